From an optimization exercise on the open Yosys and OpenROAD flow, aimed at small area, a short achievable clock period and few clock cycles per item; shortcuts taken in it are not production practice.
Where RTL was checked, it was by simulation tests only, not by an equivalence proof against the original.
The runs stand in the order in which they began. Some may have run side by side, so a run need not build on the results above it, and the first need not be the original design.
Not every run is shown, and edits may drop behaviour that the tests do not exercise.
Function not checked in runs 1, 3, 5 to 7, 9 to 11 and 20: the RTL went through the layout flow alone.
Power and IR drop assume default switching activity.

==> design.v <==
package pdtp_pkg;
    localparam int          C_MAX_CODES = 16;
    localparam logic [3:0] C_CODE_SKIP       = 4'd0;
    localparam logic [3:0] C_CODE_YY         = 4'd1;
    localparam logic [3:0] C_CODE_YYYY       = 4'd2;
    localparam logic [3:0] C_CODE_MONTH_FLEX = 4'd3;
    localparam logic [3:0] C_CODE_MONTH      = 4'd4;
    localparam logic [3:0] C_CODE_DAY_FLEX   = 4'd5;
    localparam logic [3:0] C_CODE_DAY        = 4'd6;
    localparam logic [3:0] C_CODE_HOUR       = 4'd7;
    localparam logic [3:0] C_CODE_MINUTE     = 4'd8;
    localparam logic [3:0] C_CODE_SECOND     = 4'd9;
    localparam logic [0:0] C_REG_PATTERN_CODES  = 1'b0;
    localparam logic [0:0] C_REG_PATTERN_LENGTH = 1'b1;
    function automatic logic is_field(input logic [3:0] code);
        is_field = (code != 4'd0) && (code <= 4'd9);
    endfunction
    function automatic logic is_flex(input logic [3:0] code);
        is_flex = (code == C_CODE_MONTH_FLEX) || (code == C_CODE_DAY_FLEX);
    endfunction
endpackage
module pdtp_parse (
    input  logic        i_clk,
    input  logic        i_rst_n,
    input  logic        i_valid,
    input  logic        i_last,
    input  logic        i_dig,
    input  logic [3:0]  i_d,
    input  logic [63:0] i_codes,
    input  logic [4:0]  i_len,
    input  logic [4:0]  i_lf,
    input  logic        i_out_stall,
    output logic        o_step,
    output logic        o_valid,
    output logic [13:0] o_year,
    output logic        o_leap,
    output logic [6:0]  o_month,
    output logic [6:0]  o_day,
    output logic [6:0]  o_hour,
    output logic [6:0]  o_minute,
    output logic [6:0]  o_second,
    output logic        o_matched
);
    logic [4:0]  r_idx;
    logic [1:0]  r_n;
    logic        r_bad, r_failed;
    logic [3:0]  r_a;            
    logic        r_fresh;        
    logic        r_ov;           
    logic [13:0] r_year;
    logic        r_leap;
    logic [6:0]  r_month, r_day, r_hour, r_minute, r_second;
    logic        r_matched;
    logic        step;
    logic [3:0]  c0, c1;
    logic        act0, act1, run;
    logic        f0, flex0, y4, isyear, f1, flex1;
    logic        badn, done_fx;
    logic [4:0]  idx_n;
    logic [1:0]  n_n;
    logic        bad_n, failed_n;
    logic        wr7, wry, wrleap;
    logic [6:0]  v7;
    logic [13:0] vy;
    logic        vleap;
    logic        lo_zero, lo_div4;
    logic        matched;
    logic [13:0] b_year;
    logic        b_leap;
    logic [6:0]  b_month, b_day, b_hour, b_minute, b_second;
    logic [13:0] n_year;
    logic        n_leap;
    logic [6:0]  n_month, n_day, n_hour, n_minute, n_second;
    logic [63:0] codes_sh;
    assign step = i_valid && (!r_ov || !i_out_stall);
    assign codes_sh = {4'd0, i_codes[63:4]};
    always_comb begin
        c0    = i_codes[{r_idx[3:0], 2'b00} +: 4];
        c1    = codes_sh[{r_idx[3:0], 2'b00} +: 4];
        act0  = r_idx < i_len;
        act1  = (6'(r_idx) + 6'd1) < 6'(i_len);
        run   = !r_failed && act0;
        f0    = pdtp_pkg::is_field(c0);
        flex0 = pdtp_pkg::is_flex(c0);
        y4    = (c0 == pdtp_pkg::C_CODE_YYYY);
        isyear = (c0 == pdtp_pkg::C_CODE_YY) || y4;
        f1    = pdtp_pkg::is_field(c1);
        flex1 = pdtp_pkg::is_flex(c1);
        badn  = r_bad || !i_dig;
        done_fx = y4 ? (r_n == 2'd3) : (r_n == 2'd1);
        idx_n    = r_idx;
        n_n      = r_n;
        bad_n    = r_bad;
        failed_n = r_failed;
        wr7      = 1'b0;
        wry      = 1'b0;
        if (run) begin
            if (!f0) begin
                idx_n = 5'(r_idx + 5'd1);
            end else if (flex0) begin
                if (r_n == 2'd0) begin
                    if (i_dig) begin
                        n_n = 2'd1;
                        wr7 = 1'b1;
                    end else begin
                        failed_n = 1'b1;
                    end
                end else begin
                    idx_n = 5'(r_idx + 5'd1);
                    n_n   = 2'd0;
                    if (i_dig) begin
                        wr7 = 1'b1;
                    end else if (act1) begin
                        if (!f1) begin
                            idx_n = 5'(r_idx + 5'd2);
                        end else if (flex1) begin
                            failed_n = 1'b1;
                        end else begin
                            bad_n = 1'b1;
                            n_n   = 2'd1;
                        end
                    end
                end
            end else begin
                if (done_fx) begin
                    idx_n = 5'(r_idx + 5'd1);
                    n_n   = 2'd0;
                    bad_n = 1'b0;
                end else begin
                    n_n   = 2'(r_n + 2'd1);
                    bad_n = badn;
                end
                if (isyear)
                    wry = 1'b1;
                else if (done_fx)
                    wr7 = 1'b1;
            end
        end
        matched = !r_failed && (6'(r_idx) + 6'd1 >= 6'(i_lf)) &&
                  (!act0 || !f0 || (flex0 && (r_n[0] || i_dig)) || (!flex0 && done_fx));
        v7 = (flex0 && r_n == 2'd0) ? 7'(i_d) :
             badn ? 7'd0 : 7'(7'(i_d) + 7'(r_a) * 7'd10);
        if (badn)
            vy = (c0 == pdtp_pkg::C_CODE_YY) ? 14'd1900 : 14'd0;
        else if (r_n == 2'd0)
            vy = (c0 == pdtp_pkg::C_CODE_YY) ? 14'(8'd190 + 8'(i_d)) : 14'(i_d);
        else
            vy = 14'(r_year * 14'd10 + 14'(i_d));
        lo_zero = (r_a == 4'd0) && (i_d == 4'd0);
        lo_div4 = !i_d[0] && (r_a[0] == i_d[1]);
        wrleap  = wry && ((y4 && r_n == 2'd1) || done_fx);
        vleap   = (y4 && r_n == 2'd1) ? lo_div4 :
                  (!badn && (lo_zero ? (y4 && r_leap) : lo_div4));
        b_year   = r_fresh ? 14'd0 : r_year;
        b_leap   = r_fresh ? 1'b0  : r_leap;
        b_month  = r_fresh ? 7'd0  : r_month;
        b_day    = r_fresh ? 7'd0  : r_day;
        b_hour   = r_fresh ? 7'd0  : r_hour;
        b_minute = r_fresh ? 7'd0  : r_minute;
        b_second = r_fresh ? 7'd0  : r_second;
        n_year   = wry    ? vy    : b_year;
        n_leap   = wrleap ? vleap : b_leap;
        n_month  = (wr7 && (c0 == pdtp_pkg::C_CODE_MONTH_FLEX || c0 == pdtp_pkg::C_CODE_MONTH)) ? v7 : b_month;
        n_day    = (wr7 && (c0 == pdtp_pkg::C_CODE_DAY_FLEX   || c0 == pdtp_pkg::C_CODE_DAY))   ? v7 : b_day;
        n_hour   = (wr7 && c0 == pdtp_pkg::C_CODE_HOUR)   ? v7 : b_hour;
        n_minute = (wr7 && c0 == pdtp_pkg::C_CODE_MINUTE) ? v7 : b_minute;
        n_second = (wr7 && c0 == pdtp_pkg::C_CODE_SECOND) ? v7 : b_second;
        if (i_last && !matched) begin
            n_year   = 14'd0;
            n_leap   = 1'b0;
            n_month  = 7'd0;
            n_day    = 7'd0;
            n_hour   = 7'd0;
            n_minute = 7'd0;
            n_second = 7'd0;
        end
    end
    always_ff @(posedge i_clk) begin
        if (!i_rst_n) begin
            r_idx    <= '0;
            r_n      <= '0;
            r_bad    <= 1'b0;
            r_failed <= 1'b0;
            r_fresh  <= 1'b1;
            r_ov     <= 1'b0;
        end else begin
            if (step) begin
                r_idx    <= i_last ? 5'd0 : idx_n;
                r_n      <= i_last ? 2'd0 : n_n;
                r_bad    <= i_last ? 1'b0 : bad_n;
                r_failed <= i_last ? 1'b0 : failed_n;
                r_fresh  <= i_last;
            end
            r_ov <= (step && i_last) || (r_ov && i_out_stall);
        end
    end
    always_ff @(posedge i_clk) begin
        if (step) begin
            r_a       <= i_d;
            r_year    <= n_year;
            r_leap    <= n_leap;
            r_month   <= n_month;
            r_day     <= n_day;
            r_hour    <= n_hour;
            r_minute  <= n_minute;
            r_second  <= n_second;
        end
        if (step && i_last)
            r_matched <= matched;
    end
    assign o_step    = step;
    assign o_valid   = r_ov;
    assign o_year    = r_year;
    assign o_leap    = r_leap;
    assign o_month   = r_month;
    assign o_day     = r_day;
    assign o_hour    = r_hour;
    assign o_minute  = r_minute;
    assign o_second  = r_second;
    assign o_matched = r_matched;
endmodule
module pdtp_calendar (
    input  logic        i_matched,
    input  logic [13:0] i_year,
    input  logic        i_leap,
    input  logic [6:0]  i_month,
    input  logic [6:0]  i_day,
    input  logic [6:0]  i_hour,
    input  logic [6:0]  i_minute,
    input  logic [6:0]  i_second,
    output logic        o_valid
);
    logic month_ok, m31, m2, day_ok;
    always_comb begin
        month_ok = (i_month >= 7'd1) && (i_month <= 7'd12);
        m2       = (i_month == 7'd2);
        m31      = (i_month == 7'd1) || (i_month == 7'd3) || (i_month == 7'd5) ||
                   (i_month == 7'd7) || (i_month == 7'd8) || (i_month == 7'd10) ||
                   (i_month == 7'd12);
        day_ok   = (i_day >= 7'd1) &&
                   ((i_day <= 7'd28) ||
                    (i_day == 7'd29 && (!m2 || i_leap)) ||
                    (i_day == 7'd30 && !m2) ||
                    (i_day == 7'd31 && m31));
        o_valid  = i_matched && (i_year != 14'd0) && month_ok && day_ok &&
                   (i_hour < 7'd24) && (i_minute < 7'd60) && (i_second < 7'd60);
    end
endmodule
module pattern_date_time_parser_top (
    input  logic                i_clk,
    input  logic                i_rst_n,
    input  logic                i_in_valid,
    output logic                o_in_stall,
    input  logic [8:0]          i_in_data,
    output logic                o_out_valid,
    input  logic                i_out_stall,
    output logic [50:0]         o_out_data,
    input  logic                i_cfg_wr_en,
    input  logic [0:0]          i_cfg_index,
    input  logic [63:0]         i_cfg_wdata
);
    logic [63:0] r_codes;
    logic [4:0]  r_len;          
    logic [4:0]  r_lf;           
    logic        r_hv, r_sv;     
    logic [5:0]  r_head, r_skid;
    logic [5:0]  in_item;
    logic        in_dig;
    logic        step;
    logic        head_load;
    logic [4:0]  lf;
    logic [13:0] year;
    logic [6:0]  month, day, hour, minute, second;
    logic        leap, matched, valid;
    always_ff @(posedge i_clk) begin
        if (!i_rst_n) begin
            r_codes <= '0;
            r_len   <= '0;
        end else if (i_cfg_wr_en) begin
            if (i_cfg_index == pdtp_pkg::C_REG_PATTERN_CODES)
                r_codes <= i_cfg_wdata;
            else
                r_len <= i_cfg_wdata[4] ? 5'd16 : {1'b0, i_cfg_wdata[3:0]};
        end
    end
    always_comb begin
        lf = 5'd0;
        for (int i = 0; i < pdtp_pkg::C_MAX_CODES; i++) begin
            if (5'(i) < r_len && pdtp_pkg::is_field(r_codes[4*i +: 4]))
                lf = 5'(i + 1);
        end
    end
    always_ff @(posedge i_clk) begin
        r_lf <= lf;
    end
    assign in_dig  = (i_in_data[8:5] == 4'd3) && (i_in_data[4:1] <= 4'd9);
    assign in_item = {i_in_data[0], in_dig, i_in_data[4:1]};
    assign head_load  = !r_hv || step;
    assign o_in_stall = r_sv;
    always_ff @(posedge i_clk) begin
        if (!i_rst_n) begin
            r_hv <= 1'b0;
            r_sv <= 1'b0;
        end else begin
            if (head_load)
                r_hv <= r_sv || i_in_valid;
            if (r_sv)
                r_sv <= !head_load;
            else
                r_sv <= !head_load && i_in_valid;
        end
    end
    always_ff @(posedge i_clk) begin
        if (head_load)
            r_head <= r_sv ? r_skid : in_item;
        if (!r_sv)
            r_skid <= in_item;
    end
    pdtp_parse u_parse (
        .i_clk       (i_clk),
        .i_rst_n     (i_rst_n),
        .i_valid     (r_hv),
        .i_last      (r_head[5]),
        .i_dig       (r_head[4]),
        .i_d         (r_head[3:0]),
        .i_codes     (r_codes),
        .i_len       (r_len),
        .i_lf        (r_lf),
        .i_out_stall (i_out_stall),
        .o_step      (step),
        .o_valid     (o_out_valid),
        .o_year      (year),
        .o_leap      (leap),
        .o_month     (month),
        .o_day       (day),
        .o_hour      (hour),
        .o_minute    (minute),
        .o_second    (second),
        .o_matched   (matched)
    );
    pdtp_calendar u_calendar (
        .i_matched (matched),
        .i_year    (year),
        .i_leap    (leap),
        .i_month   (month),
        .i_day     (day),
        .i_hour    (hour),
        .i_minute  (minute),
        .i_second  (second),
        .o_valid   (valid)
    );
    assign o_out_data = {year, month, day, hour, minute, second, matched, valid};
endmodule
==> run.sh <==
#!/bin/bash
# synth_recipe.tcl (not shown) runs the flow's synth.tcl, then flattens the netlist and writes it again
# the make line also repeats each setting of config.mk as NAME=value (left out here)
make -C /OpenROAD-flow-scripts/flow DESIGN_CONFIG=/design/flow/config.mk WORK_HOME=/design/flow/orfs CLKGATE_MAP_FILE= SYNTH_SCRIPT=/design/flow/synth_recipe.tcl finish
==> config.mk <==
export PLATFORM = sky130hd
export DESIGN_NAME = pattern_date_time_parser_top
export DESIGN_NICKNAME = pattern_date_time_parser_top
export VERILOG_FILES = /design/flow/design.v
export SDC_FILE = /design/flow/constraint.sdc
export NUM_CORES = 4
export LEC_CHECK = 0
export CAP_MARGIN = 20
export CORE_MARGIN = 2
export CORE_UTILIZATION = 40
export SLEW_MARGIN = 20
==> constraint.sdc <==
create_clock -name core_clock -period 10.5 [get_ports {i_clk}]
set_input_delay 2.1000 -clock core_clock [delete_from_list [all_inputs] [get_ports {i_clk}]]
set_output_delay 2.1000 -clock core_clock [all_outputs]
set_load 0.01 [all_outputs]
==> run_results.csv, run 1 <==
group,metric,value,unit
outcome,outcome,"complete, no violations",
timing,totalNegativeSetupSlack,0,ns
yosys,synth_top_area_share,19.41,%
timing,report.final.hold_viol_count,0,
worst_setup_path,critPathKind,"flip-flop to primary output",
yosys,distinct_cell_type_count_after_synthesis,79,
route,post_drt_wl_per_cell,16.84,um
worst_setup_path,critical_path.top_delay_family,"simple AND/OR/NAND/NOR gates",
worst_setup_path,worstPathCellList,"or4_1, a21oi_1, o21ai_0, nor4_1, clkdlybuf4s50_1",
yosys,post-synth-top-area-cell,"sky130_fd_sc_hd__dfxtp_1",
clocking,cts_buffers,17,
timing,finalMaxSlewViolations,0,
worst_setup_path,cp_data_required_time,8.40,ns
finish,syn2layout_area_growth,21.87,%
route,drt_first_pass_iters,5,
timing,timing.final.crit_period,4.527,ns
global_routing,grt_overflow,0,
worst_setup_path,crit_buf_inv,1,
floorplanning,placementRows,56,
clocking,worstSkewPairLatency,0.44,ns
route,totalWireLength,24740,um
job,maxCapViolations,0,
hold_path,hold_depth,1,
timing,period_share,43.12,%
worst_setup_path,r2r_end,"u_parse.r_hour[1]$_SDFFCE_PP0P_",
worst_setup_path,path_max_fanout,2,
worst_setup_path,r2r.worst_path.cells,10,
worst_setup_path,setup.worst_path.end_class,"primary output",
clocking,cts.reportedPaths.clkPinSlew,0.07,ns
worst_setup_path,max_stage_delay,0.59,ns
finish,drive_gt1_share,7.043,%
timing,maxClockFrequency,220.9,MHz
clocking,ctsRootBufferMaster,"sky130_fd_sc_hd__clkbuf_16",
route,route.antenna.remaining_nets,0,
finish,layout.cell_area.non_filler,11690,um^2
placement,placed_area,11040,um^2
yosys,yosys_register_bits,154,
yosys,synth_edf_count,61,
hold_path,hp-class,"flip-flop to flip-flop",
floorplanning,dieArea,25240,um^2
yosys,synthFlopType,"sky130_fd_sc_hd__dfxtp_1",
global_routing,first_pass_grt_wire_length,40120,um
clocking,post_cts.resized_instances,0,
yosys,dominant_cells_by_area_after_synthesis,"sky130_fd_sc_hd__dfxtp_1 (19%), sky130_fd_sc_hd__edfxtp_1 (19%), sky130_fd_sc_hd__nand2_1 (7.3%)",
yosys,postSynthAreaPerCell,9.225,um^2
hold_path,end_point_of_the_worst_hold_path,"r_skid[1]$_DFF_P_",
clocking,hold_buffers,0,
placement,gp_congestion,0.9027,
yosys,synth.net_count,1171,
floorplanning,die_height,158.9,um
pwr,worst_ir_drop_vdd,0.0001322,V
clocking,numClockSinks,154,
clocking,postcts_setup_bufs,0,
yosys,netlist_instances,1040,
yosys,yosysWarnings,3,
worst_setup_path,timing.critical_path.slowest_stage_cell,"sky130_fd_sc_hd__clkdlybuf4s50_1",
pwr,cellLeakagePower,4.197,nW
timing,timing_worst_slew_pin_value,0.9383,ns
global_routing,first_global_vias,7696,
yosys,async_flop_share,0,%
route,num_vias,7964,
global_routing,antenna_violations_before_repair,0,
worst_setup_path,timing.critical_path.from_type,"flip-flop",
floorplanning,initial_utilization,40.75,%
pwr,fin_total_pwr,0.001600,W
hold_path,hold_path_startpoint,"r_skid[1]$_DFF_P_",
floorplanning,io_pins,132,
finish,nets,1268,
route,vias_per_cell,5.421,
global_routing,gr-usage-all-layers,19.66,%
finish,antenna_cells,0,
floorplanning,die_width,158.9,um
yosys,synth_most_common_cell,"sky130_fd_sc_hd__nand2_1",
clocking,cts_tree,"built",
timing,holdWs,0.4747,ns
timing,rsz_0062_raised_after_global_routing,"no",
timing,max-slew-margin-rel,37.32,%
worst_setup_path,worstReg2RegStart,"u_parse.r_idx[0]$_SDFFE_PN0P_",
timing,final_setup_violation_count,0,
placement,portBuffers,131,
clocking,htree_num_levels,4,
global_routing,pin_count_of_the_biggest_net_entering_global_routing,84,
clocking,clock_tree.buffer_depth,2,
route,drcViolationCount,0,
pwr,power.density_cell_area,136.9,nW/um^2
floorplanning,placeableCoreArea,23540,um^2
worst_setup_path,critPathArrivalTime,2.43,ns
timing,timing.clock.skew,0.01497,ns
placement,dp_hpwl,18510,um
yosys,seq_area_frac_synth,38.50,%
route,drt_first_iter_violations,517,
yosys,ys_top_cells_by_count,"sky130_fd_sc_hd__nand2_1 (186), sky130_fd_sc_hd__dfxtp_1 (93), sky130_fd_sc_hd__nor2_1 (83)",
yosys,synthesis.area,9594,um^2
worst_setup_path,reg2reg_setup_slack,6.09,ns
==> through the flow <==
step           instances  util, %  worst slack (ns)
3_5_place_dp        1437    46.91             6.142
3_3_place_gp        1437    46.91             6.289
5_1_grt             1469    49.67             5.738
4_1_cts             1469    49.64             5.957
2_1_floorplan       1040        -             6.773
6_report            1469    49.67             5.973
==> area by class of cell <==
| class | count | area (um^2) |
|---|---|---|
| well taps | 319 | 399.1 |
| clock buffers | 17 | 425.4 |
| flip-flops and latches | 154 | 3695 |
| clock inverters | 15 | 219.0 |
| multi-input cells | 794 | 5475 |
| inverters | 32 | 120.1 |
| repair buffers | 138 | 1359 |
| fillers | 2321 | 11850 |
==> flip-flops by register name, summed over array words and instances (netlist names), 2 cells and up <==
name and flops:
r_codes 64, u_parse.r_year 14, u_parse.r_day 7, u_parse.r_hour 7, u_parse.r_minute 7, u_parse.r_month 7, u_parse.r_second 7, r_head 6
r_skid 6, r_len 5, r_lf 5, u_parse.r_idx 5, u_parse.r_a 4, u_parse.r_n 2
==> worst max path at each step <==
stage	from	to	slack, ns	depth (start not counted)
detailed placement	u_parse.r_idx[0]$_SDFFE_PN0P_	u_parse.r_second[0]$_SDFFCE_PP0P_	6.14	10
finish	u_parse.r_day[5]$_SDFFCE_PP0P_	o_out_data[0]	5.97	5
CTS	u_parse.r_day[5]$_SDFFCE_PP0P_	o_out_data[0]	5.96	5
global route	u_parse.r_idx[0]$_SDFFE_PN0P_	u_parse.r_second[4]$_SDFFCE_PP0P_	5.74	10
global placement	u_parse.r_idx[0]$_SDFFE_PN0P_	u_parse.r_second[0]$_SDFFCE_PP0P_	6.29	10
floorplan	u_parse.r_idx[0]$_SDFFE_PN0P_	u_parse.r_year[0]$_SDFFCE_PP0P_	6.77	12
==> logic make-up (layout without fill, tap and decap cells) <==
kind of cell,Yosys count,in the layout,share of synthesized area [%]
simple gates,424,424,20.94
compound gates,235,235,16.76
flops,154,154,38.50
buf+inv,92,202,4.590
fa+ha+maj,52,52,7.094
mux,52,52,9.142
xor+xnor,31,31,2.973
==> cell usage in the layout (no fill, tap or decap), drive strengths merged, types with 12 or more instances in the layout <==
cell           count
nand2            186
nand3             27
clkdlybuf4s50    130
o21ai             35
nor4              15
ha                48
clkbuf            17
a21o              13
inv               38
nand2b            12
xnor2             22
a21oi             56
mux2i             22
or4               13
edfxtp            61
nor3              23
a21boi            71
dfxtp             93
nor2              83
mux4              24
nor2b             16
==> metal layers <==
layer  share of wire [%]  track usage (%)  routed length [um]  vias up
li1                    -                -                   -     3957
met1                  44            23.97               10770     3713
met2                  49            34.22               12050      237
met3                 4.6            3.736                1129       57
met4                 3.2            7.851                 782        0
met5                   0                0                   0        -
==> report_power, final <==
part | switching [W] | total (W) | internal [W]
combinational | 0.000126 | 0.000250 | 0.000124
clock | 0.000297 | 0.000666 | 0.000369
sequential | 0.0000333 | 0.000683 | 0.000650
total | 0.000457 | 0.00160 | 0.00114
==> run 2: changes to the inputs <==
--- a/design.v
+++ b/design.v
@@ -34,12 +34,16 @@
     output logic        o_valid,
-    output logic [13:0] o_year,
-    output logic        o_leap,
-    output logic [6:0]  o_month,
-    output logic [6:0]  o_day,
-    output logic [6:0]  o_hour,
-    output logic [6:0]  o_minute,
-    output logic [6:0]  o_second,
-    output logic        o_matched
+    output logic [50:0] o_data
 );
+    localparam logic [1:0] C_M_BAD = 2'd0;
+    localparam logic [1:0] C_M_FEB = 2'd1;
+    localparam logic [1:0] C_M_30  = 2'd2;
+    localparam logic [1:0] C_M_31  = 2'd3;
+    localparam logic [2:0] C_D_BAD = 3'd0;
+    localparam logic [2:0] C_D_28  = 3'd1;    
+    localparam logic [2:0] C_D_29  = 3'd2;
+    localparam logic [2:0] C_D_30  = 3'd3;
+    localparam logic [2:0] C_D_31  = 3'd4;
     logic [4:0]  r_idx;
+    logic        r_act;          
+    logic [3:0]  r_c0;           
     logic [1:0]  r_n;
@@ -50,11 +54,15 @@
     logic [13:0] r_year;
-    logic        r_leap;
+    logic        r_leap, r_ynz;
     logic [6:0]  r_month, r_day, r_hour, r_minute, r_second;
-    logic        r_matched;
+    logic [1:0]  r_mc;
+    logic [2:0]  r_dc;
+    logic        r_hok, r_mok, r_sok;
+    logic        r_matched, r_valid;
     logic        step;
-    logic [3:0]  c0, c1;
-    logic        act0, act1, run;
-    logic        f0, flex0, y4, isyear, f1, flex1;
+    logic [3:0]  c1, c2, cz;
+    logic        act1, act2, actz;
+    logic        run;
+    logic        f0, flex0, y4, yy, isyear, f1, flex1;
     logic        badn, done_fx;
-    logic [4:0]  idx_n;
+    logic [1:0]  inc;
     logic [1:0]  n_n;
@@ -62,31 +70,41 @@
     logic        wr7, wry, wrleap;
+    logic        we_mon, we_day, we_hour, we_min, we_sec;
+    logic [3:0]  hi;
     logic [6:0]  v7;
     logic [13:0] vy;
-    logic        vleap;
+    logic        vleap, vynz;
+    logic [1:0]  vmc;
+    logic [2:0]  vdc;
+    logic        vtok_h, vtok_m;
     logic        lo_zero, lo_div4;
     logic        matched;
-    logic [13:0] b_year;
-    logic        b_leap;
-    logic [6:0]  b_month, b_day, b_hour, b_minute, b_second;
+    logic        day_ok, valid;
     logic [13:0] n_year;
-    logic        n_leap;
+    logic        n_leap, n_ynz;
     logic [6:0]  n_month, n_day, n_hour, n_minute, n_second;
-    logic [63:0] codes_sh;
+    logic [1:0]  n_mc;
+    logic [2:0]  n_dc;
+    logic        n_hok, n_mok, n_sok;
+    logic [63:0] codes_sh1, codes_sh2;
     assign step = i_valid && (!r_ov || !i_out_stall);
-    assign codes_sh = {4'd0, i_codes[63:4]};
+    assign codes_sh1 = {4'd0, i_codes[63:4]};
+    assign codes_sh2 = {8'd0, i_codes[63:8]};
     always_comb begin
-        c0    = i_codes[{r_idx[3:0], 2'b00} +: 4];
-        c1    = codes_sh[{r_idx[3:0], 2'b00} +: 4];
-        act0  = r_idx < i_len;
-        act1  = (6'(r_idx) + 6'd1) < 6'(i_len);
-        run   = !r_failed && act0;
-        f0    = pdtp_pkg::is_field(c0);
-        flex0 = pdtp_pkg::is_flex(c0);
-        y4    = (c0 == pdtp_pkg::C_CODE_YYYY);
-        isyear = (c0 == pdtp_pkg::C_CODE_YY) || y4;
-        f1    = pdtp_pkg::is_field(c1);
-        flex1 = pdtp_pkg::is_flex(c1);
-        badn  = r_bad || !i_dig;
+        c1   = codes_sh1[{r_idx[3:0], 2'b00} +: 4];
+        c2   = codes_sh2[{r_idx[3:0], 2'b00} +: 4];
+        cz   = i_codes[3:0];
+        act1 = (6'(r_idx) + 6'd1) < 6'(i_len);
+        act2 = (6'(r_idx) + 6'd2) < 6'(i_len);
+        actz = i_len != 5'd0;
+        run    = !r_failed && r_act;
+        f0     = pdtp_pkg::is_field(r_c0);
+        flex0  = pdtp_pkg::is_flex(r_c0);
+        y4     = (r_c0 == pdtp_pkg::C_CODE_YYYY);
+        yy     = (r_c0 == pdtp_pkg::C_CODE_YY);
+        isyear = yy || y4;
+        f1     = pdtp_pkg::is_field(c1);
+        flex1  = pdtp_pkg::is_flex(c1);
+        badn   = r_bad || !i_dig;
         done_fx = y4 ? (r_n == 2'd3) : (r_n == 2'd1);
-        idx_n    = r_idx;
+        inc      = 2'd0;
         n_n      = r_n;
@@ -98,3 +116,3 @@
             if (!f0) begin
-                idx_n = 5'(r_idx + 5'd1);
+                inc = 2'd1;
             end else if (flex0) begin
@@ -108,4 +126,4 @@
                 end else begin
-                    idx_n = 5'(r_idx + 5'd1);
-                    n_n   = 2'd0;
+                    inc = 2'd1;
+                    n_n = 2'd0;
                     if (i_dig) begin
@@ -114,3 +132,3 @@
                         if (!f1) begin
-                            idx_n = 5'(r_idx + 5'd2);
+                            inc = 2'd2;
                         end else if (flex1) begin
@@ -125,3 +143,3 @@
                 if (done_fx) begin
-                    idx_n = 5'(r_idx + 5'd1);
+                    inc   = 2'd1;
                     n_n   = 2'd0;
@@ -139,11 +157,17 @@
         matched = !r_failed && (6'(r_idx) + 6'd1 >= 6'(i_lf)) &&
-                  (!act0 || !f0 || (flex0 && (r_n[0] || i_dig)) || (!flex0 && done_fx));
-        v7 = (flex0 && r_n == 2'd0) ? 7'(i_d) :
-             badn ? 7'd0 : 7'(7'(i_d) + 7'(r_a) * 7'd10);
+                  (!r_act || !f0 || (flex0 && (r_n[0] || i_dig)) || (!flex0 && done_fx));
+        hi = (flex0 && r_n == 2'd0) ? 4'd0 : r_a;
+        v7 = (badn && !(flex0 && r_n == 2'd0)) ? 7'd0 : 7'(7'(i_d) + 7'(hi) * 7'd10);
         if (badn)
-            vy = (c0 == pdtp_pkg::C_CODE_YY) ? 14'd1900 : 14'd0;
+            vy = yy ? 14'd1900 : 14'd0;
         else if (r_n == 2'd0)
-            vy = (c0 == pdtp_pkg::C_CODE_YY) ? 14'(8'd190 + 8'(i_d)) : 14'(i_d);
+            vy = yy ? 14'(8'd190 + 8'(i_d)) : 14'(i_d);
         else
             vy = 14'(r_year * 14'd10 + 14'(i_d));
+        if (badn)
+            vynz = yy;
+        else if (r_n == 2'd0)
+            vynz = yy || (i_d != 4'd0);
+        else
+            vynz = r_ynz || (i_d != 4'd0);
         lo_zero = (r_a == 4'd0) && (i_d == 4'd0);
@@ -153,19 +177,50 @@
                   (!badn && (lo_zero ? (y4 && r_leap) : lo_div4));
-        b_year   = r_fresh ? 14'd0 : r_year;
-        b_leap   = r_fresh ? 1'b0  : r_leap;
-        b_month  = r_fresh ? 7'd0  : r_month;
-        b_day    = r_fresh ? 7'd0  : r_day;
-        b_hour   = r_fresh ? 7'd0  : r_hour;
-        b_minute = r_fresh ? 7'd0  : r_minute;
-        b_second = r_fresh ? 7'd0  : r_second;
-        n_year   = wry    ? vy    : b_year;
-        n_leap   = wrleap ? vleap : b_leap;
-        n_month  = (wr7 && (c0 == pdtp_pkg::C_CODE_MONTH_FLEX || c0 == pdtp_pkg::C_CODE_MONTH)) ? v7 : b_month;
-        n_day    = (wr7 && (c0 == pdtp_pkg::C_CODE_DAY_FLEX   || c0 == pdtp_pkg::C_CODE_DAY))   ? v7 : b_day;
-        n_hour   = (wr7 && c0 == pdtp_pkg::C_CODE_HOUR)   ? v7 : b_hour;
-        n_minute = (wr7 && c0 == pdtp_pkg::C_CODE_MINUTE) ? v7 : b_minute;
-        n_second = (wr7 && c0 == pdtp_pkg::C_CODE_SECOND) ? v7 : b_second;
+        vmc = C_M_BAD;
+        vdc = C_D_BAD;
+        if (!(badn && !(flex0 && r_n == 2'd0))) begin
+            if (hi == 4'd0) begin
+                case (i_d)
+                    4'd1, 4'd3, 4'd5, 4'd7, 4'd8: vmc = C_M_31;
+                    4'd2:                         vmc = C_M_FEB;
+                    4'd4, 4'd6, 4'd9:             vmc = C_M_30;
+                    default:                      vmc = C_M_BAD;
+                endcase
+                vdc = (i_d != 4'd0) ? C_D_28 : C_D_BAD;
+            end else if (hi == 4'd1) begin
+                vmc = (i_d == 4'd0 || i_d == 4'd2) ? C_M_31 :
+                      (i_d == 4'd1) ? C_M_30 : C_M_BAD;
+                vdc = C_D_28;
+            end else if (hi == 4'd2) begin
+                vdc = (i_d == 4'd9) ? C_D_29 : C_D_28;
+            end else if (hi == 4'd3) begin
+                vdc = (i_d == 4'd0) ? C_D_30 : (i_d == 4'd1) ? C_D_31 : C_D_BAD;
+            end
+        end
+        vtok_h = badn || (hi < 4'd2) || (hi == 4'd2 && i_d < 4'd4);
+        vtok_m = badn || (hi < 4'd6);
+        we_mon  = wr7 && (r_c0 == pdtp_pkg::C_CODE_MONTH_FLEX || r_c0 == pdtp_pkg::C_CODE_MONTH);
+        we_day  = wr7 && (r_c0 == pdtp_pkg::C_CODE_DAY_FLEX   || r_c0 == pdtp_pkg::C_CODE_DAY);
+        we_hour = wr7 && (r_c0 == pdtp_pkg::C_CODE_HOUR);
+        we_min  = wr7 && (r_c0 == pdtp_pkg::C_CODE_MINUTE);
+        we_sec  = wr7 && (r_c0 == pdtp_pkg::C_CODE_SECOND);
+        n_year   = wry     ? vy     : (r_fresh ? 14'd0 : r_year);
+        n_ynz    = wry     ? vynz   : (!r_fresh && r_ynz);
+        n_leap   = wrleap  ? vleap  : (!r_fresh && r_leap);
+        n_month  = we_mon  ? v7     : (r_fresh ? 7'd0 : r_month);
+        n_mc     = we_mon  ? vmc    : (r_fresh ? C_M_BAD : r_mc);
+        n_day    = we_day  ? v7     : (r_fresh ? 7'd0 : r_day);
+        n_dc     = we_day  ? vdc    : (r_fresh ? C_D_BAD : r_dc);
+        n_hour   = we_hour ? v7     : (r_fresh ? 7'd0 : r_hour);
+        n_hok    = we_hour ? vtok_h : (r_fresh || r_hok);
+        n_minute = we_min  ? v7     : (r_fresh ? 7'd0 : r_minute);
+        n_mok    = we_min  ? vtok_m : (r_fresh || r_mok);
+        n_second = we_sec  ? v7     : (r_fresh ? 7'd0 : r_second);
+        n_sok    = we_sec  ? vtok_m : (r_fresh || r_sok);
+        day_ok = (n_dc == C_D_28) ||
+                 (n_dc == C_D_29 && (n_mc != C_M_FEB || n_leap)) ||
+                 (n_dc == C_D_30 && n_mc != C_M_FEB) ||
+                 (n_dc == C_D_31 && n_mc == C_M_31);
+        valid  = matched && n_ynz && (n_mc != C_M_BAD) && day_ok && n_hok && n_mok && n_sok;
         if (i_last && !matched) begin
             n_year   = 14'd0;
-            n_leap   = 1'b0;
             n_month  = 7'd0;
@@ -187,3 +242,3 @@
             if (step) begin
-                r_idx    <= i_last ? 5'd0 : idx_n;
+                r_idx    <= i_last ? 5'd0 : 5'(r_idx + 5'(inc));
                 r_n      <= i_last ? 2'd0 : n_n;
@@ -198,51 +253,42 @@
         if (step) begin
-            r_a       <= i_d;
-            r_year    <= n_year;
-            r_leap    <= n_leap;
-            r_month   <= n_month;
-            r_day     <= n_day;
-            r_hour    <= n_hour;
-            r_minute  <= n_minute;
-            r_second  <= n_second;
+            if (i_last) begin
+                r_c0  <= cz;
+                r_act <= actz;
+            end else if (inc == 2'd1) begin
+                r_c0  <= c1;
+                r_act <= act1;
+            end else if (inc == 2'd2) begin
+                r_c0  <= c2;
+                r_act <= act2;
+            end
+        end else if (r_idx == 5'd0) begin
+            r_c0  <= cz;
+            r_act <= actz;
         end
-        if (step && i_last)
-            r_matched <= matched;
     end
-    assign o_step    = step;
-    assign o_valid   = r_ov;
-    assign o_year    = r_year;
-    assign o_leap    = r_leap;
-    assign o_month   = r_month;
-    assign o_day     = r_day;
-    assign o_hour    = r_hour;
-    assign o_minute  = r_minute;
-    assign o_second  = r_second;
-    assign o_matched = r_matched;
-endmodule
-module pdtp_calendar (
-    input  logic        i_matched,
-    input  logic [13:0] i_year,
-    input  logic        i_leap,
-    input  logic [6:0]  i_month,
-    input  logic [6:0]  i_day,
-    input  logic [6:0]  i_hour,
-    input  logic [6:0]  i_minute,
-    input  logic [6:0]  i_second,
-    output logic        o_valid
-);
-    logic month_ok, m31, m2, day_ok;
-    always_comb begin
-        month_ok = (i_month >= 7'd1) && (i_month <= 7'd12);
-        m2       = (i_month == 7'd2);
-        m31      = (i_month == 7'd1) || (i_month == 7'd3) || (i_month == 7'd5) ||
-                   (i_month == 7'd7) || (i_month == 7'd8) || (i_month == 7'd10) ||
-                   (i_month == 7'd12);
-        day_ok   = (i_day >= 7'd1) &&
-                   ((i_day <= 7'd28) ||
-                    (i_day == 7'd29 && (!m2 || i_leap)) ||
-                    (i_day == 7'd30 && !m2) ||
-                    (i_day == 7'd31 && m31));
-        o_valid  = i_matched && (i_year != 14'd0) && month_ok && day_ok &&
-                   (i_hour < 7'd24) && (i_minute < 7'd60) && (i_second < 7'd60);
+    always_ff @(posedge i_clk) begin
+        if (step) begin
+            r_a      <= i_d;
+            r_year   <= n_year;
+            r_ynz    <= n_ynz;
+            r_leap   <= n_leap;
+            r_month  <= n_month;
+            r_mc     <= n_mc;
+            r_day    <= n_day;
+            r_dc     <= n_dc;
+            r_hour   <= n_hour;
+            r_hok    <= n_hok;
+            r_minute <= n_minute;
+            r_mok    <= n_mok;
+            r_second <= n_second;
+            r_sok    <= n_sok;
+        end
+        if (step && i_last) begin
+            r_matched <= matched;
+            r_valid   <= valid;
+        end
     end
+    assign o_step  = step;
+    assign o_valid = r_ov;
+    assign o_data  = {r_year, r_month, r_day, r_hour, r_minute, r_second, r_matched, r_valid};
 endmodule
@@ -271,5 +317,2 @@
     logic [4:0]  lf;
-    logic [13:0] year;
-    logic [6:0]  month, day, hour, minute, second;
-    logic        leap, matched, valid;
     always_ff @(posedge i_clk) begin
@@ -331,23 +374,4 @@
         .o_valid     (o_out_valid),
-        .o_year      (year),
-        .o_leap      (leap),
-        .o_month     (month),
-        .o_day       (day),
-        .o_hour      (hour),
-        .o_minute    (minute),
-        .o_second    (second),
-        .o_matched   (matched)
-    );
-    pdtp_calendar u_calendar (
-        .i_matched (matched),
-        .i_year    (year),
-        .i_leap    (leap),
-        .i_month   (month),
-        .i_day     (day),
-        .i_hour    (hour),
-        .i_minute  (minute),
-        .i_second  (second),
-        .o_valid   (valid)
+        .o_data      (o_out_data)
     );
-    assign o_out_data = {year, month, day, hour, minute, second, matched, valid};
 endmodule
==> run 2 against run 1 <==
  * Still clean
  * Flip-flop and latch count increased by 17
  * Utilization down 0.92 points
  * Clock skew down 0.0037 ns
  * Register-to-register slack better by 0.04 ns
  * Worst setup slack worse by 0.065 ns
  * Wire length up 5.1%
  * Critical path type is now input pin to flip-flop
  * Critical endpoint is now u_parse.r_n[0]$_SDFFE_PN0P_
  * Highest routed layer unchanged
==> run_results.csv, run 2 <==
group,metric,value,unit
outcome,outcome,"complete, no violations",
worst_setup_path,critPathArrivalTime,4.92,ns
clocking,cts_buffers,17,
finish,antenna_cells,0,
finish,largest_register,"r_codes",
global_routing,antenna_violations_before_repair,0,
floorplanning,initial_utilization,40.64,%
finish,multi_input_area,5957,um^2
route,vias_per_cell,5.406,
clocking,hold_buffers,0,
pwr,power.density_cell_area,134.1,nW/um^2
finish,nets,1375,
finish,layout.cells.most_common,"sky130_fd_sc_hd__nand2_1",
pwr,cellLeakagePower,4.612,nW
timing,timing_worst_slew_pin_value,0.9348,ns
worst_setup_path,r2r.worst_path.cells,17,
finish,layout.cell_area.non_filler,12700,um^2
global_routing,first_pass_grt_wire_length,42600,um
timing,timing.final.crit_period,4.593,ns
route,totalWireLength,26000,um
finish,seq_cell_area,4185,um^2
route,num_vias,8585,
yosys,netlist_instances,1147,
worst_setup_path,cp-startpoint,"i_out_stall",
route,drcViolationCount,0,
yosys,async_flop_share,0,%
timing,period_share,43.74,%
placement,pre_cts_ws,5.452,ns
finish,filler_cell_count,2520,
floorplanning,placementRows,59,
worst_setup_path,max_stage_delay,0.74,ns
job,maxCapViolations,0,
global_routing,gr-usage-all-layers,18.87,%
yosys,synth_most_common_cell,"sky130_fd_sc_hd__nand2_1",
worst_setup_path,worstPathCellList,"clkdlybuf4s50_1, nand2_1, nand2_1, inv_1, nand2b_1, a31oi_1, o21ai_0, a211oi_2, nor2_1",
timing,report.final.hold_viol_count,0,
finish,syn2layout_area_growth,19.94,%
clocking,numClockSinks,171,
global_routing,pin_count_of_the_biggest_net_entering_global_routing,84,
finish,mostFrequentLayoutCells,"sky130_fd_sc_hd__nand2_1 (203), sky130_fd_sc_hd__clkdlybuf4s50_1 (130), sky130_fd_sc_hd__dfxtp_1 (94), sky130_fd_sc_hd__nor2_1 (93), sky130_fd_sc_hd__edfxtp_1 (76)",
yosys,ys_top_cells_by_count,"sky130_fd_sc_hd__nand2_1 (203), sky130_fd_sc_hd__dfxtp_1 (95), sky130_fd_sc_hd__nor2_1 (93)",
worst_setup_path,worstReg2RegStart,"u_parse.r_idx[3]$_SDFFE_PN0P_",
worst_setup_path,worst_path_most_repeated_cell,"sky130_fd_sc_hd__nand2_1",
yosys,distinct_cell_type_count_after_synthesis,81,
floorplanning,die_height,166.7,um
global_routing,first_global_vias,8325,
worst_setup_path,setup.worst_path.end_class,"flip-flop",
yosys,postSynthAreaPerCell,9.234,um^2
clocking,postcts_setup_bufs,0,
hold_path,hold_depth,2,
yosys,synthesis.area,10590,um^2
finish,max_ffs_per_register,64,
clocking,htree_num_levels,4,
yosys,synth_top_area_share,21.55,%
yosys,dominant_cells_by_area_after_synthesis,"sky130_fd_sc_hd__edfxtp_1 (22%), sky130_fd_sc_hd__dfxtp_1 (18%), sky130_fd_sc_hd__nand2_1 (7.2%)",
placement,portBuffers,131,
yosys,yosysWarnings,2,
yosys,synth_edf_count,76,
worst_setup_path,timing.critical_path.from_type,"input pin",
pwr,worst_ir_drop_vdd,0.00009783,V
worst_setup_path,cp_data_required_time,10.83,ns
yosys,yosys_register_bits,171,
clocking,cts_tree,"built",
floorplanning,placeableCoreArea,26060,um^2
worst_setup_path,path_max_fanout,20,
timing,maxClockFrequency,217.7,MHz
global_routing,grt_overflow,0,
finish,finalCoreUtilization,48.75,%
yosys,synthFlopType,"sky130_fd_sc_hd__dfxtp_1",
timing,final.setup.worst_slack,5.907,ns
floorplanning,io_pins,132,
yosys,post-synth-top-area-cell,"sky130_fd_sc_hd__edfxtp_1",
worst_setup_path,critPathKind,"input pin to flip-flop",
placement,gp_congestion,0.8725,
floorplanning,dieArea,27800,um^2
timing,finalMaxSlewViolations,0,
timing,rsz_0062_raised_after_global_routing,"no",
hold_path,hp-class,"flip-flop to flip-flop",
clocking,post_cts.resized_instances,0,
route,route.antenna.remaining_nets,0,
route,drt_first_pass_iters,7,
timing,totalNegativeSetupSlack,0,ns
placement,placed_area,12090,um^2
hold_path,hold_path_startpoint,"u_parse.r_bad$_SDFFE_PN0P_",
yosys,synth.net_count,1282,
clocking,worstSkewPairLatency,0.44,ns
yosys,seq_area_frac_synth,39.50,%
worst_setup_path,timing.critical_path.slowest_stage_cell,"sky130_fd_sc_hd__inv_1",
clocking,clock_tree.buffer_depth,2,
timing,max-slew-margin-rel,36.80,%
clocking,cts.reportedPaths.clkPinSlew,0.07,ns
finish,drive_gt1_share,7.821,%
timing,final_setup_violation_count,0,
timing,timing.clock.skew,0.01130,ns
finish,largestRegisters,"r_codes: 64 flops, u_parse.r_year: 14 flops",
route,post_drt_wl_per_cell,16.37,um
placement,dp_hpwl,19460,um
clocking,ctsRootBufferMaster,"sky130_fd_sc_hd__clkbuf_16",
floorplanning,die_width,166.7,um
route,drt_first_iter_violations,525,
-- run 2: kinds of logic after synthesis --
kind of cell               after synthesis  share of synthesized area, %
buffers and inverters                  109                         4.347
xor gates and xnor gates                33                         2.906
DFF                                    171                         39.50
AOI/OAI and AO/OA                      254                         16.61
adders and majority gates               56                         6.899
muxes                                   58                         8.482
and+or+nand+nor                        466                         21.25
-- run 2: per-layer routing --
| layer | track usage [%] | vias to the layer above | part of all wire [%] |
|---|---|---|---|
| met2 | 32.27 | 234 | 49 |
| met5 | 0 | - | 0 |
| met3 | 2.614 | 41 | 3.4 |
| met4 | 6.597 | 0 | 2.4 |
| li1 | - | 4294 | - |
| met1 | 24.54 | 4016 | 46 |
-- run 2: final timing paths --
path,end,slack [ns]
max,u_parse.r_n[0]$_SDFFE_PN0P_,5.91
min,u_parse.r_bad$_SDFFE_PN0P_,0.49
max reg2reg,u_parse.r_idx[4]$_SDFFE_PN0P_,6.13
min reg2reg,u_parse.r_bad$_SDFFE_PN0P_,0.49
-- run 2: through the flow --
step                total power (W)  std cells  hold slack, ns
finish                     0.001704       1588          0.4896
floorplan                 0.0009582       1147          0.4307
global placement           0.001059       1556          0.4650
global route               0.001779       1588          0.5090
CTS                        0.001716       1588          0.4882
detailed placement         0.001061       1556          0.4782
-- run 2: worst max-delay path, delay by kind of cell --
kind | cells | cell delay [ns]
AO/OA/AOI/OAI | 3 | 0.78
AND/OR/NAND/NOR | 4 | 0.81
buffers and inverters | 2 | 1.21
-- run 2: layout make-up --
| class | count | share of cell area [%] |
|---|---|---|
| clock buffer | 18 | 3.457 |
| clock inverter | 14 | 1.349 |
| inverter | 44 | 1.300 |
| multi-input combinational | 867 | 46.89 |
| sequential | 171 | 32.95 |
| tap | 335 | 3.300 |
| timing repair buffer | 139 | 10.76 |
-- run 2: power by group --
group	internal, W	total, W	switching [W]	leakage (nW)
Sequential	0.000729	0.000766	0.0000377	1.51
Clock	0.000349	0.000658	0.000309	0.301
Combinational	0.000133	0.000279	0.000147	2.80
Total	0.00121	0.00170	0.000494	4.61
Testbench counts for the RTL of run 2, summed over its fixed seeds: cycles 233,137, chars 233,009.
==> run 3: changes to the inputs <==
==> design.v: back to that of run 1 <==
==> flow/run.sh (new file) <==
#!/bin/bash
# Own layout flow: the standard ORFS flow (standard.sh), unchanged except
#  - port buffers use a small fast buffer cell (every port still gets one);
set -euo pipefail
export BUFFER_PORTS_ARGS="-buffer_cell sky130_fd_sc_hd__buf_2"
export SETUP_SLACK_MARGIN=7.0
bash standard.sh > standard.log 2>&1
==> standard.sh (new file) <==
#!/bin/bash
# synth_recipe.tcl (not shown) runs the flow's synth.tcl, then flattens the netlist and writes it again
# the make line also repeats each setting of config.mk as NAME=value (left out here)
make -C /OpenROAD-flow-scripts/flow DESIGN_CONFIG=/design/flow/config.mk WORK_HOME=/design/flow/orfs CLKGATE_MAP_FILE= SYNTH_SCRIPT=/design/flow/synth_recipe.tcl "${@:-finish}"
removed: run.sh
==> run 3 against run 2 <==
  * Wire length down 1.3%
  * Global-route usage rose by 1.3 points
  * Clock skew increased by 0.0044 ns
  * Via count decreased by 4.5%
  * Critical endpoint is now o_out_data[0]
  * Die area decreased by 9.2%
  * Sequential share of layout area is 0.69 points lower
  * Synthesized cell count down 9.3%
  * Highest routed layer unchanged
  * First-iteration DRC count grew 18%
  * Maximum frequency rose by 12%
==> run_results.csv, run 3 <==
group,metric,value,unit
finish,max_ffs_per_register,64,
clocking,worstSkewPairLatency,0.44,ns
yosys,synth_top_area_share,19.41,%
outcome,outcome,"complete, no violations",
floorplanning,initial_utilization,40.75,%
clocking,cts_tree,"built",
worst_setup_path,setup.worst_path.end_class,"primary output",
timing,timing_worst_slew_pin_value,0.9361,ns
yosys,seq_area_frac_synth,38.50,%
route,post_drt_wl_per_cell,17.25,um
floorplanning,die_width,158.9,um
worst_setup_path,path_max_fanout,2,
placement,portBuffers,131,
global_routing,pin_count_of_the_biggest_net_entering_global_routing,84,
global_routing,gr-usage-all-layers,20.17,%
yosys,synth_most_common_cell,"sky130_fd_sc_hd__nand2_1",
clocking,clock_tree.buffer_depth,2,
pwr,worst_ir_drop_vdd,0.00008548,V
hold_path,hold_depth,1,
timing,finalMaxSlewViolations,0,
finish,antenna_cells,0,
timing,maxClockFrequency,243.3,MHz
worst_setup_path,timing.critical_path.from_type,"flip-flop",
timing,max-slew-margin-rel,37.46,%
yosys,synth.net_count,1171,
global_routing,first_pass_grt_wire_length,40760,um
global_routing,grt_overflow,0,
floorplanning,io_pins,132,
finish,layout.cells.most_common,"sky130_fd_sc_hd__nand2_1",
floorplanning,placementRows,56,
floorplanning,die_height,158.9,um
worst_setup_path,reg2reg_setup_slack,7.13,ns
finish,drive_gt1_share,22.84,%
worst_setup_path,critPathKind,"flip-flop to primary output",
finish,largest_register,"r_codes",
floorplanning,dieArea,25240,um^2
timing,final_setup_violation_count,0,
yosys,ys_top_cells_by_count,"sky130_fd_sc_hd__nand2_1 (186), sky130_fd_sc_hd__dfxtp_1 (93), sky130_fd_sc_hd__nor2_1 (83)",
timing,totalNegativeSetupSlack,0,ns
worst_setup_path,r2r.worst_path.cells,13,
worst_setup_path,worstPathCellList,"or4_4, a21oi_2, o21ai_1, nor4_2, buf_2",
clocking,htree_num_levels,4,
yosys,async_flop_share,0,%
clocking,ctsRootBufferMaster,"sky130_fd_sc_hd__clkbuf_16",
timing,timing.final.crit_period,4.111,ns
hold_path,end_point_of_the_worst_hold_path,"r_skid[2]$_DFF_P_",
clocking,cts.reportedPaths.clkPinSlew,0.08,ns
worst_setup_path,r2r_end,"u_parse.r_year[13]$_SDFFCE_PP0P_",
finish,mostFrequentLayoutCells,"sky130_fd_sc_hd__nand2_1 (185), sky130_fd_sc_hd__buf_2 (131), sky130_fd_sc_hd__dfxtp_1 (90), sky130_fd_sc_hd__nor2_1 (80), sky130_fd_sc_hd__a21boi_0 (69)",
finish,syn2layout_area_growth,19.56,%
yosys,post-synth-top-area-cell,"sky130_fd_sc_hd__dfxtp_1",
timing,timing.clock.skew,0.01566,ns
route,num_vias,8200,
placement,gp_congestion,0.9063,
global_routing,first_global_vias,7734,
timing,rsz_0062_raised_after_global_routing,"yes",
pwr,cellLeakagePower,4.365,nW
timing,holdWs,0.4754,ns
worst_setup_path,worstReg2RegStart,"u_parse.r_year[1]$_SDFFCE_PP0P_",
yosys,synth_edf_count,61,
hold_path,hp-class,"flip-flop to flip-flop",
worst_setup_path,cp-startpoint,"u_parse.r_second[6]$_SDFFCE_PP0P_",
route,drt_first_pass_iters,5,
worst_setup_path,timing.critical_path.slowest_stage_cell,"sky130_fd_sc_hd__or4_4",
clocking,cts_buffers,17,
route,route.antenna.remaining_nets,0,
timing,period_share,39.15,%
yosys,synthFlopType,"sky130_fd_sc_hd__dfxtp_1",
clocking,numClockSinks,154,
pwr,power.density_cell_area,135.8,nW/um^2
yosys,netlist_instances,1040,
yosys,postSynthAreaPerCell,9.225,um^2
placement,dp_hpwl,18480,um
yosys,synthesis.area,9594,um^2
timing,report.final.hold_viol_count,0,
yosys,dominant_cells_by_area_after_synthesis,"sky130_fd_sc_hd__dfxtp_1 (19%), sky130_fd_sc_hd__edfxtp_1 (19%), sky130_fd_sc_hd__nand2_1 (7.3%)",
route,totalWireLength,25670,um
worst_setup_path,critPathArrivalTime,2.01,ns
yosys,yosysWarnings,3,
finish,nets,1287,
floorplanning,placeableCoreArea,23540,um^2
route,drcViolationCount,0,
worst_setup_path,cp_data_required_time,8.40,ns
finish,largestRegisters,"r_codes: 64 flops, u_parse.r_year: 14 flops",
yosys,yosys_register_bits,154,
yosys,distinct_cell_type_count_after_synthesis,79,
worst_setup_path,max_stage_delay,0.54,ns
route,vias_per_cell,5.511,
route,drt_first_iter_violations,619,
hold_path,hold_path_startpoint,"r_skid[2]$_DFF_P_",
global_routing,antenna_violations_before_repair,0,
job,maxCapViolations,0,
==> run 3: changes by cell type after synthesis, moves of 12 or more <==
| cell | delta |
|---|---|
| sky130_fd_sc_hd__clkbuf_1 | -12 |
| sky130_fd_sc_hd__mux4_2 | -12 |
| sky130_fd_sc_hd__mux4_1 | +12 |
| sky130_fd_sc_hd__o21ai_0 | -16 |
| sky130_fd_sc_hd__edfxtp_1 | -15 |
| sky130_fd_sc_hd__inv_1 | -13 |
| sky130_fd_sc_hd__nand2_1 | -17 |
==> run 3: cells by family after synthesis <==
kind of cell / count (synthesis) / share of synthesized area, %
compound gates: 235 / 16.76
mux: 52 / 9.142
fa+ha+maj: 52 / 7.094
flops: 154 / 38.50
buf+inv: 92 / 4.590
xor+xnor: 31 / 2.973
simple gates: 424 / 20.94
==> run 3: stage by stage <==
| step | std cells | power (W) | instance area (um^2) | utilization (%) | worst slack (ns) |
|---|---|---|---|---|---|
| CTS | 1477 | 0.001559 | 11250 | 47.78 | 6.373 |
| global placement | 1438 | 0.0009208 | 10400 | 44.19 | 6.199 |
| detailed placement | 1438 | 0.0009240 | 10400 | 44.19 | 6.088 |
| global route | 1488 | 0.001630 | 11470 | 48.72 | 6.290 |
| floorplan | 1040 | 0.0008522 | 9598 | - | 6.895 |
| finish | 1488 | 0.001558 | 11470 | 48.72 | 6.389 |
==> run 3: metal layers <==
metal  vias to the layer above  global-route usage (%)  share of wire, %
met4                         0                   9.174               4.0
met5                         -                       0                 0
li1                       3996                       -                 -
met3                        74                   3.553               4.5
met1                      3862                   24.87                43
met2                       268                   34.48                48
==> run 3: how the worst max path moves through the flow <==
stage                                 endpoint  slack, ns  cells past startpoint
2_1_floorplan                    o_out_data[0]       6.89                      5
3_3_place_gp   u_parse.r_year[9]$_SDFFCE_PP0P_       6.20                     10
3_5_place_dp   u_parse.r_year[9]$_SDFFCE_PP0P_       6.09                     10
4_1_cts                          o_out_data[0]       6.37                      5
5_1_grt                          o_out_data[0]       6.29                      5
6_report                         o_out_data[0]       6.39                      5
==> run 3: layout make-up <==
class                   instances  area (um^2)
clock inverters                15        181.4
clock buffers                  17        425.4
flip-flops and latches        154         3700
well taps                     319        399.1
repair buffers                157        925.9
inverters                      32        120.1
fillers                      2284        12070
multi-input cells             794         5719
==> run 3: critical path, delay by kind of cell (launching register included) <==
family	cells	cell delay, ns
flops	1	0.39
buf+inv	1	0.17
compound gates	2	0.20
simple gates	2	0.81
==> run 3: repair_timing <==
action | 4_1_cts | 5_1_grt
gates cloned | 1 | 1
setup buffers | 6 | 10
pin swaps | 5 | 17
resized for setup | 32 | 26
setup endpoints to repair | 105 | 89
hold buffers | 0 | 0
==> run 3: where the power goes <==
group          switching [W]  total [W]  internal (W)
Combinational       0.000138   0.000256      0.000118
Sequential         0.0000342   0.000684      0.000650
Clock               0.000294   0.000617      0.000323
==> run 4: changes to the inputs <==
==> design.v: back to that of run 2 <==
==> run 4 against run 3 <==
  * Worst hold slack got worse by 0.0073 ns
  * Still clean
  * Largest cell class unchanged
  * Non-clock buffer count rose by 7
  * Synthesized cell count rose by 10%
  * Area after synthesis rose by 10%
  * Global-route usage fell by 0.94 points
  * Critical path type is now flip-flop to flip-flop
==> run_results.csv, run 4 <==
group,metric,value,unit
yosys,post_synth_fa_ha_maj_area_fraction,6.899,%
pwr,power_frac_clock,38.0,%
pwr,fin_total_pwr,0.001675,W
finish,multi_input_area,6088,um^2
yosys,synth_mux_area_share,8.482,%
route,totalWireLength,26960,um
yosys,seq_area_frac_synth,39.50,%
yosys,post-synth-top-area-cell,"sky130_fd_sc_hd__edfxtp_1",
timing,rsz_0062_raised_after_global_routing,"yes",
yosys,postSynthAreaPerCell,9.234,um^2
global_routing,first_global_vias,8331,
yosys,synth-simple-area-share,21.25,%
worst_setup_path,path_max_fanout,8,
outcome,outcome,"complete, no violations",
route,vias_per_cell,5.441,
finish,max_ffs_per_register,64,
finish,seq_cell_area,4198,um^2
worst_setup_path,critPathKind,"flip-flop to flip-flop",
placement,dp_hpwl,19470,um
route,route.antenna.remaining_nets,0,
clocking,htree_num_levels,4,
yosys,dominant_cells_by_area_after_synthesis,"sky130_fd_sc_hd__edfxtp_1 (22%), sky130_fd_sc_hd__dfxtp_1 (18%), sky130_fd_sc_hd__nand2_1 (7.2%)",
clocking,cts_tree,"built",
placement,gp_congestion,0.9444,
route,drt_first_iter_violations,703,
yosys,synth_compound_gate_area_share,16.61,%
finish,filler_cell_count,2500,
timing,totalNegativeSetupSlack,0,ns
finish,syn2layout_area_growth,18.20,%
timing,finalMaxSlewViolations,0,
global_routing,pin_count_of_the_biggest_net_entering_global_routing,84,
floorplanning,placeableCoreArea,26060,um^2
yosys,synth_most_common_cell,"sky130_fd_sc_hd__nand2_1",
yosys,synth_edf_count,76,
yosys,distinct_cell_type_count_after_synthesis,81,
floorplanning,io_pins,132,
worst_setup_path,cp_data_required_time,10.87,ns
yosys,yosys_register_bits,171,
timing,max-slew-margin-rel,41.88,%
clocking,cts_buffers,17,
pwr,cellLeakagePower,4.806,nW
hold_path,hp-class,"flip-flop to flip-flop",
yosys,synth_top_area_share,21.55,%
worst_setup_path,max_stage_delay,0.49,ns
global_routing,grt_overflow,0,
clocking,clock_tree.buffer_depth,2,
timing,timing_worst_slew_pin_value,0.8597,ns
clocking,cts.reportedPaths.clkPinSlew,0.07,ns
clocking,worstSkewPairLatency,0.43,ns
worst_setup_path,setup.worst_path.end_class,"flip-flop",
finish,layout.cells.most_common,"sky130_fd_sc_hd__nand2_1",
yosys,async_flop_share,0,%
worst_setup_path,timing.critical_path.slowest_stage_cell,"sky130_fd_sc_hd__mux4_2",
timing,timing.final.crit_period,3.640,ns
timing,final_setup_violation_count,0,
job,maxCapViolations,0,
floorplanning,initial_utilization,40.64,%
timing,maxClockFrequency,274.8,MHz
clocking,ctsRootBufferMaster,"sky130_fd_sc_hd__clkbuf_16",
finish,nets,1400,
route,drcViolationCount,0,
pwr,pwr-share-seq,45.8,%
placement,portBuffers,131,
worst_setup_path,worstPathCellList,"buf_12, clkbuf_16, mux4_2, a22oi_1, o211ai_1, nor2_2, mux2_4, nor3_4, nand2b_4, a31oi_4, ha_2, inv_2, fa_2, or4_4, a21oi_2, a21oi_1, nor2b_1",
route,drt_first_pass_iters,6,
floorplanning,placementRows,59,
finish,mostFrequentLayoutCells,"sky130_fd_sc_hd__nand2_1 (200), sky130_fd_sc_hd__buf_2 (131), sky130_fd_sc_hd__nor2_1 (93), sky130_fd_sc_hd__dfxtp_1 (90), sky130_fd_sc_hd__edfxtp_1 (76)",
timing,timing.clock.skew,0.01097,ns
pwr,p_int,0.001199,W
global_routing,gr-usage-all-layers,19.24,%
yosys,largest_family_of_logic_cells_by_synthesized_area,"simple AND/OR/NAND/NOR gates",
yosys,synthesis.area,10590,um^2
global_routing,antenna_violations_before_repair,0,
finish,drive_gt1_share,21.91,%
global_routing,first_pass_grt_wire_length,43410,um
yosys,netlist_instances,1147,
pwr,p_sw_share,28.40,%
floorplanning,dieArea,27800,um^2
pwr,worst_ir_drop_vdd,0.00009727,V
yosys,synthFlopType,"sky130_fd_sc_hd__dfxtp_1",
clocking,hold_buffers,0,
route,post_drt_wl_per_cell,16.72,um
finish,antenna_cells,0,
clocking,numClockSinks,171,
yosys,ys_top_cells_by_count,"sky130_fd_sc_hd__nand2_1 (203), sky130_fd_sc_hd__dfxtp_1 (95), sky130_fd_sc_hd__nor2_1 (93)",
pwr,p_comb_share,16.2,%
floorplanning,die_width,166.7,um
finish,largestRegisters,"r_codes: 64 flops, u_parse.r_year: 14 flops",
timing,report.final.hold_viol_count,0,
yosys,synth.net_count,1282,
worst_setup_path,critPathArrivalTime,4.01,ns
finish,largest_register,"r_codes",
pwr,power.density_cell_area,133.8,nW/um^2
timing,period_share,34.66,%
pwr,netSwitchingPower,0.0004757,W
floorplanning,die_height,166.7,um
route,num_vias,8777,
yosys,yosysWarnings,2,
worst_setup_path,timing.critical_path.from_type,"flip-flop",
yosys,post_synth_xor_area_fraction,2.906,%
[run 4: cell count changes after synthesis, sizes merged, moves of 8 or more]
cell    delta
nor3       +8
or2        -8
nand3     -11
inv       +13
nand2     +17
edfxtp    +15
and2       +9
nor2      +11
clkbuf    +12
nor2b      +8
o21ai     +17
[run 4: layout make-up]
| cell class | instances | area share, % |
|---|---|---|
| inverter | 44 | 1.439 |
| multi-input combinational | 867 | 48.63 |
| sequential | 171 | 33.53 |
| clock buffer | 21 | 4.028 |
| timing repair buffer | 164 | 8.275 |
| clock inverter | 11 | 0.7496 |
| tap | 335 | 3.348 |
[run 4: routing by layer]
| metal | track usage [%] | share of wire, % | up-vias |
|---|---|---|---|
| li1 | - | - | 4343 |
| met1 | 25.20 | 46 | 4087 |
| met2 | 32.23 | 47 | 291 |
| met3 | 2.780 | 4.7 | 56 |
| met4 | 7.421 | 2.8 | 0 |
| met5 | 0 | 0 | - |
[run 4: final timing paths]
path / cells after the start / startpoint / endpoint / slack (ns)
max: 17 / u_parse.r_idx[0]$_SDFFE_PN0P_ / u_parse.r_idx[4]$_SDFFE_PN0P_ / 6.86
max reg2reg: 17 / u_parse.r_idx[0]$_SDFFE_PN0P_ / u_parse.r_idx[4]$_SDFFE_PN0P_ / 6.86
min: 2 / r_skid[4]$_DFF_P_ / r_skid[4]$_DFF_P_ / 0.47
min reg2reg: 2 / r_skid[4]$_DFF_P_ / r_skid[4]$_DFF_P_ / 0.47
[run 4: stage by stage]
stage | cell area [um^2] | hold WS (ns) | util, % | cells | worst slack (ns)
floorplan | 10680 | 0.4307 | - | 1147 | 6.763
global placement | 11490 | 0.4568 | 44.08 | 1555 | 6.087
detailed placement | 11490 | 0.4560 | 44.08 | 1555 | 5.986
CTS | 12260 | 0.4733 | 47.04 | 1597 | 6.881
global route | 12520 | 0.5152 | 48.04 | 1613 | 6.730
finish | 12520 | 0.4680 | 48.04 | 1613 | 6.860
[run 4: power by group through the flow]
stage                     combinational [W]  sequential [W]  clock, W
after detailed placement           0.000257        0.000782         0
after CTS                          0.000265        0.000766  0.000649
after global routing               0.000304        0.000771  0.000676
final                              0.000272        0.000767  0.000636
after global placement             0.000254        0.000781         0
after floorplan                    0.000195        0.000765         0
[run 4: worst max-delay path, delay by kind of cell (launching register included)]
family | cells | cell delay, ns
buffers and inverters | 3 | 0.29
AO/OA/AOI/OAI | 5 | 0.73
flip-flops | 1 | 0.39
adder cells (fa/ha/maj) | 2 | 0.62
multiplexers | 2 | 0.68
AND/OR/NAND/NOR | 5 | 0.87
[run 4: kinds of logic (layout without fill, tap and decap cells)]
family,count (synthesis),count (layout)
AO/OA/AOI/OAI,254,254
XOR/XNOR,33,33
adder cells (fa/ha/maj),56,56
buffers and inverters,109,240
flip-flops,171,171
multiplexers,58,58
AND/OR/NAND/NOR,466,466
[run 4: repair_timing]
item,in CTS,in global routing
setup buffers,9,15
pin swaps,2,15
gates resized for setup,10,19
endpoints found under the setup margin,104,59
gates cloned,1,1
Testbench counts for the RTL of run 4, summed over its fixed seeds: cycles 233,137, chars 233,009.
==> run 5: changes to the inputs <==
--- a/design.v
+++ b/design.v
@@ -31,2 +31,3 @@
     input  logic [4:0]  i_lf,
+    input  logic        i_lf_le1,
     input  logic        i_out_stall,
@@ -47,2 +48,3 @@
     logic        r_act;          
+    logic        r_ge1;          
     logic [3:0]  r_c0;           
@@ -88,2 +90,5 @@
     logic [63:0] codes_sh1, codes_sh2;
+    logic [4:0]  idx_p1, idx_p2, idx_n;
+    logic        ge_p2, ge_p3;
+    logic        e_l1, e_l2, e_g2, e_g3;
     assign step = i_valid && (!r_ov || !i_out_stall);
@@ -95,5 +100,13 @@
         cz   = i_codes[3:0];
-        act1 = (6'(r_idx) + 6'd1) < 6'(i_len);
-        act2 = (6'(r_idx) + 6'd2) < 6'(i_len);
-        actz = i_len != 5'd0;
+        e_l1   = r_idx == 5'(i_len - 5'd1);
+        e_l2   = r_idx == 5'(i_len - 5'd2);
+        e_g2   = r_idx == 5'(i_lf - 5'd2);
+        e_g3   = r_idx == 5'(i_lf - 5'd3);
+        act1   = r_act && !e_l1;
+        act2   = r_act && !e_l1 && !e_l2;
+        actz   = i_len != 5'd0;
+        ge_p2  = r_ge1 || e_g2;
+        ge_p3  = r_ge1 || e_g2 || e_g3;
+        idx_p1 = 5'(r_idx + 5'd1);
+        idx_p2 = 5'(r_idx + 5'd2);
         run    = !r_failed && r_act;
@@ -130,4 +143,4 @@
                         wr7 = 1'b1;
-                    end else if (act1) begin
-                        if (!f1) begin
+                    end else begin
+                        if (!act1 || !f1) begin
                             inc = 2'd2;
@@ -156,3 +169,5 @@
         end
-        matched = !r_failed && (6'(r_idx) + 6'd1 >= 6'(i_lf)) &&
+        idx_n = ({5{inc == 2'd2}} & idx_p2) | ({5{inc == 2'd1}} & idx_p1) |
+                ({5{inc == 2'd0}} & r_idx);
+        matched = !r_failed && r_ge1 &&
                   (!r_act || !f0 || (flex0 && (r_n[0] || i_dig)) || (!flex0 && done_fx));
@@ -242,3 +257,3 @@
             if (step) begin
-                r_idx    <= i_last ? 5'd0 : 5'(r_idx + 5'(inc));
+                r_idx    <= i_last ? 5'd0 : idx_n;
                 r_n      <= i_last ? 2'd0 : n_n;
@@ -256,2 +271,3 @@
                 r_act <= actz;
+                r_ge1 <= i_lf_le1;
             end else if (inc == 2'd1) begin
@@ -259,2 +275,3 @@
                 r_act <= act1;
+                r_ge1 <= ge_p2;
             end else if (inc == 2'd2) begin
@@ -262,2 +279,3 @@
                 r_act <= act2;
+                r_ge1 <= ge_p3;
             end
@@ -266,2 +284,3 @@
             r_act <= actz;
+            r_ge1 <= i_lf_le1;
         end
@@ -371,2 +390,3 @@
         .i_lf        (r_lf),
+        .i_lf_le1    (lf <= 5'd1),
         .i_out_stall (i_out_stall),
--- a/flow/run.sh
+++ b/flow/run.sh
@@ -5,3 +5,3 @@
 export BUFFER_PORTS_ARGS="-buffer_cell sky130_fd_sc_hd__buf_2"
-export SETUP_SLACK_MARGIN=7.0
+export SETUP_SLACK_MARGIN=7.5
 bash standard.sh > standard.log 2>&1
==> run 5 against run 4 <==
  * Synthesized cell count up 1.7%
  * Non-clock buffer count increased by 52
  * Highest routed layer unchanged
  * Worst hold slack better by 0.017 ns
  * Sequential share of layout area decreased by 1.6 points
  * Via count is 6.0% higher
  * Final area increased by 6.1%
  * Global-route usage up 1.3 points
  * Area after synthesis shrank 0.21%
  * Critical path type unchanged
  * Sequential power is 0.9% higher
==> run_results.csv, run 5 <==
group,metric,value,unit
timing,timing.clock.skew,0.01452,ns
yosys,synth_top_area_share,21.88,%
clocking,cts_tree,"built",
clocking,numClockSinks,172,
worst_setup_path,path_max_fanout,7,
clocking,hold_buffers,0,
global_routing,first_pass_grt_wire_length,46440,um
timing,max-slew-margin-rel,52.41,%
finish,largest_register,"r_codes",
worst_setup_path,setup.worst_path.end_class,"flip-flop",
placement,gp_congestion,0.8959,
yosys,synth.net_count,1300,
timing,period_share,30.48,%
yosys,dominant_cells_by_area_after_synthesis,"sky130_fd_sc_hd__edfxtp_1 (22%), sky130_fd_sc_hd__dfxtp_1 (18%), sky130_fd_sc_hd__nand2_1 (7.1%)",
yosys,async_flop_share,0,%
timing,totalNegativeSetupSlack,0,ns
global_routing,first_global_vias,8920,
yosys,synth_most_common_cell,"sky130_fd_sc_hd__nand2_1",
route,post_drt_wl_per_cell,17.15,um
route,totalWireLength,28950,um
floorplanning,initial_utilization,40.67,%
placement,portBuffers,131,
global_routing,gr-usage-all-layers,20.51,%
worst_setup_path,timing.critical_path.slowest_stage_cell,"sky130_fd_sc_hd__mux4_2",
finish,largestRegisters,"r_codes: 64 flops, u_parse.r_year: 14 flops",
finish,max_ffs_per_register,64,
worst_setup_path,max_stage_delay,0.50,ns
clocking,cts_buffers,17,
timing,report.final.hold_viol_count,0,
floorplanning,dieArea,27740,um^2
outcome,outcome,"complete, no violations",
timing,maxClockFrequency,312.5,MHz
timing,final_setup_violation_count,0,
yosys,synthesis.area,10570,um^2
yosys,synthFlopType,"sky130_fd_sc_hd__dfxtp_1",
route,drcViolationCount,0,
global_routing,pin_count_of_the_biggest_net_entering_global_routing,85,
clocking,worstSkewPairLatency,0.44,ns
yosys,ys_top_cells_by_count,"sky130_fd_sc_hd__nand2_1 (200), sky130_fd_sc_hd__dfxtp_1 (95), sky130_fd_sc_hd__nor2_1 (93)",
global_routing,antenna_violations_before_repair,0,
hold_path,hp-class,"flip-flop to flip-flop",
pwr,worst_ir_drop_vdd,0.0001014,V
finish,finalCoreUtilization,51.11,%
job,maxCapViolations,0,
worst_setup_path,critPathArrivalTime,3.53,ns
worst_setup_path,timing.critical_path.from_type,"flip-flop",
timing,finalMaxSlewViolations,0,
timing,timing_worst_slew_pin_value,0.7091,ns
finish,seq_cell_area,4234,um^2
worst_setup_path,cp_data_required_time,10.83,ns
yosys,netlist_instances,1167,
route,drt_first_pass_iters,5,
pwr,power.density_cell_area,135.7,nW/um^2
floorplanning,io_pins,132,
clocking,clock_tree.buffer_depth,2,
pwr,cellLeakagePower,5.059,nW
timing,timing.final.crit_period,3.200,ns
yosys,postSynthAreaPerCell,9.056,um^2
finish,multi_input_area,6411,um^2
yosys,seq_area_frac_synth,39.87,%
timing,rsz_0062_raised_after_global_routing,"yes",
finish,filler_cell_count,2476,
yosys,distinct_cell_type_count_after_synthesis,82,
floorplanning,die_height,166.6,um
timing,holdWs,0.4849,ns
global_routing,grt_overflow,0,
route,vias_per_cell,5.511,
yosys,yosysWarnings,2,
yosys,synth_edf_count,77,
placement,dp_hpwl,20020,um
worst_setup_path,critPathKind,"flip-flop to flip-flop",
route,num_vias,9303,
clocking,htree_num_levels,4,
route,drt_first_iter_violations,768,
finish,nets,1473,
finish,layout.cells.most_common,"sky130_fd_sc_hd__nand2_1",
route,route.antenna.remaining_nets,0,
finish,mostFrequentLayoutCells,"sky130_fd_sc_hd__nand2_1 (190), sky130_fd_sc_hd__buf_2 (129), sky130_fd_sc_hd__nor2_1 (87), sky130_fd_sc_hd__dfxtp_1 (87), sky130_fd_sc_hd__edfxtp_1 (77)",
worst_setup_path,worstPathCellList,"buf_12, mux4_2, a22o_1, a221oi_4, nand2b_4, o31ai_4, nor2_2, or2_4, ha_2, inv_1, o21a_1, a21oi_2, a21oi_1, o21ai_1, and2_1",
finish,syn2layout_area_growth,25.65,%
finish,antenna_cells,0,
yosys,post-synth-top-area-cell,"sky130_fd_sc_hd__edfxtp_1",
floorplanning,placementRows,59,
floorplanning,die_width,166.6,um
clocking,cts.reportedPaths.clkPinSlew,0.07,ns
clocking,ctsRootBufferMaster,"sky130_fd_sc_hd__clkbuf_16",
finish,drive_gt1_share,28.97,%
yosys,yosys_register_bits,172,
floorplanning,placeableCoreArea,25980,um^2
[run 5: cell count changes in the layout (fill, tap and decap cells not counted), sizes merged, moves of 5 or more]
cell | previous run | this run
or4 | 15 | 10
buf | 162 | 215
a31oi | 9 | 17
nor4b | 7 | 2
o22ai | 0 | 8
o211a | 5 | 0
o21ai | 52 | 67
xnor2 | 20 | 25
o221ai | 2 | 7
a21oi | 49 | 60
[run 5: area by class of cell]
| class | count | share of cell area [%] |
|---|---|---|
| Tap cell | 335 | 3.156 |
| Clock inverter | 14 | 1.112 |
| Clock buffer | 18 | 3.392 |
| Inverter | 44 | 1.394 |
| Timing Repair Buffer | 216 | 10.79 |
| Multi-Input combinational cell | 889 | 48.28 |
| Sequential cell | 172 | 31.88 |
[run 5: per-stage QoR]
step	instances	power, W	setup WS, ns	instance area (um^2)
floorplan	1167	0.001001	7.362	10770
finish	1688	0.001802	7.300	13280
CTS	1650	0.001778	7.348	12750
global route	1688	0.001885	7.149	13280
detailed placement	1575	0.001081	6.247	11510
global placement	1575	0.001077	6.408	11510
[run 5: power breakdown]
part | total, W | switching, W | internal (W)
logic | 0.000376 | 0.000201 | 0.000176
registers | 0.000774 | 0.0000394 | 0.000735
clock network | 0.000652 | 0.000301 | 0.000351
[run 5: critical path, delay by kind of cell, from the launching register on]
kind                     cells  cell delay, ns
AND/OR/NAND/NOR              4            0.62
AO/OA/AOI/OAI                7            1.19
buffers and inverters        2            0.23
flip-flops                   1            0.38
multiplexers                 1            0.50
adder cells (fa/ha/maj)      1            0.20
[run 5: kinds of logic (layout without fill, tap and decap cells)]
group / count (synthesis) / count (layout) / share of synthesized area [%]
compound gates: 293 / 293 / 18.26
mux: 48 / 48 / 7.020
simple gates: 452 / 452 / 20.11
fa+ha+maj: 54 / 54 / 6.677
xor+xnor: 42 / 42 / 3.480
buf+inv: 106 / 292 / 4.581
flops: 172 / 172 / 39.87
[run 5: what timing repair did]
| action | CTS | global route |
|---|---|---|
| setup buffers | 41 | 38 |
| setup endpoints to repair | 162 | 115 |
| pin swaps | 23 | 32 |
| cloned | 2 | 0 |
| gates resized for setup | 72 | 63 |
[run 5: final timing paths]
path | startpoint | endpoint | slack [ns] | cells past startpoint
max | u_parse.r_idx[0]$_SDFFE_PN0P_ | u_parse.r_idx[2]$_SDFFE_PN0P_ | 7.30 | 15
min | r_skid[4]$_DFF_P_ | r_skid[4]$_DFF_P_ | 0.48 | 2
max reg2reg | u_parse.r_idx[0]$_SDFFE_PN0P_ | u_parse.r_idx[2]$_SDFFE_PN0P_ | 7.30 | 15
min reg2reg | r_skid[4]$_DFF_P_ | r_skid[4]$_DFF_P_ | 0.48 | 2
[run 5: per-layer routing]
metal,routed length (um),track usage [%]
met1,12630,26.40
met2,13700,33.74
met3,1561,3.137
met4,1055,10.08
met5,0,0
==> run 6: changes to the inputs <==
--- a/design.v
+++ b/design.v
@@ -76,2 +76,3 @@
     logic [13:0] vy;
+    logic [9:0]  y_in;
     logic        vleap, vynz;
@@ -89,3 +90,4 @@
     logic        n_hok, n_mok, n_sok;
-    logic [63:0] codes_sh1, codes_sh2;
+    logic [63:0] codes_sh1, codes_sh2, codes_sh3;
+    logic [3:0]  w0, w1, w2;
     logic [4:0]  idx_p1, idx_p2, idx_n;
@@ -96,5 +98,9 @@
     assign codes_sh2 = {8'd0, i_codes[63:8]};
+    assign codes_sh3 = {12'd0, i_codes[63:12]};
     always_comb begin
-        c1   = codes_sh1[{r_idx[3:0], 2'b00} +: 4];
-        c2   = codes_sh2[{r_idx[3:0], 2'b00} +: 4];
+        w0   = codes_sh1[{r_idx[3:1], 3'b000} +: 4];
+        w1   = codes_sh2[{r_idx[3:1], 3'b000} +: 4];
+        w2   = codes_sh3[{r_idx[3:1], 3'b000} +: 4];
+        c1   = r_idx[0] ? w1 : w0;
+        c2   = r_idx[0] ? w2 : w1;
         cz   = i_codes[3:0];
@@ -175,8 +181,4 @@
         v7 = (badn && !(flex0 && r_n == 2'd0)) ? 7'd0 : 7'(7'(i_d) + 7'(hi) * 7'd10);
-        if (badn)
-            vy = yy ? 14'd1900 : 14'd0;
-        else if (r_n == 2'd0)
-            vy = yy ? 14'(8'd190 + 8'(i_d)) : 14'(i_d);
-        else
-            vy = 14'(r_year * 14'd10 + 14'(i_d));
+        y_in = (r_n == 2'd0) ? (yy ? 10'd19 : 10'd0) : r_year[9:0];
+        vy   = badn ? (yy ? 14'd1900 : 14'd0) : 14'(14'(y_in) * 14'd10 + 14'(i_d));
         if (badn)
@@ -328,2 +330,4 @@
     logic [4:0]  r_len;          
+    logic        r_cz;           
+    logic [4:0]  len;            
     logic [4:0]  r_lf;           
@@ -338,7 +342,7 @@
         if (!i_rst_n) begin
-            r_codes <= '0;
-            r_len   <= '0;
+            r_len <= '0;
+            r_cz  <= 1'b1;
         end else if (i_cfg_wr_en) begin
             if (i_cfg_index == pdtp_pkg::C_REG_PATTERN_CODES)
-                r_codes <= i_cfg_wdata;
+                r_cz <= 1'b0;
             else
@@ -347,2 +351,7 @@
     end
+    always_ff @(posedge i_clk) begin
+        if (i_cfg_wr_en && i_cfg_index == pdtp_pkg::C_REG_PATTERN_CODES)
+            r_codes <= i_cfg_wdata;
+    end
+    assign len = r_cz ? 5'd0 : r_len;
     always_comb begin
@@ -350,3 +359,3 @@
         for (int i = 0; i < pdtp_pkg::C_MAX_CODES; i++) begin
-            if (5'(i) < r_len && pdtp_pkg::is_field(r_codes[4*i +: 4]))
+            if (5'(i) < len && pdtp_pkg::is_field(r_codes[4*i +: 4]))
                 lf = 5'(i + 1);
@@ -388,3 +397,3 @@
         .i_codes     (r_codes),
-        .i_len       (r_len),
+        .i_len       (len),
         .i_lf        (r_lf),
==> run 6 against run 5 <==
  * Wire length shrank 9.6%
  * First-iteration DRC count is 15% lower
  * Synthesized cell count down 17%
  * Final area down 1.8%
  * Non-clock buffer count shrank 6
  * Power down 2.0%
==> run_results.csv, run 6 <==
group,metric,value,unit
timing,maxClockFrequency,286.9,MHz
route,drcViolationCount,0,
floorplanning,io_pins,132,
yosys,netlist_instances,964,
clocking,cts_tree,"built",
hold_path,end_point_of_the_worst_hold_path,"r_skid[5]$_DFF_P_",
placement,dp_hpwl,18040,um
route,post_drt_wl_per_cell,17.62,um
finish,nets,1268,
finish,syn2layout_area_growth,31.07,%
route,route.antenna.remaining_nets,0,
pwr,fin_total_pwr,0.001767,W
yosys,postSynthAreaPerCell,10.32,um^2
timing,final_setup_violation_count,0,
global_routing,grt_overflow,0,
route,vias_per_cell,5.487,
worst_setup_path,critPathArrivalTime,3.67,ns
finish,max_ffs_per_register,64,
timing,report.final.hold_viol_count,0,
route,num_vias,8143,
yosys,yosys_register_bits,173,
finish,largest_register,"r_codes",
floorplanning,placeableCoreArea,24390,um^2
yosys,synthesis.area,9946,um^2
outcome,outcome,"complete, no violations",
finish,largestRegisters,"r_codes: 64 flops, u_parse.r_year: 14 flops",
pwr,cellLeakagePower,4.816,nW
timing,rsz_0062_raised_after_global_routing,"yes",
worst_setup_path,r2r.worst_path.cells,15,
worst_setup_path,path_max_fanout,10,
global_routing,first_pass_grt_wire_length,40630,um
timing,holdWs,0.4867,ns
finish,mostFrequentLayoutCells,"sky130_fd_sc_hd__edfxtp_1 (141), sky130_fd_sc_hd__buf_2 (128), sky130_fd_sc_hd__nor2_1 (91), sky130_fd_sc_hd__nand2_1 (68), sky130_fd_sc_hd__buf_4 (64)",
clocking,worstSkewPairLatency,0.44,ns
clocking,clock_tree.buffer_depth,2,
placement,gp_congestion,0.9899,
global_routing,gr-usage-all-layers,19.71,%
yosys,ys_top_cells_by_count,"sky130_fd_sc_hd__edfxtp_1 (141), sky130_fd_sc_hd__nor2_1 (98), sky130_fd_sc_hd__nand2_1 (76)",
yosys,seq_area_frac_synth,49.01,%
yosys,synth_top_area_share,42.57,%
yosys,post-synth-top-area-cell,"sky130_fd_sc_hd__edfxtp_1",
global_routing,first_global_vias,7833,
pwr,worst_ir_drop_vdd,0.00009412,V
clocking,ctsRootBufferMaster,"sky130_fd_sc_hd__clkbuf_16",
finish,finalCoreUtilization,53.45,%
clocking,htree_num_levels,4,
floorplanning,die_height,161.7,um
timing,timing_worst_slew_pin_value,0.9406,ns
worst_setup_path,reg2reg_setup_slack,7.01,ns
floorplanning,placementRows,57,
hold_path,hold_path_startpoint,"r_skid[5]$_DFF_P_",
floorplanning,die_width,161.7,um
worst_setup_path,r2r_end,"u_parse.r_act$_DFFE_PP_",
timing,period_share,33.19,%
yosys,synthFlopType,"sky130_fd_sc_hd__edfxtp_1",
yosys,synth_most_common_cell,"sky130_fd_sc_hd__edfxtp_1",
job,maxCapViolations,0,
clocking,cts_buffers,17,
finish,layout.cell_area.non_filler,13040,um^2
hold_path,hp-class,"flip-flop to flip-flop",
timing,timing.clock.skew,0.01462,ns
clocking,hold_buffers,0,
yosys,async_flop_share,0,%
timing,max-slew-margin-rel,36.41,%
placement,placed_area,11180,um^2
hold_path,hold_depth,1,
finish,layout.cells.most_common,"sky130_fd_sc_hd__edfxtp_1",
clocking,numClockSinks,173,
pwr,power.density_cell_area,135.6,nW/um^2
placement,portBuffers,131,
clocking,cts.reportedPaths.clkPinSlew,0.08,ns
yosys,yosysWarnings,2,
worst_setup_path,timing.critical_path.from_type,"flip-flop",
timing,totalNegativeSetupSlack,0,ns
route,totalWireLength,26150,um
worst_setup_path,setup.worst_path.end_class,"flip-flop",
yosys,synth_edf_count,141,
floorplanning,initial_utilization,40.78,%
route,drt_first_iter_violations,651,
finish,antenna_cells,0,
yosys,synth.net_count,1085,
worst_setup_path,cp_data_required_time,10.68,ns
worst_setup_path,critPathKind,"flip-flop to flip-flop",
route,drt_first_pass_iters,5,
global_routing,antenna_violations_before_repair,0,
floorplanning,dieArea,26140,um^2
finish,drive_gt1_share,35.52,%
timing,timing.final.crit_period,3.485,ns
worst_setup_path,worstReg2RegStart,"u_parse.r_idx[2]$_SDFFE_PN0P_",
global_routing,pin_count_of_the_biggest_net_entering_global_routing,66,
timing,finalMaxSlewViolations,0,
yosys,dominant_cells_by_area_after_synthesis,"sky130_fd_sc_hd__edfxtp_1 (43%), sky130_fd_sc_hd__dfxtp_1 (6.4%), sky130_fd_sc_hd__ha_1 (4.8%)",
yosys,distinct_cell_type_count_after_synthesis,72,
run 6: cell count changes in the layout (fill, tap and decap cells not counted), moves of 16 or more:
cell                       delta
sky130_fd_sc_hd__edfxtp_1    +64
sky130_fd_sc_hd__ha_1        -16
sky130_fd_sc_hd__nand2_1    -122
sky130_fd_sc_hd__a21boi_0    -64
sky130_fd_sc_hd__dfxtp_1     -69
run 6: stage by stage:
stage          std cells  setup slack (ns)
3_3_place_gp        1375             6.328
5_1_grt             1484             6.869
3_5_place_dp        1375             6.200
2_1_floorplan        964             6.990
6_report            1484             7.015
4_1_cts             1454             7.039
run 6: report_power, final:
group / switching, W / internal (W)
registers: 0.0000379 / 0.000782
logic: 0.000165 / 0.000138
clock network: 0.000305 / 0.000340
total: 0.000508 / 0.00126
run 6: cell type report:
cell class | count | area [um^2]
Clock buffer | 17 | 425.4
Clock inverter | 15 | 177.7
Fill cell | 2177 | 11350
Inverter | 40 | 160.2
Multi-Input combinational cell | 704 | 5565
Sequential cell | 173 | 4915
Tap cell | 324 | 405.4
Timing Repair Buffer | 210 | 1383
Timing Repair inverter | 1 | 5.005
run 6: repair_timing:
| action | CTS | global route |
|---|---|---|
| resized for setup | 79 | 67 |
| gates cloned | 3 | 0 |
| endpoints found under the hold margin | 0 | 0 |
| pin swaps | 27 | 51 |
| setup endpoints to repair | 162 | 155 |
| setup buffers | 44 | 30 |
run 6: worst max-delay path, cell delays in order (launching register included):
cell	delay [ns]
sky130_fd_sc_hd__dfxtp_4	0.41
sky130_fd_sc_hd__buf_12	0.17
sky130_fd_sc_hd__mux2i_2	0.28
sky130_fd_sc_hd__nand2_1	0.08
sky130_fd_sc_hd__a32oi_1	0.25
sky130_fd_sc_hd__o21ai_2	0.16
sky130_fd_sc_hd__or4_4	0.54
sky130_fd_sc_hd__a31oi_4	0.20
sky130_fd_sc_hd__nor3_4	0.06
sky130_fd_sc_hd__o31a_1	0.27
sky130_fd_sc_hd__ha_4	0.20
sky130_fd_sc_hd__buf_4	0.18
sky130_fd_sc_hd__nor3_2	0.10
sky130_fd_sc_hd__o2111ai_1	0.12
sky130_fd_sc_hd__a21oi_1	0.16
sky130_fd_sc_hd__a31oi_1	0.05
run 6: worst max path at each step:
stage                                        startpoint                             to  slack (ns)  cells after the start
after floorplan                             i_cfg_wr_en           r_codes[0]$_DFFE_PP_        6.99                      1
after global placement    u_parse.r_idx[1]$_SDFFE_PN0P_  u_parse.r_idx[4]$_SDFFE_PN0P_        6.33                     13
after detailed placement  u_parse.r_idx[1]$_SDFFE_PN0P_  u_parse.r_idx[4]$_SDFFE_PN0P_        6.20                     14
after CTS                 u_parse.r_idx[1]$_SDFFE_PN0P_  u_parse.r_idx[2]$_SDFFE_PN0P_        7.04                     15
after global routing      u_parse.r_idx[1]$_SDFFE_PN0P_  u_parse.r_idx[3]$_SDFFE_PN0P_        6.87                     13
final                     u_parse.r_idx[2]$_SDFFE_PN0P_        u_parse.r_act$_DFFE_PP_        7.01                     15
run 6: layer usage:
layer  routed length [um]  GRT usage (%)  up-vias
met1                10850          23.71     3854
met5                    0              0        -
li1                     -              -     3959
met3                 1175          3.830       63
met2                13220          34.27      267
met4                  899          9.010        0
run 6: cells by family (layout without fill, tap and decap cells):
kind of cell	after synthesis	in the layout	synth area share, %
DFF	173	173	49.01
adders and majority gates	42	42	5.586
and+or+nand+nor	343	343	17.61
buffers and inverters	87	283	3.560
AOI/OAI and AO/OA	231	231	14.77
xor gates and xnor gates	40	40	3.522
muxes	48	48	5.938
==> run 7: changes to the inputs <==
--- a/design.v
+++ b/design.v
@@ -30,4 +30,2 @@
     input  logic [4:0]  i_len,
-    input  logic [4:0]  i_lf,
-    input  logic        i_lf_le1,
     input  logic        i_out_stall,
@@ -90,17 +88,33 @@
     logic        n_hok, n_mok, n_sok;
-    logic [63:0] codes_sh1, codes_sh2, codes_sh3;
-    logic [3:0]  w0, w1, w2;
+    logic [15:0] fld;            
+    logic [16:0] nf;             
+    logic [79:0] ent;            
+    logic [39:0] ent1, ent2, ent3;
+    logic [4:0]  w0, w1, w2;
     logic [4:0]  idx_p1, idx_p2, idx_n;
     logic        ge_p2, ge_p3;
-    logic        e_l1, e_l2, e_g2, e_g3;
+    logic        e_l1, e_l2;
     assign step = i_valid && (!r_ov || !i_out_stall);
-    assign codes_sh1 = {4'd0, i_codes[63:4]};
-    assign codes_sh2 = {8'd0, i_codes[63:8]};
-    assign codes_sh3 = {12'd0, i_codes[63:12]};
     always_comb begin
-        w0   = codes_sh1[{r_idx[3:1], 3'b000} +: 4];
-        w1   = codes_sh2[{r_idx[3:1], 3'b000} +: 4];
-        w2   = codes_sh3[{r_idx[3:1], 3'b000} +: 4];
-        c1   = r_idx[0] ? w1 : w0;
-        c2   = r_idx[0] ? w2 : w1;
+        for (int i = 0; i < 16; i++)
+            fld[i] = (5'(i) < i_len) && pdtp_pkg::is_field(i_codes[4*i +: 4]);
+        nf[16] = 1'b1;
+        for (int i = 15; i >= 0; i--)
+            nf[i] = nf[i + 1] && !fld[i];
+        for (int i = 0; i < 16; i++)
+            ent[5*i +: 5] = {nf[i + 1], i_codes[4*i +: 4]};
+        for (int k = 0; k < 8; k++) begin
+            ent1[5*k +: 5] = ent[5*(2*k+1) +: 5];
+            ent2[5*k +: 5] = (k < 7) ? ent[5*(2*k+2) +: 5] : 5'b10000;
+            ent3[5*k +: 5] = (k < 7) ? ent[5*(2*k+3) +: 5] : 5'b10000;
+        end
+    end
+    always_comb begin
+        w0   = ent1[5*r_idx[3:1] +: 5];
+        w1   = ent2[5*r_idx[3:1] +: 5];
+        w2   = ent3[5*r_idx[3:1] +: 5];
+        c1   = r_idx[0] ? w1[3:0] : w0[3:0];
+        c2   = r_idx[0] ? w2[3:0] : w1[3:0];
+        ge_p2 = r_idx[0] ? w1[4] : w0[4];
+        ge_p3 = r_idx[0] ? w2[4] : w1[4];
         cz   = i_codes[3:0];
@@ -108,4 +122,2 @@
         e_l2   = r_idx == 5'(i_len - 5'd2);
-        e_g2   = r_idx == 5'(i_lf - 5'd2);
-        e_g3   = r_idx == 5'(i_lf - 5'd3);
         act1   = r_act && !e_l1;
@@ -113,4 +125,2 @@
         actz   = i_len != 5'd0;
-        ge_p2  = r_ge1 || e_g2;
-        ge_p3  = r_ge1 || e_g2 || e_g3;
         idx_p1 = 5'(r_idx + 5'd1);
@@ -273,3 +283,3 @@
                 r_act <= actz;
-                r_ge1 <= i_lf_le1;
+                r_ge1 <= nf[1];
             end else if (inc == 2'd1) begin
@@ -286,3 +296,3 @@
             r_act <= actz;
-            r_ge1 <= i_lf_le1;
+            r_ge1 <= nf[1];
         end
@@ -332,3 +342,2 @@
     logic [4:0]  len;            
-    logic [4:0]  r_lf;           
     logic        r_hv, r_sv;     
@@ -339,3 +348,2 @@
     logic        head_load;
-    logic [4:0]  lf;
     always_ff @(posedge i_clk) begin
@@ -356,12 +364,2 @@
     assign len = r_cz ? 5'd0 : r_len;
-    always_comb begin
-        lf = 5'd0;
-        for (int i = 0; i < pdtp_pkg::C_MAX_CODES; i++) begin
-            if (5'(i) < len && pdtp_pkg::is_field(r_codes[4*i +: 4]))
-                lf = 5'(i + 1);
-        end
-    end
-    always_ff @(posedge i_clk) begin
-        r_lf <= lf;
-    end
     assign in_dig  = (i_in_data[8:5] == 4'd3) && (i_in_data[4:1] <= 4'd9);
@@ -398,4 +396,2 @@
         .i_len       (len),
-        .i_lf        (r_lf),
-        .i_lf_le1    (lf <= 5'd1),
         .i_out_stall (i_out_stall),
==> run 7 against run 6 <==
  * Maximum frequency fell by 2.1%
  * Power decreased by 1.3%
  * Global-route usage is essentially flat
  * Critical path depth up 1
  * Wire length shrank 4.1%
  * Still clean on timing, DRC and antenna
  * First-iteration DRC count down 2.5%
  * Synthesized cell count fell by 6.7%
  * Clock skew shrank 0.0022 ns
  * Non-clock buffer count increased by 3
  * Combinational power is 12% lower
  * Count of clock-buffer cells in the layout is 1 higher
  * Final cell count is 4.4% lower
  * Highest routed layer unchanged
==> run_results.csv, run 7 <==
group,metric,value,unit
timing,maxClockFrequency,280.8,MHz
yosys,synthFlopType,"sky130_fd_sc_hd__edfxtp_1",
global_routing,grt_overflow,0,
route,totalWireLength,25070,um
pwr,p_sw_share,26.11,%
timing,report.final.hold_viol_count,0,
yosys,distinct_cell_type_count_after_synthesis,75,
timing,timing_worst_slew_pin_value,0.7670,ns
clocking,clock_tree.buffer_depth,2,
route,drt_first_pass_iters,5,
floorplanning,die_width,158.9,um
route,drt_first_iter_violations,635,
yosys,yosysWarnings,2,
worst_setup_path,cp_data_required_time,10.83,ns
yosys,dominant_cells_by_area_after_synthesis,"sky130_fd_sc_hd__edfxtp_1 (44%), sky130_fd_sc_hd__dfxtp_1 (5.6%), sky130_fd_sc_hd__ha_1 (4.6%)",
timing,final_setup_violation_count,0,
global_routing,gr-usage-all-layers,19.66,%
worst_setup_path,path_max_fanout,5,
yosys,seq_area_frac_synth,49.73,%
pwr,cellLeakagePower,4.624,nW
floorplanning,dieArea,25260,um^2
floorplanning,die_height,158.9,um
global_routing,first_global_vias,7560,
global_routing,antenna_violations_before_repair,0,
worst_setup_path,critPathArrivalTime,3.89,ns
yosys,netlist_instances,899,
route,drcViolationCount,0,
finish,syn2layout_area_growth,30.34,%
placement,placed_area,10660,um^2
clocking,hold_buffers,0,
timing,holdWs,0.4745,ns
pwr,power.density_cell_area,139.4,nW/um^2
outcome,outcome,"complete, no violations",
clocking,htree_num_levels,4,
route,route.antenna.remaining_nets,0,
yosys,synth_top_area_share,44.10,%
hold_path,hp-class,"flip-flop to flip-flop",
timing,timing.final.crit_period,3.561,ns
clocking,cts.reportedPaths.clkPinSlew,0.07,ns
yosys,synthesis.area,9600,um^2
finish,antenna_cells,0,
floorplanning,io_pins,132,
finish,multi_input_area,5114,um^2
yosys,postSynthAreaPerCell,10.68,um^2
yosys,synth.net_count,1017,
timing,max-slew-margin-rel,48.87,%
finish,largest_register,"r_codes",
floorplanning,initial_utilization,40.78,%
finish,largestRegisters,"r_codes: 64 flops, u_parse.r_year: 14 flops",
clocking,worstSkewPairLatency,0.44,ns
route,vias_per_cell,5.483,
route,post_drt_wl_per_cell,17.67,um
pwr,p_int,0.001289,W
clocking,numClockSinks,168,
pwr,netSwitchingPower,0.0004554,W
yosys,synth_most_common_cell,"sky130_fd_sc_hd__edfxtp_1",
finish,drive_gt1_share,35.64,%
timing,period_share,33.92,%
pwr,p_comb_share,15.3,%
finish,filler_cell_count,2105,
timing,timing.clock.skew,0.01245,ns
job,maxCapViolations,0,
placement,dp_hpwl,17090,um
placement,gp_congestion,0.9211,
yosys,async_flop_share,0,%
placement,portBuffers,131,
yosys,yosys_register_bits,168,
timing,rsz_0062_raised_after_global_routing,"yes",
worst_setup_path,setup.worst_path.end_class,"flip-flop",
finish,seq_cell_area,4803,um^2
finish,nets,1205,
clocking,ctsRootBufferMaster,"sky130_fd_sc_hd__clkbuf_16",
clocking,cts_buffers,17,
floorplanning,placementRows,56,
pwr,worst_ir_drop_vdd,0.0001184,V
floorplanning,placeableCoreArea,23540,um^2
yosys,ys_top_cells_by_count,"sky130_fd_sc_hd__edfxtp_1 (141), sky130_fd_sc_hd__nor2_1 (86), sky130_fd_sc_hd__o21ai_0 (69)",
finish,mostFrequentLayoutCells,"sky130_fd_sc_hd__edfxtp_1 (141), sky130_fd_sc_hd__buf_2 (130), sky130_fd_sc_hd__nor2_1 (81), sky130_fd_sc_hd__buf_4 (63), sky130_fd_sc_hd__nand2_1 (54)",
worst_setup_path,critPathKind,"flip-flop to flip-flop",
route,num_vias,7780,
finish,layout.cells.most_common,"sky130_fd_sc_hd__edfxtp_1",
timing,totalNegativeSetupSlack,0,ns
finish,layout.cell_area.non_filler,12510,um^2
yosys,post-synth-top-area-cell,"sky130_fd_sc_hd__edfxtp_1",
clocking,cts_tree,"built",
yosys,synth_edf_count,141,
pwr,pwr-share-seq,45.4,%
worst_setup_path,timing.critical_path.from_type,"flip-flop",
finish,max_ffs_per_register,64,
pwr,power_frac_clock,39.4,%
global_routing,pin_count_of_the_biggest_net_entering_global_routing,66,
timing,finalMaxSlewViolations,0,
global_routing,first_pass_grt_wire_length,39630,um
## run 7: changes by cell type in the layout (fill, tap and decap cells not counted), moves of 6 or more
cell,previous run,this run
sky130_fd_sc_hd__nand2_1,68,54
sky130_fd_sc_hd__a21oi_4,7,1
sky130_fd_sc_hd__inv_1,34,25
sky130_fd_sc_hd__nor2_1,91,81
sky130_fd_sc_hd__or4_1,13,6
sky130_fd_sc_hd__o21ai_0,35,49
sky130_fd_sc_hd__and3_1,3,9
sky130_fd_sc_hd__a21oi_2,11,18
sky130_fd_sc_hd__a21oi_1,47,38
sky130_fd_sc_hd__o21ai_2,11,5
## run 7: final timing paths
kind	start	end	slack, ns	cells past startpoint
min reg2reg	u_parse.r_n[1]$_SDFFE_PN0P_	u_parse.r_n[1]$_SDFFE_PN0P_	0.47	2
max	u_parse.r_idx[1]$_SDFFE_PN0P_	u_parse.r_idx[2]$_SDFFE_PN0P_	6.94	16
min	u_parse.r_n[1]$_SDFFE_PN0P_	u_parse.r_n[1]$_SDFFE_PN0P_	0.47	2
max reg2reg	u_parse.r_idx[1]$_SDFFE_PN0P_	u_parse.r_idx[2]$_SDFFE_PN0P_	6.94	16
## run 7: area by class of cell
cell class / count / share of cell area (%)
Tap cell: 319 / 3.190
Timing Repair inverter: 1 / 0.04000
Inverter: 34 / 1.260
Timing Repair Buffer: 213 / 11.16
Clock buffer: 18 / 3.430
Sequential cell: 168 / 38.39
Clock inverter: 14 / 1.670
Multi-Input combinational cell: 652 / 40.87
## run 7: power by group through the flow
| stage | sequential (W) | combinational (W) | clock, W |
|---|---|---|---|
| 4_1_cts | 0.000791 | 0.000243 | 0.000696 |
| 5_1_grt | 0.000796 | 0.000290 | 0.000724 |
| 2_1_floorplan | 0.000795 | 0.000148 | 0 |
| 3_5_place_dp | 0.000811 | 0.000198 | 0 |
| 6_report | 0.000792 | 0.000266 | 0.000686 |
| 3_3_place_gp | 0.000811 | 0.000197 | 0 |
## run 7: worst max-delay path, stage by stage, from the launching register on
cell	delay (ns)
sky130_fd_sc_hd__dfxtp_4	0.40
sky130_fd_sc_hd__buf_6	0.11
sky130_fd_sc_hd__mux4_2	0.49
sky130_fd_sc_hd__nand2_2	0.07
sky130_fd_sc_hd__o311a_1	0.21
sky130_fd_sc_hd__a21oi_2	0.06
sky130_fd_sc_hd__or4_4	0.57
sky130_fd_sc_hd__and3_4	0.19
sky130_fd_sc_hd__or4_4	0.45
sky130_fd_sc_hd__ha_4	0.18
sky130_fd_sc_hd__buf_6	0.13
sky130_fd_sc_hd__buf_6	0.11
sky130_fd_sc_hd__a21oi_2	0.13
sky130_fd_sc_hd__a21oi_2	0.04
sky130_fd_sc_hd__a21oi_1	0.11
sky130_fd_sc_hd__o22ai_1	0.07
sky130_fd_sc_hd__and2_1	0.14
## run 7: per-layer routing
| layer | routed length (um) | up-vias | global-route usage [%] |
|---|---|---|---|
| met5 | 0 | - | 0 |
| met4 | 907 | 0 | 8.347 |
| met3 | 1030 | 56 | 3.344 |
| met2 | 12790 | 234 | 34.82 |
| met1 | 10350 | 3703 | 23.68 |
| li1 | - | 3787 | - |
## run 7: through the flow
step / utilization (%) / power, W / instances / setup slack (ns)
after detailed placement: 45.28 / 0.001009 / 1306 / 6.315
after global routing: 53.15 / 0.001810 / 1419 / 6.840
final: 53.15 / 0.001744 / 1419 / 6.939
after global placement: 45.28 / 0.001007 / 1306 / 6.388
after floorplan: - / 0.0009434 / 899 / 6.990
after CTS: 51.29 / 0.001730 / 1396 / 7.003
## run 7: cell families after synthesis
family,Yosys count,share of synthesized area [%]
simple gates,302,15.99
compound gates,232,15.47
flops,168,49.73
buf+inv,79,3.545
mux,50,7.142
fa+ha+maj,39,5.396
xor+xnor,29,2.724
## run 7: timing repair
| item | CTS | global route |
|---|---|---|
| gates cloned | 2 | 0 |
| endpoints found under the setup margin | 153 | 140 |
| gates resized for setup | 80 | 58 |
| setup buffers | 56 | 23 |
| pin swaps | 33 | 34 |
==> run 8: changes to the inputs <==
--- a/design.v
+++ b/design.v
@@ -66,3 +66,4 @@
     logic        badn, done_fx;
-    logic [1:0]  inc;
+    logic        s_skip, s_fl0d, s_fl0n, s_fl1d, p2, s_fxd, s_fxm, adv1;
+    logic        t2, t2f, t2b;
     logic [1:0]  n_n;
@@ -74,3 +75,3 @@
     logic [13:0] vy;
-    logic [9:0]  y_in;
+    logic [13:0] y_mac;
     logic        vleap, vynz;
@@ -96,2 +97,25 @@
     logic        e_l1, e_l2;
+    function automatic logic [13:0] mul10_add(input logic [9:0] y, input logic [3:0] d);
+        logic [13:0] a, b, c, s, cy, p, g, pp, gg, pn, gn;
+        a  = {1'b0, y, 3'b000};
+        b  = {3'b000, y, 1'b0};
+        c  = {10'd0, d};
+        s  = a ^ b ^ c;
+        cy = {((a[12:0] & b[12:0]) | (a[12:0] & c[12:0]) | (b[12:0] & c[12:0])), 1'b0};
+        p  = s ^ cy;
+        g  = s & cy;
+        pp = p;
+        gg = g;
+        for (int k = 1; k < 14; k = k * 2) begin
+            pn = pp;
+            gn = gg;
+            for (int i = k; i < 14; i++) begin
+                gn[i] = gg[i] | (pp[i] & gg[i - k]);
+                pn[i] = pp[i] & pp[i - k];
+            end
+            pp = pn;
+            gg = gn;
+        end
+        mul10_add = p ^ {gg[12:0], 1'b0};
+    endfunction
     assign step = i_valid && (!r_ov || !i_out_stall);
@@ -137,52 +161,20 @@
         done_fx = y4 ? (r_n == 2'd3) : (r_n == 2'd1);
-        inc      = 2'd0;
-        n_n      = r_n;
-        bad_n    = r_bad;
-        failed_n = r_failed;
-        wr7      = 1'b0;
-        wry      = 1'b0;
-        if (run) begin
-            if (!f0) begin
-                inc = 2'd1;
-            end else if (flex0) begin
-                if (r_n == 2'd0) begin
-                    if (i_dig) begin
-                        n_n = 2'd1;
-                        wr7 = 1'b1;
-                    end else begin
-                        failed_n = 1'b1;
-                    end
-                end else begin
-                    inc = 2'd1;
-                    n_n = 2'd0;
-                    if (i_dig) begin
-                        wr7 = 1'b1;
-                    end else begin
-                        if (!act1 || !f1) begin
-                            inc = 2'd2;
-                        end else if (flex1) begin
-                            failed_n = 1'b1;
-                        end else begin
-                            bad_n = 1'b1;
-                            n_n   = 2'd1;
-                        end
-                    end
-                end
-            end else begin
-                if (done_fx) begin
-                    inc   = 2'd1;
-                    n_n   = 2'd0;
-                    bad_n = 1'b0;
-                end else begin
-                    n_n   = 2'(r_n + 2'd1);
-                    bad_n = badn;
-                end
-                if (isyear)
-                    wry = 1'b1;
-                else if (done_fx)
-                    wr7 = 1'b1;
-            end
-        end
-        idx_n = ({5{inc == 2'd2}} & idx_p2) | ({5{inc == 2'd1}} & idx_p1) |
-                ({5{inc == 2'd0}} & r_idx);
+        s_skip = run && !f0;                             
+        s_fl0d = run && flex0 && !r_n[0] && i_dig;       
+        s_fl0n = run && flex0 && !r_n[0] && !i_dig;      
+        s_fl1d = run && flex0 && r_n[0] && i_dig;        
+        p2     = run && flex0 && r_n[0] && !i_dig;       
+        s_fxd  = run && f0 && !flex0 && done_fx;         
+        s_fxm  = run && f0 && !flex0 && !done_fx;        
+        adv1   = s_skip || s_fl1d || s_fxd;
+        t2     = !act1 || !f1;
+        t2f    = act1 && flex1;
+        t2b    = act1 && f1 && !flex1;
+        wr7    = s_fl0d || s_fl1d || (s_fxd && !isyear);
+        wry    = run && isyear;
+        idx_n    = adv1 ? idx_p1 : p2 ? (t2 ? idx_p2 : idx_p1) : r_idx;
+        n_n      = s_fl0d ? 2'd1 : (s_fl1d || s_fxd) ? 2'd0 :
+                   s_fxm ? 2'(r_n + 2'd1) : p2 ? {1'b0, t2b} : r_n;
+        bad_n    = s_fxd ? 1'b0 : s_fxm ? badn : p2 ? t2b : r_bad;
+        failed_n = s_fl0n || (p2 && t2f) || r_failed;
         matched = !r_failed && r_ge1 &&
@@ -191,4 +183,5 @@
         v7 = (badn && !(flex0 && r_n == 2'd0)) ? 7'd0 : 7'(7'(i_d) + 7'(hi) * 7'd10);
-        y_in = (r_n == 2'd0) ? (yy ? 10'd19 : 10'd0) : r_year[9:0];
-        vy   = badn ? (yy ? 14'd1900 : 14'd0) : 14'(14'(y_in) * 14'd10 + 14'(i_d));
+        y_mac = mul10_add(r_year[9:0], i_d);
+        vy   = badn ? (yy ? 14'd1900 : 14'd0) :
+               (r_n == 2'd0) ? (yy ? 14'(8'd190 + 8'(i_d)) : 14'(i_d)) : y_mac;
         if (badn)
@@ -284,3 +277,3 @@
                 r_ge1 <= nf[1];
-            end else if (inc == 2'd1) begin
+            end else if (adv1 || (p2 && !t2)) begin
                 r_c0  <= c1;
@@ -288,3 +281,3 @@
                 r_ge1 <= ge_p2;
-            end else if (inc == 2'd2) begin
+            end else if (p2) begin
                 r_c0  <= c2;
==> run 8 against run 7 <==
  * Utilization decreased by 1.8 points
  * Clock skew increased by 0.0031 ns
  * Final cell count decreased by 1.7%
  * Clock power decreased by 9.6%
  * Sequential power about the same
  * Final area decreased by 3.0%
  * Count of clock-buffer cells in the layout unchanged
  * Combinational power increased by 8.3%
  * Global-route usage decreased by 0.12 points
  * Worst hold slack improved by 0.0057 ns
  * First-iteration DRC count decreased by 6.8%
  * Non-clock buffer count decreased by 22
  * Largest cell class unchanged
==> run_results.csv, run 8 <==
group,metric,value,unit
outcome,outcome,"complete, no violations",
timing,timing.final.crit_period,3.155,ns
clocking,cts_buffers,17,
floorplanning,die_height,159.7,um
worst_setup_path,critPathArrivalTime,1.05,ns
global_routing,pin_count_of_the_biggest_net_entering_global_routing,66,
clocking,cts_tree,"built",
global_routing,antenna_violations_before_repair,0,
floorplanning,placementRows,56,
finish,largest_register,"r_codes",
yosys,async_flop_share,0,%
timing,finalMaxSlewViolations,0,
route,num_vias,7743,
hold_path,hp-class,"flip-flop to flip-flop",
global_routing,first_global_vias,7221,
pwr,p_int,0.001221,W
worst_setup_path,max_stage_delay,0.45,ns
yosys,yosys_register_bits,168,
pwr,p_sw_share,28.26,%
finish,drive_gt1_share,32.06,%
yosys,synth_edf_count,141,
worst_setup_path,critical_path.top_delay_family,"flip-flops",
timing,maxClockFrequency,317.0,MHz
worst_setup_path,worstPathCellList,"buf_2",
clocking,cts.reportedPaths.clkPinSlew,0.07,ns
route,drt_first_pass_iters,5,
clocking,ctsRootBufferMaster,"sky130_fd_sc_hd__clkbuf_16",
floorplanning,die_width,159.7,um
placement,gp_congestion,0.8947,
clocking,worstSkewPairLatency,0.44,ns
pwr,power_frac_clock,36.4,%
yosys,distinct_cell_type_count_after_synthesis,90,
yosys,postSynthAreaPerCell,10.79,um^2
pwr,power.density_cell_area,140.3,nW/um^2
finish,antenna_cells,0,
pwr,pwr-share-seq,46.7,%
worst_setup_path,timing.critical_path.slowest_stage_cell,"sky130_fd_sc_hd__edfxtp_1",
placement,portBuffers,131,
timing,final_setup_violation_count,0,
yosys,synthFlopType,"sky130_fd_sc_hd__edfxtp_1",
finish,layout.cells.most_common,"sky130_fd_sc_hd__edfxtp_1",
worst_setup_path,timing.critical_path.from_type,"flip-flop",
timing,report.final.hold_viol_count,0,
yosys,netlist_instances,899,
route,drt_first_iter_violations,592,
timing,timing.clock.skew,0.01557,ns
worst_setup_path,critPathKind,"flip-flop to primary output",
floorplanning,io_pins,132,
floorplanning,dieArea,25500,um^2
yosys,synth_top_area_share,43.66,%
job,maxCapViolations,0,
yosys,synth_most_common_cell,"sky130_fd_sc_hd__edfxtp_1",
route,post_drt_wl_per_cell,18.47,um
global_routing,gr-usage-all-layers,19.54,%
global_routing,first_pass_grt_wire_length,39350,um
timing,max-slew-margin-rel,46.22,%
floorplanning,placeableCoreArea,23610,um^2
clocking,numClockSinks,168,
finish,finalCoreUtilization,51.39,%
clocking,htree_num_levels,4,
pwr,p_comb_share,16.9,%
finish,max_ffs_per_register,64,
yosys,ys_top_cells_by_count,"sky130_fd_sc_hd__edfxtp_1 (141), sky130_fd_sc_hd__nor2_1 (100), sky130_fd_sc_hd__nand2_1 (66)",
pwr,netSwitchingPower,0.0004811,W
pwr,worst_ir_drop_vdd,0.0001057,V
worst_setup_path,cp_data_required_time,8.40,ns
route,drcViolationCount,0,
finish,syn2layout_area_growth,25.15,%
route,totalWireLength,25770,um
yosys,synth.net_count,1016,
worst_setup_path,path_max_fanout,3,
route,vias_per_cell,5.551,
pwr,cellLeakagePower,4.469,nW
floorplanning,initial_utilization,41.07,%
yosys,post-synth-top-area-cell,"sky130_fd_sc_hd__edfxtp_1",
placement,dp_hpwl,18090,um
finish,nets,1181,
yosys,synthesis.area,9697,um^2
worst_setup_path,setup.worst_path.end_class,"primary output",
timing,totalNegativeSetupSlack,0,ns
yosys,yosysWarnings,2,
finish,largestRegisters,"r_codes: 64 flops, u_parse.r_year: 14 flops",
timing,holdWs,0.4802,ns
timing,rsz_0062_raised_after_global_routing,"yes",
finish,mostFrequentLayoutCells,"sky130_fd_sc_hd__edfxtp_1 (141), sky130_fd_sc_hd__buf_2 (128), sky130_fd_sc_hd__nor2_1 (95), sky130_fd_sc_hd__nand2_1 (62), sky130_fd_sc_hd__buf_4 (53)",
yosys,seq_area_frac_synth,49.24,%
route,route.antenna.remaining_nets,0,
timing,period_share,30.05,%
worst_setup_path,crit_buf_inv,1,
timing,timing_worst_slew_pin_value,0.8047,ns
clocking,clock_tree.buffer_depth,2,
yosys,dominant_cells_by_area_after_synthesis,"sky130_fd_sc_hd__edfxtp_1 (44%), sky130_fd_sc_hd__dfxtp_1 (5.6%), sky130_fd_sc_hd__ha_1 (4.4%)",
global_routing,grt_overflow,0,
-- run 8: worst paths after layout --
path | start | to | slack, ns | cells past startpoint
worst min register to register | r_skid[5]$_DFF_P_ | r_skid[5]$_DFF_P_ | 0.48 | 1
worst min-delay path | r_skid[5]$_DFF_P_ | r_skid[5]$_DFF_P_ | 0.48 | 1
worst max-delay path | u_parse.r_year[2]$_SDFFCE_PP0P_ | o_out_data[39] | 7.35 | 1
worst max register to register | u_parse.r_c0[3]$_DFFE_PP_ | u_parse.r_valid$_DFFE_PP_ | 7.56 | 9
-- run 8: what timing repair did --
action | 4_1_cts | 5_1_grt
pin swaps | 3 | 24
hold buffers | 0 | 0
cloned | 1 | 3
endpoints found under the setup margin | 160 | 163
gates resized for setup | 43 | 44
setup buffers | 30 | 23
endpoints found under the hold margin | 0 | 0
-- run 8: through the flow --
step	total power, W	std cells	area [um^2]	worst slack [ns]
after global placement	0.001045	1307	10710	6.982
final	0.001703	1395	12140	7.345
after detailed placement	0.001045	1307	10710	6.954
after floorplan	0.0009726	899	9916	6.990
after global routing	0.001771	1395	12140	7.295
after CTS	0.001687	1369	11750	7.318
-- run 8: power by group through the flow --
stage	combinational [W]	clock, W	sequential (W)
after CTS	0.000264	0.000628	0.000795
after detailed placement	0.000231	0	0.000815
final	0.000288	0.000620	0.000795
after global routing	0.000313	0.000658	0.000799
after global placement	0.000230	0	0.000815
after floorplan	0.000175	0	0.000797
-- run 8: logic make-up (layout without fill, tap and decap cells) --
logic type,Yosys count,in the layout,synth area share (%)
DFF,168,168,49.24
buffers and inverters,84,261,3.845
and+or+nand+nor,306,306,15.91
adders and majority gates,39,39,5.316
muxes,57,57,7.832
xor gates and xnor gates,23,23,2.077
AOI/OAI and AO/OA,222,222,15.78
-- run 8: per-layer routing --
layer | routed length (um) | share of wire [%] | up-vias | track usage [%]
met3 | 1417 | 5.5 | 54 | 3.065
met1 | 11060 | 43 | 3646 | 25.79
met5 | 0 | 0 | - | 0
li1 | - | - | 3705 | -
met4 | 772 | 3.0 | 0 | 7.107
met2 | 12520 | 49 | 338 | 32.61
-- run 8: area by class of cell --
class	count	area [um^2]
Clock inverter	13	135.1
Clock buffer	18	429.2
Tap cell	319	399.1
Inverter	37	171.4
Sequential cell	168	4802
Fill cell	2147	11480
Timing Repair inverter	2	21.27
Timing Repair Buffer	191	1231
Multi-Input combinational cell	647	4946
Testbench counts for the RTL of run 8, summed over its fixed seeds: cycles 233,137, chars 233,009.
==> run 9: changes to the inputs <==
--- a/design.v
+++ b/design.v
@@ -54,7 +54,7 @@
     logic [13:0] r_year;
-    logic        r_leap, r_ynz;
+    logic        r_leap;
     logic [6:0]  r_month, r_day, r_hour, r_minute, r_second;
-    logic [1:0]  r_mc;
-    logic [2:0]  r_dc;
-    logic        r_hok, r_mok, r_sok;
+    logic        c_ynz, c_hok, c_mok, c_sok;
+    logic [1:0]  c_mc;
+    logic [2:0]  c_dc;
     logic        r_matched, r_valid;
@@ -181,2 +181,16 @@
                   (!r_act || !f0 || (flex0 && (r_n[0] || i_dig)) || (!flex0 && done_fx));
+        c_ynz = r_year != 14'd0;
+        c_hok = r_hour < 7'd24;
+        c_mok = r_minute < 7'd60;
+        c_sok = r_second < 7'd60;
+        case (r_month)
+            7'd1, 7'd3, 7'd5, 7'd7, 7'd8, 7'd10, 7'd12: c_mc = C_M_31;
+            7'd4, 7'd6, 7'd9, 7'd11:                     c_mc = C_M_30;
+            7'd2:                                        c_mc = C_M_FEB;
+            default:                                     c_mc = C_M_BAD;
+        endcase
+        c_dc = (r_day == 7'd0 || r_day > 7'd31) ? C_D_BAD :
+               (r_day <= 7'd28) ? C_D_28 :
+               (r_day == 7'd29) ? C_D_29 :
+               (r_day == 7'd30) ? C_D_30 : C_D_31;
         hi = (flex0 && r_n == 2'd0) ? 4'd0 : r_a;
@@ -191,3 +205,3 @@
         else
-            vynz = r_ynz || (i_d != 4'd0);
+            vynz = c_ynz || (i_d != 4'd0);
         lo_zero = (r_a == 4'd0) && (i_d == 4'd0);
@@ -226,14 +240,14 @@
         n_year   = wry     ? vy     : (r_fresh ? 14'd0 : r_year);
-        n_ynz    = wry     ? vynz   : (!r_fresh && r_ynz);
+        n_ynz    = wry     ? vynz   : (!r_fresh && c_ynz);
         n_leap   = wrleap  ? vleap  : (!r_fresh && r_leap);
         n_month  = we_mon  ? v7     : (r_fresh ? 7'd0 : r_month);
-        n_mc     = we_mon  ? vmc    : (r_fresh ? C_M_BAD : r_mc);
+        n_mc     = we_mon  ? vmc    : (r_fresh ? C_M_BAD : c_mc);
         n_day    = we_day  ? v7     : (r_fresh ? 7'd0 : r_day);
-        n_dc     = we_day  ? vdc    : (r_fresh ? C_D_BAD : r_dc);
+        n_dc     = we_day  ? vdc    : (r_fresh ? C_D_BAD : c_dc);
         n_hour   = we_hour ? v7     : (r_fresh ? 7'd0 : r_hour);
-        n_hok    = we_hour ? vtok_h : (r_fresh || r_hok);
+        n_hok    = we_hour ? vtok_h : (r_fresh || c_hok);
         n_minute = we_min  ? v7     : (r_fresh ? 7'd0 : r_minute);
-        n_mok    = we_min  ? vtok_m : (r_fresh || r_mok);
+        n_mok    = we_min  ? vtok_m : (r_fresh || c_mok);
         n_second = we_sec  ? v7     : (r_fresh ? 7'd0 : r_second);
-        n_sok    = we_sec  ? vtok_m : (r_fresh || r_sok);
+        n_sok    = we_sec  ? vtok_m : (r_fresh || c_sok);
         day_ok = (n_dc == C_D_28) ||
@@ -296,14 +310,8 @@
             r_year   <= n_year;
-            r_ynz    <= n_ynz;
             r_leap   <= n_leap;
             r_month  <= n_month;
-            r_mc     <= n_mc;
             r_day    <= n_day;
-            r_dc     <= n_dc;
             r_hour   <= n_hour;
-            r_hok    <= n_hok;
             r_minute <= n_minute;
-            r_mok    <= n_mok;
             r_second <= n_second;
-            r_sok    <= n_sok;
         end
==> run 9 against run 8 <==
  * First-iteration DRC count increased by 42%
  * Maximum frequency increased by 0.93%
  * Largest cell class unchanged
  * Die area increased by 0.35%
  * Via count increased by 10%
  * Area after synthesis increased by 0.36%
  * Utilization increased by 1.8 points
  * Count of clock-buffer cells in the layout unchanged
  * Clock power decreased by 1%
  * Flip-flop and latch count decreased by 7
  * Clock skew decreased by 0.0066 ns
  * Critical path depth unchanged
  * Sequential share of layout area decreased by 3.9 points
==> run_results.csv, run 9 <==
group,metric,value,unit
floorplanning,die_height,160.0,um
worst_setup_path,worstPathCellList,"buf_2",
finish,max_ffs_per_register,64,
finish,antenna_cells,0,
clocking,worstSkewPairLatency,0.43,ns
timing,totalNegativeSetupSlack,0,ns
yosys,yosysWarnings,2,
worst_setup_path,r2r.worst_path.cells,9,
worst_setup_path,path_max_fanout,2,
yosys,synthesis.area,9732,um^2
yosys,yosys_register_bits,161,
floorplanning,placeableCoreArea,24110,um^2
yosys,distinct_cell_type_count_after_synthesis,81,
clocking,clock_tree.buffer_depth,2,
yosys,seq_area_frac_synth,46.70,%
yosys,synthFlopType,"sky130_fd_sc_hd__edfxtp_1",
finish,largest_register,"r_codes",
clocking,htree_num_levels,4,
worst_setup_path,timing.critical_path.slowest_stage_cell,"sky130_fd_sc_hd__edfxtp_1",
yosys,postSynthAreaPerCell,10.50,um^2
finish,syn2layout_area_growth,31.78,%
timing,final_setup_violation_count,0,
placement,pre_cts_ws,6.739,ns
placement,dp_hpwl,18540,um
finish,drive_gt1_share,36.75,%
global_routing,antenna_violations_before_repair,0,
yosys,synth.net_count,1044,
global_routing,gr-usage-all-layers,21.06,%
worst_setup_path,timing.critical_path.from_type,"flip-flop",
timing,timing.final.crit_period,3.126,ns
pwr,power.density_cell_area,131.6,nW/um^2
worst_setup_path,crit_buf_inv,1,
clocking,cts_buffers,17,
route,vias_per_cell,5.737,
yosys,dominant_cells_by_area_after_synthesis,"sky130_fd_sc_hd__edfxtp_1 (41%), sky130_fd_sc_hd__dfxtp_1 (6.0%), sky130_fd_sc_hd__ha_1 (4.4%)",
placement,portBuffers,131,
worst_setup_path,worstReg2RegStart,"u_parse.r_idx[2]$_SDFFE_PN0P_",
global_routing,grt_overflow,0,
pwr,p_comb_share,18.6,%
floorplanning,io_pins,132,
finish,nets,1266,
yosys,post-synth-top-area-cell,"sky130_fd_sc_hd__edfxtp_1",
pwr,pwr-share-seq,45.0,%
timing,timing_worst_slew_pin_value,0.9061,ns
pwr,p_sw_share,28.65,%
timing,report.final.hold_viol_count,0,
route,drcViolationCount,0,
yosys,netlist_instances,927,
clocking,cts.reportedPaths.clkPinSlew,0.07,ns
placement,gp_congestion,0.9107,
pwr,worst_ir_drop_vdd,0.0001012,V
floorplanning,initial_utilization,40.37,%
floorplanning,die_width,160.0,um
timing,rsz_0062_raised_after_global_routing,"yes",
pwr,netSwitchingPower,0.0004835,W
timing,final.setup.worst_slack,7.374,ns
yosys,synth_most_common_cell,"sky130_fd_sc_hd__edfxtp_1",
worst_setup_path,critPathArrivalTime,1.03,ns
worst_setup_path,r2r_end,"u_parse.r_ge1$_DFFE_PP_",
route,drt_first_pass_iters,5,
hold_path,hold_depth,2,
timing,timing.clock.skew,0.008958,ns
clocking,numClockSinks,161,
worst_setup_path,setup.worst_path.end_class,"primary output",
route,route.antenna.remaining_nets,0,
timing,maxClockFrequency,319.9,MHz
yosys,synth_edf_count,132,
pwr,p_int,0.001204,W
timing,period_share,29.77,%
job,maxCapViolations,0,
worst_setup_path,max_stage_delay,0.43,ns
floorplanning,placementRows,57,
worst_setup_path,critPathKind,"flip-flop to primary output",
timing,finalMaxSlewViolations,0,
worst_setup_path,critical_path.top_delay_family,"flip-flops",
yosys,ys_top_cells_by_count,"sky130_fd_sc_hd__edfxtp_1 (132), sky130_fd_sc_hd__nor2_1 (83), sky130_fd_sc_hd__nand2_1 (71)",
hold_path,hp-class,"flip-flop to flip-flop",
hold_path,hold_path_startpoint,"r_skid[4]$_DFF_P_",
worst_setup_path,cp_data_required_time,8.40,ns
hold_path,end_point_of_the_worst_hold_path,"r_skid[4]$_DFF_P_",
global_routing,first_pass_grt_wire_length,42690,um
route,post_drt_wl_per_cell,19.07,um
outcome,outcome,"complete, no violations",
finish,mostFrequentLayoutCells,"sky130_fd_sc_hd__edfxtp_1 (132), sky130_fd_sc_hd__buf_2 (127), sky130_fd_sc_hd__buf_4 (109), sky130_fd_sc_hd__nor2_1 (78), sky130_fd_sc_hd__nand2_1 (61)",
global_routing,pin_count_of_the_biggest_net_entering_global_routing,66,
clocking,hold_buffers,0,
pwr,cellLeakagePower,4.801,nW
yosys,async_flop_share,0,%
timing,max-slew-margin-rel,38.82,%
worst_setup_path,reg2reg_setup_slack,7.53,ns
floorplanning,dieArea,25590,um^2
global_routing,first_global_vias,7907,
clocking,cts_tree,"built",
pwr,power_frac_clock,36.4,%
route,num_vias,8525,
route,totalWireLength,28340,um
finish,largestRegisters,"r_codes: 64 flops, u_parse.r_year: 14 flops",
route,drt_first_iter_violations,840,
finish,layout.cells.most_common,"sky130_fd_sc_hd__edfxtp_1",
yosys,synth_top_area_share,40.73,%
clocking,ctsRootBufferMaster,"sky130_fd_sc_hd__clkbuf_16",
==> run 9: cell count changes after synthesis, sizes merged, moves of 8 or more <==
cell	previous run	this run
edfxtp	141	132
clkbuf	26	34
nor4	11	24
nor2	100	84
a21oi	66	52
inv	36	20
a31oi	5	13
nand4	7	15
==> run 9: area by class of cell <==
class / instances / area (um^2)
repair buffers: 255 / 1787
flip-flops and latches: 161 / 4576
fillers: 2154 / 11280
well taps: 324 / 405.4
inverters: 22 / 103.9
multi-input cells: 692 / 5379
clock buffers: 18 / 429.2
clock inverters: 14 / 145.1
==> run 9: per-layer routing <==
metal / vias to the layer above / GRT usage (%) / wire (um)
met4: 0 / 6.593 / 771
met1: 4099 / 26.48 / 11440
met3: 59 / 3.558 / 1561
met5: - / 0 / 0
met2: 356 / 37.09 / 14570
li1: 4011 / - / -
==> run 9: stage by stage <==
stage               hold slack [ns]  area (um^2)  utilization, %  power [W]  instances
global placement             0.4597        10760           44.64   0.001004       1337
finish                       0.4718        12820           53.20   0.001688       1486
CTS                          0.4747        12040           49.95   0.001655       1429
floorplan                    0.4244         9901               -  0.0009300        927
detailed placement           0.4572        10760           44.64   0.001006       1337
global route                 0.5039        12820           53.20   0.001758       1486
==> run 9: worst max path at each step <==
stage	start	endpoint	slack, ns	cells after the start
finish	u_parse.r_month[4]$_SDFFCE_PP0P_	o_out_data[34]	7.37	1
global route	u_parse.r_year[6]$_SDFFCE_PP0P_	o_out_data[43]	7.34	1
CTS	u_parse.r_month[4]$_SDFFCE_PP0P_	o_out_data[34]	7.36	1
global placement	r_cz$_SDFFE_PN1P_	u_parse.r_ge1$_DFFE_PP_	6.81	10
detailed placement	r_cz$_SDFFE_PN1P_	u_parse.r_ge1$_DFFE_PP_	6.74	10
floorplan	i_cfg_wr_en	r_codes[0]$_DFFE_PP_	6.99	1
==> run 9: repair_timing <==
item,4_1_cts,5_1_grt
setup buffers,59,53
resized for setup,52,85
setup endpoints to repair,139,155
gates cloned,1,4
pin swaps,16,40
==> run 9: cells by family after synthesis <==
family                   Yosys count  synth area share, %
flip-flops                       161                46.70
adder cells (fa/ha/maj)           38                5.194
AND/OR/NAND/NOR                  330                17.77
AO/OA/AOI/OAI                    235                16.42
XOR/XNOR                          28                2.520
multiplexers                      60                8.010
buffers and inverters             75                3.394
==> run 9: power by group through the flow <==
stage / registers, W / logic, W / clock network [W]
2_1_floorplan: 0.000762 / 0.000168 / 0
3_3_place_gp: 0.000781 / 0.000223 / 0
3_5_place_dp: 0.000782 / 0.000224 / 0
4_1_cts: 0.000760 / 0.000268 / 0.000628
5_1_grt: 0.000763 / 0.000339 / 0.000655
6_report: 0.000759 / 0.000314 / 0.000614
==> run 10: changes to the inputs <==
--- a/design.v
+++ b/design.v
@@ -54,7 +54,7 @@
     logic [13:0] r_year;
-    logic        r_leap;
+    logic        r_leap, r_ynz;
     logic [6:0]  r_month, r_day, r_hour, r_minute, r_second;
-    logic        c_ynz, c_hok, c_mok, c_sok;
-    logic [1:0]  c_mc;
-    logic [2:0]  c_dc;
+    logic [1:0]  r_mc;
+    logic [2:0]  r_dc;
+    logic        r_hok, r_mok, r_sok;
     logic        r_matched, r_valid;
@@ -91,8 +91,7 @@
     logic [16:0] nf;             
-    logic [79:0] ent;            
-    logic [39:0] ent1, ent2, ent3;
-    logic [4:0]  w0, w1, w2;
+    logic [95:0] ent;            
+    logic [47:0] ent1, ent2, ent3;
+    logic [5:0]  w0, w1, w2;
     logic [4:0]  idx_p1, idx_p2, idx_n;
     logic        ge_p2, ge_p3;
-    logic        e_l1, e_l2;
     function automatic logic [13:0] mul10_add(input logic [9:0] y, input logic [3:0] d);
@@ -128,7 +127,7 @@
         for (int i = 0; i < 16; i++)
-            ent[5*i +: 5] = {nf[i + 1], i_codes[4*i +: 4]};
+            ent[6*i +: 6] = {5'(i) < i_len, nf[i + 1], i_codes[4*i +: 4]};
         for (int k = 0; k < 8; k++) begin
-            ent1[5*k +: 5] = ent[5*(2*k+1) +: 5];
-            ent2[5*k +: 5] = (k < 7) ? ent[5*(2*k+2) +: 5] : 5'b10000;
-            ent3[5*k +: 5] = (k < 7) ? ent[5*(2*k+3) +: 5] : 5'b10000;
+            ent1[6*k +: 6] = ent[6*(2*k+1) +: 6];
+            ent2[6*k +: 6] = (k < 7) ? ent[6*(2*k+2) +: 6] : 6'b010000;
+            ent3[6*k +: 6] = (k < 7) ? ent[6*(2*k+3) +: 6] : 6'b010000;
         end
@@ -136,5 +135,7 @@
     always_comb begin
-        w0   = ent1[5*r_idx[3:1] +: 5];
-        w1   = ent2[5*r_idx[3:1] +: 5];
-        w2   = ent3[5*r_idx[3:1] +: 5];
+        w0   = ent1[6*r_idx[3:1] +: 6];
+        w1   = ent2[6*r_idx[3:1] +: 6];
+        w2   = ent3[6*r_idx[3:1] +: 6];
+        act1 = r_idx[0] ? w1[5] : w0[5];
+        act2 = r_idx[0] ? w2[5] : w1[5];
         c1   = r_idx[0] ? w1[3:0] : w0[3:0];
@@ -144,6 +145,2 @@
         cz   = i_codes[3:0];
-        e_l1   = r_idx == 5'(i_len - 5'd1);
-        e_l2   = r_idx == 5'(i_len - 5'd2);
-        act1   = r_act && !e_l1;
-        act2   = r_act && !e_l1 && !e_l2;
         actz   = i_len != 5'd0;
@@ -181,18 +178,4 @@
                   (!r_act || !f0 || (flex0 && (r_n[0] || i_dig)) || (!flex0 && done_fx));
-        c_ynz = r_year != 14'd0;
-        c_hok = r_hour < 7'd24;
-        c_mok = r_minute < 7'd60;
-        c_sok = r_second < 7'd60;
-        case (r_month)
-            7'd1, 7'd3, 7'd5, 7'd7, 7'd8, 7'd10, 7'd12: c_mc = C_M_31;
-            7'd4, 7'd6, 7'd9, 7'd11:                     c_mc = C_M_30;
-            7'd2:                                        c_mc = C_M_FEB;
-            default:                                     c_mc = C_M_BAD;
-        endcase
-        c_dc = (r_day == 7'd0 || r_day > 7'd31) ? C_D_BAD :
-               (r_day <= 7'd28) ? C_D_28 :
-               (r_day == 7'd29) ? C_D_29 :
-               (r_day == 7'd30) ? C_D_30 : C_D_31;
         hi = (flex0 && r_n == 2'd0) ? 4'd0 : r_a;
-        v7 = (badn && !(flex0 && r_n == 2'd0)) ? 7'd0 : 7'(7'(i_d) + 7'(hi) * 7'd10);
+        v7 = (flex0 && r_n == 2'd0) ? 7'(i_d) : badn ? 7'd0 : 7'(7'(i_d) + 7'(r_a) * 7'd10);
         y_mac = mul10_add(r_year[9:0], i_d);
@@ -205,3 +188,3 @@
         else
-            vynz = c_ynz || (i_d != 4'd0);
+            vynz = r_ynz || (i_d != 4'd0);
         lo_zero = (r_a == 4'd0) && (i_d == 4'd0);
@@ -240,14 +223,14 @@
         n_year   = wry     ? vy     : (r_fresh ? 14'd0 : r_year);
-        n_ynz    = wry     ? vynz   : (!r_fresh && c_ynz);
+        n_ynz    = wry     ? vynz   : (!r_fresh && r_ynz);
         n_leap   = wrleap  ? vleap  : (!r_fresh && r_leap);
         n_month  = we_mon  ? v7     : (r_fresh ? 7'd0 : r_month);
-        n_mc     = we_mon  ? vmc    : (r_fresh ? C_M_BAD : c_mc);
+        n_mc     = we_mon  ? vmc    : (r_fresh ? C_M_BAD : r_mc);
         n_day    = we_day  ? v7     : (r_fresh ? 7'd0 : r_day);
-        n_dc     = we_day  ? vdc    : (r_fresh ? C_D_BAD : c_dc);
+        n_dc     = we_day  ? vdc    : (r_fresh ? C_D_BAD : r_dc);
         n_hour   = we_hour ? v7     : (r_fresh ? 7'd0 : r_hour);
-        n_hok    = we_hour ? vtok_h : (r_fresh || c_hok);
+        n_hok    = we_hour ? vtok_h : (r_fresh || r_hok);
         n_minute = we_min  ? v7     : (r_fresh ? 7'd0 : r_minute);
-        n_mok    = we_min  ? vtok_m : (r_fresh || c_mok);
+        n_mok    = we_min  ? vtok_m : (r_fresh || r_mok);
         n_second = we_sec  ? v7     : (r_fresh ? 7'd0 : r_second);
-        n_sok    = we_sec  ? vtok_m : (r_fresh || c_sok);
+        n_sok    = we_sec  ? vtok_m : (r_fresh || r_sok);
         day_ok = (n_dc == C_D_28) ||
@@ -310,8 +293,14 @@
             r_year   <= n_year;
+            r_ynz    <= n_ynz;
             r_leap   <= n_leap;
             r_month  <= n_month;
+            r_mc     <= n_mc;
             r_day    <= n_day;
+            r_dc     <= n_dc;
             r_hour   <= n_hour;
+            r_hok    <= n_hok;
             r_minute <= n_minute;
+            r_mok    <= n_mok;
             r_second <= n_second;
+            r_sok    <= n_sok;
         end
==> run 10 against run 9 <==
  * Synthesized cell count is 4.5% lower
  * Critical path depth is the same
  * Count of clock-buffer cells in the layout down 1
  * Sequential share of layout area rose by 4.6 points
  * Area after synthesis fell by 2.1%
  * Worst setup slack improved by 0.0065 ns
  * Final area is 7.1% lower
  * Clock power increased by 2%
  * Global-route usage down 1.4 points
  * Critical path type unchanged
  * Critical endpoint is now o_out_data[37]
  * Largest power group unchanged
==> run_results.csv, run 10 <==
group,metric,value,unit
outcome,outcome,"complete, no violations",
global_routing,first_pass_grt_wire_length,38210,um
pwr,netSwitchingPower,0.0004651,W
timing,totalNegativeSetupSlack,0,ns
yosys,netlist_instances,885,
clocking,clock_tree.buffer_depth,2,
pwr,power.density_cell_area,140.3,nW/um^2
yosys,synth_top_area_share,44.46,%
floorplanning,io_pins,132,
yosys,yosysWarnings,2,
pwr,pwr-share-seq,47.3,%
yosys,dominant_cells_by_area_after_synthesis,"sky130_fd_sc_hd__edfxtp_1 (44%), sky130_fd_sc_hd__dfxtp_1 (5.7%), sky130_fd_sc_hd__ha_1 (4.3%)",
timing,final_setup_violation_count,0,
clocking,htree_num_levels,4,
timing,timing.clock.skew,0.01465,ns
yosys,synthesis.area,9524,um^2
timing,max-slew-margin-rel,49.49,%
worst_setup_path,critPathArrivalTime,1.02,ns
global_routing,first_global_vias,7404,
finish,drive_gt1_share,30.71,%
route,num_vias,7638,
finish,max_ffs_per_register,64,
finish,multi_input_area,4738,um^2
timing,final.setup.worst_slack,7.380,ns
floorplanning,dieArea,25060,um^2
route,drcViolationCount,0,
hold_path,hp-class,"flip-flop to flip-flop",
floorplanning,placementRows,56,
route,route.antenna.remaining_nets,0,
pwr,cellLeakagePower,4.357,nW
global_routing,grt_overflow,0,
worst_setup_path,max_stage_delay,0.43,ns
timing,report.final.hold_viol_count,0,
global_routing,antenna_violations_before_repair,0,
timing,period_share,29.71,%
global_routing,pin_count_of_the_biggest_net_entering_global_routing,66,
placement,pre_cts_ws,6.571,ns
worst_setup_path,timing.critical_path.from_type,"flip-flop",
clocking,ctsRootBufferMaster,"sky130_fd_sc_hd__clkbuf_16",
pwr,p_sw_share,27.81,%
clocking,cts_buffers,17,
floorplanning,die_width,158.3,um
yosys,post-synth-top-area-cell,"sky130_fd_sc_hd__edfxtp_1",
yosys,yosys_register_bits,168,
route,vias_per_cell,5.507,
route,drt_first_iter_violations,504,
yosys,synth.net_count,1001,
floorplanning,initial_utilization,40.70,%
floorplanning,placeableCoreArea,23400,um^2
timing,timing_worst_slew_pin_value,0.7458,ns
worst_setup_path,path_max_fanout,2,
finish,largest_register,"r_codes",
worst_setup_path,cp_data_required_time,8.40,ns
placement,dp.cells,1294,
worst_setup_path,setup.worst_path.end_class,"primary output",
job,maxCapViolations,0,
yosys,postSynthAreaPerCell,10.76,um^2
placement,portBuffers,131,
yosys,synthFlopType,"sky130_fd_sc_hd__edfxtp_1",
finish,filler_cell_count,2193,
route,totalWireLength,24700,um
route,drt_first_pass_iters,5,
worst_setup_path,timing.critical_path.slowest_stage_cell,"sky130_fd_sc_hd__edfxtp_1",
worst_setup_path,critPathKind,"flip-flop to primary output",
timing,holdWs,0.4734,ns
floorplanning,die_height,158.3,um
placement,dp_hpwl,17160,um
finish,final_cells,1387,
pwr,fin_total_pwr,0.001673,W
yosys,synth_edf_count,141,
clocking,numClockSinks,168,
global_routing,gr-usage-all-layers,19.69,%
clocking,cts.reportedPaths.clkPinSlew,0.08,ns
route,post_drt_wl_per_cell,17.81,um
finish,largestRegisters,"r_codes: 64 flops, u_parse.r_year: 14 flops",
clocking,cts_tree,"built",
yosys,seq_area_frac_synth,50.13,%
timing,maxClockFrequency,320.6,MHz
worst_setup_path,critical_path.top_delay_family,"flip-flops",
timing,finalMaxSlewViolations,0,
yosys,ys_top_cells_by_count,"sky130_fd_sc_hd__edfxtp_1 (141), sky130_fd_sc_hd__nor2_1 (96), sky130_fd_sc_hd__nand2_1 (69)",
yosys,async_flop_share,0,%
finish,layout.cells.most_common,"sky130_fd_sc_hd__edfxtp_1",
pwr,p_comb_share,15.2,%
finish,mostFrequentLayoutCells,"sky130_fd_sc_hd__edfxtp_1 (141), sky130_fd_sc_hd__buf_2 (128), sky130_fd_sc_hd__nor2_1 (92), sky130_fd_sc_hd__nand2_1 (65), sky130_fd_sc_hd__buf_4 (57)",
worst_setup_path,crit_buf_inv,1,
finish,nets,1171,
pwr,p_int,0.001208,W
timing,rsz_0062_raised_after_global_routing,"yes",
finish,syn2layout_area_growth,25.16,%
clocking,worstSkewPairLatency,0.43,ns
pwr,power_frac_clock,37.5,%
yosys,synth_most_common_cell,"sky130_fd_sc_hd__edfxtp_1",
timing,timing.final.crit_period,3.120,ns
worst_setup_path,worstPathCellList,"buf_2",
pwr,worst_ir_drop_vdd,0.0001058,V
yosys,distinct_cell_type_count_after_synthesis,77,
placement,gp_congestion,0.9029,
finish,antenna_cells,0,
finish,seq_cell_area,4801,um^2
[run 10: cell count changes in the layout (fill, tap and decap cells not counted), sizes merged, moves of 8 or more]
cell / change
buf: -57
inv: +16
a21oi: +15
nand3: -15
nor4: -14
nor2: +12
edfxtp: +9
or4: +9
xnor2: -9
nor3: -8
[run 10: final cells by class]
type                    instances  share of cell area (%)
clock buffers                  17                   3.569
clock inverters                15                   1.260
inverters                      32                   1.165
multi-input cells             639                   39.75
flip-flops and latches        168                   40.27
well taps                     319                   3.348
repair buffers                196                   10.56
repair inverters                1                 0.07348
[run 10: through the flow]
stage	util, %	area (um^2)
2_1_floorplan	-	9707
3_3_place_gp	45.03	10540
3_5_place_dp	45.03	10540
4_1_cts	49.56	11600
5_1_grt	50.94	11920
6_report	50.94	11920
[run 10: metal layers]
metal	track usage [%]	vias to the layer above	wire length [um]
met5	0	-	0
li1	-	3711	-
met1	23.57	3636	10180
met3	3.157	52	1019
met2	35.96	239	12820
met4	6.650	0	682
[run 10: final timing paths]
kind,start,end,slack [ns],cells past startpoint
max reg2reg,r_len[0]$_SDFFE_PN0P_,u_parse.r_ge1$_DFFE_PP_,7.50,9
min,u_parse.r_idx[4]$_SDFFE_PN0P_,u_parse.r_idx[4]$_SDFFE_PN0P_,0.47,2
max,u_parse.r_year[0]$_SDFFCE_PP0P_,o_out_data[37],7.38,1
min reg2reg,u_parse.r_idx[4]$_SDFFE_PN0P_,u_parse.r_idx[4]$_SDFFE_PN0P_,0.47,2
[run 10: cells by family (layout without fill, tap and decap cells)]
family / after synthesis / in the layout / share of synthesized area, %
AND/OR/NAND/NOR: 291 / 291 / 15.34
flip-flops: 168 / 168 / 50.13
multiplexers: 58 / 58 / 7.396
buffers and inverters: 78 / 261 / 3.705
adder cells (fa/ha/maj): 37 / 37 / 5.176
XOR/XNOR: 18 / 18 / 1.655
AO/OA/AOI/OAI: 235 / 235 / 16.59
[run 10: worst reg2reg max path: stages, from the launching register on]
cell and delay (ns):
sky130_fd_sc_hd__dfxtp_1 0.55, sky130_fd_sc_hd__o211ai_1 0.17, sky130_fd_sc_hd__a2111oi_0 0.51, sky130_fd_sc_hd__a2111oi_1 0.12, sky130_fd_sc_hd__a211oi_2 0.31, sky130_fd_sc_hd__a21oi_2 0.20, sky130_fd_sc_hd__o41ai_4 0.41, sky130_fd_sc_hd__buf_4 0.21
sky130_fd_sc_hd__xnor2_1 0.07, sky130_fd_sc_hd__a31o_1 0.22
[run 10: power by group through the flow]
stage                     Combinational (W)  Clock [W]  Sequential, W
final                              0.000255   0.000627       0.000791
after detailed placement           0.000206          0       0.000814
after global placement             0.000204          0       0.000814
after CTS                          0.000240   0.000636       0.000791
after global routing               0.000282   0.000661       0.000795
after floorplan                    0.000156          0       0.000796
[run 10: repair_timing]
item / 4_1_cts / 5_1_grt
cloned: 1 / 2
pin swaps: 9 / 11
setup endpoints to repair: 126 / 87
hold buffers: 0 / 0
setup buffers: 41 / 17
gates resized for setup: 42 / 37
==> run 11: changes to the inputs <==
--- a/flow/run.sh
+++ b/flow/run.sh
@@ -5,3 +5,3 @@
 export BUFFER_PORTS_ARGS="-buffer_cell sky130_fd_sc_hd__buf_2"
-export SETUP_SLACK_MARGIN=7.5
+export SETUP_SLACK_MARGIN=7.3
 bash standard.sh > standard.log 2>&1
==> run 11 against run 10 <==
  * Still clean
  * Flip-flop and latch count unchanged
  * First-iteration DRC count up 18%
  * Utilization down 2.0 points
  * Largest cell class unchanged
==> run_results.csv, run 11 <==
group,metric,value,unit
outcome,outcome,"complete, no violations",
global_routing,grt_overflow,0,
yosys,postSynthAreaPerCell,10.76,um^2
route,post_drt_wl_per_cell,17.89,um
worst_setup_path,timing.critical_path.slowest_stage_cell,"sky130_fd_sc_hd__edfxtp_1",
global_routing,pin_count_of_the_biggest_net_entering_global_routing,66,
floorplanning,io_pins,132,
placement,pre_cts_ws,6.561,ns
placement,portBuffers,131,
yosys,post_synth_xor_area_fraction,1.655,%
yosys,synth_top_area_share,44.46,%
yosys,seq_area_frac_synth,50.13,%
finish,antenna_cells,0,
yosys,synthFlopType,"sky130_fd_sc_hd__edfxtp_1",
worst_setup_path,setup.worst_path.end_class,"primary output",
clocking,htree_num_levels,4,
timing,period_share,30.06,%
yosys,largest_family_of_logic_cells_by_synthesized_area,"compound AO/OA/AOI/OAI gates",
finish,max_ffs_per_register,64,
finish,drive_gt1_share,25.53,%
job,maxCapViolations,0,
yosys,async_flop_share,0,%
floorplanning,placeableCoreArea,23400,um^2
yosys,ys_top_cells_by_count,"sky130_fd_sc_hd__edfxtp_1 (141), sky130_fd_sc_hd__nor2_1 (96), sky130_fd_sc_hd__nand2_1 (69)",
yosys,synth_most_common_cell,"sky130_fd_sc_hd__edfxtp_1",
placement,dp_hpwl,17330,um
yosys,synthesis.area,9524,um^2
worst_setup_path,crit_buf_inv,1,
route,drcViolationCount,0,
timing,rsz_0062_raised_after_global_routing,"yes",
finish,nets,1134,
yosys,netlist_instances,885,
timing,final_setup_violation_count,0,
yosys,synth_edf_count,141,
clocking,ctsRootBufferMaster,"sky130_fd_sc_hd__clkbuf_16",
timing,totalNegativeSetupSlack,0,ns
route,route.antenna.remaining_nets,0,
worst_setup_path,r2r.worst_path.cells,7,
clocking,clock_tree.buffer_depth,2,
yosys,distinct_cell_type_count_after_synthesis,77,
timing,timing.clock.skew,0.01026,ns
timing,maxClockFrequency,316.9,MHz
yosys,post_synth_fa_ha_maj_area_fraction,5.176,%
floorplanning,die_width,158.3,um
clocking,worstSkewPairLatency,0.44,ns
floorplanning,die_height,158.3,um
clocking,cts_buffers,17,
timing,report.final.hold_viol_count,0,
timing,timing.final.crit_period,3.156,ns
clocking,cts.reportedPaths.clkPinSlew,0.07,ns
worst_setup_path,critical_path.top_delay_family,"flip-flops",
clocking,numClockSinks,168,
route,drt_first_pass_iters,5,
worst_setup_path,path_max_fanout,3,
timing,max-slew-margin-rel,29.07,%
clocking,cts_tree,"built",
floorplanning,placementRows,56,
route,num_vias,7503,
route,vias_per_cell,5.562,
finish,largestRegisters,"r_codes: 64 flops, u_parse.r_year: 14 flops",
global_routing,gr-usage-all-layers,19.37,%
finish,largest_register,"r_codes",
route,totalWireLength,24130,um
yosys,post-synth-top-area-cell,"sky130_fd_sc_hd__edfxtp_1",
hold_path,hold_depth,2,
timing,finalMaxSlewViolations,0,
global_routing,antenna_violations_before_repair,0,
worst_setup_path,max_stage_delay,0.45,ns
finish,mostFrequentLayoutCells,"sky130_fd_sc_hd__edfxtp_1 (141), sky130_fd_sc_hd__buf_2 (131), sky130_fd_sc_hd__nor2_1 (94), sky130_fd_sc_hd__nand2_1 (67), sky130_fd_sc_hd__a21oi_1 (55)",
timing,final.setup.worst_slack,7.344,ns
pwr,worst_ir_drop_vdd,0.00009667,V
yosys,synth.net_count,1001,
floorplanning,initial_utilization,40.70,%
finish,layout.cells.most_common,"sky130_fd_sc_hd__edfxtp_1",
yosys,synth_mux_area_share,7.396,%
route,drt_first_iter_violations,593,
worst_setup_path,worstPathCellList,"buf_2",
finish,syn2layout_area_growth,20.32,%
worst_setup_path,cp_num_cells,1,
global_routing,first_pass_grt_wire_length,37300,um
worst_setup_path,critPathKind,"flip-flop to primary output",
pwr,cellLeakagePower,4.150,nW
hold_path,hp-class,"flip-flop to flip-flop",
yosys,dominant_cells_by_area_after_synthesis,"sky130_fd_sc_hd__edfxtp_1 (44%), sky130_fd_sc_hd__dfxtp_1 (5.7%), sky130_fd_sc_hd__ha_1 (4.3%)",
global_routing,first_global_vias,7073,
worst_setup_path,critPathArrivalTime,1.06,ns
yosys,synth-simple-area-share,15.34,%
yosys,synth_compound_gate_area_share,16.59,%
timing,timing_worst_slew_pin_value,1.051,ns
pwr,power.density_cell_area,149.0,nW/um^2
worst_setup_path,timing.critical_path.from_type,"flip-flop",
worst_setup_path,cp_data_required_time,8.40,ns
yosys,yosys_register_bits,168,
yosys,yosysWarnings,2,
placement,gp_congestion,0.8998,
floorplanning,dieArea,25060,um^2
-- run 11: cell counts after synthesis --
Identical to the previous run, type by type.
-- run 11: kinds of logic (layout without fill, tap and decap cells) --
family,after synthesis,after routing
and+or+nand+nor,291,291
AOI/OAI and AO/OA,235,235
DFF,168,168
buffers and inverters,78,223
muxes,58,58
adders and majority gates,37,37
xor gates and xnor gates,18,18
-- run 11: where the power goes --
group / switching, W / internal (W) / leakage (nW)
combinational: 0.000128 / 0.0000941 / 2.26
sequential: 0.0000358 / 0.000761 / 1.58
clock: 0.000284 / 0.000405 / 0.310
-- run 11: final timing paths --
| path | from | endpoint | slack (ns) |
|---|---|---|---|
| min | r_skid[4]$_DFF_P_ | r_skid[4]$_DFF_P_ | 0.48 |
| min reg2reg | r_skid[4]$_DFF_P_ | r_skid[4]$_DFF_P_ | 0.48 |
| max reg2reg | u_parse.r_c0[3]$_DFFE_PP_ | u_parse.r_valid$_DFFE_PP_ | 7.41 |
| max | u_parse.r_year[0]$_SDFFCE_PP0P_ | o_out_data[37] | 7.34 |
-- run 11: area by class of cell --
cell class	count	area, um^2
fill	2199	11940
sequential	168	4791
multi-input combinational	639	4571
timing repair buffer	159	915.9
clock buffer	17	425.4
tap	319	399.1
clock inverter	14	210.2
inverter	32	138.9
timing repair inverter	1	8.758
-- run 11: what timing repair did --
item / CTS / global route
pin swaps: 2 / 4
gates resized for setup: 12 / 30
setup endpoints to repair: 52 / 73
gates cloned: 1 / 1
hold buffers: 0 / 0
setup buffers: 7 / 16
-- run 11: per-layer routing --
metal  part of all wire [%]  GRT usage, %  wire length (um)
met1                     43         23.78             10280
met5                      0             0                 0
met4                    3.6         9.309               878
met3                    4.7         3.457              1125
met2                     49         33.06             11840
-- run 11: metrics by stage --
stage	hold WS [ns]	std cells	total power, W	area (um^2)	utilization, %
floorplan	0.4244	885	0.0009482	9600	-
global placement	0.4582	1293	0.001015	10440	44.63
detailed placement	0.4618	1293	0.001018	10440	44.63
CTS	0.4796	1332	0.001710	11190	47.80
global route	0.5125	1349	0.001778	11460	48.97
finish	0.4792	1349	0.001707	11460	48.97
==> run 12: changes to the inputs <==
--- a/design.v
+++ b/design.v
@@ -60,2 +60,3 @@
     logic        r_matched, r_valid;
+    logic        zl, k_fresh, ld_y, ld_mon, ld_day, ld_hour, ld_min, ld_sec, ld_res;
     logic        step;
@@ -292,20 +293,31 @@
             r_a      <= i_d;
-            r_year   <= n_year;
             r_ynz    <= n_ynz;
             r_leap   <= n_leap;
-            r_month  <= n_month;
             r_mc     <= n_mc;
-            r_day    <= n_day;
             r_dc     <= n_dc;
-            r_hour   <= n_hour;
             r_hok    <= n_hok;
-            r_minute <= n_minute;
             r_mok    <= n_mok;
-            r_second <= n_second;
             r_sok    <= n_sok;
         end
-        if (step && i_last) begin
-            r_matched <= matched;
-            r_valid   <= valid;
-        end
+    end
+    always_comb begin
+        zl      = i_last && !matched;
+        k_fresh = !step || (!r_fresh && !zl);
+        ld_y    = step && wry && !zl;
+        ld_mon  = step && we_mon && !zl;
+        ld_day  = step && we_day && !zl;
+        ld_hour = step && we_hour && !zl;
+        ld_min  = step && we_min && !zl;
+        ld_sec  = step && we_sec && !zl;
+        ld_res  = step && i_last;
+    end
+    always_ff @(posedge i_clk) begin
+        r_year    <= ({14{ld_y}}    & vy) | ({14{k_fresh && !(step && wry)}}    & r_year);
+        r_month   <= ({7{ld_mon}}   & v7) | ({7{k_fresh && !(step && we_mon)}}  & r_month);
+        r_day     <= ({7{ld_day}}   & v7) | ({7{k_fresh && !(step && we_day)}}  & r_day);
+        r_hour    <= ({7{ld_hour}}  & v7) | ({7{k_fresh && !(step && we_hour)}} & r_hour);
+        r_minute  <= ({7{ld_min}}   & v7) | ({7{k_fresh && !(step && we_min)}}  & r_minute);
+        r_second  <= ({7{ld_sec}}   & v7) | ({7{k_fresh && !(step && we_sec)}}  & r_second);
+        r_matched <= (ld_res && matched) | (!ld_res && r_matched);
+        r_valid   <= (ld_res && valid)   | (!ld_res && r_valid);
     end
--- a/flow/run.sh
+++ b/flow/run.sh
@@ -5,3 +5,3 @@
 export BUFFER_PORTS_ARGS="-buffer_cell sky130_fd_sc_hd__buf_2"
-export SETUP_SLACK_MARGIN=7.3
+export SETUP_SLACK_MARGIN=7.5
 bash standard.sh > standard.log 2>&1
==> run 12 against run 11 <==
  * Maximum frequency up 3.2%
  * Count of clock-buffer cells in the layout up 1
  * First-iteration DRC count up 3.0%
  * Sequential power down 5.4%
  * Synthesized cell count up 0.56%
  * Clock skew down 0.0015 ns
  * Area after synthesis down 3.6%
  * Global-route usage up 1.1 points
  * Worst setup slack better by 0.099 ns
  * Largest power group unchanged
  * Highest routed layer unchanged
==> run_results.csv, run 12 <==
group,metric,value,unit
outcome,outcome,"complete, no violations",
pwr,pwr-share-seq,48.1,%
yosys,synth_mux_area_share,7.374,%
timing,final.setup.worst_slack,7.443,ns
yosys,synth-simple-area-share,14.71,%
global_routing,antenna_violations_before_repair,0,
worst_setup_path,max_stage_delay,0.37,ns
yosys,synth_top_area_share,30.09,%
finish,layout.cell_area.non_filler,12060,um^2
clocking,cts_buffers,17,
yosys,synth_most_common_cell,"sky130_fd_sc_hd__edfxtp_1",
yosys,ys_top_cells_by_count,"sky130_fd_sc_hd__edfxtp_1 (92), sky130_fd_sc_hd__dfxtp_1 (76), sky130_fd_sc_hd__nand2_1 (70)",
worst_setup_path,reg2reg_setup_slack,7.54,ns
yosys,async_flop_share,0,%
worst_setup_path,crit_buf_inv,1,
yosys,synthesis.area,9180,um^2
floorplanning,io_pins,132,
timing,report.final.hold_viol_count,0,
clocking,ctsRootBufferMaster,"sky130_fd_sc_hd__clkbuf_16",
yosys,yosysWarnings,2,
timing,timing_worst_slew_pin_value,1.100,ns
finish,mostFrequentLayoutCells,"sky130_fd_sc_hd__edfxtp_1 (92), sky130_fd_sc_hd__buf_2 (79), sky130_fd_sc_hd__nand2_1 (66), sky130_fd_sc_hd__buf_4 (62), sky130_fd_sc_hd__o21ai_0 (58)",
route,post_drt_wl_per_cell,18.42,um
placement,pre_cts_ws,6.715,ns
yosys,synth.net_count,1006,
finish,largestRegisters,"r_codes: 64 flops, u_parse.r_year: 14 flops",
finish,syn2layout_area_growth,31.32,%
timing,period_share,29.11,%
yosys,seq_area_frac_synth,46.67,%
pwr,netSwitchingPower,0.0004236,W
finish,finalCoreUtilization,53.41,%
pwr,p_comb_share,12.9,%
finish,antenna_cells,0,
yosys,post-synth-top-area-cell,"sky130_fd_sc_hd__edfxtp_1",
route,num_vias,7789,
route,drt_first_iter_violations,611,
placement,portBuffers,131,
global_routing,grt_overflow,0,
route,drt_first_pass_iters,5,
finish,max_ffs_per_register,64,
yosys,netlist_instances,890,
finish,drive_gt1_share,35.97,%
worst_setup_path,worstPathCellList,"buf_2",
clocking,clock_tree.buffer_depth,2,
placement,gp_congestion,0.9141,
worst_setup_path,critPathArrivalTime,0.96,ns
floorplanning,die_height,155.5,um
worst_setup_path,timing.critical_path.from_type,"flip-flop",
clocking,cts.reportedPaths.clkPinSlew,0.07,ns
global_routing,gr-usage-all-layers,20.49,%
global_routing,pin_count_of_the_biggest_net_entering_global_routing,66,
worst_setup_path,critical_path.top_delay_family,"flip-flops",
clocking,htree_num_levels,4,
timing,timing.final.crit_period,3.057,ns
route,drcViolationCount,0,
floorplanning,placementRows,55,
route,totalWireLength,25070,um
yosys,post_synth_xor_area_fraction,1.717,%
global_routing,first_global_vias,7211,
yosys,largest_family_of_logic_cells_by_synthesized_area,"compound AO/OA/AOI/OAI gates",
global_routing,first_pass_grt_wire_length,39150,um
yosys,distinct_cell_type_count_after_synthesis,82,
floorplanning,die_width,155.5,um
worst_setup_path,path_max_fanout,1,
worst_setup_path,cp_data_required_time,8.40,ns
yosys,synthFlopType,"sky130_fd_sc_hd__edfxtp_1",
placement,dp_hpwl,17500,um
floorplanning,dieArea,24180,um^2
clocking,worstSkewPairLatency,0.44,ns
pwr,power.density_cell_area,130.0,nW/um^2
yosys,postSynthAreaPerCell,10.31,um^2
floorplanning,initial_utilization,40.67,%
hold_path,hp-class,"flip-flop to flip-flop",
pwr,fin_total_pwr,0.001567,W
job,maxCapViolations,0,
finish,layout.cells.most_common,"sky130_fd_sc_hd__edfxtp_1",
pwr,power_frac_clock,39.0,%
pwr,p_sw_share,27.03,%
yosys,post_synth_fa_ha_maj_area_fraction,5.479,%
timing,max-slew-margin-rel,25.90,%
placement,placed_area,10210,um^2
worst_setup_path,setup.worst_path.end_class,"primary output",
pwr,p_int,0.001144,W
worst_setup_path,critPathKind,"flip-flop to primary output",
floorplanning,placeableCoreArea,22570,um^2
clocking,numClockSinks,168,
yosys,dominant_cells_by_area_after_synthesis,"sky130_fd_sc_hd__edfxtp_1 (30%), sky130_fd_sc_hd__dfxtp_1 (17%), sky130_fd_sc_hd__ha_1 (4.5%)",
yosys,yosys_register_bits,168,
clocking,hold_buffers,0,
yosys,synth_edf_count,92,
timing,final_setup_violation_count,0,
pwr,worst_ir_drop_vdd,0.0001070,V
timing,timing.clock.skew,0.008717,ns
timing,rsz_0062_raised_after_global_routing,"yes",
finish,nets,1179,
route,vias_per_cell,5.723,
timing,maxClockFrequency,327.2,MHz
finish,largest_register,"r_codes",
route,route.antenna.remaining_nets,0,
timing,totalNegativeSetupSlack,0,ns
pwr,cellLeakagePower,4.572,nW
yosys,synth_compound_gate_area_share,20.17,%
timing,finalMaxSlewViolations,0,
clocking,cts_tree,"built",
worst_setup_path,timing.critical_path.slowest_stage_cell,"sky130_fd_sc_hd__edfxtp_1",
==> run 12: cell count changes after synthesis, sizes merged, moves of 8 or more <==
cell	change
dfxtp	+49
edfxtp	-49
nor2	-42
a22o	+38
o21ai	+20
a21oi	-11
nand3	+10
nand2b	-9
mux2i	-8
==> run 12: path summary, 6_finish.rpt <==
| kind | startpoint | endpoint | cells after the start |
|---|---|---|---|
| setup / recovery | flip-flop | o_out_data[0] | 1 |
| hold / removal | u_parse.r_month[3]$_DFF_P_ | u_parse.r_month[3]$_DFF_P_ | 2 |
| setup reg to reg | u_parse.r_idx[1]$_SDFFE_PN0P_ | u_parse.r_c0[2]$_DFFE_PP_ | 10 |
| hold reg to reg | u_parse.r_month[3]$_DFF_P_ | u_parse.r_month[3]$_DFF_P_ | 2 |
==> run 12: logic make-up after synthesis <==
logic type               after synthesis
flip-flops                           168
buffers and inverters                 86
multiplexers                          51
XOR/XNOR                              18
adder cells (fa/ha/maj)               38
AO/OA/AOI/OAI                        271
AND/OR/NAND/NOR                      258
==> run 12: power by group through the flow <==
stage | combinational (W) | sequential [W] | clock [W]
after floorplan | 0.000129 | 0.000753 | 0
after global placement | 0.000165 | 0.000772 | 0
after detailed placement | 0.000165 | 0.000773 | 0
after CTS | 0.000187 | 0.000753 | 0.000623
after global routing | 0.000222 | 0.000757 | 0.000645
final | 0.000203 | 0.000753 | 0.000611
==> run 12: area by class of cell <==
| class | count | area [um^2] |
|---|---|---|
| inverter | 38 | 168.9 |
| fill | 2011 | 10520 |
| clock inverter | 14 | 136.4 |
| timing repair buffer | 200 | 1608 |
| clock buffer | 18 | 429.2 |
| timing repair inverter | 2 | 22.52 |
| tap | 285 | 356.6 |
| sequential | 168 | 4380 |
| multi-input combinational | 636 | 4954 |
==> run 12: repair_timing <==
| item | in CTS | in global routing |
|---|---|---|
| gates cloned | 2 | 3 |
| setup buffers | 31 | 29 |
| endpoints found under the setup margin | 128 | 116 |
| pin swaps | 7 | 12 |
| gates resized for setup | 129 | 58 |
==> run 12: routing by layer <==
metal / vias to the layer above / GRT usage (%) / part of all wire [%]
li1: 3758 / - / -
met1: 3718 / 28.27 / 46
met2: 274 / 32.81 / 47
met3: 39 / 3.370 / 5.0
met4: 0 / 7.034 / 2.1
met5: - / 0 / 0
==> run 12: through the flow <==
stage / std cells / hold slack (ns)
final: 1361 / 0.4648
after global routing: 1361 / 0.4863
after CTS: 1329 / 0.4518
after detailed placement: 1264 / 0.4465
after global placement: 1264 / 0.4407
after floorplan: 890 / 0.4307
Testbench counts for the RTL of run 12, summed over its fixed seeds: cycles 233,137, chars 233,009.
==> run 13: changes to the inputs <==
--- a/flow/run.sh
+++ b/flow/run.sh
@@ -5,3 +5,3 @@
 export BUFFER_PORTS_ARGS="-buffer_cell sky130_fd_sc_hd__buf_2"
-export SETUP_SLACK_MARGIN=7.5
+export SETUP_SLACK_MARGIN=7.1
 bash standard.sh > standard.log 2>&1
==> run 13 against run 12 <==
  * Maximum frequency shrank 6.6%
  * Global-route usage fell by 0.75 points
  * Worst hold slack got worse by 0.013 ns
  * Sequential power increased by 0.5%
  * Count of clock-buffer cells in the layout is 1 higher
  * Final area shrank 10%
  * Still clean on timing, DRC and antenna
==> run_results.csv, run 13 <==
group,metric,value,unit
hold_path,hold_depth,2,
clocking,cts_buffers,17,
floorplanning,die_height,155.5,um
yosys,async_flop_share,0,%
placement,pre_cts_ws,6.135,ns
global_routing,first_global_vias,7089,
yosys,synthesis.area,9180,um^2
route,num_vias,7422,
pwr,p_comb_share,10.6,%
pwr,pwr-share-seq,48.3,%
pwr,p_int,0.001152,W
timing,finalMaxSlewViolations,0,
timing,max-slew-margin-rel,30.71,%
worst_setup_path,worstPathCellList,"buf_2, nand2_1, nand2_4, clkinvlp_4, buf_4, nand2b_2, nor2_1, and4_1, mux2i_1, o311ai_1",
floorplanning,die_width,155.5,um
worst_setup_path,critical_path.top_delay_family,"simple AND/OR/NAND/NOR gates",
route,drcViolationCount,0,
finish,largestRegisters,"r_codes: 64 flops, u_parse.r_year: 14 flops",
job,maxCapViolations,0,
route,vias_per_cell,5.696,
finish,max_ffs_per_register,64,
floorplanning,io_pins,132,
worst_setup_path,critPathArrivalTime,3.44,ns
finish,layout.cell_area.non_filler,10810,um^2
worst_setup_path,timing.critical_path.slowest_stage_cell,"sky130_fd_sc_hd__buf_4",
floorplanning,initial_utilization,40.67,%
route,totalWireLength,23510,um
finish,antenna_cells,0,
finish,drive_gt1_share,23.38,%
clocking,hold_buffers,0,
worst_setup_path,timing.critical_path.from_type,"input pin",
timing,timing.clock.skew,0.02010,ns
pwr,power.density_cell_area,144.8,nW/um^2
pwr,netSwitchingPower,0.0004134,W
timing,final_setup_violation_count,0,
yosys,synth.net_count,1006,
finish,mostFrequentLayoutCells,"sky130_fd_sc_hd__buf_2 (131), sky130_fd_sc_hd__edfxtp_1 (92), sky130_fd_sc_hd__dfxtp_1 (73), sky130_fd_sc_hd__nand2_1 (68), sky130_fd_sc_hd__o21ai_0 (62)",
finish,nets,1121,
route,drt_first_pass_iters,5,
global_routing,grt_overflow,0,
yosys,distinct_cell_type_count_after_synthesis,82,
yosys,seq_area_frac_synth,46.67,%
worst_setup_path,cp_data_required_time,10.67,ns
yosys,yosys_register_bits,168,
clocking,clock_tree.buffer_depth,2,
clocking,worstSkewPairLatency,0.44,ns
clocking,numClockSinks,168,
timing,totalNegativeSetupSlack,0,ns
placement,gp_congestion,0.8608,
finish,largest_register,"r_codes",
floorplanning,placeableCoreArea,22570,um^2
clocking,ctsRootBufferMaster,"sky130_fd_sc_hd__clkbuf_16",
pwr,p_sw_share,26.41,%
floorplanning,placementRows,55,
worst_setup_path,critPathKind,"input pin to flip-flop",
worst_setup_path,r2r.worst_path.cells,9,
worst_setup_path,reg2reg_setup_slack,7.25,ns
yosys,synthFlopType,"sky130_fd_sc_hd__edfxtp_1",
global_routing,first_pass_grt_wire_length,37700,um
yosys,yosysWarnings,2,
clocking,cts_tree,"built",
placement,portBuffers,131,
route,route.antenna.remaining_nets,0,
pwr,power_frac_clock,41.1,%
timing,report.final.hold_viol_count,0,
timing,period_share,31.16,%
yosys,dominant_cells_by_area_after_synthesis,"sky130_fd_sc_hd__edfxtp_1 (30%), sky130_fd_sc_hd__dfxtp_1 (17%), sky130_fd_sc_hd__ha_1 (4.5%)",
worst_setup_path,path_max_fanout,15,
yosys,postSynthAreaPerCell,10.31,um^2
worst_setup_path,crit_buf_inv,3,
pwr,worst_ir_drop_vdd,0.0001008,V
placement,dp_hpwl,17380,um
yosys,ys_top_cells_by_count,"sky130_fd_sc_hd__edfxtp_1 (92), sky130_fd_sc_hd__dfxtp_1 (76), sky130_fd_sc_hd__nand2_1 (70)",
hold_path,hp-class,"flip-flop to flip-flop",
route,drt_first_iter_violations,449,
finish,finalCoreUtilization,47.89,%
global_routing,antenna_violations_before_repair,0,
worst_setup_path,cp_num_cells,10,
timing,maxClockFrequency,305.7,MHz
placement,placed_area,10030,um^2
finish,syn2layout_area_growth,17.75,%
yosys,synth_edf_count,92,
clocking,htree_num_levels,4,
worst_setup_path,max_stage_delay,0.20,ns
floorplanning,dieArea,24180,um^2
timing,rsz_0062_raised_after_global_routing,"yes",
yosys,netlist_instances,890,
pwr,cellLeakagePower,4.140,nW
yosys,post-synth-top-area-cell,"sky130_fd_sc_hd__edfxtp_1",
finish,layout.cells.most_common,"sky130_fd_sc_hd__buf_2",
outcome,outcome,"complete, no violations",
clocking,cts.reportedPaths.clkPinSlew,0.07,ns
route,post_drt_wl_per_cell,18.04,um
yosys,synth_most_common_cell,"sky130_fd_sc_hd__edfxtp_1",
timing,timing_worst_slew_pin_value,1.028,ns
global_routing,gr-usage-all-layers,19.74,%
timing,final.setup.worst_slack,7.228,ns
yosys,synth_top_area_share,30.09,%
worst_setup_path,setup.worst_path.end_class,"flip-flop",
timing,timing.final.crit_period,3.272,ns
global_routing,pin_count_of_the_biggest_net_entering_global_routing,66,
[run 13: stage by stage]
stage / std cells / hold slack [ns] / total power, W
floorplan: 890 / 0.4307 / 0.0008721
global placement: 1263 / 0.4459 / 0.0009272
detailed placement: 1263 / 0.4419 / 0.0009289
CTS: 1297 / 0.4569 / 0.001571
global route: 1303 / 0.4898 / 0.001622
finish: 1303 / 0.4514 / 0.001565
[run 13: cell families (layout without fill, tap and decap cells)]
logic type	after synthesis	after routing	share of synthesized area (%)
adder cells (fa/ha/maj)	38	38	5.479
flip-flops	168	168	46.67
buffers and inverters	86	214	3.884
AO/OA/AOI/OAI	271	271	20.17
AND/OR/NAND/NOR	258	258	14.71
multiplexers	51	51	7.374
XOR/XNOR	18	18	1.717
[run 13: worst reg2reg max path, cell delays in order (launching register included)]
cell                       delay, ns
sky130_fd_sc_hd__edfxtp_1       0.60
sky130_fd_sc_hd__nor4b_4        0.53
sky130_fd_sc_hd__mux2i_2        0.48
sky130_fd_sc_hd__o31ai_4        0.18
sky130_fd_sc_hd__and3_2         0.31
sky130_fd_sc_hd__a31oi_1        0.33
sky130_fd_sc_hd__a21oi_1        0.13
sky130_fd_sc_hd__nor3_1         0.17
sky130_fd_sc_hd__a21oi_1        0.09
sky130_fd_sc_hd__nor4b_1        0.26
[run 13: final cells by class]
cell class	instances	area [um^2]
multi-input cells	636	4653
well taps	285	356.6
clock buffers	19	432.9
clock inverters	13	161.4
inverters	38	146.4
repair buffers	144	768.2
fillers	2170	11760
flip-flops and latches	168	4290
[run 13: what timing repair did]
action / CTS / global route
resized for setup: 17 / 14
setup endpoints to repair: 73 / 64
cloned: 0 / 0
setup buffers: 2 / 6
pin swaps: 0 / 2
[run 13: metal layers]
metal | GRT usage (%) | share of wire [%] | vias up
met3 | 3.231 | 5.0 | 24
met2 | 33.25 | 48 | 240
met5 | 0 | 0 | -
li1 | - | - | 3632
met4 | 5.898 | 1.7 | 0
met1 | 26.21 | 46 | 3526
[run 13: power groups by stage]
| stage | Clock, W | Sequential [W] | Combinational [W] |
|---|---|---|---|
| 2_1_floorplan | 0 | 0.000752 | 0.000120 |
| 3_3_place_gp | 0 | 0.000774 | 0.000153 |
| 3_5_place_dp | 0 | 0.000774 | 0.000154 |
| 4_1_cts | 0.000652 | 0.000759 | 0.000160 |
| 5_1_grt | 0.000677 | 0.000761 | 0.000184 |
| 6_report | 0.000643 | 0.000757 | 0.000166 |
[run 13: final timing paths]
check,endpoint,start
max,u_parse.r_ge1$_DFFE_PP_,i_out_stall
min reg2reg,u_parse.r_hour[4]$_DFF_P_,u_parse.r_hour[4]$_DFF_P_
min,u_parse.r_hour[4]$_DFF_P_,u_parse.r_hour[4]$_DFF_P_
max reg2reg,flip-flop,u_parse.r_c0[2]$_DFFE_PP_
==> run 14: changes to the inputs <==
--- a/flow/run.sh
+++ b/flow/run.sh
@@ -5,3 +5,3 @@
 export BUFFER_PORTS_ARGS="-buffer_cell sky130_fd_sc_hd__buf_2"
-export SETUP_SLACK_MARGIN=7.1
+export SETUP_SLACK_MARGIN=6.8
 bash standard.sh > standard.log 2>&1
==> run 14 against run 13 <==
  * Still clean on timing, DRC and antenna
  * First-iteration DRC count rose by 32%
  * Maximum frequency fell by 8.1%
  * Sequential power about the same
  * Worst setup slack worse by 0.29 ns
  * Clock power fell by 4.4%
  * Combinational power down 4%
  * Sequential share of layout area is 0.63 points higher
  * Critical path type is now flip-flop to flip-flop
  * Largest cell class unchanged
==> run_results.csv, run 14 <==
group,metric,value,unit
placement,dp_hpwl,17400,um
worst_setup_path,critPathKind,"flip-flop to flip-flop",
floorplanning,placeableCoreArea,22570,um^2
yosys,post-synth-top-area-cell,"sky130_fd_sc_hd__edfxtp_1",
timing,timing.clock.skew,0.01104,ns
floorplanning,die_height,155.5,um
timing,totalNegativeSetupSlack,0,ns
yosys,netlist_instances,890,
route,drt_first_pass_iters,5,
floorplanning,dieArea,24180,um^2
job,maxCapViolations,0,
pwr,cellLeakagePower,4.096,nW
yosys,yosys_register_bits,168,
clocking,ctsRootBufferMaster,"sky130_fd_sc_hd__clkbuf_16",
finish,nets,1113,
timing,final_setup_violation_count,0,
yosys,dominant_cells_by_area_after_synthesis,"sky130_fd_sc_hd__edfxtp_1 (30%), sky130_fd_sc_hd__dfxtp_1 (17%), sky130_fd_sc_hd__ha_1 (4.5%)",
worst_setup_path,critPathArrivalTime,3.84,ns
worst_setup_path,setup.worst_path.end_class,"flip-flop",
route,drcViolationCount,0,
yosys,synthesis.area,9180,um^2
clocking,cts_tree,"built",
finish,syn2layout_area_growth,15.85,%
timing,report.final.hold_viol_count,0,
timing,timing_worst_slew_pin_value,0.9599,ns
finish,layout.cell_area.non_filler,10640,um^2
timing,timing.final.crit_period,3.559,ns
finish,drive_gt1_share,21.29,%
floorplanning,die_width,155.5,um
yosys,seq_area_frac_synth,46.67,%
pwr,fin_total_pwr,0.001534,W
timing,finalMaxSlewViolations,0,
pwr,p_sw_share,26.56,%
route,vias_per_cell,5.707,
clocking,postcts_setup_bufs,0,
yosys,distinct_cell_type_count_after_synthesis,82,
placement,placed_area,10030,um^2
pwr,netSwitchingPower,0.0004074,W
timing,maxClockFrequency,281.0,MHz
yosys,synth.net_count,1006,
outcome,outcome,"complete, no violations",
timing,max-slew-margin-rel,35.33,%
placement,portBuffers,131,
pwr,worst_ir_drop_vdd,0.0001057,V
clocking,cts.reportedPaths.clkPinSlew,0.07,ns
pwr,p_int,0.001126,W
worst_setup_path,timing.critical_path.from_type,"flip-flop",
clocking,numClockSinks,168,
finish,largestRegisters,"r_codes: 64 flops, u_parse.r_year: 14 flops",
finish,mostFrequentLayoutCells,"sky130_fd_sc_hd__buf_2 (131), sky130_fd_sc_hd__edfxtp_1 (92), sky130_fd_sc_hd__dfxtp_1 (75), sky130_fd_sc_hd__nand2_1 (70), sky130_fd_sc_hd__o21ai_0 (63)",
finish,finalCoreUtilization,47.12,%
pwr,p_comb_share,10.4,%
yosys,async_flop_share,0,%
yosys,synth_edf_count,92,
hold_path,hp-class,"flip-flop to flip-flop",
pwr,power_frac_clock,40.1,%
global_routing,pin_count_of_the_biggest_net_entering_global_routing,66,
global_routing,first_pass_grt_wire_length,37470,um
route,totalWireLength,23380,um
floorplanning,placementRows,55,
route,route.antenna.remaining_nets,0,
worst_setup_path,path_max_fanout,21,
pwr,power.density_cell_area,144.2,nW/um^2
yosys,synth_top_area_share,30.09,%
route,post_drt_wl_per_cell,18.06,um
global_routing,gr-usage-all-layers,19.60,%
route,drt_first_iter_violations,593,
global_routing,first_global_vias,6953,
finish,layout.cells.most_common,"sky130_fd_sc_hd__buf_2",
floorplanning,initial_utilization,40.67,%
finish,largest_register,"r_codes",
worst_setup_path,cp_data_required_time,10.78,ns
yosys,yosysWarnings,2,
route,num_vias,7391,
clocking,cts_buffers,17,
finish,max_ffs_per_register,64,
clocking,clock_tree.buffer_depth,2,
placement,pre_cts_ws,6.462,ns
pwr,pwr-share-seq,49.5,%
global_routing,antenna_violations_before_repair,0,
yosys,ys_top_cells_by_count,"sky130_fd_sc_hd__edfxtp_1 (92), sky130_fd_sc_hd__dfxtp_1 (76), sky130_fd_sc_hd__nand2_1 (70)",
clocking,worstSkewPairLatency,0.44,ns
timing,rsz_0062_raised_after_global_routing,"yes",
clocking,htree_num_levels,4,
floorplanning,io_pins,132,
global_routing,grt_overflow,0,
timing,period_share,33.90,%
yosys,synth_most_common_cell,"sky130_fd_sc_hd__edfxtp_1",
yosys,postSynthAreaPerCell,10.31,um^2
placement,gp_congestion,0.8717,
yosys,synthFlopType,"sky130_fd_sc_hd__edfxtp_1",
timing,final.setup.worst_slack,6.941,ns
finish,antenna_cells,0,
[run 14: path summary, 6_finish.rpt]
kind / from / end / slack (ns) / cells past startpoint
worst max register to register: u_parse.r_idx[3]$_SDFFE_PN0P_ / u_parse.r_c0[2]$_DFFE_PP_ / 6.94 / 9
worst max-delay path: u_parse.r_idx[3]$_SDFFE_PN0P_ / u_parse.r_c0[2]$_DFFE_PP_ / 6.94 / 9
worst min-delay path: u_parse.r_hour[4]$_DFF_P_ / u_parse.r_hour[4]$_DFF_P_ / 0.46 / 2
worst min register to register: u_parse.r_hour[4]$_DFF_P_ / u_parse.r_hour[4]$_DFF_P_ / 0.46 / 2
[run 14: final cells by class]
type	instances	area [um^2]
Clock buffer	19	454.2
Timing Repair Buffer	136	693.2
Inverter	38	142.6
Tap cell	285	356.6
Fill cell	2175	11940
Clock inverter	13	120.1
Multi-Input combinational cell	636	4581
Sequential cell	168	4288
[run 14: timing repair]
item                                   CTS  global route
hold buffers                             0             0
endpoints found under the hold margin    0             0
resized for setup                        2             6
setup endpoints to repair                4            58
[run 14: cells by family (layout without fill, tap and decap cells)]
group | after synthesis | count (layout) | share of synthesized area [%]
AOI/OAI and AO/OA | 271 | 271 | 20.17
and+or+nand+nor | 258 | 258 | 14.71
DFF | 168 | 168 | 46.67
buffers and inverters | 86 | 206 | 3.884
muxes | 51 | 51 | 7.374
adders and majority gates | 38 | 38 | 5.479
xor gates and xnor gates | 18 | 18 | 1.717
[run 14: stage by stage]
stage	hold slack, ns	instances
6_report	0.4569	1295
5_1_grt	0.4895	1295
4_1_cts	0.4611	1295
3_5_place_dp	0.4458	1263
3_3_place_gp	0.4366	1263
2_1_floorplan	0.4307	890
[run 14: worst max-delay path, cell delays in order, from the launching register on]
cell and delay [ns]:
sky130_fd_sc_hd__dfxtp_1 0.80, sky130_fd_sc_hd__inv_1 0.43, sky130_fd_sc_hd__a221o_1 0.42, sky130_fd_sc_hd__a31oi_2 0.36, sky130_fd_sc_hd__nand2_2 0.13, sky130_fd_sc_hd__nor3_4 0.26, sky130_fd_sc_hd__nor3_2 0.10, sky130_fd_sc_hd__a31oi_4 0.38
sky130_fd_sc_hd__mux2_1 0.38, sky130_fd_sc_hd__o21ai_1 0.14
[run 14: power groups by stage]
stage / Combinational, W / Clock [W] / Sequential, W
2_1_floorplan: 0.000120 / 0 / 0.000752
3_3_place_gp: 0.000155 / 0 / 0.000773
3_5_place_dp: 0.000156 / 0 / 0.000774
4_1_cts: 0.000157 / 0.000629 / 0.000759
5_1_grt: 0.000176 / 0.000657 / 0.000765
6_report: 0.000159 / 0.000615 / 0.000760
[run 14: per-layer routing]
| metal | global-route usage (%) | vias up | share of wire, % |
|---|---|---|---|
| met5 | 0 | - | 0 |
| met4 | 4.325 | 0 | 1.2 |
| met3 | 4.596 | 32 | 5.6 |
| met2 | 31.58 | 250 | 47 |
| met1 | 26.99 | 3490 | 47 |
| li1 | - | 3619 | - |
==> run 15: changes to the inputs <==
--- a/flow/run.sh
+++ b/flow/run.sh
@@ -5,3 +5,3 @@
 export BUFFER_PORTS_ARGS="-buffer_cell sky130_fd_sc_hd__buf_2"
-export SETUP_SLACK_MARGIN=6.8
+export SETUP_SLACK_MARGIN=7.2
 bash standard.sh > standard.log 2>&1
==> run 15 against run 14 <==
  * Critical path depth is 1 lower
  * Via count is 0.76% higher
  * Utilization is 1.3 points higher
  * Maximum frequency is 11% higher
  * Worst setup slack better by 0.34 ns
  * Count of clock-buffer cells in the layout stayed put
  * Power is 4.1% higher
  * Worst hold slack worse by 0.00057 ns
  * Final area is 2.7% higher
  * Area after synthesis stayed put
  * Synthesized cell count stayed put
  * Critical endpoint is now u_parse.r_year[0]$_DFF_P_
  * Largest power group unchanged
==> run_results.csv, run 15 <==
group,metric,value,unit
outcome,outcome,"complete, no violations",
timing,report.final.hold_viol_count,0,
placement,gp_congestion,0.8485,
clocking,clock_tree.buffer_depth,2,
worst_setup_path,critPathKind,"input pin to flip-flop",
yosys,ys_top_cells_by_count,"sky130_fd_sc_hd__edfxtp_1 (92), sky130_fd_sc_hd__dfxtp_1 (76), sky130_fd_sc_hd__nand2_1 (70)",
worst_setup_path,worstPathCellList,"buf_2, nand2_1, nand2_4, clkinvlp_4, buf_4, nand2_1, nor3_1, a22o_1",
pwr,cellLeakagePower,4.176,nW
global_routing,grt.busiest_layer,"met2",
floorplanning,dieArea,24180,um^2
clocking,numClockSinks,168,
yosys,async_flop_share,0,%
finish,final_cells,1305,
floorplanning,placementRows,55,
clocking,cts.reportedPaths.clkPinSlew,0.07,ns
global_routing,gr_util_met2,31.69,%
placement,placed_area,10040,um^2
global_routing,grt.met1_usage,25.68,%
finish,max_ffs_per_register,64,
clocking,worstSkewPairLatency,0.44,ns
pwr,netSwitchingPower,0.0004107,W
timing,final.setup.worst_slack,7.281,ns
timing,final_setup_violation_count,0,
worst_setup_path,worst_path_most_repeated_cell,"sky130_fd_sc_hd__nand2_1",
pwr,pwr-share-seq,47.4,%
route,totalWireLength,23440,um
yosys,distinct_cell_type_count_after_synthesis,82,
global_routing,gr-usage-all-layers,19.50,%
route,drt_first_iter_violations,597,
pwr,p_comb_share,10.9,%
yosys,synth_edf_count,92,
route,post_drt_wl_per_cell,17.96,um
worst_setup_path,critPathArrivalTime,3.59,ns
global_routing,pin_count_of_the_biggest_net_entering_global_routing,66,
floorplanning,io_pins,132,
pwr,worst_ir_drop_vdd,0.0001003,V
finish,drive_gt1_share,24.41,%
worst_setup_path,timing.critical_path.from_type,"input pin",
floorplanning,initial_utilization,40.67,%
worst_setup_path,reg2reg_setup_slack,7.32,ns
yosys,synth_most_common_cell,"sky130_fd_sc_hd__edfxtp_1",
pwr,power_frac_clock,41.7,%
pwr,p_int,0.001185,W
pwr,p_sw_share,25.73,%
timing,timing.final.crit_period,3.219,ns
timing,timing.clock.skew,0.009327,ns
route,route.antenna.remaining_nets,0,
yosys,synth.net_count,1006,
placement,pre_cts_ws,6.315,ns
finish,nets,1123,
yosys,postSynthAreaPerCell,10.31,um^2
placement,dp_hpwl,17390,um
hold_path,hp-class,"flip-flop to flip-flop",
yosys,synthFlopType,"sky130_fd_sc_hd__edfxtp_1",
finish,layout.cells.most_common,"sky130_fd_sc_hd__buf_2",
finish,antenna_cells,0,
finish,layout.cell_area.non_filler,10920,um^2
clocking,hold_buffers,0,
global_routing,grt.met3_usage,4.457,%
finish,mostFrequentLayoutCells,"sky130_fd_sc_hd__buf_2 (131), sky130_fd_sc_hd__edfxtp_1 (92), sky130_fd_sc_hd__dfxtp_1 (72), sky130_fd_sc_hd__nand2_1 (68), sky130_fd_sc_hd__o21ai_0 (63)",
global_routing,grt_overflow,0,
global_routing,first_global_vias,7011,
timing,maxClockFrequency,310.7,MHz
route,drcViolationCount,0,
pwr,power.density_cell_area,146.2,nW/um^2
floorplanning,die_height,155.5,um
route,num_vias,7447,
worst_setup_path,cp_data_required_time,10.87,ns
finish,largestRegisters,"r_codes: 64 flops, u_parse.r_year: 14 flops",
worst_setup_path,path_max_fanout,8,
yosys,dominant_cells_by_area_after_synthesis,"sky130_fd_sc_hd__edfxtp_1 (30%), sky130_fd_sc_hd__dfxtp_1 (17%), sky130_fd_sc_hd__ha_1 (4.5%)",
global_routing,first_pass_grt_wire_length,37120,um
worst_setup_path,max_stage_delay,0.48,ns
route,drt_first_pass_iters,6,
floorplanning,die_width,155.5,um
placement,dp.cells,1264,
yosys,yosysWarnings,2,
yosys,seq_area_frac_synth,46.67,%
worst_setup_path,crit_buf_inv,3,
worst_setup_path,critical_path.top_delay_family,"simple AND/OR/NAND/NOR gates",
worst_setup_path,timing.critical_path.slowest_stage_cell,"sky130_fd_sc_hd__nor3_1",
timing,totalNegativeSetupSlack,0,ns
clocking,cts_tree,"built",
timing,rsz_0062_raised_after_global_routing,"yes",
yosys,synthesis.area,9180,um^2
timing,finalMaxSlewViolations,0,
timing,period_share,30.66,%
finish,syn2layout_area_growth,18.93,%
worst_setup_path,setup.worst_path.end_class,"flip-flop",
clocking,cts_buffers,17,
finish,largest_register,"r_codes",
timing,timing_worst_slew_pin_value,1.132,ns
global_routing,antenna_violations_before_repair,0,
floorplanning,placeableCoreArea,22570,um^2
pwr,fin_total_pwr,0.001596,W
clocking,ctsRootBufferMaster,"sky130_fd_sc_hd__clkbuf_16",
yosys,yosys_register_bits,168,
route,vias_per_cell,5.707,
yosys,synth_top_area_share,30.09,%
yosys,netlist_instances,890,
placement,portBuffers,131,
yosys,post-synth-top-area-cell,"sky130_fd_sc_hd__edfxtp_1",
job,maxCapViolations,0,
clocking,htree_num_levels,4,
timing,max-slew-margin-rel,23.73,%
run 15: cell counts after synthesis:
No cell type changed its count.
run 15: cells by family after synthesis:
logic type / Yosys count / synth area share [%]
fa+ha+maj: 38 / 5.479
simple gates: 258 / 14.71
compound gates: 271 / 20.17
mux: 51 / 7.374
flops: 168 / 46.67
buf+inv: 86 / 3.884
xor+xnor: 18 / 1.717
run 15: through the flow:
stage,hold slack [ns],util [%]
detailed placement,0.4390,44.48
finish,0.4564,48.37
CTS,0.4551,47.74
floorplan,0.4307,-
global route,0.4845,48.37
global placement,0.4384,44.48
run 15: tightest hold or removal path, cell delays in order (launching register included):
cell	delay, ns
sky130_fd_sc_hd__dfxtp_1	0.33
sky130_fd_sc_hd__nand2_1	0.04
sky130_fd_sc_hd__o21ai_0	0.05
run 15: per-layer routing:
| layer | up-vias | wire length, um |
|---|---|---|
| met1 | 3518 | 10390 |
| met3 | 33 | 1505 |
| met5 | - | 0 |
| met2 | 254 | 11080 |
| met4 | 0 | 467 |
| li1 | 3642 | - |
run 15: layout make-up:
class / count / area, um^2
multi-input combinational: 637 / 4713
tap: 285 / 356.6
clock buffer: 19 / 442.9
timing repair buffer: 145 / 789.5
fill: 2085 / 11650
sequential: 168 / 4289
inverter: 38 / 146.4
clock inverter: 13 / 180.2
run 15: worst paths after layout:
kind,end,cells past startpoint,start
max,u_parse.r_year[0]$_DFF_P_,8,i_out_stall
min,u_parse.r_hour[3]$_DFF_P_,2,u_parse.r_hour[3]$_DFF_P_
max reg2reg,u_parse.r_c0[2]$_DFFE_PP_,10,u_parse.r_idx[1]$_SDFFE_PN0P_
min reg2reg,u_parse.r_hour[3]$_DFF_P_,2,u_parse.r_hour[3]$_DFF_P_
run 15: repair_timing:
| action | CTS | global route |
|---|---|---|
| gates cloned | 0 | 1 |
| hold endpoints to repair | 0 | 0 |
| endpoints found under the setup margin | 72 | 67 |
| pin swaps | 0 | 4 |
| gates resized for setup | 22 | 19 |
| setup buffers | 3 | 5 |
run 15: power by group through the flow:
stage / combinational (W) / clock [W] / sequential (W)
2_1_floorplan: 0.000120 / 0 / 0.000752
3_3_place_gp: 0.000157 / 0 / 0.000772
3_5_place_dp: 0.000157 / 0 / 0.000773
4_1_cts: 0.000163 / 0.000678 / 0.000758
5_1_grt: 0.000191 / 0.000704 / 0.000760
6_report: 0.000173 / 0.000666 / 0.000756
==> run 16: changes to the inputs <==
--- a/flow/run.sh
+++ b/flow/run.sh
@@ -5,3 +5,3 @@
 export BUFFER_PORTS_ARGS="-buffer_cell sky130_fd_sc_hd__buf_2"
-export SETUP_SLACK_MARGIN=7.2
+export SETUP_SLACK_MARGIN=7.3
 bash standard.sh > standard.log 2>&1
--- a/config.mk
+++ b/config.mk
@@ -10,2 +10,4 @@
 export CORE_UTILIZATION = 40
+export CTS_BUF_LIST = sky130_fd_sc_hd__clkbuf_8
+export CTS_CLUSTER_SIZE = 30
 export SLEW_MARGIN = 20
==> run 16 against run 15 <==
  * Critical endpoint is now o_out_data[42]
  * Non-clock buffer count is 10 higher
  * Register-to-register slack improved by 0.10 ns
  * Final area decreased by 0.40%
  * First-iteration DRC count fell by 2.7%
  * Wire length is 1.2% higher
  * Still clean
  * Utilization fell by 0.19 points
  * Die area unchanged
  * Worst setup slack gained 0.077 ns
  * Largest power group unchanged
  * Combinational power is 4% higher
  * Final cell count is 0.69% higher
  * Largest cell class unchanged
==> run_results.csv, run 16 <==
group,metric,value,unit
worst_setup_path,worstPathCellList,"buf_2",
yosys,ys_top_cells_by_count,"sky130_fd_sc_hd__edfxtp_1 (92), sky130_fd_sc_hd__dfxtp_1 (76), sky130_fd_sc_hd__nand2_1 (70)",
worst_setup_path,worstReg2RegStart,"r_len[2]$_SDFFE_PN0P_",
hold_path,hold_depth,2,
global_routing,antenna_violations_before_repair,0,
finish,max_ffs_per_register,64,
global_routing,first_global_vias,6800,
clocking,hold_buffers,0,
route,totalWireLength,23720,um
yosys,yosys_register_bits,168,
clocking,ctsRootBufferMaster,"sky130_fd_sc_hd__clkbuf_8",
placement,placed_area,10070,um^2
timing,rsz_0062_raised_after_global_routing,"yes",
timing,timing.final.crit_period,3.142,ns
global_routing,grt_overflow,0,
clocking,cts.reportedPaths.clkPinSlew,0.09,ns
yosys,yosysWarnings,2,
yosys,netlist_instances,890,
hold_path,hp-class,"flip-flop to flip-flop",
floorplanning,die_height,155.5,um
yosys,async_flop_share,0,%
timing,final_setup_violation_count,0,
timing,timing_worst_slew_pin_value,1.010,ns
timing,maxClockFrequency,318.3,MHz
route,post_drt_wl_per_cell,18.05,um
hold_path,hold_path_startpoint,"u_parse.r_hour[4]$_DFF_P_",
floorplanning,die_width,155.5,um
route,num_vias,7437,
route,vias_per_cell,5.660,
yosys,synthFlopType,"sky130_fd_sc_hd__edfxtp_1",
pwr,worst_ir_drop_vdd,0.00008314,V
global_routing,first_pass_grt_wire_length,36700,um
finish,syn2layout_area_growth,18.45,%
timing,final.setup.worst_slack,7.358,ns
finish,mostFrequentLayoutCells,"sky130_fd_sc_hd__buf_2 (131), sky130_fd_sc_hd__edfxtp_1 (92), sky130_fd_sc_hd__nand2_1 (68), sky130_fd_sc_hd__o21ai_0 (62), sky130_fd_sc_hd__dfxtp_1 (62)",
clocking,htree_num_levels,4,
clocking,cts_buffers,17,
worst_setup_path,r2r_end,"u_parse.r_ge1$_DFFE_PP_",
worst_setup_path,critical_path.top_delay_family,"flip-flops",
route,drcViolationCount,0,
worst_setup_path,max_stage_delay,0.42,ns
yosys,distinct_cell_type_count_after_synthesis,82,
pwr,fin_total_pwr,0.001443,W
worst_setup_path,cp_data_required_time,8.40,ns
hold_path,end_point_of_the_worst_hold_path,"u_parse.r_hour[4]$_DFF_P_",
finish,drive_gt1_share,26.14,%
worst_setup_path,critPathKind,"flip-flop to primary output",
yosys,synth.net_count,1006,
job,maxCapViolations,0,
floorplanning,dieArea,24180,um^2
clocking,clock_tree.buffer_depth,2,
route,route.antenna.remaining_nets,0,
outcome,outcome,"complete, no violations",
finish,antenna_cells,0,
placement,dp_hpwl,17230,um
finish,largest_register,"r_codes",
pwr,cellLeakagePower,4.158,nW
yosys,synth_edf_count,92,
global_routing,pin_count_of_the_biggest_net_entering_global_routing,66,
yosys,synthesis.area,9180,um^2
worst_setup_path,timing.critical_path.slowest_stage_cell,"sky130_fd_sc_hd__dfxtp_1",
worst_setup_path,reg2reg_setup_slack,7.42,ns
finish,layout.cells.most_common,"sky130_fd_sc_hd__buf_2",
worst_setup_path,timing.critical_path.from_type,"flip-flop",
placement,portBuffers,131,
clocking,cts_tree,"built",
route,drt_first_iter_violations,581,
floorplanning,io_pins,132,
route,drt_first_pass_iters,5,
floorplanning,placementRows,55,
timing,finalMaxSlewViolations,0,
yosys,seq_area_frac_synth,46.67,%
worst_setup_path,setup.worst_path.end_class,"primary output",
worst_setup_path,r2r.worst_path.cells,9,
yosys,dominant_cells_by_area_after_synthesis,"sky130_fd_sc_hd__edfxtp_1 (30%), sky130_fd_sc_hd__dfxtp_1 (17%), sky130_fd_sc_hd__ha_1 (4.5%)",
yosys,postSynthAreaPerCell,10.31,um^2
placement,gp_congestion,0.8571,
floorplanning,placeableCoreArea,22570,um^2
timing,timing.clock.skew,0.01451,ns
timing,max-slew-margin-rel,31.92,%
worst_setup_path,path_max_fanout,4,
yosys,post-synth-top-area-cell,"sky130_fd_sc_hd__edfxtp_1",
floorplanning,initial_utilization,40.67,%
pwr,power.density_cell_area,132.7,nW/um^2
finish,nets,1132,
timing,totalNegativeSetupSlack,0,ns
timing,period_share,29.92,%
timing,report.final.hold_viol_count,0,
global_routing,gr-usage-all-layers,19.27,%
yosys,synth_most_common_cell,"sky130_fd_sc_hd__edfxtp_1",
finish,largestRegisters,"r_codes: 64 flops, u_parse.r_year: 14 flops",
placement,pre_cts_ws,6.214,ns
worst_setup_path,crit_buf_inv,1,
clocking,worstSkewPairLatency,0.47,ns
clocking,numClockSinks,168,
finish,layout.cell_area.non_filler,10870,um^2
worst_setup_path,critPathArrivalTime,1.04,ns
yosys,synth_top_area_share,30.09,%
-- run 16: cell counts after synthesis --
Identical to the previous run, type by type.
-- run 16: cell type report --
| cell class | count | area (um^2) |
|---|---|---|
| Timing Repair Buffer | 155 | 895.9 |
| Clock inverter | 15 | 198.9 |
| Fill cell | 2104 | 11700 |
| Tap cell | 285 | 356.6 |
| Multi-Input combinational cell | 636 | 4723 |
| Inverter | 38 | 158.9 |
| Clock buffer | 17 | 234.0 |
| Sequential cell | 168 | 4307 |
-- run 16: power breakdown --
group | switching [W] | leakage (nW) | internal [W]
Clock | 0.000249 | 0.218 | 0.000260
Combinational | 0.000105 | 2.45 | 0.0000750
Sequential | 0.0000297 | 1.49 | 0.000724
-- run 16: layer usage --
metal	global-route usage, %	up-vias	share of wire, %
met5	0	-	0
met4	4.980	0	1.7
met3	4.150	36	5.1
met2	31.31	226	47
met1	26.25	3522	46
li1	-	3653	-
-- run 16: logic make-up after synthesis --
logic type	count (synthesis)	share of synthesized area, %
simple gates	258	14.71
flops	168	46.67
compound gates	271	20.17
xor+xnor	18	1.717
mux	51	7.374
buf+inv	86	3.884
fa+ha+maj	38	5.479
-- run 16: worst max-delay path by stage --
stage | slack (ns) | startpoint | to | cells past startpoint
finish | 7.36 | u_parse.r_year[5]$_DFF_P_ | o_out_data[42] | 1
global route | 7.21 | u_parse.r_c0[1]$_DFFE_PP_ | flip-flop | 9
CTS | 7.26 | u_parse.r_n[0]$_SDFFE_PN0P_ | flip-flop | 10
detailed placement | 6.21 | i_out_stall | u_parse.r_year[2]$_DFF_P_ | 8
global placement | 6.31 | i_out_stall | u_parse.r_year[2]$_DFF_P_ | 8
floorplan | 6.99 | i_cfg_wr_en | r_codes[0]$_DFFE_PP_ | 1
-- run 16: repair_timing --
| item | CTS | global route |
|---|---|---|
| gates cloned | 0 | 2 |
| pin swaps | 1 | 3 |
| setup endpoints to repair | 64 | 73 |
| hold endpoints to repair | 0 | 0 |
| setup buffers | 5 | 12 |
| gates resized for setup | 25 | 35 |
-- run 16: stage by stage --
stage	hold WS (ns)	cells	util [%]
after floorplan	0.4307	890	-
after global placement	0.4520	1263	44.57
after detailed placement	0.4394	1263	44.60
after CTS	0.4596	1300	47.07
after global routing	0.4893	1314	48.18
final	0.4545	1314	48.18
-- run 16: worst register-to-register path, stage by stage, from the launching register on --
cell and delay, ns:
sky130_fd_sc_hd__dfxtp_1 0.70, sky130_fd_sc_hd__o211ai_1 0.22, sky130_fd_sc_hd__a2111oi_0 0.81, sky130_fd_sc_hd__a31oi_2 0.10, sky130_fd_sc_hd__or4b_4 0.28, sky130_fd_sc_hd__nand4b_1 0.16, sky130_fd_sc_hd__o221ai_1 0.13, sky130_fd_sc_hd__and4_1 0.19
sky130_fd_sc_hd__mux2i_1 0.12, sky130_fd_sc_hd__o311ai_1 0.11
==> run 17: changes to the inputs <==
--- a/config.mk
+++ b/config.mk
@@ -9,3 +9,3 @@
 export CORE_MARGIN = 2
-export CORE_UTILIZATION = 40
+export CORE_UTILIZATION = 55
 export CTS_BUF_LIST = sky130_fd_sc_hd__clkbuf_8
==> run 17 against run 16 <==
  * Via count grew 3.6%
  * Final cell count decreased by 5.1%
  * Die area decreased by 27%
  * Critical endpoint is now o_out_data[40]
  * Worst setup slack better by 0.0015 ns
  * Worst hold slack improved by 0.0089 ns
  * Critical path depth is the same
==> run_results.csv, run 17 <==
group,metric,value,unit
pwr,p_int,0.001023,W
route,vias_per_cell,6.180,
route,drt_first_iter_violations,677,
floorplanning,io_pins,132,
placement,placed_area,9978,um^2
timing,report.final.hold_viol_count,0,
worst_setup_path,critical_path.top_delay_family,"flip-flops",
pwr,p_sw_share,28.31,%
clocking,worstSkewPairLatency,0.48,ns
global_routing,first_global_vias,7658,
worst_setup_path,max_stage_delay,0.41,ns
finish,multi_input_area,4723,um^2
timing,timing.final.crit_period,3.141,ns
timing,period_share,29.91,%
worst_setup_path,crit_buf_inv,1,
global_routing,grt.met1_usage,32.54,%
timing,totalNegativeSetupSlack,0,ns
floorplanning,dieArea,17740,um^2
global_routing,pin_count_of_the_biggest_net_entering_global_routing,66,
worst_setup_path,critPathArrivalTime,1.04,ns
yosys,post-synth-top-area-cell,"sky130_fd_sc_hd__edfxtp_1",
yosys,netlist_instances,890,
placement,portBuffers,131,
worst_setup_path,path_max_fanout,4,
floorplanning,die_height,133.2,um
pwr,netSwitchingPower,0.0004040,W
pwr,cellLeakagePower,4.146,nW
finish,antenna_cells,0,
worst_setup_path,setup.worst_path.end_class,"primary output",
placement,pre_cts_ws,6.257,ns
clocking,cts.reportedPaths.clkPinSlew,0.11,ns
finish,drive_gt1_share,26.48,%
timing,maxClockFrequency,318.4,MHz
yosys,synth.net_count,1006,
timing,max-slew-margin-rel,28.15,%
global_routing,grt.met3_usage,4.338,%
floorplanning,die_width,133.2,um
global_routing,grt_overflow,0,
global_routing,antenna_violations_before_repair,0,
yosys,yosys_register_bits,168,
floorplanning,placeableCoreArea,16470,um^2
yosys,synthFlopType,"sky130_fd_sc_hd__edfxtp_1",
hold_path,hp-class,"flip-flop to flip-flop",
yosys,synth_edf_count,92,
finish,max_ffs_per_register,64,
finish,layout.cell_area.non_filler,10760,um^2
worst_setup_path,reg2reg_setup_slack,7.43,ns
clocking,cts_tree,"built",
placement,dp.cells,1198,
hold_path,hold_depth,2,
global_routing,gr_util_met2,49.88,%
pwr,power.density_cell_area,132.6,nW/um^2
global_routing,gr-usage-all-layers,27.40,%
timing,finalMaxSlewViolations,0,
job,maxCapViolations,0,
worst_setup_path,timing.critical_path.slowest_stage_cell,"sky130_fd_sc_hd__dfxtp_1",
route,drcViolationCount,0,
finish,syn2layout_area_growth,17.21,%
worst_setup_path,timing.critical_path.from_type,"flip-flop",
yosys,dominant_cells_by_area_after_synthesis,"sky130_fd_sc_hd__edfxtp_1 (30%), sky130_fd_sc_hd__dfxtp_1 (17%), sky130_fd_sc_hd__ha_1 (4.5%)",
worst_setup_path,worstReg2RegStart,"u_parse.r_idx[1]$_SDFFE_PN0P_",
yosys,ys_top_cells_by_count,"sky130_fd_sc_hd__edfxtp_1 (92), sky130_fd_sc_hd__dfxtp_1 (76), sky130_fd_sc_hd__nand2_1 (70)",
timing,timing.clock.skew,0.01989,ns
yosys,postSynthAreaPerCell,10.31,um^2
route,num_vias,7707,
yosys,async_flop_share,0,%
hold_path,end_point_of_the_worst_hold_path,"u_parse.r_day[4]$_DFF_P_",
timing,final.setup.worst_slack,7.360,ns
yosys,synth_most_common_cell,"sky130_fd_sc_hd__edfxtp_1",
route,totalWireLength,24260,um
yosys,seq_area_frac_synth,46.67,%
placement,dp_hpwl,17530,um
pwr,pwr-share-seq,52.9,%
global_routing,first_pass_grt_wire_length,38650,um
finish,nets,1130,
finish,largest_register,"r_codes",
pwr,p_comb_share,12.7,%
finish,largestRegisters,"r_codes: 64 flops, u_parse.r_year: 14 flops",
clocking,cts_buffers,17,
yosys,distinct_cell_type_count_after_synthesis,82,
placement,gp_congestion,0.9118,
timing,rsz_0062_raised_after_global_routing,"yes",
yosys,synth_top_area_share,30.09,%
route,post_drt_wl_per_cell,19.45,um
worst_setup_path,r2r_end,"u_parse.r_c0[2]$_DFFE_PP_",
outcome,outcome,"complete, no violations",
pwr,power_frac_clock,34.4,%
global_routing,grt.busiest_layer,"met2",
floorplanning,placementRows,47,
finish,mostFrequentLayoutCells,"sky130_fd_sc_hd__buf_2 (131), sky130_fd_sc_hd__edfxtp_1 (92), sky130_fd_sc_hd__nand2_1 (68), sky130_fd_sc_hd__o21ai_0 (62), sky130_fd_sc_hd__dfxtp_1 (59)",
finish,seq_cell_area,4308,um^2
timing,timing_worst_slew_pin_value,1.066,ns
clocking,htree_num_levels,4,
finish,layout.cells.most_common,"sky130_fd_sc_hd__buf_2",
timing,final_setup_violation_count,0,
yosys,yosysWarnings,2,
worst_setup_path,worstPathCellList,"buf_2",
route,drt_first_pass_iters,5,
clocking,hold_buffers,0,
clocking,numClockSinks,168,
finish,filler_cell_count,1304,
route,route.antenna.remaining_nets,0,
hold_path,hold_path_startpoint,"u_parse.r_day[4]$_DFF_P_",
worst_setup_path,cp_data_required_time,8.40,ns
pwr,worst_ir_drop_vdd,0.0001190,V
worst_setup_path,r2r.worst_path.cells,11,
floorplanning,initial_utilization,55.75,%
worst_setup_path,critPathKind,"flip-flop to primary output",
yosys,synthesis.area,9180,um^2
clocking,clock_tree.buffer_depth,2,
finish,final_cells,1247,
clocking,ctsRootBufferMaster,"sky130_fd_sc_hd__clkbuf_8",
## run 17: cell counts after synthesis
Identical to the previous run, type by type.
## run 17: how the worst max path moves through the flow
| stage | from | endpoint | depth (start not counted) |
|---|---|---|---|
| floorplan | i_cfg_wr_en | r_codes[0]$_DFFE_PP_ | 1 |
| global placement | i_out_stall | u_parse.r_year[2]$_DFF_P_ | 8 |
| detailed placement | i_out_stall | u_parse.r_year[2]$_DFF_P_ | 8 |
| CTS | u_parse.r_c0[2]$_DFFE_PP_ | flip-flop | 9 |
| global route | u_parse.r_c0[2]$_DFFE_PP_ | flip-flop | 9 |
| finish | u_parse.r_year[3]$_DFF_P_ | o_out_data[40] | 1 |
## run 17: layout make-up
class,instances,share of cell area (%)
clock buffer,17,2.174
inverter,38,1.395
multi-input combinational,636,43.90
clock inverter,15,1.640
tap,220,2.558
timing repair buffer,153,8.302
sequential,168,40.03
## run 17: power groups by stage
stage / Clock [W] / Combinational (W) / Sequential [W]
after floorplan: 0 / 0.000122 / 0.000752
after global placement: 0 / 0.000154 / 0.000771
after detailed placement: 0 / 0.000158 / 0.000772
after CTS: 0.000499 / 0.000165 / 0.000756
after global routing: 0.000529 / 0.000197 / 0.000760
final: 0.000491 / 0.000181 / 0.000755
## run 17: kinds of logic (layout without fill, tap and decap cells)
| group | count (synthesis) | after routing | share of synthesized area [%] |
|---|---|---|---|
| AND/OR/NAND/NOR | 258 | 258 | 14.71 |
| multiplexers | 51 | 51 | 7.374 |
| flip-flops | 168 | 168 | 46.67 |
| adder cells (fa/ha/maj) | 38 | 38 | 5.479 |
| AO/OA/AOI/OAI | 271 | 271 | 20.17 |
| XOR/XNOR | 18 | 18 | 1.717 |
| buffers and inverters | 86 | 223 | 3.884 |
## run 17: repair_timing
item                                    in CTS  in global routing
gates cloned                                 0                  2
resized for setup                           28                 33
setup buffers                                2                 13
pin swaps                                    1                  4
endpoints found under the setup margin      65                 56
## run 17: per-layer routing
metal	up-vias	wire (um)
li1	3638	-
met1	3766	9786
met2	248	12660
met3	55	965
met4	0	840
met5	-	0
## run 17: per-stage QoR
step | utilization (%) | hold slack [ns] | total power [W]
floorplan | - | 0.4307 | 0.0008742
global placement | 60.60 | 0.4287 | 0.0009249
detailed placement | 60.60 | 0.4416 | 0.0009300
CTS | 63.78 | 0.4663 | 0.001420
global route | 65.35 | 0.4945 | 0.001486
finish | 65.35 | 0.4634 | 0.001427
==> run 18: changes to the inputs <==
--- a/design.v
+++ b/design.v
@@ -32,2 +32,3 @@
     output logic        o_step,
+    output logic        o_first,
     output logic        o_valid,
@@ -52,2 +53,3 @@
     logic        r_fresh;        
+    logic        r_clr;          
     logic        r_ov;           
@@ -60,3 +62,7 @@
     logic        r_matched, r_valid;
-    logic        zl, k_fresh, ld_y, ld_mon, ld_day, ld_hour, ld_min, ld_sec, ld_res;
+    logic        zl, ld_y, ld_mon, ld_day, ld_hour, ld_min, ld_sec, ld_res;
+    logic        exempt, fstep, k_base;
+    logic [6:0]  t7;
+    logic [3:0]  lo;
+    logic        zero7;
     logic        step;
@@ -120,3 +126,5 @@
     endfunction
-    assign step = i_valid && (!r_ov || !i_out_stall);
+    assign exempt = r_fresh && !i_last;
+    assign step   = i_valid && (exempt || !r_ov);
+    assign fstep  = step && !exempt;
     always_comb begin
@@ -170,4 +178,4 @@
         t2b    = act1 && f1 && !flex1;
-        wr7    = s_fl0d || s_fl1d || (s_fxd && !isyear);
-        wry    = run && isyear;
+        wr7    = (s_fl0d && i_last) || s_fl1d || p2 || (s_fxd && !isyear);
+        wry    = run && isyear && (r_n != 2'd0);
         idx_n    = adv1 ? idx_p1 : p2 ? (t2 ? idx_p2 : idx_p1) : r_idx;
@@ -179,11 +187,14 @@
                   (!r_act || !f0 || (flex0 && (r_n[0] || i_dig)) || (!flex0 && done_fx));
-        hi = (flex0 && r_n == 2'd0) ? 4'd0 : r_a;
-        v7 = (flex0 && r_n == 2'd0) ? 7'(i_d) : badn ? 7'd0 : 7'(7'(i_d) + 7'(r_a) * 7'd10);
+        t7    = 7'(7'(i_d) + 7'(r_a) * 7'd10);
+        lo    = p2 ? r_a : i_d;
+        hi    = (p2 || s_fl0d) ? 4'd0 : r_a;
+        zero7 = badn && !(p2 || s_fl0d);
+        v7    = p2 ? 7'(r_a) : s_fl0d ? 7'(i_d) : badn ? 7'd0 : t7;
         y_mac = mul10_add(r_year[9:0], i_d);
         vy   = badn ? (yy ? 14'd1900 : 14'd0) :
-               (r_n == 2'd0) ? (yy ? 14'(8'd190 + 8'(i_d)) : 14'(i_d)) : y_mac;
+               (r_n == 2'd1) ? (yy ? 14'(14'd1900 + 14'(t7)) : 14'(t7)) : y_mac;
         if (badn)
             vynz = yy;
-        else if (r_n == 2'd0)
-            vynz = yy || (i_d != 4'd0);
+        else if (r_n == 2'd1)
+            vynz = yy || (r_a != 4'd0) || (i_d != 4'd0);
         else
@@ -197,5 +208,5 @@
         vdc = C_D_BAD;
-        if (!(badn && !(flex0 && r_n == 2'd0))) begin
+        if (!zero7) begin
             if (hi == 4'd0) begin
-                case (i_d)
+                case (lo)
                     4'd1, 4'd3, 4'd5, 4'd7, 4'd8: vmc = C_M_31;
@@ -205,15 +216,15 @@
                 endcase
-                vdc = (i_d != 4'd0) ? C_D_28 : C_D_BAD;
+                vdc = (lo != 4'd0) ? C_D_28 : C_D_BAD;
             end else if (hi == 4'd1) begin
-                vmc = (i_d == 4'd0 || i_d == 4'd2) ? C_M_31 :
-                      (i_d == 4'd1) ? C_M_30 : C_M_BAD;
+                vmc = (lo == 4'd0 || lo == 4'd2) ? C_M_31 :
+                      (lo == 4'd1) ? C_M_30 : C_M_BAD;
                 vdc = C_D_28;
             end else if (hi == 4'd2) begin
-                vdc = (i_d == 4'd9) ? C_D_29 : C_D_28;
+                vdc = (lo == 4'd9) ? C_D_29 : C_D_28;
             end else if (hi == 4'd3) begin
-                vdc = (i_d == 4'd0) ? C_D_30 : (i_d == 4'd1) ? C_D_31 : C_D_BAD;
+                vdc = (lo == 4'd0) ? C_D_30 : (lo == 4'd1) ? C_D_31 : C_D_BAD;
             end
         end
-        vtok_h = badn || (hi < 4'd2) || (hi == 4'd2 && i_d < 4'd4);
-        vtok_m = badn || (hi < 4'd6);
+        vtok_h = zero7 || (hi < 4'd2) || (hi == 4'd2 && lo < 4'd4);
+        vtok_m = zero7 || (hi < 4'd6);
         we_mon  = wr7 && (r_c0 == pdtp_pkg::C_CODE_MONTH_FLEX || r_c0 == pdtp_pkg::C_CODE_MONTH);
@@ -223,15 +234,15 @@
         we_sec  = wr7 && (r_c0 == pdtp_pkg::C_CODE_SECOND);
-        n_year   = wry     ? vy     : (r_fresh ? 14'd0 : r_year);
-        n_ynz    = wry     ? vynz   : (!r_fresh && r_ynz);
-        n_leap   = wrleap  ? vleap  : (!r_fresh && r_leap);
-        n_month  = we_mon  ? v7     : (r_fresh ? 7'd0 : r_month);
-        n_mc     = we_mon  ? vmc    : (r_fresh ? C_M_BAD : r_mc);
-        n_day    = we_day  ? v7     : (r_fresh ? 7'd0 : r_day);
-        n_dc     = we_day  ? vdc    : (r_fresh ? C_D_BAD : r_dc);
-        n_hour   = we_hour ? v7     : (r_fresh ? 7'd0 : r_hour);
-        n_hok    = we_hour ? vtok_h : (r_fresh || r_hok);
-        n_minute = we_min  ? v7     : (r_fresh ? 7'd0 : r_minute);
-        n_mok    = we_min  ? vtok_m : (r_fresh || r_mok);
-        n_second = we_sec  ? v7     : (r_fresh ? 7'd0 : r_second);
-        n_sok    = we_sec  ? vtok_m : (r_fresh || r_sok);
+        n_year   = wry     ? vy     : (r_clr ? 14'd0 : r_year);
+        n_ynz    = wry     ? vynz   : (!r_clr && r_ynz);
+        n_leap   = wrleap  ? vleap  : (!r_clr && r_leap);
+        n_month  = we_mon  ? v7     : (r_clr ? 7'd0 : r_month);
+        n_mc     = we_mon  ? vmc    : (r_clr ? C_M_BAD : r_mc);
+        n_day    = we_day  ? v7     : (r_clr ? 7'd0 : r_day);
+        n_dc     = we_day  ? vdc    : (r_clr ? C_D_BAD : r_dc);
+        n_hour   = we_hour ? v7     : (r_clr ? 7'd0 : r_hour);
+        n_hok    = we_hour ? vtok_h : (r_clr || r_hok);
+        n_minute = we_min  ? v7     : (r_clr ? 7'd0 : r_minute);
+        n_mok    = we_min  ? vtok_m : (r_clr || r_mok);
+        n_second = we_sec  ? v7     : (r_clr ? 7'd0 : r_second);
+        n_sok    = we_sec  ? vtok_m : (r_clr || r_sok);
         day_ok = (n_dc == C_D_28) ||
@@ -257,2 +268,3 @@
             r_fresh  <= 1'b1;
+            r_clr    <= 1'b1;
             r_ov     <= 1'b0;
@@ -266,2 +278,4 @@
             end
+            if (fstep)
+                r_clr    <= i_last;
             r_ov <= (step && i_last) || (r_ov && i_out_stall);
@@ -291,4 +305,5 @@
     always_ff @(posedge i_clk) begin
-        if (step) begin
+        if (step)
             r_a      <= i_d;
+        if (fstep) begin
             r_ynz    <= n_ynz;
@@ -304,9 +319,9 @@
         zl      = i_last && !matched;
-        k_fresh = !step || (!r_fresh && !zl);
-        ld_y    = step && wry && !zl;
-        ld_mon  = step && we_mon && !zl;
-        ld_day  = step && we_day && !zl;
-        ld_hour = step && we_hour && !zl;
-        ld_min  = step && we_min && !zl;
-        ld_sec  = step && we_sec && !zl;
+        k_base  = !fstep || (!r_clr && !zl);
+        ld_y    = fstep && wry && !zl;
+        ld_mon  = fstep && we_mon && !zl;
+        ld_day  = fstep && we_day && !zl;
+        ld_hour = fstep && we_hour && !zl;
+        ld_min  = fstep && we_min && !zl;
+        ld_sec  = fstep && we_sec && !zl;
         ld_res  = step && i_last;
@@ -314,8 +329,8 @@
     always_ff @(posedge i_clk) begin
-        r_year    <= ({14{ld_y}}    & vy) | ({14{k_fresh && !(step && wry)}}    & r_year);
-        r_month   <= ({7{ld_mon}}   & v7) | ({7{k_fresh && !(step && we_mon)}}  & r_month);
-        r_day     <= ({7{ld_day}}   & v7) | ({7{k_fresh && !(step && we_day)}}  & r_day);
-        r_hour    <= ({7{ld_hour}}  & v7) | ({7{k_fresh && !(step && we_hour)}} & r_hour);
-        r_minute  <= ({7{ld_min}}   & v7) | ({7{k_fresh && !(step && we_min)}}  & r_minute);
-        r_second  <= ({7{ld_sec}}   & v7) | ({7{k_fresh && !(step && we_sec)}}  & r_second);
+        r_year    <= ({14{ld_y}}    & vy) | ({14{k_base && !(fstep && wry)}}    & r_year);
+        r_month   <= ({7{ld_mon}}   & v7) | ({7{k_base && !(fstep && we_mon)}}  & r_month);
+        r_day     <= ({7{ld_day}}   & v7) | ({7{k_base && !(fstep && we_day)}}  & r_day);
+        r_hour    <= ({7{ld_hour}}  & v7) | ({7{k_base && !(fstep && we_hour)}} & r_hour);
+        r_minute  <= ({7{ld_min}}   & v7) | ({7{k_base && !(fstep && we_min)}}  & r_minute);
+        r_second  <= ({7{ld_sec}}   & v7) | ({7{k_base && !(fstep && we_sec)}}  & r_second);
         r_matched <= (ld_res && matched) | (!ld_res && r_matched);
@@ -324,2 +339,3 @@
     assign o_step  = step;
+    assign o_first = r_fresh;
     assign o_valid = r_ov;
@@ -344,4 +360,6 @@
     logic [4:0]  len;            
-    logic        r_hv, r_sv;     
-    logic [5:0]  r_head, r_skid;
+    logic        r_hv;           
+    logic [5:0]  r_head;
+    logic        r_stall;
+    logic        hv_n, last_n, first_n, ov_n, first, ov;
     logic [5:0]  in_item;
@@ -369,14 +387,16 @@
     assign head_load  = !r_hv || step;
-    assign o_in_stall = r_sv;
+    assign o_in_stall = r_stall;
+    always_comb begin
+        hv_n    = head_load ? i_in_valid : r_hv;
+        last_n  = head_load ? i_in_data[0] : r_head[5];
+        first_n = step ? r_head[5] : first;
+        ov_n    = (step && r_head[5]) || (ov && i_out_stall);
+    end
     always_ff @(posedge i_clk) begin
         if (!i_rst_n) begin
-            r_hv <= 1'b0;
-            r_sv <= 1'b0;
+            r_hv    <= 1'b0;
+            r_stall <= 1'b0;
         end else begin
-            if (head_load)
-                r_hv <= r_sv || i_in_valid;
-            if (r_sv)
-                r_sv <= !head_load;
-            else
-                r_sv <= !head_load && i_in_valid;
+            r_hv    <= hv_n;
+            r_stall <= hv_n && ov_n && !(first_n && !last_n);
         end
@@ -385,5 +405,3 @@
         if (head_load)
-            r_head <= r_sv ? r_skid : in_item;
-        if (!r_sv)
-            r_skid <= in_item;
+            r_head <= in_item;
     end
@@ -400,5 +418,7 @@
         .o_step      (step),
-        .o_valid     (o_out_valid),
+        .o_first     (first),
+        .o_valid     (ov),
         .o_data      (o_out_data)
     );
+    assign o_out_valid = ov;
 endmodule
--- a/flow/run.sh
+++ b/flow/run.sh
@@ -5,3 +5,3 @@
 export BUFFER_PORTS_ARGS="-buffer_cell sky130_fd_sc_hd__buf_2"
-export SETUP_SLACK_MARGIN=7.3
+export SETUP_SLACK_MARGIN=7.6
 bash standard.sh > standard.log 2>&1
--- a/config.mk
+++ b/config.mk
@@ -9,3 +9,3 @@
 export CORE_MARGIN = 2
-export CORE_UTILIZATION = 55
+export CORE_UTILIZATION = 40
 export CTS_BUF_LIST = sky130_fd_sc_hd__clkbuf_8
==> run 18 against run 17 <==
  * Wire length is 13% higher
  * Sequential power shrank 4.8%
  * Largest power group unchanged
  * Utilization shrank 13 points
  * Critical path depth is the same
  * Critical path type unchanged
  * First-iteration DRC count increased by 13%
  * Non-clock buffer count grew 75
  * Critical endpoint is now o_out_data[0]
  * Worst setup slack better by 0.024 ns
  * Flip-flop and latch count is 7 lower
  * Count of clock-buffer cells in the layout did not move
==> run_results.csv, run 18 <==
group,metric,value,unit
floorplanning,placeableCoreArea,22780,um^2
hold_path,hp-class,"flip-flop to flip-flop",
yosys,async_flop_share,0,%
timing,timing.clock.skew,0.01754,ns
global_routing,grt_overflow,0,
route,post_drt_wl_per_cell,19.09,um
worst_setup_path,cp_num_cells,1,
yosys,yosys_register_bits,161,
worst_setup_path,worstPathCellList,"buf_2",
finish,largest_register,"r_codes",
worst_setup_path,timing.critical_path.slowest_stage_cell,"sky130_fd_sc_hd__edfxtp_1",
finish,drive_gt1_share,35.38,%
worst_setup_path,crit_buf_inv,1,
floorplanning,die_height,156.9,um
timing,period_share,29.68,%
timing,timing_worst_slew_pin_value,0.8055,ns
worst_setup_path,path_max_fanout,1,
route,route.antenna.remaining_nets,0,
route,drcViolationCount,0,
finish,max_ffs_per_register,64,
global_routing,first_global_vias,8047,
route,totalWireLength,27390,um
yosys,netlist_instances,914,
timing,maxClockFrequency,320.9,MHz
worst_setup_path,setup.worst_path.end_class,"primary output",
timing,finalMaxSlewViolations,0,
yosys,synth.net_count,1029,
yosys,distinct_cell_type_count_after_synthesis,84,
timing,final.setup.worst_slack,7.384,ns
placement,dp.cells,1311,
pwr,worst_ir_drop_vdd,0.00009685,V
floorplanning,initial_utilization,41.05,%
clocking,worstSkewPairLatency,0.48,ns
route,num_vias,8309,
yosys,synthFlopType,"sky130_fd_sc_hd__edfxtp_1",
global_routing,pin_count_of_the_biggest_net_entering_global_routing,66,
yosys,synth_top_area_share,29.55,%
clocking,cts_tree,"built",
placement,pre_cts_ws,6.887,ns
clocking,ctsRootBufferMaster,"sky130_fd_sc_hd__clkbuf_8",
timing,timing.final.crit_period,3.116,ns
floorplanning,dieArea,24610,um^2
yosys,post-synth-top-area-cell,"sky130_fd_sc_hd__edfxtp_1",
placement,portBuffers,131,
finish,antenna_cells,0,
finish,final_cells,1435,
placement,gp_congestion,0.9070,
worst_setup_path,max_stage_delay,0.39,ns
yosys,synthesis.area,9350,um^2
yosys,synth_edf_count,92,
clocking,clock_tree.buffer_depth,2,
hold_path,hold_depth,2,
floorplanning,die_width,156.9,um
timing,report.final.hold_viol_count,0,
yosys,postSynthAreaPerCell,10.23,um^2
finish,mostFrequentLayoutCells,"sky130_fd_sc_hd__edfxtp_1 (92), sky130_fd_sc_hd__buf_4 (90), sky130_fd_sc_hd__buf_2 (82), sky130_fd_sc_hd__nand2_1 (57), sky130_fd_sc_hd__nor2_1 (55)",
yosys,seq_area_frac_synth,44.32,%
route,vias_per_cell,5.790,
clocking,htree_num_levels,4,
job,maxCapViolations,0,
floorplanning,io_pins,132,
route,drt_first_pass_iters,6,
global_routing,first_pass_grt_wire_length,42290,um
worst_setup_path,critical_path.top_delay_family,"flip-flops",
worst_setup_path,critPathArrivalTime,1.02,ns
global_routing,gr-usage-all-layers,21.91,%
worst_setup_path,r2r.worst_path.cells,11,
timing,totalNegativeSetupSlack,0,ns
yosys,dominant_cells_by_area_after_synthesis,"sky130_fd_sc_hd__edfxtp_1 (30%), sky130_fd_sc_hd__dfxtp_1 (15%), sky130_fd_sc_hd__ha_1 (4.3%)",
placement,dp_hpwl,18510,um
yosys,ys_top_cells_by_count,"sky130_fd_sc_hd__edfxtp_1 (92), sky130_fd_sc_hd__dfxtp_1 (69), sky130_fd_sc_hd__nor2_1 (58)",
route,drt_first_iter_violations,763,
worst_setup_path,cp_data_required_time,8.40,ns
finish,finalCoreUtilization,52.38,%
global_routing,antenna_violations_before_repair,0,
timing,rsz_0062_raised_after_global_routing,"yes",
finish,layout.cells.most_common,"sky130_fd_sc_hd__edfxtp_1",
clocking,numClockSinks,161,
outcome,outcome,"complete, no violations",
clocking,hold_buffers,0,
finish,nets,1224,
clocking,cts_buffers,17,
finish,largestRegisters,"r_codes: 64 flops, u_parse.r_year: 14 flops",
worst_setup_path,critPathKind,"flip-flop to primary output",
clocking,cts.reportedPaths.clkPinSlew,0.10,ns
yosys,synth_most_common_cell,"sky130_fd_sc_hd__edfxtp_1",
timing,final_setup_violation_count,0,
yosys,yosysWarnings,2,
floorplanning,placementRows,55,
worst_setup_path,timing.critical_path.from_type,"flip-flop",
timing,max-slew-margin-rel,45.55,%
pwr,cellLeakagePower,4.645,nW
pwr,power.density_cell_area,117.2,nW/um^2
finish,syn2layout_area_growth,27.59,%
==> run 18: what timing repair did <==
| action | CTS | global route |
|---|---|---|
| endpoints found under the hold margin | 0 | 0 |
| endpoints found under the setup margin | 123 | 185 |
| gates cloned | 0 | 1 |
| resized for setup | 132 | 46 |
| pin swaps | 7 | 19 |
| setup buffers | 59 | 31 |
==> run 18: layout make-up <==
| cell class | count | area [um^2] |
|---|---|---|
| sequential | 161 | 4240 |
| tap | 313 | 391.6 |
| inverter | 33 | 130.1 |
| timing repair buffer | 228 | 1743 |
| multi-input combinational | 668 | 5034 |
| clock inverter | 15 | 157.7 |
| fill | 2072 | 10850 |
| clock buffer | 17 | 234.0 |
==> run 18: path summary, 6_finish.rpt <==
kind	slack [ns]	start	to
worst max-delay path	7.38	flip-flop	o_out_data[0]
worst min-delay path	0.48	u_parse.r_n[1]$_SDFFE_PN0P_	u_parse.r_n[1]$_SDFFE_PN0P_
worst max register to register	7.62	u_parse.r_year[2]$_DFF_P_	u_parse.r_year[13]$_DFF_P_
worst min register to register	0.48	u_parse.r_n[1]$_SDFFE_PN0P_	u_parse.r_n[1]$_SDFFE_PN0P_
==> run 18: power by group <==
group	internal, W	switching (W)	leakage, nW
Sequential	0.000694	0.0000254	1.46
Clock	0.000199	0.000278	0.202
Combinational	0.0000823	0.000119	2.98
==> run 18: cell families (layout without fill, tap and decap cells) <==
logic type	Yosys count	after routing	share of synthesized area, %
AOI/OAI and AO/OA	289	289	21.81
xor gates and xnor gates	18	18	1.686
adders and majority gates	36	36	5.138
buffers and inverters	85	293	4.068
DFF	161	161	44.32
muxes	50	50	7.092
and+or+nand+nor	275	275	15.88
==> run 18: metrics by stage <==
step	cell area (um^2)	hold WS (ns)	total power [W]
after global placement	10190	0.4484	0.0009081
after floorplan	9358	0.4394	0.0008523
after detailed placement	10190	0.4613	0.0009094
after global routing	11930	0.5069	0.001452
after CTS	11490	0.4871	0.001389
final	11930	0.4823	0.001398
==> run 18: metal layers <==
layer / vias to the layer above / track usage (%) / share of wire (%)
met5: - / 0 / 0
met4: 0 / 8.956 / 3.5
met3: 69 / 3.607 / 5.3
met2: 347 / 39.58 / 50
met1: 3941 / 25.81 / 41
li1: 3952 / - / -
Testbench counts for the RTL of run 18, summed over its fixed seeds: cycles 233,181, chars 233,009.
==> run 19: changes to the inputs <==
--- a/flow/run.sh
+++ b/flow/run.sh
@@ -5,3 +5,3 @@
 export BUFFER_PORTS_ARGS="-buffer_cell sky130_fd_sc_hd__buf_2"
-export SETUP_SLACK_MARGIN=7.6
+export SETUP_SLACK_MARGIN=7.3
 bash standard.sh > standard.log 2>&1
==> run 19 against run 18 <==
  * Via count down 6.0%
  * Highest routed layer unchanged
  * Non-clock buffer count decreased by 75
  * Final area down 9.6%
  * Worst hold slack worse by 0.0059 ns
  * Largest power group unchanged
  * Die area stayed put
  * Worst setup slack got worse by 0.023 ns
  * Synthesized cell count stayed put
  * Final cell count fell by 5.2%
==> run_results.csv, run 19 <==
group,metric,value,unit
finish,syn2layout_area_growth,15.32,%
yosys,dominant_cells_by_area_after_synthesis,"sky130_fd_sc_hd__edfxtp_1 (30%), sky130_fd_sc_hd__dfxtp_1 (15%), sky130_fd_sc_hd__ha_1 (4.3%)",
route,post_drt_wl_per_cell,18.65,um
worst_setup_path,max_stage_delay,0.40,ns
route,route.antenna.remaining_nets,0,
worst_setup_path,timing.critical_path.from_type,"flip-flop",
route,drt_first_iter_violations,669,
pwr,power.density_cell_area,128.4,nW/um^2
floorplanning,dieArea,24610,um^2
placement,portBuffers,131,
clocking,hold_buffers,0,
floorplanning,initial_utilization,41.05,%
timing,rsz_0062_raised_after_global_routing,"no",
hold_path,hp-class,"flip-flop to flip-flop",
yosys,synth-simple-area-share,15.88,%
worst_setup_path,critPathArrivalTime,1.04,ns
clocking,numClockSinks,161,
yosys,yosysWarnings,2,
timing,holdWs,0.4763,ns
yosys,netlist_instances,914,
clocking,cts_buffers,17,
clocking,clock_tree.buffer_depth,2,
yosys,largest_family_of_logic_cells_by_synthesized_area,"compound AO/OA/AOI/OAI gates",
yosys,postSynthAreaPerCell,10.23,um^2
worst_setup_path,reg2reg_setup_slack,7.38,ns
finish,antenna_cells,0,
yosys,ys_top_cells_by_count,"sky130_fd_sc_hd__edfxtp_1 (92), sky130_fd_sc_hd__dfxtp_1 (69), sky130_fd_sc_hd__nor2_1 (58)",
clocking,ctsRootBufferMaster,"sky130_fd_sc_hd__clkbuf_8",
worst_setup_path,setup.worst_path.end_class,"primary output",
outcome,outcome,"complete, no violations",
worst_setup_path,worstPathCellList,"buf_2",
global_routing,gr-usage-all-layers,20.83,%
timing,totalNegativeSetupSlack,0,ns
yosys,distinct_cell_type_count_after_synthesis,84,
floorplanning,die_height,156.9,um
route,num_vias,7811,
timing,timing_worst_slew_pin_value,0.9551,ns
yosys,synth_top_area_share,29.55,%
worst_setup_path,timing.critical_path.slowest_stage_cell,"sky130_fd_sc_hd__dfxtp_1",
finish,largest_register,"r_codes",
route,drt_first_pass_iters,7,
worst_setup_path,crit_buf_inv,1,
yosys,yosys_register_bits,161,
finish,layout.cells.most_common,"sky130_fd_sc_hd__buf_2",
yosys,synthesis.area,9350,um^2
placement,gp_congestion,0.9070,
global_routing,antenna_violations_before_repair,0,
worst_setup_path,cp_data_required_time,8.40,ns
yosys,synth_mux_area_share,7.092,%
yosys,synth_edf_count,92,
yosys,post_synth_fa_ha_maj_area_fraction,5.138,%
yosys,synthFlopType,"sky130_fd_sc_hd__edfxtp_1",
worst_setup_path,critical_path.top_delay_family,"flip-flops",
timing,report.final.hold_viol_count,0,
timing,max-slew-margin-rel,35.94,%
floorplanning,die_width,156.9,um
yosys,synth_most_common_cell,"sky130_fd_sc_hd__edfxtp_1",
clocking,htree_num_levels,4,
yosys,post-synth-top-area-cell,"sky130_fd_sc_hd__edfxtp_1",
finish,mostFrequentLayoutCells,"sky130_fd_sc_hd__buf_2 (132), sky130_fd_sc_hd__edfxtp_1 (92), sky130_fd_sc_hd__nand2_1 (57), sky130_fd_sc_hd__dfxtp_1 (56), sky130_fd_sc_hd__nor2_1 (55)",
worst_setup_path,path_max_fanout,4,
floorplanning,io_pins,132,
finish,max_ffs_per_register,64,
route,totalWireLength,25360,um
route,vias_per_cell,5.743,
clocking,cts.reportedPaths.clkPinSlew,0.10,ns
worst_setup_path,cp-startpoint,"u_parse.r_year[8]$_DFF_P_",
timing,period_share,29.90,%
floorplanning,placeableCoreArea,22780,um^2
worst_setup_path,cp_num_cells,1,
finish,drive_gt1_share,23.40,%
finish,nets,1149,
worst_setup_path,worstReg2RegStart,"u_parse.r_c0[0]$_DFFE_PP_",
timing,timing.final.crit_period,3.139,ns
worst_setup_path,endpoint,"o_out_data[45]",
pwr,worst_ir_drop_vdd,0.00009675,V
worst_setup_path,r2r.worst_path.cells,8,
global_routing,grt_overflow,0,
placement,dp_hpwl,18510,um
finish,layout.cell_area.non_filler,10780,um^2
finish,largestRegisters,"r_codes: 64 flops, u_parse.r_year: 14 flops",
timing,finalMaxSlewViolations,0,
timing,timing.clock.skew,0.01754,ns
floorplanning,placementRows,55,
yosys,post_synth_xor_area_fraction,1.686,%
route,drcViolationCount,0,
global_routing,first_pass_grt_wire_length,40160,um
timing,final_setup_violation_count,0,
yosys,seq_area_frac_synth,44.32,%
global_routing,first_global_vias,7582,
yosys,synth.net_count,1029,
placement,placed_area,10190,um^2
pwr,cellLeakagePower,4.184,nW
worst_setup_path,critPathKind,"flip-flop to primary output",
yosys,synth_compound_gate_area_share,21.81,%
job,maxCapViolations,0,
clocking,worstSkewPairLatency,0.48,ns
yosys,async_flop_share,0,%
timing,maxClockFrequency,318.6,MHz
clocking,cts_tree,"built",
global_routing,pin_count_of_the_biggest_net_entering_global_routing,66,
run 19: worst reg2reg max path: stages, from the launching register on:
cell and delay [ns]:
sky130_fd_sc_hd__edfxtp_1 0.65, sky130_fd_sc_hd__nor2b_1 0.37, sky130_fd_sc_hd__nand4_1 0.52, sky130_fd_sc_hd__a32o_1 0.40
sky130_fd_sc_hd__o21ai_0 0.32, sky130_fd_sc_hd__mux2_2 0.28, sky130_fd_sc_hd__o31ai_1 0.08, sky130_fd_sc_hd__o21ai_0 0.16
sky130_fd_sc_hd__a31oi_1 0.09
run 19: layout make-up:
type,instances,area [um^2]
Clock buffer,17,234.0
Multi-Input combinational cell,668,4862
Timing Repair Buffer,153,842.1
Sequential cell,161,4163
Inverter,33,132.6
Fill cell,2194,12000
Clock inverter,15,157.7
Tap cell,313,391.6
run 19: report_power, final:
group          switching, W  leakage, nW  total [W]  internal, W
Sequential        0.0000322         1.43   0.000728     0.000696
Clock              0.000278        0.202   0.000477     0.000199
Combinational      0.000104         2.55   0.000179    0.0000752
Total              0.000414         4.18    0.00138     0.000971
run 19: metal layers:
metal	wire length, um	global-route usage [%]	share of wire [%]
met1	10800	25.22	43
met2	12600	36.86	50
met3	1236	3.579	4.9
met4	733	8.170	2.9
met5	0	0	0
run 19: per-stage QoR:
stage | util [%] | worst slack (ns) | std cells | total power (W)
after floorplan | - | 6.990 | 914 | 0.0008523
after global placement | 44.72 | 6.981 | 1311 | 0.0009081
after detailed placement | 44.72 | 6.887 | 1311 | 0.0009094
after CTS | 46.54 | 7.307 | 1344 | 0.001384
after global routing | 47.34 | 7.285 | 1360 | 0.001442
final | 47.34 | 7.361 | 1360 | 0.001384
run 19: worst min path at each step:
| stage | start | endpoint | cells after the start |
|---|---|---|---|
| finish | u_parse.r_year[13]$_DFF_P_ | u_parse.r_year[13]$_DFF_P_ | 1 |
| global route | u_parse.r_minute[5]$_DFF_P_ | u_parse.r_minute[5]$_DFF_P_ | 1 |
| CTS | u_parse.r_bad$_SDFFE_PN0P_ | u_parse.r_bad$_SDFFE_PN0P_ | 2 |
| detailed placement | u_parse.r_month[0]$_DFF_P_ | u_parse.r_month[0]$_DFF_P_ | 1 |
| global placement | u_parse.r_year[13]$_DFF_P_ | u_parse.r_year[13]$_DFF_P_ | 1 |
| floorplan | r_head[0]$_DFFE_PN_ | u_parse.r_a[0]$_DFFE_PP_ | 0 |
run 19: cells by family (layout without fill, tap and decap cells):
kind of cell / count (synthesis) / count (layout)
AO/OA/AOI/OAI: 289 / 289
multiplexers: 50 / 50
XOR/XNOR: 18 / 18
flip-flops: 161 / 161
AND/OR/NAND/NOR: 275 / 275
buffers and inverters: 85 / 218
adder cells (fa/ha/maj): 36 / 36
run 19: what timing repair did:
action	4_1_cts	5_1_grt
pin swaps	0	1
resized for setup	8	21
setup endpoints to repair	22	63
setup buffers	1	15
==> run 20: changes to the inputs <==
--- a/design.v
+++ b/design.v
@@ -67,2 +67,3 @@
     logic        zero7;
+    logic        sel_z, sel_1, sel_2, sel_k;
     logic        step;
@@ -283,22 +284,12 @@
     end
+    always_comb begin
+        sel_z = (step && i_last) || (!step && r_idx == 5'd0);
+        sel_1 = step && !i_last && (adv1 || (p2 && !t2));
+        sel_2 = step && !i_last && p2 && t2;
+        sel_k = !step ? (r_idx != 5'd0) : (!i_last && !adv1 && !p2);
+    end
     always_ff @(posedge i_clk) begin
-        if (step) begin
-            if (i_last) begin
-                r_c0  <= cz;
-                r_act <= actz;
-                r_ge1 <= nf[1];
-            end else if (adv1 || (p2 && !t2)) begin
-                r_c0  <= c1;
-                r_act <= act1;
-                r_ge1 <= ge_p2;
-            end else if (p2) begin
-                r_c0  <= c2;
-                r_act <= act2;
-                r_ge1 <= ge_p3;
-            end
-        end else if (r_idx == 5'd0) begin
-            r_c0  <= cz;
-            r_act <= actz;
-            r_ge1 <= nf[1];
-        end
+        r_c0  <= ({4{sel_z}} & cz) | ({4{sel_1}} & c1) | ({4{sel_2}} & c2) | ({4{sel_k}} & r_c0);
+        r_act <= (sel_z & actz) | (sel_1 & act1) | (sel_2 & act2) | (sel_k & r_act);
+        r_ge1 <= (sel_z & nf[1]) | (sel_1 & ge_p2) | (sel_2 & ge_p3) | (sel_k & r_ge1);
     end
==> run 20 against run 19 <==
  * Maximum frequency fell by 0.70%
  * Critical endpoint is now o_out_data[40]
  * Worst hold slack better by 0.0039 ns
  * Global-route usage grew 0.38 points
  * Die area is 1.7% higher
  * Critical path depth unchanged
  * Critical path type unchanged
  * Clock skew hardly changed
  * Count of clock-buffer cells in the layout unchanged
  * Highest routed layer unchanged
==> run_results.csv, run 20 <==
group,metric,value,unit
placement,placed_area,10390,um^2
clocking,numClockSinks,161,
timing,maxClockFrequency,316.3,MHz
route,drcViolationCount,0,
finish,mostFrequentLayoutCells,"sky130_fd_sc_hd__buf_2 (131), sky130_fd_sc_hd__edfxtp_1 (86), sky130_fd_sc_hd__nor2_1 (68), sky130_fd_sc_hd__dfxtp_1 (60), sky130_fd_sc_hd__nand2_1 (58)",
worst_setup_path,cp_num_cells,1,
outcome,outcome,"complete, no violations",
worst_setup_path,cp-startpoint,"u_parse.r_year[3]$_DFF_P_",
finish,syn2layout_area_growth,15.55,%
floorplanning,initial_utilization,40.64,%
worst_setup_path,reg2reg_setup_slack,7.47,ns
yosys,seq_area_frac_synth,42.94,%
placement,dp_hpwl,19270,um
worst_setup_path,r2r.worst_path.cells,10,
hold_path,hp-class,"flip-flop to flip-flop",
finish,layout.cell_area.non_filler,10990,um^2
pwr,cellLeakagePower,4.235,nW
timing,timing.clock.skew,0.01746,ns
yosys,distinct_cell_type_count_after_synthesis,85,
floorplanning,dieArea,25030,um^2
floorplanning,placementRows,56,
pwr,worst_ir_drop_vdd,0.00007958,V
worst_setup_path,path_max_fanout,4,
placement,gp_congestion,0.9076,
timing,rsz_0062_raised_after_global_routing,"yes",
timing,totalNegativeSetupSlack,0,ns
worst_setup_path,timing.critical_path.slowest_stage_cell,"sky130_fd_sc_hd__dfxtp_1",
floorplanning,placeableCoreArea,23400,um^2
clocking,cts.reportedPaths.clkPinSlew,0.10,ns
worst_setup_path,crit_buf_inv,1,
global_routing,grt_overflow,0,
placement,portBuffers,131,
timing,period_share,30.11,%
yosys,netlist_instances,955,
yosys,synthFlopType,"sky130_fd_sc_hd__edfxtp_1",
global_routing,gr_util_met2,36.87,%
timing,report.final.hold_viol_count,0,
timing,max-slew-margin-rel,37.12,%
yosys,postSynthAreaPerCell,9.960,um^2
worst_setup_path,critPathArrivalTime,1.06,ns
yosys,yosysWarnings,2,
pwr,fin_total_pwr,0.001382,W
clocking,ctsRootBufferMaster,"sky130_fd_sc_hd__clkbuf_8",
route,drt_first_iter_violations,599,
timing,holdWs,0.4802,ns
route,drt_first_pass_iters,7,
global_routing,gr-usage-all-layers,21.21,%
floorplanning,io_pins,132,
yosys,async_flop_share,0,%
timing,timing.final.crit_period,3.161,ns
route,vias_per_cell,5.812,
global_routing,antenna_violations_before_repair,0,
global_routing,first_global_vias,7797,
pwr,power.density_cell_area,125.8,nW/um^2
job,maxCapViolations,0,
timing,timing_worst_slew_pin_value,0.9420,ns
timing,final_setup_violation_count,0,
finish,max_ffs_per_register,64,
global_routing,grt.met3_usage,3.312,%
worst_setup_path,worstPathCellList,"buf_2",
yosys,yosys_register_bits,161,
finish,largest_register,"r_codes",
worst_setup_path,max_stage_delay,0.42,ns
clocking,clock_tree.buffer_depth,2,
global_routing,grt.busiest_layer,"met2",
yosys,post-synth-top-area-cell,"sky130_fd_sc_hd__edfxtp_1",
finish,layout.cells.most_common,"sky130_fd_sc_hd__buf_2",
global_routing,first_pass_grt_wire_length,41430,um
worst_setup_path,setup.worst_path.end_class,"primary output",
worst_setup_path,critPathKind,"flip-flop to primary output",
yosys,synth_most_common_cell,"sky130_fd_sc_hd__edfxtp_1",
route,num_vias,8114,
finish,finalCoreUtilization,46.96,%
clocking,cts_buffers,17,
timing,finalMaxSlewViolations,0,
worst_setup_path,endpoint,"o_out_data[40]",
worst_setup_path,timing.critical_path.from_type,"flip-flop",
yosys,synth_top_area_share,27.15,%
finish,drive_gt1_share,23.03,%
route,totalWireLength,26130,um
floorplanning,die_width,158.2,um
global_routing,grt.met1_usage,26.43,%
yosys,ys_top_cells_by_count,"sky130_fd_sc_hd__edfxtp_1 (86), sky130_fd_sc_hd__dfxtp_1 (75), sky130_fd_sc_hd__nor2_1 (68)",
clocking,cts_tree,"built",
floorplanning,die_height,158.2,um
yosys,synth.net_count,1070,
worst_setup_path,worstReg2RegStart,"u_parse.r_idx[2]$_SDFFE_PN0P_",
clocking,worstSkewPairLatency,0.48,ns
route,post_drt_wl_per_cell,18.72,um
worst_setup_path,critical_path.top_delay_family,"flip-flops",
worst_setup_path,r2r_end,"u_parse.r_act$_DFF_P_",
global_routing,pin_count_of_the_biggest_net_entering_global_routing,66,
finish,antenna_cells,0,
route,route.antenna.remaining_nets,0,
worst_setup_path,cp_data_required_time,8.40,ns
finish,largestRegisters,"r_codes: 64 flops, u_parse.r_year: 14 flops",
yosys,dominant_cells_by_area_after_synthesis,"sky130_fd_sc_hd__edfxtp_1 (27%), sky130_fd_sc_hd__dfxtp_1 (16%), sky130_fd_sc_hd__ha_1 (4.2%)",
yosys,synthesis.area,9512,um^2
clocking,htree_num_levels,4,
yosys,synth_edf_count,86,
finish,nets,1179,
==> run 20: cell count changes after synthesis, moves of 6 or more <==
| cell | change |
|---|---|
| sky130_fd_sc_hd__nor2b_1 | -12 |
| sky130_fd_sc_hd__nor2_1 | +10 |
| sky130_fd_sc_hd__a21oi_2 | +8 |
| sky130_fd_sc_hd__inv_1 | +8 |
| sky130_fd_sc_hd__and2_1 | +7 |
| sky130_fd_sc_hd__a211o_1 | +6 |
| sky130_fd_sc_hd__dfxtp_1 | +6 |
| sky130_fd_sc_hd__edfxtp_1 | -6 |
| sky130_fd_sc_hd__mux2_2 | +6 |
| sky130_fd_sc_hd__nor3_1 | +6 |
==> run 20: how the worst min path moves through the flow <==
stage / startpoint / to / slack (ns) / depth (start not counted)
6_report: u_parse.r_year[11]$_DFF_P_ / u_parse.r_year[11]$_DFF_P_ / 0.48 / 1
5_1_grt: u_parse.r_year[11]$_DFF_P_ / u_parse.r_year[11]$_DFF_P_ / 0.50 / 1
4_1_cts: u_parse.r_year[11]$_DFF_P_ / u_parse.r_year[11]$_DFF_P_ / 0.49 / 1
3_5_place_dp: u_parse.r_year[11]$_DFF_P_ / u_parse.r_year[11]$_DFF_P_ / 0.46 / 1
3_3_place_gp: u_parse.r_day[6]$_DFF_P_ / u_parse.r_day[6]$_DFF_P_ / 0.46 / 1
2_1_floorplan: u_parse.r_n[1]$_SDFFE_PN0P_ / u_parse.r_n[1]$_SDFFE_PN0P_ / 0.45 / 2
==> run 20: what timing repair did <==
action | in CTS | in global routing
setup buffers | 1 | 3
pin swaps | 0 | 1
endpoints found under the setup margin | 72 | 65
resized for setup | 14 | 24
hold buffers | 0 | 0
==> run 20: cells by family (layout without fill, tap and decap cells) <==
| kind of cell | Yosys count | after routing | share of synthesized area (%) |
|---|---|---|---|
| buffers and inverters | 96 | 218 | 4.196 |
| flip-flops | 161 | 161 | 42.94 |
| AND/OR/NAND/NOR | 273 | 273 | 15.13 |
| XOR/XNOR | 17 | 17 | 1.723 |
| adder cells (fa/ha/maj) | 36 | 36 | 5.051 |
| AO/OA/AOI/OAI | 323 | 323 | 24.51 |
| multiplexers | 49 | 49 | 6.459 |
==> run 20: final cells by class <==
type	instances	area [um^2]
clock inverter	15	219.0
fill	2283	12410
clock buffer	17	234.0
multi-input combinational	698	5107
inverter	44	173.9
sequential	161	4103
tap	319	399.1
timing repair buffer	142	754.5
==> run 20: where the power goes <==
group          switching [W]  total (W)  internal, W
Clock               0.000279   0.000507     0.000228
Combinational      0.0000877   0.000149    0.0000611
Sequential         0.0000348   0.000726     0.000691
==> run 20: layer usage <==
metal | wire length, um | vias up | part of all wire (%)
met5 | 0 | - | 0
met4 | 804 | 0 | 3.1
met3 | 1080 | 54 | 4.1
met2 | 13060 | 269 | 50
met1 | 11180 | 3858 | 43
li1 | - | 3933 | -
==> run 20: per-stage QoR <==
step / worst slack, ns / cells
2_1_floorplan: 6.990 / 955
3_3_place_gp: 6.881 / 1360
3_5_place_dp: 6.742 / 1360
4_1_cts: 7.314 / 1393
5_1_grt: 7.276 / 1396
6_report: 7.339 / 1396
==> run 21: changes to the inputs <==
--- a/design.v
+++ b/design.v
@@ -67,3 +67,2 @@
     logic        zero7;
-    logic        sel_z, sel_1, sel_2, sel_k;
     logic        step;
@@ -284,12 +283,22 @@
     end
-    always_comb begin
-        sel_z = (step && i_last) || (!step && r_idx == 5'd0);
-        sel_1 = step && !i_last && (adv1 || (p2 && !t2));
-        sel_2 = step && !i_last && p2 && t2;
-        sel_k = !step ? (r_idx != 5'd0) : (!i_last && !adv1 && !p2);
-    end
     always_ff @(posedge i_clk) begin
-        r_c0  <= ({4{sel_z}} & cz) | ({4{sel_1}} & c1) | ({4{sel_2}} & c2) | ({4{sel_k}} & r_c0);
-        r_act <= (sel_z & actz) | (sel_1 & act1) | (sel_2 & act2) | (sel_k & r_act);
-        r_ge1 <= (sel_z & nf[1]) | (sel_1 & ge_p2) | (sel_2 & ge_p3) | (sel_k & r_ge1);
+        if (step) begin
+            if (i_last) begin
+                r_c0  <= cz;
+                r_act <= actz;
+                r_ge1 <= nf[1];
+            end else if (adv1 || (p2 && !t2)) begin
+                r_c0  <= c1;
+                r_act <= act1;
+                r_ge1 <= ge_p2;
+            end else if (p2) begin
+                r_c0  <= c2;
+                r_act <= act2;
+                r_ge1 <= ge_p3;
+            end
+        end else if (r_idx == 5'd0) begin
+            r_c0  <= cz;
+            r_act <= actz;
+            r_ge1 <= nf[1];
+        end
     end
--- a/config.mk
+++ b/config.mk
@@ -10,3 +10,3 @@
 export CORE_UTILIZATION = 40
-export CTS_BUF_LIST = sky130_fd_sc_hd__clkbuf_8
+export CTS_BUF_LIST = sky130_fd_sc_hd__clkbuf_8 sky130_fd_sc_hd__clkbuf_16
 export CTS_CLUSTER_SIZE = 30
==> run 21 against run 20 <==
  * Critical path type unchanged
  * Largest power group unchanged
  * Final cell count fell by 2.8%
  * Count of clock-buffer cells in the layout rose by 1
  * Power rose by 11%
  * Flip-flop and latch count did not move
  * Worst setup slack improved by 0.0089 ns
==> run_results.csv, run 21 <==
group,metric,value,unit
yosys,yosysWarnings,2,
floorplanning,die_height,156.9,um
floorplanning,placeableCoreArea,22780,um^2
yosys,ys_top_cells_by_count,"sky130_fd_sc_hd__edfxtp_1 (92), sky130_fd_sc_hd__dfxtp_1 (69), sky130_fd_sc_hd__nor2_1 (58)",
placement,placed_area,10190,um^2
global_routing,antenna_violations_before_repair,0,
timing,rsz_0062_raised_after_global_routing,"yes",
worst_setup_path,critical_path.top_delay_family,"flip-flops",
finish,layout.cells.most_common,"sky130_fd_sc_hd__buf_2",
floorplanning,dieArea,24610,um^2
yosys,synth_most_common_cell,"sky130_fd_sc_hd__edfxtp_1",
placement,gp_congestion,0.9070,
global_routing,first_global_vias,7616,
route,route.antenna.remaining_nets,0,
floorplanning,die_width,156.9,um
pwr,p_comb_share,11.4,%
pwr,power.density_cell_area,140.2,nW/um^2
yosys,distinct_cell_type_count_after_synthesis,84,
worst_setup_path,timing.critical_path.slowest_stage_cell,"sky130_fd_sc_hd__dfxtp_1",
timing,period_share,30.02,%
pwr,cellLeakagePower,4.250,nW
pwr,p_sw_share,28.32,%
yosys,synth.net_count,1029,
route,post_drt_wl_per_cell,18.72,um
worst_setup_path,critPathArrivalTime,1.05,ns
yosys,postSynthAreaPerCell,10.23,um^2
finish,final_cells,1357,
placement,dp.cells,1311,
yosys,synth_top_area_share,29.55,%
timing,holdWs,0.4708,ns
pwr,netSwitchingPower,0.0004341,W
route,drt_first_pass_iters,5,
yosys,synth_edf_count,92,
worst_setup_path,crit_buf_inv,1,
route,num_vias,7807,
timing,timing.final.crit_period,3.152,ns
finish,largest_register,"r_codes",
route,vias_per_cell,5.753,
route,totalWireLength,25400,um
worst_setup_path,worstPathCellList,"buf_2",
clocking,worstSkewPairLatency,0.44,ns
worst_setup_path,cp_data_required_time,8.40,ns
pwr,p_int,0.001099,W
timing,max-slew-margin-rel,36.83,%
yosys,synthesis.area,9350,um^2
finish,nets,1146,
clocking,cts_tree,"built",
placement,dp_hpwl,18510,um
worst_setup_path,path_max_fanout,4,
finish,layout.cell_area.non_filler,10940,um^2
route,drcViolationCount,0,
hold_path,hp-class,"flip-flop to flip-flop",
placement,portBuffers,131,
yosys,async_flop_share,0,%
clocking,cts.reportedPaths.clkPinSlew,0.07,ns
clocking,ctsRootBufferMaster,"sky130_fd_sc_hd__clkbuf_16",
yosys,yosys_register_bits,161,
worst_setup_path,timing.critical_path.from_type,"flip-flop",
finish,syn2layout_area_growth,16.95,%
finish,filler_cell_count,2178,
yosys,post-synth-top-area-cell,"sky130_fd_sc_hd__edfxtp_1",
global_routing,grt_overflow,0,
yosys,dominant_cells_by_area_after_synthesis,"sky130_fd_sc_hd__edfxtp_1 (30%), sky130_fd_sc_hd__dfxtp_1 (15%), sky130_fd_sc_hd__ha_1 (4.3%)",
floorplanning,placementRows,55,
yosys,synthFlopType,"sky130_fd_sc_hd__edfxtp_1",
finish,antenna_cells,0,
clocking,numClockSinks,161,
clocking,htree_num_levels,4,
global_routing,first_pass_grt_wire_length,40210,um
route,drt_first_iter_violations,632,
finish,drive_gt1_share,22.32,%
finish,largestRegisters,"r_codes: 64 flops, u_parse.r_year: 14 flops",
pwr,worst_ir_drop_vdd,0.00009069,V
job,maxCapViolations,0,
clocking,clock_tree.buffer_depth,2,
worst_setup_path,critPathKind,"flip-flop to primary output",
pwr,power_frac_clock,41.0,%
floorplanning,initial_utilization,41.05,%
yosys,seq_area_frac_synth,44.32,%
yosys,netlist_instances,914,
timing,finalMaxSlewViolations,0,
timing,final_setup_violation_count,0,
finish,max_ffs_per_register,64,
global_routing,pin_count_of_the_biggest_net_entering_global_routing,66,
timing,totalNegativeSetupSlack,0,ns
timing,report.final.hold_viol_count,0,
pwr,pwr-share-seq,47.6,%
finish,finalCoreUtilization,48.01,%
clocking,cts_buffers,17,
outcome,outcome,"complete, no violations",
floorplanning,io_pins,132,
timing,timing_worst_slew_pin_value,0.9419,ns
finish,mostFrequentLayoutCells,"sky130_fd_sc_hd__buf_2 (132), sky130_fd_sc_hd__edfxtp_1 (92), sky130_fd_sc_hd__dfxtp_1 (65), sky130_fd_sc_hd__nand2_1 (57), sky130_fd_sc_hd__nor2_1 (55)",
worst_setup_path,setup.worst_path.end_class,"primary output",
global_routing,gr-usage-all-layers,20.84,%
timing,maxClockFrequency,317.2,MHz
worst_setup_path,max_stage_delay,0.44,ns
timing,timing.clock.skew,0.01255,ns
==> run 21: cells by family (layout without fill, tap and decap cells) <==
| group | Yosys count | after routing | share of synthesized area [%] |
|---|---|---|---|
| AO/OA/AOI/OAI | 289 | 289 | 21.81 |
| multiplexers | 50 | 50 | 7.092 |
| AND/OR/NAND/NOR | 275 | 275 | 15.88 |
| adder cells (fa/ha/maj) | 36 | 36 | 5.138 |
| buffers and inverters | 85 | 215 | 4.068 |
| flip-flops | 161 | 161 | 44.32 |
| XOR/XNOR | 18 | 18 | 1.686 |
==> run 21: per-layer routing <==
layer  wire (um)  global-route usage (%)
met1       10730                   25.20
met2       12290                   36.32
met3        1387                   3.579
met4         994                   9.393
met5           0                       0
==> run 21: stage by stage <==
step / total power (W) / setup slack, ns
after floorplan: 0.0008523 / 6.990
after global placement: 0.0009081 / 6.981
after detailed placement: 0.0009094 / 6.887
after CTS: 0.001535 / 7.328
after global routing: 0.001591 / 7.255
final: 0.001533 / 7.348
==> run 21: power groups by stage <==
stage                     Sequential, W  Combinational (W)  Clock, W
after global placement         0.000747           0.000161         0
final                          0.000730           0.000175  0.000628
after CTS                      0.000733           0.000164  0.000638
after floorplan                0.000724           0.000129         0
after detailed placement       0.000748           0.000162         0
after global routing           0.000734           0.000192  0.000664
==> run 21: area by class of cell <==
class / count / area [um^2] / share of cell area (%)
Clock inverter: 14 / 127.6 / 1.167
Timing Repair Buffer: 150 / 819.5 / 7.494
Clock buffer: 18 / 450.4 / 4.119
Tap cell: 313 / 391.6 / 3.581
Inverter: 33 / 132.6 / 1.213
Multi-Input combinational cell: 668 / 4862 / 44.46
Sequential cell: 161 / 4151 / 37.96
==> run 21: repair_timing <==
| item | CTS | global route |
|---|---|---|
| cloned | 0 | 0 |
| hold buffers | 0 | 0 |
| gates resized for setup | 4 | 16 |
| hold endpoints to repair | 0 | 0 |
| pin swaps | 0 | 1 |
| setup endpoints to repair | 18 | 57 |
| setup buffers | 1 | 12 |
==> run 21: final timing paths <==
kind,from,to,slack (ns),depth (start not counted)
worst max-delay path,u_parse.r_year[2]$_DFF_P_,o_out_data[39],7.35,1
worst min-delay path,u_parse.r_year[13]$_DFF_P_,u_parse.r_year[13]$_DFF_P_,0.47,1
worst min register to register,u_parse.r_year[13]$_DFF_P_,u_parse.r_year[13]$_DFF_P_,0.47,1
worst max register to register,u_parse.r_c0[0]$_DFFE_PP_,flip-flop,7.38,8
==> run 21: worst register-to-register path, cell delays in order, from the launching register on <==
cell and delay, ns:
sky130_fd_sc_hd__edfxtp_1 0.64, sky130_fd_sc_hd__nor2b_1 0.37, sky130_fd_sc_hd__nand4_1 0.54, sky130_fd_sc_hd__a32o_1 0.41, sky130_fd_sc_hd__o21ai_0 0.32, sky130_fd_sc_hd__mux2_2 0.28, sky130_fd_sc_hd__o31ai_1 0.08, sky130_fd_sc_hd__o21ai_0 0.16
sky130_fd_sc_hd__a31oi_1 0.09
Testbench counts for the RTL of run 21, summed over its fixed seeds: cycles 233,181, chars 233,009.
==> run 22: changes to the inputs <==
--- a/flow/run.sh
+++ b/flow/run.sh
@@ -5,3 +5,3 @@
 export BUFFER_PORTS_ARGS="-buffer_cell sky130_fd_sc_hd__buf_2"
-export SETUP_SLACK_MARGIN=7.3
+export SETUP_SLACK_MARGIN=7.2
 bash standard.sh > standard.log 2>&1
--- a/config.mk
+++ b/config.mk
@@ -10,3 +10,3 @@
 export CORE_UTILIZATION = 40
-export CTS_BUF_LIST = sky130_fd_sc_hd__clkbuf_8 sky130_fd_sc_hd__clkbuf_16
+export CTS_BUF_LIST = sky130_fd_sc_hd__clkbuf_8
 export CTS_CLUSTER_SIZE = 30
==> run 22 against run 21 <==
  * Still clean on timing, DRC and antenna
  * Flip-flop and latch count did not move
  * Synthesized cell count is the same
  * Via count shrank 0.23%
  * Clock skew up 0.0048 ns
  * Utilization fell by 0.99 points
  * Critical path depth stayed put
  * Count of clock-buffer cells in the layout shrank 1
  * Sequential power is essentially flat
==> run_results.csv, run 22 <==
group,metric,value,unit
timing,max-slew-margin-rel,39.44,%
hold_path,hp-class,"flip-flop to flip-flop",
timing,totalNegativeSetupSlack,0,ns
timing,finalMaxSlewViolations,0,
timing,period_share,30.54,%
yosys,dominant_cells_by_area_after_synthesis,"sky130_fd_sc_hd__edfxtp_1 (30%), sky130_fd_sc_hd__dfxtp_1 (15%), sky130_fd_sc_hd__ha_1 (4.3%)",
finish,seq_cell_area,4148,um^2
finish,nets,1143,
worst_setup_path,crit_buf_inv,1,
timing,rsz_0062_raised_after_global_routing,"no",
global_routing,gr-usage-all-layers,20.83,%
finish,multi_input_area,4847,um^2
route,drcViolationCount,0,
worst_setup_path,setup.worst_path.end_class,"primary output",
global_routing,first_global_vias,7580,
clocking,cts_tree,"built",
route,totalWireLength,25370,um
timing,final_setup_violation_count,0,
yosys,netlist_instances,914,
floorplanning,die_height,156.9,um
clocking,worstSkewPairLatency,0.48,ns
route,vias_per_cell,5.753,
floorplanning,io_pins,132,
worst_setup_path,timing.critical_path.from_type,"flip-flop",
clocking,hold_buffers,0,
finish,drive_gt1_share,21.23,%
timing,timing.final.crit_period,3.206,ns
clocking,htree_num_levels,4,
yosys,synth_top_area_share,29.55,%
outcome,outcome,"complete, no violations",
finish,syn2layout_area_growth,14.55,%
global_routing,pin_count_of_the_biggest_net_entering_global_routing,66,
finish,antenna_cells,0,
clocking,cts.reportedPaths.clkPinSlew,0.11,ns
finish,max_ffs_per_register,64,
yosys,synthesis.area,9350,um^2
yosys,synth_most_common_cell,"sky130_fd_sc_hd__edfxtp_1",
worst_setup_path,critPathArrivalTime,1.11,ns
yosys,synthFlopType,"sky130_fd_sc_hd__edfxtp_1",
yosys,distinct_cell_type_count_after_synthesis,84,
floorplanning,placementRows,55,
floorplanning,die_width,156.9,um
yosys,async_flop_share,0,%
finish,largestRegisters,"r_codes: 64 flops, u_parse.r_year: 14 flops",
timing,report.final.hold_viol_count,0,
finish,mostFrequentLayoutCells,"sky130_fd_sc_hd__buf_2 (132), sky130_fd_sc_hd__edfxtp_1 (92), sky130_fd_sc_hd__dfxtp_1 (68), sky130_fd_sc_hd__nor2_1 (58), sky130_fd_sc_hd__nand2_1 (57)",
pwr,power.density_cell_area,128.7,nW/um^2
floorplanning,initial_utilization,41.05,%
pwr,cellLeakagePower,4.147,nW
worst_setup_path,cp_data_required_time,8.40,ns
route,route.antenna.remaining_nets,0,
yosys,ys_top_cells_by_count,"sky130_fd_sc_hd__edfxtp_1 (92), sky130_fd_sc_hd__dfxtp_1 (69), sky130_fd_sc_hd__nor2_1 (58)",
yosys,yosys_register_bits,161,
clocking,numClockSinks,161,
worst_setup_path,critical_path.top_delay_family,"flip-flops",
clocking,clock_tree.buffer_depth,2,
job,maxCapViolations,0,
pwr,worst_ir_drop_vdd,0.00009664,V
worst_setup_path,critPathKind,"flip-flop to primary output",
route,num_vias,7789,
timing,maxClockFrequency,311.9,MHz
yosys,yosysWarnings,2,
yosys,synth_edf_count,92,
placement,gp_congestion,0.9070,
clocking,cts_buffers,17,
yosys,post-synth-top-area-cell,"sky130_fd_sc_hd__edfxtp_1",
finish,layout.cells.most_common,"sky130_fd_sc_hd__buf_2",
finish,filler_cell_count,2206,
pwr,fin_total_pwr,0.001378,W
placement,portBuffers,131,
timing,timing.clock.skew,0.01734,ns
placement,dp_hpwl,18510,um
global_routing,antenna_violations_before_repair,0,
yosys,seq_area_frac_synth,44.32,%
global_routing,first_pass_grt_wire_length,40160,um
worst_setup_path,max_stage_delay,0.45,ns
floorplanning,placeableCoreArea,22780,um^2
timing,timing_worst_slew_pin_value,0.9030,ns
global_routing,grt_overflow,0,
yosys,postSynthAreaPerCell,10.23,um^2
route,drt_first_pass_iters,5,
floorplanning,dieArea,24610,um^2
worst_setup_path,timing.critical_path.slowest_stage_cell,"sky130_fd_sc_hd__dfxtp_1",
worst_setup_path,worstPathCellList,"buf_2",
yosys,synth.net_count,1029,
route,post_drt_wl_per_cell,18.74,um
worst_setup_path,path_max_fanout,4,
finish,largest_register,"r_codes",
clocking,ctsRootBufferMaster,"sky130_fd_sc_hd__clkbuf_8",
route,drt_first_iter_violations,599,
[run 22: cell counts after synthesis]
No cell type changed its count.
[run 22: metrics by stage]
stage | hold WS [ns] | util, % | cell area [um^2] | instances | worst slack [ns]
detailed placement | 0.4613 | 44.72 | 10190 | 1311 | 6.887
finish | 0.4764 | 47.02 | 10710 | 1354 | 7.294
floorplan | 0.4394 | - | 9358 | 914 | 6.990
global route | 0.5014 | 47.02 | 10710 | 1354 | 7.212
global placement | 0.4484 | 44.72 | 10190 | 1311 | 6.981
CTS | 0.4840 | 46.48 | 10590 | 1343 | 7.255
[run 22: cells by family after synthesis]
family / synth area share, %
flip-flops: 44.32
multiplexers: 7.092
AND/OR/NAND/NOR: 15.88
adder cells (fa/ha/maj): 5.138
XOR/XNOR: 1.686
buffers and inverters: 4.068
AO/OA/AOI/OAI: 21.81
[run 22: report_power, final]
part | internal, W | total (W) | switching (W) | leakage (nW)
clock | 0.000199 | 0.000475 | 0.000276 | 0.202
sequential | 0.000696 | 0.000731 | 0.0000346 | 1.43
combinational | 0.0000722 | 0.000172 | 0.000100 | 2.52
total | 0.000968 | 0.00138 | 0.000411 | 4.15
[run 22: worst paths after layout]
path	startpoint	endpoint	slack (ns)	depth (start not counted)
worst max-delay path	u_parse.r_year[2]$_DFF_P_	o_out_data[39]	7.29	1
worst min register to register	u_parse.r_year[13]$_DFF_P_	u_parse.r_year[13]$_DFF_P_	0.48	1
worst max register to register	u_parse.r_c0[0]$_DFFE_PP_	flip-flop	7.37	8
worst min-delay path	u_parse.r_year[13]$_DFF_P_	u_parse.r_year[13]$_DFF_P_	0.48	1
[run 22: routing by layer]
layer  vias up  share of wire, %  GRT usage (%)  wire length [um]
met5         -                 0              0                 0
met3        47               4.6          3.579              1168
met2       260                50          36.86             12700
li1       3795                 -              -                 -
met1      3687                43          25.22             10820
met4         0               2.7          8.170               687
[run 22: cell type report]
cell class	instances	share of cell area, %
multi-input combinational	668	45.26
sequential	161	38.73
timing repair buffer	147	7.442
tap	313	3.657
clock buffer	17	2.185
clock inverter	15	1.472
inverter	33	1.262
[run 22: timing repair]
item | in CTS | in global routing
setup endpoints to repair | 16 | 56
setup buffers | 0 | 10
gates resized for setup | 3 | 7
==> run 23: changes to the inputs <==
--- a/flow/run.sh
+++ b/flow/run.sh
@@ -4,4 +4,4 @@
 set -euo pipefail
-export BUFFER_PORTS_ARGS="-buffer_cell sky130_fd_sc_hd__buf_2"
-export SETUP_SLACK_MARGIN=7.2
+export BUFFER_PORTS_ARGS="-buffer_cell sky130_fd_sc_hd__buf_1"
+export SETUP_SLACK_MARGIN=7.3
 bash standard.sh > standard.log 2>&1
==> run 23 against run 22 <==
  * Global-route usage fell by 0.52 points
  * Largest power group unchanged
  * Non-clock buffer count rose by 2
  * Worst hold slack improved by 0.0047 ns
  * Flip-flop and latch count did not move
  * Die area did not move
  * Synthesized cell count did not move
  * Combinational power barely moved
  * Critical path type unchanged
  * Power rose by 1.3%
  * Register-to-register slack improved by 0.09 ns
  * Final cell count rose by 0.15%
  * Count of clock-buffer cells in the layout did not move
==> run_results.csv, run 23 <==
group,metric,value,unit
outcome,outcome,"complete, no violations",
route,vias_per_cell,5.779,
finish,layout.cells.most_common,"sky130_fd_sc_hd__buf_1",
pwr,p_int,0.0009972,W
yosys,dominant_cells_by_area_after_synthesis,"sky130_fd_sc_hd__edfxtp_1 (30%), sky130_fd_sc_hd__dfxtp_1 (15%), sky130_fd_sc_hd__ha_1 (4.3%)",
global_routing,grt_overflow,0,
pwr,p_comb_share,12.5,%
pwr,worst_ir_drop_vdd,0.00007870,V
timing,max-slew-margin-rel,37.28,%
clocking,cts.reportedPaths.clkPinSlew,0.11,ns
clocking,ctsRootBufferMaster,"sky130_fd_sc_hd__clkbuf_8",
yosys,post-synth-top-area-cell,"sky130_fd_sc_hd__edfxtp_1",
route,totalWireLength,24960,um
job,maxCapViolations,0,
timing,finalMaxSlewViolations,0,
floorplanning,placeableCoreArea,22780,um^2
route,num_vias,7836,
timing,timing.clock.skew,0.02340,ns
global_routing,first_pass_grt_wire_length,39230,um
global_routing,gr-usage-all-layers,20.32,%
worst_setup_path,critPathKind,"flip-flop to primary output",
worst_setup_path,crit_buf_inv,1,
worst_setup_path,worstReg2RegStart,"u_parse.r_c0[3]$_DFFE_PP_",
worst_setup_path,worstPathCellList,"buf_1",
pwr,pwr-share-seq,52.1,%
yosys,synthFlopType,"sky130_fd_sc_hd__edfxtp_1",
route,drt_first_pass_iters,6,
yosys,yosys_register_bits,161,
finish,mostFrequentLayoutCells,"sky130_fd_sc_hd__buf_1 (130), sky130_fd_sc_hd__edfxtp_1 (92), sky130_fd_sc_hd__nor2_1 (57), sky130_fd_sc_hd__nand2_1 (56), sky130_fd_sc_hd__dfxtp_1 (56)",
finish,largest_register,"r_codes",
yosys,ys_top_cells_by_count,"sky130_fd_sc_hd__edfxtp_1 (92), sky130_fd_sc_hd__dfxtp_1 (69), sky130_fd_sc_hd__nor2_1 (58)",
finish,antenna_cells,0,
hold_path,hp-class,"flip-flop to flip-flop",
placement,dp_hpwl,18220,um
timing,timing.final.crit_period,3.143,ns
pwr,power_frac_clock,35.4,%
yosys,yosysWarnings,2,
timing,final_setup_violation_count,0,
route,route.antenna.remaining_nets,0,
worst_setup_path,cp-startpoint,"u_parse.r_year[0]$_DFF_P_",
worst_setup_path,max_stage_delay,0.41,ns
worst_setup_path,timing.critical_path.from_type,"flip-flop",
clocking,hold_buffers,0,
global_routing,antenna_violations_before_repair,0,
timing,final.setup.worst_slack,7.357,ns
clocking,cts_buffers,17,
placement,portBuffers,131,
yosys,distinct_cell_type_count_after_synthesis,84,
placement,pre_cts_ws,6.957,ns
route,drcViolationCount,0,
worst_setup_path,setup.worst_path.end_class,"primary output",
worst_setup_path,path_max_fanout,4,
worst_setup_path,critPathArrivalTime,1.04,ns
timing,report.final.hold_viol_count,0,
yosys,netlist_instances,914,
finish,layout.cell_area.non_filler,10650,um^2
finish,max_ffs_per_register,64,
route,post_drt_wl_per_cell,18.41,um
clocking,htree_num_levels,4,
floorplanning,placementRows,55,
worst_setup_path,cp_data_required_time,8.40,ns
worst_setup_path,critical_path.top_delay_family,"flip-flops",
floorplanning,die_height,156.9,um
yosys,synth_edf_count,92,
timing,period_share,29.94,%
route,drt_first_iter_violations,713,
floorplanning,initial_utilization,41.05,%
yosys,synth_most_common_cell,"sky130_fd_sc_hd__edfxtp_1",
pwr,cellLeakagePower,3.749,nW
clocking,clock_tree.buffer_depth,2,
yosys,async_flop_share,0,%
pwr,netSwitchingPower,0.0003991,W
timing,totalNegativeSetupSlack,0,ns
clocking,cts_tree,"built",
finish,filler_cell_count,2185,
worst_setup_path,timing.critical_path.slowest_stage_cell,"sky130_fd_sc_hd__dfxtp_2",
floorplanning,die_width,156.9,um
yosys,synth_top_area_share,29.55,%
pwr,power.density_cell_area,131.1,nW/um^2
yosys,seq_area_frac_synth,44.32,%
finish,nets,1145,
clocking,worstSkewPairLatency,0.47,ns
finish,drive_gt1_share,10.64,%
timing,maxClockFrequency,318.1,MHz
global_routing,first_global_vias,7452,
clocking,numClockSinks,161,
placement,gp_congestion,0.9586,
floorplanning,io_pins,132,
timing,rsz_0062_raised_after_global_routing,"yes",
global_routing,pin_count_of_the_biggest_net_entering_global_routing,66,
finish,syn2layout_area_growth,13.88,%
yosys,postSynthAreaPerCell,10.23,um^2
hold_path,hold_path_startpoint,"u_parse.r_year[13]$_DFF_P_",
finish,largestRegisters,"r_codes: 64 flops, u_parse.r_year: 14 flops",
floorplanning,dieArea,24610,um^2
timing,timing_worst_slew_pin_value,0.9352,ns
placement,placed_area,10020,um^2
pwr,p_sw_share,28.58,%
yosys,synthesis.area,9350,um^2
yosys,synth.net_count,1029,
run 23: cell counts after synthesis:
Identical to the previous run, type by type.
run 23: repair_timing:
| action | 4_1_cts | 5_1_grt |
|---|---|---|
| hold endpoints to repair | 0 | 0 |
| pin swaps | 0 | 3 |
| resized for setup | 11 | 20 |
| setup endpoints to repair | 22 | 65 |
| setup buffers | 1 | 13 |
run 23: routing by layer:
metal | global-route usage (%) | routed length (um) | vias up
li1 | - | - | 3784
met1 | 25.11 | 10470 | 3712
met2 | 34.46 | 12280 | 277
met3 | 4.295 | 1291 | 63
met4 | 8.519 | 917 | 0
met5 | 0 | 0 | -
run 23: through the flow:
stage          total power (W)  cells  util (%)  hold slack, ns
2_1_floorplan        0.0008523    914         -          0.4394
3_3_place_gp         0.0009038   1310     43.97          0.4478
3_5_place_dp         0.0009049   1310     43.99          0.4588
4_1_cts               0.001398   1343     45.94          0.4835
5_1_grt               0.001455   1356     46.75          0.4875
6_report              0.001396   1356     46.75          0.4811
run 23: cell type report:
| cell class | count | area, um^2 | share of cell area [%] |
|---|---|---|---|
| multi-input combinational | 668 | 4878 | 45.82 |
| inverter | 33 | 130.1 | 1.222 |
| clock buffer | 17 | 234.0 | 2.197 |
| timing repair buffer | 149 | 664.4 | 6.240 |
| sequential | 161 | 4165 | 39.12 |
| tap | 313 | 391.6 | 3.678 |
| clock inverter | 15 | 183.9 | 1.727 |
run 23: worst paths after layout:
kind,slack [ns],end,depth (start not counted)
max,7.36,o_out_data[37],1
min reg2reg,0.48,u_parse.r_year[13]$_DFF_P_,1
min,0.48,u_parse.r_year[13]$_DFF_P_,1
max reg2reg,7.46,flip-flop,8
run 23: kinds of logic (layout without fill, tap and decap cells):
family          Yosys count  count (layout)  synth area share, %
mux                      50              50                7.092
xor+xnor                 18              18                1.686
fa+ha+maj                36              36                5.138
flops                   161             161                44.32
simple gates            275             275                15.88
buf+inv                  85             214                4.068
compound gates          289             289                21.81
run 23: power groups by stage:
stage	Combinational, W	Sequential [W]	Clock (W)
finish	0.000174	0.000728	0.000495
global placement	0.000157	0.000747	0
CTS	0.000159	0.000732	0.000507
detailed placement	0.000157	0.000748	0
floorplan	0.000129	0.000724	0
global route	0.000191	0.000731	0.000532
==> run 24: changes to the inputs <==
--- a/flow/run.sh
+++ b/flow/run.sh
@@ -4,3 +4,3 @@
 set -euo pipefail
-export BUFFER_PORTS_ARGS="-buffer_cell sky130_fd_sc_hd__buf_1"
+export BUFFER_PORTS_ARGS="-buffer_cell sky130_fd_sc_hd__buf_2"
 export SETUP_SLACK_MARGIN=7.3
--- a/config.mk
+++ b/config.mk
@@ -7,2 +7,3 @@
 export LEC_CHECK = 0
+export ABC_AREA = 1
 export CAP_MARGIN = 20
==> run 24 against run 23 <==
  * Largest cell class unchanged
  * Final cell count increased by 15%
  * Critical path depth unchanged
  * Register-to-register slack improved by 0.09 ns
  * Via count increased by 5.4%
  * Largest power group unchanged
  * Final area decreased by 0.97%
  * Sequential power decreased by 0.7%
  * Sequential share of layout area increased by 0.28 points
  * Synthesized cell count increased by 23%
  * Flip-flop and latch count unchanged
==> run_results.csv, run 24 <==
group,metric,value,unit
outcome,outcome,"complete, no violations",
yosys,synth.net_count,1240,
floorplanning,io_pins,132,
finish,syn2layout_area_growth,15.49,%
finish,multi_input_area,4262,um^2
worst_setup_path,critPathArrivalTime,1.03,ns
placement,dp.cells,1517,
pwr,fin_total_pwr,0.001380,W
yosys,synth_most_common_cell,"sky130_fd_sc_hd__nand2_1",
route,vias_per_cell,5.311,
timing,timing.clock.skew,0.01857,ns
pwr,cellLeakagePower,4.578,nW
route,totalWireLength,24300,um
clocking,cts.reportedPaths.clkPinSlew,0.10,ns
global_routing,first_pass_grt_wire_length,39730,um
worst_setup_path,critical_path.top_delay_family,"flip-flops",
worst_setup_path,timing.critical_path.slowest_stage_cell,"sky130_fd_sc_hd__dfxtp_1",
clocking,hold_buffers,0,
hold_path,hold_path_startpoint,"u_parse.r_year[13]$_DFF_P_",
worst_setup_path,crit_buf_inv,1,
yosys,seq_area_frac_synth,45.39,%
finish,antenna_cells,0,
global_routing,gr-usage-all-layers,20.73,%
worst_setup_path,worstPathCellList,"buf_2",
timing,timing.final.crit_period,3.129,ns
placement,portBuffers,131,
clocking,htree_num_levels,4,
global_routing,grt_overflow,0,
yosys,distinct_cell_type_count_after_synthesis,58,
placement,gp_congestion,0.9880,
worst_setup_path,path_max_fanout,4,
yosys,synth_edf_count,92,
worst_setup_path,endpoint,"o_out_data[41]",
finish,filler_cell_count,2240,
pwr,pwr-share-seq,52.4,%
floorplanning,placeableCoreArea,22500,um^2
pwr,p_int,0.0009705,W
floorplanning,die_width,155.1,um
route,drt_first_iter_violations,626,
pwr,p_comb_share,14.1,%
finish,seq_cell_area,4154,um^2
worst_setup_path,timing.critical_path.from_type,"flip-flop",
finish,nets,1372,
route,drcViolationCount,0,
pwr,p_sw_share,29.68,%
yosys,dominant_cells_by_area_after_synthesis,"sky130_fd_sc_hd__edfxtp_1 (30%), sky130_fd_sc_hd__dfxtp_1 (15%), sky130_fd_sc_hd__nand2_1 (9.3%)",
yosys,synthFlopType,"sky130_fd_sc_hd__edfxtp_1",
floorplanning,dieArea,24050,um^2
yosys,yosys_register_bits,161,
timing,rsz_0062_raised_after_global_routing,"no",
finish,max_ffs_per_register,64,
worst_setup_path,setup.worst_path.end_class,"primary output",
finish,layout.cell_area.non_filler,10540,um^2
worst_setup_path,cp-startpoint,"u_parse.r_year[4]$_DFF_P_",
worst_setup_path,cp_data_required_time,8.40,ns
finish,finalCoreUtilization,46.86,%
clocking,cts_buffers,17,
global_routing,pin_count_of_the_biggest_net_entering_global_routing,66,
clocking,numClockSinks,161,
route,route.antenna.remaining_nets,0,
yosys,netlist_instances,1125,
hold_path,hp-class,"flip-flop to flip-flop",
floorplanning,die_height,155.1,um
global_routing,antenna_violations_before_repair,0,
pwr,power.density_cell_area,130.9,nW/um^2
yosys,ys_top_cells_by_count,"sky130_fd_sc_hd__nand2_1 (227), sky130_fd_sc_hd__inv_1 (149), sky130_fd_sc_hd__nor2_1 (103)",
pwr,worst_ir_drop_vdd,0.00007651,V
finish,drive_gt1_share,18.03,%
finish,final_cells,1555,
route,post_drt_wl_per_cell,15.63,um
route,drt_first_pass_iters,5,
worst_setup_path,r2r_end,"u_parse.r_c0[1]$_DFFE_PP_",
timing,report.final.hold_viol_count,0,
pwr,power_frac_clock,33.6,%
yosys,yosysWarnings,2,
floorplanning,initial_utilization,40.57,%
timing,maxClockFrequency,319.6,MHz
timing,max-slew-margin-rel,43.10,%
clocking,cts_tree,"built",
timing,period_share,29.80,%
pwr,netSwitchingPower,0.0004095,W
finish,largest_register,"r_codes",
yosys,postSynthAreaPerCell,8.116,um^2
floorplanning,placementRows,55,
worst_setup_path,reg2reg_setup_slack,7.55,ns
timing,timing_worst_slew_pin_value,0.8446,ns
timing,finalMaxSlewViolations,0,
placement,placed_area,10050,um^2
finish,largestRegisters,"r_codes: 64 flops, u_parse.r_year: 14 flops",
clocking,clock_tree.buffer_depth,2,
worst_setup_path,critPathKind,"flip-flop to primary output",
finish,layout.cells.most_common,"sky130_fd_sc_hd__nand2_1",
clocking,worstSkewPairLatency,0.47,ns
worst_setup_path,worstReg2RegStart,"u_parse.r_idx[0]$_SDFFE_PN0P_",
worst_setup_path,cp_num_cells,1,
finish,mostFrequentLayoutCells,"sky130_fd_sc_hd__nand2_1 (227), sky130_fd_sc_hd__inv_1 (146), sky130_fd_sc_hd__buf_2 (131), sky130_fd_sc_hd__nor2_1 (100), sky130_fd_sc_hd__edfxtp_1 (92)",
clocking,ctsRootBufferMaster,"sky130_fd_sc_hd__clkbuf_8",
placement,dp_hpwl,18530,um
global_routing,first_global_vias,7841,
job,maxCapViolations,0,
timing,final_setup_violation_count,0,
timing,totalNegativeSetupSlack,0,ns
worst_setup_path,r2r.worst_path.cells,11,
route,num_vias,8258,
yosys,async_flop_share,0,%
yosys,post-synth-top-area-cell,"sky130_fd_sc_hd__edfxtp_1",
yosys,synthesis.area,9130,um^2
yosys,synth_top_area_share,30.26,%
worst_setup_path,max_stage_delay,0.41,ns
## run 24: cell types whose count changed in the layout (fill, tap and decap cells not counted), moves of 14 or more
cell,delta
sky130_fd_sc_hd__buf_1,-130
sky130_fd_sc_hd__inv_1,+116
sky130_fd_sc_hd__buf_2,+131
sky130_fd_sc_hd__nor4_1,-14
sky130_fd_sc_hd__nand2_1,+171
sky130_fd_sc_hd__nor2b_1,-22
sky130_fd_sc_hd__o22ai_1,+41
sky130_fd_sc_hd__nand3_1,+46
sky130_fd_sc_hd__mux2i_1,-25
sky130_fd_sc_hd__nor2_1,+43
sky130_fd_sc_hd__o21ai_0,+28
sky130_fd_sc_hd__a22o_1,-41
## run 24: cell type report
type | count | share of cell area [%]
Clock buffer | 17 | 2.219
Clock inverter | 15 | 1.555
Inverter | 162 | 6.076
Multi-Input combinational cell | 775 | 40.42
Sequential cell | 161 | 39.40
Tap cell | 285 | 3.382
Timing Repair Buffer | 140 | 6.954
## run 24: metal layers
metal | vias up | GRT usage (%) | share of wire, %
met5 | - | 0 | 0
met4 | 0 | 10.41 | 3.8
met3 | 59 | 3.482 | 5.3
met2 | 286 | 36.28 | 50
met1 | 3776 | 24.62 | 41
li1 | 4137 | - | -
## run 24: how the worst min path moves through the flow
stage	cells past startpoint	slack [ns]	endpoint
after floorplan	2	0.44	u_parse.r_bad$_SDFFE_PN0P_
after global placement	2	0.43	u_parse.r_year[13]$_DFF_P_
after detailed placement	2	0.44	u_parse.r_year[13]$_DFF_P_
after CTS	2	0.46	u_parse.r_year[13]$_DFF_P_
after global routing	2	0.49	u_parse.r_year[10]$_DFF_P_
final	2	0.45	u_parse.r_year[13]$_DFF_P_
## run 24: what timing repair did
action / 4_1_cts / 5_1_grt
resized for setup: 6 / 15
setup endpoints to repair: 7 / 42
setup buffers: 0 / 6
pin swaps: 0 / 0
## run 24: cell families after synthesis
logic type | share of synthesized area [%]
AO/OA/AOI/OAI | 17.12
XOR/XNOR | 1.535
adder cells (fa/ha/maj) | 5.262
buffers and inverters | 8.154
flip-flops | 45.39
AND/OR/NAND/NOR | 22.54
## run 24: power by group through the flow
stage | combinational [W] | sequential (W) | clock [W]
floorplan | 0.000133 | 0.000728 | 0
global placement | 0.000188 | 0.000737 | 0
detailed placement | 0.000189 | 0.000738 | 0
CTS | 0.000190 | 0.000723 | 0.000477
global route | 0.000222 | 0.000726 | 0.000504
finish | 0.000194 | 0.000723 | 0.000463
## run 24: through the flow
stage | setup WS, ns | hold slack [ns]
finish | 7.371 | 0.4500
global route | 7.300 | 0.4861
CTS | 7.315 | 0.4570
detailed placement | 7.075 | 0.4361
global placement | 7.076 | 0.4346
floorplan | 7.014 | 0.4438
==> run 25: changes to the inputs <==
--- a/flow/run.sh
+++ b/flow/run.sh
@@ -4,4 +4,4 @@
 set -euo pipefail
-export BUFFER_PORTS_ARGS="-buffer_cell sky130_fd_sc_hd__buf_2"
-export SETUP_SLACK_MARGIN=7.3
+export BUFFER_PORTS_ARGS="-buffer_cell sky130_fd_sc_hd__buf_1"
+export SETUP_SLACK_MARGIN=7.5
 bash standard.sh > standard.log 2>&1
==> run 25 against run 24 <==
  * Synthesized cell count is the same
  * Highest routed layer unchanged
  * Via count grew 0.38%
  * Worst hold slack improved by 0.012 ns
  * Clock power up 1%
  * Non-clock buffer count up 30
  * Final area grew 5.7%
  * Critical path type unchanged
  * Still clean on timing, DRC and antenna
==> run_results.csv, run 25 <==
group,metric,value,unit
global_routing,first_global_vias,7875,
finish,layout.cell_area.non_filler,11150,um^2
timing,totalNegativeSetupSlack,0,ns
floorplanning,dieArea,24050,um^2
finish,largest_register,"r_codes",
yosys,synth_most_common_cell,"sky130_fd_sc_hd__nand2_1",
finish,syn2layout_area_growth,22.12,%
worst_setup_path,max_stage_delay,0.39,ns
clocking,htree_num_levels,4,
yosys,ys_top_cells_by_count,"sky130_fd_sc_hd__nand2_1 (227), sky130_fd_sc_hd__inv_1 (149), sky130_fd_sc_hd__nor2_1 (103)",
finish,mostFrequentLayoutCells,"sky130_fd_sc_hd__nand2_1 (223), sky130_fd_sc_hd__inv_1 (144), sky130_fd_sc_hd__nor2_1 (99), sky130_fd_sc_hd__edfxtp_1 (92), sky130_fd_sc_hd__buf_1 (78)",
floorplanning,placeableCoreArea,22500,um^2
global_routing,gr-usage-all-layers,20.90,%
clocking,numClockSinks,161,
yosys,synth.net_count,1240,
timing,period_share,29.49,%
timing,timing_worst_slew_pin_value,0.7762,ns
yosys,yosysWarnings,2,
placement,gp_congestion,0.9182,
hold_path,hold_depth,2,
pwr,netSwitchingPower,0.0004354,W
timing,report.final.hold_viol_count,0,
global_routing,grt_overflow,0,
pwr,p_sw_share,31.40,%
timing,rsz_0062_raised_after_global_routing,"yes",
yosys,postSynthAreaPerCell,8.116,um^2
yosys,dominant_cells_by_area_after_synthesis,"sky130_fd_sc_hd__edfxtp_1 (30%), sky130_fd_sc_hd__dfxtp_1 (15%), sky130_fd_sc_hd__nand2_1 (9.3%)",
hold_path,hp-class,"flip-flop to flip-flop",
timing,timing.clock.skew,0.01624,ns
yosys,yosys_register_bits,161,
outcome,outcome,"complete, no violations",
finish,drive_gt1_share,18.23,%
finish,largestRegisters,"r_codes: 64 flops, u_parse.r_year: 14 flops",
worst_setup_path,cp_num_cells,1,
timing,maxClockFrequency,323.0,MHz
finish,nets,1402,
worst_setup_path,setup.worst_path.end_class,"primary output",
pwr,power_frac_clock,33.8,%
pwr,p_comb_share,14.2,%
route,drt_first_iter_violations,506,
clocking,clock_tree.buffer_depth,2,
route,drt_first_pass_iters,5,
worst_setup_path,r2r.worst_path.cells,17,
floorplanning,die_height,155.1,um
placement,placed_area,9892,um^2
worst_setup_path,critPathArrivalTime,1.00,ns
route,vias_per_cell,5.230,
finish,antenna_cells,0,
placement,portBuffers,131,
worst_setup_path,cp_data_required_time,8.40,ns
global_routing,first_pass_grt_wire_length,40050,um
yosys,seq_area_frac_synth,45.39,%
clocking,cts_buffers,17,
clocking,cts_tree,"built",
worst_setup_path,crit_buf_inv,1,
pwr,cellLeakagePower,4.599,nW
worst_setup_path,reg2reg_setup_slack,7.57,ns
finish,layout.cells.most_common,"sky130_fd_sc_hd__nand2_1",
worst_setup_path,timing.critical_path.slowest_stage_cell,"sky130_fd_sc_hd__edfxtp_1",
yosys,distinct_cell_type_count_after_synthesis,58,
finish,filler_cell_count,2167,
clocking,ctsRootBufferMaster,"sky130_fd_sc_hd__clkbuf_8",
yosys,synth_edf_count,92,
floorplanning,io_pins,132,
floorplanning,initial_utilization,40.57,%
timing,final_setup_violation_count,0,
yosys,synthesis.area,9130,um^2
yosys,synthFlopType,"sky130_fd_sc_hd__edfxtp_1",
pwr,fin_total_pwr,0.001387,W
route,num_vias,8289,
worst_setup_path,critical_path.top_delay_family,"flip-flops",
timing,max-slew-margin-rel,48.06,%
route,drcViolationCount,0,
worst_setup_path,timing.critical_path.from_type,"flip-flop",
pwr,p_int,0.0009512,W
pwr,pwr-share-seq,52.1,%
worst_setup_path,worstPathCellList,"clkbuf_2",
floorplanning,die_width,155.1,um
timing,holdWs,0.4621,ns
clocking,hold_buffers,0,
placement,dp_hpwl,18040,um
route,totalWireLength,24680,um
worst_setup_path,critPathKind,"flip-flop to primary output",
route,route.antenna.remaining_nets,0,
yosys,synth_top_area_share,30.26,%
finish,max_ffs_per_register,64,
finish,final_cells,1585,
yosys,post-synth-top-area-cell,"sky130_fd_sc_hd__edfxtp_1",
yosys,async_flop_share,0,%
global_routing,pin_count_of_the_biggest_net_entering_global_routing,66,
placement,dp.cells,1518,
worst_setup_path,path_max_fanout,1,
clocking,cts.reportedPaths.clkPinSlew,0.11,ns
pwr,power.density_cell_area,124.4,nW/um^2
job,maxCapViolations,0,
floorplanning,placementRows,55,
pwr,worst_ir_drop_vdd,0.00007374,V
route,post_drt_wl_per_cell,15.57,um
global_routing,antenna_violations_before_repair,0,
timing,timing.final.crit_period,3.096,ns
timing,finalMaxSlewViolations,0,
yosys,netlist_instances,1125,
clocking,worstSkewPairLatency,0.47,ns
## run 25: metrics by stage
stage / utilization (%) / worst slack [ns]
floorplan: - / 7.014
global placement: 43.96 / 6.961
detailed placement: 43.96 / 6.942
CTS: 48.65 / 7.365
global route: 49.55 / 7.340
finish: 49.55 / 7.404
## run 25: logic make-up after synthesis
kind of cell / count (synthesis) / synth area share, %
buffers and inverters: 189 / 8.154
flip-flops: 161 / 45.39
AO/OA/AOI/OAI: 260 / 17.12
AND/OR/NAND/NOR: 463 / 22.54
XOR/XNOR: 16 / 1.535
adder cells (fa/ha/maj): 36 / 5.262
## run 25: area by class of cell
type,count,area (um^2),area share [%]
well taps,285,356.6,3.198
multi-input cells,775,4293,38.50
clock inverters,14,157.7,1.414
repair buffers,170,1224,10.98
clock buffers,18,247.7,2.222
flip-flops and latches,161,4219,37.84
inverters,162,651.9,5.847
## run 25: metal layers
metal / vias to the layer above / global-route usage [%] / part of all wire, %
met3: 49 / 3.510 / 4.2
met5: - / 0 / 0
met1: 3806 / 24.96 / 41
li1: 4188 / - / -
met4: 0 / 7.848 / 3.0
met2: 246 / 37.67 / 52
## run 25: power groups by stage
stage | sequential, W | combinational (W) | clock [W]
2_1_floorplan | 0.000728 | 0.000133 | 0
3_3_place_gp | 0.000737 | 0.000183 | 0
3_5_place_dp | 0.000737 | 0.000184 | 0
4_1_cts | 0.000721 | 0.000188 | 0.000481
5_1_grt | 0.000726 | 0.000223 | 0.000506
6_report | 0.000722 | 0.000196 | 0.000469
## run 25: repair_timing
item,4_1_cts,5_1_grt
gates resized for setup,167,33
setup buffers,22,11
pin swaps,2,5
cloned,0,1
endpoints found under the setup margin,143,113
## run 25: final timing paths
check,to,startpoint
hold / removal,u_parse.r_year[13]$_DFF_P_,u_parse.r_year[13]$_DFF_P_
hold reg to reg,u_parse.r_year[13]$_DFF_P_,u_parse.r_year[13]$_DFF_P_
setup reg to reg,u_parse.r_year[10]$_DFF_P_,u_parse.r_year[2]$_DFF_P_
setup / recovery,o_out_data[0],flip-flop
==> run 26: changes to the inputs <==
--- a/flow/run.sh
+++ b/flow/run.sh
@@ -5,3 +5,3 @@
 export BUFFER_PORTS_ARGS="-buffer_cell sky130_fd_sc_hd__buf_1"
-export SETUP_SLACK_MARGIN=7.5
+export SETUP_SLACK_MARGIN=7.3
 bash standard.sh > standard.log 2>&1
==> run 26 against run 25 <==
  * Still clean on timing, DRC and antenna
  * Sequential power hardly changed
  * First-iteration DRC count rose by 6.7%
  * Die area did not move
  * Non-clock buffer count down 31
  * Worst setup slack got worse by 0.041 ns
  * Synthesized cell count stayed put
  * Count of clock-buffer cells in the layout is the same
  * Wire length fell by 3.3%
  * Final area is 6.8% lower
  * Critical path depth did not move
  * Maximum frequency decreased by 1.3%
  * Flip-flop and latch count unchanged
  * Critical path type unchanged
  * Critical endpoint is now o_out_data[45]
  * Highest routed layer unchanged
==> run_results.csv, run 26 <==
group,metric,value,unit
outcome,outcome,"complete, no violations",
worst_setup_path,critPathArrivalTime,1.04,ns
pwr,pwr-share-seq,52.4,%
timing,timing.final.crit_period,3.137,ns
clocking,ctsRootBufferMaster,"sky130_fd_sc_hd__clkbuf_8",
yosys,distinct_cell_type_count_after_synthesis,58,
floorplanning,die_height,155.1,um
hold_path,hold_depth,2,
timing,period_share,29.88,%
global_routing,first_pass_grt_wire_length,39210,um
pwr,netSwitchingPower,0.0004316,W
finish,filler_cell_count,2263,
worst_setup_path,r2r.worst_path.cells,17,
yosys,synthesis.area,9130,um^2
clocking,cts.reportedPaths.clkPinSlew,0.11,ns
yosys,synth_top_area_share,30.26,%
global_routing,first_global_vias,7716,
global_routing,grt.met1_usage,24.74,%
floorplanning,die_width,155.1,um
finish,max_ffs_per_register,64,
finish,nets,1371,
global_routing,grt.busiest_layer,"met2",
pwr,power_frac_clock,33.9,%
worst_setup_path,crit_buf_inv,1,
route,drt_first_iter_violations,540,
timing,max-slew-margin-rel,45.06,%
global_routing,gr_util_met2,36.42,%
floorplanning,initial_utilization,40.57,%
yosys,netlist_instances,1125,
route,num_vias,8087,
floorplanning,io_pins,132,
worst_setup_path,r2r_end,"u_parse.r_year[10]$_DFF_P_",
pwr,worst_ir_drop_vdd,0.00007144,V
finish,largestRegisters,"r_codes: 64 flops, u_parse.r_year: 14 flops",
floorplanning,dieArea,24050,um^2
global_routing,antenna_violations_before_repair,0,
yosys,postSynthAreaPerCell,8.116,um^2
route,post_drt_wl_per_cell,15.35,um
job,maxCapViolations,0,
timing,rsz_0062_raised_after_global_routing,"no",
clocking,worstSkewPairLatency,0.47,ns
worst_setup_path,timing.critical_path.from_type,"flip-flop",
clocking,hold_buffers,0,
timing,timing_worst_slew_pin_value,0.8154,ns
timing,timing.clock.skew,0.01884,ns
worst_setup_path,max_stage_delay,0.40,ns
global_routing,pin_count_of_the_biggest_net_entering_global_routing,66,
worst_setup_path,cp_data_required_time,8.40,ns
placement,portBuffers,131,
timing,finalMaxSlewViolations,0,
timing,totalNegativeSetupSlack,0,ns
pwr,p_int,0.0009477,W
hold_path,hold_path_startpoint,"u_parse.r_year[13]$_DFF_P_",
finish,antenna_cells,0,
hold_path,hp-class,"flip-flop to flip-flop",
finish,layout.cells.most_common,"sky130_fd_sc_hd__nand2_1",
worst_setup_path,critical_path.top_delay_family,"flip-flops",
finish,syn2layout_area_growth,13.84,%
finish,finalCoreUtilization,46.19,%
pwr,cellLeakagePower,4.136,nW
route,drcViolationCount,0,
worst_setup_path,worstReg2RegStart,"r_head[2]$_DFFE_PN_",
clocking,numClockSinks,161,
timing,report.final.hold_viol_count,0,
yosys,yosys_register_bits,161,
yosys,dominant_cells_by_area_after_synthesis,"sky130_fd_sc_hd__edfxtp_1 (30%), sky130_fd_sc_hd__dfxtp_1 (15%), sky130_fd_sc_hd__nand2_1 (9.3%)",
global_routing,grt.met3_usage,3.621,%
hold_path,end_point_of_the_worst_hold_path,"u_parse.r_year[13]$_DFF_P_",
floorplanning,placeableCoreArea,22500,um^2
placement,dp_hpwl,18040,um
clocking,clock_tree.buffer_depth,2,
worst_setup_path,critPathKind,"flip-flop to primary output",
worst_setup_path,timing.critical_path.slowest_stage_cell,"sky130_fd_sc_hd__dfxtp_1",
worst_setup_path,setup.worst_path.end_class,"primary output",
finish,largest_register,"r_codes",
route,drt_first_pass_iters,5,
yosys,async_flop_share,0,%
pwr,p_comb_share,13.7,%
worst_setup_path,worstPathCellList,"buf_1",
pwr,power.density_cell_area,132.7,nW/um^2
finish,drive_gt1_share,7.565,%
yosys,post-synth-top-area-cell,"sky130_fd_sc_hd__edfxtp_1",
route,route.antenna.remaining_nets,0,
yosys,yosysWarnings,2,
worst_setup_path,path_max_fanout,4,
global_routing,grt_overflow,0,
finish,seq_cell_area,4154,um^2
timing,holdWs,0.4553,ns
global_routing,gr-usage-all-layers,20.43,%
yosys,synth.net_count,1240,
placement,gp_congestion,0.9182,
floorplanning,placementRows,55,
route,totalWireLength,23850,um
pwr,p_sw_share,31.29,%
yosys,ys_top_cells_by_count,"sky130_fd_sc_hd__nand2_1 (227), sky130_fd_sc_hd__inv_1 (149), sky130_fd_sc_hd__nor2_1 (103)",
finish,mostFrequentLayoutCells,"sky130_fd_sc_hd__nand2_1 (226), sky130_fd_sc_hd__inv_1 (147), sky130_fd_sc_hd__buf_1 (131), sky130_fd_sc_hd__nor2_1 (102), sky130_fd_sc_hd__edfxtp_1 (92)",
yosys,seq_area_frac_synth,45.39,%
worst_setup_path,reg2reg_setup_slack,7.51,ns
yosys,synth_most_common_cell,"sky130_fd_sc_hd__nand2_1",
yosys,synth_edf_count,92,
timing,final_setup_violation_count,0,
route,vias_per_cell,5.204,
clocking,cts_buffers,17,
finish,multi_input_area,4264,um^2
yosys,synthFlopType,"sky130_fd_sc_hd__edfxtp_1",
clocking,cts_tree,"built",
timing,maxClockFrequency,318.7,MHz
clocking,htree_num_levels,4,
## run 26: tightest hold or removal path, delay by kind of cell, from the launching register on
family           cells  cell delay, ns
and+or+nand+nor      2            0.10
DFF                  1            0.32
## run 26: how the worst max path moves through the flow
stage / startpoint / end / slack (ns) / depth (start not counted)
2_1_floorplan: i_cfg_wr_en / r_codes[0]$_DFFE_PP_ / 7.01 / 2
3_3_place_gp: i_cfg_wr_en / r_codes[24]$_DFFE_PP_ / 6.96 / 4
3_5_place_dp: i_cfg_wr_en / r_codes[27]$_DFFE_PP_ / 6.94 / 4
4_1_cts: u_parse.r_year[1]$_DFF_P_ / o_out_data[38] / 7.31 / 1
5_1_grt: u_parse.r_year[5]$_DFF_P_ / o_out_data[42] / 7.30 / 1
6_report: u_parse.r_year[8]$_DFF_P_ / o_out_data[45] / 7.36 / 1
## run 26: cell families after synthesis
kind of cell	Yosys count	share of synthesized area [%]
AOI/OAI and AO/OA	260	17.12
xor gates and xnor gates	16	1.535
adders and majority gates	36	5.262
buffers and inverters	189	8.154
DFF	161	45.39
and+or+nand+nor	463	22.54
## run 26: through the flow
| stage | setup slack [ns] | instance area (um^2) | total power (W) | std cells |
|---|---|---|---|---|
| floorplan | 7.014 | 9150 | 0.0008606 | 1125 |
| global placement | 6.961 | 9892 | 0.0009195 | 1518 |
| detailed placement | 6.942 | 9892 | 0.0009210 | 1518 |
| CTS | 7.305 | 10310 | 0.001389 | 1550 |
| global route | 7.305 | 10390 | 0.001449 | 1554 |
| finish | 7.363 | 10390 | 0.001379 | 1554 |
## run 26: per-layer routing
layer | wire length, um | up-vias
li1 | - | 4117
met1 | 10010 | 3694
met2 | 12150 | 229
met3 | 1013 | 47
met4 | 685 | 0
met5 | 0 | -
## run 26: area by class of cell
class / instances / area share, %
tap: 285 / 3.431
clock buffer: 18 / 2.384
timing repair buffer: 139 / 5.465
clock inverter: 14 / 1.517
multi-input combinational: 775 / 41.03
inverter: 162 / 6.212
sequential: 161 / 39.97
## run 26: timing repair
action	4_1_cts	5_1_grt
setup buffers	0	3
setup endpoints to repair	9	43
gates resized for setup	5	20
hold endpoints to repair	0	0
pin swaps	0	1
## run 26: power groups by stage
stage,sequential [W],combinational (W),clock (W)
2_1_floorplan,0.000728,0.000133,0
3_3_place_gp,0.000737,0.000183,0
3_5_place_dp,0.000737,0.000184,0
4_1_cts,0.000723,0.000185,0.000481
5_1_grt,0.000727,0.000216,0.000506
6_report,0.000723,0.000189,0.000467
==> run 27: changes to the inputs <==
--- a/flow/run.sh
+++ b/flow/run.sh
@@ -5,3 +5,3 @@
 export BUFFER_PORTS_ARGS="-buffer_cell sky130_fd_sc_hd__buf_1"
-export SETUP_SLACK_MARGIN=7.3
+export SETUP_SLACK_MARGIN=7.1
 bash standard.sh > standard.log 2>&1
==> run 27 against run 26 <==
  * Synthesized cell count is the same
  * Die area did not move
  * Flip-flop and latch count unchanged
  * Highest routed layer unchanged
==> run_results.csv, run 27 <==
group,metric,value,unit
outcome,outcome,"complete, no violations",
yosys,post-synth-top-area-cell,"sky130_fd_sc_hd__edfxtp_1",
finish,max_ffs_per_register,64,
finish,layout.cells.most_common,"sky130_fd_sc_hd__nand2_1",
worst_setup_path,critPathArrivalTime,1.11,ns
placement,gp_congestion,0.9233,
finish,final_cells,1550,
worst_setup_path,r2r_end,"u_parse.r_c0[1]$_DFFE_PP_",
pwr,fin_total_pwr,0.001386,W
clocking,htree_num_levels,4,
global_routing,antenna_violations_before_repair,0,
yosys,yosys_register_bits,161,
pwr,worst_ir_drop_vdd,0.00008427,V
global_routing,first_global_vias,7663,
floorplanning,initial_utilization,40.57,%
route,drt_first_iter_violations,557,
yosys,distinct_cell_type_count_after_synthesis,58,
yosys,synth_edf_count,92,
route,totalWireLength,23920,um
yosys,postSynthAreaPerCell,8.116,um^2
yosys,synth.net_count,1240,
route,num_vias,8147,
finish,largest_register,"r_codes",
hold_path,hold_depth,2,
clocking,cts.reportedPaths.clkPinSlew,0.10,ns
global_routing,first_pass_grt_wire_length,38540,um
floorplanning,die_height,155.1,um
pwr,cellLeakagePower,4.122,nW
timing,timing_worst_slew_pin_value,1.030,ns
hold_path,end_point_of_the_worst_hold_path,"u_parse.r_year[13]$_DFF_P_",
hold_path,hp-class,"flip-flop to flip-flop",
timing,timing.final.crit_period,3.211,ns
finish,drive_gt1_share,6.324,%
finish,syn2layout_area_growth,13.03,%
worst_setup_path,reg2reg_setup_slack,7.43,ns
yosys,netlist_instances,1125,
route,route.antenna.remaining_nets,0,
yosys,yosysWarnings,2,
clocking,numClockSinks,161,
yosys,async_flop_share,0,%
timing,maxClockFrequency,311.4,MHz
timing,final_setup_violation_count,0,
finish,antenna_cells,0,
clocking,clock_tree.buffer_depth,2,
yosys,dominant_cells_by_area_after_synthesis,"sky130_fd_sc_hd__edfxtp_1 (30%), sky130_fd_sc_hd__dfxtp_1 (15%), sky130_fd_sc_hd__nand2_1 (9.3%)",
worst_setup_path,r2r.worst_path.cells,18,
clocking,hold_buffers,0,
clocking,ctsRootBufferMaster,"sky130_fd_sc_hd__clkbuf_8",
route,post_drt_wl_per_cell,15.43,um
worst_setup_path,max_stage_delay,0.45,ns
finish,nets,1367,
route,vias_per_cell,5.256,
timing,report.final.hold_viol_count,0,
timing,period_share,30.58,%
worst_setup_path,timing.critical_path.slowest_stage_cell,"sky130_fd_sc_hd__dfxtp_1",
floorplanning,io_pins,132,
yosys,synthesis.area,9130,um^2
floorplanning,dieArea,24050,um^2
floorplanning,placementRows,55,
finish,finalCoreUtilization,45.86,%
clocking,cts_buffers,17,
worst_setup_path,crit_buf_inv,1,
timing,finalMaxSlewViolations,0,
timing,totalNegativeSetupSlack,0,ns
worst_setup_path,timing.critical_path.from_type,"flip-flop",
job,maxCapViolations,0,
yosys,ys_top_cells_by_count,"sky130_fd_sc_hd__nand2_1 (227), sky130_fd_sc_hd__inv_1 (149), sky130_fd_sc_hd__nor2_1 (103)",
timing,rsz_0062_raised_after_global_routing,"no",
route,drcViolationCount,0,
worst_setup_path,setup.worst_path.end_class,"primary output",
worst_setup_path,worstPathCellList,"buf_1",
yosys,synth_top_area_share,30.26,%
floorplanning,placeableCoreArea,22500,um^2
global_routing,gr-usage-all-layers,20.20,%
hold_path,hold_path_startpoint,"u_parse.r_year[13]$_DFF_P_",
finish,mostFrequentLayoutCells,"sky130_fd_sc_hd__nand2_1 (227), sky130_fd_sc_hd__inv_1 (149), sky130_fd_sc_hd__buf_1 (131), sky130_fd_sc_hd__nor2_1 (102), sky130_fd_sc_hd__edfxtp_1 (92)",
finish,largestRegisters,"r_codes: 64 flops, u_parse.r_year: 14 flops",
placement,dp_hpwl,18290,um
worst_setup_path,path_max_fanout,4,
clocking,postcts_setup_bufs,0,
yosys,synth_most_common_cell,"sky130_fd_sc_hd__nand2_1",
worst_setup_path,critical_path.top_delay_family,"flip-flops",
placement,portBuffers,131,
pwr,power.density_cell_area,134.3,nW/um^2
timing,holdWs,0.4608,ns
worst_setup_path,worstReg2RegStart,"u_parse.r_idx[1]$_SDFFE_PN0P_",
worst_setup_path,cp-startpoint,"u_parse.r_year[6]$_DFF_P_",
worst_setup_path,critPathKind,"flip-flop to primary output",
worst_setup_path,cp_data_required_time,8.40,ns
floorplanning,die_width,155.1,um
route,drt_first_pass_iters,6,
placement,dp.cells,1518,
clocking,worstSkewPairLatency,0.48,ns
yosys,seq_area_frac_synth,45.39,%
timing,timing.clock.skew,0.01530,ns
timing,max-slew-margin-rel,31.09,%
clocking,cts_tree,"built",
global_routing,grt_overflow,0,
yosys,synthFlopType,"sky130_fd_sc_hd__edfxtp_1",
global_routing,pin_count_of_the_biggest_net_entering_global_routing,66,
## run 27: cell count changes in the layout (fill, tap and decap cells not counted), moves of 2 or more
cell and delta:
sky130_fd_sc_hd__buf_4 -3, sky130_fd_sc_hd__inv_8 -2, sky130_fd_sc_hd__clkinvlp_4 -2, sky130_fd_sc_hd__bufinv_16 +2, sky130_fd_sc_hd__inv_1 +2, sky130_fd_sc_hd__dfxtp_1 +8, sky130_fd_sc_hd__dfxtp_2 -8, sky130_fd_sc_hd__clkinv_8 -4
sky130_fd_sc_hd__clkinv_4 +2, sky130_fd_sc_hd__inv_4 +3
## run 27: worst max-delay path by stage
stage / to / slack, ns / cells after the start
2_1_floorplan: r_codes[0]$_DFFE_PP_ / 7.01 / 2
3_3_place_gp: r_codes[24]$_DFFE_PP_ / 6.97 / 4
3_5_place_dp: r_codes[25]$_DFFE_PP_ / 6.95 / 4
4_1_cts: u_parse.r_c0[1]$_DFFE_PP_ / 7.22 / 18
5_1_grt: u_parse.r_c0[1]$_DFFE_PP_ / 7.10 / 18
6_report: o_out_data[43] / 7.29 / 1
## run 27: through the flow
step | instance area (um^2) | setup slack, ns
detailed placement | 9892 | 6.951
CTS | 10300 | 7.224
global placement | 9892 | 6.967
floorplan | 9150 | 7.014
global route | 10320 | 7.103
finish | 10320 | 7.289
## run 27: layout make-up
type / count / area, um^2
Clock buffer: 17 / 234.0
Tap cell: 285 / 356.6
Multi-Input combinational cell: 775 / 4257
Sequential cell: 161 / 4144
Inverter: 162 / 625.6
Fill cell: 2288 / 12180
Timing Repair Buffer: 135 / 529.3
Clock inverter: 15 / 173.9
## run 27: logic make-up after synthesis
group / share of synthesized area [%]
flip-flops: 45.39
adder cells (fa/ha/maj): 5.262
AND/OR/NAND/NOR: 22.54
buffers and inverters: 8.154
XOR/XNOR: 1.535
AO/OA/AOI/OAI: 17.12
## run 27: per-layer routing
metal | track usage (%) | wire, um | up-vias
met5 | 0 | 0 | -
li1 | - | - | 4128
met1 | 23.72 | 9918 | 3710
met2 | 36.36 | 12150 | 257
met4 | 8.025 | 690 | 0
met3 | 3.816 | 1155 | 52
## run 27: report_power, final
| group | switching, W | internal, W |
|---|---|---|
| Clock | 0.000258 | 0.000219 |
| Sequential | 0.0000241 | 0.000699 |
| Combinational | 0.000127 | 0.0000593 |
| Total | 0.000409 | 0.000977 |
## run 27: what timing repair did
action                                  CTS  global route
cloned                                    0             0
gates resized for setup                   1             6
endpoints found under the setup margin    2             6
==> run 28: changes to the inputs <==
--- a/flow/run.sh
+++ b/flow/run.sh
@@ -5,3 +5,3 @@
 export BUFFER_PORTS_ARGS="-buffer_cell sky130_fd_sc_hd__buf_1"
-export SETUP_SLACK_MARGIN=7.1
+export SETUP_SLACK_MARGIN=7.4
 bash standard.sh > standard.log 2>&1
==> run 28 against run 27 <==
  * Still clean on timing, DRC and antenna
  * Count of clock-buffer cells in the layout up 1
  * First-iteration DRC count fell by 16%
  * Critical path depth is the same
  * Sequential share of layout area decreased by 0.90 points
  * Combinational power grew 4%
  * Sequential power barely moved
  * Flip-flop and latch count unchanged
  * Final cell count up 1.4%
  * Global-route usage up 0.36 points
==> run_results.csv, run 28 <==
group,metric,value,unit
timing,timing_worst_slew_pin_value,0.8117,ns
placement,placed_area,9892,um^2
worst_setup_path,r2r.worst_path.cells,17,
clocking,ctsRootBufferMaster,"sky130_fd_sc_hd__clkbuf_8",
route,drcViolationCount,0,
job,maxCapViolations,0,
hold_path,hp-class,"flip-flop to flip-flop",
worst_setup_path,r2r_end,"u_parse.r_year[10]$_DFF_P_",
floorplanning,placeableCoreArea,22500,um^2
clocking,hold_buffers,0,
timing,period_share,29.48,%
floorplanning,placementRows,55,
finish,antenna_cells,0,
worst_setup_path,cp_data_required_time,8.40,ns
worst_setup_path,timing.critical_path.slowest_stage_cell,"sky130_fd_sc_hd__edfxtp_1",
worst_setup_path,worstPathCellList,"clkbuf_2",
route,num_vias,8209,
floorplanning,initial_utilization,40.57,%
finish,largest_register,"r_codes",
yosys,seq_area_frac_synth,45.39,%
global_routing,gr-usage-all-layers,20.56,%
worst_setup_path,timing.critical_path.from_type,"flip-flop",
clocking,htree_num_levels,4,
finish,layout.cell_area.non_filler,10690,um^2
yosys,postSynthAreaPerCell,8.116,um^2
clocking,cts_buffers,17,
floorplanning,die_height,155.1,um
timing,totalNegativeSetupSlack,0,ns
global_routing,first_pass_grt_wire_length,39390,um
worst_setup_path,setup.worst_path.end_class,"primary output",
placement,gp_congestion,0.9182,
global_routing,antenna_violations_before_repair,0,
worst_setup_path,worstReg2RegStart,"u_parse.r_year[2]$_DFF_P_",
yosys,dominant_cells_by_area_after_synthesis,"sky130_fd_sc_hd__edfxtp_1 (30%), sky130_fd_sc_hd__dfxtp_1 (15%), sky130_fd_sc_hd__nand2_1 (9.3%)",
route,drt_first_pass_iters,7,
yosys,synth.net_count,1240,
placement,portBuffers,131,
finish,syn2layout_area_growth,17.06,%
finish,largestRegisters,"r_codes: 64 flops, u_parse.r_year: 14 flops",
yosys,synthesis.area,9130,um^2
route,post_drt_wl_per_cell,15.41,um
worst_setup_path,crit_buf_inv,1,
pwr,cellLeakagePower,4.443,nW
floorplanning,die_width,155.1,um
timing,max-slew-margin-rel,45.32,%
finish,nets,1389,
yosys,netlist_instances,1125,
worst_setup_path,critPathKind,"flip-flop to primary output",
timing,maxClockFrequency,323.0,MHz
timing,final_setup_violation_count,0,
yosys,ys_top_cells_by_count,"sky130_fd_sc_hd__nand2_1 (227), sky130_fd_sc_hd__inv_1 (149), sky130_fd_sc_hd__nor2_1 (103)",
global_routing,first_global_vias,7742,
worst_setup_path,reg2reg_setup_slack,7.58,ns
yosys,synthFlopType,"sky130_fd_sc_hd__edfxtp_1",
pwr,fin_total_pwr,0.001382,W
yosys,synth_most_common_cell,"sky130_fd_sc_hd__nand2_1",
yosys,distinct_cell_type_count_after_synthesis,58,
worst_setup_path,critPathArrivalTime,1.00,ns
floorplanning,dieArea,24050,um^2
finish,mostFrequentLayoutCells,"sky130_fd_sc_hd__nand2_1 (225), sky130_fd_sc_hd__inv_1 (146), sky130_fd_sc_hd__nor2_1 (101), sky130_fd_sc_hd__edfxtp_1 (92), sky130_fd_sc_hd__buf_1 (80)",
route,route.antenna.remaining_nets,0,
timing,report.final.hold_viol_count,0,
timing,rsz_0062_raised_after_global_routing,"yes",
route,drt_first_iter_violations,470,
placement,dp_hpwl,18040,um
pwr,worst_ir_drop_vdd,0.00007293,V
finish,drive_gt1_share,14.61,%
yosys,async_flop_share,0,%
yosys,post-synth-top-area-cell,"sky130_fd_sc_hd__edfxtp_1",
global_routing,pin_count_of_the_biggest_net_entering_global_routing,66,
yosys,synth_top_area_share,30.26,%
worst_setup_path,path_max_fanout,1,
yosys,synth_edf_count,92,
route,totalWireLength,24220,um
finish,max_ffs_per_register,64,
clocking,clock_tree.buffer_depth,2,
outcome,outcome,"complete, no violations",
worst_setup_path,critical_path.top_delay_family,"flip-flops",
yosys,yosys_register_bits,161,
timing,timing.final.crit_period,3.096,ns
global_routing,grt_overflow,0,
clocking,cts.reportedPaths.clkPinSlew,0.11,ns
pwr,power.density_cell_area,129.3,nW/um^2
worst_setup_path,cp_num_cells,1,
clocking,cts_tree,"built",
finish,layout.cells.most_common,"sky130_fd_sc_hd__nand2_1",
route,vias_per_cell,5.222,
worst_setup_path,endpoint,"o_out_data[0]",
timing,timing.clock.skew,0.01619,ns
yosys,yosysWarnings,2,
clocking,worstSkewPairLatency,0.47,ns
timing,finalMaxSlewViolations,0,
floorplanning,io_pins,132,
worst_setup_path,max_stage_delay,0.39,ns
clocking,numClockSinks,161,
[run 28: cell types whose count changed in the layout (fill, tap and decap cells not counted), moves of 4 or more]
cell / change
sky130_fd_sc_hd__buf_4: +19
sky130_fd_sc_hd__dfxtp_4: +7
sky130_fd_sc_hd__clkinv_8: +4
sky130_fd_sc_hd__clkbuf_2: +32
sky130_fd_sc_hd__dfxtp_1: -27
sky130_fd_sc_hd__dfxtp_2: +20
sky130_fd_sc_hd__buf_1: -51
sky130_fd_sc_hd__buf_2: +16
sky130_fd_sc_hd__buf_6: +4
[run 28: what timing repair did]
action	CTS	global route
gates cloned	0	1
resized for setup	37	78
pin swaps	0	9
setup buffers	7	13
endpoints found under the setup margin	29	148
[run 28: final cells by class]
| type | count | area, um^2 |
|---|---|---|
| inverter | 162 | 648.1 |
| clock inverter | 14 | 157.7 |
| tap | 285 | 356.6 |
| sequential | 161 | 4195 |
| fill | 2232 | 11820 |
| timing repair buffer | 157 | 810.8 |
| clock buffer | 18 | 247.7 |
| multi-input combinational | 775 | 4272 |
[run 28: metal layers]
metal  track usage, %  share of wire, %  wire length [um]
met1            24.76                41              9938
met2            36.85                51             12400
met3            3.621               4.8              1160
met4            7.407               3.0               718
met5                0                 0                 0
[run 28: worst min-delay path by stage]
stage	startpoint	end	slack [ns]	cells past startpoint
6_report	u_parse.r_year[13]$_DFF_P_	u_parse.r_year[13]$_DFF_P_	0.45	2
5_1_grt	u_parse.r_year[13]$_DFF_P_	u_parse.r_year[13]$_DFF_P_	0.48	2
4_1_cts	u_parse.r_year[13]$_DFF_P_	u_parse.r_year[13]$_DFF_P_	0.46	2
3_5_place_dp	u_parse.r_year[10]$_DFF_P_	u_parse.r_year[10]$_DFF_P_	0.44	2
3_3_place_gp	u_parse.r_year[13]$_DFF_P_	u_parse.r_year[13]$_DFF_P_	0.44	2
2_1_floorplan	u_parse.r_bad$_SDFFE_PN0P_	u_parse.r_bad$_SDFFE_PN0P_	0.44	2
[run 28: cells by family after synthesis]
group / after synthesis / synth area share, %
adders and majority gates: 36 / 5.262
and+or+nand+nor: 463 / 22.54
AOI/OAI and AO/OA: 260 / 17.12
DFF: 161 / 45.39
xor gates and xnor gates: 16 / 1.535
buffers and inverters: 189 / 8.154
[run 28: report_power, final]
part           internal (W)  switching (W)
combinational     0.0000648       0.000129
sequential         0.000697      0.0000240
clock              0.000187       0.000280
[run 28: stage by stage]
stage / setup WS (ns) / utilization (%) / instances / hold slack (ns)
final: 7.404 / 47.50 / 1572 / 0.4547
after global routing: 7.341 / 47.50 / 1572 / 0.4821
after CTS: 7.365 / 46.24 / 1557 / 0.4616
after detailed placement: 6.942 / 43.96 / 1518 / 0.4430
after global placement: 6.961 / 43.96 / 1518 / 0.4368
after floorplan: 7.014 / - / 1125 / 0.4438
[run 28: worst register-to-register path, cell delays in order (launching register included)]
cell and delay (ns):
sky130_fd_sc_hd__dfxtp_4 0.37, sky130_fd_sc_hd__buf_4 0.14, sky130_fd_sc_hd__fa_1 0.56, sky130_fd_sc_hd__inv_1 0.06, sky130_fd_sc_hd__fa_2 0.35, sky130_fd_sc_hd__nor2_2 0.11
sky130_fd_sc_hd__o21ai_1 0.07, sky130_fd_sc_hd__nand2_1 0.11, sky130_fd_sc_hd__a21oi_1 0.08, sky130_fd_sc_hd__o21bai_1 0.20, sky130_fd_sc_hd__nand2_1 0.08, sky130_fd_sc_hd__nand2_1 0.06
sky130_fd_sc_hd__nand2_1 0.06, sky130_fd_sc_hd__nand2_1 0.07, sky130_fd_sc_hd__xor2_1 0.19, sky130_fd_sc_hd__a21oi_1 0.09, sky130_fd_sc_hd__o21ai_1 0.16, sky130_fd_sc_hd__nand2_1 0.06
==> run 29: changes to the inputs <==
--- a/flow/run.sh
+++ b/flow/run.sh
@@ -5,3 +5,3 @@
 export BUFFER_PORTS_ARGS="-buffer_cell sky130_fd_sc_hd__buf_1"
-export SETUP_SLACK_MARGIN=7.4
+export SETUP_SLACK_MARGIN=7.3
 bash standard.sh > standard.log 2>&1
--- a/config.mk
+++ b/config.mk
@@ -14 +14,2 @@
 export SLEW_MARGIN = 20
+export TNS_END_PERCENT = 20
==> run 29 against run 28 <==
  * Sequential share of layout area rose by 0.64 points
  * Wire length fell by 0.36%
  * Worst setup slack worse by 0.095 ns
  * Clock skew is essentially flat
  * Clock power is 2% higher
  * Power grew 0.64%
  * Register-to-register slack worse by 0.05 ns
  * Largest power group unchanged
  * Critical path depth unchanged
  * Area after synthesis is the same
  * Utilization decreased by 1.3 points
==> run_results.csv, run 29 <==
group,metric,value,unit
floorplanning,die_width,155.1,um
global_routing,antenna_violations_before_repair,0,
finish,largest_register,"r_codes",
worst_setup_path,reg2reg_setup_slack,7.53,ns
yosys,post_synth_fa_ha_maj_area_fraction,5.262,%
clocking,cts_buffers,17,
pwr,power.density_cell_area,133.8,nW/um^2
worst_setup_path,path_max_fanout,4,
yosys,yosysWarnings,2,
yosys,post-synth-top-area-cell,"sky130_fd_sc_hd__edfxtp_1",
finish,syn2layout_area_growth,13.84,%
timing,totalNegativeSetupSlack,0,ns
pwr,cellLeakagePower,4.153,nW
worst_setup_path,setup.worst_path.end_class,"primary output",
clocking,cts.reportedPaths.clkPinSlew,0.10,ns
worst_setup_path,max_stage_delay,0.44,ns
placement,gp_congestion,0.9233,
worst_setup_path,critPathArrivalTime,1.09,ns
worst_setup_path,worstReg2RegStart,"r_head[5]$_DFFE_PN_",
yosys,distinct_cell_type_count_after_synthesis,58,
clocking,hold_buffers,0,
yosys,synth_top_area_share,30.26,%
timing,rsz_0062_raised_after_global_routing,"yes",
route,num_vias,8196,
placement,dp.cells,1518,
yosys,synth_compound_gate_area_share,17.12,%
yosys,post_synth_xor_area_fraction,1.535,%
worst_setup_path,crit_buf_inv,1,
finish,multi_input_area,4259,um^2
clocking,cts_tree,"built",
yosys,synth_mux_area_share,0,%
placement,portBuffers,131,
worst_setup_path,critPathKind,"flip-flop to primary output",
hold_path,hold_depth,2,
finish,mostFrequentLayoutCells,"sky130_fd_sc_hd__nand2_1 (227), sky130_fd_sc_hd__inv_1 (149), sky130_fd_sc_hd__buf_1 (131), sky130_fd_sc_hd__nor2_1 (101), sky130_fd_sc_hd__edfxtp_1 (92)",
route,vias_per_cell,5.274,
global_routing,first_global_vias,7663,
yosys,yosys_register_bits,161,
global_routing,gr-usage-all-layers,20.20,%
worst_setup_path,worstPathCellList,"buf_1",
finish,antenna_cells,0,
finish,largestRegisters,"r_codes: 64 flops, u_parse.r_year: 14 flops",
route,route.antenna.remaining_nets,0,
yosys,postSynthAreaPerCell,8.116,um^2
timing,report.final.hold_viol_count,0,
timing,period_share,30.39,%
floorplanning,placementRows,55,
job,maxCapViolations,0,
route,post_drt_wl_per_cell,15.53,um
clocking,ctsRootBufferMaster,"sky130_fd_sc_hd__clkbuf_8",
yosys,netlist_instances,1125,
yosys,synth.net_count,1240,
route,drcViolationCount,0,
yosys,seq_area_frac_synth,45.39,%
route,totalWireLength,24130,um
yosys,ys_top_cells_by_count,"sky130_fd_sc_hd__nand2_1 (227), sky130_fd_sc_hd__inv_1 (149), sky130_fd_sc_hd__nor2_1 (103)",
route,drt_first_iter_violations,569,
clocking,worstSkewPairLatency,0.48,ns
global_routing,pin_count_of_the_biggest_net_entering_global_routing,66,
yosys,largest_family_of_logic_cells_by_synthesized_area,"simple AND/OR/NAND/NOR gates",
yosys,synth_most_common_cell,"sky130_fd_sc_hd__nand2_1",
route,drt_first_pass_iters,5,
floorplanning,die_height,155.1,um
finish,nets,1371,
finish,layout.cells.most_common,"sky130_fd_sc_hd__nand2_1",
yosys,synth-simple-area-share,22.54,%
worst_setup_path,r2r.worst_path.cells,9,
yosys,async_flop_share,0,%
clocking,clock_tree.buffer_depth,2,
timing,max-slew-margin-rel,44.78,%
finish,final_cells,1554,
floorplanning,io_pins,132,
floorplanning,initial_utilization,40.57,%
worst_setup_path,timing.critical_path.from_type,"flip-flop",
placement,dp_hpwl,18290,um
finish,seq_cell_area,4146,um^2
yosys,dominant_cells_by_area_after_synthesis,"sky130_fd_sc_hd__edfxtp_1 (30%), sky130_fd_sc_hd__dfxtp_1 (15%), sky130_fd_sc_hd__nand2_1 (9.3%)",
timing,timing.final.crit_period,3.191,ns
floorplanning,dieArea,24050,um^2
worst_setup_path,critical_path.top_delay_family,"flip-flops",
yosys,synthFlopType,"sky130_fd_sc_hd__edfxtp_1",
outcome,outcome,"complete, no violations",
yosys,synthesis.area,9130,um^2
hold_path,hp-class,"flip-flop to flip-flop",
timing,final_setup_violation_count,0,
hold_path,hold_path_startpoint,"u_parse.r_year[13]$_DFF_P_",
pwr,worst_ir_drop_vdd,0.00008421,V
floorplanning,placeableCoreArea,22500,um^2
worst_setup_path,r2r_end,"u_parse.r_day[5]$_DFF_P_",
clocking,numClockSinks,161,
yosys,synth_edf_count,92,
finish,drive_gt1_share,6.935,%
global_routing,first_pass_grt_wire_length,38540,um
clocking,htree_num_levels,4,
global_routing,grt_overflow,0,
finish,max_ffs_per_register,64,
hold_path,end_point_of_the_worst_hold_path,"u_parse.r_year[13]$_DFF_P_",
finish,filler_cell_count,2283,
worst_setup_path,cp_data_required_time,8.40,ns
timing,timing.clock.skew,0.01619,ns
timing,timing_worst_slew_pin_value,0.8196,ns
timing,maxClockFrequency,313.4,MHz
timing,finalMaxSlewViolations,0,
worst_setup_path,timing.critical_path.slowest_stage_cell,"sky130_fd_sc_hd__dfxtp_1",
## run 29: cell counts after synthesis
No cell type changed its count.
## run 29: cell families (layout without fill, tap and decap cells)
| logic type | count (synthesis) | after routing |
|---|---|---|
| AOI/OAI and AO/OA | 260 | 260 |
| xor gates and xnor gates | 16 | 16 |
| adders and majority gates | 36 | 36 |
| DFF | 161 | 161 |
| buffers and inverters | 189 | 333 |
| and+or+nand+nor | 463 | 463 |
## run 29: layout make-up
class,count,area share (%)
tap,285,3.431
sequential,161,39.89
clock inverter,15,1.673
inverter,162,6.176
multi-input combinational,775,40.98
timing repair buffer,139,5.598
clock buffer,17,2.251
## run 29: what timing repair did
action / CTS / global route
gates resized for setup: 3 / 12
cloned: 0 / 1
setup buffers: 0 / 3
pin swaps: 0 / 1
endpoints found under the setup margin: 9 / 48
## run 29: worst max path at each step
stage,from,endpoint,slack [ns],cells after the start
after floorplan,i_cfg_wr_en,r_codes[0]$_DFFE_PP_,7.01,2
after CTS,u_parse.r_year[0]$_DFF_P_,o_out_data[37],7.27,1
final,u_parse.r_year[0]$_DFF_P_,o_out_data[37],7.31,1
after global placement,i_cfg_wr_en,r_codes[24]$_DFFE_PP_,6.97,4
after global routing,u_parse.r_year[0]$_DFF_P_,o_out_data[37],7.24,1
after detailed placement,i_cfg_wr_en,r_codes[25]$_DFFE_PP_,6.95,4
## run 29: stage by stage
stage / area [um^2] / utilization, % / power (W) / hold slack, ns / setup slack (ns)
CTS: 10310 / 45.80 / 0.001399 / 0.4666 / 7.272
finish: 10390 / 46.19 / 0.001390 / 0.4606 / 7.309
global route: 10390 / 46.19 / 0.001461 / 0.4867 / 7.236
global placement: 9892 / 43.96 / 0.0009201 / 0.4363 / 6.967
floorplan: 9150 / - / 0.0008606 / 0.4438 / 7.014
detailed placement: 9892 / 43.96 / 0.0009213 / 0.4433 / 6.951
## run 29: tightest hold or removal path: cells and delay by family, from the launching register on
| family | cells | cell delay (ns) |
|---|---|---|
| flops | 1 | 0.32 |
| simple gates | 2 | 0.11 |
## run 29: metal layers
| layer | vias up | track usage, % | part of all wire, % |
|---|---|---|---|
| met1 | 3764 | 23.72 | 42 |
| met4 | 0 | 8.025 | 2.9 |
| met2 | 238 | 36.36 | 51 |
| met3 | 54 | 3.816 | 4.6 |
| met5 | - | 0 | 0 |
| li1 | 4140 | - | - |
## run 29: where the power goes
part           internal, W  leakage [nW]  switching [W]
Clock             0.000220         0.213       0.000257
Combinational    0.0000623          2.51       0.000129
Sequential        0.000699          1.43      0.0000243
==> run 30: changes to the inputs <==
--- a/config.mk
+++ b/config.mk
@@ -13,3 +13,3 @@
 export CTS_CLUSTER_SIZE = 30
+export PLACE_DENSITY = 0.75
 export SLEW_MARGIN = 20
-export TNS_END_PERCENT = 20
==> run 30 against run 29 <==
  * Critical path type unchanged
  * Power is 0.25% higher
  * Largest power group unchanged
  * Wire length is 3.1% lower
  * Still clean
  * Non-clock buffer count is 2 lower
  * Highest routed layer unchanged
==> run_results.csv, run 30 <==
group,metric,value,unit
outcome,outcome,"complete, no violations",
clocking,cts.reportedPaths.clkPinSlew,0.09,ns
timing,period_share,30.05,%
yosys,netlist_instances,1125,
worst_setup_path,critical_path.top_delay_family,"flip-flops",
worst_setup_path,timing.critical_path.from_type,"flip-flop",
yosys,post_synth_fa_ha_maj_area_fraction,5.262,%
worst_setup_path,cp_data_required_time,8.40,ns
global_routing,gr-usage-all-layers,19.61,%
floorplanning,initial_utilization,40.57,%
floorplanning,placementRows,55,
yosys,async_flop_share,0,%
worst_setup_path,reg2reg_setup_slack,7.50,ns
clocking,worstSkewPairLatency,0.48,ns
route,post_drt_wl_per_cell,15.07,um
yosys,synth_mux_area_share,0,%
yosys,synth_top_area_share,30.26,%
hold_path,end_point_of_the_worst_hold_path,"u_parse.r_year[13]$_DFF_P_",
pwr,worst_ir_drop_vdd,0.0001012,V
yosys,post_synth_xor_area_fraction,1.535,%
floorplanning,die_height,155.1,um
finish,nets,1369,
route,route.antenna.remaining_nets,0,
yosys,seq_area_frac_synth,45.39,%
placement,portBuffers,131,
timing,totalNegativeSetupSlack,0,ns
clocking,numClockSinks,161,
clocking,cts_tree,"built",
finish,syn2layout_area_growth,13.54,%
worst_setup_path,crit_buf_inv,1,
floorplanning,io_pins,132,
clocking,hold_buffers,0,
placement,placed_area,9892,um^2
yosys,yosys_register_bits,161,
finish,layout.cells.most_common,"sky130_fd_sc_hd__nand2_1",
finish,antenna_cells,0,
route,num_vias,8233,
hold_path,hold_path_startpoint,"u_parse.r_year[13]$_DFF_P_",
worst_setup_path,critPathArrivalTime,1.06,ns
finish,max_ffs_per_register,64,
floorplanning,dieArea,24050,um^2
timing,timing.final.crit_period,3.156,ns
yosys,post-synth-top-area-cell,"sky130_fd_sc_hd__edfxtp_1",
placement,gp_congestion,0.9537,
placement,dp_hpwl,17850,um
global_routing,first_pass_grt_wire_length,37780,um
yosys,dominant_cells_by_area_after_synthesis,"sky130_fd_sc_hd__edfxtp_1 (30%), sky130_fd_sc_hd__dfxtp_1 (15%), sky130_fd_sc_hd__nand2_1 (9.3%)",
worst_setup_path,worstReg2RegStart,"u_parse.r_idx[0]$_SDFFE_PN0P_",
yosys,synthesis.area,9130,um^2
timing,finalMaxSlewViolations,0,
yosys,synth-simple-area-share,22.54,%
finish,mostFrequentLayoutCells,"sky130_fd_sc_hd__nand2_1 (227), sky130_fd_sc_hd__inv_1 (147), sky130_fd_sc_hd__buf_1 (129), sky130_fd_sc_hd__nor2_1 (101), sky130_fd_sc_hd__edfxtp_1 (92)",
worst_setup_path,r2r.worst_path.cells,11,
global_routing,first_global_vias,7790,
timing,timing_worst_slew_pin_value,0.8375,ns
clocking,clock_tree.buffer_depth,2,
floorplanning,placeableCoreArea,22500,um^2
hold_path,hold_depth,2,
worst_setup_path,r2r_end,"u_parse.r_c0[1]$_DFFE_PP_",
route,drcViolationCount,0,
clocking,htree_num_levels,4,
pwr,power.density_cell_area,134.5,nW/um^2
worst_setup_path,path_max_fanout,4,
timing,maxClockFrequency,316.9,MHz
worst_setup_path,timing.critical_path.slowest_stage_cell,"sky130_fd_sc_hd__dfxtp_1",
yosys,synthFlopType,"sky130_fd_sc_hd__edfxtp_1",
route,vias_per_cell,5.305,
yosys,largest_family_of_logic_cells_by_synthesized_area,"simple AND/OR/NAND/NOR gates",
timing,max-slew-margin-rel,43.58,%
finish,largestRegisters,"r_codes: 64 flops, u_parse.r_year: 14 flops",
finish,drive_gt1_share,7.340,%
job,maxCapViolations,0,
worst_setup_path,max_stage_delay,0.41,ns
timing,holdWs,0.4535,ns
worst_setup_path,critPathKind,"flip-flop to primary output",
yosys,synth_most_common_cell,"sky130_fd_sc_hd__nand2_1",
timing,report.final.hold_viol_count,0,
timing,rsz_0062_raised_after_global_routing,"yes",
pwr,cellLeakagePower,4.140,nW
yosys,synth_compound_gate_area_share,17.12,%
timing,final_setup_violation_count,0,
route,totalWireLength,23390,um
placement,dp.cells,1518,
yosys,synth.net_count,1240,
yosys,synth_edf_count,92,
worst_setup_path,setup.worst_path.end_class,"primary output",
timing,timing.clock.skew,0.01630,ns
global_routing,antenna_violations_before_repair,0,
global_routing,pin_count_of_the_biggest_net_entering_global_routing,66,
yosys,postSynthAreaPerCell,8.116,um^2
floorplanning,die_width,155.1,um
global_routing,grt_overflow,0,
yosys,ys_top_cells_by_count,"sky130_fd_sc_hd__nand2_1 (227), sky130_fd_sc_hd__inv_1 (149), sky130_fd_sc_hd__nor2_1 (103)",
clocking,ctsRootBufferMaster,"sky130_fd_sc_hd__clkbuf_8",
finish,final_cells,1552,
clocking,cts_buffers,17,
finish,largest_register,"r_codes",
hold_path,hp-class,"flip-flop to flip-flop",
worst_setup_path,worstPathCellList,"buf_1",
finish,layout.cell_area.non_filler,10370,um^2
yosys,yosysWarnings,2,
route,drt_first_iter_violations,650,
yosys,distinct_cell_type_count_after_synthesis,58,
route,drt_first_pass_iters,5,
==> run 30: cell counts after synthesis <==
No cell type changed its count.
==> run 30: worst max path at each step <==
stage / from / end / slack [ns] / depth (start not counted)
2_1_floorplan: i_cfg_wr_en / r_codes[0]$_DFFE_PP_ / 7.01 / 2
3_3_place_gp: i_cfg_wr_en / r_codes[25]$_DFFE_PP_ / 6.98 / 4
3_5_place_dp: i_cfg_wr_en / r_codes[26]$_DFFE_PP_ / 6.94 / 4
4_1_cts: u_parse.r_year[1]$_DFF_P_ / o_out_data[38] / 7.31 / 1
5_1_grt: r_len[1]$_SDFFE_PN0P_ / u_parse.r_c0[1]$_DFFE_PP_ / 7.26 / 13
6_report: u_parse.r_year[6]$_DFF_P_ / o_out_data[43] / 7.34 / 1
==> run 30: per-stage QoR <==
| stage | utilization [%] | worst slack (ns) | total power (W) |
|---|---|---|---|
| final | 46.07 | 7.344 | 0.001394 |
| after floorplan | - | 7.014 | 0.0008606 |
| after global placement | 43.96 | 6.976 | 0.0009158 |
| after CTS | 45.86 | 7.306 | 0.001396 |
| after detailed placement | 43.96 | 6.944 | 0.0009195 |
| after global routing | 46.07 | 7.255 | 0.001453 |
==> run 30: metal layers <==
layer	GRT usage (%)	wire (um)	up-vias	share of wire [%]
li1	-	-	4122	-
met1	23.38	9714	3755	42
met5	0	0	-	0
met3	4.067	1312	44	5.6
met2	34.92	11760	312	50
met4	7.143	601	0	2.6
==> run 30: layout make-up <==
| class | count | area, um^2 |
|---|---|---|
| repair buffers | 137 | 546.8 |
| inverters | 162 | 631.9 |
| clock buffers | 17 | 234.0 |
| flip-flops and latches | 161 | 4150 |
| clock inverters | 15 | 183.9 |
| fillers | 2220 | 12140 |
| multi-input cells | 775 | 4263 |
| well taps | 285 | 356.6 |
==> run 30: report_power, final <==
group,internal [W],switching [W]
clock network,0.000230,0.000255
registers,0.000698,0.0000229
logic,0.0000598,0.000128
total,0.000989,0.000405
==> run 30: what timing repair did <==
item / CTS / global route
endpoints found under the setup margin: 9 / 40
setup buffers: 0 / 2
resized for setup: 5 / 13
pin swaps: 0 / 0
==> run 30: logic make-up after synthesis <==
group / count (synthesis)
AOI/OAI and AO/OA: 260
xor gates and xnor gates: 16
adders and majority gates: 36
buffers and inverters: 189
DFF: 161
and+or+nand+nor: 463
==> run 30: tightest hold or removal path, delay by kind of cell, from the launching register on <==
kind,cells,cell delay [ns]
flip-flops,1,0.31
AND/OR/NAND/NOR,2,0.10
==> run 31: changes to the inputs <==
--- a/config.mk
+++ b/config.mk
@@ -11,5 +11,2 @@
 export CORE_UTILIZATION = 40
-export CTS_BUF_LIST = sky130_fd_sc_hd__clkbuf_8
-export CTS_CLUSTER_SIZE = 30
-export PLACE_DENSITY = 0.75
 export SLEW_MARGIN = 20
==> run 31 against run 30 <==
  * Highest routed layer unchanged
  * Power increased by 11%
  * Non-clock buffer count increased by 2
  * Critical path type unchanged
  * Via count decreased by 2.0%
  * Die area unchanged
  * Clock power increased by 29%
  * Synthesized cell count unchanged
  * Utilization increased by 0.95 points
==> run_results.csv, run 31 <==
group,metric,value,unit
yosys,synth_top_area_share,30.26,%
yosys,yosys_register_bits,161,
yosys,synth_most_common_cell,"sky130_fd_sc_hd__nand2_1",
timing,timing_worst_slew_pin_value,0.8178,ns
finish,antenna_cells,0,
pwr,p_comb_share,12.3,%
floorplanning,die_height,155.1,um
clocking,cts_buffers,17,
finish,syn2layout_area_growth,15.88,%
pwr,power_frac_clock,40.8,%
timing,timing.clock.skew,0.01856,ns
worst_setup_path,reg2reg_setup_slack,7.51,ns
worst_setup_path,crit_buf_inv,1,
yosys,synth_compound_gate_area_share,17.12,%
yosys,postSynthAreaPerCell,8.116,um^2
route,totalWireLength,23850,um
floorplanning,die_width,155.1,um
clocking,numClockSinks,161,
yosys,yosysWarnings,2,
clocking,hold_buffers,0,
clocking,ctsRootBufferMaster,"sky130_fd_sc_hd__clkbuf_16",
global_routing,antenna_violations_before_repair,0,
pwr,worst_ir_drop_vdd,0.0001117,V
timing,timing.final.crit_period,3.134,ns
yosys,dominant_cells_by_area_after_synthesis,"sky130_fd_sc_hd__edfxtp_1 (30%), sky130_fd_sc_hd__dfxtp_1 (15%), sky130_fd_sc_hd__nand2_1 (9.3%)",
worst_setup_path,cp_data_required_time,8.40,ns
timing,final.setup.worst_slack,7.366,ns
finish,final_cells,1554,
pwr,netSwitchingPower,0.0004534,W
outcome,outcome,"complete, no violations",
yosys,synth_edf_count,92,
floorplanning,io_pins,132,
finish,largestRegisters,"r_codes: 64 flops, u_parse.r_year: 14 flops",
worst_setup_path,timing.critical_path.from_type,"flip-flop",
worst_setup_path,critPathKind,"flip-flop to primary output",
job,maxCapViolations,0,
pwr,power.density_cell_area,145.6,nW/um^2
yosys,distinct_cell_type_count_after_synthesis,58,
finish,mostFrequentLayoutCells,"sky130_fd_sc_hd__nand2_1 (226), sky130_fd_sc_hd__inv_1 (147), sky130_fd_sc_hd__buf_1 (131), sky130_fd_sc_hd__nor2_1 (102), sky130_fd_sc_hd__edfxtp_1 (92)",
placement,portBuffers,131,
worst_setup_path,max_stage_delay,0.42,ns
route,vias_per_cell,5.194,
floorplanning,initial_utilization,40.57,%
clocking,htree_num_levels,4,
yosys,post_synth_xor_area_fraction,1.535,%
timing,final_setup_violation_count,0,
global_routing,pin_count_of_the_biggest_net_entering_global_routing,66,
floorplanning,dieArea,24050,um^2
pwr,p_int,0.001087,W
yosys,ys_top_cells_by_count,"sky130_fd_sc_hd__nand2_1 (227), sky130_fd_sc_hd__inv_1 (149), sky130_fd_sc_hd__nor2_1 (103)",
pwr,cellLeakagePower,4.221,nW
route,route.antenna.remaining_nets,0,
worst_setup_path,critPathArrivalTime,1.03,ns
yosys,synth.net_count,1240,
worst_setup_path,worstReg2RegStart,"r_head[2]$_DFFE_PN_",
pwr,fin_total_pwr,0.001541,W
timing,max-slew-margin-rel,44.91,%
finish,layout.cells.most_common,"sky130_fd_sc_hd__nand2_1",
clocking,worstSkewPairLatency,0.45,ns
worst_setup_path,r2r_end,"u_parse.r_year[10]$_DFF_P_",
placement,dp.cells,1518,
yosys,seq_area_frac_synth,45.39,%
clocking,clock_tree.buffer_depth,2,
timing,rsz_0062_raised_after_global_routing,"no",
floorplanning,placementRows,55,
floorplanning,placeableCoreArea,22500,um^2
yosys,synth-simple-area-share,22.54,%
timing,report.final.hold_viol_count,0,
yosys,post-synth-top-area-cell,"sky130_fd_sc_hd__edfxtp_1",
finish,filler_cell_count,2240,
global_routing,gr-usage-all-layers,20.52,%
global_routing,grt_overflow,0,
hold_path,hold_depth,2,
yosys,netlist_instances,1125,
finish,drive_gt1_share,7.013,%
timing,finalMaxSlewViolations,0,
finish,max_ffs_per_register,64,
placement,dp_hpwl,18040,um
global_routing,first_pass_grt_wire_length,39250,um
clocking,cts_tree,"built",
worst_setup_path,r2r.worst_path.cells,17,
pwr,pwr-share-seq,46.9,%
yosys,synthFlopType,"sky130_fd_sc_hd__edfxtp_1",
pwr,p_sw_share,29.43,%
placement,gp_congestion,0.9182,
timing,maxClockFrequency,319.1,MHz
worst_setup_path,setup.worst_path.end_class,"primary output",
worst_setup_path,cp-startpoint,"u_parse.r_year[3]$_DFF_P_",
worst_setup_path,critical_path.top_delay_family,"flip-flops",
worst_setup_path,path_max_fanout,4,
hold_path,hp-class,"flip-flop to flip-flop",
finish,nets,1371,
global_routing,first_global_vias,7714,
route,num_vias,8071,
yosys,largest_family_of_logic_cells_by_synthesized_area,"simple AND/OR/NAND/NOR gates",
placement,pre_cts_ws,6.942,ns
clocking,cts.reportedPaths.clkPinSlew,0.07,ns
finish,largest_register,"r_codes",
route,drcViolationCount,0,
worst_setup_path,cp_num_cells,1,
route,drt_first_pass_iters,5,
yosys,post_synth_fa_ha_maj_area_fraction,5.262,%
worst_setup_path,worstPathCellList,"buf_1",
yosys,synthesis.area,9130,um^2
worst_setup_path,timing.critical_path.slowest_stage_cell,"sky130_fd_sc_hd__dfxtp_1",
yosys,synth_mux_area_share,0,%
route,post_drt_wl_per_cell,15.34,um
timing,period_share,29.85,%
worst_setup_path,endpoint,"o_out_data[40]",
route,drt_first_iter_violations,522,
timing,totalNegativeSetupSlack,0,ns
yosys,async_flop_share,0,%
## run 31: layout make-up
cell class	instances	area, um^2	area share, %
tap	285	356.6	3.370
clock inverter	14	157.7	1.490
clock buffer	18	439.2	4.151
sequential	161	4145	39.18
multi-input combinational	775	4264	40.30
timing repair buffer	139	571.8	5.404
inverter	162	645.6	6.102
## run 31: timing repair
action / in CTS / in global routing
resized for setup: 2 / 17
endpoints found under the setup margin: 6 / 40
pin swaps: 0 / 1
setup buffers: 0 / 3
## run 31: metrics by stage
stage	cell area, um^2	hold WS, ns	util [%]
detailed placement	9892	0.4430	43.96
global placement	9892	0.4368	43.96
CTS	10500	0.4566	46.64
finish	10580	0.4503	47.02
floorplan	9150	0.4438	-
global route	10580	0.4802	47.02
## run 31: power by group through the flow
| stage | logic [W] | clock network (W) | registers (W) |
|---|---|---|---|
| after floorplan | 0.000133 | 0 | 0.000728 |
| after global placement | 0.000183 | 0 | 0.000737 |
| after detailed placement | 0.000184 | 0 | 0.000737 |
| after CTS | 0.000185 | 0.000639 | 0.000723 |
| after global routing | 0.000217 | 0.000667 | 0.000727 |
| final | 0.000189 | 0.000628 | 0.000723 |
## run 31: logic make-up after synthesis
family                     Yosys count
adders and majority gates           36
DFF                                161
buffers and inverters              189
xor gates and xnor gates            16
and+or+nand+nor                    463
AOI/OAI and AO/OA                  260
## run 31: worst min path at each step
stage                                          start                         end  slack, ns
after floorplan           u_parse.r_bad$_SDFFE_PN0P_  u_parse.r_bad$_SDFFE_PN0P_       0.44
after global placement    u_parse.r_year[13]$_DFF_P_  u_parse.r_year[13]$_DFF_P_       0.44
after detailed placement  u_parse.r_year[10]$_DFF_P_  u_parse.r_year[10]$_DFF_P_       0.44
after CTS                 u_parse.r_year[13]$_DFF_P_  u_parse.r_year[13]$_DFF_P_       0.46
after global routing      u_parse.r_year[10]$_DFF_P_  u_parse.r_year[10]$_DFF_P_       0.48
final                     u_parse.r_year[13]$_DFF_P_  u_parse.r_year[13]$_DFF_P_       0.45
## run 31: layer usage
| metal | GRT usage (%) | share of wire [%] | up-vias |
|---|---|---|---|
| li1 | - | - | 4123 |
| met5 | 0 | 0 | - |
| met4 | 7.407 | 2.6 | 0 |
| met1 | 24.77 | 42 | 3660 |
| met3 | 3.677 | 4.5 | 46 |
| met2 | 36.63 | 51 | 242 |
==> run 32: changes to the inputs <==
--- a/flow/run.sh
+++ b/flow/run.sh
@@ -5,3 +5,3 @@
 export BUFFER_PORTS_ARGS="-buffer_cell sky130_fd_sc_hd__buf_1"
-export SETUP_SLACK_MARGIN=7.3
+export SETUP_SLACK_MARGIN=7.4
 bash standard.sh > standard.log 2>&1
==> run 32 against run 31 <==
  * Non-clock buffer count grew 6
  * Critical path depth unchanged
  * Still clean on timing, DRC and antenna
  * Critical path type unchanged
  * Highest routed layer unchanged
  * Largest power group unchanged
  * Die area is the same
  * Final area increased by 0.99%
==> run_results.csv, run 32 <==
group,metric,value,unit
finish,layout.cell_area.non_filler,10690,um^2
floorplanning,placementRows,55,
finish,drive_gt1_share,9.255,%
finish,largest_register,"r_codes",
timing,maxClockFrequency,325.0,MHz
clocking,numClockSinks,161,
route,vias_per_cell,5.221,
pwr,netSwitchingPower,0.0004557,W
worst_setup_path,critPathKind,"flip-flop to primary output",
timing,period_share,29.31,%
floorplanning,die_width,155.1,um
yosys,post-synth-top-area-cell,"sky130_fd_sc_hd__edfxtp_1",
pwr,power_frac_clock,40.7,%
route,totalWireLength,24040,um
global_routing,first_global_vias,7715,
finish,largestRegisters,"r_codes: 64 flops, u_parse.r_year: 14 flops",
placement,dp_hpwl,18040,um
global_routing,pin_count_of_the_biggest_net_entering_global_routing,66,
finish,nets,1377,
clocking,worstSkewPairLatency,0.45,ns
yosys,async_flop_share,0,%
timing,timing.clock.skew,0.01597,ns
finish,syn2layout_area_growth,17.03,%
worst_setup_path,reg2reg_setup_slack,7.64,ns
worst_setup_path,timing.critical_path.from_type,"flip-flop",
floorplanning,dieArea,24050,um^2
job,maxCapViolations,0,
pwr,p_comb_share,12.5,%
yosys,synth_most_common_cell,"sky130_fd_sc_hd__nand2_1",
worst_setup_path,cp_num_cells,1,
clocking,cts.reportedPaths.clkPinSlew,0.07,ns
route,num_vias,8145,
yosys,ys_top_cells_by_count,"sky130_fd_sc_hd__nand2_1 (227), sky130_fd_sc_hd__inv_1 (149), sky130_fd_sc_hd__nor2_1 (103)",
route,drt_first_iter_violations,532,
finish,layout.cells.most_common,"sky130_fd_sc_hd__nand2_1",
outcome,outcome,"complete, no violations",
global_routing,antenna_violations_before_repair,0,
worst_setup_path,max_stage_delay,0.38,ns
pwr,power.density_cell_area,144.6,nW/um^2
clocking,cts_buffers,17,
floorplanning,placeableCoreArea,22500,um^2
route,route.antenna.remaining_nets,0,
yosys,synthesis.area,9130,um^2
yosys,distinct_cell_type_count_after_synthesis,58,
floorplanning,initial_utilization,40.57,%
timing,timing.final.crit_period,3.077,ns
clocking,htree_num_levels,4,
finish,finalCoreUtilization,47.48,%
route,drt_first_pass_iters,6,
yosys,dominant_cells_by_area_after_synthesis,"sky130_fd_sc_hd__edfxtp_1 (30%), sky130_fd_sc_hd__dfxtp_1 (15%), sky130_fd_sc_hd__nand2_1 (9.3%)",
yosys,netlist_instances,1125,
route,post_drt_wl_per_cell,15.41,um
floorplanning,io_pins,132,
worst_setup_path,critPathArrivalTime,0.98,ns
timing,final.setup.worst_slack,7.423,ns
worst_setup_path,path_max_fanout,4,
global_routing,first_pass_grt_wire_length,39260,um
worst_setup_path,timing.critical_path.slowest_stage_cell,"sky130_fd_sc_hd__dfxtp_2",
timing,rsz_0062_raised_after_global_routing,"yes",
timing,final_setup_violation_count,0,
worst_setup_path,cp_data_required_time,8.40,ns
finish,max_ffs_per_register,64,
timing,report.final.hold_viol_count,0,
route,drcViolationCount,0,
global_routing,grt_overflow,0,
hold_path,hp-class,"flip-flop to flip-flop",
timing,totalNegativeSetupSlack,0,ns
floorplanning,die_height,155.1,um
pwr,p_int,0.001089,W
pwr,p_sw_share,29.49,%
yosys,synth.net_count,1240,
placement,gp_congestion,0.9182,
worst_setup_path,r2r.worst_path.cells,16,
hold_path,hold_depth,2,
placement,pre_cts_ws,6.942,ns
timing,finalMaxSlewViolations,0,
timing,max-slew-margin-rel,45.50,%
clocking,hold_buffers,0,
pwr,pwr-share-seq,46.8,%
yosys,synthFlopType,"sky130_fd_sc_hd__edfxtp_1",
placement,portBuffers,131,
yosys,synth_edf_count,92,
finish,antenna_cells,0,
pwr,worst_ir_drop_vdd,0.0001134,V
worst_setup_path,worstPathCellList,"buf_1",
worst_setup_path,crit_buf_inv,1,
timing,timing_worst_slew_pin_value,0.8090,ns
yosys,yosysWarnings,2,
clocking,cts_tree,"built",
worst_setup_path,critical_path.top_delay_family,"flip-flops",
finish,mostFrequentLayoutCells,"sky130_fd_sc_hd__nand2_1 (226), sky130_fd_sc_hd__inv_1 (146), sky130_fd_sc_hd__buf_1 (122), sky130_fd_sc_hd__nor2_1 (101), sky130_fd_sc_hd__edfxtp_1 (92)",
clocking,clock_tree.buffer_depth,2,
yosys,postSynthAreaPerCell,8.116,um^2
clocking,ctsRootBufferMaster,"sky130_fd_sc_hd__clkbuf_16",
yosys,seq_area_frac_synth,45.39,%
worst_setup_path,setup.worst_path.end_class,"primary output",
pwr,cellLeakagePower,4.289,nW
yosys,synth_top_area_share,30.26,%
placement,placed_area,9892,um^2
global_routing,gr-usage-all-layers,20.52,%
yosys,yosys_register_bits,161,
-- run 32: cell counts after synthesis --
Identical to the previous run, type by type.
-- run 32: final cells by class --
class	count	area, um^2
Fill cell	2233	11820
Tap cell	285	356.6
Clock inverter	14	157.7
Clock buffer	18	439.2
Timing Repair Buffer	145	649.4
Inverter	162	651.9
Multi-Input combinational cell	775	4269
Sequential cell	161	4161
-- run 32: layer usage --
| metal | wire length, um | vias to the layer above | GRT usage, % | part of all wire, % |
|---|---|---|---|---|
| met5 | 0 | - | 0 | 0 |
| met4 | 613 | 0 | 7.407 | 2.6 |
| met3 | 1062 | 47 | 3.677 | 4.4 |
| met2 | 12380 | 230 | 36.63 | 51 |
| met1 | 9983 | 3734 | 24.79 | 42 |
| li1 | - | 4134 | - | - |
-- run 32: cell families after synthesis --
group,count (synthesis),share of synthesized area (%)
compound gates,260,17.12
xor+xnor,16,1.535
fa+ha+maj,36,5.262
buf+inv,189,8.154
flops,161,45.39
simple gates,463,22.54
-- run 32: worst paths after layout --
kind | end | startpoint
worst max-delay path | o_out_data[40] | u_parse.r_year[3]$_DFF_P_
worst min-delay path | u_parse.r_year[13]$_DFF_P_ | u_parse.r_year[13]$_DFF_P_
worst max register to register | u_parse.r_ge1$_DFFE_PP_ | r_cz$_SDFFE_PN1P_
worst min register to register | u_parse.r_year[13]$_DFF_P_ | u_parse.r_year[13]$_DFF_P_
-- run 32: worst min-delay path: cells and delay by family (launching register included) --
| family | cells | cell delay [ns] |
|---|---|---|
| DFF | 1 | 0.31 |
| and+or+nand+nor | 2 | 0.10 |
-- run 32: metrics by stage --
| stage | hold WS [ns] | power, W | instances |
|---|---|---|---|
| 3_3_place_gp | 0.4368 | 0.0009195 | 1518 |
| 4_1_cts | 0.4566 | 0.001548 | 1551 |
| 6_report | 0.4503 | 0.001545 | 1560 |
| 2_1_floorplan | 0.4438 | 0.0008606 | 1125 |
| 3_5_place_dp | 0.4430 | 0.0009210 | 1518 |
| 5_1_grt | 0.4802 | 0.001614 | 1560 |
-- run 32: power by group through the flow --
| stage | clock network [W] | registers (W) | logic, W |
|---|---|---|---|
| finish | 0.000629 | 0.000722 | 0.000193 |
| global route | 0.000667 | 0.000726 | 0.000221 |
| CTS | 0.000639 | 0.000723 | 0.000186 |
| detailed placement | 0 | 0.000737 | 0.000184 |
| global placement | 0 | 0.000737 | 0.000183 |
| floorplan | 0 | 0.000728 | 0.000133 |
-- run 32: what timing repair did --
action	4_1_cts	5_1_grt
resized for setup	16	31
pin swaps	0	8
gates cloned	0	1
endpoints found under the setup margin	19	111
setup buffers	1	7
==> run 33: changes to the inputs <==
--- a/flow/run.sh
+++ b/flow/run.sh
@@ -5,3 +5,3 @@
 export BUFFER_PORTS_ARGS="-buffer_cell sky130_fd_sc_hd__buf_1"
-export SETUP_SLACK_MARGIN=7.4
+export SETUP_SLACK_MARGIN=7.3
 bash standard.sh > standard.log 2>&1
--- a/config.mk
+++ b/config.mk
@@ -8,5 +8,7 @@
 export ABC_AREA = 1
-export CAP_MARGIN = 20
+export CAP_MARGIN = 5
 export CORE_MARGIN = 2
 export CORE_UTILIZATION = 40
-export SLEW_MARGIN = 20
+export CTS_BUF_LIST = sky130_fd_sc_hd__clkbuf_8
+export CTS_CLUSTER_SIZE = 30
+export SLEW_MARGIN = 5
==> run 33 against run 32 <==
  * Clock power decreased by 26%
  * Non-clock buffer count decreased by 7
  * Area after synthesis unchanged
  * Maximum frequency decreased by 1.8%
  * Sequential power about the same
  * Synthesized cell count unchanged
  * First-iteration DRC count decreased by 7.9%
  * Largest power group unchanged
  * Global-route usage decreased by 0.087 points
  * Final area decreased by 2.8%
  * Critical path type unchanged
==> run_results.csv, run 33 <==
group,metric,value,unit
pwr,power.density_cell_area,132.7,nW/um^2
floorplanning,die_height,155.1,um
route,post_drt_wl_per_cell,15.35,um
pwr,cellLeakagePower,4.133,nW
route,drt_first_iter_violations,490,
yosys,distinct_cell_type_count_after_synthesis,58,
timing,max-slew-margin-rel,44.69,%
worst_setup_path,crit_buf_inv,1,
clocking,ctsRootBufferMaster,"sky130_fd_sc_hd__clkbuf_8",
yosys,synth.net_count,1240,
timing,timing.final.crit_period,3.133,ns
timing,period_share,29.84,%
placement,gp_congestion,0.9182,
floorplanning,placeableCoreArea,22500,um^2
pwr,fin_total_pwr,0.001378,W
finish,finalCoreUtilization,46.17,%
placement,placed_area,9892,um^2
yosys,yosysWarnings,2,
timing,timing_worst_slew_pin_value,0.8210,ns
worst_setup_path,critPathKind,"flip-flop to primary output",
global_routing,grt_overflow,0,
timing,rsz_0062_raised_after_global_routing,"no",
global_routing,gr-usage-all-layers,20.43,%
route,totalWireLength,23830,um
timing,finalMaxSlewViolations,0,
yosys,post_synth_fa_ha_maj_area_fraction,5.262,%
clocking,cts_buffers,17,
yosys,seq_area_frac_synth,45.39,%
worst_setup_path,max_stage_delay,0.41,ns
yosys,synthFlopType,"sky130_fd_sc_hd__edfxtp_1",
job,maxCapViolations,0,
yosys,synth_most_common_cell,"sky130_fd_sc_hd__nand2_1",
route,num_vias,8106,
yosys,synth_edf_count,92,
route,drcViolationCount,0,
floorplanning,die_width,155.1,um
yosys,synth_compound_gate_area_share,17.12,%
timing,final_setup_violation_count,0,
timing,maxClockFrequency,319.2,MHz
floorplanning,io_pins,132,
finish,filler_cell_count,2262,
finish,drive_gt1_share,7.571,%
clocking,worstSkewPairLatency,0.47,ns
pwr,netSwitchingPower,0.0004310,W
floorplanning,dieArea,24050,um^2
worst_setup_path,worstPathCellList,"buf_1",
pwr,power_frac_clock,33.8,%
yosys,async_flop_share,0,%
outcome,outcome,"complete, no violations",
floorplanning,placementRows,55,
worst_setup_path,timing.critical_path.slowest_stage_cell,"sky130_fd_sc_hd__dfxtp_1",
yosys,synth-simple-area-share,22.54,%
worst_setup_path,critPathArrivalTime,1.03,ns
route,route.antenna.remaining_nets,0,
finish,max_ffs_per_register,64,
finish,layout.cells.most_common,"sky130_fd_sc_hd__nand2_1",
finish,mostFrequentLayoutCells,"sky130_fd_sc_hd__nand2_1 (226), sky130_fd_sc_hd__inv_1 (147), sky130_fd_sc_hd__buf_1 (131), sky130_fd_sc_hd__nor2_1 (101), sky130_fd_sc_hd__edfxtp_1 (92)",
worst_setup_path,path_max_fanout,4,
finish,syn2layout_area_growth,13.79,%
yosys,synth_top_area_share,30.26,%
global_routing,first_global_vias,7716,
pwr,p_comb_share,13.7,%
hold_path,hp-class,"flip-flop to flip-flop",
clocking,htree_num_levels,4,
global_routing,pin_count_of_the_biggest_net_entering_global_routing,66,
yosys,synth_mux_area_share,0,%
worst_setup_path,setup.worst_path.end_class,"primary output",
finish,layout.cell_area.non_filler,10390,um^2
worst_setup_path,cp_data_required_time,8.40,ns
yosys,ys_top_cells_by_count,"sky130_fd_sc_hd__nand2_1 (227), sky130_fd_sc_hd__inv_1 (149), sky130_fd_sc_hd__nor2_1 (103)",
floorplanning,initial_utilization,40.57,%
yosys,postSynthAreaPerCell,8.116,um^2
yosys,dominant_cells_by_area_after_synthesis,"sky130_fd_sc_hd__edfxtp_1 (30%), sky130_fd_sc_hd__dfxtp_1 (15%), sky130_fd_sc_hd__nand2_1 (9.3%)",
yosys,largest_family_of_logic_cells_by_synthesized_area,"simple AND/OR/NAND/NOR gates",
yosys,yosys_register_bits,161,
placement,portBuffers,131,
finish,antenna_cells,0,
timing,report.final.hold_viol_count,0,
worst_setup_path,timing.critical_path.from_type,"flip-flop",
pwr,pwr-share-seq,52.4,%
placement,dp_hpwl,18040,um
finish,nets,1370,
clocking,numClockSinks,161,
yosys,netlist_instances,1125,
timing,totalNegativeSetupSlack,0,ns
global_routing,first_pass_grt_wire_length,39210,um
yosys,post_synth_xor_area_fraction,1.535,%
pwr,p_int,0.0009475,W
global_routing,antenna_violations_before_repair,0,
clocking,clock_tree.buffer_depth,2,
finish,largestRegisters,"r_codes: 64 flops, u_parse.r_year: 14 flops",
clocking,cts_tree,"built",
yosys,synthesis.area,9130,um^2
pwr,p_sw_share,31.26,%
yosys,post-synth-top-area-cell,"sky130_fd_sc_hd__edfxtp_1",
worst_setup_path,critical_path.top_delay_family,"flip-flops",
pwr,worst_ir_drop_vdd,0.00007088,V
route,drt_first_pass_iters,5,
clocking,cts.reportedPaths.clkPinSlew,0.10,ns
finish,largest_register,"r_codes",
timing,timing.clock.skew,0.01935,ns
route,vias_per_cell,5.220,
clocking,hold_buffers,0,
[run 33: cell counts after synthesis]
No cell type changed its count.
[run 33: power by group through the flow]
| stage | registers, W | logic, W | clock network, W |
|---|---|---|---|
| 2_1_floorplan | 0.000728 | 0.000133 | 0 |
| 3_3_place_gp | 0.000737 | 0.000183 | 0 |
| 3_5_place_dp | 0.000737 | 0.000184 | 0 |
| 4_1_cts | 0.000723 | 0.000185 | 0.000481 |
| 5_1_grt | 0.000727 | 0.000216 | 0.000506 |
| 6_report | 0.000723 | 0.000189 | 0.000467 |
[run 33: path summary, 6_finish.rpt]
kind | start | to | slack [ns] | cells after the start
worst max register to register | r_head[2]$_DFFE_PN_ | u_parse.r_year[10]$_DFF_P_ | 7.52 | 17
worst min-delay path | u_parse.r_year[13]$_DFF_P_ | u_parse.r_year[13]$_DFF_P_ | 0.46 | 2
worst max-delay path | u_parse.r_year[5]$_DFF_P_ | o_out_data[42] | 7.37 | 1
worst min register to register | u_parse.r_year[13]$_DFF_P_ | u_parse.r_year[13]$_DFF_P_ | 0.46 | 2
[run 33: final cells by class]
type	instances	area, um^2	area share (%)
timing repair buffer	138	560.5	5.396
inverter	162	645.6	6.215
multi-input combinational	775	4267	41.07
clock inverter	14	157.7	1.518
tap	285	356.6	3.432
clock buffer	18	247.7	2.385
sequential	161	4154	39.99
[run 33: timing repair]
item | in CTS | in global routing
gates resized for setup | 5 | 21
pin swaps | 0 | 1
hold endpoints to repair | 0 | 0
setup endpoints to repair | 9 | 53
setup buffers | 0 | 3
[run 33: routing by layer]
layer | vias to the layer above | global-route usage (%) | wire length (um)
met1 | 3707 | 24.74 | 9995
met4 | 0 | 7.407 | 616
met5 | - | 0 | 0
met2 | 232 | 36.42 | 12190
li1 | 4124 | - | -
met3 | 43 | 3.621 | 1028
[run 33: per-stage QoR]
step | worst slack, ns | cells | hold slack, ns
floorplan | 7.014 | 1125 | 0.4438
global placement | 6.961 | 1518 | 0.4368
detailed placement | 6.942 | 1518 | 0.4430
CTS | 7.305 | 1550 | 0.4616
global route | 7.305 | 1553 | 0.4861
finish | 7.367 | 1553 | 0.4593
[run 33: cell families after synthesis]
kind of cell / Yosys count
and+or+nand+nor: 463
AOI/OAI and AO/OA: 260
buffers and inverters: 189
DFF: 161
adders and majority gates: 36
xor gates and xnor gates: 16
==> run 34: changes to the inputs <==
==> flow/run.sh (replaced) <==
#!/bin/bash
# Own layout flow: the standard ORFS flow (standard.sh), unchanged except
#  - port buffers use a small buffer cell (every port still gets one);
#  - the clock tree uses a clkbuf_16 root buffer and clkbuf_8 buffers below.
# The design, constraints, clock period, synthesis, floorplan, power grid,
# tap cells, placement and routing are the standard flow's.
set -euo pipefail
export BUFFER_PORTS_ARGS="-buffer_cell sky130_fd_sc_hd__buf_1"
export SETUP_SLACK_MARGIN=7.3
export CTS_ARGS="-sink_clustering_enable -repair_clock_nets -buf_list sky130_fd_sc_hd__clkbuf_8 -root_buf sky130_fd_sc_hd__clkbuf_16 -sink_clustering_size 30"
bash standard.sh > standard.log 2>&1
--- a/config.mk
+++ b/config.mk
@@ -8,7 +8,5 @@
 export ABC_AREA = 1
-export CAP_MARGIN = 5
+export CAP_MARGIN = 20
 export CORE_MARGIN = 2
 export CORE_UTILIZATION = 40
-export CTS_BUF_LIST = sky130_fd_sc_hd__clkbuf_8
-export CTS_CLUSTER_SIZE = 30
-export SLEW_MARGIN = 5
+export SLEW_MARGIN = 20
==> run 34 against run 33 <==
  * Still clean on timing, DRC and antenna
  * First-iteration DRC count is 0.20% lower
  * Combinational power hardly changed
  * Clock skew is 0.00063 ns lower
  * Utilization hardly changed
  * Via count is 0.11% lower
  * Synthesized cell count stayed put
  * Register-to-register slack hardly changed
  * Final cell count hardly changed
  * Largest cell class unchanged
  * Largest power group unchanged
==> run_results.csv, run 34 <==
group,metric,value,unit
finish,antenna_cells,0,
finish,mostFrequentLayoutCells,"sky130_fd_sc_hd__nand2_1 (226), sky130_fd_sc_hd__inv_1 (147), sky130_fd_sc_hd__buf_1 (131), sky130_fd_sc_hd__nor2_1 (102), sky130_fd_sc_hd__edfxtp_1 (92)",
clocking,cts.reportedPaths.clkPinSlew,0.11,ns
yosys,post-synth-top-area-cell,"sky130_fd_sc_hd__edfxtp_1",
timing,final_setup_violation_count,0,
global_routing,pin_count_of_the_biggest_net_entering_global_routing,66,
finish,final_cells,1554,
placement,portBuffers,131,
timing,timing_worst_slew_pin_value,0.8151,ns
yosys,synth.net_count,1240,
route,drt_first_iter_violations,489,
yosys,seq_area_frac_synth,45.39,%
worst_setup_path,critPathArrivalTime,1.01,ns
global_routing,first_pass_grt_wire_length,39180,um
placement,pre_cts_ws,6.942,ns
route,route.antenna.remaining_nets,0,
floorplanning,die_width,155.1,um
floorplanning,dieArea,24050,um^2
yosys,postSynthAreaPerCell,8.116,um^2
floorplanning,placeableCoreArea,22500,um^2
pwr,fin_total_pwr,0.001391,W
timing,totalNegativeSetupSlack,0,ns
yosys,async_flop_share,0,%
finish,max_ffs_per_register,64,
worst_setup_path,timing.critical_path.from_type,"flip-flop",
pwr,worst_ir_drop_vdd,0.00008427,V
placement,dp_hpwl,18040,um
finish,largest_register,"r_codes",
global_routing,grt_overflow,0,
clocking,numClockSinks,161,
timing,max-slew-margin-rel,45.08,%
yosys,yosysWarnings,2,
pwr,power.density_cell_area,133.7,nW/um^2
clocking,cts_tree,"built",
timing,finalMaxSlewViolations,0,
yosys,dominant_cells_by_area_after_synthesis,"sky130_fd_sc_hd__edfxtp_1 (30%), sky130_fd_sc_hd__dfxtp_1 (15%), sky130_fd_sc_hd__nand2_1 (9.3%)",
worst_setup_path,max_stage_delay,0.44,ns
route,vias_per_cell,5.210,
finish,filler_cell_count,2270,
timing,final.setup.worst_slack,7.391,ns
placement,gp_congestion,0.9182,
pwr,cellLeakagePower,4.138,nW
placement,dp.cells,1518,
yosys,synth_most_common_cell,"sky130_fd_sc_hd__nand2_1",
timing,report.final.hold_viol_count,0,
placement,placed_area,9892,um^2
worst_setup_path,critPathKind,"flip-flop to primary output",
timing,period_share,29.61,%
worst_setup_path,cp_data_required_time,8.40,ns
route,drcViolationCount,0,
worst_setup_path,path_max_fanout,4,
clocking,worstSkewPairLatency,0.40,ns
timing,maxClockFrequency,321.6,MHz
global_routing,gr-usage-all-layers,20.39,%
job,maxCapViolations,0,
clocking,htree_num_levels,4,
yosys,ys_top_cells_by_count,"sky130_fd_sc_hd__nand2_1 (227), sky130_fd_sc_hd__inv_1 (149), sky130_fd_sc_hd__nor2_1 (103)",
timing,timing.clock.skew,0.01873,ns
route,drt_first_pass_iters,7,
clocking,ctsRootBufferMaster,"sky130_fd_sc_hd__clkbuf_16",
worst_setup_path,worstPathCellList,"buf_1",
floorplanning,die_height,155.1,um
yosys,synthesis.area,9130,um^2
finish,nets,1371,
yosys,distinct_cell_type_count_after_synthesis,58,
yosys,synth_top_area_share,30.26,%
finish,drive_gt1_share,6.935,%
worst_setup_path,crit_buf_inv,1,
finish,layout.cells.most_common,"sky130_fd_sc_hd__nand2_1",
outcome,outcome,"complete, no violations",
yosys,synthFlopType,"sky130_fd_sc_hd__edfxtp_1",
floorplanning,placementRows,55,
worst_setup_path,critical_path.top_delay_family,"flip-flops",
floorplanning,initial_utilization,40.57,%
worst_setup_path,setup.worst_path.end_class,"primary output",
timing,rsz_0062_raised_after_global_routing,"no",
finish,largestRegisters,"r_codes: 64 flops, u_parse.r_year: 14 flops",
global_routing,antenna_violations_before_repair,0,
route,num_vias,8097,
clocking,cts_buffers,17,
finish,syn2layout_area_growth,13.90,%
hold_path,hp-class,"flip-flop to flip-flop",
timing,timing.final.crit_period,3.109,ns
floorplanning,io_pins,132,
finish,layout.cell_area.non_filler,10400,um^2
route,post_drt_wl_per_cell,15.32,um
yosys,netlist_instances,1125,
global_routing,first_global_vias,7727,
clocking,clock_tree.buffer_depth,2,
route,totalWireLength,23800,um
worst_setup_path,timing.critical_path.slowest_stage_cell,"sky130_fd_sc_hd__dfxtp_1",
yosys,yosys_register_bits,161,
clocking,hold_buffers,0,
yosys,synth_edf_count,92,
## run 34: cell counts after synthesis
No cell type changed its count.
## run 34: worst paths after layout
path                                                 start                         end  slack, ns  cells after the start
worst max-delay path             u_parse.r_year[2]$_DFF_P_              o_out_data[39]       7.39                      1
worst min-delay path            u_parse.r_year[13]$_DFF_P_  u_parse.r_year[13]$_DFF_P_       0.46                      2
worst max register to register         r_head[2]$_DFFE_PN_  u_parse.r_year[10]$_DFF_P_       7.51                     17
worst min register to register  u_parse.r_year[13]$_DFF_P_  u_parse.r_year[13]$_DFF_P_       0.46                      2
## run 34: timing repair
action | CTS | global route
setup endpoints to repair | 6 | 92
pin swaps | 0 | 1
gates resized for setup | 2 | 16
setup buffers | 0 | 3
## run 34: metrics by stage
stage               utilization (%)  hold slack [ns]
floorplan                         -           0.4438
finish                        46.21           0.4552
global placement              43.96           0.4368
CTS                           45.84           0.4615
detailed placement            43.96           0.4430
global route                  46.21           0.4847
## run 34: cell families (layout without fill, tap and decap cells)
kind of cell               Yosys count  count (layout)  synth area share (%)
AOI/OAI and AO/OA                  260             260                 17.12
xor gates and xnor gates            16              16                 1.535
adders and majority gates           36              36                 5.262
buffers and inverters              189             333                 8.154
DFF                                161             161                 45.39
and+or+nand+nor                    463             463                 22.54
## run 34: layout make-up
cell class,count,area (um^2),area share (%)
clock buffer,18,259.0,2.491
clock inverter,14,157.7,1.516
inverter,162,645.6,6.209
multi-input combinational,775,4264,41.01
sequential,161,4144,39.85
tap,285,356.6,3.429
timing repair buffer,139,571.8,5.499
## run 34: power breakdown
group	internal, W	total (W)	switching, W
combinational	0.0000619	0.000189	0.000127
sequential	0.000699	0.000723	0.0000242
clock	0.000198	0.000479	0.000281
total	0.000958	0.00139	0.000432
## run 34: tightest hold or removal path, cell delays in order (launching register included)
cell	delay, ns
sky130_fd_sc_hd__dfxtp_1	0.32
sky130_fd_sc_hd__nand2_1	0.06
sky130_fd_sc_hd__nand2_1	0.04
## run 34: layer usage
metal | up-vias | GRT usage (%) | part of all wire, %
met5 | - | 0 | 0
met3 | 50 | 3.092 | 4.0
li1 | 4120 | - | -
met1 | 3710 | 24.69 | 42
met2 | 217 | 36.32 | 51
met4 | 0 | 8.289 | 2.8
==> run 35: changes to the inputs <==
--- a/flow/run.sh
+++ b/flow/run.sh
@@ -8,3 +8,3 @@
 export BUFFER_PORTS_ARGS="-buffer_cell sky130_fd_sc_hd__buf_1"
-export SETUP_SLACK_MARGIN=7.3
+export SETUP_SLACK_MARGIN=7.4
 export CTS_ARGS="-sink_clustering_enable -repair_clock_nets -buf_list sky130_fd_sc_hd__clkbuf_8 -root_buf sky130_fd_sc_hd__clkbuf_16 -sink_clustering_size 30"
==> run 35 against run 34 <==
  * Power grew 0.18%
  * Worst setup slack gained 0.071 ns
  * Non-clock buffer count up 6
  * Final area rose by 0.85%
  * Critical path type unchanged
  * Area after synthesis unchanged
  * First-iteration DRC count unchanged
  * Still clean on timing, DRC and antenna
  * Sequential power hardly changed
==> run_results.csv, run 35 <==
group,metric,value,unit
timing,finalMaxSlewViolations,0,
timing,rsz_0062_raised_after_global_routing,"no",
pwr,power.density_cell_area,132.8,nW/um^2
pwr,cellLeakagePower,4.181,nW
worst_setup_path,critical_path.top_delay_family,"flip-flops",
route,met2WireLength,12250,um
worst_setup_path,reg2reg_setup_slack,7.64,ns
yosys,seq_area_frac_synth,45.39,%
timing,max-slew-margin-rel,44.76,%
worst_setup_path,timing.critical_path.slowest_stage_cell,"sky130_fd_sc_hd__dfxtp_2",
route,vias_per_cell,5.200,
yosys,yosys_register_bits,161,
yosys,async_flop_share,0,%
yosys,synth.net_count,1240,
placement,portBuffers,131,
route,drt_first_pass_iters,5,
placement,gp_congestion,0.9182,
floorplanning,initial_utilization,40.57,%
placement,dp.cells,1518,
worst_setup_path,path_max_fanout,4,
route,post_drt_wl_per_cell,15.35,um
yosys,synthFlopType,"sky130_fd_sc_hd__edfxtp_1",
route,totalWireLength,23950,um
finish,mostFrequentLayoutCells,"sky130_fd_sc_hd__nand2_1 (226), sky130_fd_sc_hd__inv_1 (146), sky130_fd_sc_hd__buf_1 (130), sky130_fd_sc_hd__nor2_1 (101), sky130_fd_sc_hd__edfxtp_1 (92)",
yosys,postSynthAreaPerCell,8.116,um^2
pwr,pwr-share-seq,51.9,%
placement,dp_hpwl,18040,um
finish,antenna_cells,0,
placement,placed_area,9892,um^2
route,top_signal_layer_used,"met4",
global_routing,pin_count_of_the_biggest_net_entering_global_routing,66,
pwr,p_int,0.0009608,W
route,drt_first_iter_violations,489,
timing,maxClockFrequency,329.1,MHz
yosys,dominant_cells_by_area_after_synthesis,"sky130_fd_sc_hd__edfxtp_1 (30%), sky130_fd_sc_hd__dfxtp_1 (15%), sky130_fd_sc_hd__nand2_1 (9.3%)",
route,route.antenna.remaining_nets,0,
worst_setup_path,r2r.worst_path.cells,16,
hold_path,hold_path_startpoint,"u_parse.r_year[13]$_DFF_P_",
route,met3WireLength,1015,um
route,drcViolationCount,0,
finish,largestRegisters,"r_codes: 64 flops, u_parse.r_year: 14 flops",
pwr,p_comb_share,13.8,%
yosys,synth_most_common_cell,"sky130_fd_sc_hd__nand2_1",
finish,layout.cell_area.non_filler,10490,um^2
finish,final_cells,1560,
finish,nets,1377,
yosys,synth_edf_count,92,
yosys,distinct_cell_type_count_after_synthesis,58,
worst_setup_path,cp_data_required_time,8.40,ns
outcome,outcome,"complete, no violations",
timing,totalNegativeSetupSlack,0,ns
floorplanning,die_height,155.1,um
clocking,cts.reportedPaths.clkPinSlew,0.11,ns
yosys,netlist_instances,1125,
timing,timing.clock.skew,0.01937,ns
job,maxCapViolations,0,
clocking,numClockSinks,161,
timing,timing.final.crit_period,3.038,ns
route,num_vias,8112,
global_routing,first_global_vias,7728,
worst_setup_path,crit_buf_inv,1,
worst_setup_path,r2r_end,"u_parse.r_year[10]$_DFF_P_",
worst_setup_path,worstPathCellList,"buf_1",
timing,period_share,28.94,%
pwr,netSwitchingPower,0.0004325,W
clocking,htree_num_levels,4,
finish,max_ffs_per_register,64,
yosys,yosysWarnings,2,
timing,final_setup_violation_count,0,
worst_setup_path,worstReg2RegStart,"r_head[3]$_DFFE_PN_",
clocking,cts_buffers,17,
clocking,worstSkewPairLatency,0.40,ns
route,wirelength_met1,10060,um
finish,layout.cells.most_common,"sky130_fd_sc_hd__nand2_1",
global_routing,gr-usage-all-layers,20.40,%
timing,timing_worst_slew_pin_value,0.8199,ns
clocking,ctsRootBufferMaster,"sky130_fd_sc_hd__clkbuf_16",
clocking,clock_tree.buffer_depth,2,
global_routing,first_pass_grt_wire_length,39190,um
pwr,power_frac_clock,34.3,%
finish,largest_register,"r_codes",
floorplanning,die_width,155.1,um
yosys,synthesis.area,9130,um^2
worst_setup_path,timing.critical_path.from_type,"flip-flop",
floorplanning,placeableCoreArea,22500,um^2
yosys,synth_top_area_share,30.26,%
worst_setup_path,max_stage_delay,0.39,ns
global_routing,grt_overflow,0,
worst_setup_path,critPathKind,"flip-flop to primary output",
hold_path,hold_depth,2,
pwr,p_sw_share,31.04,%
floorplanning,dieArea,24050,um^2
hold_path,hp-class,"flip-flop to flip-flop",
worst_setup_path,setup.worst_path.end_class,"primary output",
timing,report.final.hold_viol_count,0,
finish,syn2layout_area_growth,14.87,%
hold_path,end_point_of_the_worst_hold_path,"u_parse.r_year[13]$_DFF_P_",
pwr,worst_ir_drop_vdd,0.00008377,V
yosys,post-synth-top-area-cell,"sky130_fd_sc_hd__edfxtp_1",
clocking,cts_tree,"built",
yosys,ys_top_cells_by_count,"sky130_fd_sc_hd__nand2_1 (227), sky130_fd_sc_hd__inv_1 (149), sky130_fd_sc_hd__nor2_1 (103)",
floorplanning,io_pins,132,
global_routing,antenna_violations_before_repair,0,
worst_setup_path,critPathArrivalTime,0.94,ns
finish,drive_gt1_share,8.549,%
floorplanning,placementRows,55,
[run 35: cell counts after synthesis]
Identical to the previous run, type by type.
[run 35: layout make-up]
type / count / area [um^2]
fillers: 2263 / 12020
flip-flops and latches: 161 / 4158
clock inverters: 14 / 157.7
inverters: 162 / 648.1
clock buffers: 18 / 259.0
repair buffers: 145 / 639.4
well taps: 285 / 356.6
multi-input cells: 775 / 4269
[run 35: layer usage]
metal  track usage [%]  vias up
met1             24.71     3693
met3             3.092       45
met5                 0        -
met2             36.32      237
met4             8.289        0
li1                  -     4137
[run 35: worst max-delay path by stage]
stage	start	endpoint	slack, ns	depth (start not counted)
2_1_floorplan	i_cfg_wr_en	r_codes[0]$_DFFE_PP_	7.01	2
3_3_place_gp	i_cfg_wr_en	r_codes[24]$_DFFE_PP_	6.96	4
3_5_place_dp	i_cfg_wr_en	r_codes[27]$_DFFE_PP_	6.94	4
4_1_cts	u_parse.r_year[9]$_DFF_P_	o_out_data[46]	7.40	1
5_1_grt	u_parse.r_year[2]$_DFF_P_	o_out_data[39]	7.40	1
6_report	u_parse.r_year[2]$_DFF_P_	o_out_data[39]	7.46	1
[run 35: cell families after synthesis]
logic type / after synthesis / synth area share [%]
buf+inv: 189 / 8.154
fa+ha+maj: 36 / 5.262
compound gates: 260 / 17.12
flops: 161 / 45.39
xor+xnor: 16 / 1.535
simple gates: 463 / 22.54
[run 35: stage by stage]
stage / total power, W / setup WS (ns) / hold slack, ns / utilization (%)
finish: 0.001393 / 7.462 / 0.4551 / 46.61
global placement: 0.0009195 / 6.961 / 0.4368 / 43.96
floorplan: 0.0008606 / 7.014 / 0.4438 / -
CTS: 0.001401 / 7.403 / 0.4615 / 45.93
global route: 0.001463 / 7.404 / 0.4847 / 46.61
detailed placement: 0.0009210 / 6.942 / 0.4430 / 43.96
[run 35: power groups by stage]
stage,logic (W),clock network [W],registers [W]
2_1_floorplan,0.000133,0,0.000728
3_3_place_gp,0.000183,0,0.000737
5_1_grt,0.000220,0.000516,0.000726
4_1_cts,0.000186,0.000492,0.000723
6_report,0.000193,0.000478,0.000723
3_5_place_dp,0.000184,0,0.000737
[run 35: timing repair]
item                       in CTS  in global routing
hold endpoints to repair        0                  0
hold buffers                    0                  0
setup buffers                   1                  7
pin swaps                       0                  8
cloned                          0                  1
gates resized for setup         9                 28
setup endpoints to repair      71                 44
==> run 36: changes to the inputs <==
--- a/flow/run.sh
+++ b/flow/run.sh
@@ -8,3 +8,3 @@
 export BUFFER_PORTS_ARGS="-buffer_cell sky130_fd_sc_hd__buf_1"
-export SETUP_SLACK_MARGIN=7.4
+export SETUP_SLACK_MARGIN=7.5
 export CTS_ARGS="-sink_clustering_enable -repair_clock_nets -buf_list sky130_fd_sc_hd__clkbuf_8 -root_buf sky130_fd_sc_hd__clkbuf_16 -sink_clustering_size 30"
==> run 36 against run 35 <==
  * Critical path depth did not move
  * Via count increased by 1.5%
  * Final cell count rose by 1.1%
  * Combinational power hardly changed
  * Worst hold slack worse by 0.0017 ns
  * Non-clock buffer count increased by 17
  * First-iteration DRC count up 3.5%
  * Utilization grew 1.4 points
  * Clock power about the same
  * Sequential power barely moved
  * Wire length increased by 1.7%
  * Highest routed layer unchanged
  * Sequential share of layout area fell by 0.74 points
==> run_results.csv, run 36 <==
group,metric,value,unit
finish,layout.cells.most_common,"sky130_fd_sc_hd__nand2_1",
yosys,post-synth-top-area-cell,"sky130_fd_sc_hd__edfxtp_1",
floorplanning,die_width,155.1,um
placement,dp_hpwl,18040,um
yosys,synthesis.area,9130,um^2
route,vias_per_cell,5.219,
route,totalWireLength,24370,um
finish,syn2layout_area_growth,18.25,%
yosys,postSynthAreaPerCell,8.116,um^2
timing,timing_worst_slew_pin_value,0.7696,ns
worst_setup_path,crit_buf_inv,1,
yosys,netlist_instances,1125,
job,maxCapViolations,0,
worst_setup_path,critPathKind,"flip-flop to primary output",
pwr,worst_ir_drop_vdd,0.00008497,V
clocking,numClockSinks,161,
floorplanning,placementRows,55,
pwr,fin_total_pwr,0.001396,W
worst_setup_path,critPathArrivalTime,0.92,ns
timing,finalMaxSlewViolations,0,
worst_setup_path,worstPathCellList,"clkbuf_2",
timing,timing.clock.skew,0.01721,ns
clocking,hold_buffers,0,
yosys,synth_most_common_cell,"sky130_fd_sc_hd__nand2_1",
yosys,synthFlopType,"sky130_fd_sc_hd__edfxtp_1",
route,post_drt_wl_per_cell,15.45,um
worst_setup_path,path_max_fanout,1,
worst_setup_path,max_stage_delay,0.39,ns
outcome,outcome,"complete, no violations",
yosys,synth.net_count,1240,
global_routing,grt_overflow,0,
floorplanning,dieArea,24050,um^2
finish,max_ffs_per_register,64,
clocking,clock_tree.buffer_depth,2,
global_routing,first_pass_grt_wire_length,39610,um
finish,nets,1394,
global_routing,first_global_vias,7762,
worst_setup_path,critical_path.top_delay_family,"flip-flops",
timing,rsz_0062_raised_after_global_routing,"yes",
timing,final_setup_violation_count,0,
timing,report.final.hold_viol_count,0,
finish,drive_gt1_share,16.41,%
worst_setup_path,cp_data_required_time,8.40,ns
yosys,synth_top_area_share,30.26,%
yosys,async_flop_share,0,%
clocking,cts_tree,"built",
finish,largestRegisters,"r_codes: 64 flops, u_parse.r_year: 14 flops",
yosys,yosysWarnings,2,
floorplanning,placeableCoreArea,22500,um^2
yosys,seq_area_frac_synth,45.39,%
placement,portBuffers,131,
floorplanning,initial_utilization,40.57,%
route,drcViolationCount,0,
global_routing,gr-usage-all-layers,20.65,%
finish,finalCoreUtilization,47.98,%
timing,timing.final.crit_period,3.019,ns
clocking,htree_num_levels,4,
timing,totalNegativeSetupSlack,0,ns
placement,gp_congestion,0.9182,
yosys,synth_edf_count,92,
finish,final_cells,1577,
yosys,distinct_cell_type_count_after_synthesis,58,
hold_path,hp-class,"flip-flop to flip-flop",
timing,max-slew-margin-rel,48.45,%
route,num_vias,8230,
finish,largest_register,"r_codes",
placement,dp.cells,1518,
floorplanning,io_pins,132,
clocking,worstSkewPairLatency,0.40,ns
worst_setup_path,timing.critical_path.from_type,"flip-flop",
global_routing,pin_count_of_the_biggest_net_entering_global_routing,66,
floorplanning,die_height,155.1,um
pwr,power.density_cell_area,129.3,nW/um^2
yosys,yosys_register_bits,161,
clocking,cts.reportedPaths.clkPinSlew,0.11,ns
timing,period_share,28.76,%
route,drt_first_pass_iters,5,
global_routing,antenna_violations_before_repair,0,
route,route.antenna.remaining_nets,0,
route,drt_first_iter_violations,506,
worst_setup_path,setup.worst_path.end_class,"primary output",
clocking,cts_buffers,17,
timing,maxClockFrequency,331.2,MHz
worst_setup_path,reg2reg_setup_slack,7.65,ns
pwr,cellLeakagePower,4.518,nW
yosys,dominant_cells_by_area_after_synthesis,"sky130_fd_sc_hd__edfxtp_1 (30%), sky130_fd_sc_hd__dfxtp_1 (15%), sky130_fd_sc_hd__nand2_1 (9.3%)",
finish,antenna_cells,0,
clocking,ctsRootBufferMaster,"sky130_fd_sc_hd__clkbuf_16",
worst_setup_path,timing.critical_path.slowest_stage_cell,"sky130_fd_sc_hd__edfxtp_1",
yosys,ys_top_cells_by_count,"sky130_fd_sc_hd__nand2_1 (227), sky130_fd_sc_hd__inv_1 (149), sky130_fd_sc_hd__nor2_1 (103)",
finish,mostFrequentLayoutCells,"sky130_fd_sc_hd__nand2_1 (224), sky130_fd_sc_hd__inv_1 (145), sky130_fd_sc_hd__nor2_1 (99), sky130_fd_sc_hd__edfxtp_1 (92), sky130_fd_sc_hd__buf_1 (78)",
==> run 36: path summary, 6_finish.rpt <==
check / startpoint / end / depth (start not counted)
setup reg to reg: u_parse.r_year[1]$_DFF_P_ / u_parse.r_year[10]$_DFF_P_ / 18
hold / removal: u_parse.r_year[13]$_DFF_P_ / u_parse.r_year[13]$_DFF_P_ / 2
hold reg to reg: u_parse.r_year[13]$_DFF_P_ / u_parse.r_year[13]$_DFF_P_ / 2
setup / recovery: flip-flop / o_out_data[0] / 1
==> run 36: final cells by class <==
cell class                 count  area, um^2
clock buffer                  18       259.0
fill                        2224       11710
tap                          285       356.6
sequential                   161        4200
timing repair buffer         162       882.1
inverter                     162       651.9
clock inverter                14       157.7
multi-input combinational    775        4289
==> run 36: cell families (layout without fill, tap and decap cells) <==
| group | count (synthesis) | count (layout) | synth area share, % |
|---|---|---|---|
| AOI/OAI and AO/OA | 260 | 260 | 17.12 |
| and+or+nand+nor | 463 | 463 | 22.54 |
| DFF | 161 | 161 | 45.39 |
| xor gates and xnor gates | 16 | 16 | 1.535 |
| adders and majority gates | 36 | 36 | 5.262 |
| buffers and inverters | 189 | 356 | 8.154 |
==> run 36: per-stage QoR <==
step	hold WS [ns]	worst slack, ns	cell area (um^2)
after global placement	0.4368	6.961	9892
after floorplan	0.4438	7.014	9150
after CTS	0.4593	7.448	10540
after detailed placement	0.4430	6.942	9892
final	0.4534	7.481	10800
after global routing	0.4803	7.426	10800
==> run 36: per-layer routing <==
metal / share of wire (%) / GRT usage, % / up-vias
met2: 51 / 37.14 / 228
met1: 42 / 24.90 / 3774
met4: 3.0 / 8.113 / 0
met5: 0 / 0 / -
li1: - / - / 4177
met3: 4.0 / 2.981 / 51
==> run 36: where the power goes <==
| part | switching, W | internal, W | total, W |
|---|---|---|---|
| clock network | 0.000280 | 0.000198 | 0.000478 |
| logic | 0.000130 | 0.0000663 | 0.000196 |
| registers | 0.0000239 | 0.000697 | 0.000721 |
==> run 36: worst reg2reg max path, stage by stage (launching register included) <==
cell	delay, ns
sky130_fd_sc_hd__dfxtp_4	0.37
sky130_fd_sc_hd__buf_4	0.14
sky130_fd_sc_hd__ha_1	0.27
sky130_fd_sc_hd__ha_2	0.16
sky130_fd_sc_hd__inv_1	0.06
sky130_fd_sc_hd__fa_2	0.40
sky130_fd_sc_hd__nor2_2	0.11
sky130_fd_sc_hd__o21ai_1	0.07
sky130_fd_sc_hd__nand2_1	0.12
sky130_fd_sc_hd__a21oi_2	0.07
sky130_fd_sc_hd__o21bai_1	0.20
sky130_fd_sc_hd__nand2_1	0.08
sky130_fd_sc_hd__nand2_1	0.06
sky130_fd_sc_hd__nand2_1	0.06
sky130_fd_sc_hd__nand2_1	0.08
sky130_fd_sc_hd__xor2_1	0.20
sky130_fd_sc_hd__a21oi_1	0.09
sky130_fd_sc_hd__o21ai_1	0.16
sky130_fd_sc_hd__nand2_1	0.06
==> run 36: repair_timing <==
action / 4_1_cts / 5_1_grt
endpoints found under the hold margin: 0 / 0
cloned: 0 / 1
endpoints found under the setup margin: 138 / 154
pin swaps: 0 / 11
gates resized for setup: 74 / 63
setup buffers: 12 / 13

afterwards: timing with drivers on the ports:
No port has a modelled driver above. Below, the same layouts with a new extraction and two added sets of constraints.
Step 1, drivers: a clkbuf_16 drives i_clk and a buf_2 each remaining input, both assumed.
Step 2 times the ports against the registers' clock, not the clock port: input delays grow and output delays shrink by t, the midpoint of the rising clock arrivals with the driver on.
a / b / c = ideal ports / drivers / drivers and shift; a / b = the first two.
run	shift t [ns]	setup WS [ns]	latest minus earliest clock arrival (ns)	worst data-port slew with drivers (ns)	pins driven straight from the clock port
run 1	0.477	5.973 / 5.926 / 6.090	0.016 / 0.015	0.04	1
run 2	0.484	5.907 / 5.937 / 5.453	0.012 / 0.011	0.04	1
run 3	0.476	6.389 / 6.342 / 6.773	0.016 / 0.016	0.04	1
run 4	0.476	6.860 / 6.860 / 6.797	0.011 / 0.011	0.06	1
run 5	0.482	7.300 / 7.300 / 7.038	0.014 / 0.015	0.05	1
run 6	0.478	7.015 / 7.015 / 7.010	0.015 / 0.015	0.05	1
run 7	0.477	6.939 / 6.939 / 6.752	0.014 / 0.014	0.04	1
run 8	0.476	7.345 / 7.297 / 7.043	0.015 / 0.016	0.07	1
run 9	0.467	7.374 / 7.328 / 7.082	0.009 / 0.009	0.07	1
run 10	0.473	7.380 / 7.334 / 6.917	0.017 / 0.017	0.06	1
run 11	0.475	7.344 / 7.298 / 6.894	0.015 / 0.014	0.04	1
run 12	0.477	7.443 / 7.397 / 7.092	0.011 / 0.011	0.04	1
run 13	0.482	7.228 / 7.215 / 6.772	0.021 / 0.020	0.04	1
run 14	0.476	6.941 / 6.941 / 6.613	0.013 / 0.013	0.03	1
run 15	0.479	7.281 / 7.309 / 6.829	0.011 / 0.011	0.03	1
run 16	0.504	7.358 / 7.315 / 6.908	0.019 / 0.019	0.04	1
run 17	0.506	7.360 / 7.320 / 6.875	0.021 / 0.021	0.05	1
run 18	0.517	7.384 / 7.341 / 7.298	0.020 / 0.020	0.04	1
run 19	0.518	7.361 / 7.318 / 7.139	0.020 / 0.020	0.04	1
run 20	0.510	7.339 / 7.300 / 7.137	0.020 / 0.020	0.04	1
run 21	0.482	7.348 / 7.304 / 7.143	0.013 / 0.014	0.04	1
run 22	0.516	7.294 / 7.250 / 7.142	0.019 / 0.019	0.04	1
run 23	0.495	7.357 / 7.321 / 7.093	0.027 / 0.028	0.04	1
run 24	0.499	7.371 / 7.334 / 7.094	0.019 / 0.018	0.04	1
run 25	0.504	7.404 / 7.366 / 7.108	0.017 / 0.017	0.05	1
run 26	0.499	7.363 / 7.325 / 6.953	0.019 / 0.019	0.05	1
run 27	0.514	7.289 / 7.249 / 6.967	0.017 / 0.017	0.05	1
run 28	0.502	7.404 / 7.367 / 7.110	0.018 / 0.018	0.05	1
run 29	0.510	7.309 / 7.269 / 6.967	0.017 / 0.017	0.05	1
run 30	0.514	7.344 / 7.308 / 6.979	0.021 / 0.021	0.07	1
run 31	0.481	7.366 / 7.323 / 7.114	0.019 / 0.019	0.05	1
run 32	0.487	7.423 / 7.378 / 7.111	0.016 / 0.016	0.05	1
run 33	0.497	7.367 / 7.329 / 6.950	0.021 / 0.021	0.05	1
run 34	0.430	7.391 / 7.349 / 7.113	0.019 / 0.019	0.05	1
run 35	0.429	7.462 / 7.420 / 7.109	0.019 / 0.019	0.05	1
run 36	0.430	7.481 / 7.439 / 7.180	0.020 / 0.021	0.05	1
After both steps every run listed still meets setup and hold. The setup slack of run 17, which loses most, moves by -0.040 ns with the drivers and by -0.485 ns with both steps.
